Context: an optimization exercise on an open-source flow, tuned for small area. The choices shown serve that exercise and are no tape-out recipe. At most, simulation tests tie the RTL to the original design; equivalence was not proved. Order is by start time. A run may have started before the one above it ended, and the first run may already hold edits. Not every run is shown, and edits may drop behaviour that the tests do not exercise. Only the layout flow was run in runs 3 to 6 and 16; the RTL was not checked for function there. No driver is modelled on the clock port, so clocking that relies on it looks cheaper here than on a real chip.

===== flow/run.sh =====
#!/bin/bash
# synth_recipe.tcl (not shown) runs the flow's synth.tcl, then flattens the netlist and writes it again
# the make line also repeats each setting of config.mk as NAME=value (left out here)
make -C /OpenROAD-flow-scripts/flow DESIGN_CONFIG=/design/flow/config.mk WORK_HOME=/design/flow/orfs CLKGATE_MAP_FILE= SYNTH_SCRIPT=/design/flow/synth_recipe.tcl finish

===== flow/config.mk =====
export PLATFORM = sky130hd
export DESIGN_NAME = fm_voice
export DESIGN_NICKNAME = fm_voice
export VERILOG_FILES = /design/flow/design.v
export SDC_FILE = /design/flow/constraint.sdc
export NUM_CORES = 4
export LEC_CHECK = 0
export CAP_MARGIN = 20
export CORE_MARGIN = 2
export CORE_UTILIZATION = 40
export SLEW_MARGIN = 20

===== flow/constraint.sdc =====
create_clock -name core_clock -period 10.0 [get_ports {clk37}]
set_input_delay 2.0000 -clock core_clock [delete_from_list [all_inputs] [get_ports {clk37}]]
set_output_delay 2.0000 -clock core_clock [all_outputs]
set_load 0.01 [all_outputs]

===== flow/design.v =====
package synth_pkg;
	localparam int NUM_OPS = 6;
	typedef logic [2:0] op_idx_t;
	localparam int PHASE_W = 32;
	typedef logic [PHASE_W-1:0] phase_t;
	localparam int WAVE_ADDR_W = 8;  
	localparam int WAVE_DEPTH = 1 << WAVE_ADDR_W;
	localparam int WAVE_PEAK = 127;
	typedef logic signed [7:0] wave_t;
	typedef logic signed [31:0] env_amp_t;
	typedef logic signed [15:0] level_t;  
	typedef logic signed [15:0] contrib_t;
	localparam int CONTRIB_SHIFT = 8;
	localparam int MIX_W = 19;  
	typedef logic signed [MIX_W-1:0] mix_acc_t;
	localparam int SAMPLE_SHIFT = 3;
	typedef logic signed [15:0] sample_t;
	typedef enum logic [2:0] {
		ENV_IDLE,
		ENV_ATTACK,
		ENV_DECAY,
		ENV_SUSTAIN,
		ENV_RELEASE
	} env_state_e;
	typedef struct packed {
		logic [31:0] at_time;
		logic signed [31:0] at_inc;
		logic [31:0] de_time;
		logic signed [31:0] de_inc;
		logic [31:0] su_time;
		logic signed [31:0] su_lvl;
		logic [31:0] re_time;
		logic signed [31:0] re_inc;
	} env_params_t;
	typedef enum logic [7:0] {
		CMD_NOP = 8'd0,
		CMD_SET_ENV = 8'd1,
		CMD_KEY = 8'd2,
		CMD_SET_FREQ = 8'd3
	} cmd_code_e;
	localparam int ENV_WORDS = 8;
	localparam int FREQ_WORDS = 1;
	typedef logic [NUM_OPS-1:0] mix_mask_t;
	function automatic signed [15:0] env_level(input logic signed [31:0] amp);
		env_level = amp[31:16];
	endfunction
	function automatic signed [15:0] op_contrib(input logic signed [7:0] wave,
		input logic signed [15:0] level);
		logic signed [23:0] prod;
		prod = wave * level;
		op_contrib = 16'(prod >>> CONTRIB_SHIFT);
	endfunction
	function automatic signed [15:0] mix_scale(input logic signed [MIX_W-1:0] acc);
		mix_scale = 16'(acc >>> SAMPLE_SHIFT);
	endfunction
endpackage
module param_bank
#(
	parameter int W = synth_pkg::PHASE_W
) (
	input logic clk37,
	input logic rst,
	input logic wr_en,
	input synth_pkg::op_idx_t wr_idx,
	input logic [W-1:0] wr_data,
	input synth_pkg::op_idx_t rd_idx,
	output logic [W-1:0] rd_data
);
	logic [W-1:0] entry [synth_pkg::NUM_OPS];
	always_ff @(posedge clk37) begin
		if (rst) begin
			for (int k = 0; k < synth_pkg::NUM_OPS; k++) begin
				entry[k] <= '0;
			end
		end else if (wr_en) begin
			entry[wr_idx] <= wr_data;  
		end
	end
	assign rd_data = entry[rd_idx];
endmodule
module voice_control
(
	input logic clk37,
	input logic rst,
	input logic cmd_valid,
	input logic [31:0] cmd_data,
	output logic cmd_busy,
	output synth_pkg::op_idx_t slot_idx,  
	output logic slot_valid,
	output logic gate,
	output synth_pkg::phase_t phase_inc,  
	output synth_pkg::env_params_t env_params,
	output synth_pkg::mix_mask_t mix_mask
);
	synth_pkg::cmd_code_e hdr_code;
	synth_pkg::op_idx_t hdr_idx;
	synth_pkg::cmd_code_e cur_code;  
	synth_pkg::op_idx_t cur_idx;
	logic [3:0] words_left;
	logic last_word;
	logic idx_ok;
	synth_pkg::env_params_t env_stage;
	synth_pkg::env_params_t env_wr_data;
	logic env_wr_en;
	logic freq_wr_en;
	assign hdr_code = synth_pkg::cmd_code_e'(cmd_data[31:24]);
	assign hdr_idx = cmd_data[18:16];
	assign last_word = cmd_busy && cmd_valid && (words_left == 4'd1);
	assign idx_ok = cur_idx < synth_pkg::NUM_OPS;  
	assign env_wr_en = last_word && idx_ok && (cur_code == synth_pkg::CMD_SET_ENV);
	assign freq_wr_en = last_word && idx_ok && (cur_code == synth_pkg::CMD_SET_FREQ);
	always_comb begin
		env_wr_data = env_stage;
		env_wr_data.re_inc = cmd_data;
	end
	always_ff @(posedge clk37) begin
		if (rst) begin
			cmd_busy <= 1'b0;
			words_left <= '0;
			cur_code <= synth_pkg::CMD_NOP;
			cur_idx <= '0;
			gate <= 1'b0;
			mix_mask <= '0;
		end else if (cmd_valid) begin
			if (cmd_busy) begin
				words_left <= words_left - 4'd1;
				if (words_left == 4'd1) begin
					cmd_busy <= 1'b0;
				end
			end else begin
				cur_code <= hdr_code;
				cur_idx <= hdr_idx;
				case (hdr_code)
					synth_pkg::CMD_SET_ENV: begin
						cmd_busy <= 1'b1;
						words_left <= 4'(synth_pkg::ENV_WORDS);
					end
					synth_pkg::CMD_SET_FREQ: begin
						cmd_busy <= 1'b1;
						words_left <= 4'(synth_pkg::FREQ_WORDS);
					end
					synth_pkg::CMD_KEY: begin
						gate <= cmd_data[0];
						mix_mask <= cmd_data[13:8];
					end
					default: ;  
				endcase
			end
		end
	end
	always_ff @(posedge clk37) begin
		if (cmd_valid && cmd_busy && cur_code == synth_pkg::CMD_SET_ENV) begin
			env_stage[32 * (words_left - 4'd1) +: 32] <= cmd_data;
		end
	end
	always_ff @(posedge clk37) begin
		if (rst) begin
			slot_idx <= '0;
			slot_valid <= 1'b0;
		end else begin
			slot_valid <= 1'b1;
			if (slot_valid) begin
				slot_idx <= (slot_idx == synth_pkg::NUM_OPS - 1) ? '0 : slot_idx + 3'd1;
			end
		end
	end
	param_bank #(.W(8 * 32)) env_bank (
		.clk37(clk37),
		.rst(rst),
		.wr_en(env_wr_en),
		.wr_idx(cur_idx),
		.wr_data(env_wr_data),
		.rd_idx(slot_idx),
		.rd_data(env_params)
	);
	param_bank #(.W(synth_pkg::PHASE_W)) freq_bank (
		.clk37(clk37),
		.rst(rst),
		.wr_en(freq_wr_en),
		.wr_idx(cur_idx),
		.wr_data(cmd_data),
		.rd_idx(slot_idx),
		.rd_data(phase_inc)
	);
endmodule
module wave_rom
(
	input logic [synth_pkg::WAVE_ADDR_W-1:0] addr,
	output synth_pkg::wave_t data
);
	always_comb begin
		case (addr)
			8'd0: data = 8'sd0;
			8'd1: data = 8'sd3;
			8'd2: data = 8'sd6;
			8'd3: data = 8'sd9;
			8'd4: data = 8'sd12;
			8'd5: data = 8'sd16;
			8'd6: data = 8'sd19;
			8'd7: data = 8'sd22;
			8'd8: data = 8'sd25;
			8'd9: data = 8'sd28;
			8'd10: data = 8'sd31;
			8'd11: data = 8'sd34;
			8'd12: data = 8'sd37;
			8'd13: data = 8'sd40;
			8'd14: data = 8'sd43;
			8'd15: data = 8'sd46;
			8'd16: data = 8'sd49;
			8'd17: data = 8'sd51;
			8'd18: data = 8'sd54;
			8'd19: data = 8'sd57;
			8'd20: data = 8'sd60;
			8'd21: data = 8'sd63;
			8'd22: data = 8'sd65;
			8'd23: data = 8'sd68;
			8'd24: data = 8'sd71;
			8'd25: data = 8'sd73;
			8'd26: data = 8'sd76;
			8'd27: data = 8'sd78;
			8'd28: data = 8'sd81;
			8'd29: data = 8'sd83;
			8'd30: data = 8'sd85;
			8'd31: data = 8'sd88;
			8'd32: data = 8'sd90;
			8'd33: data = 8'sd92;
			8'd34: data = 8'sd94;
			8'd35: data = 8'sd96;
			8'd36: data = 8'sd98;
			8'd37: data = 8'sd100;
			8'd38: data = 8'sd102;
			8'd39: data = 8'sd104;
			8'd40: data = 8'sd106;
			8'd41: data = 8'sd107;
			8'd42: data = 8'sd109;
			8'd43: data = 8'sd111;
			8'd44: data = 8'sd112;
			8'd45: data = 8'sd113;
			8'd46: data = 8'sd115;
			8'd47: data = 8'sd116;
			8'd48: data = 8'sd117;
			8'd49: data = 8'sd118;
			8'd50: data = 8'sd120;
			8'd51: data = 8'sd121;
			8'd52: data = 8'sd122;
			8'd53: data = 8'sd122;
			8'd54: data = 8'sd123;
			8'd55: data = 8'sd124;
			8'd56: data = 8'sd125;
			8'd57: data = 8'sd125;
			8'd58: data = 8'sd126;
			8'd59: data = 8'sd126;
			8'd60: data = 8'sd126;
			8'd61: data = 8'sd127;
			8'd62: data = 8'sd127;
			8'd63: data = 8'sd127;
			8'd64: data = 8'sd127;
			8'd65: data = 8'sd127;
			8'd66: data = 8'sd127;
			8'd67: data = 8'sd127;
			8'd68: data = 8'sd126;
			8'd69: data = 8'sd126;
			8'd70: data = 8'sd126;
			8'd71: data = 8'sd125;
			8'd72: data = 8'sd125;
			8'd73: data = 8'sd124;
			8'd74: data = 8'sd123;
			8'd75: data = 8'sd122;
			8'd76: data = 8'sd122;
			8'd77: data = 8'sd121;
			8'd78: data = 8'sd120;
			8'd79: data = 8'sd118;
			8'd80: data = 8'sd117;
			8'd81: data = 8'sd116;
			8'd82: data = 8'sd115;
			8'd83: data = 8'sd113;
			8'd84: data = 8'sd112;
			8'd85: data = 8'sd111;
			8'd86: data = 8'sd109;
			8'd87: data = 8'sd107;
			8'd88: data = 8'sd106;
			8'd89: data = 8'sd104;
			8'd90: data = 8'sd102;
			8'd91: data = 8'sd100;
			8'd92: data = 8'sd98;
			8'd93: data = 8'sd96;
			8'd94: data = 8'sd94;
			8'd95: data = 8'sd92;
			8'd96: data = 8'sd90;
			8'd97: data = 8'sd88;
			8'd98: data = 8'sd85;
			8'd99: data = 8'sd83;
			8'd100: data = 8'sd81;
			8'd101: data = 8'sd78;
			8'd102: data = 8'sd76;
			8'd103: data = 8'sd73;
			8'd104: data = 8'sd71;
			8'd105: data = 8'sd68;
			8'd106: data = 8'sd65;
			8'd107: data = 8'sd63;
			8'd108: data = 8'sd60;
			8'd109: data = 8'sd57;
			8'd110: data = 8'sd54;
			8'd111: data = 8'sd51;
			8'd112: data = 8'sd49;
			8'd113: data = 8'sd46;
			8'd114: data = 8'sd43;
			8'd115: data = 8'sd40;
			8'd116: data = 8'sd37;
			8'd117: data = 8'sd34;
			8'd118: data = 8'sd31;
			8'd119: data = 8'sd28;
			8'd120: data = 8'sd25;
			8'd121: data = 8'sd22;
			8'd122: data = 8'sd19;
			8'd123: data = 8'sd16;
			8'd124: data = 8'sd12;
			8'd125: data = 8'sd9;
			8'd126: data = 8'sd6;
			8'd127: data = 8'sd3;
			8'd128: data = 8'sd0;
			8'd129: data = -8'sd3;
			8'd130: data = -8'sd6;
			8'd131: data = -8'sd9;
			8'd132: data = -8'sd12;
			8'd133: data = -8'sd16;
			8'd134: data = -8'sd19;
			8'd135: data = -8'sd22;
			8'd136: data = -8'sd25;
			8'd137: data = -8'sd28;
			8'd138: data = -8'sd31;
			8'd139: data = -8'sd34;
			8'd140: data = -8'sd37;
			8'd141: data = -8'sd40;
			8'd142: data = -8'sd43;
			8'd143: data = -8'sd46;
			8'd144: data = -8'sd49;
			8'd145: data = -8'sd51;
			8'd146: data = -8'sd54;
			8'd147: data = -8'sd57;
			8'd148: data = -8'sd60;
			8'd149: data = -8'sd63;
			8'd150: data = -8'sd65;
			8'd151: data = -8'sd68;
			8'd152: data = -8'sd71;
			8'd153: data = -8'sd73;
			8'd154: data = -8'sd76;
			8'd155: data = -8'sd78;
			8'd156: data = -8'sd81;
			8'd157: data = -8'sd83;
			8'd158: data = -8'sd85;
			8'd159: data = -8'sd88;
			8'd160: data = -8'sd90;
			8'd161: data = -8'sd92;
			8'd162: data = -8'sd94;
			8'd163: data = -8'sd96;
			8'd164: data = -8'sd98;
			8'd165: data = -8'sd100;
			8'd166: data = -8'sd102;
			8'd167: data = -8'sd104;
			8'd168: data = -8'sd106;
			8'd169: data = -8'sd107;
			8'd170: data = -8'sd109;
			8'd171: data = -8'sd111;
			8'd172: data = -8'sd112;
			8'd173: data = -8'sd113;
			8'd174: data = -8'sd115;
			8'd175: data = -8'sd116;
			8'd176: data = -8'sd117;
			8'd177: data = -8'sd118;
			8'd178: data = -8'sd120;
			8'd179: data = -8'sd121;
			8'd180: data = -8'sd122;
			8'd181: data = -8'sd122;
			8'd182: data = -8'sd123;
			8'd183: data = -8'sd124;
			8'd184: data = -8'sd125;
			8'd185: data = -8'sd125;
			8'd186: data = -8'sd126;
			8'd187: data = -8'sd126;
			8'd188: data = -8'sd126;
			8'd189: data = -8'sd127;
			8'd190: data = -8'sd127;
			8'd191: data = -8'sd127;
			8'd192: data = -8'sd127;
			8'd193: data = -8'sd127;
			8'd194: data = -8'sd127;
			8'd195: data = -8'sd127;
			8'd196: data = -8'sd126;
			8'd197: data = -8'sd126;
			8'd198: data = -8'sd126;
			8'd199: data = -8'sd125;
			8'd200: data = -8'sd125;
			8'd201: data = -8'sd124;
			8'd202: data = -8'sd123;
			8'd203: data = -8'sd122;
			8'd204: data = -8'sd122;
			8'd205: data = -8'sd121;
			8'd206: data = -8'sd120;
			8'd207: data = -8'sd118;
			8'd208: data = -8'sd117;
			8'd209: data = -8'sd116;
			8'd210: data = -8'sd115;
			8'd211: data = -8'sd113;
			8'd212: data = -8'sd112;
			8'd213: data = -8'sd111;
			8'd214: data = -8'sd109;
			8'd215: data = -8'sd107;
			8'd216: data = -8'sd106;
			8'd217: data = -8'sd104;
			8'd218: data = -8'sd102;
			8'd219: data = -8'sd100;
			8'd220: data = -8'sd98;
			8'd221: data = -8'sd96;
			8'd222: data = -8'sd94;
			8'd223: data = -8'sd92;
			8'd224: data = -8'sd90;
			8'd225: data = -8'sd88;
			8'd226: data = -8'sd85;
			8'd227: data = -8'sd83;
			8'd228: data = -8'sd81;
			8'd229: data = -8'sd78;
			8'd230: data = -8'sd76;
			8'd231: data = -8'sd73;
			8'd232: data = -8'sd71;
			8'd233: data = -8'sd68;
			8'd234: data = -8'sd65;
			8'd235: data = -8'sd63;
			8'd236: data = -8'sd60;
			8'd237: data = -8'sd57;
			8'd238: data = -8'sd54;
			8'd239: data = -8'sd51;
			8'd240: data = -8'sd49;
			8'd241: data = -8'sd46;
			8'd242: data = -8'sd43;
			8'd243: data = -8'sd40;
			8'd244: data = -8'sd37;
			8'd245: data = -8'sd34;
			8'd246: data = -8'sd31;
			8'd247: data = -8'sd28;
			8'd248: data = -8'sd25;
			8'd249: data = -8'sd22;
			8'd250: data = -8'sd19;
			8'd251: data = -8'sd16;
			8'd252: data = -8'sd12;
			8'd253: data = -8'sd9;
			8'd254: data = -8'sd6;
			8'd255: data = -8'sd3;
			default: data = '0;
		endcase
	end
endmodule
module phase_oscillator
(
	input logic clk37,
	input logic rst,
	input synth_pkg::op_idx_t slot_idx,
	input logic slot_valid,
	input synth_pkg::phase_t phase_inc,
	output logic res_valid,  
	output synth_pkg::op_idx_t res_slot,
	output synth_pkg::wave_t wave
);
	synth_pkg::phase_t phase_acc [synth_pkg::NUM_OPS];
	synth_pkg::phase_t phase_new;
	logic s1_valid;
	synth_pkg::op_idx_t s1_slot;
	logic [synth_pkg::WAVE_ADDR_W-1:0] s1_addr;
	synth_pkg::wave_t rom_data;
	wave_rom wave_rom_inst (
		.addr(s1_addr),
		.data(rom_data)
	);
	assign phase_new = phase_acc[slot_idx] + phase_inc;
	always_ff @(posedge clk37) begin
		if (rst) begin
			for (int k = 0; k < synth_pkg::NUM_OPS; k++) begin
				phase_acc[k] <= '0;
			end
			s1_valid <= 1'b0;
			res_valid <= 1'b0;
		end else begin
			if (slot_valid) begin
				phase_acc[slot_idx] <= phase_new;  
			end
			s1_valid <= slot_valid;
			res_valid <= s1_valid;
		end
	end
	always_ff @(posedge clk37) begin
		s1_slot <= slot_idx;
		s1_addr <= phase_new[synth_pkg::PHASE_W-1 -: synth_pkg::WAVE_ADDR_W];
		res_slot <= s1_slot;
		wave <= rom_data;
	end
endmodule
module envelope_gen
(
	input logic clk37,
	input logic rst,
	input synth_pkg::op_idx_t slot_idx,
	input logic slot_valid,
	input logic gate,
	input synth_pkg::env_params_t env_params,
	output synth_pkg::level_t level
);
	synth_pkg::env_state_e env_st [synth_pkg::NUM_OPS];
	logic [31:0] env_cnt [synth_pkg::NUM_OPS];  
	synth_pkg::env_amp_t env_amp [synth_pkg::NUM_OPS];
	synth_pkg::env_state_e cur_st;
	synth_pkg::env_state_e nxt_st;
	logic [31:0] cur_cnt;
	logic [31:0] nxt_cnt;
	logic [31:0] cnt_inc;
	synth_pkg::env_amp_t cur_amp;
	synth_pkg::env_amp_t nxt_amp;
	synth_pkg::env_amp_t rel_amp;
	synth_pkg::env_amp_t amp_q;
	assign cur_st = env_st[slot_idx];
	assign cur_cnt = env_cnt[slot_idx];
	assign cur_amp = env_amp[slot_idx];
	assign cnt_inc = cur_cnt + 32'd1;
	assign rel_amp = cur_amp + env_params.re_inc;
	always_comb begin
		nxt_st = cur_st;
		nxt_cnt = cur_cnt;
		nxt_amp = cur_amp;
		case (cur_st)
			synth_pkg::ENV_IDLE: begin
				if (gate) nxt_st = synth_pkg::ENV_ATTACK;
			end
			synth_pkg::ENV_ATTACK: begin
				nxt_cnt = cnt_inc;
				nxt_amp = cur_amp + env_params.at_inc;
				if (!gate) begin
					nxt_st = synth_pkg::ENV_RELEASE;
					nxt_cnt = '0;
				end else if (cur_cnt == env_params.at_time) begin
					nxt_st = synth_pkg::ENV_DECAY;
					nxt_cnt = '0;
				end
			end
			synth_pkg::ENV_DECAY: begin
				nxt_cnt = cnt_inc;
				nxt_amp = cur_amp + env_params.de_inc;
				if (!gate) begin
					nxt_st = synth_pkg::ENV_RELEASE;
					nxt_cnt = '0;
				end else if (cur_cnt == env_params.de_time) begin
					nxt_st = synth_pkg::ENV_SUSTAIN;
					nxt_cnt = '0;
				end
			end
			synth_pkg::ENV_SUSTAIN: begin
				nxt_cnt = cnt_inc;
				nxt_amp = env_params.su_lvl;  
				if (!gate || cur_cnt == env_params.su_time) begin
					nxt_st = synth_pkg::ENV_RELEASE;
					nxt_cnt = '0;
				end
			end
			synth_pkg::ENV_RELEASE: begin
				nxt_cnt = cnt_inc;
				nxt_amp = rel_amp;
				if (cur_cnt == env_params.re_time || rel_amp < 0) begin
					nxt_st = synth_pkg::ENV_IDLE;
					nxt_cnt = '0;
					nxt_amp = '0;
				end
			end
			default: nxt_st = synth_pkg::ENV_IDLE;
		endcase
	end
	always_ff @(posedge clk37) begin
		if (rst) begin
			for (int k = 0; k < synth_pkg::NUM_OPS; k++) begin
				env_st[k] <= synth_pkg::ENV_IDLE;
				env_cnt[k] <= '0;
				env_amp[k] <= '0;
			end
			amp_q <= '0;
			level <= '0;
		end else begin
			if (slot_valid) begin
				env_st[slot_idx] <= nxt_st;
				env_cnt[slot_idx] <= nxt_cnt;
				env_amp[slot_idx] <= nxt_amp;
			end
			amp_q <= nxt_amp;
			level <= synth_pkg::env_level(amp_q);  
		end
	end
endmodule
module voice_mixer
(
	input logic clk37,
	input logic rst,
	input synth_pkg::mix_mask_t mix_mask,
	input logic res_valid,
	input synth_pkg::op_idx_t res_slot,
	input synth_pkg::wave_t wave,
	input synth_pkg::level_t level,
	output synth_pkg::sample_t sample,
	output logic sample_valid
);
	logic mix_valid;
	synth_pkg::op_idx_t mix_slot;
	synth_pkg::contrib_t contrib_q;
	synth_pkg::mix_acc_t acc;
	synth_pkg::mix_acc_t mix_sum;
	logic frame_end;
	always_ff @(posedge clk37) begin
		mix_slot <= res_slot;
		contrib_q <= mix_mask[res_slot] ? synth_pkg::op_contrib(wave, level) : '0;
	end
	assign mix_sum = acc + contrib_q;
	assign frame_end = mix_valid && (mix_slot == synth_pkg::NUM_OPS - 1);
	always_ff @(posedge clk37) begin
		if (rst) begin
			mix_valid <= 1'b0;
			acc <= '0;
			sample_valid <= 1'b0;
		end else begin
			mix_valid <= res_valid;
			sample_valid <= frame_end;
			if (frame_end) begin
				acc <= '0;  
			end else if (mix_valid) begin
				acc <= mix_sum;
			end
		end
	end
	always_ff @(posedge clk37) begin
		if (frame_end) sample <= synth_pkg::mix_scale(mix_sum);
	end
endmodule
module fm_voice (
	input logic clk37,
	input logic rst,
	input logic cmd_valid,
	input logic [31:0] cmd_data,
	output logic signed [15:0] sample,
	output logic sample_valid,
	output logic cmd_busy
);
	synth_pkg::op_idx_t slot_idx;
	logic slot_valid;
	logic gate;
	synth_pkg::phase_t phase_inc;
	synth_pkg::env_params_t env_params;
	synth_pkg::mix_mask_t mix_mask;
	logic res_valid;
	synth_pkg::op_idx_t res_slot;
	synth_pkg::wave_t wave;
	synth_pkg::level_t level;
	voice_control voice_control_inst (
		.clk37(clk37),
		.rst(rst),
		.cmd_valid(cmd_valid),
		.cmd_data(cmd_data),
		.cmd_busy(cmd_busy),
		.slot_idx(slot_idx),
		.slot_valid(slot_valid),
		.gate(gate),
		.phase_inc(phase_inc),
		.env_params(env_params),
		.mix_mask(mix_mask)
	);
	phase_oscillator phase_oscillator_inst (
		.clk37(clk37),
		.rst(rst),
		.slot_idx(slot_idx),
		.slot_valid(slot_valid),
		.phase_inc(phase_inc),
		.res_valid(res_valid),
		.res_slot(res_slot),
		.wave(wave)
	);
	envelope_gen envelope_gen_inst (
		.clk37(clk37),
		.rst(rst),
		.slot_idx(slot_idx),
		.slot_valid(slot_valid),
		.gate(gate),
		.env_params(env_params),
		.level(level)
	);
	voice_mixer voice_mixer_inst (
		.clk37(clk37),
		.rst(rst),
		.mix_mask(mix_mask),
		.res_valid(res_valid),
		.res_slot(res_slot),
		.wave(wave),
		.level(level),
		.sample(sample),
		.sample_valid(sample_valid)
	);
endmodule

==> results.json, run 1 <==
{
  "critPathKind": "register to register",
  "timing.final.crit_period_ps": 7680,
  "synth_warnings": 7,
  "final_area_um2": 182000,
  "n_fill_cell": 35882,
  "synth_top_area_share_pct": 62.1,
  "crit_arrival_ps": 8340,
  "clk_pin_slew_ps": 60,
  "cp_num_buf_inv": 3,
  "final_layout_size_suffix_gt1_share_pct": 13.1,
  "viasPerCell": 5.81,
  "die_height_um": 639,
  "regArea_um2": 103000,
  "clk_path_buf_depth": 4,
  "critPathRequiredTime_ps": 10650,
  "cts_setup_buffers": 0,
  "multi_input_area_um2": 56000,
  "htreeDepth": 5,
  "synth.largest_area_cell": "edfxtp_1",
  "cts_buffers": 371,
  "hold_class": "register to register",
  "crit_path_frequent_cell": "buf_4",
  "post_drt_wl_per_cell_um": 30.0,
  "grt_overflow": 0,
  "drtAntennaViolNets": 0,
  "placed_area_um2": 170000,
  "drc": 0,
  "pre_cts_ws_ps": 2410,
  "skew_ps": 85.7,
  "synth_common_cells": "edfxtp_1 (3,336), nor2_1 (1,909), nand2_1 (1,023), mux4_2 (668), inv_1 (520)",
  "synth.most_common_cell": "edfxtp_1",
  "max_freq_ghz": 0.130,
  "ys_ff_latch": 3462,
  "clk_latency_ps": 990,
  "via_count": 103969,
  "cpPeakStageDelay_ps": 720,
  "ys_seq_area_share_pct": 63.7,
  "synth_flop_cell": "edfxtp_1",
  "io_pins": 53,
  "clockRootBuffer": "clkbuf_16",
  "path_cells": "buf_4 > mux4_2 > mux2i_1 > and2_1 > nand2_4 > buf_4 > inv_1 > and3_1 > a31oi_1 > ha_1 > nor3_1 > o211ai_1 > a311o_1 > nand4_1 > a211oi_1 > o41ai_1 > o21ai_0 > xnor2_1 > o221ai_1 > a22oi_1 > nor2_1",
  "relSlewSlack_pct": 9.59,
  "fp-row-count": 233,
  "coreArea_um2": 402000,
  "netlist_area_um2": 161000,
  "drt-total-wl_um": 536000,
  "dp_hpwl_um": 331000,
  "worst_slack_ps": 2320,
  "place_congestion": 0.981,
  "grt_max_degree": 120,
  "syn_avg_cell_area_um2": 13.7,
  "cts_sinks": 3462,
  "track_usage_pct": 25.8,
  "cp_slowest_cell": "dfxtp_4",
  "layout.nets": 12587,
  "setup_viol": 0,
  "cp_max_fo": 25,
  "final_hold_viol_count": 0,
  "syn_inst": 11752,
  "initial_core_util_pct": 40.1,
  "fin_crit_sh_pct": 76.8,
  "drv_slew": 0,
  "cp-end-kind": "register",
  "synth_area_leaders": "edfxtp_1 (62%), mux4_2 (9.3%), nor2_1 (4.4%)",
  "synth_edf_count": 3336,
  "critPathLaunchType": "register",
  "ys_types": 92,
  "async_reset_ff_share_pct": 0,
  "cts_resized": 0,
  "worstMarginPinSlew_ps": 1350,
  "cts_hold_buf": 0,
  "finalSetupTns_ps": 0,
  "io_buffers": 52,
  "rsz0062_at_grt": "false",
  "tritoncts": "done",
  "grt_pass1_vias": 100565,
  "antenna_found_initial": 39,
  "grt_pass1_wl_um": 754000,
  "die_w_um": 639,
  "maxCapViolations": 0,
  "area_growth_pct": 12.8,
  "first_iter_violations": 14578,
  "drt_pass1_iterations": 9,
  "cp_top_family": "compound AO/OA/AOI/OAI gates",
  "fin_util_pct": 45.3,
  "die_area_um2": 408000,
  "outcome": "finished clean"
}
==> stage by stage <==
step	hold WS (ps)	instances
global route	358	17864
finish	352	17887
CTS	342	17858
floorplan	310	12327
detailed placement	323	17183
global placement	323	17182
==> flip-flops by register name, indices dropped and copies added, names as in the netlist, 4 cells and up, named ones only <==
signal                              cells
voice_control_inst.env_bank.entry    2048
envelope_gen_inst.env_amp             256
envelope_gen_inst.env_cnt             256
phase_oscillator_inst.phase_acc       256
voice_control_inst.freq_bank.entry    256
voice_control_inst.env_stage          224
envelope_gen_inst.env_st               24
voice_mixer_inst.acc                   19
envelope_gen_inst.amp_q                16
envelope_gen_inst.level                16
voice_mixer_inst.contrib_q             16
voice_mixer_inst.sample                16
phase_oscillator_inst.s1_addr           8
phase_oscillator_inst.wave              8
voice_control_inst.cur_code             8
voice_control_inst.mix_mask             6
voice_control_inst.words_left           4
==> metal layers <==
layer / track usage [%] / routed length [µm] / vias up
met3: 5.80 / 57800 / 1181
met2: 40.6 / 246000 / 5985
met4: 13.0 / 31000 / 20
met5: 0 / 132 / -
met1: 33.5 / 201000 / 53145
li1: - / - / 43638
==> final timing paths <==
kind | from | to | slack [ps] | depth (start not counted)
worst max-delay path | register | envelope_gen_inst.env_amp[7][29] | 2320 | 21
worst min-delay path | phase_oscillator_inst.s1_slot[1] | phase_oscillator_inst.res_slot[1] | 350 | 0
worst max register to register | register | envelope_gen_inst.env_amp[7][29] | 2320 | 21
worst min register to register | phase_oscillator_inst.s1_slot[1] | phase_oscillator_inst.res_slot[1] | 350 | 0
==> layout make-up <==
cell class              count  area share [%]
diodes                     28          0.0385
multi-input cells        7606            30.8
well taps                5287            3.64
clock inverters           216            1.04
repair buffers            303            1.57
inverters                 526            1.09
clock buffers             459            5.40
flip-flops and latches   3462            56.5
==> cell families after synthesis <==
group | synth area share [%]
simple gates | 9.79
flops | 63.7
buf+inv | 3.20
xor+xnor | 4.72
other cells | 0.00232
fa+ha+maj | 2.68
compound gates | 4.97
mux | 11.0
==> placed cells by master, fill, tap and decap left out, types with 50 or more instances in the layout <==
master	netlist	routed
and2_1	103	102
clkbuf_16	0	377
and3_1	164	163
mux4_2	668	668
mux2_2	119	119
nor2_1	1909	1901
a31oi_1	227	227
clkinv_1	4	89
a21o_1	57	57
nand2_1	1023	1000
nor3_1	175	171
conb_1	1	576
clkinv_2	0	70
xor2_1	409	409
clkbuf_1	464	74
a21oi_1	267	267
buf_4	20	212
nor4_1	52	50
o22ai_1	100	100
ha_1	177	177
a22o_1	128	128
dfxtp_1	126	121
edfxtp_1	3336	3336
nand3_1	102	100
mux2i_1	129	127
o21ai_0	181	179
xnor2_1	461	461
inv_1	520	518
fa_1	105	105
Power of run 1 is not shown: the default activity estimate is doubtful for this run.
==> run 2: changes to the inputs <==
==> flow/design.v (replaced) <==
package synth_pkg;
	localparam int NUM_OPS = 6;
endpackage
module wave_rom
(
	input logic [6:0] addr,
	output logic [6:0] data
);
	always_comb begin
		case (addr)
			7'd0: data = 7'd0;
			7'd1: data = 7'd3;
			7'd2: data = 7'd6;
			7'd3: data = 7'd9;
			7'd4: data = 7'd12;
			7'd5: data = 7'd16;
			7'd6: data = 7'd19;
			7'd7: data = 7'd22;
			7'd8: data = 7'd25;
			7'd9: data = 7'd28;
			7'd10: data = 7'd31;
			7'd11: data = 7'd34;
			7'd12: data = 7'd37;
			7'd13: data = 7'd40;
			7'd14: data = 7'd43;
			7'd15: data = 7'd46;
			7'd16: data = 7'd49;
			7'd17: data = 7'd51;
			7'd18: data = 7'd54;
			7'd19: data = 7'd57;
			7'd20: data = 7'd60;
			7'd21: data = 7'd63;
			7'd22: data = 7'd65;
			7'd23: data = 7'd68;
			7'd24: data = 7'd71;
			7'd25: data = 7'd73;
			7'd26: data = 7'd76;
			7'd27: data = 7'd78;
			7'd28: data = 7'd81;
			7'd29: data = 7'd83;
			7'd30: data = 7'd85;
			7'd31: data = 7'd88;
			7'd32: data = 7'd90;
			7'd33: data = 7'd92;
			7'd34: data = 7'd94;
			7'd35: data = 7'd96;
			7'd36: data = 7'd98;
			7'd37: data = 7'd100;
			7'd38: data = 7'd102;
			7'd39: data = 7'd104;
			7'd40: data = 7'd106;
			7'd41: data = 7'd107;
			7'd42: data = 7'd109;
			7'd43: data = 7'd111;
			7'd44: data = 7'd112;
			7'd45: data = 7'd113;
			7'd46: data = 7'd115;
			7'd47: data = 7'd116;
			7'd48: data = 7'd117;
			7'd49: data = 7'd118;
			7'd50: data = 7'd120;
			7'd51: data = 7'd121;
			7'd52: data = 7'd122;
			7'd53: data = 7'd122;
			7'd54: data = 7'd123;
			7'd55: data = 7'd124;
			7'd56: data = 7'd125;
			7'd57: data = 7'd125;
			7'd58: data = 7'd126;
			7'd59: data = 7'd126;
			7'd60: data = 7'd126;
			7'd61: data = 7'd127;
			7'd62: data = 7'd127;
			7'd63: data = 7'd127;
			7'd64: data = 7'd127;
			7'd65: data = 7'd127;
			7'd66: data = 7'd127;
			7'd67: data = 7'd127;
			7'd68: data = 7'd126;
			7'd69: data = 7'd126;
			7'd70: data = 7'd126;
			7'd71: data = 7'd125;
			7'd72: data = 7'd125;
			7'd73: data = 7'd124;
			7'd74: data = 7'd123;
			7'd75: data = 7'd122;
			7'd76: data = 7'd122;
			7'd77: data = 7'd121;
			7'd78: data = 7'd120;
			7'd79: data = 7'd118;
			7'd80: data = 7'd117;
			7'd81: data = 7'd116;
			7'd82: data = 7'd115;
			7'd83: data = 7'd113;
			7'd84: data = 7'd112;
			7'd85: data = 7'd111;
			7'd86: data = 7'd109;
			7'd87: data = 7'd107;
			7'd88: data = 7'd106;
			7'd89: data = 7'd104;
			7'd90: data = 7'd102;
			7'd91: data = 7'd100;
			7'd92: data = 7'd98;
			7'd93: data = 7'd96;
			7'd94: data = 7'd94;
			7'd95: data = 7'd92;
			7'd96: data = 7'd90;
			7'd97: data = 7'd88;
			7'd98: data = 7'd85;
			7'd99: data = 7'd83;
			7'd100: data = 7'd81;
			7'd101: data = 7'd78;
			7'd102: data = 7'd76;
			7'd103: data = 7'd73;
			7'd104: data = 7'd71;
			7'd105: data = 7'd68;
			7'd106: data = 7'd65;
			7'd107: data = 7'd63;
			7'd108: data = 7'd60;
			7'd109: data = 7'd57;
			7'd110: data = 7'd54;
			7'd111: data = 7'd51;
			7'd112: data = 7'd49;
			7'd113: data = 7'd46;
			7'd114: data = 7'd43;
			7'd115: data = 7'd40;
			7'd116: data = 7'd37;
			7'd117: data = 7'd34;
			7'd118: data = 7'd31;
			7'd119: data = 7'd28;
			7'd120: data = 7'd25;
			7'd121: data = 7'd22;
			7'd122: data = 7'd19;
			7'd123: data = 7'd16;
			7'd124: data = 7'd12;
			7'd125: data = 7'd9;
			7'd126: data = 7'd6;
			7'd127: data = 7'd3;
			default: data = 7'd0;
		endcase
	end
endmodule
module fm_voice (
	input logic clk37,
	input logic rst,
	input logic cmd_valid,
	input logic [31:0] cmd_data,
	output logic signed [15:0] sample,
	output logic sample_valid,
	output logic cmd_busy
);
	localparam int NOPS = synth_pkg::NUM_OPS;
	logic [2:0] s;
	logic [2:0] s3;  
	logic started;  
	logic zst;  
	logic clr;  
	assign s3 = (s >= 3'd3) ? s - 3'd3 : s + 3'd3;
	always_ff @(posedge clk37) begin
		if (rst) begin
			s <= 3'd3;
			started <= 1'b0;
			zst <= 1'b1;
		end else begin
			s <= (s == 3'd5) ? 3'd0 : s + 3'd1;
			if (s == 3'd1) started <= 1'b1;
			if (started && s == 3'd5) zst <= 1'b0;
		end
	end
	assign clr = zst && !started && (s[2] | (s[1] & s[0]));  
	logic [3:0] words_left;
	logic cur_env;  
	logic [2:0] cur_idx;
	logic gate;
	logic [5:0] mix_mask;
	logic [31:0] stage [7];  
	logic [31:0] last_q;  
	logic [2:0] pidx;  
	logic last_word;
	logic idx_ok;
	logic wr_env;
	logic wr_freq;
	assign cmd_busy = |words_left;
	assign last_word = cmd_valid && (words_left == 4'd1) && !rst;
	assign idx_ok = !(cur_idx[2] && cur_idx[1]);
	assign wr_env = last_word && idx_ok && cur_env;
	assign wr_freq = last_word && idx_ok && !cur_env;
	always_ff @(posedge clk37) begin
		if (rst) begin
			words_left <= '0;
			gate <= 1'b0;
			mix_mask <= '0;
		end else if (cmd_valid) begin
			if (cmd_busy) begin
				words_left <= words_left - 4'd1;
			end else begin
				cur_env <= cmd_data[31:24] == 8'd1;
				cur_idx <= cmd_data[18:16];
				if (cmd_data[31:24] == 8'd1) words_left <= 4'd8;
				if (cmd_data[31:24] == 8'd3) words_left <= 4'd1;
				if (cmd_data[31:24] == 8'd2) begin
					gate <= cmd_data[0];
					mix_mask <= cmd_data[13:8];
				end
			end
		end
	end
	always_ff @(posedge clk37) begin
		if (cmd_valid && words_left > 4'd1) begin
			stage[0] <= cmd_data;
			for (int k = 1; k < 7; k++) stage[k] <= stage[k - 1];
		end
		if (last_word) begin
			last_q <= cmd_data;
			pidx <= cur_idx;
		end
	end
	logic env_pend;
	logic freq_pend;
	logic env_live0, env_live3, env_pend0, env_pend3;
	logic freq_live0, freq_live3, freq_pend0, freq_pend3;
	logic ins_env0, ins_env3, ins_freq0, ins_freq3;
	logic [31:0] re_inc_w;
	logic [31:0] freq_w0, freq_w3;
	logic [255:0] env_w;
	assign env_live0 = wr_env && cur_idx == s;
	assign env_live3 = wr_env && cur_idx == s3;
	assign env_pend0 = env_pend && pidx == s;
	assign env_pend3 = env_pend && pidx == s3;
	assign freq_live0 = wr_freq && cur_idx == s;
	assign freq_live3 = wr_freq && cur_idx == s3;
	assign freq_pend0 = freq_pend && pidx == s;
	assign freq_pend3 = freq_pend && pidx == s3;
	assign ins_env0 = env_live0 || env_pend0;
	assign ins_env3 = env_live3 || env_pend3;
	assign ins_freq0 = freq_live0 || freq_pend0;
	assign ins_freq3 = freq_live3 || freq_pend3;
	assign re_inc_w = wr_env ? cmd_data : last_q;
	assign freq_w0 = freq_live0 ? cmd_data : last_q;
	assign freq_w3 = freq_live3 ? cmd_data : last_q;
	assign env_w = {stage[6], stage[5], stage[4], stage[3], stage[2], stage[1], stage[0], re_inc_w};
	always_ff @(posedge clk37) begin
		if (rst) begin
			env_pend <= 1'b0;
			freq_pend <= 1'b0;
		end else begin
			env_pend <= (wr_env && !env_live0 && !env_live3) || (env_pend && !env_pend0 && !env_pend3);
			freq_pend <= (wr_freq && !freq_live0 && !freq_live3) || (freq_pend && !freq_pend0 && !freq_pend3);
		end
	end
	logic [255:0] envp [NOPS];
	logic [31:0] frqp [NOPS];
	always_ff @(posedge clk37) begin
		envp[0] <= envp[1];
		envp[1] <= envp[2];
		envp[2] <= ins_env3 ? env_w : (clr ? '0 : envp[3]);
		envp[3] <= envp[4];
		envp[4] <= envp[5];
		envp[5] <= ins_env0 ? env_w : (clr ? '0 : envp[0]);
		frqp[0] <= frqp[1];
		frqp[1] <= frqp[2];
		frqp[2] <= ins_freq3 ? freq_w3 : (clr ? '0 : frqp[3]);
		frqp[3] <= frqp[4];
		frqp[4] <= frqp[5];
		frqp[5] <= ins_freq0 ? freq_w0 : (clr ? '0 : frqp[0]);
	end
	logic [31:0] at_time, at_inc, de_time, de_inc, su_time, su_lvl, re_time, re_inc;
	assign {at_time, at_inc, de_time, de_inc, su_time, su_lvl, re_time, re_inc} = envp[0];
	logic [2:0] st_r [NOPS];
	logic [31:0] cnt_r [NOPS];
	logic [31:0] amp_r [NOPS];
	logic [31:0] ph_r [NOPS];
	logic gate_d1, gate_d2;
	always_ff @(posedge clk37) begin
		gate_d1 <= gate;
		gate_d2 <= gate_d1;
	end
	logic [2:0] st;
	logic is_i, is_a, is_d, is_s, is_r;
	logic [31:0] tsel, isel, amp_sum, cnt_inc;
	logic eq, tr;
	logic [2:0] nst;
	logic [31:0] ncnt, namp, nph;
	assign st = zst ? 3'd0 : st_r[0];
	assign is_i = st == 3'd0;
	assign is_a = st == 3'd1;
	assign is_d = st == 3'd2;
	assign is_s = st == 3'd3;
	assign is_r = !(is_i || is_a || is_d || is_s);
	always_comb begin
		case (st)
			3'd1: tsel = at_time;
			3'd2: tsel = de_time;
			3'd3: tsel = su_time;
			default: tsel = re_time;
		endcase
		case (st)
			3'd1: isel = at_inc;
			3'd2: isel = de_inc;
			default: isel = re_inc;
		endcase
	end
	assign eq = cnt_r[0] == tsel;
	assign amp_sum = amp_r[0] + isel;
	assign cnt_inc = cnt_r[0] + 32'd1;
	assign tr = is_r ? (eq || amp_sum[31]) : (eq || !gate_d2);
	always_comb begin
		if (is_i) nst = {2'b00, gate_d2};
		else if (!tr) nst = st;
		else if (is_r) nst = 3'd0;
		else if (gate_d2) nst = st + 3'd1;
		else nst = 3'd4;
	end
	assign ncnt = (is_i || tr) ? 32'd0 : cnt_inc;
	assign namp = is_s ? su_lvl : ((is_i || (is_r && tr)) ? 32'd0 : amp_sum);
	assign nph = (zst ? 32'd0 : ph_r[0]) + frqp[0];
	always_ff @(posedge clk37) begin
		for (int k = 0; k < NOPS - 1; k++) begin
			st_r[k] <= st_r[k + 1];
			cnt_r[k] <= cnt_r[k + 1];
			amp_r[k] <= amp_r[k + 1];
			ph_r[k] <= ph_r[k + 1];
		end
		st_r[NOPS - 1] <= nst;
		cnt_r[NOPS - 1] <= ncnt;
		amp_r[NOPS - 1] <= namp;
		ph_r[NOPS - 1] <= nph;
	end
	logic mix_on;
	logic [6:0] rom_data;
	logic signed [7:0] wave;
	logic signed [15:0] level;
	logic signed [18:0] acc;
	logic signed [26:0] mac;
	always_ff @(posedge clk37) begin
		mix_on <= mix_mask[s];
	end
	wave_rom wave_rom_inst (
		.addr(ph_r[NOPS - 1][30:24]),
		.data(rom_data)
	);
	logic signed [7:0] mag;
	logic signed [26:0] base;
	assign mag = {1'b0, rom_data};
	assign wave = !mix_on ? 8'sd0 : (ph_r[NOPS - 1][31] ? -mag : mag);
	assign level = amp_r[NOPS - 1][31:16];
	assign base = {(s == 3'd1) ? 19'd0 : acc, 8'd0};
	assign mac = base + wave * level;
	always_ff @(posedge clk37) begin
		acc <= mac[26:8];
	end
	assign sample = acc[18:3];
	assign sample_valid = started && s == 3'd1;
endmodule
==> run 2 against run 1 <==
Effect of this change:
- still clean
- cell count down 49%
- sequential share of layout area up 6.0 points
- non-clock buffer count shrank 203
- critical endpoint is now acc[18]
- largest cell class unchanged
==> results.json, run 2 <==
{
  "pre_cts_ws_ps": 2940,
  "reg.largest.list": "envp: 1536 flops, stage: 224 flops",
  "synth.most_common_cell": "dfxtp_1",
  "post_drt_wl_per_cell_um": 16.6,
  "cts_sinks": 2632,
  "drt-total-wl_um": 153000,
  "die_w_um": 444,
  "largest_register_ff_count": 1536,
  "setup_viol": 0,
  "io_buffers": 52,
  "n_fill_cell": 17062,
  "layout.nets": 6730,
  "final_layout_size_suffix_gt1_share_pct": 7.31,
  "grt_pass1_vias": 42372,
  "track_usage_pct": 15.5,
  "final_common_cell": "dfxtp_1",
  "cts_hold_buf": 0,
  "critPathLaunchType": "register",
  "place_inst": 8728,
  "final_hold_viol_count": 0,
  "die_area_um2": 197000,
  "rsz0062_at_grt": "false",
  "worst_slack_ps": 3020,
  "fin_crit_sh_pct": 69.8,
  "tritoncts": "done",
  "worstMarginPinSlew_ps": 1360,
  "layout_common_cells": "dfxtp_1 (2,369), nand2_1 (1,158), o21ai_0 (510)",
  "syn_avg_cell_area_um2": 12.1,
  "clk_path_buf_depth": 3,
  "path_cells": "inv_1 > ha_1 > nand2_1 > nand2_1 > fa_1 > inv_1 > fa_1 > fa_1 > inv_1 > fa_1 > inv_1 > ha_1 > or2_2 > a211oi_1 > o21ai_0 > a31oi_1 > o211ai_1 > nand2_1 > o32ai_1 > or3_1 > a31oi_1 > xnor2_1",
  "cts_resized": 0,
  "synth_warnings": 16,
  "final_cell_count_no_fill": 9173,
  "area_growth_pct": 14.6,
  "outcome": "finished clean",
  "place_congestion": 0.815,
  "fp-row-count": 161,
  "cp-end-kind": "register",
  "hold_class": "register to register",
  "io_pins": 53,
  "critPathKind": "register to register",
  "grt_pass1_wl_um": 243000,
  "ys_ff_latch": 2632,
  "cts_setup_buffers": 0,
  "drtAntennaViolNets": 0,
  "synth_edf_count": 263,
  "relSlewSlack_pct": 9.41,
  "clk_pin_slew_ps": 60,
  "grt_overflow": 0,
  "placed_area_um2": 80300,
  "ys_types": 89,
  "antenna_found_initial": 8,
  "maxCapViolations": 0,
  "final_area_um2": 88700,
  "syn_inst": 6415,
  "dp_hpwl_um": 95600,
  "critPathRequiredTime_ps": 10750,
  "initial_core_util_pct": 40.2,
  "regMostFlops": "envp",
  "die_height_um": 444,
  "coreArea_um2": 192000,
  "drv_slew": 0,
  "drc": 0,
  "skew_ps": 76.2,
  "synth_area_leaders": "dfxtp_1 (61%), edfxtp_1 (10%), nand2_1 (5.6%)",
  "htreeDepth": 4,
  "viasPerCell": 4.67,
  "synth_flop_cell": "dfxtp_1",
  "finalSetupTns_ps": 0,
  "cp_max_fo": 21,
  "clk_latency_ps": 880,
  "first_iter_violations": 2543,
  "crit_path_start": "s[1]",
  "timing.final.crit_period_ps": 6980,
  "num_antenna_cells": 0,
  "worstHoldStart": "envp[1][214]",
  "drt_pass1_iterations": 8,
  "grt_max_degree": 205,
  "via_count": 42842,
  "ys_seq_area_share_pct": 71.5,
  "timing.rr.start": "s[1]",
  "async_reset_ff_share_pct": 0,
  "max_freq_ghz": 0.143,
  "cts_buffers": 234,
  "synth_top_area_share_pct": 61.3,
  "clockRootBuffer": "clkbuf_16",
  "netlist_area_um2": 77300,
  "synth.largest_area_cell": "dfxtp_1",
  "cp_slowest_cell": "nand2_1",
  "synth_common_cells": "dfxtp_1 (2,369), nand2_1 (1,162), o21ai_0 (510), a21oi_1 (291), edfxtp_1 (263)",
  "cpPeakStageDelay_ps": 770,
  "crit_arrival_ps": 7730
}
-- run 2: cell count changes in the layout (fill, tap and decap cells not counted), sizes merged, moves of 208 or more --
cell    delta
xor2     -362
conb     -576
buf      -208
dfxtp   +2243
mux4     -667
o21ai    +318
nor2    -1735
xnor2    -354
edfxtp  -3073
inv      -332
-- run 2: through the flow --
step	hold slack (ps)	utilization, %
detailed placement	312	41.7
finish	288	46.1
floorplan	310	-
CTS	288	46.1
global placement	309	41.7
global route	293	46.1
-- run 2: path summary, 6_finish.rpt --
check            endpoint  slack, ps  cells after the start
max reg2reg       acc[18]       3020                     22
min reg2reg  envp[0][214]        290                      0
min          envp[0][214]        290                      0
max               acc[18]       3020                     22
-- run 2: logic make-up after synthesis --
kind of cell / after synthesis / synth area share [%]
adder cells (fa/ha/maj): 257 / 5.45
multiplexers: 78 / 1.03
flip-flops: 2632 / 71.5
buffers and inverters: 502 / 2.58
XOR/XNOR: 154 / 1.77
AO/OA/AOI/OAI: 1103 / 8.40
AND/OR/NAND/NOR: 1689 / 9.23
-- run 2: layout make-up --
cell class                      instances  area (µm²)  area share [%]
Clock inverter                        101        1450            1.64
Timing Repair Buffer                  100         988            1.11
Multi-Input combinational cell       3281       20100            22.7
Sequential cell                      2632       55300            62.4
Tap cell                             2526        3160            3.57
Inverter                              189         709           0.800
Clock buffer                          344        6920            7.80
-- run 2: critical path, delay by kind of cell, from the launching register on --
family | cells | cell delay (ps)
xor+xnor | 1 | 140
buf+inv | 4 | 260
flops | 1 | 460
compound gates | 6 | 1690
fa+ha+maj | 6 | 2520
simple gates | 5 | 1750
-- run 2: layer usage --
layer  vias to the layer above  GRT usage [%]  wire length [µm]
met4                         2           4.21              3100
met3                       247           2.79              6320
met1                     20533           22.6             76600
met5                         -              0                13
li1                      21303              -                 -
met2                       757           23.5             66600
Power of run 2 is not shown: the default activity estimate is doubtful for this run.
==> run 3: changes to the inputs <==
--- a/flow/design.v
+++ b/flow/design.v
@@ -140,6 +140,23 @@
 		endcase
 	end
 endmodule
+module rip_add #(
+	parameter int W = 16
+) (
+	input logic [W-1:0] a,
+	input logic [W-1:0] b,
+	input logic ci,
+	output logic [W-1:0] s,
+	output logic co
+);
+	logic [W:0] c;
+	assign c[0] = ci;
+	for (genvar i = 0; i < W; i++) begin : g_bit
+		assign s[i] = a[i] ^ b[i] ^ c[i];
+		assign c[i + 1] = (a[i] & b[i]) | (c[i] & (a[i] ^ b[i]));
+	end
+	assign co = c[W];
+endmodule
 module fm_voice (
 	input logic clk37,
 	input logic rst,
@@ -153,29 +170,36 @@
 	logic [2:0] s;
 	logic [2:0] s3;  
 	logic started;  
-	logic zst;  
-	logic clr;  
+	logic z2, z1, z0;  
+	logic clr_f;  
+	logic clr_e;
 	assign s3 = (s >= 3'd3) ? s - 3'd3 : s + 3'd3;
 	always_ff @(posedge clk37) begin
 		if (rst) begin
 			s <= 3'd3;
 			started <= 1'b0;
-			zst <= 1'b1;
+			z2 <= 1'b1;
+			z1 <= 1'b1;
+			z0 <= 1'b1;
 		end else begin
 			s <= (s == 3'd5) ? 3'd0 : s + 3'd1;
 			if (s == 3'd1) started <= 1'b1;
-			if (started && s == 3'd5) zst <= 1'b0;
+			if (started && s == 3'd3) z2 <= 1'b0;
+			z1 <= z2;
+			z0 <= z1;
 		end
 	end
-	assign clr = zst && !started && (s[2] | (s[1] & s[0]));  
+	assign clr_f = z0 && !started && (s[2] | (s[1] & s[0]));  
+	assign clr_e = z2;
 	logic [3:0] words_left;
 	logic cur_env;  
 	logic [2:0] cur_idx;
 	logic gate;
 	logic [5:0] mix_mask;
-	logic [31:0] stage [7];  
+	logic [31:0] fld [1:7];  
 	logic [31:0] last_q;  
-	logic [2:0] pidx;  
+	logic [2:0] eidx;  
+	logic [2:0] fidx;  
 	logic last_word;
 	logic idx_ok;
 	logic wr_env;
@@ -206,66 +230,81 @@
 		end
 	end
 	always_ff @(posedge clk37) begin
-		if (cmd_valid && words_left > 4'd1) begin
-			stage[0] <= cmd_data;
-			for (int k = 1; k < 7; k++) stage[k] <= stage[k - 1];
+		for (int m = 1; m < 8; m++) begin
+			if (cmd_valid && words_left == 4'(9 - m)) fld[m] <= cmd_data;
 		end
-		if (last_word) begin
-			last_q <= cmd_data;
-			pidx <= cur_idx;
-		end
-	end
-	logic env_pend;
-	logic freq_pend;
-	logic env_live0, env_live3, env_pend0, env_pend3;
-	logic freq_live0, freq_live3, freq_pend0, freq_pend3;
-	logic ins_env0, ins_env3, ins_freq0, ins_freq3;
+		if (last_word) last_q <= cmd_data;
+		if (wr_env) eidx <= cur_idx;
+		if (wr_freq) fidx <= cur_idx;
+	end
+	logic pend_a, pend_b, pend_f;
+	logic live0, live3, pa0, pa3, pb3;
+	logic flive0, flive3, pf0, pf3;
+	logic ins_a0, ins_a3, ins_b3, ins_f0, ins_f3;
 	logic [31:0] re_inc_w;
 	logic [31:0] freq_w0, freq_w3;
-	logic [255:0] env_w;
-	assign env_live0 = wr_env && cur_idx == s;
-	assign env_live3 = wr_env && cur_idx == s3;
-	assign env_pend0 = env_pend && pidx == s;
-	assign env_pend3 = env_pend && pidx == s3;
-	assign freq_live0 = wr_freq && cur_idx == s;
-	assign freq_live3 = wr_freq && cur_idx == s3;
-	assign freq_pend0 = freq_pend && pidx == s;
-	assign freq_pend3 = freq_pend && pidx == s3;
-	assign ins_env0 = env_live0 || env_pend0;
-	assign ins_env3 = env_live3 || env_pend3;
-	assign ins_freq0 = freq_live0 || freq_pend0;
-	assign ins_freq3 = freq_live3 || freq_pend3;
+	assign live0 = wr_env && cur_idx == s;
+	assign live3 = wr_env && cur_idx == s3;
+	assign pa0 = pend_a && eidx == s;
+	assign pa3 = pend_a && eidx == s3;
+	assign pb3 = pend_b && eidx == s3;
+	assign flive0 = wr_freq && cur_idx == s;
+	assign flive3 = wr_freq && cur_idx == s3;
+	assign pf0 = pend_f && fidx == s;
+	assign pf3 = pend_f && fidx == s3;
+	assign ins_a0 = live0 || pa0;
+	assign ins_a3 = live3 || pa3;
+	assign ins_b3 = live3 || pb3;
+	assign ins_f0 = flive0 || pf0;
+	assign ins_f3 = flive3 || pf3;
 	assign re_inc_w = wr_env ? cmd_data : last_q;
-	assign freq_w0 = freq_live0 ? cmd_data : last_q;
-	assign freq_w3 = freq_live3 ? cmd_data : last_q;
-	assign env_w = {stage[6], stage[5], stage[4], stage[3], stage[2], stage[1], stage[0], re_inc_w};
+	assign freq_w0 = flive0 ? cmd_data : last_q;
+	assign freq_w3 = flive3 ? cmd_data : last_q;
 	always_ff @(posedge clk37) begin
 		if (rst) begin
-			env_pend <= 1'b0;
-			freq_pend <= 1'b0;
+			pend_a <= 1'b0;
+			pend_b <= 1'b0;
+			pend_f <= 1'b0;
 		end else begin
-			env_pend <= (wr_env && !env_live0 && !env_live3) || (env_pend && !env_pend0 && !env_pend3);
-			freq_pend <= (wr_freq && !freq_live0 && !freq_live3) || (freq_pend && !freq_pend0 && !freq_pend3);
+			pend_a <= (wr_env && !live0 && !live3) || (pend_a && !pa0 && !pa3);
+			pend_b <= (wr_env && !live3) || (pend_b && !pb3);
+			pend_f <= (wr_freq && !flive0 && !flive3) || (pend_f && !pf0 && !pf3);
 		end
 	end
-	logic [255:0] envp [NOPS];
-	logic [31:0] frqp [NOPS];
+	logic [95:0] pa [NOPS];  
+	logic [127:0] pb [NOPS];  
+	logic [31:0] pr [NOPS];  
+	logic [31:0] pf [NOPS];  
+	logic [95:0] a_w;
+	logic [127:0] b_w;
+	assign a_w = {fld[1], fld[2], fld[3]};
+	assign b_w = {fld[4], fld[5], fld[6], fld[7]};
 	always_ff @(posedge clk37) begin
-		envp[0] <= envp[1];
-		envp[1] <= envp[2];
-		envp[2] <= ins_env3 ? env_w : (clr ? '0 : envp[3]);
-		envp[3] <= envp[4];
-		envp[4] <= envp[5];
-		envp[5] <= ins_env0 ? env_w : (clr ? '0 : envp[0]);
-		frqp[0] <= frqp[1];
-		frqp[1] <= frqp[2];
-		frqp[2] <= ins_freq3 ? freq_w3 : (clr ? '0 : frqp[3]);
-		frqp[3] <= frqp[4];
-		frqp[4] <= frqp[5];
-		frqp[5] <= ins_freq0 ? freq_w0 : (clr ? '0 : frqp[0]);
+		pa[0] <= pa[1];
+		pa[1] <= pa[2];
+		pa[2] <= ins_a3 ? a_w : (clr_e ? '0 : pa[3]);
+		pa[3] <= pa[4];
+		pa[4] <= pa[5];
+		pa[5] <= ins_a0 ? a_w : (clr_e ? '0 : pa[0]);
+		pr[0] <= pr[1];
+		pr[1] <= pr[2];
+		pr[2] <= ins_a3 ? re_inc_w : (clr_e ? '0 : pr[3]);
+		pr[3] <= pr[4];
+		pr[4] <= pr[5];
+		pr[5] <= ins_a0 ? re_inc_w : (clr_e ? '0 : pr[0]);
+		pb[0] <= pb[1];
+		pb[1] <= pb[2];
+		pb[2] <= ins_b3 ? b_w : (clr_e ? '0 : pb[3]);
+		pb[3] <= pb[4];
+		pb[4] <= pb[5];
+		pb[5] <= pb[0];
+		pf[0] <= pf[1];
+		pf[1] <= pf[2];
+		pf[2] <= ins_f3 ? freq_w3 : (clr_f ? '0 : pf[3]);
+		pf[3] <= pf[4];
+		pf[4] <= pf[5];
+		pf[5] <= ins_f0 ? freq_w0 : (clr_f ? '0 : pf[0]);
 	end
-	logic [31:0] at_time, at_inc, de_time, de_inc, su_time, su_lvl, re_time, re_inc;
-	assign {at_time, at_inc, de_time, de_inc, su_time, su_lvl, re_time, re_inc} = envp[0];
 	logic [2:0] st_r [NOPS];
 	logic [31:0] cnt_r [NOPS];
 	logic [31:0] amp_r [NOPS];
@@ -275,18 +314,62 @@
 		gate_d1 <= gate;
 		gate_d2 <= gate_d1;
 	end
+	logic [15:0] ph_lo;
+	logic ph_c;
+	rip_add #(16) ph_lo_add (
+		.a(z2 ? 16'd0 : ph_r[2][15:0]),
+		.b(pf[2][15:0]),
+		.ci(1'b0),
+		.s(ph_lo),
+		.co(ph_c)
+	);
+	logic [15:0] ph_hi;
+	logic ph_cq;
+	logic [2:0] st1;
+	logic [15:0] isel1;
+	logic [15:0] amp_lo;
+	logic amp_c, amp_cq;
+	rip_add #(16) ph_hi_add (
+		.a(z1 ? 16'd0 : ph_r[1][31:16]),
+		.b(pf[1][31:16]),
+		.ci(ph_cq),
+		.s(ph_hi),
+		.co()
+	);
+	assign st1 = z1 ? 3'd0 : st_r[1];
+	always_comb begin
+		case (st1)
+			3'd1: isel1 = pa[1][47:32];  
+			3'd2: isel1 = pb[1][111:96];  
+			default: isel1 = pr[1][15:0];  
+		endcase
+	end
+	rip_add #(16) amp_lo_add (
+		.a(amp_r[1][15:0]),
+		.b(isel1),
+		.ci(1'b0),
+		.s(amp_lo),
+		.co(amp_c)
+	);
+	always_ff @(posedge clk37) begin
+		ph_cq <= ph_c;
+		amp_cq <= amp_c;
+	end
+	logic [31:0] at_time, at_inc, de_time, de_inc, su_time, su_lvl, re_time, re_inc;
+	assign {at_time, at_inc, de_time} = pa[0];
+	assign {de_inc, su_time, su_lvl, re_time} = pb[0];
+	assign re_inc = pr[0];
 	logic [2:0] st;
-	logic is_i, is_a, is_d, is_s, is_r;
-	logic [31:0] tsel, isel, amp_sum, cnt_inc;
+	logic is_i, is_s, is_r;
+	logic [31:0] tsel, amp_sum, cnt_inc;
+	logic [15:0] isel0;
 	logic eq, tr;
 	logic [2:0] nst;
-	logic [31:0] ncnt, namp, nph;
-	assign st = zst ? 3'd0 : st_r[0];
+	logic [31:0] ncnt, namp;
+	assign st = z0 ? 3'd0 : st_r[0];
 	assign is_i = st == 3'd0;
-	assign is_a = st == 3'd1;
-	assign is_d = st == 3'd2;
 	assign is_s = st == 3'd3;
-	assign is_r = !(is_i || is_a || is_d || is_s);
+	assign is_r = !(is_i || st == 3'd1 || st == 3'd2 || is_s);
 	always_comb begin
 		case (st)
 			3'd1: tsel = at_time;
@@ -295,13 +378,20 @@
 			default: tsel = re_time;
 		endcase
 		case (st)
-			3'd1: isel = at_inc;
-			3'd2: isel = de_inc;
-			default: isel = re_inc;
+			3'd1: isel0 = at_inc[31:16];
+			3'd2: isel0 = de_inc[31:16];
+			default: isel0 = re_inc[31:16];
 		endcase
 	end
 	assign eq = cnt_r[0] == tsel;
-	assign amp_sum = amp_r[0] + isel;
+	rip_add #(16) amp_hi_add (
+		.a(amp_r[0][31:16]),
+		.b(isel0),
+		.ci(amp_cq),
+		.s(amp_sum[31:16]),
+		.co()
+	);
+	assign amp_sum[15:0] = amp_r[0][15:0];
 	assign cnt_inc = cnt_r[0] + 32'd1;
 	assign tr = is_r ? (eq || amp_sum[31]) : (eq || !gate_d2);
 	always_comb begin
@@ -313,7 +403,6 @@
 	end
 	assign ncnt = (is_i || tr) ? 32'd0 : cnt_inc;
 	assign namp = is_s ? su_lvl : ((is_i || (is_r && tr)) ? 32'd0 : amp_sum);
-	assign nph = (zst ? 32'd0 : ph_r[0]) + frqp[0];
 	always_ff @(posedge clk37) begin
 		for (int k = 0; k < NOPS - 1; k++) begin
 			st_r[k] <= st_r[k + 1];
@@ -321,28 +410,29 @@
 			amp_r[k] <= amp_r[k + 1];
 			ph_r[k] <= ph_r[k + 1];
 		end
+		ph_r[1][15:0] <= ph_lo;
+		ph_r[0][31:16] <= ph_hi;
+		amp_r[0][15:0] <= amp_lo;
 		st_r[NOPS - 1] <= nst;
 		cnt_r[NOPS - 1] <= ncnt;
 		amp_r[NOPS - 1] <= namp;
-		ph_r[NOPS - 1] <= nph;
+		ph_r[NOPS - 1] <= ph_r[0];
 	end
-	logic mix_on;
 	logic [6:0] rom_data;
+	logic signed [7:0] mag;
 	logic signed [7:0] wave;
 	logic signed [15:0] level;
 	logic signed [18:0] acc;
+	logic signed [26:0] base;
 	logic signed [26:0] mac;
-	always_ff @(posedge clk37) begin
-		mix_on <= mix_mask[s];
-	end
 	wave_rom wave_rom_inst (
-		.addr(ph_r[NOPS - 1][30:24]),
+		.addr(ph_r[0][30:24]),
 		.data(rom_data)
 	);
-	logic signed [7:0] mag;
-	logic signed [26:0] base;
 	assign mag = {1'b0, rom_data};
-	assign wave = !mix_on ? 8'sd0 : (ph_r[NOPS - 1][31] ? -mag : mag);
+	always_ff @(posedge clk37) begin
+		wave <= !mix_mask[s] ? 8'sd0 : (ph_r[0][31] ? -mag : mag);
+	end
 	assign level = amp_r[NOPS - 1][31:16];
 	assign base = {(s == 3'd1) ? 19'd0 : acc, 8'd0};
 	assign mac = base + wave * level;
--- a/flow/config.mk
+++ b/flow/config.mk
@@ -7,5 +7,6 @@
 export LEC_CHECK = 0
 export CAP_MARGIN = 20
 export CORE_MARGIN = 2
-export CORE_UTILIZATION = 40
+export CORE_UTILIZATION = 70
+export PLACE_DENSITY = 0.8
 export SLEW_MARGIN = 20
==> run 3 against run 2 <==
Effect of this change:
- still clean on timing, DRC and antenna
- cell count is 19% lower
- design area is 4.1% lower
- sequential cell count is 15 higher
- first-iteration DRC count is 52% higher
- sequential share of layout area is 3.1 points higher
- worst hold slack better by 5.0 ps
- die area is 44% lower
- critical path depth is 5 higher
- register-to-register slack worse by 2700 ps
- clock-buffer cell count is 26 lower
- synthesized cell count is 10% lower
- clock skew is 38 ps lower
- critical endpoint is now amp_r[5][17]
==> results.json, run 3 <==
{
  "synth.largest_area_cell": "dfxtp_1",
  "final_common_cell": "dfxtp_1",
  "io_buffers": 52,
  "die_area_um2": 111000,
  "io_pins": 53,
  "grt_pass1_wl_um": 252000,
  "final_hold_viol_count": 0,
  "syn_inst": 5747,
  "dp_hpwl_um": 89500,
  "skew_ps": 38.3,
  "drtAntennaViolNets": 0,
  "final_layout_size_suffix_gt1_share_pct": 8.54,
  "area_growth_pct": 12.5,
  "ys_ff_latch": 2647,
  "clk_latency_ps": 820,
  "viasPerCell": 5.60,
  "htreeDepth": 4,
  "rsz0062_at_grt": "false",
  "clk_pin_slew_ps": 60,
  "largest_register_ff_count": 768,
  "coreArea_um2": 107000,
  "cts_sinks": 2647,
  "clockRootBuffer": "clkbuf_16",
  "critPathLaunchType": "register",
  "cp-end-kind": "register",
  "n_fill_cell": 5657,
  "timing.final.crit_period_ps": 9690,
  "drv_slew": 0,
  "initial_core_util_pct": 70.6,
  "ys_seq_area_share_pct": 73.6,
  "pre_cts_ws_ps": 163,
  "setup_viol": 0,
  "grt_max_degree": 193,
  "synth_common_cells": "dfxtp_1 (2,381), nand2_1 (735), edfxtp_1 (266), nand3b_1 (257), o21ai_0 (225)",
  "cp_max_fo": 15,
  "track_usage_pct": 29.8,
  "regArea_um2": 55700,
  "relSlewSlack_pct": 25.3,
  "via_count": 41606,
  "ys_types": 71,
  "drc": 0,
  "grt_overflow": 0,
  "fp-row-count": 120,
  "outcome": "finished clean",
  "layout.nets": 6117,
  "drt-total-wl_um": 163000,
  "worstMarginPinSlew_ps": 1120,
  "syn_avg_cell_area_um2": 13.2,
  "finalSetupTns_ps": 0,
  "grt_pass1_vias": 43492,
  "reg.largest.list": "pb: 768 flops, pa: 576 flops, fld: 224 flops",
  "worst_slack_ps": 309,
  "synth.most_common_cell": "dfxtp_1",
  "cts_buffers": 222,
  "multi_input_area_um2": 18200,
  "synth_flop_cell": "dfxtp_1",
  "tritoncts": "done",
  "async_reset_ff_share_pct": 0,
  "hold_class": "register to register",
  "place_congestion": 0.836,
  "fin_crit_sh_pct": 96.9,
  "drt_pass1_iterations": 6,
  "synth_warnings": 20,
  "netlist_area_um2": 75600,
  "crit_arrival_ps": 10380,
  "regMostFlops": "pb",
  "synth_top_area_share_pct": 63.0,
  "synth_edf_count": 266,
  "die_w_um": 333,
  "clk_path_buf_depth": 3,
  "cts_hold_buf": 0,
  "synth_area_leaders": "dfxtp_1 (63%), edfxtp_1 (11%), fa_1 (5.1%)",
  "antenna_found_initial": 9,
  "max_freq_ghz": 0.103,
  "maxCapViolations": 0,
  "layout_common_cells": "dfxtp_1 (2,380), nand2_1 (730), edfxtp_1 (266)",
  "critPathKind": "register to register",
  "critPathRequiredTime_ps": 10690,
  "post_drt_wl_per_cell_um": 22.0,
  "first_iter_violations": 3859,
  "die_height_um": 333
}
-- run 3: cell types whose count changed after synthesis, sizes merged, moves of 28 or more --
cell    delta
nand2    -427
o21ai    -287
nand3b   +254
a21oi    -228
nand2b   +138
a31oi     +59
ha        -59
fa        +58
and3      -57
clkbuf    -57
xnor2     -51
nor2      +44
nand3     +42
a21o      -28
-- run 3: what timing repair did --
action                                  4_1_cts  5_1_grt
resized for setup                             0        4
endpoints found under the setup margin        0       63
setup buffers                                 0        0
-- run 3: layout make-up --
type / count / area share, %
Antenna cell: 1 / 0.00294
Clock inverter: 101 / 1.37
Clock buffer: 318 / 7.65
Inverter: 196 / 0.865
Multi-Input combinational cell: 2640 / 21.3
Sequential cell: 2647 / 65.5
Tap cell: 1403 / 2.06
Timing Repair Buffer: 119 / 1.25
-- run 3: path summary, 6_finish.rpt --
check	from	slack (ps)	to	cells after the start
worst max-delay path	z0	310	amp_r[5][17]	27
worst min-delay path	ph_r[4][10]	290	ph_r[3][10]	0
worst max register to register	z0	310	amp_r[5][17]	27
worst min register to register	ph_r[4][10]	290	ph_r[3][10]	0
-- run 3: cells by family after synthesis --
group                    after synthesis  synth area share, %
flip-flops                          2647                 73.6
multiplexers                          81                 1.16
AO/OA/AOI/OAI                        536                 4.36
adder cells (fa/ha/maj)              256                 6.13
buffers and inverters                460                 2.55
XOR/XNOR                             107                 1.24
AND/OR/NAND/NOR                     1660                 11.0
-- run 3: critical path, stage by stage, from the launching register on --
cell and delay (ps):
dfxtp_1 460, nand2b_1 260, inv_1 100, ha_1 260, and2_1 180, a22oi_1 200
nand2_1 90, fa_1 410, fa_1 460, fa_1 470, fa_1 460, fa_1 460
fa_1 430, fa_1 430, fa_1 420, fa_1 430, fa_1 420, fa_1 450
fa_1 440, fa_1 450, fa_1 440, fa_1 470, xnor2_2 230, xnor2_1 110
and2_2 280, a211oi_4 300, buf_4 350, nor2_2 70
-- run 3: through the flow --
step                area [µm²]  util [%]  hold slack [ps]  std cells
finish                   85000      79.4              293       7425
floorplan                75600         -              310       5747
CTS                      85000      79.4              289       7423
global route             85000      79.4              296       7425
global placement         77300      72.2              309       7004
detailed placement       77300      72.2              312       7004
-- run 3: per-layer routing --
layer	track usage [%]	up-vias	routed length [µm]
met5	0	-	0
met4	9.62	0	4120
met3	4.59	294	9940
met2	49.7	1440	79900
met1	40.6	20933	69400
li1	-	18939	-
Power of run 3 is not shown: the default activity estimate is doubtful for this run.
==> run 4: changes to the inputs <==
--- a/flow/design.v
+++ b/flow/design.v
@@ -157,6 +157,788 @@
 	end
 	assign co = c[W];
 endmodule
+module voice_mixer
+(
+	input logic [6:0] mag,
+	input logic sgn,
+	input logic [15:0] lvl,  
+	input logic [18:0] base,
+	output logic [18:0] acc_new
+);
+	logic [26:8] sum;
+	logic [15:0] lx;
+	assign lx = lvl ^ {16{sgn}};
+	logic p1;
+	logic p2;
+	logic p3;
+	logic p4;
+	logic p5;
+	logic p6;
+	logic p7;
+	logic p8;
+	logic p9;
+	logic p10;
+	logic p11;
+	logic p12;
+	logic p13;
+	logic p14;
+	logic p15;
+	logic p16;
+	logic p17;
+	logic p18;
+	logic p19;
+	logic p20;
+	logic p21;
+	logic p22;
+	logic p23;
+	logic p24;
+	logic p25;
+	logic p26;
+	logic p27;
+	logic p28;
+	logic p29;
+	logic p30;
+	logic p31;
+	logic p32;
+	logic p33;
+	logic p34;
+	logic p35;
+	logic p36;
+	logic p37;
+	logic p38;
+	logic p39;
+	logic p40;
+	logic p41;
+	logic p42;
+	logic p43;
+	logic p44;
+	logic p45;
+	logic p46;
+	logic p47;
+	logic p48;
+	logic p49;
+	logic p50;
+	logic p51;
+	logic p52;
+	logic p53;
+	logic p54;
+	logic p55;
+	logic p56;
+	logic p57;
+	logic p58;
+	logic p59;
+	logic p60;
+	logic p61;
+	logic p62;
+	logic p63;
+	logic p64;
+	logic p65;
+	logic p66;
+	logic p67;
+	logic p68;
+	logic p69;
+	logic p70;
+	logic p71;
+	logic p72;
+	logic p73;
+	logic p74;
+	logic p75;
+	logic p76;
+	logic p77;
+	logic p78;
+	logic p79;
+	logic p80;
+	logic p81;
+	logic p82;
+	logic p83;
+	logic p84;
+	logic p85;
+	logic p86;
+	logic p87;
+	logic p88;
+	logic p89;
+	logic p90;
+	logic p91;
+	logic p92;
+	logic p93;
+	logic p94;
+	logic p95;
+	logic p96;
+	logic p97;
+	logic p98;
+	logic p99;
+	logic p100;
+	logic p101;
+	logic p102;
+	logic p103;
+	logic p104;
+	logic p105;
+	logic p106;
+	logic p107;
+	logic p108;
+	logic p109;
+	logic p110;
+	logic p111;
+	logic p112;
+	logic p113;
+	logic p114;
+	logic p115;
+	logic p116;
+	logic p117;
+	logic p118;
+	logic p119;
+	logic s120;
+	logic c121;
+	logic s122;
+	logic c123;
+	logic s124;
+	logic c125;
+	logic s126;
+	logic c127;
+	logic s128;
+	logic c129;
+	logic s130;
+	logic c131;
+	logic s132;
+	logic c133;
+	logic s134;
+	logic c135;
+	logic s136;
+	logic c137;
+	logic s138;
+	logic c139;
+	logic s140;
+	logic c141;
+	logic s142;
+	logic c143;
+	logic s144;
+	logic c145;
+	logic s146;
+	logic c147;
+	logic s148;
+	logic c149;
+	logic s150;
+	logic c151;
+	logic s152;
+	logic c153;
+	logic s154;
+	logic c155;
+	logic s156;
+	logic c157;
+	logic s158;
+	logic c159;
+	logic s160;
+	logic c161;
+	logic s162;
+	logic c163;
+	logic s164;
+	logic c165;
+	logic s166;
+	logic c167;
+	logic s168;
+	logic c169;
+	logic s170;
+	logic c171;
+	logic s172;
+	logic c173;
+	logic s174;
+	logic c175;
+	logic s176;
+	logic c177;
+	logic s178;
+	logic c179;
+	logic s180;
+	logic c181;
+	logic s182;
+	logic c183;
+	logic s184;
+	logic c185;
+	logic s186;
+	logic c187;
+	logic s188;
+	logic c189;
+	logic s190;
+	logic c191;
+	logic s192;
+	logic c193;
+	logic s194;
+	logic c195;
+	logic s196;
+	logic c197;
+	logic s198;
+	logic c199;
+	logic s200;
+	logic c201;
+	logic s202;
+	logic c203;
+	logic s204;
+	logic c205;
+	logic s206;
+	logic c207;
+	logic s208;
+	logic c209;
+	logic s210;
+	logic c211;
+	logic s212;
+	logic c213;
+	logic s214;
+	logic c215;
+	logic s216;
+	logic c217;
+	logic s218;
+	logic c219;
+	logic s220;
+	logic c221;
+	logic s222;
+	logic c223;
+	logic s224;
+	logic c225;
+	logic s226;
+	logic c227;
+	logic s228;
+	logic c229;
+	logic s230;
+	logic c231;
+	logic s232;
+	logic c233;
+	logic s234;
+	logic c235;
+	logic s236;
+	logic c237;
+	logic s238;
+	logic c239;
+	logic s240;
+	logic c241;
+	logic s242;
+	logic c243;
+	logic s244;
+	logic c245;
+	logic s246;
+	logic c247;
+	logic s248;
+	logic c249;
+	logic s250;
+	logic c251;
+	logic s252;
+	logic c253;
+	logic s254;
+	logic c255;
+	logic s256;
+	logic c257;
+	logic s258;
+	logic c259;
+	logic s260;
+	logic c261;
+	logic s262;
+	logic c263;
+	logic s264;
+	logic c265;
+	logic s266;
+	logic c267;
+	logic s268;
+	logic c269;
+	logic s270;
+	logic c271;
+	logic s272;
+	logic c273;
+	logic s274;
+	logic c275;
+	logic s276;
+	logic c277;
+	logic s278;
+	logic c279;
+	logic s280;
+	logic c281;
+	logic s282;
+	logic c283;
+	logic s284;
+	logic c285;
+	logic s286;
+	logic c287;
+	logic s288;
+	logic c289;
+	logic s290;
+	logic c291;
+	logic s292;
+	logic c293;
+	logic s294;
+	logic c295;
+	logic s296;
+	logic c297;
+	logic s298;
+	logic c299;
+	logic s300;
+	logic c301;
+	logic s302;
+	logic c303;
+	logic s304;
+	logic c305;
+	logic s306;
+	logic c307;
+	logic s308;
+	logic c309;
+	logic s310;
+	logic c311;
+	logic r312;
+	logic r313;
+	logic r314;
+	logic r315;
+	logic r316;
+	logic r317;
+	logic r318;
+	logic r319;
+	logic r320;
+	logic r321;
+	logic r322;
+	logic r323;
+	logic r324;
+	logic r325;
+	logic u326;
+	logic v327;
+	logic r328;
+	logic r329;
+	logic u330;
+	logic v331;
+	logic r332;
+	logic r333;
+	logic u334;
+	logic v335;
+	logic r336;
+	logic r337;
+	logic u338;
+	logic v339;
+	logic r340;
+	logic r341;
+	logic u342;
+	logic v343;
+	logic r344;
+	logic r345;
+	logic u346;
+	logic v347;
+	logic r348;
+	logic r349;
+	logic u350;
+	logic v351;
+	logic r352;
+	logic r353;
+	logic u354;
+	logic v355;
+	logic r356;
+	logic r357;
+	logic u358;
+	logic v359;
+	logic r360;
+	logic r361;
+	logic u362;
+	logic v363;
+	logic r364;
+	logic r365;
+	logic u366;
+	logic v367;
+	logic r368;
+	logic r369;
+	logic u370;
+	logic v371;
+	logic r372;
+	logic r373;
+	logic u374;
+	logic v375;
+	assign p1 = mag[0] & lx[0];
+	assign p2 = mag[0] & lx[1];
+	assign p3 = mag[0] & lx[2];
+	assign p4 = mag[0] & lx[3];
+	assign p5 = mag[0] & lx[4];
+	assign p6 = mag[0] & lx[5];
+	assign p7 = mag[0] & lx[6];
+	assign p8 = mag[0] & lx[7];
+	assign p9 = mag[0] & lx[8];
+	assign p10 = mag[0] & lx[9];
+	assign p11 = mag[0] & lx[10];
+	assign p12 = mag[0] & lx[11];
+	assign p13 = mag[0] & lx[12];
+	assign p14 = mag[0] & lx[13];
+	assign p15 = mag[0] & lx[14];
+	assign p16 = ~(mag[0] & lx[15]);
+	assign p17 = sgn & mag[0];
+	assign p18 = mag[1] & lx[0];
+	assign p19 = mag[1] & lx[1];
+	assign p20 = mag[1] & lx[2];
+	assign p21 = mag[1] & lx[3];
+	assign p22 = mag[1] & lx[4];
+	assign p23 = mag[1] & lx[5];
+	assign p24 = mag[1] & lx[6];
+	assign p25 = mag[1] & lx[7];
+	assign p26 = mag[1] & lx[8];
+	assign p27 = mag[1] & lx[9];
+	assign p28 = mag[1] & lx[10];
+	assign p29 = mag[1] & lx[11];
+	assign p30 = mag[1] & lx[12];
+	assign p31 = mag[1] & lx[13];
+	assign p32 = mag[1] & lx[14];
+	assign p33 = ~(mag[1] & lx[15]);
+	assign p34 = sgn & mag[1];
+	assign p35 = mag[2] & lx[0];
+	assign p36 = mag[2] & lx[1];
+	assign p37 = mag[2] & lx[2];
+	assign p38 = mag[2] & lx[3];
+	assign p39 = mag[2] & lx[4];
+	assign p40 = mag[2] & lx[5];
+	assign p41 = mag[2] & lx[6];
+	assign p42 = mag[2] & lx[7];
+	assign p43 = mag[2] & lx[8];
+	assign p44 = mag[2] & lx[9];
+	assign p45 = mag[2] & lx[10];
+	assign p46 = mag[2] & lx[11];
+	assign p47 = mag[2] & lx[12];
+	assign p48 = mag[2] & lx[13];
+	assign p49 = mag[2] & lx[14];
+	assign p50 = ~(mag[2] & lx[15]);
+	assign p51 = sgn & mag[2];
+	assign p52 = mag[3] & lx[0];
+	assign p53 = mag[3] & lx[1];
+	assign p54 = mag[3] & lx[2];
+	assign p55 = mag[3] & lx[3];
+	assign p56 = mag[3] & lx[4];
+	assign p57 = mag[3] & lx[5];
+	assign p58 = mag[3] & lx[6];
+	assign p59 = mag[3] & lx[7];
+	assign p60 = mag[3] & lx[8];
+	assign p61 = mag[3] & lx[9];
+	assign p62 = mag[3] & lx[10];
+	assign p63 = mag[3] & lx[11];
+	assign p64 = mag[3] & lx[12];
+	assign p65 = mag[3] & lx[13];
+	assign p66 = mag[3] & lx[14];
+	assign p67 = ~(mag[3] & lx[15]);
+	assign p68 = sgn & mag[3];
+	assign p69 = mag[4] & lx[0];
+	assign p70 = mag[4] & lx[1];
+	assign p71 = mag[4] & lx[2];
+	assign p72 = mag[4] & lx[3];
+	assign p73 = mag[4] & lx[4];
+	assign p74 = mag[4] & lx[5];
+	assign p75 = mag[4] & lx[6];
+	assign p76 = mag[4] & lx[7];
+	assign p77 = mag[4] & lx[8];
+	assign p78 = mag[4] & lx[9];
+	assign p79 = mag[4] & lx[10];
+	assign p80 = mag[4] & lx[11];
+	assign p81 = mag[4] & lx[12];
+	assign p82 = mag[4] & lx[13];
+	assign p83 = mag[4] & lx[14];
+	assign p84 = ~(mag[4] & lx[15]);
+	assign p85 = sgn & mag[4];
+	assign p86 = mag[5] & lx[0];
+	assign p87 = mag[5] & lx[1];
+	assign p88 = mag[5] & lx[2];
+	assign p89 = mag[5] & lx[3];
+	assign p90 = mag[5] & lx[4];
+	assign p91 = mag[5] & lx[5];
+	assign p92 = mag[5] & lx[6];
+	assign p93 = mag[5] & lx[7];
+	assign p94 = mag[5] & lx[8];
+	assign p95 = mag[5] & lx[9];
+	assign p96 = mag[5] & lx[10];
+	assign p97 = mag[5] & lx[11];
+	assign p98 = mag[5] & lx[12];
+	assign p99 = mag[5] & lx[13];
+	assign p100 = mag[5] & lx[14];
+	assign p101 = ~(mag[5] & lx[15]);
+	assign p102 = sgn & mag[5];
+	assign p103 = mag[6] & lx[0];
+	assign p104 = mag[6] & lx[1];
+	assign p105 = mag[6] & lx[2];
+	assign p106 = mag[6] & lx[3];
+	assign p107 = mag[6] & lx[4];
+	assign p108 = mag[6] & lx[5];
+	assign p109 = mag[6] & lx[6];
+	assign p110 = mag[6] & lx[7];
+	assign p111 = mag[6] & lx[8];
+	assign p112 = mag[6] & lx[9];
+	assign p113 = mag[6] & lx[10];
+	assign p114 = mag[6] & lx[11];
+	assign p115 = mag[6] & lx[12];
+	assign p116 = mag[6] & lx[13];
+	assign p117 = mag[6] & lx[14];
+	assign p118 = ~(mag[6] & lx[15]);
+	assign p119 = sgn & mag[6];
+	assign s120 = p6 ^ p22;
+	assign c121 = p6 & p22;
+	assign s122 = p7 ^ p23 ^ p39;
+	assign c123 = (p7 & p23) | (p7 & p39) | (p23 & p39);
+	assign s124 = p55 ^ p71;
+	assign c125 = p55 & p71;
+	assign s126 = p8 ^ p24 ^ p40;
+	assign c127 = (p8 & p24) | (p8 & p40) | (p24 & p40);
+	assign s128 = p56 ^ p72;
+	assign c129 = p56 & p72;
+	assign s130 = p9 ^ p25 ^ p41;
+	assign c131 = (p9 & p25) | (p9 & p41) | (p25 & p41);
+	assign s132 = p57 ^ p73 ^ p89;
+	assign c133 = (p57 & p73) | (p57 & p89) | (p73 & p89);
+	assign s134 = p10 ^ p26 ^ p42;
+	assign c135 = (p10 & p26) | (p10 & p42) | (p26 & p42);
+	assign s136 = p58 ^ p74 ^ p90;
+	assign c137 = (p58 & p74) | (p58 & p90) | (p74 & p90);
+	assign s138 = p11 ^ p27 ^ p43;
+	assign c139 = (p11 & p27) | (p11 & p43) | (p27 & p43);
+	assign s140 = p59 ^ p75 ^ p91;
+	assign c141 = (p59 & p75) | (p59 & p91) | (p75 & p91);
+	assign s142 = p12 ^ p28 ^ p44;
+	assign c143 = (p12 & p28) | (p12 & p44) | (p28 & p44);
+	assign s144 = p60 ^ p76 ^ p92;
+	assign c145 = (p60 & p76) | (p60 & p92) | (p76 & p92);
+	assign s146 = p13 ^ p29 ^ p45;
+	assign c147 = (p13 & p29) | (p13 & p45) | (p29 & p45);
+	assign s148 = p61 ^ p77 ^ p93;
+	assign c149 = (p61 & p77) | (p61 & p93) | (p77 & p93);
+	assign s150 = p14 ^ p30 ^ p46;
+	assign c151 = (p14 & p30) | (p14 & p46) | (p30 & p46);
+	assign s152 = p62 ^ p78 ^ p94;
+	assign c153 = (p62 & p78) | (p62 & p94) | (p78 & p94);
+	assign s154 = p15 ^ p31 ^ p47;
+	assign c155 = (p15 & p31) | (p15 & p47) | (p31 & p47);
+	assign s156 = p63 ^ p79 ^ p95;
+	assign c157 = (p63 & p79) | (p63 & p95) | (p79 & p95);
+	assign s158 = p16 ^ p32 ^ p48;
+	assign c159 = (p16 & p32) | (p16 & p48) | (p32 & p48);
+	assign s160 = p64 ^ p80 ^ p96;
+	assign c161 = (p64 & p80) | (p64 & p96) | (p80 & p96);
+	assign s162 = p33 ^ p49 ^ p65;
+	assign c163 = (p33 & p49) | (p33 & p65) | (p49 & p65);
+	assign s164 = p81 ^ p97;
+	assign c165 = p81 & p97;
+	assign s166 = p50 ^ p66 ^ p82;
+	assign c167 = (p50 & p66) | (p50 & p82) | (p66 & p82);
+	assign s168 = p4 ^ p20;
+	assign c169 = p4 & p20;
+	assign s170 = p5 ^ p21 ^ p37;
+	assign c171 = (p5 & p21) | (p5 & p37) | (p21 & p37);
+	assign s172 = p53 ^ p69;
+	assign c173 = p53 & p69;
+	assign s174 = s120 ^ p38 ^ p54;
+	assign c175 = (s120 & p38) | (s120 & p54) | (p38 & p54);
+	assign s176 = p70 ^ p86 ^ p102;
+	assign c177 = (p70 & p86) | (p70 & p102) | (p86 & p102);
+	assign s178 = c121 ^ s122 ^ s124;
+	assign c179 = (c121 & s122) | (c121 & s124) | (s122 & s124);
+	assign s180 = p87 ^ p103 ^ p119;
+	assign c181 = (p87 & p103) | (p87 & p119) | (p103 & p119);
+	assign s182 = c123 ^ c125 ^ s126;
+	assign c183 = (c123 & c125) | (c123 & s126) | (c125 & s126);
+	assign s184 = s128 ^ p88 ^ p104;
+	assign c185 = (s128 & p88) | (s128 & p104) | (p88 & p104);
+	assign s186 = c127 ^ c129 ^ s130;
+	assign c187 = (c127 & c129) | (c127 & s130) | (c129 & s130);
+	assign s188 = s132 ^ p105 ^ base[0];
+	assign c189 = (s132 & p105) | (s132 & base[0]) | (p105 & base[0]);
+	assign s190 = c131 ^ c133 ^ s134;
+	assign c191 = (c131 & c133) | (c131 & s134) | (c133 & s134);
+	assign s192 = s136 ^ p106 ^ base[1];
+	assign c193 = (s136 & p106) | (s136 & base[1]) | (p106 & base[1]);
+	assign s194 = c135 ^ c137 ^ s138;
+	assign c195 = (c135 & c137) | (c135 & s138) | (c137 & s138);
+	assign s196 = s140 ^ p107 ^ base[2];
+	assign c197 = (s140 & p107) | (s140 & base[2]) | (p107 & base[2]);
+	assign s198 = c139 ^ c141 ^ s142;
+	assign c199 = (c139 & c141) | (c139 & s142) | (c141 & s142);
+	assign s200 = s144 ^ p108 ^ base[3];
+	assign c201 = (s144 & p108) | (s144 & base[3]) | (p108 & base[3]);
+	assign s202 = c143 ^ c145 ^ s146;
+	assign c203 = (c143 & c145) | (c143 & s146) | (c145 & s146);
+	assign s204 = s148 ^ p109 ^ base[4];
+	assign c205 = (s148 & p109) | (s148 & base[4]) | (p109 & base[4]);
+	assign s206 = c147 ^ c149 ^ s150;
+	assign c207 = (c147 & c149) | (c147 & s150) | (c149 & s150);
+	assign s208 = s152 ^ p110 ^ base[5];
+	assign c209 = (s152 & p110) | (s152 & base[5]) | (p110 & base[5]);
+	assign s210 = c151 ^ c153 ^ s154;
+	assign c211 = (c151 & c153) | (c151 & s154) | (c153 & s154);
+	assign s212 = s156 ^ p111 ^ base[6];
+	assign c213 = (s156 & p111) | (s156 & base[6]) | (p111 & base[6]);
+	assign s214 = c155 ^ c157 ^ s158;
+	assign c215 = (c155 & c157) | (c155 & s158) | (c157 & s158);
+	assign s216 = s160 ^ p112 ^ base[7];
+	assign c217 = (s160 & p112) | (s160 & base[7]) | (p112 & base[7]);
+	assign s218 = c159 ^ c161 ^ s162;
+	assign c219 = (c159 & c161) | (c159 & s162) | (c161 & s162);
+	assign s220 = s164 ^ p113 ^ base[8];
+	assign c221 = (s164 & p113) | (s164 & base[8]) | (p113 & base[8]);
+	assign s222 = c163 ^ c165 ^ s166;
+	assign c223 = (c163 & c165) | (c163 & s166) | (c165 & s166);
+	assign s224 = p98 ^ p114 ^ base[9];
+	assign c225 = (p98 & p114) | (p98 & base[9]) | (p114 & base[9]);
+	assign s226 = c167 ^ p67 ^ p83;
+	assign c227 = (c167 & p67) | (c167 & p83) | (p67 & p83);
+	assign s228 = p99 ^ p115 ^ base[10];
+	assign c229 = (p99 & p115) | (p99 & base[10]) | (p115 & base[10]);
+	assign s230 = p84 ^ p100 ^ p116;
+	assign c231 = (p84 & p100) | (p84 & p116) | (p100 & p116);
+	assign s232 = p3 ^ p19;
+	assign c233 = p3 & p19;
+	assign s234 = s168 ^ p36 ^ p52;
+	assign c235 = (s168 & p36) | (s168 & p52) | (p36 & p52);
+	assign s236 = c169 ^ s170 ^ s172;
+	assign c237 = (c169 & s170) | (c169 & s172) | (s170 & s172);
+	assign s238 = c171 ^ c173 ^ s174;
+	assign c239 = (c171 & c173) | (c171 & s174) | (c173 & s174);
+	assign s240 = c175 ^ c177 ^ s178;
+	assign c241 = (c175 & c177) | (c175 & s178) | (c177 & s178);
+	assign s242 = c179 ^ c181 ^ s182;
+	assign c243 = (c179 & c181) | (c179 & s182) | (c181 & s182);
+	assign s244 = c183 ^ c185 ^ s186;
+	assign c245 = (c183 & c185) | (c183 & s186) | (c185 & s186);
+	assign s246 = c187 ^ c189 ^ s190;
+	assign c247 = (c187 & c189) | (c187 & s190) | (c189 & s190);
+	assign s248 = c191 ^ c193 ^ s194;
+	assign c249 = (c191 & c193) | (c191 & s194) | (c193 & s194);
+	assign s250 = c195 ^ c197 ^ s198;
+	assign c251 = (c195 & c197) | (c195 & s198) | (c197 & s198);
+	assign s252 = c199 ^ c201 ^ s202;
+	assign c253 = (c199 & c201) | (c199 & s202) | (c201 & s202);
+	assign s254 = c203 ^ c205 ^ s206;
+	assign c255 = (c203 & c205) | (c203 & s206) | (c205 & s206);
+	assign s256 = c207 ^ c209 ^ s210;
+	assign c257 = (c207 & c209) | (c207 & s210) | (c209 & s210);
+	assign s258 = c211 ^ c213 ^ s214;
+	assign c259 = (c211 & c213) | (c211 & s214) | (c213 & s214);
+	assign s260 = c215 ^ c217 ^ s218;
+	assign c261 = (c215 & c217) | (c215 & s218) | (c217 & s218);
+	assign s262 = c219 ^ c221 ^ s222;
+	assign c263 = (c219 & c221) | (c219 & s222) | (c221 & s222);
+	assign s264 = c223 ^ c225 ^ s226;
+	assign c265 = (c223 & c225) | (c223 & s226) | (c225 & s226);
+	assign s266 = c227 ^ c229 ^ s230;
+	assign c267 = (c227 & c229) | (c227 & s230) | (c229 & s230);
+	assign s268 = c231 ^ p101 ^ p117;
+	assign c269 = (c231 & p101) | (c231 & p117) | (p101 & p117);
+	assign s270 = p2 ^ p18;
+	assign c271 = p2 & p18;
+	assign s272 = s232 ^ p35 ^ p51;
+	assign c273 = (s232 & p35) | (s232 & p51) | (p35 & p51);
+	assign s274 = c233 ^ s234 ^ p68;
+	assign c275 = (c233 & s234) | (c233 & p68) | (s234 & p68);
+	assign s276 = c235 ^ s236 ^ p85;
+	assign c277 = (c235 & s236) | (c235 & p85) | (s236 & p85);
+	assign s278 = c237 ^ s238 ^ s176;
+	assign c279 = (c237 & s238) | (c237 & s176) | (s238 & s176);
+	assign s280 = c239 ^ s240 ^ s180;
+	assign c281 = (c239 & s240) | (c239 & s180) | (s240 & s180);
+	assign s282 = c241 ^ s242 ^ s184;
+	assign c283 = (c241 & s242) | (c241 & s184) | (s242 & s184);
+	assign s284 = c243 ^ s244 ^ s188;
+	assign c285 = (c243 & s244) | (c243 & s188) | (s244 & s188);
+	assign s286 = c245 ^ s246 ^ s192;
+	assign c287 = (c245 & s246) | (c245 & s192) | (s246 & s192);
+	assign s288 = c247 ^ s248 ^ s196;
+	assign c289 = (c247 & s248) | (c247 & s196) | (s248 & s196);
+	assign s290 = c249 ^ s250 ^ s200;
+	assign c291 = (c249 & s250) | (c249 & s200) | (s250 & s200);
+	assign s292 = c251 ^ s252 ^ s204;
+	assign c293 = (c251 & s252) | (c251 & s204) | (s252 & s204);
+	assign s294 = c253 ^ s254 ^ s208;
+	assign c295 = (c253 & s254) | (c253 & s208) | (s254 & s208);
+	assign s296 = c255 ^ s256 ^ s212;
+	assign c297 = (c255 & s256) | (c255 & s212) | (s256 & s212);
+	assign s298 = c257 ^ s258 ^ s216;
+	assign c299 = (c257 & s258) | (c257 & s216) | (s258 & s216);
+	assign s300 = c259 ^ s260 ^ s220;
+	assign c301 = (c259 & s260) | (c259 & s220) | (s260 & s220);
+	assign s302 = c261 ^ s262 ^ s224;
+	assign c303 = (c261 & s262) | (c261 & s224) | (s262 & s224);
+	assign s304 = c263 ^ s264 ^ s228;
+	assign c305 = (c263 & s264) | (c263 & s228) | (s264 & s228);
+	assign s306 = c265 ^ s266 ^ base[11];
+	assign c307 = (c265 & s266) | (c265 & base[11]) | (s266 & base[11]);
+	assign s308 = c267 ^ s268 ^ base[12];
+	assign c309 = (c267 & s268) | (c267 & base[12]) | (s268 & base[12]);
+	assign s310 = c269 ^ p118 ^ base[13];
+	assign c311 = (c269 & p118) | (c269 & base[13]) | (p118 & base[13]);
+	assign r312 = (p1 & p17) | (1'b0 & (p1 ^ p17));
+	assign r313 = (s270 & p34) | (r312 & (s270 ^ p34));
+	assign r314 = (c271 & s272) | (r313 & (c271 ^ s272));
+	assign r315 = (c273 & s274) | (r314 & (c273 ^ s274));
+	assign r316 = (c275 & s276) | (r315 & (c275 ^ s276));
+	assign r317 = (c277 & s278) | (r316 & (c277 ^ s278));
+	assign r318 = (c279 & s280) | (r317 & (c279 ^ s280));
+	assign r319 = (c281 & s282) | (r318 & (c281 ^ s282));
+	assign sum[8] = c283 ^ s284 ^ r319;
+	assign r320 = (c283 & s284) | (r319 & (c283 ^ s284));
+	assign sum[9] = c285 ^ s286 ^ r320;
+	assign r321 = (c285 & s286) | (r320 & (c285 ^ s286));
+	assign sum[10] = c287 ^ s288 ^ r321;
+	assign r322 = (c287 & s288) | (r321 & (c287 ^ s288));
+	assign sum[11] = c289 ^ s290 ^ r322;
+	assign r323 = (c289 & s290) | (r322 & (c289 ^ s290));
+	assign sum[12] = c291 ^ s292 ^ r323;
+	assign r324 = (c291 & s292) | (r323 & (c291 ^ s292));
+	assign sum[13] = c293 ^ s294 ^ r324;
+	assign r325 = (c293 & s294) | (r324 & (c293 ^ s294));
+	assign u326 = c295 ^ s296 ^ 1'b0;
+	assign v327 = c295 ^ s296 ^ 1'b1;
+	assign sum[14] = r325 ? v327 : u326;
+	assign r328 = (c295 & s296) | (1'b0 & (c295 ^ s296));
+	assign r329 = (c295 & s296) | (1'b1 & (c295 ^ s296));
+	assign u330 = c297 ^ s298 ^ r328;
+	assign v331 = c297 ^ s298 ^ r329;
+	assign sum[15] = r325 ? v331 : u330;
+	assign r332 = (c297 & s298) | (r328 & (c297 ^ s298));
+	assign r333 = (c297 & s298) | (r329 & (c297 ^ s298));
+	assign u334 = c299 ^ s300 ^ r332;
+	assign v335 = c299 ^ s300 ^ r333;
+	assign sum[16] = r325 ? v335 : u334;
+	assign r336 = (c299 & s300) | (r332 & (c299 ^ s300));
+	assign r337 = (c299 & s300) | (r333 & (c299 ^ s300));
+	assign u338 = c301 ^ s302 ^ r336;
+	assign v339 = c301 ^ s302 ^ r337;
+	assign sum[17] = r325 ? v339 : u338;
+	assign r340 = (c301 & s302) | (r336 & (c301 ^ s302));
+	assign r341 = (c301 & s302) | (r337 & (c301 ^ s302));
+	assign u342 = c303 ^ s304 ^ r340;
+	assign v343 = c303 ^ s304 ^ r341;
+	assign sum[18] = r325 ? v343 : u342;
+	assign r344 = (c303 & s304) | (r340 & (c303 ^ s304));
+	assign r345 = (c303 & s304) | (r341 & (c303 ^ s304));
+	assign u346 = c305 ^ s306 ^ r344;
+	assign v347 = c305 ^ s306 ^ r345;
+	assign sum[19] = r325 ? v347 : u346;
+	assign r348 = (c305 & s306) | (r344 & (c305 ^ s306));
+	assign r349 = (c305 & s306) | (r345 & (c305 ^ s306));
+	assign u350 = c307 ^ s308 ^ r348;
+	assign v351 = c307 ^ s308 ^ r349;
+	assign sum[20] = r325 ? v351 : u350;
+	assign r352 = (c307 & s308) | (r348 & (c307 ^ s308));
+	assign r353 = (c307 & s308) | (r349 & (c307 ^ s308));
+	assign u354 = c309 ^ s310 ^ r352;
+	assign v355 = c309 ^ s310 ^ r353;
+	assign sum[21] = r325 ? v355 : u354;
+	assign r356 = (c309 & s310) | (r352 & (c309 ^ s310));
+	assign r357 = (c309 & s310) | (r353 & (c309 ^ s310));
+	assign u358 = c311 ^ base[14] ^ r356;
+	assign v359 = c311 ^ base[14] ^ r357;
+	assign sum[22] = r325 ? v359 : u358;
+	assign r360 = (c311 & base[14]) | (r356 & (c311 ^ base[14]));
+	assign r361 = (c311 & base[14]) | (r357 & (c311 ^ base[14]));
+	assign u362 = base[15] ^ 1'b0 ^ r360;
+	assign v363 = base[15] ^ 1'b0 ^ r361;
+	assign sum[23] = r325 ? v363 : u362;
+	assign r364 = (base[15] & 1'b0) | (r360 & (base[15] ^ 1'b0));
+	assign r365 = (base[15] & 1'b0) | (r361 & (base[15] ^ 1'b0));
+	assign u366 = base[16] ^ 1'b0 ^ r364;
+	assign v367 = base[16] ^ 1'b0 ^ r365;
+	assign sum[24] = r325 ? v367 : u366;
+	assign r368 = (base[16] & 1'b0) | (r364 & (base[16] ^ 1'b0));
+	assign r369 = (base[16] & 1'b0) | (r365 & (base[16] ^ 1'b0));
+	assign u370 = base[17] ^ 1'b0 ^ r368;
+	assign v371 = base[17] ^ 1'b0 ^ r369;
+	assign sum[25] = r325 ? v371 : u370;
+	assign r372 = (base[17] & 1'b0) | (r368 & (base[17] ^ 1'b0));
+	assign r373 = (base[17] & 1'b0) | (r369 & (base[17] ^ 1'b0));
+	assign u374 = base[18] ^ 1'b0 ^ r372;
+	assign v375 = base[18] ^ 1'b0 ^ r373;
+	assign sum[26] = r325 ? v375 : u374;
+	assign acc_new = sum[26:8];
+endmodule
 module fm_voice (
 	input logic clk37,
 	input logic rst,
@@ -279,31 +1061,37 @@
 	logic [127:0] b_w;
 	assign a_w = {fld[1], fld[2], fld[3]};
 	assign b_w = {fld[4], fld[5], fld[6], fld[7]};
+	logic keep_a0, keep_a3, keep_b3, keep_f0, keep_f3;
+	assign keep_a0 = !ins_a0 && !clr_e;
+	assign keep_a3 = !ins_a3 && !clr_e;
+	assign keep_b3 = !ins_b3 && !clr_e;
+	assign keep_f0 = !ins_f0 && !clr_f;
+	assign keep_f3 = !ins_f3 && !clr_f;
 	always_ff @(posedge clk37) begin
 		pa[0] <= pa[1];
 		pa[1] <= pa[2];
-		pa[2] <= ins_a3 ? a_w : (clr_e ? '0 : pa[3]);
+		pa[2] <= ({96{ins_a3}} & a_w) | ({96{keep_a3}} & pa[3]);
 		pa[3] <= pa[4];
 		pa[4] <= pa[5];
-		pa[5] <= ins_a0 ? a_w : (clr_e ? '0 : pa[0]);
+		pa[5] <= ({96{ins_a0}} & a_w) | ({96{keep_a0}} & pa[0]);
 		pr[0] <= pr[1];
 		pr[1] <= pr[2];
-		pr[2] <= ins_a3 ? re_inc_w : (clr_e ? '0 : pr[3]);
+		pr[2] <= ({32{ins_a3}} & re_inc_w) | ({32{keep_a3}} & pr[3]);
 		pr[3] <= pr[4];
 		pr[4] <= pr[5];
-		pr[5] <= ins_a0 ? re_inc_w : (clr_e ? '0 : pr[0]);
+		pr[5] <= ({32{ins_a0}} & re_inc_w) | ({32{keep_a0}} & pr[0]);
 		pb[0] <= pb[1];
 		pb[1] <= pb[2];
-		pb[2] <= ins_b3 ? b_w : (clr_e ? '0 : pb[3]);
+		pb[2] <= ({128{ins_b3}} & b_w) | ({128{keep_b3}} & pb[3]);
 		pb[3] <= pb[4];
 		pb[4] <= pb[5];
 		pb[5] <= pb[0];
 		pf[0] <= pf[1];
 		pf[1] <= pf[2];
-		pf[2] <= ins_f3 ? freq_w3 : (clr_f ? '0 : pf[3]);
+		pf[2] <= ({32{ins_f3}} & freq_w3) | ({32{keep_f3}} & pf[3]);
 		pf[3] <= pf[4];
 		pf[4] <= pf[5];
-		pf[5] <= ins_f0 ? freq_w0 : (clr_f ? '0 : pf[0]);
+		pf[5] <= ({32{ins_f0}} & freq_w0) | ({32{keep_f0}} & pf[0]);
 	end
 	logic [2:0] st_r [NOPS];
 	logic [31:0] cnt_r [NOPS];
@@ -419,25 +1207,27 @@
 		ph_r[NOPS - 1] <= ph_r[0];
 	end
 	logic [6:0] rom_data;
-	logic signed [7:0] mag;
-	logic signed [7:0] wave;
-	logic signed [15:0] level;
-	logic signed [18:0] acc;
-	logic signed [26:0] base;
-	logic signed [26:0] mac;
+	logic [6:0] mag;
+	logic sgn;
+	logic [18:0] acc;
+	logic [18:0] acc_new;
 	wave_rom wave_rom_inst (
 		.addr(ph_r[0][30:24]),
 		.data(rom_data)
 	);
-	assign mag = {1'b0, rom_data};
 	always_ff @(posedge clk37) begin
-		wave <= !mix_mask[s] ? 8'sd0 : (ph_r[0][31] ? -mag : mag);
+		mag <= mix_mask[s] ? rom_data : 7'd0;
+		sgn <= mix_mask[s] && ph_r[0][31];
 	end
-	assign level = amp_r[NOPS - 1][31:16];
-	assign base = {(s == 3'd1) ? 19'd0 : acc, 8'd0};
-	assign mac = base + wave * level;
+	voice_mixer voice_mixer_inst (
+		.mag(mag),
+		.sgn(sgn),
+		.lvl(amp_r[NOPS - 1][31:16]),
+		.base((s == 3'd1) ? 19'd426752 : acc),
+		.acc_new(acc_new)
+	);
 	always_ff @(posedge clk37) begin
-		acc <= mac[26:8];
+		acc <= acc_new;
 	end
 	assign sample = acc[18:3];
 	assign sample_valid = started && s == 3'd1;
--- a/flow/config.mk
+++ b/flow/config.mk
@@ -8,5 +8,8 @@
 export CAP_MARGIN = 20
 export CORE_MARGIN = 2
 export CORE_UTILIZATION = 70
+export CTS_BUF_LIST = sky130_fd_sc_hd__clkbuf_4
+export CTS_CLUSTER_DIAMETER = 30
+export CTS_CLUSTER_SIZE = 8
 export PLACE_DENSITY = 0.8
 export SLEW_MARGIN = 20
==> run 4 against run 3 <==
Effect of this change:
- critical path depth grew 6
- via count shrank 3.8%
- clock-buffer cell count up 258
- design area decreased by 5.7%
- die area is 3.3% lower
- setup slack improved by 70 ps
- worst hold slack lost 29 ps
- first-iteration DRC count fell by 21%
==> results.json, run 4 <==
{
  "outcome": "finished clean",
  "grt_overflow": 0,
  "io_pins": 53,
  "critPathLaunchType": "register",
  "synth.most_common_cell": "dfxtp_1",
  "worst_slack_ps": 379,
  "async_reset_ff_share_pct": 0,
  "final_hold_viol_count": 0,
  "viasPerCell": 5.33,
  "grt_pass1_wl_um": 225000,
  "netlist_area_um2": 73100,
  "maxCapViolations": 0,
  "placed_area_um2": 75100,
  "rsz0062_at_grt": "false",
  "hold_class": "register to register",
  "clockRootBuffer": "clkbuf_4",
  "regArea_um2": 55500,
  "crit_path_frequent_cell": "fa_2",
  "layout_common_cells": "dfxtp_1 (2,372), nand2_1 (823), clkbuf_4 (576)",
  "synth_top_area_share_pct": 65.0,
  "die_height_um": 327,
  "drtAntennaViolNets": 0,
  "via_count": 40006,
  "ys_seq_area_share_pct": 75.9,
  "cp_slowest_cell": "fa_1",
  "pre_cts_ws_ps": -337,
  "grt_pass1_vias": 41289,
  "initial_core_util_pct": 70.6,
  "place_congestion": 0.824,
  "final_area_um2": 80200,
  "cts_sinks": 2640,
  "tritoncts": "done",
  "clk_path_buf_depth": 4,
  "n_fill_cell": 6126,
  "ys_types": 70,
  "relSlewSlack_pct": 29.7,
  "antenna_found_initial": 13,
  "synth_area_leaders": "dfxtp_1 (65%), edfxtp_1 (11%), fa_1 (4.4%)",
  "syn_inst": 5584,
  "first_iter_violations": 3044,
  "track_usage_pct": 27.1,
  "htreeDepth": 5,
  "final_cell_count_no_fill": 7508,
  "synth.largest_area_cell": "dfxtp_1",
  "cpPeakStageDelay_ps": 530,
  "cp-end-kind": "register",
  "synth_common_cells": "dfxtp_1 (2,374), nand2_1 (823), o21ai_0 (422), a21oi_1 (282), edfxtp_1 (266)",
  "max_freq_ghz": 0.104,
  "largest_register_ff_count": 768,
  "grt_max_degree": 205,
  "syn_avg_cell_area_um2": 13.1,
  "timing.final.crit_period_ps": 9620,
  "drv_slew": 0,
  "clk_pin_slew_ps": 90,
  "ys_ff_latch": 2640,
  "dp_hpwl_um": 83900,
  "worstMarginPinSlew_ps": 1050,
  "synth_warnings": 20,
  "area_growth_pct": 9.66,
  "place_inst": 6829,
  "die_area_um2": 107000,
  "io_buffers": 52,
  "critPathRequiredTime_ps": 11080,
  "final_layout_size_suffix_gt1_share_pct": 12.8,
  "regMostFlops": "pb",
  "final_common_cell": "dfxtp_1",
  "synth_flop_cell": "dfxtp_1",
  "ff2ff_path_depth": 33,
  "cp_max_fo": 8,
  "drt_pass1_iterations": 5,
  "clk_latency_ps": 1280,
  "synth_edf_count": 266,
  "cts_buffers": 414,
  "multi_input_area_um2": 16000,
  "min_path_cells": 0,
  "drc": 0,
  "critPathKind": "register to register",
  "fin_crit_sh_pct": 96.2,
  "fp-row-count": 118,
  "die_w_um": 327,
  "reg.largest.list": "pb: 768 flops, pa: 576 flops, fld: 224 flops",
  "layout.nets": 6106,
  "drt-total-wl_um": 143000,
  "crit_arrival_ps": 10700,
  "coreArea_um2": 103000,
  "skew_ps": 150,
  "post_drt_wl_per_cell_um": 19.0,
  "setup_viol": 0
}
[run 4: changes by cell type after synthesis, sizes merged, moves of 23 or more]
cell,before,now
ha,65,42
a31oi,96,30
nand3b,257,1
a21oi,65,282
and3,18,75
nand2b,162,12
nor2,218,101
nand2,735,823
inv,195,165
o21ai,228,425
nand3,116,45
fa,191,162
[run 4: routing by layer]
metal	part of all wire (%)	track usage (%)
met1	45	38.3
met4	2.5	10.1
met5	0.035	0
met3	5.8	4.72
met2	47	42.5
[run 4: cell families (layout without fill, tap and decap cells)]
kind of cell             count (synthesis)  after routing  synth area share, %
XOR/XNOR                                99             99                 1.19
buffers and inverters                  437            972                 2.48
flip-flops                            2640           2640                 75.9
other                                    0              9                    0
adder cells (fa/ha/maj)                204            204                 5.15
AND/OR/NAND/NOR                       1239           1239                 7.41
multiplexers                            72             72                 1.01
AO/OA/AOI/OAI                          893            893                 6.84
[run 4: layout make-up]
cell class / instances / area share (%)
Tap cell: 1380 / 2.15
Timing Repair Buffer: 139 / 1.54
Clock buffer: 576 / 5.39
Clock inverter: 92 / 0.877
Inverter: 165 / 0.782
Sequential cell: 2640 / 69.2
Multi-Input combinational cell: 2507 / 20.0
Antenna cell: 9 / 0.0281
[run 4: per-stage QoR]
step                util, %  hold WS (ps)  TNS (ps)
floorplan                 -           310         0
global placement       72.5           310      -511
detailed placement     72.6           312      -714
CTS                    77.4           246         0
global route           77.5           248         0
finish                 77.5           264         0
[run 4: repair_timing]
action / 4_1_cts / 5_1_grt
setup buffers: 1 / 0
resized for setup: 3 / 4
hold buffers: 0 / 0
pin swaps: 3 / 9
setup endpoints to repair: 3 / 3
[run 4: worst paths after layout]
kind | end | from | slack (ps)
worst max-delay path | acc[18] | sgn | 380
worst min-delay path | pr[3][31] | pr[4][31] | 260
worst max register to register | acc[18] | sgn | 380
worst min register to register | pr[3][31] | pr[4][31] | 260
[run 4: worst max-delay path, delay by kind of cell (launching register included)]
kind	cells	cell delay, ps
adder cells (fa/ha/maj)	22	8130
AO/OA/AOI/OAI	2	180
buffers and inverters	5	360
AND/OR/NAND/NOR	2	250
flip-flops	1	330
XOR/XNOR	2	310
Power of run 4 is not shown: the default activity estimate is doubtful for this run.
==> run 5: changes to the inputs <==
--- a/flow/config.mk
+++ b/flow/config.mk
@@ -8,8 +8,8 @@
 export CAP_MARGIN = 20
 export CORE_MARGIN = 2
 export CORE_UTILIZATION = 70
-export CTS_BUF_LIST = sky130_fd_sc_hd__clkbuf_4
-export CTS_CLUSTER_DIAMETER = 30
-export CTS_CLUSTER_SIZE = 8
+export CTS_BUF_LIST = sky130_fd_sc_hd__clkbuf_8
+export CTS_CLUSTER_DIAMETER = 40
+export CTS_CLUSTER_SIZE = 12
 export PLACE_DENSITY = 0.8
 export SLEW_MARGIN = 20
==> run 5 against run 4 <==
Effect of this change:
- die area unchanged
- routed wire length decreased by 0.25%
- clock skew down 72 ps
- setup slack better by 26 ps
- area after synthesis stayed put
- via count down 2.1%
- non-clock buffer count down 1
- clock-buffer cell count fell by 286
- first-iteration DRC count increased by 7.1%
- register-to-register slack gained 30 ps
- critical path depth is the same
- cell count is 3.1% lower
==> results.json, run 5 <==
{
  "clockRootBuffer": "clkbuf_8",
  "cpPeakStageDelay_ps": 550,
  "worstHoldStart": "pa[1][8]",
  "n_fill_cell": 6028,
  "regMostFlops": "pb",
  "post_drt_wl_per_cell_um": 19.6,
  "timing.reg2reg.setup_slack_ps": 410,
  "track_usage_pct": 27.0,
  "first_iter_violations": 3261,
  "async_reset_ff_share_pct": 0,
  "cp_slowest_cell": "fa_1",
  "crit_path_frequent_cell": "fa_2",
  "io_pins": 53,
  "placed_area_um2": 75100,
  "worstMarginPinSlew_ps": 1020,
  "area_growth_pct": 9.28,
  "synth.most_common_cell": "dfxtp_1",
  "ys_types": 70,
  "min_path_cells": 0,
  "ys_ff_latch": 2640,
  "regArea_um2": 55500,
  "relSlewSlack_pct": 31.9,
  "clk_pin_slew_ps": 80,
  "cp-end-kind": "register",
  "reg.largest.list": "pb: 768 flops, pa: 576 flops, fld: 224 flops",
  "finalSetupTns_ps": 0,
  "initial_core_util_pct": 70.6,
  "critPathLaunchType": "register",
  "max_freq_ghz": 0.104,
  "rsz0062_at_grt": "false",
  "crit_arrival_ps": 10400,
  "antenna_found_initial": 9,
  "dp_hpwl_um": 83900,
  "drv_slew": 0,
  "grt_pass1_vias": 40382,
  "timing.rr.start": "sgn",
  "netlist_area_um2": 73100,
  "grt_overflow": 0,
  "critPathKind": "register to register",
  "final_area_um2": 79900,
  "htreeDepth": 5,
  "fp-row-count": 118,
  "synth.largest_area_cell": "dfxtp_1",
  "timing.final.crit_period_ps": 9590,
  "final_layout_size_suffix_gt1_share_pct": 7.89,
  "drtAntennaViolNets": 0,
  "layout_common_cells": "dfxtp_1 (2,373), nand2_1 (822), o21ai_0 (421)",
  "die_area_um2": 107000,
  "ff2ff_path_depth": 33,
  "drc": 0,
  "via_count": 39153,
  "grt_max_degree": 205,
  "final_common_cell": "dfxtp_1",
  "layout.nets": 5971,
  "synth_edf_count": 266,
  "hold_path_end": "pa[0][8]",
  "syn_avg_cell_area_um2": 13.1,
  "hold_class": "register to register",
  "io_buffers": 52,
  "coreArea_um2": 103000,
  "critPathRequiredTime_ps": 10810,
  "drt_pass1_iterations": 6,
  "synth_flop_cell": "dfxtp_1",
  "synth_area_leaders": "dfxtp_1 (65%), edfxtp_1 (11%), fa_1 (4.4%)",
  "clk_latency_ps": 980,
  "die_height_um": 327,
  "final_hold_viol_count": 0,
  "cp_max_fo": 8,
  "multi_input_area_um2": 16000,
  "viasPerCell": 5.38,
  "cts_buffers": 280,
  "synth_top_area_share_pct": 65.0,
  "ys_seq_area_share_pct": 75.9,
  "fin_crit_sh_pct": 95.9,
  "grt_pass1_wl_um": 223000,
  "cts_sinks": 2640,
  "synth_common_cells": "dfxtp_1 (2,374), nand2_1 (823), o21ai_0 (422), a21oi_1 (282), edfxtp_1 (266)",
  "fin_util_pct": 77.2,
  "drt-total-wl_um": 143000,
  "place_congestion": 0.824,
  "maxCapViolations": 0,
  "setup_viol": 0,
  "skew_ps": 78.0,
  "syn_inst": 5584,
  "tritoncts": "done",
  "die_w_um": 327,
  "outcome": "finished clean",
  "largest_register_ff_count": 768,
  "r2r_end": "acc[18]",
  "clk_path_buf_depth": 4,
  "synth_warnings": 20
}
==> run 5: cell count changes in the layout (fill, tap and decap cells not counted), moves of 6 or more <==
cell,before,now
clkbuf_4,576,0
clkbuf_8,0,290
inv_1,160,281
clkinv_1,32,1
clkinv_2,28,4
clkinv_4,6,0
==> run 5: cell families after synthesis <==
| kind of cell | share of synthesized area [%] |
|---|---|
| AOI/OAI and AO/OA | 6.84 |
| xor gates and xnor gates | 1.19 |
| adders and majority gates | 5.15 |
| buffers and inverters | 2.48 |
| DFF | 75.9 |
| muxes | 1.01 |
| and+or+nand+nor | 7.41 |
==> run 5: worst max-delay path, delay by kind of cell, from the launching register on <==
| kind | cells | cell delay, ps |
|---|---|---|
| xor+xnor | 2 | 310 |
| buf+inv | 5 | 360 |
| compound gates | 2 | 170 |
| flops | 1 | 330 |
| simple gates | 2 | 250 |
| fa+ha+maj | 22 | 8070 |
==> run 5: timing repair <==
| action | 4_1_cts | 5_1_grt |
|---|---|---|
| hold buffers | 0 | 0 |
| setup buffers | 1 | 0 |
| gates resized for setup | 3 | 4 |
| setup endpoints to repair | 3 | 3 |
| pin swaps | 4 | 11 |
==> run 5: metrics by stage <==
| step | std cells | hold slack, ps | worst slack (ps) |
|---|---|---|---|
| 6_report | 7275 | 273 | 405 |
| 5_1_grt | 7272 | 283 | 17.1 |
| 4_1_cts | 7271 | 264 | 10.2 |
| 3_5_place_dp | 6829 | 312 | -337 |
| 3_3_place_gp | 6828 | 310 | -261 |
| 2_1_floorplan | 5584 | 310 | 7.40 |
==> run 5: layout make-up <==
class,instances,area share (%)
Antenna cell,4,0.0125
Clock buffer,290,5.00
Clock inverter,151,0.966
Inverter,165,0.785
Multi-Input combinational cell,2507,20.1
Sequential cell,2640,69.5
Tap cell,1380,2.16
Timing Repair Buffer,138,1.53
==> run 5: worst max path at each step <==
stage / from / to / slack (ps)
after floorplan: sgn / acc[18] / 7
after global placement: sgn / acc[18] / -260
after detailed placement: sgn / acc[18] / -340
after CTS: sgn / acc[18] / 10
after global routing: sgn / acc[18] / 20
final: sgn / acc[18] / 410
==> run 5: per-layer routing <==
metal	global-route usage, %	vias to the layer above	part of all wire, %
met5	0	-	0.043
met4	10.8	10	3.2
met3	4.99	337	6.1
met2	42.1	1194	46
met1	37.9	19069	45
li1	-	18543	-
Power of run 5 is not shown: the default activity estimate is doubtful for this run.
==> run 6: changes to the inputs <==
--- a/flow/config.mk
+++ b/flow/config.mk
@@ -8,8 +8,8 @@
 export CAP_MARGIN = 20
 export CORE_MARGIN = 2
 export CORE_UTILIZATION = 70
-export CTS_BUF_LIST = sky130_fd_sc_hd__clkbuf_8
-export CTS_CLUSTER_DIAMETER = 40
-export CTS_CLUSTER_SIZE = 12
+export CTS_BUF_LIST = sky130_fd_sc_hd__clkbuf_16
+export CTS_CLUSTER_DIAMETER = 60
+export CTS_CLUSTER_SIZE = 30
 export PLACE_DENSITY = 0.8
 export SLEW_MARGIN = 20
==> run 6 against run 5 <==
Effect of this change:
- area after synthesis did not move
- routed wire length fell by 1.0%
- setup slack better by 11 ps
- maximum frequency up 0.12%
- cell count fell by 2.9%
- critical path depth did not move
- sequential cell count unchanged
- design area is 0.83% lower
- via count shrank 2.0%
- synthesized cell count unchanged
- register-to-register slack is essentially flat
- global-route usage shrank 0.49 points
==> results.json, run 6 <==
{
  "die_area_um2": 107000,
  "drt-total-wl_um": 141000,
  "regArea_um2": 55500,
  "grt_overflow": 0,
  "synth.largest_area_cell": "dfxtp_1",
  "post_drt_wl_per_cell_um": 20.0,
  "tritoncts": "done",
  "regMostFlops": "pb",
  "timing.final.crit_period_ps": 9580,
  "synth.most_common_cell": "dfxtp_1",
  "cts_sinks": 2640,
  "critPathKind": "register to register",
  "async_reset_ff_share_pct": 0,
  "initial_core_util_pct": 70.6,
  "synth_top_area_share_pct": 65.0,
  "cts_buffers": 120,
  "final_area_um2": 79200,
  "clk_path_buf_depth": 3,
  "layout.nets": 5811,
  "ys_ff_latch": 2640,
  "n_fill_cell": 6058,
  "clk_latency_ps": 750,
  "drtAntennaViolNets": 0,
  "crit_arrival_ps": 10210,
  "cpPeakStageDelay_ps": 550,
  "drv_slew": 0,
  "fp-row-count": 118,
  "place_inst": 6829,
  "io_pins": 53,
  "pre_cts_ws_ps": -337,
  "track_usage_pct": 26.5,
  "viasPerCell": 5.43,
  "synth_edf_count": 266,
  "syn_inst": 5584,
  "fin_crit_sh_pct": 95.8,
  "fin_util_pct": 76.6,
  "setup_viol": 0,
  "grt_max_degree": 205,
  "coreArea_um2": 103000,
  "placed_area_um2": 75100,
  "final_hold_viol_count": 0,
  "hold_class": "register to register",
  "htreeDepth": 3,
  "synth_warnings": 20,
  "worst_slack_ps": 417,
  "outcome": "finished clean",
  "relSlewSlack_pct": 24.9,
  "grt_pass1_vias": 38673,
  "ys_types": 70,
  "synth_flop_cell": "dfxtp_1",
  "rsz0062_at_grt": "false",
  "ff2ff_path_depth": 33,
  "place_congestion": 0.824,
  "clk_pin_slew_ps": 110,
  "layout_common_cells": "dfxtp_1 (2,373), nand2_1 (822), o21ai_0 (421)",
  "final_common_cell": "dfxtp_1",
  "grt_pass1_wl_um": 220000,
  "critPathRequiredTime_ps": 10630,
  "die_w_um": 327,
  "synth_common_cells": "dfxtp_1 (2,374), nand2_1 (823), o21ai_0 (422), a21oi_1 (282), edfxtp_1 (266)",
  "cp-end-kind": "register",
  "cts_hold_buf": 0,
  "drt_pass1_iterations": 6,
  "largest_register_ff_count": 768,
  "final_cell_count_no_fill": 7061,
  "die_height_um": 327,
  "dp_hpwl_um": 83900,
  "antenna_found_initial": 10,
  "clockRootBuffer": "clkbuf_16",
  "max_freq_ghz": 0.104,
  "cp_max_fo": 8,
  "cp_slowest_cell": "fa_1",
  "multi_input_area_um2": 16000,
  "io_buffers": 52,
  "worstMarginPinSlew_ps": 1120,
  "synth_area_leaders": "dfxtp_1 (65%), edfxtp_1 (11%), fa_1 (4.4%)",
  "area_growth_pct": 8.37,
  "ys_seq_area_share_pct": 75.9,
  "critPathLaunchType": "register",
  "final_layout_size_suffix_gt1_share_pct": 6.20,
  "via_count": 38370,
  "syn_avg_cell_area_um2": 13.1,
  "maxCapViolations": 0,
  "skew_ps": 34.6,
  "netlist_area_um2": 73100,
  "reg.largest.list": "pb: 768 flops, pa: 576 flops, fld: 224 flops",
  "first_iter_violations": 3296,
  "min_path_cells": 0,
  "crit_path_frequent_cell": "fa_2",
  "drc": 0
}
[run 6: cell count changes in the layout (fill, tap and decap cells not counted), sizes merged]
cell      previous run  this run
clkinvlp            16         3
clkbuf             290       124
clkinv               6        40
diode                4         3
bufinv               4         2
inv                290       224
[run 6: area by class of cell]
type,instances,area share (%)
antenna,3,0.00947
clock buffer,124,3.92
clock inverter,104,1.27
inverter,165,0.791
multi-input combinational,2507,20.2
sequential,2640,70.1
tap,1380,2.18
timing repair buffer,138,1.54
[run 6: cells by family (layout without fill, tap and decap cells)]
group           Yosys count  after routing  share of synthesized area [%]
flops                  2640           2640                           75.9
compound gates          893            893                           6.84
buf+inv                 437            531                           2.48
other cells               0              3                              0
fa+ha+maj               204            204                           5.15
simple gates           1239           1239                           7.41
mux                      72             72                           1.01
xor+xnor                 99             99                           1.19
[run 6: path summary, 6_finish.rpt]
kind,from,slack [ps],end
worst max register to register,sgn,420,acc[18]
worst min-delay path,amp_r[4][22],300,amp_r[3][22]
worst min register to register,amp_r[4][22],300,amp_r[3][22]
worst max-delay path,sgn,420,acc[18]
[run 6: what timing repair did]
item                       in CTS  in global routing
gates cloned                    0                  0
setup endpoints to repair       3                  3
setup buffers                   1                  0
resized for setup               3                  3
pin swaps                       4                  8
[run 6: metrics by stage]
step | setup TNS [ps] | hold WS, ps
2_1_floorplan | 0 | 310
3_3_place_gp | -511 | 310
3_5_place_dp | -714 | 312
4_1_cts | 0 | 315
5_1_grt | 0 | 321
6_report | 0 | 302
[run 6: routing by layer]
metal	vias to the layer above	share of wire [%]	track usage, %
met4	8	2.7	7.24
li1	18220	-	-
met2	1082	47	42.6
met5	-	0.033	0
met1	18816	45	38.5
met3	244	5.8	3.59
[run 6: critical path: cells and delay by family (launching register included)]
family,cells,cell delay (ps)
adder cells (fa/ha/maj),22,8060
buffers and inverters,5,360
flip-flops,1,330
XOR/XNOR,2,310
AND/OR/NAND/NOR,2,250
AO/OA/AOI/OAI,2,160
Power of run 6 is not shown: the default activity estimate is doubtful for this run.
==> run 7: changes to the inputs <==
--- a/flow/design.v
+++ b/flow/design.v
@@ -1012,10 +1012,11 @@
 		end
 	end
 	always_ff @(posedge clk37) begin
-		for (int m = 1; m < 8; m++) begin
+		if ((cmd_valid && words_left == 4'd8) || wr_freq) fld[1] <= cmd_data;
+		for (int m = 2; m < 8; m++) begin
 			if (cmd_valid && words_left == 4'(9 - m)) fld[m] <= cmd_data;
 		end
-		if (last_word) last_q <= cmd_data;
+		if (wr_env) last_q <= cmd_data;
 		if (wr_env) eidx <= cur_idx;
 		if (wr_freq) fidx <= cur_idx;
 	end
@@ -1040,8 +1041,8 @@
 	assign ins_f0 = flive0 || pf0;
 	assign ins_f3 = flive3 || pf3;
 	assign re_inc_w = wr_env ? cmd_data : last_q;
-	assign freq_w0 = flive0 ? cmd_data : last_q;
-	assign freq_w3 = flive3 ? cmd_data : last_q;
+	assign freq_w0 = flive0 ? cmd_data : fld[1];
+	assign freq_w3 = flive3 ? cmd_data : fld[1];
 	always_ff @(posedge clk37) begin
 		if (rst) begin
 			pend_a <= 1'b0;
@@ -1076,10 +1077,10 @@
 		pa[5] <= ({96{ins_a0}} & a_w) | ({96{keep_a0}} & pa[0]);
 		pr[0] <= pr[1];
 		pr[1] <= pr[2];
-		pr[2] <= ({32{ins_a3}} & re_inc_w) | ({32{keep_a3}} & pr[3]);
+		pr[2] <= ({32{ins_b3}} & re_inc_w) | ({32{keep_b3}} & pr[3]);
 		pr[3] <= pr[4];
 		pr[4] <= pr[5];
-		pr[5] <= ({32{ins_a0}} & re_inc_w) | ({32{keep_a0}} & pr[0]);
+		pr[5] <= pr[0];
 		pb[0] <= pb[1];
 		pb[1] <= pb[2];
 		pb[2] <= ({128{ins_b3}} & b_w) | ({128{keep_b3}} & pb[3]);
--- a/flow/config.mk
+++ b/flow/config.mk
@@ -7,9 +7,9 @@
 export LEC_CHECK = 0
 export CAP_MARGIN = 20
 export CORE_MARGIN = 2
-export CORE_UTILIZATION = 70
+export CORE_UTILIZATION = 80
 export CTS_BUF_LIST = sky130_fd_sc_hd__clkbuf_16
 export CTS_CLUSTER_DIAMETER = 60
 export CTS_CLUSTER_SIZE = 30
-export PLACE_DENSITY = 0.8
+export PLACE_DENSITY = 0.88
 export SLEW_MARGIN = 20
==> run 7 against run 6 <==
Effect of this change:
- area after synthesis up 0.30%
- register-to-register slack better by 20 ps
- maximum frequency is 0.18% higher
- synthesized cell count decreased by 0.30%
- clock-buffer cell count is 2 lower
- critical endpoint unchanged
- the layout now fails its checks (slew limit)
- via count is 5.7% higher
- setup slack better by 18 ps
- global-route usage grew 8.7 points
- cell count is 3.2% lower
- die area decreased by 12%
- worst hold slack better by 1.4 ps
==> results.json, run 7 <==
{
  "outcome": "finished with violations",
  "so_faults": "slew limit",
  "layout_common_cells": "dfxtp_1 (2,403), nand2_1 (713), nand2b_1 (240)",
  "critPathRequiredTime_ps": 10610,
  "drc": 0,
  "async_reset_ff_share_pct": 0,
  "layout.nets": 5785,
  "cts_sinks": 2640,
  "track_usage_pct": 35.2,
  "drt-total-wl_um": 165000,
  "via_count": 40555,
  "grt_max_degree": 273,
  "final_common_cell": "dfxtp_1",
  "syn_avg_cell_area_um2": 13.2,
  "n_fill_cell": 3747,
  "fp-row-count": 111,
  "ff2ff_path_depth": 34,
  "largest_register_ff_count": 768,
  "io_pins": 53,
  "drtAntennaViolNets": 0,
  "crit_path_frequent_cell": "fa_2",
  "htreeDepth": 3,
  "antenna_found_initial": 4,
  "setup_viol": 0,
  "die_w_um": 307,
  "post_drt_wl_per_cell_um": 24.2,
  "crit_arrival_ps": 10170,
  "timing.reg2reg.setup_slack_ps": 430,
  "synth_warnings": 20,
  "cp_slowest_cell": "fa_1",
  "final_hold_viol_count": 0,
  "synth_common_cells": "dfxtp_1 (2,406), nand2_1 (718), nand2b_1 (242), edfxtp_1 (234), o21ai_0 (222)",
  "ys_seq_area_share_pct": 75.3,
  "viasPerCell": 5.93,
  "io_buffers": 52,
  "synth_edf_count": 234,
  "reg.largest.list": "pb: 768 flops, pa: 576 flops, fld: 224 flops",
  "grt_pass1_vias": 42248,
  "dp_hpwl_um": 90700,
  "ys_ff_latch": 2640,
  "maxCapViolations": 0,
  "cp-end-kind": "register",
  "cp_max_fo": 7,
  "synth_top_area_share_pct": 65.7,
  "regMostFlops": "pb",
  "grt_overflow": 0,
  "tritoncts": "done",
  "coreArea_um2": 91200,
  "critPathKind": "register to register",
  "finalSetupTns_ps": 0,
  "synth_area_leaders": "dfxtp_1 (66%), edfxtp_1 (9.6%), fa_1 (4.4%)",
  "synth_flop_cell": "dfxtp_1",
  "die_height_um": 307,
  "netlist_area_um2": 73300,
  "worstMarginPinSlew_ps": 1620,
  "cts_buffers": 115,
  "rsz0062_at_grt": "false",
  "ys_types": 61,
  "cts_setup_buffers": 0,
  "first_iter_violations": 4353,
  "clk_pin_slew_ps": 110,
  "initial_core_util_pct": 80.4,
  "final_layout_size_suffix_gt1_share_pct": 5.72,
  "area_growth_pct": 7.73,
  "clk_path_buf_depth": 3,
  "synth.most_common_cell": "dfxtp_1",
  "place_congestion": 0.835,
  "worst_slack_ps": 434,
  "drv_slew": 121,
  "critPathLaunchType": "register",
  "die_area_um2": 94100,
  "cpPeakStageDelay_ps": 560,
  "synth.largest_area_cell": "dfxtp_1",
  "min_path_cells": 0,
  "clk_latency_ps": 750,
  "clockRootBuffer": "clkbuf_16",
  "place_inst": 6613,
  "grt_pass1_wl_um": 250000,
  "cts_hold_buf": 0,
  "max_freq_ghz": 0.105,
  "skew_ps": 42.9,
  "relSlewSlack_pct": -8.13,
  "syn_inst": 5567,
  "hold_class": "register to register",
  "final_cell_count_no_fill": 6834,
  "drt_pass1_iterations": 7,
  "timing.final.crit_period_ps": 9570,
  "pre_cts_ws_ps": -299,
  "fin_crit_sh_pct": 95.7
}
## run 7: cell count changes after synthesis, moves of 38 or more
cell and change:
o21ai_0 -200, nor2_1 +51, a21oi_1 -98, and3_1 -63
a31oi_1 +38, nand2_1 -105, nand3b_1 +129, nand2b_1 +230
## run 7: stage by stage
stage,util (%),area (µm²),hold WS (ps)
after detailed placement,82.2,75000,312
final,86.6,79000,304
after floorplan,-,73400,310
after global routing,86.6,79000,313
after global placement,82.2,75000,309
after CTS,86.5,78900,316
## run 7: metal layers
layer,vias to the layer above,GRT usage [%],part of all wire (%)
met4,2,14.5,4.4
met3,493,6.68,8.2
met1,20153,46.8,39
met5,-,0,0.0097
li1,17964,-,-
met2,1943,57.7,48
## run 7: cells by family (layout without fill, tap and decap cells)
family	after synthesis	count (layout)	share of synthesized area, %
flops	2640	2640	75.3
simple gates	1505	1505	9.99
compound gates	621	621	4.99
mux	74	74	1.06
other cells	0	1	0
buf+inv	423	503	2.36
fa+ha+maj	204	204	5.14
xor+xnor	100	100	1.19
## run 7: layout make-up
| class | instances | area, µm² | share of cell area [%] |
|---|---|---|---|
| diodes | 1 | 2.50 | 0.00317 |
| clock inverters | 96 | 847 | 1.07 |
| inverters | 155 | 582 | 0.736 |
| flip-flops and latches | 2640 | 55200 | 69.9 |
| repair buffers | 130 | 1210 | 1.53 |
| well taps | 1186 | 1480 | 1.88 |
| clock buffers | 122 | 3050 | 3.86 |
| multi-input cells | 2504 | 16600 | 21.0 |
## run 7: what timing repair did
action / 4_1_cts / 5_1_grt
endpoints found under the setup margin: 3 / 3
pin swaps: 6 / 13
gates resized for setup: 3 / 2
hold endpoints to repair: 0 / 0
## run 7: final timing paths
path / startpoint / end
min: amp_r[3][29] / amp_r[2][29]
max reg2reg: sgn / acc[18]
max: sgn / acc[18]
min reg2reg: amp_r[3][29] / amp_r[2][29]
## run 7: worst max-delay path: cells and delay by family, from the launching register on
family                     cells  cell delay (ps)
adders and majority gates     22             7970
AOI/OAI and AO/OA              3              280
xor gates and xnor gates       2              280
and+or+nand+nor                3              230
buffers and inverters          4              310
DFF                            1              360
Power of run 7 is not shown: the default activity estimate is doubtful for this run.
==> run 8: changes to the inputs <==
==> flow/flow/run.sh (new file) <==
#!/bin/bash
# Standard layout, with clock tree synthesis told not to add dummy loads
set -e
cd "$(dirname "$0")/.."
export CTS_ARGS="-sink_clustering_enable -repair_clock_nets -dont_use_dummy_load -sink_clustering_size 30 -sink_clustering_max_diameter 60 -buf_list sky130_fd_sc_hd__clkbuf_16"
mkdir -p benchfiles
cp standard.sh synth_recipe.tcl config.mk constraint.sdc benchfiles/
bash standard.sh > standard.log 2>&1
==> flow/standard.sh (new file) <==
#!/bin/bash
# synth_recipe.tcl (not shown) runs the flow's synth.tcl, then flattens the netlist and writes it again
# the make line also repeats each setting of config.mk as NAME=value (left out here)
make -C /OpenROAD-flow-scripts/flow DESIGN_CONFIG=/design/flow/config.mk WORK_HOME=/design/flow/orfs CLKGATE_MAP_FILE= SYNTH_SCRIPT=/design/flow/synth_recipe.tcl "${@:-finish}"
--- a/flow/config.mk
+++ b/flow/config.mk
@@ -7,9 +7,9 @@
 export LEC_CHECK = 0
 export CAP_MARGIN = 20
 export CORE_MARGIN = 2
-export CORE_UTILIZATION = 80
+export CORE_UTILIZATION = 70
 export CTS_BUF_LIST = sky130_fd_sc_hd__clkbuf_16
 export CTS_CLUSTER_DIAMETER = 60
 export CTS_CLUSTER_SIZE = 30
-export PLACE_DENSITY = 0.88
+export PLACE_DENSITY = 0.8
 export SLEW_MARGIN = 20
removed: flow/run.sh
==> run 8 against run 7 <==
Effect of this change:
- now clean on timing, DRC and antenna
- worst hold slack got worse by 48 ps
- sequential share of layout area rose by 0.58 points
- die area rose by 14%
- critical endpoint unchanged
==> results.json, run 8 <==
{
  "outcome": "finished clean",
  "syn_avg_cell_area_um2": 13.2,
  "die_w_um": 328,
  "post_drt_wl_per_cell_um": 20.7,
  "layout.nets": 5796,
  "clk_path_buf_depth": 3,
  "ys_seq_area_share_pct": 75.3,
  "fin_crit_sh_pct": 96.1,
  "io_pins": 53,
  "timing.final.crit_period_ps": 9610,
  "setup_viol": 0,
  "first_iter_violations": 3134,
  "largest_register_ff_count": 768,
  "area_growth_pct": 6.83,
  "drt-total-wl_um": 144000,
  "cp-end-kind": "register",
  "cp_top_family": "adder cells",
  "synth_edf_count": 234,
  "maxCapViolations": 0,
  "drt_pass1_iterations": 5,
  "ys_ff_latch": 2640,
  "ys_types": 61,
  "clk_pin_slew_ps": 100,
  "regMostFlops": "pb",
  "die_area_um2": 107000,
  "final_layout_size_suffix_gt1_share_pct": 4.81,
  "reg.largest.list": "pb: 768 flops, pa: 576 flops, fld: 224 flops",
  "synth.most_common_cell": "dfxtp_1",
  "max_freq_ghz": 0.104,
  "place_inst": 6814,
  "cts_buffers": 120,
  "tritoncts": "done",
  "hold_class": "register to register",
  "clockRootBuffer": "clkbuf_16",
  "grt_pass1_wl_um": 220000,
  "ff2ff_path_depth": 33,
  "cp_num_buf_inv": 5,
  "coreArea_um2": 104000,
  "initial_core_util_pct": 70.8,
  "layout_common_cells": "dfxtp_1 (2,403), nand2_1 (714), nand2b_1 (240)",
  "synth.largest_area_cell": "dfxtp_1",
  "min_path_cells": 0,
  "placed_area_um2": 75300,
  "skew_ps": 105,
  "synth_flop_cell": "dfxtp_1",
  "critPathLaunchType": "register",
  "crit_arrival_ps": 10180,
  "grt_max_degree": 93,
  "place_congestion": 0.835,
  "worstMarginPinSlew_ps": 1100,
  "dp_hpwl_um": 86800,
  "critPathKind": "register to register",
  "crit_path_frequent_cell": "fa_2",
  "drc": 0,
  "relSlewSlack_pct": 26.9,
  "final_common_cell": "dfxtp_1",
  "antenna_found_initial": 8,
  "cp_max_fo": 8,
  "io_buffers": 52,
  "via_count": 37843,
  "fp-row-count": 118,
  "cts_hold_buf": 0,
  "clk_latency_ps": 740,
  "track_usage_pct": 26.9,
  "drv_slew": 0,
  "final_cell_count_no_fill": 6937,
  "htreeDepth": 3,
  "final_hold_viol_count": 0,
  "grt_pass1_vias": 37873,
  "cp_slowest_cell": "fa_1",
  "viasPerCell": 5.46,
  "drtAntennaViolNets": 0,
  "cpPeakStageDelay_ps": 540,
  "async_reset_ff_share_pct": 0,
  "synth_top_area_share_pct": 65.7,
  "netlist_area_um2": 73300,
  "worst-path-stages": 33,
  "grt_overflow": 0,
  "synth_warnings": 20,
  "cts_sinks": 2640,
  "rsz0062_at_grt": "false",
  "synth_area_leaders": "dfxtp_1 (66%), edfxtp_1 (9.6%), fa_1 (4.4%)",
  "syn_inst": 5567,
  "critPathRequiredTime_ps": 10580,
  "n_fill_cell": 6305,
  "die_height_um": 328,
  "finalSetupTns_ps": 0,
  "synth_common_cells": "dfxtp_1 (2,406), nand2_1 (718), nand2b_1 (242), edfxtp_1 (234), o21ai_0 (222)",
  "final_area_um2": 78300
}
## run 8: layout make-up
| cell class | instances | area, µm² | share of cell area, % |
|---|---|---|---|
| flip-flops and latches | 2640 | 55200 | 70.5 |
| multi-input cells | 2504 | 16600 | 21.2 |
| clock buffers | 120 | 3000 | 3.83 |
| well taps | 1380 | 1730 | 2.20 |
| repair buffers | 136 | 1180 | 1.51 |
| inverters | 155 | 582 | 0.743 |
| diodes | 2 | 5.00 | 0.00639 |
## run 8: path summary, 6_finish.rpt
kind / startpoint / slack [ps] / endpoint
setup / recovery: sgn / 390 / acc[18]
hold / removal: pr[4][12] / 260 / pr[3][12]
setup reg to reg: sgn / 390 / acc[18]
hold reg to reg: pr[4][12] / 260 / pr[3][12]
## run 8: timing repair
action                                  4_1_cts  5_1_grt
resized for setup                             4        5
cloned                                        0        0
pin swaps                                     5        8
setup buffers                                 1        0
endpoints found under the setup margin        3        3
## run 8: kinds of logic (layout without fill, tap and decap cells)
| logic type | Yosys count | after routing | synth area share, % |
|---|---|---|---|
| DFF | 2640 | 2640 | 75.3 |
| and+or+nand+nor | 1505 | 1505 | 9.99 |
| buffers and inverters | 423 | 411 | 2.36 |
| AOI/OAI and AO/OA | 621 | 621 | 4.99 |
| other | 0 | 2 | 0 |
| xor gates and xnor gates | 100 | 100 | 1.19 |
| adders and majority gates | 204 | 204 | 5.14 |
| muxes | 74 | 74 | 1.06 |
## run 8: routing by layer
layer,vias to the layer above,wire length [µm],global-route usage (%)
li1,17882,-,-
met4,2,2900,6.79
met3,170,8860,3.83
met5,-,13,0
met1,18764,65400,39.5
met2,1025,66400,42.8
## run 8: stage by stage
stage | hold WS [ps] | worst slack, ps | util [%]
2_1_floorplan | 310 | 7.40 | -
3_3_place_gp | 309 | -302 | 72.6
3_5_place_dp | 312 | -351 | 72.6
4_1_cts | 256 | 54.7 | 75.6
5_1_grt | 250 | 48.2 | 75.6
6_report | 256 | 395 | 75.6
Power of run 8 is not shown: the default activity estimate is doubtful for this run.
==> run 9: changes to the inputs <==
==> flow/flow/run.sh (replaced) <==
#!/bin/bash
# The standard layout (standard.sh), except that clock tree synthesis adds
# no dummy loads to balance the tree. The full tool output goes to standard.log
# here and to the ORFS logs under orfs/logs.
set -e
cd "$(dirname "$0")/.."
export CTS_ARGS="-sink_clustering_enable -repair_clock_nets -dont_use_dummy_load -sink_clustering_size 30 -sink_clustering_max_diameter 60 -buf_list sky130_fd_sc_hd__clkbuf_16"
bash standard.sh > standard.log 2>&1
==> run 9 against run 8 <==
Effect of this change:
- still clean on timing, DRC and antenna
- sequential cell count is the same
- critical path depth is the same
- routed wire length is the same
- global-route usage is the same
- area after synthesis is the same
- register-to-register slack is essentially flat
- cell count is the same
- maximum frequency is the same
- synthesized cell count is the same
- worst hold slack is the same
- non-clock buffer count is the same
- largest cell class unchanged
==> results.json, run 9 <==
{
  "final_hold_viol_count": 0,
  "dp_hpwl_um": 86800,
  "outcome": "finished clean",
  "drc": 0,
  "ys_seq_area_share_pct": 75.3,
  "io_pins": 53,
  "regMostFlops": "pb",
  "synth_common_cells": "dfxtp_1 (2,406), nand2_1 (718), nand2b_1 (242), edfxtp_1 (234), o21ai_0 (222)",
  "die_w_um": 328,
  "largest_register_ff_count": 768,
  "layout.nets": 5796,
  "setup_viol": 0,
  "hold_class": "register to register",
  "coreArea_um2": 104000,
  "first_iter_violations": 3134,
  "area_growth_pct": 6.83,
  "clk_pin_slew_ps": 100,
  "layout_common_cells": "dfxtp_1 (2,403), nand2_1 (714), nand2b_1 (240)",
  "rsz0062_at_grt": "false",
  "fin_hold_ws_ps": 256,
  "worst_slack_ps": 395,
  "synth.largest_area_cell": "dfxtp_1",
  "clk_path_buf_depth": 3,
  "grt_overflow": 0,
  "synth_area_leaders": "dfxtp_1 (66%), edfxtp_1 (9.6%), fa_1 (4.4%)",
  "cp_top_family": "adder cells",
  "clk_latency_ps": 740,
  "ys_ff_latch": 2640,
  "skew_ps": 105,
  "via_count": 37843,
  "syn_inst": 5567,
  "cp_max_fo": 8,
  "clockRootBuffer": "clkbuf_16",
  "initial_core_util_pct": 70.8,
  "crit_arrival_ps": 10180,
  "critPathLaunchType": "register",
  "relSlewSlack_pct": 26.9,
  "worstMarginPinSlew_ps": 1100,
  "final_cell_count_no_fill": 6937,
  "htreeDepth": 3,
  "final_layout_size_suffix_gt1_share_pct": 4.81,
  "grt_pass1_vias": 37873,
  "pre_cts_ws_ps": -351,
  "fin_crit_sh_pct": 96.1,
  "synth_flop_cell": "dfxtp_1",
  "place_inst": 6814,
  "die_height_um": 328,
  "grt_pass1_wl_um": 220000,
  "cts_hold_buf": 0,
  "tritoncts": "done",
  "synth.most_common_cell": "dfxtp_1",
  "drtAntennaViolNets": 0,
  "viasPerCell": 5.46,
  "cp-end-kind": "register",
  "cp_num_buf_inv": 5,
  "drt_pass1_iterations": 5,
  "synth_top_area_share_pct": 65.7,
  "timing.final.crit_period_ps": 9610,
  "crit_path_frequent_cell": "fa_2",
  "antenna_found_initial": 8,
  "synth_warnings": 20,
  "io_buffers": 52,
  "maxCapViolations": 0,
  "cp_slowest_cell": "fa_1",
  "drv_slew": 0,
  "place_congestion": 0.835,
  "cts_sinks": 2640,
  "cpPeakStageDelay_ps": 540,
  "critPathKind": "register to register",
  "drt-total-wl_um": 144000,
  "max_freq_ghz": 0.104,
  "fp-row-count": 118,
  "reg.largest.list": "pb: 768 flops, pa: 576 flops, fld: 224 flops",
  "critPathRequiredTime_ps": 10580,
  "final_common_cell": "dfxtp_1",
  "synth_edf_count": 234,
  "netlist_area_um2": 73300,
  "async_reset_ff_share_pct": 0,
  "ys_types": 61,
  "die_area_um2": 107000,
  "cts_buffers": 120,
  "track_usage_pct": 26.9,
  "grt_max_degree": 93,
  "syn_avg_cell_area_um2": 13.2,
  "post_drt_wl_per_cell_um": 20.7
}
==> run 9: cell counts after synthesis <==
No cell type changed its count.
==> run 9: area by class of cell <==
cell class / count / area [µm²]
timing repair buffer: 136 / 1180
tap: 1380 / 1730
multi-input combinational: 2504 / 16600
fill: 6305 / 25300
clock buffer: 120 / 3000
sequential: 2640 / 55200
antenna: 2 / 5.00
inverter: 155 / 582
==> run 9: per-stage QoR <==
step / TNS, ps / instance area, µm² / util, %
2_1_floorplan: 0 / 73400 / -
3_3_place_gp: -639 / 75300 / 72.6
3_5_place_dp: -787 / 75300 / 72.6
4_1_cts: 0 / 78300 / 75.6
5_1_grt: 0 / 78300 / 75.6
6_report: 0 / 78300 / 75.6
==> run 9: repair_timing <==
action	CTS	global route
pin swaps	5	8
gates cloned	0	0
resized for setup	4	5
endpoints found under the setup margin	3	3
setup buffers	1	0
==> run 9: final timing paths <==
check	from	to	slack, ps	cells past startpoint
setup / recovery	sgn	acc[18]	390	33
hold / removal	pr[4][12]	pr[3][12]	260	0
setup reg to reg	sgn	acc[18]	390	33
hold reg to reg	pr[4][12]	pr[3][12]	260	0
==> run 9: logic make-up after synthesis <==
kind of cell	after synthesis	share of synthesized area, %
flip-flops	2640	75.3
AND/OR/NAND/NOR	1505	9.99
AO/OA/AOI/OAI	621	4.99
buffers and inverters	423	2.36
adder cells (fa/ha/maj)	204	5.14
XOR/XNOR	100	1.19
multiplexers	74	1.06
==> run 9: layer usage <==
layer  track usage (%)  share of wire (%)
met5                 0             0.0091
met4              6.79                2.0
met2              42.8                 46
met3              3.83                6.2
met1              39.5                 46
Power of run 9 is not shown: the default activity estimate is doubtful for this run.
==> run 10: changes to the inputs <==
--- a/flow/config.mk
+++ b/flow/config.mk
@@ -5,11 +5,12 @@
 export SDC_FILE = /design/flow/constraint.sdc
 export NUM_CORES = 4
 export LEC_CHECK = 0
-export CAP_MARGIN = 20
+export CAP_MARGIN = 0
 export CORE_MARGIN = 2
 export CORE_UTILIZATION = 70
 export CTS_BUF_LIST = sky130_fd_sc_hd__clkbuf_16
 export CTS_CLUSTER_DIAMETER = 60
 export CTS_CLUSTER_SIZE = 30
+export GPL_TIMING_DRIVEN = 0
 export PLACE_DENSITY = 0.8
-export SLEW_MARGIN = 20
+export SLEW_MARGIN = 0
==> run 10 against run 9 <==
Effect of this change:
- still clean
- design area is 1.4% higher
- via count increased by 5.5%
- register-to-register slack got worse by 110 ps
- cell count is 3.1% higher
- sequential cell count unchanged
- critical path depth down 1
==> results.json, run 10 <==
{
  "outcome": "finished clean",
  "grt_max_degree": 33,
  "regMostFlops": "pb",
  "grt_pass1_wl_um": 246000,
  "cts_buffers": 131,
  "antenna_found_initial": 10,
  "grt_pass1_vias": 39288,
  "skew_ps": 76.8,
  "critPathLaunchType": "register",
  "drtAntennaViolNets": 0,
  "place_inst": 7014,
  "layout_common_cells": "dfxtp_1 (2,403), nand2_1 (715), nand2b_1 (240)",
  "cpPeakStageDelay_ps": 480,
  "drv_slew": 0,
  "fin_crit_sh_pct": 97.1,
  "netlist_area_um2": 73300,
  "synthMuxAreaShare_pct": 1.06,
  "relSlewSlack_pct": 8.49,
  "cp-end-kind": "register",
  "n_fill_cell": 6278,
  "cp_slowest_cell": "fa_2",
  "htreeDepth": 4,
  "fp-row-count": 118,
  "post_drt_wl_per_cell_um": 23.4,
  "cp_num_buf_inv": 7,
  "synth-compound-area-share_pct": 4.99,
  "syn_avg_cell_area_um2": 13.2,
  "die_area_um2": 107000,
  "cp_max_fo": 10,
  "final_common_cell": "dfxtp_1",
  "synth_common_cells": "dfxtp_1 (2,406), nand2_1 (718), nand2b_1 (242), edfxtp_1 (234), o21ai_0 (222)",
  "grtUsageMet2_pct": 49.2,
  "yosys.area_share.adder_pct": 5.14,
  "dp_hpwl_um": 116000,
  "final_cell_count_no_fill": 7154,
  "max_freq_ghz": 0.103,
  "die_height_um": 328,
  "worstMarginPinSlew_ps": 1370,
  "synth_top_area_share_pct": 65.7,
  "clk_pin_slew_ps": 100,
  "final_layout_size_suffix_gt1_share_pct": 5.03,
  "drt-total-wl_um": 168000,
  "drt_pass1_iterations": 5,
  "drc": 0,
  "synth_comb_area_leader": "simple AND/OR/NAND/NOR gates",
  "reg.largest.list": "pb: 768 flops, pa: 576 flops, fld: 224 flops",
  "io_pins": 53,
  "timing.final.crit_period_ps": 9710,
  "ys_types": 61,
  "fin_hold_ws_ps": 259,
  "cp_top_family": "adder cells",
  "crit_arrival_ps": 10390,
  "cts_hold_buf": 0,
  "maxCapViolations": 0,
  "ys_seq_area_share_pct": 75.3,
  "async_reset_ff_share_pct": 0,
  "first_iter_violations": 3961,
  "critPathRequiredTime_ps": 10680,
  "layout.nets": 6009,
  "viasPerCell": 5.58,
  "area_growth_pct": 8.30,
  "clockRootBuffer": "clkbuf_16",
  "die_w_um": 328,
  "grt.met3_usage_pct": 4.51,
  "grt_util_met1_pct": 44.4,
  "final_hold_viol_count": 0,
  "synthSimpleGateAreaFrac_pct": 9.99,
  "ys_ff_latch": 2640,
  "initial_core_util_pct": 70.8,
  "largest_register_ff_count": 768,
  "cts_sinks": 2640,
  "finalSetupTns_ps": 0,
  "hold_class": "register to register",
  "synth.largest_area_cell": "dfxtp_1",
  "synth_area_leaders": "dfxtp_1 (66%), edfxtp_1 (9.6%), fa_1 (4.4%)",
  "io_buffers": 52,
  "grt_overflow": 0,
  "synth_xor_area_share_pct": 1.19,
  "syn_inst": 5567,
  "place_congestion": 0.932,
  "synth_edf_count": 234,
  "clk_path_buf_depth": 3,
  "crit_path_frequent_cell": "fa_1",
  "synth_warnings": 20,
  "via_count": 39915,
  "setup_viol": 0,
  "critPathKind": "register to register",
  "top_usage_layer": "met2",
  "clk_latency_ps": 760,
  "synth.most_common_cell": "dfxtp_1",
  "track_usage_pct": 31.4,
  "tritoncts": "done",
  "coreArea_um2": 104000,
  "synth_flop_cell": "dfxtp_1"
}
==> run 10: stage by stage <==
stage / worst slack, ps / util [%] / instance area (µm²)
final: 289 / 76.6 / 79400
after global routing: -15.1 / 76.6 / 79400
after CTS: 16.6 / 76.6 / 79300
after detailed placement: -1070 / 73.3 / 75900
after global placement: -1470 / 73.0 / 75700
after floorplan: 7.40 / - / 73400
==> run 10: cell type report <==
class / instances / area [µm²] / share of cell area [%]
Inverter: 155 / 582 / 0.733
Tap cell: 1380 / 1730 / 2.17
Clock buffer: 131 / 3280 / 4.13
Timing Repair Buffer: 75 / 777 / 0.978
Multi-Input combinational cell: 2504 / 16700 / 21.0
Sequential cell: 2640 / 55200 / 69.5
Buffer: 263 / 1190 / 1.50
Antenna cell: 6 / 15.0 / 0.0189
==> run 10: path summary, 6_finish.rpt <==
kind	from	endpoint	slack [ps]	depth (start not counted)
max	z0	amp_r[5][15]	290	32
min	pb[5][28]	pb[4][28]	260	0
max reg2reg	z0	amp_r[5][15]	290	32
min reg2reg	pb[5][28]	pb[4][28]	260	0
==> run 10: per-layer routing <==
| metal | part of all wire (%) | up-vias |
|---|---|---|
| li1 | - | 18339 |
| met1 | 43 | 19745 |
| met2 | 46 | 1505 |
| met3 | 6.9 | 322 |
| met4 | 4.3 | 4 |
| met5 | 0.011 | - |
==> run 10: logic make-up after synthesis <==
kind of cell / after synthesis
buffers and inverters: 423
flip-flops: 2640
AND/OR/NAND/NOR: 1505
AO/OA/AOI/OAI: 621
multiplexers: 74
adder cells (fa/ha/maj): 204
XOR/XNOR: 100
==> run 10: repair_timing <==
item,4_1_cts,5_1_grt
endpoints found under the setup margin,72,66
endpoints found under the hold margin,0,0
setup buffers,5,3
gates resized for setup,30,20
pin swaps,11,17
==> run 10: worst reg2reg max path: cells and delay by family (launching register included) <==
kind	cells	cell delay, ps
and+or+nand+nor	4	690
DFF	1	460
xor gates and xnor gates	2	420
buffers and inverters	7	1200
AOI/OAI and AO/OA	3	590
adders and majority gates	16	6340
Power of run 10 is not shown: the default activity estimate is doubtful for this run.
==> run 11: changes to the inputs <==
==> flow/config.mk (replaced) <==
export PLATFORM = sky130hd
export DESIGN_NAME = fm_voice
export DESIGN_NICKNAME = fm_voice
export VERILOG_FILES = /design/flow/design.v
export SDC_FILE = /design/flow/constraint.sdc
export NUM_CORES = 4
export LEC_CHECK = 0
export ABC_AREA = 1
export CAP_MARGIN = 20
export CORE_MARGIN = 2
export CORE_UTILIZATION = 70
export CTS_BUF_LIST = sky130_fd_sc_hd__clkbuf_16
export CTS_CLUSTER_DIAMETER = 60
export CTS_CLUSTER_SIZE = 30
export PLACE_DENSITY = 0.8
export SLEW_MARGIN = 20
==> run 11 against run 10 <==
Effect of this change:
- register-to-register slack better by 60 ps
- utilization down 0.93 points
- cell count up 3.7%
- critical endpoint is now acc[18]
- largest cell class unchanged
- highest routed layer unchanged
==> results.json, run 11 <==
{
  "layout.nets": 6278,
  "syn_avg_cell_area_um2": 12.2,
  "r2r_end": "acc[18]",
  "die_height_um": 327,
  "clockRootBuffer": "clkbuf_16",
  "outcome": "finished clean",
  "cts_sinks": 2640,
  "fin_util_pct": 75.7,
  "worstMarginPinSlew_ps": 1080,
  "cts_buffers": 132,
  "max_freq_ghz": 0.104,
  "rsz0062_at_grt": "false",
  "track_usage_pct": 28.5,
  "ff2ff_path_depth": 35,
  "synth_edf_count": 234,
  "place_inst": 7283,
  "critPathKind": "register to register",
  "fin_crit_sh_pct": 96.5,
  "cp_max_fo": 8,
  "synth_common_cells": "dfxtp_1 (2,406), nand2_1 (951), inv_1 (502), nand3_1 (440), nor2_1 (356)",
  "cpPeakStageDelay_ps": 540,
  "cp-end-kind": "register",
  "synth.largest_area_cell": "dfxtp_1",
  "fin_hold_ws_ps": 234,
  "die_area_um2": 107000,
  "ys_types": 53,
  "min_path_cells": 0,
  "synth_area_leaders": "dfxtp_1 (66%), edfxtp_1 (9.6%), nand2_1 (4.9%)",
  "worstHoldStart": "ph_r[5][27]",
  "maxCapViolations": 0,
  "first_iter_violations": 3868,
  "post_drt_wl_per_cell_um": 20.5,
  "timing.rr.start": "sgn",
  "cp_slowest_cell": "fa_1",
  "critPathLaunchType": "register",
  "finalSetupTns_ps": 0,
  "grt_max_degree": 140,
  "clk_pin_slew_ps": 100,
  "via_count": 40127,
  "synth_flop_cell": "dfxtp_1",
  "antenna_found_initial": 8,
  "n_fill_cell": 6279,
  "fp-row-count": 118,
  "multi_input_area_um2": 14900,
  "netlist_area_um2": 73100,
  "hold_class": "register to register",
  "tritoncts": "done",
  "io_buffers": 52,
  "final_cell_count_no_fill": 7419,
  "grt_pass1_wl_um": 231000,
  "coreArea_um2": 103000,
  "grt_overflow": 0,
  "regMostFlops": "pb",
  "synth_warnings": 20,
  "crit_arrival_ps": 10240,
  "area_growth_pct": 7.17,
  "clk_latency_ps": 760,
  "timing.reg2reg.setup_slack_ps": 350,
  "grt_pass1_vias": 39772,
  "largest_register_ff_count": 768,
  "drc": 0,
  "timing.final.crit_period_ps": 9650,
  "initial_core_util_pct": 70.6,
  "crit_path_frequent_cell": "fa_2",
  "drtAntennaViolNets": 0,
  "hold_path_end": "ph_r[4][27]",
  "io_pins": 53,
  "final_hold_viol_count": 0,
  "drv_slew": 0,
  "drt-total-wl_um": 152000,
  "final_layout_size_suffix_gt1_share_pct": 5.15,
  "regArea_um2": 55200,
  "clk_path_buf_depth": 3,
  "skew_ps": 87.0,
  "syn_inst": 5996,
  "viasPerCell": 5.41,
  "critPathRequiredTime_ps": 10580,
  "relSlewSlack_pct": 28.0,
  "layout_common_cells": "dfxtp_1 (2,404), nand2_1 (945), inv_1 (500)",
  "htreeDepth": 4,
  "die_w_um": 327,
  "drt_pass1_iterations": 5,
  "dp_hpwl_um": 93500,
  "final_common_cell": "dfxtp_1",
  "place_congestion": 0.887,
  "ys_seq_area_share_pct": 75.5,
  "ys_ff_latch": 2640,
  "synth_top_area_share_pct": 65.9,
  "setup_viol": 0,
  "synth.most_common_cell": "dfxtp_1",
  "async_reset_ff_share_pct": 0,
  "reg.largest.list": "pb: 768 flops, pa: 576 flops, fld: 224 flops"
}
-- run 11: changes by cell type in the layout (fill, tap and decap cells not counted), moves of 145 or more --
cell / before / now
clkbuf_1: 182 / 0
inv_1: 153 / 500
nand2_1: 715 / 945
nand2b_1: 240 / 0
nand3_1: 75 / 439
nor2_1: 148 / 351
o21ai_1: 1 / 146
-- run 11: worst max-delay path by stage --
| stage | startpoint | to | slack [ps] | depth (start not counted) |
|---|---|---|---|---|
| floorplan | sgn | acc[18] | 20 | 35 |
| global placement | sgn | acc[18] | -240 | 35 |
| detailed placement | sgn | acc[18] | -330 | 35 |
| CTS | sgn | acc[18] | 40 | 35 |
| global route | sgn | acc[18] | 7 | 35 |
| finish | sgn | acc[18] | 350 | 35 |
-- run 11: through the flow --
step                area (µm²)  worst slack (ps)
finish                   78300               346
global route             78300              7.31
CTS                      78300              42.0
detailed placement       75000              -332
global placement         75000              -235
floorplan                73100              18.6
-- run 11: critical path: cells and delay by family (launching register included) --
family / cells / cell delay [ps]
buf+inv: 4 / 210
compound gates: 2 / 170
flops: 1 / 370
fa+ha+maj: 22 / 7920
simple gates: 6 / 700
xor+xnor: 1 / 120
-- run 11: area by class of cell --
cell class	instances	area share (%)
Antenna cell	2	0.00639
Sequential cell	2640	70.5
Tap cell	1380	2.20
Inverter	520	2.51
Multi-Input combinational cell	2605	19.1
Timing Repair Buffer	140	1.55
Clock buffer	132	4.22
-- run 11: per-layer routing --
metal | vias up | track usage (%) | share of wire [%]
met5 | - | 0 | 0.020
met4 | 4 | 9.31 | 2.7
met3 | 261 | 4.77 | 7.8
met2 | 1579 | 43.1 | 44
met1 | 19372 | 42.5 | 45
li1 | 18911 | - | -
-- run 11: logic make-up after synthesis --
family / after synthesis / synth area share [%]
AOI/OAI and AO/OA: 526 / 4.05
xor gates and xnor gates: 34 / 0.418
adders and majority gates: 204 / 5.16
buffers and inverters: 751 / 4.30
DFF: 2640 / 75.5
and+or+nand+nor: 1841 / 10.6
-- run 11: what timing repair did --
action / 4_1_cts / 5_1_grt
hold buffers: 0 / 0
endpoints found under the setup margin: 3 / 3
pin swaps: 6 / 15
gates resized for setup: 4 / 6
setup buffers: 0 / 1
Power of run 11 is not shown: the default activity estimate is doubtful for this run.
==> run 12: changes to the inputs <==
==> flow/flow/run.sh (replaced) <==
#!/bin/bash
# The standard layout (standard.sh), except that clock tree synthesis adds
# no dummy loads to balance the tree. The full tool output goes to standard.log
# here and to the ORFS logs under orfs/logs.
set -e
cd "$(dirname "$0")/.."
export CTS_ARGS="-sink_clustering_enable -repair_clock_nets -dont_use_dummy_load -sink_clustering_size 35 -sink_clustering_max_diameter 55 -buf_list sky130_fd_sc_hd__clkbuf_16"
bash standard.sh > standard.log 2>&1
--- a/flow/config.mk
+++ b/flow/config.mk
@@ -5,7 +5,6 @@
 export SDC_FILE = /design/flow/constraint.sdc
 export NUM_CORES = 4
 export LEC_CHECK = 0
-export ABC_AREA = 1
 export CAP_MARGIN = 20
 export CORE_MARGIN = 2
 export CORE_UTILIZATION = 70
==> run 12 against run 11 <==
Effect of this change:
- sequential cell count is the same
- worst hold slack gained 51 ps
- critical path depth down 2
- critical endpoint unchanged
- clock-buffer cell count rose by 1
- area after synthesis increased by 0.32%
- sequential share of layout area shrank 0.29 points
- largest cell class unchanged
- maximum frequency is 0.22% higher
- via count shrank 5.4%
- clock skew up 3.2 ps
- cell count is 6.3% lower
- highest routed layer unchanged
- routed wire length shrank 5.3%
- global-route usage is 1.3 points lower
- critical path type unchanged
==> results.json, run 12 <==
{
  "finalSetupTns_ps": 0,
  "layout_common_cells": "dfxtp_1 (2,403), nand2_1 (714), nand2b_1 (240)",
  "viasPerCell": 5.46,
  "placed_area_um2": 75300,
  "clk_path_buf_depth": 3,
  "grt_pass1_wl_um": 222000,
  "maxCapViolations": 0,
  "htreeDepth": 4,
  "syn_avg_cell_area_um2": 13.2,
  "tritoncts": "done",
  "place_congestion": 0.835,
  "synth.most_common_cell": "dfxtp_1",
  "synth_edf_count": 234,
  "reg.largest.list": "pb: 768 flops, pa: 576 flops, fld: 224 flops",
  "final_common_cell": "dfxtp_1",
  "post_drt_wl_per_cell_um": 20.8,
  "critPathLaunchType": "register",
  "setup_viol": 0,
  "syn_inst": 5567,
  "cts_sinks": 2640,
  "grt_max_degree": 93,
  "crit_path_frequent_cell": "fa_2",
  "cts_buffers": 133,
  "die_w_um": 328,
  "dp_hpwl_um": 86800,
  "n_fill_cell": 6251,
  "drc": 0,
  "ys_seq_area_share_pct": 75.3,
  "drtAntennaViolNets": 0,
  "first_iter_violations": 3224,
  "synth_flop_cell": "dfxtp_1",
  "synth_area_leaders": "dfxtp_1 (66%), edfxtp_1 (9.6%), fa_1 (4.4%)",
  "multi_input_area_um2": 16600,
  "worstMarginPinSlew_ps": 1080,
  "synth.largest_area_cell": "dfxtp_1",
  "initial_core_util_pct": 70.8,
  "die_height_um": 328,
  "regArea_um2": 55200,
  "die_area_um2": 107000,
  "largest_register_ff_count": 768,
  "cp_max_fo": 8,
  "area_growth_pct": 7.28,
  "async_reset_ff_share_pct": 0,
  "io_buffers": 52,
  "clockRootBuffer": "clkbuf_16",
  "io_pins": 53,
  "via_count": 37965,
  "clk_pin_slew_ps": 80,
  "synth_warnings": 20,
  "fin_crit_sh_pct": 96.3,
  "rsz0062_at_grt": "false",
  "coreArea_um2": 104000,
  "ys_ff_latch": 2640,
  "timing.final.crit_period_ps": 9630,
  "grt_pass1_vias": 38378,
  "final_hold_viol_count": 0,
  "hold_class": "register to register",
  "fp-row-count": 118,
  "critPathRequiredTime_ps": 10600,
  "critPathKind": "register to register",
  "clk_latency_ps": 770,
  "synth_common_cells": "dfxtp_1 (2,406), nand2_1 (718), nand2b_1 (242), edfxtp_1 (234), o21ai_0 (222)",
  "ys_types": 61,
  "cp-end-kind": "register",
  "track_usage_pct": 27.2,
  "max_freq_ghz": 0.104,
  "cpPeakStageDelay_ps": 540,
  "final_layout_size_suffix_gt1_share_pct": 5.01,
  "regMostFlops": "pb",
  "drt_pass1_iterations": 6,
  "crit_arrival_ps": 10240,
  "synth_top_area_share_pct": 65.7,
  "grt_overflow": 0,
  "skew_ps": 90.1,
  "outcome": "finished clean",
  "drt-total-wl_um": 144000,
  "netlist_area_um2": 73300,
  "cp_slowest_cell": "fa_1",
  "final_area_um2": 78700,
  "relSlewSlack_pct": 27.8,
  "antenna_found_initial": 8,
  "drv_slew": 0,
  "layout.nets": 5809
}
## run 12: timing repair
action,CTS,global route
hold buffers,0,0
gates resized for setup,4,4
setup endpoints to repair,3,3
setup buffers,1,0
endpoints found under the hold margin,0,0
pin swaps,4,7
## run 12: final timing paths
check	startpoint	endpoint	slack (ps)	cells past startpoint
worst min-delay path	pb[1][49]	pb[0][49]	280	0
worst max-delay path	sgn	acc[18]	370	33
worst min register to register	pb[1][49]	pb[0][49]	280	0
worst max register to register	sgn	acc[18]	370	33
## run 12: area by class of cell
cell class                      instances  share of cell area [%]
Antenna cell                            4                  0.0127
Inverter                              155                   0.740
Clock buffer                          133                    4.23
Multi-Input combinational cell       2504                    21.2
Timing Repair Buffer                  136                    1.50
Tap cell                             1380                    2.19
Sequential cell                      2640                    70.2
## run 12: layer usage
metal  routed length (µm)  global-route usage [%]  share of wire [%]
met1                65700                    39.6                 45
met2                66500                    43.2                 46
met3                 8670                    4.03                6.0
met4                 3500                    7.80                2.4
met5                   15                       0              0.010
## run 12: cell families (layout without fill, tap and decap cells)
group,after synthesis,in the layout,synth area share (%)
AOI/OAI and AO/OA,621,621,4.99
adders and majority gates,204,204,5.14
and+or+nand+nor,1505,1505,9.99
muxes,74,74,1.06
buffers and inverters,423,424,2.36
DFF,2640,2640,75.3
xor gates and xnor gates,100,100,1.19
other,0,4,0
## run 12: critical path: cells and delay by family (launching register included)
| family | cells | cell delay (ps) |
|---|---|---|
| and+or+nand+nor | 2 | 270 |
| DFF | 1 | 340 |
| adders and majority gates | 22 | 8080 |
| buffers and inverters | 5 | 340 |
| xor gates and xnor gates | 2 | 310 |
| AOI/OAI and AO/OA | 2 | 170 |
## run 12: stage by stage
stage / hold WS [ps] / worst slack [ps] / cells / utilization [%]
global route: 286 / 27.3 / 6951 / 75.9
floorplan: 310 / 7.40 / 5567 / -
CTS: 281 / 0.997 / 6948 / 75.9
detailed placement: 312 / -351 / 6814 / 72.6
global placement: 309 / -302 / 6813 / 72.6
finish: 284 / 368 / 6952 / 75.9
Power of run 12 is not shown: the default activity estimate is doubtful for this run.
==> run 13: changes to the inputs <==
==> flow/flow/run.sh (replaced) <==
#!/bin/bash
# The standard layout (standard.sh), except that clock tree synthesis adds
# no dummy loads to balance the tree. The full tool output goes to standard.log
# here and to the ORFS logs under orfs/logs.
set -e
cd "$(dirname "$0")/.."
export BUFFER_PORTS_ARGS="-buffer_cell sky130_fd_sc_hd__buf_1"
export CTS_ARGS="-sink_clustering_enable -repair_clock_nets -dont_use_dummy_load -sink_clustering_size 30 -sink_clustering_max_diameter 60 -buf_list sky130_fd_sc_hd__clkbuf_16"
bash standard.sh > standard.log 2>&1
==> run 13 against run 12 <==
Effect of this change:
- still clean on timing, DRC and antenna
- critical path depth rose by 1
- first-iteration DRC count fell by 5.6%
- die area did not move
- non-clock buffer count rose by 6
- routed wire length rose by 0.34%
- setup slack improved by 63 ps
- clock skew fell by 2.2 ps
- synthesized cell count did not move
==> results.json, run 13 <==
{
  "outcome": "finished clean",
  "layout_common_cells": "dfxtp_1 (2,404), nand2_1 (713), nand2b_1 (240)",
  "cpPeakStageDelay_ps": 550,
  "first_iter_violations": 3045,
  "drv_slew": 0,
  "initial_core_util_pct": 70.8,
  "drt_pass1_iterations": 5,
  "critPathKind": "register to register",
  "critPathLaunchType": "register",
  "clk_path_buf_depth": 3,
  "via_count": 37887,
  "drt-total-wl_um": 145000,
  "top_usage_layer": "met2",
  "skew_ps": 88.0,
  "grt_overflow": 0,
  "grt_pass1_vias": 38282,
  "r2r_end": "acc[18]",
  "setup_viol": 0,
  "pre_cts_ws_ps": -253,
  "synth.most_common_cell": "dfxtp_1",
  "die_height_um": 328,
  "drc": 0,
  "fin_util_pct": 75.7,
  "hold_class": "register to register",
  "n_fill_cell": 6231,
  "maxCapViolations": 0,
  "syn_avg_cell_area_um2": 13.2,
  "worst_slack_ps": 430,
  "cts_buffers": 133,
  "cts_sinks": 2640,
  "crit_path_end": "acc[18]",
  "coreArea_um2": 104000,
  "final_common_cell": "dfxtp_1",
  "io_buffers": 52,
  "final_hold_viol_count": 0,
  "cts_hold_buf": 0,
  "place_congestion": 0.816,
  "fp-row-count": 118,
  "die_area_um2": 107000,
  "grtUsageMet2_pct": 42.6,
  "largest_register_ff_count": 768,
  "clk_pin_slew_ps": 100,
  "grt_util_met1_pct": 40.8,
  "antenna_found_initial": 6,
  "timing.reg2reg.setup_slack_ps": 430,
  "layout.nets": 5815,
  "cp_slowest_cell": "fa_1",
  "ys_seq_area_share_pct": 75.3,
  "timing.rr.start": "sgn",
  "synth_flop_cell": "dfxtp_1",
  "cp_top_family": "adder cells",
  "reg.largest.list": "pb: 768 flops, pa: 576 flops, fld: 224 flops",
  "post_drt_wl_per_cell_um": 20.8,
  "io_pins": 53,
  "grt.met3_usage_pct": 4.08,
  "synth_common_cells": "dfxtp_1 (2,406), nand2_1 (718), nand2b_1 (242), edfxtp_1 (234), o21ai_0 (222)",
  "fin_crit_sh_pct": 95.7,
  "fin_hold_ws_ps": 265,
  "worst-path-stages": 34,
  "synth.largest_area_cell": "dfxtp_1",
  "dp_hpwl_um": 86300,
  "multi_input_area_um2": 16700,
  "grt_max_degree": 99,
  "synth_warnings": 20,
  "htreeDepth": 4,
  "crit_arrival_ps": 10190,
  "clk_latency_ps": 770,
  "timing.final.crit_period_ps": 9570,
  "syn_inst": 5567,
  "die_w_um": 328,
  "area_growth_pct": 6.93,
  "regArea_um2": 55200,
  "regMostFlops": "pb",
  "drtAntennaViolNets": 0,
  "cp-end-kind": "register",
  "netlist_area_um2": 73300,
  "worstMarginPinSlew_ps": 1120,
  "synth_edf_count": 234,
  "tritoncts": "done",
  "ff2ff_path_depth": 34,
  "cp_num_buf_inv": 6,
  "crit_path_start": "sgn",
  "ys_types": 61,
  "rsz0062_at_grt": "false",
  "clockRootBuffer": "clkbuf_16",
  "crit_path_frequent_cell": "fa_2",
  "relSlewSlack_pct": 25.5,
  "track_usage_pct": 27.3,
  "async_reset_ff_share_pct": 0,
  "cp_max_fo": 7,
  "grt_pass1_wl_um": 224000,
  "synth_area_leaders": "dfxtp_1 (66%), edfxtp_1 (9.6%), fa_1 (4.4%)",
  "final_layout_size_suffix_gt1_share_pct": 5.08,
  "critPathRequiredTime_ps": 10620,
  "viasPerCell": 5.45,
  "synth_top_area_share_pct": 65.7,
  "ys_ff_latch": 2640,
  "max_freq_ghz": 0.104
}
-- run 13: cell count changes in the layout (fill, tap and decap cells not counted), moves of 3 or more --
| cell | delta |
|---|---|
| buf_1 | +52 |
| buf_4 | +4 |
| clkdlybuf4s50_1 | -52 |
| diode_2 | -3 |
-- run 13: logic make-up after synthesis --
family	share of synthesized area, %
flops	75.3
xor+xnor	1.19
fa+ha+maj	5.14
buf+inv	2.36
mux	1.06
simple gates	9.99
compound gates	4.99
-- run 13: routing by layer --
| metal | wire (µm) | up-vias |
|---|---|---|
| met1 | 67000 | 18794 |
| li1 | - | 17904 |
| met5 | 8 | - |
| met2 | 66500 | 991 |
| met3 | 8410 | 196 |
| met4 | 2880 | 2 |
-- run 13: worst min path at each step --
stage / from / end / depth (start not counted)
2_1_floorplan: amp_r[1][16] / amp_r[0][16] / 0
3_5_place_dp: pb[4][77] / pb[3][77] / 0
5_1_grt: amp_r[4][25] / amp_r[3][25] / 0
3_3_place_gp: pa[2][76] / pa[1][76] / 0
6_report: amp_r[4][25] / amp_r[3][25] / 0
4_1_cts: amp_r[4][25] / amp_r[3][25] / 0
-- run 13: cell type report --
cell class | count | share of cell area (%)
inverter | 155 | 0.742
antenna | 1 | 0.00319
tap | 1380 | 2.20
clock buffer | 133 | 4.24
multi-input combinational | 2504 | 21.2
sequential | 2640 | 70.4
timing repair buffer | 142 | 1.18
-- run 13: per-stage QoR --
step | area, µm² | cells | setup TNS, ps
after floorplan | 73400 | 5567 | 0
after global placement | 75000 | 6817 | -516
after detailed placement | 75000 | 6818 | -467
after CTS | 78300 | 6952 | 0
after global routing | 78400 | 6955 | 0
final | 78400 | 6955 | 0
-- run 13: repair_timing --
| item | 4_1_cts | 5_1_grt |
|---|---|---|
| endpoints found under the setup margin | 3 | 3 |
| pin swaps | 4 | 11 |
| setup buffers | 1 | 1 |
| gates resized for setup | 3 | 6 |
Power of run 13 is not shown: the default activity estimate is doubtful for this run.
==> run 14: changes to the inputs <==
--- a/flow/design.v
+++ b/flow/design.v
@@ -950,12 +950,16 @@
 );
 	localparam int NOPS = synth_pkg::NUM_OPS;
 	logic [2:0] s;
+	logic [2:0] s2;  
 	logic [2:0] s3;  
+	logic [2:0] s4;  
 	logic started;  
 	logic z2, z1, z0;  
 	logic clr_f;  
 	logic clr_e;
+	assign s2 = (s >= 3'd4) ? s - 3'd4 : s + 3'd2;
 	assign s3 = (s >= 3'd3) ? s - 3'd3 : s + 3'd3;
+	assign s4 = (s >= 3'd2) ? s - 3'd2 : s + 3'd4;
 	always_ff @(posedge clk37) begin
 		if (rst) begin
 			s <= 3'd3;
@@ -971,7 +975,7 @@
 			z0 <= z1;
 		end
 	end
-	assign clr_f = z0 && !started && (s[2] | (s[1] & s[0]));  
+	assign clr_f = rst || (z0 && !started && (s == 3'd3 || s == 3'd4));  
 	assign clr_e = z2;
 	logic [3:0] words_left;
 	logic cur_env;  
@@ -1020,38 +1024,33 @@
 		if (wr_env) eidx <= cur_idx;
 		if (wr_freq) fidx <= cur_idx;
 	end
-	logic pend_a, pend_b, pend_f;
+	logic pend_a, pend_b, pend_r, pend_f;
 	logic live0, live3, pa0, pa3, pb3;
-	logic flive0, flive3, pf0, pf3;
-	logic ins_a0, ins_a3, ins_b3, ins_f0, ins_f3;
-	logic [31:0] re_inc_w;
-	logic [31:0] freq_w0, freq_w3;
+	logic pf0, pf2, pf4;
+	logic ins_a0, ins_a3, ins_b3, ins_r2;
 	assign live0 = wr_env && cur_idx == s;
 	assign live3 = wr_env && cur_idx == s3;
 	assign pa0 = pend_a && eidx == s;
 	assign pa3 = pend_a && eidx == s3;
 	assign pb3 = pend_b && eidx == s3;
-	assign flive0 = wr_freq && cur_idx == s;
-	assign flive3 = wr_freq && cur_idx == s3;
 	assign pf0 = pend_f && fidx == s;
-	assign pf3 = pend_f && fidx == s3;
+	assign pf2 = pend_f && fidx == s2;
+	assign pf4 = pend_f && fidx == s4;
 	assign ins_a0 = live0 || pa0;
 	assign ins_a3 = live3 || pa3;
 	assign ins_b3 = live3 || pb3;
-	assign ins_f0 = flive0 || pf0;
-	assign ins_f3 = flive3 || pf3;
-	assign re_inc_w = wr_env ? cmd_data : last_q;
-	assign freq_w0 = flive0 ? cmd_data : fld[1];
-	assign freq_w3 = flive3 ? cmd_data : fld[1];
+	assign ins_r2 = pend_r && eidx == s2;
 	always_ff @(posedge clk37) begin
 		if (rst) begin
 			pend_a <= 1'b0;
 			pend_b <= 1'b0;
+			pend_r <= 1'b0;
 			pend_f <= 1'b0;
 		end else begin
 			pend_a <= (wr_env && !live0 && !live3) || (pend_a && !pa0 && !pa3);
 			pend_b <= (wr_env && !live3) || (pend_b && !pb3);
-			pend_f <= (wr_freq && !flive0 && !flive3) || (pend_f && !pf0 && !pf3);
+			pend_r <= wr_env || (pend_r && !ins_r2);
+			pend_f <= wr_freq || (pend_f && !pf0 && !pf2 && !pf4);
 		end
 	end
 	logic [95:0] pa [NOPS];  
@@ -1062,12 +1061,14 @@
 	logic [127:0] b_w;
 	assign a_w = {fld[1], fld[2], fld[3]};
 	assign b_w = {fld[4], fld[5], fld[6], fld[7]};
-	logic keep_a0, keep_a3, keep_b3, keep_f0, keep_f3;
+	logic keep_a0, keep_a3, keep_b3, keep_r2, keep_f0, keep_f2, keep_f4;
 	assign keep_a0 = !ins_a0 && !clr_e;
 	assign keep_a3 = !ins_a3 && !clr_e;
 	assign keep_b3 = !ins_b3 && !clr_e;
-	assign keep_f0 = !ins_f0 && !clr_f;
-	assign keep_f3 = !ins_f3 && !clr_f;
+	assign keep_r2 = !ins_r2 && !clr_e;
+	assign keep_f0 = !pf0 && !clr_f;
+	assign keep_f2 = !pf2 && !clr_f;
+	assign keep_f4 = !pf4 && !clr_f;
 	always_ff @(posedge clk37) begin
 		pa[0] <= pa[1];
 		pa[1] <= pa[2];
@@ -1076,8 +1077,8 @@
 		pa[4] <= pa[5];
 		pa[5] <= ({96{ins_a0}} & a_w) | ({96{keep_a0}} & pa[0]);
 		pr[0] <= pr[1];
-		pr[1] <= pr[2];
-		pr[2] <= ({32{ins_b3}} & re_inc_w) | ({32{keep_b3}} & pr[3]);
+		pr[1] <= ({32{ins_r2}} & last_q) | ({32{keep_r2}} & pr[2]);
+		pr[2] <= pr[3];
 		pr[3] <= pr[4];
 		pr[4] <= pr[5];
 		pr[5] <= pr[0];
@@ -1088,11 +1089,11 @@
 		pb[4] <= pb[5];
 		pb[5] <= pb[0];
 		pf[0] <= pf[1];
-		pf[1] <= pf[2];
-		pf[2] <= ({32{ins_f3}} & freq_w3) | ({32{keep_f3}} & pf[3]);
-		pf[3] <= pf[4];
+		pf[1] <= ({32{pf2}} & fld[1]) | ({32{keep_f2}} & pf[2]);
+		pf[2] <= pf[3];
+		pf[3] <= ({32{pf4}} & fld[1]) | ({32{keep_f4}} & pf[4]);
 		pf[4] <= pf[5];
-		pf[5] <= ({32{ins_f0}} & freq_w0) | ({32{keep_f0}} & pf[0]);
+		pf[5] <= ({32{pf0}} & fld[1]) | ({32{keep_f0}} & pf[0]);
 	end
 	logic [2:0] st_r [NOPS];
 	logic [31:0] cnt_r [NOPS];
@@ -1104,26 +1105,17 @@
 		gate_d2 <= gate_d1;
 	end
 	logic [15:0] ph_lo;
-	logic ph_c;
-	rip_add #(16) ph_lo_add (
-		.a(z2 ? 16'd0 : ph_r[2][15:0]),
-		.b(pf[2][15:0]),
-		.ci(1'b0),
-		.s(ph_lo),
-		.co(ph_c)
-	);
-	logic [15:0] ph_hi;
-	logic ph_cq;
+	logic ph_c, ph_cq;
 	logic [2:0] st1;
 	logic [15:0] isel1;
 	logic [15:0] amp_lo;
 	logic amp_c, amp_cq;
-	rip_add #(16) ph_hi_add (
-		.a(z1 ? 16'd0 : ph_r[1][31:16]),
-		.b(pf[1][31:16]),
-		.ci(ph_cq),
-		.s(ph_hi),
-		.co()
+	rip_add #(16) ph_lo_add (
+		.a(z1 ? 16'd0 : ph_r[1][15:0]),
+		.b(pf[1][15:0]),
+		.ci(1'b0),
+		.s(ph_lo),
+		.co(ph_c)
 	);
 	assign st1 = z1 ? 3'd0 : st_r[1];
 	always_comb begin
@@ -1144,6 +1136,14 @@
 		ph_cq <= ph_c;
 		amp_cq <= amp_c;
 	end
+	logic [15:0] ph_hi;
+	rip_add #(16) ph_hi_add (
+		.a(z0 ? 16'd0 : ph_r[0][31:16]),
+		.b(pf[0][31:16]),
+		.ci(ph_cq),
+		.s(ph_hi),
+		.co()
+	);
 	logic [31:0] at_time, at_inc, de_time, de_inc, su_time, su_lvl, re_time, re_inc;
 	assign {at_time, at_inc, de_time} = pa[0];
 	assign {de_inc, su_time, su_lvl, re_time} = pb[0];
@@ -1199,13 +1199,12 @@
 			amp_r[k] <= amp_r[k + 1];
 			ph_r[k] <= ph_r[k + 1];
 		end
-		ph_r[1][15:0] <= ph_lo;
-		ph_r[0][31:16] <= ph_hi;
+		ph_r[0][15:0] <= ph_lo;
 		amp_r[0][15:0] <= amp_lo;
 		st_r[NOPS - 1] <= nst;
 		cnt_r[NOPS - 1] <= ncnt;
 		amp_r[NOPS - 1] <= namp;
-		ph_r[NOPS - 1] <= ph_r[0];
+		ph_r[NOPS - 1] <= {ph_hi, ph_r[0][15:0]};
 	end
 	logic [6:0] rom_data;
 	logic [6:0] mag;
@@ -1213,12 +1212,12 @@
 	logic [18:0] acc;
 	logic [18:0] acc_new;
 	wave_rom wave_rom_inst (
-		.addr(ph_r[0][30:24]),
+		.addr(ph_hi[14:8]),
 		.data(rom_data)
 	);
 	always_ff @(posedge clk37) begin
 		mag <= mix_mask[s] ? rom_data : 7'd0;
-		sgn <= mix_mask[s] && ph_r[0][31];
+		sgn <= mix_mask[s] && ph_hi[15];
 	end
 	voice_mixer voice_mixer_inst (
 		.mag(mag),
--- a/flow/flow/run.sh
+++ b/flow/flow/run.sh
@@ -4,6 +4,5 @@
 # here and to the ORFS logs under orfs/logs.
 set -e
 cd "$(dirname "$0")/.."
-export BUFFER_PORTS_ARGS="-buffer_cell sky130_fd_sc_hd__buf_1"
 export CTS_ARGS="-sink_clustering_enable -repair_clock_nets -dont_use_dummy_load -sink_clustering_size 30 -sink_clustering_max_diameter 60 -buf_list sky130_fd_sc_hd__clkbuf_16"
 bash standard.sh > standard.log 2>&1
==> run 14 against run 13 <==
Effect of this change:
- setup slack got worse by 97 ps
- register-to-register slack got worse by 97 ps
- via count fell by 1.8%
- critical path depth did not move
- first-iteration DRC count rose by 11%
- sequential cell count rose by 1
- clock skew rose by 20 ps
- critical endpoint unchanged
==> results.json, run 14 <==
{
  "drc": 0,
  "drt_pass1_iterations": 6,
  "drtAntennaViolNets": 0,
  "clk_path_buf_depth": 3,
  "fin_util_pct": 75.5,
  "grt_pass1_vias": 37482,
  "synth_area_leaders": "dfxtp_1 (64%), edfxtp_1 (11%), fa_1 (4.4%)",
  "grt_overflow": 0,
  "drv_slew": 0,
  "final_layout_size_suffix_gt1_share_pct": 8.42,
  "crit_path_start": "sgn",
  "timing.rr.start": "sgn",
  "cpPeakStageDelay_ps": 590,
  "crit_path_end": "acc[18]",
  "worstMarginPinSlew_ps": 1070,
  "synth_common_cells": "dfxtp_1 (2,375), nand2_1 (309), edfxtp_1 (266), o21ai_0 (258), inv_1 (242)",
  "place_inst": 6638,
  "antenna_found_initial": 11,
  "htreeDepth": 3,
  "die_area_um2": 109000,
  "place_congestion": 0.845,
  "r2r_end": "acc[18]",
  "syn_inst": 5358,
  "viasPerCell": 5.50,
  "cp_slowest_cell": "fa_1",
  "grt_pass1_wl_um": 220000,
  "post_drt_wl_per_cell_um": 21.2,
  "outcome": "finished clean",
  "hold_class": "register to register",
  "reg.largest.list": "pb: 768 flops, pa: 576 flops, fld: 224 flops",
  "max_freq_ghz": 0.103,
  "coreArea_um2": 105000,
  "io_pins": 53,
  "clockRootBuffer": "clkbuf_16",
  "grt_max_degree": 197,
  "clk_pin_slew_ps": 100,
  "skew_ps": 108,
  "initial_core_util_pct": 70.7,
  "cts_buffers": 120,
  "synth_top_area_share_pct": 63.8,
  "critPathLaunchType": "register",
  "maxCapViolations": 0,
  "dp_hpwl_um": 87400,
  "largest_register_ff_count": 768,
  "n_fill_cell": 6318,
  "track_usage_pct": 26.7,
  "fin_crit_sh_pct": 96.7,
  "area_growth_pct": 6.89,
  "cts_hold_buf": 0,
  "async_reset_ff_share_pct": 0,
  "setup_viol": 0,
  "syn_avg_cell_area_um2": 13.9,
  "rsz0062_at_grt": "false",
  "cts_sinks": 2641,
  "ys_types": 72,
  "final_common_cell": "dfxtp_1",
  "critPathKind": "register to register",
  "ff2ff_path_depth": 34,
  "final_area_um2": 79600,
  "ys_seq_area_share_pct": 74.5,
  "tritoncts": "done",
  "cp_max_fo": 3,
  "finalSetupTns_ps": 0,
  "crit_arrival_ps": 10210,
  "synth_edf_count": 266,
  "crit_path_frequent_cell": "fa_2",
  "layout_common_cells": "dfxtp_1 (2,373), nand2_1 (308), edfxtp_1 (266)",
  "io_buffers": 52,
  "drt-total-wl_um": 143000,
  "timing.final.crit_period_ps": 9670,
  "timing.reg2reg.setup_slack_ps": 330,
  "layout.nets": 5614,
  "clk_latency_ps": 740,
  "ys_ff_latch": 2641,
  "via_count": 37194,
  "die_w_um": 330,
  "die_height_um": 330,
  "final_hold_viol_count": 0,
  "synth.most_common_cell": "dfxtp_1",
  "regMostFlops": "pb",
  "fp-row-count": 119,
  "synth.largest_area_cell": "dfxtp_1",
  "netlist_area_um2": 74500,
  "synth_flop_cell": "dfxtp_1",
  "relSlewSlack_pct": 28.9,
  "placed_area_um2": 76600,
  "cp-end-kind": "register",
  "final_cell_count_no_fill": 6760,
  "synth_warnings": 20,
  "first_iter_violations": 3388,
  "critPathRequiredTime_ps": 10540
}
## run 14: cell count changes after synthesis, sizes merged, moves of 31 or more
cell and delta:
a21oi -102, a31oi -41, dfxtp -31, edfxtp +32, inv +89, mux2 +193, nand2 -409, nand2b -97
nand3b -96, nor2 -58, nor2b +196, o21ai +38
## run 14: layout make-up
type,count,area (µm²),share of cell area [%]
clock buffers,120,3000,3.77
repair buffers,131,1190,1.49
well taps,1391,1740,2.19
inverters,246,923,1.16
diodes,1,2.50,0.00314
flip-flops and latches,2641,55500,69.7
multi-input cells,2230,17200,21.6
## run 14: repair_timing
item                                    CTS  global route
setup buffers                             0             0
endpoints found under the setup margin    2             3
gates resized for setup                   2             7
pin swaps                                 6            10
## run 14: routing by layer
layer  track usage (%)  vias up  share of wire [%]
met3              3.33      165                6.4
met2              39.9     1085                 44
met1              41.8    18473                 48
li1                  -    17469                  -
met5                 0        -             0.0077
met4              6.88        2                2.1
## run 14: worst max-delay path, delay by kind of cell, from the launching register on
kind / cells / cell delay [ps]
adder cells (fa/ha/maj): 22 / 7930
buffers and inverters: 5 / 380
flip-flops: 1 / 340
XOR/XNOR: 2 / 290
AND/OR/NAND/NOR: 2 / 230
AO/OA/AOI/OAI: 2 / 190
multiplexers: 1 / 180
## run 14: logic make-up after synthesis
| kind of cell | after synthesis | synth area share, % |
|---|---|---|
| fa+ha+maj | 209 | 5.14 |
| compound gates | 602 | 5.22 |
| xor+xnor | 71 | 0.835 |
| flops | 2641 | 74.5 |
| simple gates | 1078 | 7.59 |
| buf+inv | 487 | 2.65 |
| mux | 270 | 4.02 |
## run 14: worst min path at each step
stage	start	to	slack, ps	cells past startpoint
2_1_floorplan	amp_r[1][16]	amp_r[0][16]	310	0
3_3_place_gp	pb[4][97]	pb[3][97]	310	0
3_5_place_dp	cnt_r[1][5]	cnt_r[0][5]	310	0
4_1_cts	amp_r[2][24]	amp_r[1][24]	290	0
5_1_grt	ph_r[4][30]	ph_r[3][30]	280	0
6_report	amp_r[2][24]	amp_r[1][24]	280	0
## run 14: per-stage QoR
stage,hold slack [ps],setup slack [ps]
floorplan,310,48.6
global placement,310,-104
detailed placement,312,-171
CTS,288,15.9
global route,280,24.6
finish,281,334
Power of run 14 is not shown: the default activity estimate is doubtful for this run.
==> run 15: changes to the inputs <==
--- a/flow/config.mk
+++ b/flow/config.mk
@@ -5,6 +5,7 @@
 export SDC_FILE = /design/flow/constraint.sdc
 export NUM_CORES = 4
 export LEC_CHECK = 0
+export ABC_AREA = 1
 export CAP_MARGIN = 20
 export CORE_MARGIN = 2
 export CORE_UTILIZATION = 70
==> run 15 against run 14 <==
Effect of this change:
- clock skew decreased by 18 ps
- design area fell by 2.4%
- sequential share of layout area up 1.7 points
- first-iteration DRC count down 2.8%
- highest routed layer is now met4
==> results.json, run 15 <==
{
  "cts_buffers": 119,
  "layout.nets": 6109,
  "regMostFlops": "pb",
  "synth.most_common_cell": "dfxtp_1",
  "final_cell_count_no_fill": 7245,
  "hold_class": "register to register",
  "worstMarginPinSlew_ps": 1080,
  "layout_common_cells": "dfxtp_1 (2,374), nand2_1 (817), nand3_1 (541)",
  "synth_common_cells": "dfxtp_1 (2,375), nand2_1 (825), nand3_1 (542), inv_1 (493), nor2_1 (310)",
  "crit_path_frequent_cell": "fa_2",
  "clockRootBuffer": "clkbuf_16",
  "skew_ps": 89.8,
  "dp_hpwl_um": 90300,
  "crit_path_start": "sgn",
  "syn_avg_cell_area_um2": 12.4,
  "critPathLaunchType": "register",
  "final_layout_size_suffix_gt1_share_pct": 4.57,
  "synth_flop_cell": "dfxtp_1",
  "cpPeakStageDelay_ps": 570,
  "initial_core_util_pct": 70.4,
  "cp_slowest_cell": "fa_1",
  "place_inst": 7123,
  "reg.largest.list": "pb: 768 flops, pa: 576 flops, fld: 224 flops",
  "final_area_um2": 77700,
  "coreArea_um2": 103000,
  "timing.final.crit_period_ps": 9580,
  "synth_top_area_share_pct": 65.3,
  "drv_slew": 0,
  "post_drt_wl_per_cell_um": 20.0,
  "outcome": "finished clean",
  "synth_area_leaders": "dfxtp_1 (65%), edfxtp_1 (11%), fa_1 (4.5%)",
  "clk_latency_ps": 740,
  "clk_path_buf_depth": 3,
  "tritoncts": "done",
  "first_iter_violations": 3292,
  "drc": 0,
  "die_w_um": 326,
  "ys_types": 53,
  "die_height_um": 326,
  "placed_area_um2": 74700,
  "cts_hold_buf": 0,
  "drtAntennaViolNets": 0,
  "maxCapViolations": 0,
  "largest_register_ff_count": 768,
  "final_hold_viol_count": 0,
  "critPathKind": "register to register",
  "async_reset_ff_share_pct": 0,
  "relSlewSlack_pct": 27.6,
  "fp-row-count": 118,
  "cp-end-kind": "register",
  "viasPerCell": 5.37,
  "max_freq_ghz": 0.104,
  "track_usage_pct": 27.3,
  "via_count": 38884,
  "setup_viol": 0,
  "timing.rr.start": "sgn",
  "worstHoldStart": "pf[3][30]",
  "grt_pass1_wl_um": 223000,
  "netlist_area_um2": 72800,
  "cp_max_fo": 13,
  "io_buffers": 52,
  "ys_ff_latch": 2641,
  "grt_overflow": 0,
  "syn_inst": 5845,
  "ys_seq_area_share_pct": 76.3,
  "grt_pass1_vias": 39364,
  "fin_util_pct": 75.2,
  "antenna_found_initial": 3,
  "fin_hold_ws_ps": 279,
  "area_growth_pct": 6.81,
  "synth_warnings": 20,
  "htreeDepth": 3,
  "rsz0062_at_grt": "false",
  "critPathRequiredTime_ps": 10560,
  "n_fill_cell": 6381,
  "die_area_um2": 107000,
  "place_congestion": 0.881,
  "final_common_cell": "dfxtp_1",
  "drt_pass1_iterations": 6,
  "clk_pin_slew_ps": 100,
  "synth_edf_count": 266,
  "cts_sinks": 2641,
  "grt_max_degree": 145,
  "crit_arrival_ps": 10140,
  "fin_crit_sh_pct": 95.8,
  "io_pins": 53,
  "synth.largest_area_cell": "dfxtp_1",
  "drt-total-wl_um": 145000
}
[run 15: cell types whose count changed after synthesis, moves of 32 or more]
| cell | delta |
|---|---|
| nor2_1 | +217 |
| clkbuf_1 | -32 |
| o22ai_1 | +49 |
| mux2i_1 | -73 |
| mux2_2 | -193 |
| and2_1 | -86 |
| nand3_1 | +437 |
| nor2b_1 | -228 |
| nand2b_1 | -145 |
| nand2_1 | +516 |
| inv_1 | +251 |
[run 15: worst paths after layout]
path,slack (ps),cells after the start,to
setup reg to reg,420,35,acc[18]
hold reg to reg,280,0,pf[2][30]
hold / removal,280,0,pf[2][30]
setup / recovery,420,35,acc[18]
[run 15: cell type report]
cell class,count,area [µm²],share of cell area [%]
inverter,507,1920,2.47
multi-input combinational,2472,14500,18.6
clock buffer,119,2980,3.83
antenna,2,5.00,0.00644
tap,1380,1730,2.22
timing repair buffer,124,1080,1.39
sequential,2641,55500,71.5
[run 15: through the flow]
step           setup slack (ps)  setup TNS [ps]
5_1_grt                    20.6               0
4_1_cts                    23.0               0
3_5_place_dp               -116            -199
2_1_floorplan              18.7               0
3_3_place_gp               10.9               0
6_report                    419               0
[run 15: kinds of logic (layout without fill, tap and decap cells)]
| kind of cell | Yosys count | count (layout) | synth area share [%] |
|---|---|---|---|
| fa+ha+maj | 209 | 209 | 5.27 |
| compound gates | 443 | 443 | 3.43 |
| other cells | 0 | 2 | 0 |
| simple gates | 1781 | 1781 | 10.5 |
| buf+inv | 732 | 750 | 4.02 |
| flops | 2641 | 2641 | 76.3 |
| xor+xnor | 39 | 39 | 0.469 |
[run 15: metal layers]
metal	up-vias	share of wire, %	GRT usage, %
met5	-	0	0
met4	0	3.9	9.96
met3	257	5.5	3.47
met2	1155	48	45.8
met1	18991	42	37.0
li1	18481	-	-
[run 15: critical path: cells and delay by family (launching register included)]
kind	cells	cell delay (ps)
xor gates and xnor gates	1	120
buffers and inverters	6	530
DFF	1	390
and+or+nand+nor	4	250
AOI/OAI and AO/OA	2	170
adders and majority gates	22	7930
[run 15: timing repair]
| action | 4_1_cts | 5_1_grt |
|---|---|---|
| endpoints found under the hold margin | 0 | 0 |
| gates resized for setup | 2 | 8 |
| pin swaps | 5 | 13 |
| endpoints found under the setup margin | 2 | 3 |
| setup buffers | 0 | 1 |
Power of run 15 is not shown: the default activity estimate is doubtful for this run.
==> run 16: changes to the inputs <==
--- a/flow/design.v
+++ b/flow/design.v
@@ -6,8 +6,10 @@
 	input logic [6:0] addr,
 	output logic [6:0] data
 );
+	logic [6:0] idx;  
+	assign idx = addr[6] ? 7'd64 - {1'b0, addr[5:0]} : {1'b0, addr[5:0]};
 	always_comb begin
-		case (addr)
+		case (idx)
 			7'd0: data = 7'd0;
 			7'd1: data = 7'd3;
 			7'd2: data = 7'd6;
@@ -73,69 +75,6 @@
 			7'd62: data = 7'd127;
 			7'd63: data = 7'd127;
 			7'd64: data = 7'd127;
-			7'd65: data = 7'd127;
-			7'd66: data = 7'd127;
-			7'd67: data = 7'd127;
-			7'd68: data = 7'd126;
-			7'd69: data = 7'd126;
-			7'd70: data = 7'd126;
-			7'd71: data = 7'd125;
-			7'd72: data = 7'd125;
-			7'd73: data = 7'd124;
-			7'd74: data = 7'd123;
-			7'd75: data = 7'd122;
-			7'd76: data = 7'd122;
-			7'd77: data = 7'd121;
-			7'd78: data = 7'd120;
-			7'd79: data = 7'd118;
-			7'd80: data = 7'd117;
-			7'd81: data = 7'd116;
-			7'd82: data = 7'd115;
-			7'd83: data = 7'd113;
-			7'd84: data = 7'd112;
-			7'd85: data = 7'd111;
-			7'd86: data = 7'd109;
-			7'd87: data = 7'd107;
-			7'd88: data = 7'd106;
-			7'd89: data = 7'd104;
-			7'd90: data = 7'd102;
-			7'd91: data = 7'd100;
-			7'd92: data = 7'd98;
-			7'd93: data = 7'd96;
-			7'd94: data = 7'd94;
-			7'd95: data = 7'd92;
-			7'd96: data = 7'd90;
-			7'd97: data = 7'd88;
-			7'd98: data = 7'd85;
-			7'd99: data = 7'd83;
-			7'd100: data = 7'd81;
-			7'd101: data = 7'd78;
-			7'd102: data = 7'd76;
-			7'd103: data = 7'd73;
-			7'd104: data = 7'd71;
-			7'd105: data = 7'd68;
-			7'd106: data = 7'd65;
-			7'd107: data = 7'd63;
-			7'd108: data = 7'd60;
-			7'd109: data = 7'd57;
-			7'd110: data = 7'd54;
-			7'd111: data = 7'd51;
-			7'd112: data = 7'd49;
-			7'd113: data = 7'd46;
-			7'd114: data = 7'd43;
-			7'd115: data = 7'd40;
-			7'd116: data = 7'd37;
-			7'd117: data = 7'd34;
-			7'd118: data = 7'd31;
-			7'd119: data = 7'd28;
-			7'd120: data = 7'd25;
-			7'd121: data = 7'd22;
-			7'd122: data = 7'd19;
-			7'd123: data = 7'd16;
-			7'd124: data = 7'd12;
-			7'd125: data = 7'd9;
-			7'd126: data = 7'd6;
-			7'd127: data = 7'd3;
 			default: data = 7'd0;
 		endcase
 	end
@@ -157,6 +96,19 @@
 	end
 	assign co = c[W];
 endmodule
+module rip_inc #(
+	parameter int W = 32
+) (
+	input logic [W-1:0] a,
+	output logic [W-1:0] s
+);
+	logic [W:0] c;
+	assign c[0] = 1'b1;
+	for (genvar i = 0; i < W; i++) begin : g_bit
+		assign s[i] = a[i] ^ c[i];
+		assign c[i + 1] = a[i] & c[i];
+	end
+endmodule
 module voice_mixer
 (
 	input logic [6:0] mag,
@@ -1181,7 +1133,10 @@
 		.co()
 	);
 	assign amp_sum[15:0] = amp_r[0][15:0];
-	assign cnt_inc = cnt_r[0] + 32'd1;
+	rip_inc #(32) cnt_inc_add (
+		.a(cnt_r[0]),
+		.s(cnt_inc)
+	);
 	assign tr = is_r ? (eq || amp_sum[31]) : (eq || !gate_d2);
 	always_comb begin
 		if (is_i) nst = {2'b00, gate_d2};
==> run 16 against run 15 <==
Effect of this change:
- still clean on timing, DRC and antenna
- via count fell by 2.0%
- utilization is 0.54 points higher
- global-route usage grew 0.24 points
- maximum frequency about the same
- first-iteration DRC count up 0.27%
- area after synthesis down 0.71%
- non-clock buffer count up 4
- sequential share of layout area up 0.40 points
- die area decreased by 0.70%
- cell count down 2.0%
- worst hold slack got worse by 40 ps
- critical path type unchanged
==> results.json, run 16 <==
{
  "synth.most_common_cell": "dfxtp_1",
  "dp_hpwl_um": 86400,
  "place_congestion": 0.860,
  "netlist_area_um2": 72200,
  "post_drt_wl_per_cell_um": 20.3,
  "syn_avg_cell_area_um2": 12.7,
  "min_path_cells": 0,
  "regArea_um2": 55500,
  "coreArea_um2": 102000,
  "placed_area_um2": 74300,
  "layout_common_cells": "dfxtp_1 (2,375), nand2_1 (764), nand3_1 (526)",
  "synth_area_leaders": "dfxtp_1 (66%), edfxtp_1 (11%), fa_1 (4.5%)",
  "drt-total-wl_um": 144000,
  "viasPerCell": 5.37,
  "fp-row-count": 117,
  "grt_overflow": 0,
  "multi_input_area_um2": 14000,
  "fin_crit_sh_pct": 95.7,
  "drc": 0,
  "drt_pass1_iterations": 6,
  "worstMarginPinSlew_ps": 1070,
  "io_pins": 53,
  "final_cell_count_no_fill": 7099,
  "num_antenna_cells": 0,
  "ff2ff_path_depth": 36,
  "synth_flop_cell": "dfxtp_1",
  "clk_latency_ps": 730,
  "maxCapViolations": 0,
  "synth_common_cells": "dfxtp_1 (2,375), nand2_1 (771), nand3_1 (529), inv_1 (490), nor2_1 (292)",
  "clk_path_buf_depth": 3,
  "die_height_um": 325,
  "drtAntennaViolNets": 0,
  "cts_buffers": 120,
  "largest_register_ff_count": 768,
  "synth_top_area_share_pct": 65.8,
  "ys_seq_area_share_pct": 76.9,
  "hold_class": "register to register",
  "final_hold_viol_count": 0,
  "outcome": "finished clean",
  "antenna_found_initial": 6,
  "syn_inst": 5705,
  "async_reset_ff_share_pct": 0,
  "max_freq_ghz": 0.104,
  "ys_ff_latch": 2641,
  "htreeDepth": 3,
  "synth_warnings": 20,
  "grt_pass1_vias": 38568,
  "grt_max_degree": 146,
  "cp_slowest_cell": "fa_1",
  "final_layout_size_suffix_gt1_share_pct": 4.69,
  "cpPeakStageDelay_ps": 550,
  "drv_slew": 0,
  "regMostFlops": "pb",
  "skew_ps": 91.4,
  "via_count": 38113,
  "reg.largest.list": "pb: 768 flops, pa: 576 flops, fld: 224 flops",
  "place_inst": 6978,
  "rsz0062_at_grt": "false",
  "io_buffers": 52,
  "setup_viol": 0,
  "relSlewSlack_pct": 28.5,
  "die_area_um2": 106000,
  "tritoncts": "done",
  "layout.nets": 6003,
  "n_fill_cell": 6157,
  "die_w_um": 325,
  "track_usage_pct": 27.6,
  "final_area_um2": 77300,
  "first_iter_violations": 3301,
  "clk_pin_slew_ps": 100,
  "critPathRequiredTime_ps": 10590,
  "cp-end-kind": "register",
  "clockRootBuffer": "clkbuf_16",
  "crit_path_frequent_cell": "fa_2",
  "initial_core_util_pct": 70.8,
  "critPathLaunchType": "register",
  "critPathKind": "register to register",
  "cts_sinks": 2641,
  "cp_max_fo": 12,
  "synth.largest_area_cell": "dfxtp_1",
  "area_growth_pct": 6.97,
  "crit_arrival_ps": 10170,
  "grt_pass1_wl_um": 223000,
  "synth_edf_count": 266,
  "final_common_cell": "dfxtp_1",
  "ys_types": 42,
  "timing.final.crit_period_ps": 9570
}
run 16: changes by cell type after synthesis, sizes merged, moves of 13 or more:
cell	change
nand2	-54
nor3	-35
ha	+26
nor2	-18
a21oi	-13
nand3	-13
run 16: metrics by stage:
| step | setup WS, ps | TNS, ps | hold slack, ps | util [%] |
|---|---|---|---|---|
| 6_report | 425 | 0 | 240 | 75.7 |
| 5_1_grt | 35.9 | 0 | 251 | 75.7 |
| 4_1_cts | 12.9 | 0 | 242 | 75.7 |
| 3_5_place_dp | -180 | -310 | 312 | 72.8 |
| 3_3_place_gp | -106 | -176 | 309 | 72.8 |
| 2_1_floorplan | 17.8 | 0 | 310 | - |
run 16: cell type report:
cell class / count / area share, %
clock buffer: 120 / 3.89
inverter: 500 / 2.45
multi-input combinational: 2342 / 18.1
sequential: 2641 / 71.9
tap: 1368 / 2.21
timing repair buffer: 128 / 1.46
run 16: logic make-up (layout without fill, tap and decap cells):
logic type | count (synthesis) | in the layout | share of synthesized area (%)
compound gates | 422 | 422 | 3.23
xor+xnor | 31 | 31 | 0.376
fa+ha+maj | 235 | 235 | 5.75
buf+inv | 722 | 748 | 3.99
flops | 2641 | 2641 | 76.9
simple gates | 1654 | 1654 | 9.78
run 16: repair_timing:
| action | 4_1_cts | 5_1_grt |
|---|---|---|
| cloned | 0 | 0 |
| endpoints found under the setup margin | 2 | 3 |
| pin swaps | 4 | 10 |
| gates resized for setup | 0 | 4 |
| setup buffers | 0 | 1 |
| hold buffers | 0 | 0 |
run 16: routing by layer:
metal  GRT usage [%]  wire, µm
met3            3.65      8570
met2            44.3     66600
met5               0        13
met1            39.4     64100
met4            8.67      4590
run 16: worst max-delay path, delay by kind of cell (launching register included):
family / cells / cell delay [ps]
adder cells (fa/ha/maj): 22 / 7850
AND/OR/NAND/NOR: 6 / 650
flip-flops: 1 / 340
buffers and inverters: 5 / 330
AO/OA/AOI/OAI: 2 / 180
XOR/XNOR: 1 / 120
run 16: final timing paths:
path	from	end	slack [ps]
max	sgn	acc[18]	430
min	amp_r[3][28]	amp_r[2][28]	240
max reg2reg	sgn	acc[18]	430
min reg2reg	amp_r[3][28]	amp_r[2][28]	240
Power of run 16 is not shown: the default activity estimate is doubtful for this run.
==> run 17: changes to the inputs <==
--- a/flow/design.v
+++ b/flow/design.v
@@ -1070,15 +1070,10 @@
 		.co(ph_c)
 	);
 	assign st1 = z1 ? 3'd0 : st_r[1];
-	always_comb begin
-		case (st1)
-			3'd1: isel1 = pa[1][47:32];  
-			3'd2: isel1 = pb[1][111:96];  
-			default: isel1 = pr[1][15:0];  
-		endcase
-	end
+	assign isel1 = ({16{st1 == 3'd1}} & pa[1][47:32]) | ({16{st1 == 3'd2}} & pb[1][111:96]) |
+		({16{st1 == 3'd3}} & pb[1][47:32]) | ({16{st1[2]}} & pr[1][15:0]);
 	rip_add #(16) amp_lo_add (
-		.a(amp_r[1][15:0]),
+		.a(st1 == 3'd3 ? 16'd0 : amp_r[1][15:0]),
 		.b(isel1),
 		.ci(1'b0),
 		.s(amp_lo),
@@ -1111,22 +1106,17 @@
 	assign is_i = st == 3'd0;
 	assign is_s = st == 3'd3;
 	assign is_r = !(is_i || st == 3'd1 || st == 3'd2 || is_s);
-	always_comb begin
-		case (st)
-			3'd1: tsel = at_time;
-			3'd2: tsel = de_time;
-			3'd3: tsel = su_time;
-			default: tsel = re_time;
-		endcase
-		case (st)
-			3'd1: isel0 = at_inc[31:16];
-			3'd2: isel0 = de_inc[31:16];
-			default: isel0 = re_inc[31:16];
-		endcase
-	end
+	logic sel_a, sel_d, sel_s, sel_r;
+	assign sel_a = st == 3'd1;
+	assign sel_d = st == 3'd2;
+	assign sel_s = is_s;
+	assign sel_r = st[2];
+	assign tsel = ({32{sel_a}} & at_time) | ({32{sel_d}} & de_time) | ({32{sel_s}} & su_time) | ({32{sel_r}} & re_time);
+	assign isel0 = ({16{sel_a}} & at_inc[31:16]) | ({16{sel_d}} & de_inc[31:16]) |
+		({16{sel_s}} & su_lvl[31:16]) | ({16{sel_r}} & re_inc[31:16]);
 	assign eq = cnt_r[0] == tsel;
 	rip_add #(16) amp_hi_add (
-		.a(amp_r[0][31:16]),
+		.a(sel_s ? 16'd0 : amp_r[0][31:16]),
 		.b(isel0),
 		.ci(amp_cq),
 		.s(amp_sum[31:16]),
@@ -1146,7 +1136,7 @@
 		else nst = 3'd4;
 	end
 	assign ncnt = (is_i || tr) ? 32'd0 : cnt_inc;
-	assign namp = is_s ? su_lvl : ((is_i || (is_r && tr)) ? 32'd0 : amp_sum);
+	assign namp = (is_i || (is_r && tr)) ? 32'd0 : amp_sum;
 	always_ff @(posedge clk37) begin
 		for (int k = 0; k < NOPS - 1; k++) begin
 			st_r[k] <= st_r[k + 1];
==> run 17 against run 16 <==
Effect of this change:
- first-iteration DRC count up 9.1%
- global-route usage about the same
- sequential cell count unchanged
- area after synthesis down 0.52%
- via count down 0.92%
- synthesized cell count down 1.0%
- maximum frequency down 1.1%
- highest routed layer unchanged
==> results.json, run 17 <==
{
  "crit_path_start": "sgn",
  "die_w_um": 324,
  "layout.nets": 5982,
  "initial_core_util_pct": 70.6,
  "syn_avg_cell_area_um2": 12.7,
  "die_height_um": 324,
  "async_reset_ff_share_pct": 0,
  "drt-total-wl_um": 144000,
  "area_growth_pct": 7.24,
  "place_congestion": 0.887,
  "hold_class": "register to register",
  "grt_overflow": 0,
  "final_hold_viol_count": 0,
  "maxCapViolations": 0,
  "fin_hold_ws_ps": 263,
  "drc": 0,
  "cp-end-kind": "register",
  "worstMarginPinSlew_ps": 1170,
  "track_usage_pct": 27.6,
  "critPathRequiredTime_ps": 10540,
  "ys_types": 49,
  "ys_ff_latch": 2641,
  "htreeDepth": 3,
  "crit_path_end": "acc[18]",
  "num_antenna_cells": 0,
  "tritoncts": "done",
  "timing.final.crit_period_ps": 9680,
  "synth_warnings": 20,
  "synth_flop_cell": "dfxtp_1",
  "cts_setup_buffers": 0,
  "drv_slew": 0,
  "viasPerCell": 5.33,
  "dp_hpwl_um": 90700,
  "reg.largest.list": "pb: 768 flops, pa: 576 flops, fld: 224 flops",
  "ff2ff_path_depth": 34,
  "grt_pass1_wl_um": 221000,
  "finalSetupTns_ps": 0,
  "min_path_cells": 0,
  "layout_common_cells": "dfxtp_1 (2,375), nand2_1 (891), inv_1 (516)",
  "drtAntennaViolNets": 0,
  "final_layout_size_suffix_gt1_share_pct": 5.07,
  "clk_path_buf_depth": 3,
  "antenna_found_initial": 9,
  "io_buffers": 52,
  "skew_ps": 102,
  "cpPeakStageDelay_ps": 540,
  "timing.rr.start": "sgn",
  "via_count": 37764,
  "cts_buffers": 118,
  "clockRootBuffer": "clkbuf_16",
  "die_area_um2": 105000,
  "fin_crit_sh_pct": 96.8,
  "max_freq_ghz": 0.103,
  "io_pins": 53,
  "clk_pin_slew_ps": 90,
  "worst-path-stages": 34,
  "largest_register_ff_count": 768,
  "rsz0062_at_grt": "true",
  "critPathKind": "register to register",
  "synth.most_common_cell": "dfxtp_1",
  "setup_viol": 0,
  "timing.reg2reg.setup_slack_ps": 320,
  "clk_latency_ps": 730,
  "syn_inst": 5647,
  "synth.largest_area_cell": "dfxtp_1",
  "synth_area_leaders": "dfxtp_1 (66%), edfxtp_1 (11%), nand2_1 (4.7%)",
  "synth_common_cells": "dfxtp_1 (2,375), nand2_1 (896), inv_1 (517), nand3_1 (350), o21ai_0 (326)",
  "cts_sinks": 2641,
  "fp-row-count": 117,
  "first_iter_violations": 3603,
  "cp_num_buf_inv": 5,
  "crit_arrival_ps": 10220,
  "synth_top_area_share_pct": 66.2,
  "final_common_cell": "dfxtp_1",
  "post_drt_wl_per_cell_um": 20.3,
  "outcome": "finished clean",
  "crit_path_frequent_cell": "fa_2",
  "grt_pass1_vias": 37603,
  "coreArea_um2": 102000,
  "ys_seq_area_share_pct": 77.3,
  "synth_edf_count": 266,
  "regMostFlops": "pb",
  "drt_pass1_iterations": 5,
  "cp_slowest_cell": "fa_1",
  "cp_max_fo": 15,
  "cp_top_family": "adder cells",
  "netlist_area_um2": 71900,
  "relSlewSlack_pct": 21.8,
  "r2r_end": "acc[18]",
  "grt_max_degree": 99,
  "critPathLaunchType": "register"
}
run 17: changes by cell type after synthesis, moves of 11 or more:
cell,before,now
nand3_1,529,350
nand2_1,771,896
o21ai_0,258,326
nor2_1,292,236
nand4_1,4,40
o22ai_1,57,22
clkbuf_1,124,92
a221oi_1,0,27
inv_1,490,517
nand3b_1,18,0
buf_1,27,14
o211ai_1,18,6
a21oi_1,42,31
run 17: layout make-up:
class                      count  area (µm²)
inverter                     530        2000
timing repair buffer         147        1270
tap                         1368        1710
fill                        6010       24700
sequential                  2641       55500
multi-input combinational   2280       13600
clock buffer                 118        2950
run 17: cells by family after synthesis:
logic type                 after synthesis  synth area share (%)
AOI/OAI and AO/OA                      460                  3.53
xor gates and xnor gates                29                 0.364
adders and majority gates              229                  5.68
buffers and inverters                  726                  4.09
DFF                                   2641                  77.3
and+or+nand+nor                       1562                  9.06
run 17: repair_timing:
item	4_1_cts	5_1_grt
pin swaps	8	10
hold buffers	0	0
setup endpoints to repair	3	19
resized for setup	1	6
run 17: worst min path at each step:
stage	slack (ps)	end	startpoint
finish	260	amp_r[3][16]	amp_r[4][16]
global route	270	amp_r[3][16]	amp_r[4][16]
CTS	270	pb[3][117]	pb[4][117]
detailed placement	310	pb[0][78]	pb[1][78]
global placement	310	amp_r[1][29]	amp_r[2][29]
floorplan	310	amp_r[0][16]	amp_r[1][16]
run 17: through the flow:
step / cells / area (µm²) / utilization [%] / setup WS [ps]
after CTS: 7082 / 77000 / 75.7 / 8.81
after detailed placement: 6964 / 74000 / 72.8 / -276
after floorplan: 5647 / 71900 / - / 18.6
after global placement: 6964 / 74000 / 72.8 / -159
final: 7084 / 77100 / 75.7 / 323
after global routing: 7084 / 77100 / 75.7 / -20.6
run 17: worst register-to-register path: cells and delay by family (launching register included):
| family | cells | cell delay (ps) |
|---|---|---|
| buffers and inverters | 5 | 350 |
| DFF | 1 | 320 |
| and+or+nand+nor | 4 | 540 |
| adders and majority gates | 22 | 8050 |
| xor gates and xnor gates | 1 | 120 |
| AOI/OAI and AO/OA | 2 | 160 |
run 17: layer usage:
layer	vias up	GRT usage [%]	wire length, µm
li1	17801	-	-
met1	18537	42.3	65900
met2	1204	41.7	63300
met3	220	4.18	11200
met4	2	6.68	3230
met5	-	0	13
Power of run 17 is not shown: the default activity estimate is doubtful for this run.
==> run 18: changes to the inputs <==
--- a/flow/flow/run.sh
+++ b/flow/flow/run.sh
@@ -4,5 +4,6 @@
 # here and to the ORFS logs under orfs/logs.
 set -e
 cd "$(dirname "$0")/.."
+export BUFFER_PORTS_ARGS="-buffer_cell sky130_fd_sc_hd__buf_1"
 export CTS_ARGS="-sink_clustering_enable -repair_clock_nets -dont_use_dummy_load -sink_clustering_size 30 -sink_clustering_max_diameter 60 -buf_list sky130_fd_sc_hd__clkbuf_16"
 bash standard.sh > standard.log 2>&1
==> run 18 against run 17 <==
Effect of this change:
- die area is the same
- via count increased by 0.18%
- routed wire length grew 0.46%
- critical path type unchanged
- clock-buffer cell count grew 3
- first-iteration DRC count rose by 8.3%
- utilization fell by 0.27 points
- design area is 0.35% lower
- setup slack improved by 79 ps
- register-to-register slack gained 80 ps
- still clean
==> results.json, run 18 <==
{
  "synth_top_area_share_pct": 66.2,
  "htreeDepth": 3,
  "synth_warnings": 20,
  "io_pins": 53,
  "regMostFlops": "pb",
  "clockRootBuffer": "clkbuf_16",
  "synthMuxAreaShare_pct": 0,
  "track_usage_pct": 27.5,
  "n_fill_cell": 6054,
  "grt_pass1_wl_um": 221000,
  "cts_buffers": 121,
  "ys_ff_latch": 2641,
  "fin_crit_sh_pct": 96.0,
  "dp_hpwl_um": 90900,
  "synth_flop_cell": "dfxtp_1",
  "timing.reg2reg.setup_slack_ps": 400,
  "layout_common_cells": "dfxtp_1 (2,374), nand2_1 (889), inv_1 (516)",
  "synth_area_leaders": "dfxtp_1 (66%), edfxtp_1 (11%), nand2_1 (4.7%)",
  "drt_pass1_iterations": 6,
  "netlist_area_um2": 71900,
  "synth_comb_area_leader": "simple AND/OR/NAND/NOR gates",
  "crit_path_frequent_cell": "fa_1",
  "grt_pass1_vias": 38004,
  "min_path_cells": 0,
  "first_iter_violations": 3902,
  "initial_core_util_pct": 70.6,
  "tritoncts": "done",
  "cp_slowest_cell": "fa_1",
  "hold_path_end": "amp_r[2][19]",
  "timing.rr.start": "z0",
  "viasPerCell": 5.34,
  "grt_max_degree": 103,
  "cts_setup_buffers": 0,
  "drv_slew": 0,
  "clk_path_buf_depth": 3,
  "place_congestion": 0.860,
  "critPathRequiredTime_ps": 10520,
  "skew_ps": 122,
  "drtAntennaViolNets": 0,
  "critPathKind": "register to register",
  "synth_edf_count": 266,
  "die_w_um": 324,
  "num_antenna_cells": 0,
  "cp-end-kind": "register",
  "ff2ff_path_depth": 32,
  "synth_xor_area_share_pct": 0.364,
  "critPathLaunchType": "register",
  "r2r_end": "amp_r[5][20]",
  "final_layout_size_suffix_gt1_share_pct": 5.15,
  "cpPeakStageDelay_ps": 510,
  "coreArea_um2": 102000,
  "layout.nets": 5980,
  "drc": 0,
  "via_count": 37832,
  "clk_latency_ps": 740,
  "outcome": "finished clean",
  "synth.most_common_cell": "dfxtp_1",
  "cts_sinks": 2641,
  "final_hold_viol_count": 0,
  "maxCapViolations": 0,
  "syn_avg_cell_area_um2": 12.7,
  "fin_util_pct": 75.5,
  "reg.largest.list": "pb: 768 flops, pa: 576 flops, fld: 224 flops",
  "die_height_um": 324,
  "largest_register_ff_count": 768,
  "cp_max_fo": 16,
  "synthSimpleGateAreaFrac_pct": 9.06,
  "async_reset_ff_share_pct": 0,
  "fp-row-count": 117,
  "clk_pin_slew_ps": 80,
  "cp_num_buf_inv": 6,
  "yosys.area_share.adder_pct": 5.68,
  "crit_arrival_ps": 10120,
  "antenna_found_initial": 5,
  "worstMarginPinSlew_ps": 1120,
  "ys_types": 49,
  "io_buffers": 52,
  "cp_top_family": "adder cells",
  "post_drt_wl_per_cell_um": 20.4,
  "timing.final.crit_period_ps": 9600,
  "final_common_cell": "dfxtp_1",
  "max_freq_ghz": 0.104,
  "synth.largest_area_cell": "dfxtp_1",
  "synth_common_cells": "dfxtp_1 (2,375), nand2_1 (896), inv_1 (517), nand3_1 (350), o21ai_0 (326)",
  "drt-total-wl_um": 144000,
  "worstHoldStart": "amp_r[3][19]",
  "synth-compound-area-share_pct": 3.53,
  "syn_inst": 5647,
  "hold_class": "register to register",
  "grt_overflow": 0,
  "setup_viol": 0,
  "area_growth_pct": 6.86,
  "relSlewSlack_pct": 25.5,
  "ys_seq_area_share_pct": 77.3,
  "die_area_um2": 105000
}
[run 18: cells by family after synthesis]
family	count (synthesis)
buf+inv	726
xor+xnor	29
fa+ha+maj	229
flops	2641
compound gates	460
simple gates	1562
[run 18: stage by stage]
step	setup slack, ps	hold WS (ps)	TNS, ps	instance area, µm²	cells
after global placement	-76.7	310	-118	73700	6961
after global routing	-11.7	247	-37.3	76800	7082
after CTS	58.8	252	0	76700	7082
after detailed placement	-199	312	-341	73700	6961
after floorplan	18.6	310	0	71900	5647
final	402	246	0	76800	7082
[run 18: what timing repair did]
item / in CTS / in global routing
gates resized for setup: 2 / 13
hold buffers: 0 / 0
pin swaps: 7 / 13
endpoints found under the setup margin: 2 / 38
[run 18: worst max-delay path by stage]
| stage | start | endpoint | slack (ps) | depth (start not counted) |
|---|---|---|---|---|
| 2_1_floorplan | sgn | acc[18] | 20 | 35 |
| 3_3_place_gp | sgn | acc[18] | -80 | 35 |
| 3_5_place_dp | sgn | acc[18] | -200 | 33 |
| 4_1_cts | sgn | acc[18] | 60 | 35 |
| 5_1_grt | z0 | amp_r[5][18] | -10 | 32 |
| 6_report | z0 | amp_r[5][20] | 400 | 32 |
[run 18: worst reg2reg max path, delay by kind of cell, from the launching register on]
| kind | cells | cell delay, ps |
|---|---|---|
| xor+xnor | 2 | 390 |
| fa+ha+maj | 15 | 6730 |
| compound gates | 3 | 400 |
| simple gates | 6 | 700 |
| flops | 1 | 350 |
| buf+inv | 6 | 810 |
[run 18: cell type report]
type	count	area (µm²)	area share [%]
clock buffers	121	3030	3.94
flip-flops and latches	2641	55500	72.3
inverters	530	2000	2.60
repair buffers	142	895	1.16
well taps	1368	1710	2.23
multi-input cells	2280	13600	17.7
[run 18: metal layers]
layer,global-route usage (%),wire [µm]
met3,3.85,10100
met5,0,12
met1,41.2,65600
met4,7.03,3490
met2,42.9,65100
Power of run 18 is not shown: the default activity estimate is doubtful for this run.
==> run 19: changes to the inputs <==
==> flow/flow/run.sh (replaced) <==
#!/bin/bash
# The standard layout (standard.sh), except that clock tree synthesis adds
# no dummy loads to balance the tree. The full tool output goes to standard.log
# here and to the ORFS logs under orfs/logs.
set -e
cd "$(dirname "$0")/.."
export BUFFER_PORTS_ARGS="-buffer_cell sky130_fd_sc_hd__buf_1"
export CTS_ARGS="-sink_clustering_enable -repair_clock_nets -dont_use_dummy_load -sink_clustering_size 33 -sink_clustering_max_diameter 60 -buf_list sky130_fd_sc_hd__clkbuf_16"
bash standard.sh > standard.log 2>&1
==> run 19 against run 18 <==
Effect of this change:
- synthesized cell count unchanged
- setup slack better by 21 ps
- critical path depth up 3
- register-to-register slack better by 20 ps
- clock-buffer cell count unchanged
- design area about the same
- worst hold slack worse by 19 ps
- maximum frequency up 0.22%
- still clean on timing, DRC and antenna
- non-clock buffer count unchanged
==> results.json, run 19 <==
{
  "outcome": "finished clean",
  "grt_max_degree": 103,
  "drt-total-wl_um": 144000,
  "critPathLaunchType": "register",
  "track_usage_pct": 27.4,
  "synth_area_leaders": "dfxtp_1 (66%), edfxtp_1 (11%), nand2_1 (4.7%)",
  "netlist_area_um2": 71900,
  "relSlewSlack_pct": 26.8,
  "fin_hold_ws_ps": 227,
  "htreeDepth": 3,
  "cp_num_buf_inv": 4,
  "cp_max_fo": 9,
  "final_common_cell": "dfxtp_1",
  "maxCapViolations": 0,
  "coreArea_um2": 102000,
  "ys_types": 49,
  "cpPeakStageDelay_ps": 520,
  "die_w_um": 324,
  "cts_setup_buffers": 0,
  "syn_inst": 5647,
  "worstMarginPinSlew_ps": 1100,
  "cts_buffers": 121,
  "area_growth_pct": 6.87,
  "reg.largest.list": "pb: 768 flops, pa: 576 flops, fld: 224 flops",
  "drt_pass1_iterations": 6,
  "fp-row-count": 117,
  "clk_pin_slew_ps": 100,
  "final_cell_count_no_fill": 7086,
  "drtAntennaViolNets": 0,
  "place_congestion": 0.860,
  "tritoncts": "done",
  "async_reset_ff_share_pct": 0,
  "ys_seq_area_share_pct": 77.3,
  "synth.largest_area_cell": "dfxtp_1",
  "final_layout_size_suffix_gt1_share_pct": 5.15,
  "die_area_um2": 105000,
  "post_drt_wl_per_cell_um": 20.3,
  "fin_crit_sh_pct": 95.8,
  "synth_edf_count": 266,
  "io_pins": 53,
  "die_height_um": 324,
  "layout_common_cells": "dfxtp_1 (2,374), nand2_1 (889), inv_1 (516)",
  "drv_slew": 0,
  "synth.most_common_cell": "dfxtp_1",
  "initial_core_util_pct": 70.6,
  "setup_viol": 0,
  "io_buffers": 52,
  "synth_common_cells": "dfxtp_1 (2,375), nand2_1 (896), inv_1 (517), nand3_1 (350), o21ai_0 (326)",
  "synth_warnings": 20,
  "timing.reg2reg.setup_slack_ps": 420,
  "highest_layer": "met5",
  "dp_hpwl_um": 90900,
  "critPathRequiredTime_ps": 10510,
  "clk_path_buf_depth": 3,
  "place_inst": 6961,
  "final_hold_viol_count": 0,
  "hold_path_end": "pb[1][70]",
  "cp_slowest_cell": "fa_1",
  "final_area_um2": 76800,
  "timing.rr.start": "sgn",
  "drc": 0,
  "crit_arrival_ps": 10090,
  "met3RoutedLength_um": 10400,
  "max_freq_ghz": 0.104,
  "syn_avg_cell_area_um2": 12.7,
  "cts_sinks": 2641,
  "critPathKind": "register to register",
  "via_count": 37793,
  "placed_area_um2": 73700,
  "layout.nets": 5980,
  "crit_path_frequent_cell": "fa_2",
  "regMostFlops": "pb",
  "grt_pass1_vias": 37866,
  "min_path_cells": 0,
  "wl_met1_um": 65700,
  "cp_top_family": "adder cells",
  "hold_class": "register to register",
  "antenna_found_initial": 7,
  "wl_met2_um": 64600,
  "skew_ps": 124,
  "synth_top_area_share_pct": 66.2,
  "ff2ff_path_depth": 35,
  "cp-end-kind": "register",
  "r2r_end": "acc[18]",
  "clockRootBuffer": "clkbuf_16",
  "synth_flop_cell": "dfxtp_1",
  "grt_overflow": 0,
  "timing.final.crit_period_ps": 9580,
  "viasPerCell": 5.33,
  "first_iter_violations": 3829,
  "ys_ff_latch": 2641,
  "worstHoldStart": "pb[2][70]",
  "largest_register_ff_count": 768,
  "grt_pass1_wl_um": 221000,
  "clk_latency_ps": 750
}
-- run 19: area by class of cell --
cell class / count / area [µm²]
Sequential cell: 2641 / 55500
Antenna cell: 4 / 10.0
Clock buffer: 121 / 3030
Multi-Input combinational cell: 2280 / 13600
Tap cell: 1368 / 1710
Inverter: 530 / 2000
Fill cell: 6053 / 24900
Timing Repair Buffer: 142 / 895
-- run 19: cells by family after synthesis --
logic type | share of synthesized area, %
adder cells (fa/ha/maj) | 5.68
AO/OA/AOI/OAI | 3.53
buffers and inverters | 4.09
flip-flops | 77.3
XOR/XNOR | 0.364
AND/OR/NAND/NOR | 9.06
-- run 19: per-layer routing --
metal	vias up	global-route usage (%)
li1	17793	-
met1	18582	41.5
met2	1213	42.4
met3	203	3.68
met4	2	6.95
met5	-	0
-- run 19: stage by stage --
| step | worst slack (ps) | utilization (%) | setup TNS, ps |
|---|---|---|---|
| 4_1_cts | 58.8 | 75.4 | 0 |
| 3_5_place_dp | -199 | 72.4 | -341 |
| 3_3_place_gp | -76.7 | 72.4 | -118 |
| 2_1_floorplan | 18.6 | - | 0 |
| 5_1_grt | -7.05 | 75.5 | -18.7 |
| 6_report | 424 | 75.5 | 0 |
-- run 19: worst max path at each step --
stage	cells after the start	startpoint	end	slack, ps
6_report	35	sgn	acc[18]	420
5_1_grt	32	z0	amp_r[5][18]	-7
4_1_cts	35	sgn	acc[18]	60
3_5_place_dp	33	sgn	acc[18]	-200
3_3_place_gp	35	sgn	acc[18]	-80
2_1_floorplan	35	sgn	acc[18]	20
-- run 19: what timing repair did --
item                                    CTS  global route
gates resized for setup                   2            13
pin swaps                                 7            13
hold buffers                              0             0
endpoints found under the setup margin    2            37
-- run 19: worst reg2reg max path, delay by kind of cell, from the launching register on --
| family | cells | cell delay, ps |
|---|---|---|
| buffers and inverters | 4 | 210 |
| DFF | 1 | 370 |
| adders and majority gates | 22 | 7920 |
| AOI/OAI and AO/OA | 2 | 160 |
| xor gates and xnor gates | 1 | 130 |
| and+or+nand+nor | 6 | 660 |
Power of run 19 is not shown: the default activity estimate is doubtful for this run.
==> run 20: changes to the inputs <==
==> flow/flow/run.sh (replaced) <==
#!/bin/bash
# The standard layout (standard.sh), except that clock tree synthesis adds
# no dummy loads to balance the tree. The full tool output goes to standard.log
# here and to the ORFS logs under orfs/logs.
set -e
cd "$(dirname "$0")/.."
export BUFFER_PORTS_ARGS="-buffer_cell sky130_fd_sc_hd__buf_1"
export REMOVE_ABC_BUFFERS=1
export CTS_ARGS="-sink_clustering_enable -repair_clock_nets -dont_use_dummy_load -sink_clustering_size 30 -sink_clustering_max_diameter 60 -buf_list sky130_fd_sc_hd__clkbuf_16"
bash standard.sh > standard.log 2>&1
==> run 20 against run 19 <==
Effect of this change:
- die area unchanged
- critical path depth is 1 lower
- clock-buffer cell count did not move
- critical path type unchanged
- routed wire length down 2.1%
- critical endpoint unchanged
- maximum frequency is 0.12% lower
- utilization increased by 0.059 points
- synthesized cell count unchanged
- non-clock buffer count rose by 12
- cell count up 0.11%
- still clean
==> results.json, run 20 <==
{
  "rsz0062_at_grt": "true",
  "cp_max_fo": 8,
  "drv_slew": 0,
  "async_reset_ff_share_pct": 0,
  "grt_pass1_wl_um": 218000,
  "clk_pin_slew_ps": 100,
  "outcome": "finished clean",
  "place_congestion": 0.863,
  "ys_types": 49,
  "drc": 0,
  "skew_ps": 114,
  "critPathRequiredTime_ps": 10590,
  "drt-total-wl_um": 141000,
  "maxCapViolations": 0,
  "synth_area_leaders": "dfxtp_1 (66%), edfxtp_1 (11%), nand2_1 (4.7%)",
  "cp_slowest_cell": "fa_1",
  "hold_class": "register to register",
  "timing.final.crit_period_ps": 9590,
  "dp_hpwl_um": 86400,
  "fin_hold_ws_ps": 269,
  "regArea_um2": 55500,
  "io_buffers": 52,
  "num_antenna_cells": 0,
  "synth_top_area_share_pct": 66.2,
  "first_iter_violations": 3489,
  "clk_latency_ps": 750,
  "crit_path_frequent_cell": "fa_2",
  "initial_core_util_pct": 70.6,
  "drt_pass1_iterations": 6,
  "layout_common_cells": "dfxtp_1 (2,374), nand2_1 (890), inv_1 (516)",
  "critPathKind": "register to register",
  "synth.largest_area_cell": "dfxtp_1",
  "antenna_found_initial": 9,
  "crit_arrival_ps": 10180,
  "final_hold_viol_count": 0,
  "die_area_um2": 105000,
  "n_fill_cell": 6110,
  "grt_max_degree": 127,
  "cts_setup_buffers": 0,
  "reg.largest.list": "pb: 768 flops, pa: 576 flops, fld: 224 flops",
  "relSlewSlack_pct": 21.9,
  "cp-end-kind": "register",
  "syn_inst": 5647,
  "worstMarginPinSlew_ps": 1170,
  "post_drt_wl_per_cell_um": 19.9,
  "synth_warnings": 20,
  "io_pins": 53,
  "synth_common_cells": "dfxtp_1 (2,375), nand2_1 (896), inv_1 (517), nand3_1 (350), o21ai_0 (326)",
  "final_common_cell": "dfxtp_1",
  "grt_pass1_vias": 38134,
  "area_growth_pct": 6.96,
  "fp-row-count": 117,
  "syn_avg_cell_area_um2": 12.7,
  "ys_ff_latch": 2641,
  "cpPeakStageDelay_ps": 560,
  "clockRootBuffer": "clkbuf_16",
  "grt_overflow": 0,
  "drtAntennaViolNets": 0,
  "cts_sinks": 2641,
  "synth.most_common_cell": "dfxtp_1",
  "final_layout_size_suffix_gt1_share_pct": 5.26,
  "largest_register_ff_count": 768,
  "die_w_um": 324,
  "regMostFlops": "pb",
  "cts_buffers": 121,
  "setup_viol": 0,
  "via_count": 37675,
  "ys_seq_area_share_pct": 77.3,
  "track_usage_pct": 26.9,
  "critPathLaunchType": "register",
  "synth_flop_cell": "dfxtp_1",
  "clk_path_buf_depth": 3,
  "die_height_um": 324,
  "tritoncts": "done",
  "layout.nets": 5992,
  "coreArea_um2": 102000,
  "htreeDepth": 3,
  "viasPerCell": 5.31,
  "synth_edf_count": 266,
  "multi_input_area_um2": 13600,
  "max_freq_ghz": 0.104,
  "fin_crit_sh_pct": 95.9,
  "netlist_area_um2": 71900
}
==> run 20: path summary, 6_finish.rpt <==
check	depth (start not counted)	startpoint	slack [ps]	endpoint
setup / recovery	34	sgn	410	acc[18]
hold / removal	0	pb[0][110]	270	pb[5][110]
setup reg to reg	34	sgn	410	acc[18]
hold reg to reg	0	pb[0][110]	270	pb[5][110]
==> run 20: logic make-up after synthesis <==
| family | after synthesis | share of synthesized area (%) |
|---|---|---|
| AND/OR/NAND/NOR | 1562 | 9.06 |
| flip-flops | 2641 | 77.3 |
| buffers and inverters | 726 | 4.09 |
| AO/OA/AOI/OAI | 460 | 3.53 |
| XOR/XNOR | 29 | 0.364 |
| adder cells (fa/ha/maj) | 229 | 5.68 |
==> run 20: routing by layer <==
layer	vias up	track usage (%)	routed length, µm
met5	-	0	25
met1	18516	39.4	63900
met2	1125	41.1	63000
met4	4	7.66	3410
met3	225	5.57	10600
li1	17805	-	-
==> run 20: timing repair <==
item                                    4_1_cts  5_1_grt
pin swaps                                     4        8
hold buffers                                  0        0
endpoints found under the setup margin        5        4
resized for setup                            14        8
==> run 20: layout make-up <==
cell class	count	area share (%)
Sequential cell	2641	72.3
Multi-Input combinational cell	2280	17.7
Clock buffer	121	3.94
Inverter	530	2.60
Tap cell	1368	2.23
Timing Repair Buffer	154	1.30
==> run 20: worst max-delay path, delay by kind of cell (launching register included) <==
family / cells / cell delay (ps)
AO/OA/AOI/OAI: 2 / 170
XOR/XNOR: 1 / 120
buffers and inverters: 5 / 360
flip-flops: 1 / 380
AND/OR/NAND/NOR: 4 / 490
adder cells (fa/ha/maj): 22 / 7960
==> run 20: through the flow <==
step           setup slack [ps]  instances  area (µm²)  utilization, %  TNS (ps)
3_5_place_dp               -786       6973       73800            72.5     -2720
2_1_floorplan              -863       5451       70900               -    -34600
5_1_grt                    11.4       7094       76900            75.5         0
3_3_place_gp               -709       6973       73800            72.5     -2340
4_1_cts                    21.9       7094       76800            75.5         0
6_report                    412       7094       76900            75.5         0
Power of run 20 is not shown: the default activity estimate is doubtful for this run.
==> run 21: changes to the inputs <==
--- a/flow/flow/run.sh
+++ b/flow/flow/run.sh
@@ -5,6 +5,5 @@
 set -e
 cd "$(dirname "$0")/.."
 export BUFFER_PORTS_ARGS="-buffer_cell sky130_fd_sc_hd__buf_1"
-export REMOVE_ABC_BUFFERS=1
 export CTS_ARGS="-sink_clustering_enable -repair_clock_nets -dont_use_dummy_load -sink_clustering_size 30 -sink_clustering_max_diameter 60 -buf_list sky130_fd_sc_hd__clkbuf_16"
 bash standard.sh > standard.log 2>&1
==> flow/config.mk (replaced) <==
export PLATFORM = sky130hd
export DESIGN_NAME = fm_voice
export DESIGN_NICKNAME = fm_voice
export VERILOG_FILES = /design/flow/design.v
export SDC_FILE = /design/flow/constraint.sdc
export NUM_CORES = 4
export LEC_CHECK = 0
export ABC_AREA = 1
export CAP_MARGIN = 20
export CORE_MARGIN = 2
export CORE_UTILIZATION = 75
export PLACE_DENSITY = 0.85
export SLEW_MARGIN = 20
==> run 21 against run 20 <==
Effect of this change:
- design area is 0.44% lower
- clock skew shrank 7.5 ps
- critical path type unchanged
- critical path depth decreased by 5
- setup slack got worse by 210 ps
- global-route usage is 5.6 points higher
==> results.json, run 21 <==
{
  "dp_hpwl_um": 96000,
  "synth.largest_area_cell": "dfxtp_1",
  "regMostFlops": "pb",
  "fin_util_pct": 80.5,
  "io_pins": 53,
  "die_height_um": 314,
  "relSlewSlack_pct": 23.3,
  "max_freq_ghz": 0.102,
  "fin_hold_ws_ps": 280,
  "first_iter_violations": 4228,
  "layout.nets": 5974,
  "clk_pin_slew_ps": 110,
  "hold_class": "register to register",
  "final_hold_viol_count": 0,
  "cp_max_fo": 30,
  "cp-end-kind": "register",
  "synth_area_leaders": "dfxtp_1 (66%), edfxtp_1 (11%), nand2_1 (4.7%)",
  "grt_max_degree": 101,
  "cpPeakStageDelay_ps": 510,
  "syn_avg_cell_area_um2": 12.7,
  "netlist_area_um2": 71900,
  "worst_slack_ps": 200,
  "cts_buffers": 114,
  "n_fill_cell": 4821,
  "critPathLaunchType": "register",
  "final_area_um2": 76500,
  "multi_input_area_um2": 13600,
  "final_common_cell": "dfxtp_1",
  "track_usage_pct": 32.5,
  "cts_sinks": 2641,
  "area_growth_pct": 6.48,
  "synth_edf_count": 266,
  "rsz0062_at_grt": "false",
  "fin_crit_sh_pct": 98.0,
  "ys_ff_latch": 2641,
  "drv_slew": 0,
  "die_w_um": 314,
  "drt_pass1_iterations": 7,
  "grt_pass1_wl_um": 240000,
  "grt_overflow": 0,
  "initial_core_util_pct": 75.6,
  "worstMarginPinSlew_ps": 1150,
  "grt_pass1_vias": 40999,
  "critPathKind": "register to register",
  "crit_path_frequent_cell": "fa_1",
  "critPathRequiredTime_ps": 10650,
  "reg.largest.list": "pb: 768 flops, pa: 576 flops, fld: 224 flops",
  "grtUsageMet2_pct": 51.9,
  "syn_inst": 5647,
  "clk_path_buf_depth": 3,
  "grt_util_met1_pct": 45.2,
  "maxCapViolations": 0,
  "tritoncts": "done",
  "top_usage_layer": "met2",
  "cp_slowest_cell": "fa_1",
  "fp-row-count": 113,
  "antenna_found_initial": 4,
  "clk_latency_ps": 740,
  "drtAntennaViolNets": 0,
  "place_congestion": 0.890,
  "ys_seq_area_share_pct": 77.3,
  "layout_common_cells": "dfxtp_1 (2,374), nand2_1 (889), inv_1 (517)",
  "largest_register_ff_count": 768,
  "clockRootBuffer": "clkbuf_16",
  "timing.final.crit_period_ps": 9800,
  "async_reset_ff_share_pct": 0,
  "htreeDepth": 3,
  "drc": 0,
  "synth.most_common_cell": "dfxtp_1",
  "die_area_um2": 98300,
  "via_count": 39583,
  "synth_flop_cell": "dfxtp_1",
  "synth_warnings": 20,
  "post_drt_wl_per_cell_um": 22.7,
  "final_layout_size_suffix_gt1_share_pct": 4.99,
  "placed_area_um2": 73600,
  "synth_top_area_share_pct": 66.2,
  "pre_cts_ws_ps": -343,
  "crit_arrival_ps": 10450,
  "drt-total-wl_um": 158000,
  "setup_viol": 0,
  "io_buffers": 52,
  "viasPerCell": 5.68,
  "coreArea_um2": 95000,
  "skew_ps": 106,
  "outcome": "finished clean",
  "ys_types": 49,
  "regArea_um2": 55500,
  "grt.met3_usage_pct": 5.86,
  "synth_common_cells": "dfxtp_1 (2,375), nand2_1 (896), inv_1 (517), nand3_1 (350), o21ai_0 (326)"
}
-- run 21: cell counts after synthesis --
No cell type changed its count.
-- run 21: final timing paths --
path                                  from          end  slack, ps  cells after the start
worst max-delay path                    z0  cnt_r[5][3]        200                     29
worst min-delay path            pb[5][126]   pb[4][126]        280                      0
worst max register to register          z0  cnt_r[5][3]        200                     29
worst min register to register  pb[5][126]   pb[4][126]        280                      0
-- run 21: kinds of logic after synthesis --
| logic type | count (synthesis) | synth area share, % |
|---|---|---|
| DFF | 2641 | 77.3 |
| and+or+nand+nor | 1562 | 9.06 |
| buffers and inverters | 726 | 4.09 |
| AOI/OAI and AO/OA | 460 | 3.53 |
| adders and majority gates | 229 | 5.68 |
| xor gates and xnor gates | 29 | 0.364 |
-- run 21: worst max-delay path, delay by kind of cell (launching register included) --
kind,cells,cell delay [ps]
adders and majority gates,17,7310
buffers and inverters,4,600
DFF,1,350
and+or+nand+nor,5,820
xor gates and xnor gates,2,370
AOI/OAI and AO/OA,1,230
-- run 21: routing by layer --
layer  part of all wire, %  up-vias
li1                      -    17782
met1                    41    19605
met2                    47     1787
met3                   8.6      407
met4                   3.8        2
met5                0.0082        -
-- run 21: layout make-up --
cell class | count | area share (%)
Clock buffer | 114 | 3.73
Multi-Input combinational cell | 2280 | 17.8
Tap cell | 1265 | 2.07
Inverter | 530 | 2.61
Antenna cell | 1 | 0.00327
Sequential cell | 2641 | 72.6
Timing Repair Buffer | 143 | 1.20
-- run 21: stage by stage --
step                cells  setup TNS, ps
finish               6974              0
global route         6974              0
CTS                  6971              0
detailed placement   6857           -766
global placement     6857           -236
floorplan            5647              0
-- run 21: what timing repair did --
item | in CTS | in global routing
setup buffers | 0 | 2
setup endpoints to repair | 38 | 66
hold buffers | 0 | 0
pin swaps | 6 | 16
gates resized for setup | 6 | 15
Power of run 21 is not shown: the default activity estimate is doubtful for this run.
==> run 22: changes to the inputs <==
==> flow/flow/run.sh (replaced) <==
#!/bin/bash
# The standard layout (standard.sh) with two changes: the input and output
# ports are buffered with the smallest buffer (buf_1), and clock tree synthesis
# adds no dummy loads to balance the tree (leaf clusters of up to 30 sinks within 80 um,
# clkbuf_16 only). The full tool output goes to standard.log here and to the
# ORFS logs under orfs/logs.
set -e
cd "$(dirname "$0")/.."
export BUFFER_PORTS_ARGS="-buffer_cell sky130_fd_sc_hd__buf_1"
export CTS_ARGS="-sink_clustering_enable -repair_clock_nets -dont_use_dummy_load -sink_clustering_size 30 -sink_clustering_max_diameter 80 -buf_list sky130_fd_sc_hd__clkbuf_16"
bash standard.sh > standard.log 2>&1
==> run 22 against run 21 <==
Effect of this change:
- clock-buffer cell count fell by 14
- worst hold slack got worse by 19 ps
- critical path depth increased by 2
- die area is the same
- critical path type unchanged
- non-clock buffer count stayed put
- first-iteration DRC count increased by 3.8%
- clock skew shrank 20 ps
- sequential cell count is the same
- highest routed layer unchanged
==> results.json, run 22 <==
{
  "ys_ff_latch": 2641,
  "clk_pin_slew_ps": 100,
  "cts_buffers": 100,
  "cp_max_fo": 17,
  "synth.largest_area_cell": "dfxtp_1",
  "final_layout_size_suffix_gt1_share_pct": 4.79,
  "hold_path_end": "pa[4][39]",
  "cp-end-kind": "register",
  "grt_pass1_vias": 40651,
  "min_path_cells": 0,
  "tritoncts": "done",
  "die_area_um2": 98300,
  "maxCapViolations": 0,
  "clk_path_buf_depth": 3,
  "synth.most_common_cell": "dfxtp_1",
  "final_hold_viol_count": 0,
  "outcome": "finished clean",
  "dp_hpwl_um": 96000,
  "reg.largest.list": "pb: 768 flops, pa: 576 flops, fld: 224 flops",
  "syn_inst": 5647,
  "place_congestion": 0.890,
  "drtAntennaViolNets": 0,
  "synth_common_cells": "dfxtp_1 (2,375), nand2_1 (896), inv_1 (517), nand3_1 (350), o21ai_0 (326)",
  "r2r_end": "amp_r[5][4]",
  "area_growth_pct": 5.98,
  "relSlewSlack_pct": 23.9,
  "hold_class": "register to register",
  "worstMarginPinSlew_ps": 1140,
  "crit_path_frequent_cell": "fa_1",
  "largest_register_ff_count": 768,
  "via_count": 39594,
  "cp_num_buf_inv": 4,
  "cp_slowest_cell": "fa_1",
  "netlist_area_um2": 71900,
  "ys_seq_area_share_pct": 77.3,
  "worstHoldStart": "pa[5][39]",
  "grt_pass1_wl_um": 238000,
  "cts_sinks": 2641,
  "synth_flop_cell": "dfxtp_1",
  "synth_edf_count": 266,
  "die_w_um": 314,
  "syn_avg_cell_area_um2": 12.7,
  "max_freq_ghz": 0.101,
  "ff2ff_path_depth": 31,
  "drv_slew": 0,
  "critPathLaunchType": "register",
  "fin_hold_ws_ps": 261,
  "clk_latency_ps": 740,
  "drt_pass1_iterations": 8,
  "critPathKind": "register to register",
  "clockRootBuffer": "clkbuf_16",
  "async_reset_ff_share_pct": 0,
  "skew_ps": 86.0,
  "timing.rr.start": "z0",
  "initial_core_util_pct": 75.6,
  "setup_viol": 0,
  "first_iter_violations": 4387,
  "antenna_found_initial": 9,
  "synth_area_leaders": "dfxtp_1 (66%), edfxtp_1 (11%), nand2_1 (4.7%)",
  "fin_crit_sh_pct": 98.7,
  "timing.final.crit_period_ps": 9870,
  "cp_top_family": "adder cells",
  "htreeDepth": 3,
  "io_buffers": 52,
  "crit_arrival_ps": 10510,
  "critPathRequiredTime_ps": 10630,
  "fp-row-count": 113,
  "regMostFlops": "pb",
  "io_pins": 53,
  "grt_max_degree": 101,
  "synth_warnings": 20,
  "viasPerCell": 5.69,
  "coreArea_um2": 95000,
  "timing.reg2reg.setup_slack_ps": 130,
  "synth_top_area_share_pct": 66.2,
  "grt_overflow": 0,
  "layout.nets": 5960,
  "post_drt_wl_per_cell_um": 22.8,
  "drt-total-wl_um": 158000,
  "layout_common_cells": "dfxtp_1 (2,374), nand2_1 (889), inv_1 (517)",
  "die_height_um": 314,
  "ys_types": 49,
  "final_common_cell": "dfxtp_1",
  "track_usage_pct": 32.3,
  "drc": 0,
  "cpPeakStageDelay_ps": 510
}
run 22: changes by cell type in the layout (fill, tap and decap cells not counted), sizes merged:
| cell | previous run | this run |
|---|---|---|
| clkbuf | 114 | 100 |
run 22: through the flow:
| step | TNS, ps | instances | setup slack, ps | utilization (%) | area [µm²] |
|---|---|---|---|---|---|
| 6_report | 0 | 6960 | 127 | 80.2 | 76200 |
| 5_1_grt | -7470 | 6960 | -186 | 80.2 | 76200 |
| 4_1_cts | 0 | 6957 | 49.4 | 80.1 | 76100 |
| 3_5_place_dp | -766 | 6857 | -343 | 77.4 | 73600 |
| 3_3_place_gp | -236 | 6857 | -135 | 77.4 | 73600 |
| 2_1_floorplan | 0 | 5647 | 18.6 | - | 71900 |
run 22: per-layer routing:
layer / vias up / wire, µm / global-route usage [%]
met2: 1814 / 74000 / 52.2
met5: - / 23 / 0
met1: 19644 / 64900 / 44.8
met3: 391 / 13500 / 5.61
li1: 17741 / - / -
met4: 4 / 6060 / 11.5
run 22: layout make-up:
class                      instances  area (µm²)
multi-input combinational       2280       13600
tap                             1265        1580
antenna                            1        2.50
clock buffer                     100        2500
timing repair buffer             143         915
sequential                      2641       55500
inverter                         530        2000
fill                            4856       18900
run 22: timing repair:
action,CTS,global route
endpoints found under the setup margin,3,66
resized for setup,4,14
setup buffers,0,2
hold buffers,0,0
pin swaps,6,14
run 22: kinds of logic after synthesis:
| logic type | count (synthesis) | synth area share (%) |
|---|---|---|
| buffers and inverters | 726 | 4.09 |
| XOR/XNOR | 29 | 0.364 |
| adder cells (fa/ha/maj) | 229 | 5.68 |
| flip-flops | 2641 | 77.3 |
| AND/OR/NAND/NOR | 1562 | 9.06 |
| AO/OA/AOI/OAI | 460 | 3.53 |
run 22: worst max path at each step:
stage,end,slack [ps],start,cells after the start
final,amp_r[5][4],130,z0,31
after detailed placement,acc[18],-340,sgn,37
after CTS,acc[18],50,sgn,35
after global placement,acc[18],-140,sgn,37
after global routing,amp_r[5][23],-190,z0,32
after floorplan,acc[18],20,sgn,35
Power of run 22 is not shown: the default activity estimate is doubtful for this run.
==> run 23: changes to the inputs <==
==> flow/flow/run.sh (replaced) <==
#!/bin/bash
# The standard layout (standard.sh) with two changes: the input and output
# ports are buffered with the smallest buffer (buf_1), and clock tree synthesis
# adds no dummy loads to balance the tree (leaf clusters of up to 28 sinks within 55 um,
# clkbuf_16 only). The full tool output goes to standard.log here and to the
# ORFS logs under orfs/logs.
set -e
cd "$(dirname "$0")/.."
export BUFFER_PORTS_ARGS="-buffer_cell sky130_fd_sc_hd__buf_1"
export CTS_ARGS="-sink_clustering_enable -repair_clock_nets -dont_use_dummy_load -sink_clustering_size 28 -sink_clustering_max_diameter 55 -buf_list sky130_fd_sc_hd__clkbuf_16"
bash standard.sh > standard.log 2>&1
==> run 23 against run 22 <==
Effect of this change:
- routed wire length up 3.0%
- clock skew grew 21 ps
- setup slack improved by 53 ps
- worst hold slack better by 7.2 ps
- design area rose by 0.95%
- critical endpoint is now cnt_r[5][3]
==> results.json, run 23 <==
{
  "largest_register_ff_count": 768,
  "via_count": 40231,
  "die_w_um": 314,
  "drtAntennaViolNets": 0,
  "timing.rr.start": "z0",
  "crit_path_frequent_cell": "fa_1",
  "final_common_cell": "dfxtp_1",
  "synth_area_leaders": "dfxtp_1 (66%), edfxtp_1 (11%), nand2_1 (4.7%)",
  "r2r_end": "cnt_r[5][3]",
  "synth_warnings": 20,
  "die_area_um2": 98300,
  "io_buffers": 52,
  "ys_ff_latch": 2641,
  "synth_comb_area_leader": "simple AND/OR/NAND/NOR gates",
  "coreArea_um2": 95000,
  "tritoncts": "done",
  "final_cell_count_no_fill": 6989,
  "async_reset_ff_share_pct": 0,
  "place_inst": 6857,
  "cts_sinks": 2641,
  "maxCapViolations": 0,
  "finalSetupTns_ps": 0,
  "cpPeakStageDelay_ps": 500,
  "final_layout_size_suffix_gt1_share_pct": 5.24,
  "ys_seq_area_share_pct": 77.3,
  "reg.largest.list": "pb: 768 flops, pa: 576 flops, fld: 224 flops",
  "worst-path-stages": 29,
  "crit_path_start": "z0",
  "grt_pass1_wl_um": 246000,
  "synth_common_cells": "dfxtp_1 (2,375), nand2_1 (896), inv_1 (517), nand3_1 (350), o21ai_0 (326)",
  "synth_top_area_share_pct": 66.2,
  "cp_top_family": "adder cells",
  "cp-end-kind": "register",
  "fin_crit_sh_pct": 98.2,
  "skew_ps": 107,
  "setup_viol": 0,
  "synth.largest_area_cell": "dfxtp_1",
  "netlist_area_um2": 71900,
  "drv_slew": 0,
  "synth_flop_cell": "dfxtp_1",
  "initial_core_util_pct": 75.6,
  "max_freq_ghz": 0.102,
  "first_iter_violations": 4475,
  "clockRootBuffer": "clkbuf_16",
  "cp_num_buf_inv": 4,
  "min_path_cells": 0,
  "fin_util_pct": 80.9,
  "io_pins": 53,
  "hold_class": "register to register",
  "regArea_um2": 55500,
  "grt_pass1_vias": 41755,
  "layout_common_cells": "dfxtp_1 (2,374), nand2_1 (888), inv_1 (517)",
  "grt_overflow": 0,
  "die_height_um": 314,
  "area_growth_pct": 6.98,
  "fin_hold_ws_ps": 268,
  "track_usage_pct": 33.5,
  "htreeDepth": 4,
  "critPathRequiredTime_ps": 10660,
  "ys_types": 49,
  "yosys.area_share.adder_pct": 5.68,
  "post_drt_wl_per_cell_um": 23.3,
  "layout.nets": 5988,
  "cts_setup_buffers": 0,
  "dp_hpwl_um": 96000,
  "outcome": "finished clean",
  "synthSimpleGateAreaFrac_pct": 9.06,
  "antenna_found_initial": 5,
  "synth.most_common_cell": "dfxtp_1",
  "final_hold_viol_count": 0,
  "wl_met2_um": 76400,
  "place_congestion": 0.890,
  "drc": 0,
  "crit_arrival_ps": 10480,
  "worstMarginPinSlew_ps": 1120,
  "grt_max_degree": 101,
  "synth-compound-area-share_pct": 3.53,
  "critPathKind": "register to register",
  "relSlewSlack_pct": 25.2,
  "clk_pin_slew_ps": 90,
  "syn_avg_cell_area_um2": 12.7,
  "synthMuxAreaShare_pct": 0,
  "n_fill_cell": 4695,
  "cp_max_fo": 30,
  "critPathLaunchType": "register",
  "drt-total-wl_um": 163000,
  "multi_input_area_um2": 13600,
  "drt_pass1_iterations": 8,
  "regMostFlops": "pb",
  "synth_xor_area_share_pct": 0.364,
  "fp-row-count": 113,
  "syn_inst": 5647,
  "met3RoutedLength_um": 14800,
  "timing.final.crit_period_ps": 9820,
  "crit_path_end": "cnt_r[5][3]",
  "timing.reg2reg.setup_slack_ps": 180,
  "ff2ff_path_depth": 29,
  "synth_edf_count": 266,
  "cp_slowest_cell": "fa_1",
  "wl_met1_um": 65400,
  "clk_path_buf_depth": 3,
  "clk_latency_ps": 770,
  "viasPerCell": 5.76,
  "highest_layer": "met5",
  "cts_buffers": 130
}
run 23: cell types whose count changed in the layout (fill, tap and decap cells not counted), sizes merged:
cell,previous run,this run
buf,143,141
clkbuf,100,130
diode,1,2
run 23: cells by family after synthesis:
group	count (synthesis)
adders and majority gates	229
and+or+nand+nor	1562
xor gates and xnor gates	29
DFF	2641
AOI/OAI and AO/OA	460
buffers and inverters	726
run 23: layout make-up:
type | count | share of cell area [%]
timing repair buffer | 141 | 1.16
clock buffer | 130 | 4.23
sequential | 2641 | 72.2
multi-input combinational | 2280 | 17.7
tap | 1265 | 2.06
inverter | 530 | 2.60
antenna | 2 | 0.00651
run 23: worst min-delay path by stage:
stage                  from            to  slack, ps
2_1_floorplan  amp_r[1][16]  amp_r[0][16]        310
3_3_place_gp   cnt_r[4][14]  cnt_r[3][14]        310
3_5_place_dp     pb[5][101]    pb[4][101]        310
4_1_cts        amp_r[4][22]  amp_r[3][22]        270
5_1_grt        amp_r[4][22]  amp_r[3][22]        270
6_report       amp_r[4][22]  amp_r[3][22]        270
run 23: per-stage QoR:
stage	setup WS (ps)	cell area [µm²]
after floorplan	18.6	71900
after global placement	-135	73600
after detailed placement	-343	73600
after CTS	1.45	76800
after global routing	-4.03	76900
final	180	76900
run 23: repair_timing:
action,CTS,global route
hold buffers,0,0
endpoints found under the setup margin,3,66
resized for setup,3,10
hold endpoints to repair,0,0
pin swaps,1,11
run 23: layer usage:
metal	track usage, %	vias to the layer above
li1	-	17818
met1	45.7	19975
met2	53.9	1982
met3	6.37	454
met4	13.4	2
met5	0	-
Power of run 23 is not shown: the default activity estimate is doubtful for this run.
==> run 24: changes to the inputs <==
==> flow/flow/run.sh (replaced) <==
#!/bin/bash
# The standard layout (standard.sh) with two changes: the input and output
# ports are buffered with the smallest buffer (buf_1), and clock tree synthesis
# adds no dummy loads to balance the tree (leaf clusters of up to 30 sinks,
# clkbuf_16 only). The full tool output goes to standard.log here and to the
# ORFS logs under orfs/logs.
set -e
cd "$(dirname "$0")/.."
export BUFFER_PORTS_ARGS="-buffer_cell sky130_fd_sc_hd__buf_1"
export CTS_ARGS="-sink_clustering_enable -repair_clock_nets -dont_use_dummy_load -sink_clustering_size 30 -sink_clustering_max_diameter 60 -buf_list sky130_fd_sc_hd__clkbuf_16"
bash standard.sh > standard.log 2>&1
--- a/flow/config.mk
+++ b/flow/config.mk
@@ -8,6 +8,6 @@
 export ABC_AREA = 1
 export CAP_MARGIN = 20
 export CORE_MARGIN = 2
-export CORE_UTILIZATION = 75
-export PLACE_DENSITY = 0.85
+export CORE_UTILIZATION = 73
+export PLACE_DENSITY = 0.83
 export SLEW_MARGIN = 20
==> run 24 against run 23 <==
Effect of this change:
- synthesized cell count unchanged
- area after synthesis stayed put
- worst hold slack got worse by 1.8 ps
- still clean on timing, DRC and antenna
- routed wire length decreased by 7.0%
- sequential cell count unchanged
- via count is 3.4% lower
- cell count grew 0.24%
- largest cell class unchanged
==> results.json, run 24 <==
{
  "outcome": "finished clean",
  "grt_pass1_vias": 40180,
  "cts_hold_buf": 0,
  "grtUsageMet2_pct": 48.1,
  "layout.nets": 5984,
  "pre_cts_ws_ps": -258,
  "synth_area_leaders": "dfxtp_1 (66%), edfxtp_1 (11%), nand2_1 (4.7%)",
  "final_hold_viol_count": 0,
  "synth_warnings": 20,
  "clk_pin_slew_ps": 90,
  "async_reset_ff_share_pct": 0,
  "area_growth_pct": 6.72,
  "drt_pass1_iterations": 8,
  "drtAntennaViolNets": 0,
  "critPathKind": "register to register",
  "cts_buffers": 121,
  "fp-row-count": 115,
  "setup_viol": 0,
  "crit_path_frequent_cell": "fa_1",
  "reg.largest.list": "pb: 768 flops, pa: 576 flops, fld: 224 flops",
  "post_drt_wl_per_cell_um": 21.7,
  "grt_max_degree": 72,
  "clk_latency_ps": 760,
  "cp-end-kind": "register",
  "grt_overflow": 0,
  "clockRootBuffer": "clkbuf_16",
  "finalSetupTns_ps": 0,
  "clk_path_buf_depth": 3,
  "ys_seq_area_share_pct": 77.3,
  "viasPerCell": 5.55,
  "fin_crit_sh_pct": 96.7,
  "ys_ff_latch": 2641,
  "htreeDepth": 3,
  "coreArea_um2": 98000,
  "synth_top_area_share_pct": 66.2,
  "via_count": 38855,
  "syn_avg_cell_area_um2": 12.7,
  "synth_edf_count": 266,
  "die_height_um": 318,
  "critPathLaunchType": "register",
  "cts_sinks": 2641,
  "maxCapViolations": 0,
  "fin_util_pct": 78.3,
  "synth_common_cells": "dfxtp_1 (2,375), nand2_1 (896), inv_1 (517), nand3_1 (350), o21ai_0 (326)",
  "placed_area_um2": 73600,
  "synth_flop_cell": "dfxtp_1",
  "worst_slack_ps": 326,
  "synth.largest_area_cell": "dfxtp_1",
  "critPathRequiredTime_ps": 10530,
  "worstMarginPinSlew_ps": 1030,
  "largest_register_ff_count": 768,
  "n_fill_cell": 5307,
  "synth.most_common_cell": "dfxtp_1",
  "final_layout_size_suffix_gt1_share_pct": 5.19,
  "final_area_um2": 76700,
  "drt-total-wl_um": 152000,
  "cpPeakStageDelay_ps": 490,
  "grt.met3_usage_pct": 5.18,
  "tritoncts": "done",
  "final_common_cell": "dfxtp_1",
  "drv_slew": 0,
  "drc": 0,
  "track_usage_pct": 30.3,
  "grt_pass1_wl_um": 232000,
  "die_area_um2": 101000,
  "hold_class": "register to register",
  "first_iter_violations": 3890,
  "cp_num_buf_inv": 5,
  "ys_types": 49,
  "layout_common_cells": "dfxtp_1 (2,374), nand2_1 (889), inv_1 (516)",
  "timing.final.crit_period_ps": 9670,
  "io_pins": 53,
  "dp_hpwl_um": 91600,
  "relSlewSlack_pct": 31.4,
  "syn_inst": 5647,
  "rsz0062_at_grt": "false",
  "regArea_um2": 55500,
  "skew_ps": 115,
  "cp_max_fo": 16,
  "cts_setup_buffers": 0,
  "initial_core_util_pct": 73.3,
  "die_w_um": 318,
  "grt_util_met1_pct": 43.0,
  "regMostFlops": "pb",
  "max_freq_ghz": 0.103,
  "io_buffers": 52,
  "antenna_found_initial": 4,
  "cp_slowest_cell": "fa_1",
  "crit_arrival_ps": 10200,
  "multi_input_area_um2": 13600,
  "top_usage_layer": "met2",
  "cp_top_family": "adder cells",
  "place_congestion": 0.891,
  "netlist_area_um2": 71900
}
run 24: cell counts after synthesis:
No cell type changed its count.
run 24: logic make-up after synthesis:
| kind of cell | Yosys count | share of synthesized area, % |
|---|---|---|
| XOR/XNOR | 29 | 0.364 |
| buffers and inverters | 726 | 4.09 |
| adder cells (fa/ha/maj) | 229 | 5.68 |
| AO/OA/AOI/OAI | 460 | 3.53 |
| AND/OR/NAND/NOR | 1562 | 9.06 |
| flip-flops | 2641 | 77.3 |
run 24: final timing paths:
kind               startpoint           end  slack, ps  depth (start not counted)
hold reg to reg   ph_r[5][24]   ph_r[4][24]        270                          0
setup / recovery           z0  amp_r[5][21]        330                         32
hold / removal    ph_r[5][24]   ph_r[4][24]        270                          0
setup reg to reg           z0  amp_r[5][21]        330                         32
run 24: metrics by stage:
stage | hold WS, ps | instances
6_report | 266 | 7006
5_1_grt | 266 | 7006
4_1_cts | 267 | 7005
3_5_place_dp | 312 | 6884
3_3_place_gp | 310 | 6884
2_1_floorplan | 310 | 5647
run 24: routing by layer:
| layer | routed length, µm | up-vias |
|---|---|---|
| met5 | 24 | - |
| met4 | 4990 | 4 |
| met3 | 12300 | 340 |
| met2 | 70300 | 1616 |
| met1 | 64100 | 19100 |
| li1 | - | 17795 |
run 24: worst register-to-register path: cells and delay by family (launching register included):
kind | cells | cell delay (ps)
adder cells (fa/ha/maj) | 16 | 7000
AND/OR/NAND/NOR | 8 | 960
buffers and inverters | 5 | 530
XOR/XNOR | 2 | 510
flip-flops | 1 | 330
AO/OA/AOI/OAI | 1 | 130
run 24: repair_timing:
item,CTS,global route
setup endpoints to repair,3,36
resized for setup,4,8
pin swaps,5,7
run 24: cell type report:
type / instances / share of cell area, %
clock buffers: 121 / 3.95
multi-input cells: 2280 / 17.8
inverters: 530 / 2.60
repair buffers: 146 / 1.18
well taps: 1287 / 2.10
flip-flops and latches: 2641 / 72.4
diodes: 1 / 0.00326
Power of run 24 is not shown: the default activity estimate is doubtful for this run.
==> run 25: changes to the inputs <==
==> flow/flow/run.sh (replaced) <==
#!/bin/bash
# The standard layout (standard.sh) with two changes: the input and output
# ports are buffered with the smallest buffer (buf_1), and clock tree synthesis
# adds no dummy loads to balance the tree (leaf clusters of up to 30 sinks within 100 um,
# clkbuf_16 only). The full tool output goes to standard.log here and to the
# ORFS logs under orfs/logs.
set -e
cd "$(dirname "$0")/.."
export BUFFER_PORTS_ARGS="-buffer_cell sky130_fd_sc_hd__buf_1"
export CTS_ARGS="-sink_clustering_enable -repair_clock_nets -dont_use_dummy_load -sink_clustering_size 30 -sink_clustering_max_diameter 100 -buf_list sky130_fd_sc_hd__clkbuf_16"
bash standard.sh > standard.log 2>&1
--- a/flow/config.mk
+++ b/flow/config.mk
@@ -8,6 +8,6 @@
 export ABC_AREA = 1
 export CAP_MARGIN = 20
 export CORE_MARGIN = 2
-export CORE_UTILIZATION = 73
-export PLACE_DENSITY = 0.83
+export CORE_UTILIZATION = 75
+export PLACE_DENSITY = 0.85
 export SLEW_MARGIN = 20
==> run 25 against run 24 <==
Effect of this change:
- critical path depth down 3
- utilization up 1.9 points
- cell count down 0.69%
- maximum frequency down 0.27%
- die area down 2.6%
- area after synthesis unchanged
- synthesized cell count unchanged
- global-route usage up 1.6 points
- via count up 1.2%
- setup slack worse by 26 ps
==> results.json, run 25 <==
{
  "dp_hpwl_um": 96000,
  "setup_viol": 0,
  "ys_seq_area_share_pct": 77.3,
  "drt-total-wl_um": 155000,
  "final_hold_viol_count": 0,
  "timing.reg2reg.setup_slack_ps": 300,
  "min_path_cells": 0,
  "io_buffers": 52,
  "pre_cts_ws_ps": -343,
  "tritoncts": "done",
  "cp-end-kind": "register",
  "coreArea_um2": 95000,
  "reg.largest.list": "pb: 768 flops, pa: 576 flops, fld: 224 flops",
  "cp_top_family": "adder cells",
  "ff2ff_path_depth": 29,
  "r2r_end": "cnt_r[5][3]",
  "hold_class": "register to register",
  "grt_pass1_vias": 40452,
  "first_iter_violations": 4323,
  "layout_common_cells": "dfxtp_1 (2,374), nand2_1 (887), inv_1 (517)",
  "area_growth_pct": 5.95,
  "critPathKind": "register to register",
  "layout.nets": 5958,
  "fin_crit_sh_pct": 97.0,
  "worstHoldStart": "pb[2][69]",
  "finalSetupTns_ps": 0,
  "largest_register_ff_count": 768,
  "die_w_um": 314,
  "critPathRequiredTime_ps": 10600,
  "grt_pass1_wl_um": 235000,
  "timing.rr.start": "z0",
  "die_height_um": 314,
  "final_layout_size_suffix_gt1_share_pct": 4.78,
  "maxCapViolations": 0,
  "drc": 0,
  "crit_path_frequent_cell": "fa_1",
  "place_congestion": 0.890,
  "rsz0062_at_grt": "false",
  "relSlewSlack_pct": 24.8,
  "fin_hold_ws_ps": 259,
  "timing.final.crit_period_ps": 9700,
  "grt_overflow": 0,
  "syn_avg_cell_area_um2": 12.7,
  "outcome": "finished clean",
  "ys_ff_latch": 2641,
  "cpPeakStageDelay_ps": 490,
  "synth_area_leaders": "dfxtp_1 (66%), edfxtp_1 (11%), nand2_1 (4.7%)",
  "io_pins": 53,
  "syn_inst": 5647,
  "die_area_um2": 98300,
  "ys_types": 49,
  "clk_path_buf_depth": 3,
  "clockRootBuffer": "clkbuf_16",
  "antenna_found_initial": 8,
  "regMostFlops": "pb",
  "drv_slew": 0,
  "cp_max_fo": 30,
  "clk_latency_ps": 720,
  "via_count": 39330,
  "cp_num_buf_inv": 4,
  "netlist_area_um2": 71900,
  "clk_pin_slew_ps": 100,
  "synth_top_area_share_pct": 66.2,
  "cts_buffers": 99,
  "viasPerCell": 5.65,
  "synth_warnings": 20,
  "synth_common_cells": "dfxtp_1 (2,375), nand2_1 (896), inv_1 (517), nand3_1 (350), o21ai_0 (326)",
  "final_common_cell": "dfxtp_1",
  "fp-row-count": 113,
  "grt_max_degree": 101,
  "synth_flop_cell": "dfxtp_1",
  "synth.most_common_cell": "dfxtp_1",
  "cts_sinks": 2641,
  "drtAntennaViolNets": 0,
  "worstMarginPinSlew_ps": 1130,
  "skew_ps": 92.9,
  "post_drt_wl_per_cell_um": 22.3,
  "synth_edf_count": 266,
  "cp_slowest_cell": "fa_1",
  "crit_arrival_ps": 10300,
  "synth.largest_area_cell": "dfxtp_1",
  "cts_hold_buf": 0,
  "hold_path_end": "pb[1][69]",
  "max_freq_ghz": 0.103,
  "drt_pass1_iterations": 6,
  "initial_core_util_pct": 75.6,
  "worst_slack_ps": 301,
  "htreeDepth": 3,
  "track_usage_pct": 31.9,
  "critPathLaunchType": "register",
  "async_reset_ff_share_pct": 0
}
[run 25: worst max-delay path by stage]
stage	startpoint	to	cells after the start
2_1_floorplan	sgn	acc[18]	35
3_3_place_gp	sgn	acc[18]	37
3_5_place_dp	sgn	acc[18]	37
4_1_cts	sgn	acc[18]	35
5_1_grt	z0	amp_r[5][0]	31
6_report	z0	cnt_r[5][3]	29
[run 25: cell type report]
class | instances | area (µm²)
sequential | 2641 | 55500
fill | 4888 | 18900
multi-input combinational | 2280 | 13600
clock buffer | 99 | 2480
inverter | 530 | 2000
tap | 1265 | 1580
timing repair buffer | 142 | 907
antenna | 1 | 2.50
[run 25: logic make-up after synthesis]
logic type               count (synthesis)  share of synthesized area [%]
flip-flops                            2641                           77.3
buffers and inverters                  726                           4.09
XOR/XNOR                                29                          0.364
AO/OA/AOI/OAI                          460                           3.53
adder cells (fa/ha/maj)                229                           5.68
AND/OR/NAND/NOR                       1562                           9.06
[run 25: what timing repair did]
item | in CTS | in global routing
pin swaps | 6 | 14
endpoints found under the setup margin | 3 | 66
gates resized for setup | 4 | 18
setup buffers | 0 | 1
[run 25: layer usage]
metal	GRT usage (%)	share of wire [%]	vias up
li1	-	-	17746
met1	45.0	42	19519
met2	51.0	46	1710
met3	5.30	8.2	351
met4	11.1	3.5	4
met5	0	0.021	-
[run 25: stage by stage]
stage,std cells,instance area (µm²),util (%)
floorplan,5647,71900,-
global placement,6857,73600,77.4
detailed placement,6857,73600,77.4
CTS,6956,76100,80.1
global route,6958,76100,80.1
finish,6958,76100,80.1
Power of run 25 is not shown: the default activity estimate is doubtful for this run.
==> run 26: changes to the inputs <==
==> flow/flow/run.sh (replaced) <==
#!/bin/bash
# The standard layout (standard.sh) with two changes: the input and output
# ports are buffered with the smallest buffer (buf_1), and clock tree synthesis
# adds no dummy loads to balance the tree (leaf clusters of up to 33 sinks within 90 um,
# clkbuf_16 only). The full tool output goes to standard.log here and to the
# ORFS logs under orfs/logs.
set -e
cd "$(dirname "$0")/.."
export BUFFER_PORTS_ARGS="-buffer_cell sky130_fd_sc_hd__buf_1"
export CTS_ARGS="-sink_clustering_enable -repair_clock_nets -dont_use_dummy_load -sink_clustering_size 33 -sink_clustering_max_diameter 90 -buf_list sky130_fd_sc_hd__clkbuf_16"
bash standard.sh > standard.log 2>&1
==> run 26 against run 25 <==
Effect of this change:
- area after synthesis is the same
- still clean on timing, DRC and antenna
- routed wire length rose by 0.23%
- register-to-register slack got worse by 170 ps
- critical path depth is 2 higher
- largest cell class unchanged
- worst hold slack better by 16 ps
- global-route usage hardly changed
- maximum frequency shrank 1.7%
==> results.json, run 26 <==
{
  "skew_ps": 72.5,
  "synth.largest_area_cell": "dfxtp_1",
  "synth.most_common_cell": "dfxtp_1",
  "cp-end-kind": "register",
  "place_congestion": 0.890,
  "place_inst": 6857,
  "worstMarginPinSlew_ps": 1100,
  "timing.final.crit_period_ps": 9870,
  "max_freq_ghz": 0.101,
  "clockRootBuffer": "clkbuf_16",
  "dp_hpwl_um": 96000,
  "async_reset_ff_share_pct": 0,
  "ys_ff_latch": 2641,
  "cts_sinks": 2641,
  "clk_path_buf_depth": 3,
  "synthSimpleGateAreaFrac_pct": 9.06,
  "layout.nets": 5951,
  "fin_crit_sh_pct": 98.7,
  "initial_core_util_pct": 75.6,
  "largest_register_ff_count": 768,
  "synth_top_area_share_pct": 66.2,
  "synth_area_leaders": "dfxtp_1 (66%), edfxtp_1 (11%), nand2_1 (4.7%)",
  "final_area_um2": 75900,
  "die_area_um2": 98300,
  "fp-row-count": 113,
  "regMostFlops": "pb",
  "via_count": 39290,
  "placed_area_um2": 73600,
  "ys_seq_area_share_pct": 77.3,
  "drt_pass1_iterations": 6,
  "final_layout_size_suffix_gt1_share_pct": 4.61,
  "crit_path_frequent_cell": "fa_1",
  "drtAntennaViolNets": 0,
  "drc": 0,
  "hold_class": "register to register",
  "syn_inst": 5647,
  "cp_max_fo": 17,
  "cts_buffers": 91,
  "synthMuxAreaShare_pct": 0,
  "grt_overflow": 0,
  "fin_util_pct": 79.9,
  "timing.reg2reg.setup_slack_ps": 130,
  "htreeDepth": 3,
  "track_usage_pct": 31.9,
  "clk_pin_slew_ps": 120,
  "antenna_found_initial": 8,
  "critPathRequiredTime_ps": 10620,
  "outcome": "finished clean",
  "n_fill_cell": 4971,
  "synth_warnings": 20,
  "relSlewSlack_pct": 26.3,
  "post_drt_wl_per_cell_um": 22.4,
  "synth_edf_count": 266,
  "final_common_cell": "dfxtp_1",
  "first_iter_violations": 4172,
  "clk_latency_ps": 740,
  "drt-total-wl_um": 156000,
  "yosys.area_share.adder_pct": 5.68,
  "critPathLaunchType": "register",
  "crit_arrival_ps": 10490,
  "synth_common_cells": "dfxtp_1 (2,375), nand2_1 (896), inv_1 (517), nand3_1 (350), o21ai_0 (326)",
  "tritoncts": "done",
  "io_buffers": 52,
  "synth_xor_area_share_pct": 0.364,
  "coreArea_um2": 95000,
  "pre_cts_ws_ps": -343,
  "setup_viol": 0,
  "cp_slowest_cell": "fa_1",
  "final_hold_viol_count": 0,
  "rsz0062_at_grt": "true",
  "grt_pass1_wl_um": 235000,
  "grt_max_degree": 101,
  "ys_types": 49,
  "io_pins": 53,
  "drv_slew": 0,
  "synth_comb_area_leader": "simple AND/OR/NAND/NOR gates",
  "worst_slack_ps": 129,
  "cpPeakStageDelay_ps": 530,
  "critPathKind": "register to register",
  "synth_flop_cell": "dfxtp_1",
  "reg.largest.list": "pb: 768 flops, pa: 576 flops, fld: 224 flops",
  "maxCapViolations": 0,
  "layout_common_cells": "dfxtp_1 (2,374), nand2_1 (889), inv_1 (517)",
  "die_height_um": 314,
  "area_growth_pct": 5.64,
  "die_w_um": 314,
  "final_cell_count_no_fill": 6951,
  "viasPerCell": 5.65,
  "grt_pass1_vias": 40003,
  "syn_avg_cell_area_um2": 12.7,
  "synth-compound-area-share_pct": 3.53,
  "netlist_area_um2": 71900
}
==> run 26: cell counts after synthesis <==
Identical to the previous run, type by type.
==> run 26: through the flow <==
stage / hold WS (ps) / setup TNS (ps)
after floorplan: 310 / 0
after global placement: 309 / -236
after detailed placement: 312 / -766
after CTS: 285 / 0
after global routing: 277 / -3840
final: 276 / 0
==> run 26: final timing paths <==
kind / startpoint / endpoint / cells after the start
worst min-delay path: ph_r[5][25] / ph_r[4][25] / 0
worst max register to register: z0 / amp_r[5][3] / 31
worst max-delay path: z0 / amp_r[5][3] / 31
worst min register to register: ph_r[5][25] / ph_r[4][25] / 0
==> run 26: cell type report <==
class	instances	area (µm²)	share of cell area, %
multi-input cells	2280	13600	17.9
diodes	1	2.50	0.00330
repair buffers	143	907	1.19
well taps	1265	1580	2.08
inverters	530	2000	2.63
flip-flops and latches	2641	55500	73.2
clock buffers	91	2280	3.00
==> run 26: layer usage <==
metal	part of all wire, %	vias to the layer above	wire (µm)	GRT usage, %
met5	0.033	-	51	0
met4	3.8	8	5990	11.8
met3	8.1	376	12600	5.42
met2	46	1688	72000	50.5
met1	42	19482	65100	45.1
li1	-	17736	-	-
==> run 26: kinds of logic (layout without fill, tap and decap cells) <==
group	count (synthesis)	after routing
adder cells (fa/ha/maj)	229	229
flip-flops	2641	2641
XOR/XNOR	29	29
other	0	1
buffers and inverters	726	764
AND/OR/NAND/NOR	1562	1562
AO/OA/AOI/OAI	460	460
==> run 26: timing repair <==
item	4_1_cts	5_1_grt
setup endpoints to repair	3	66
hold buffers	0	0
pin swaps	5	10
gates resized for setup	4	10
setup buffers	0	2
==> run 26: worst max-delay path: cells and delay by family, from the launching register on <==
kind | cells | cell delay [ps]
adders and majority gates | 17 | 7340
and+or+nand+nor | 7 | 820
buffers and inverters | 4 | 670
xor gates and xnor gates | 2 | 450
DFF | 1 | 340
AOI/OAI and AO/OA | 1 | 130
Power of run 26 is not shown: the default activity estimate is doubtful for this run.
==> run 27: changes to the inputs <==
--- a/flow/design.v
+++ b/flow/design.v
@@ -1059,8 +1059,9 @@
 	logic [15:0] ph_lo;
 	logic ph_c, ph_cq;
 	logic [2:0] st1;
-	logic [15:0] isel1;
-	logic [15:0] amp_lo;
+	localparam int AL = 17;  
+	logic [AL-1:0] isel1;
+	logic [AL-1:0] amp_lo;
 	logic amp_c, amp_cq;
 	rip_add #(16) ph_lo_add (
 		.a(z1 ? 16'd0 : ph_r[1][15:0]),
@@ -1070,10 +1071,10 @@
 		.co(ph_c)
 	);
 	assign st1 = z1 ? 3'd0 : st_r[1];
-	assign isel1 = ({16{st1 == 3'd1}} & pa[1][47:32]) | ({16{st1 == 3'd2}} & pb[1][111:96]) |
-		({16{st1 == 3'd3}} & pb[1][47:32]) | ({16{st1[2]}} & pr[1][15:0]);
-	rip_add #(16) amp_lo_add (
-		.a(st1 == 3'd3 ? 16'd0 : amp_r[1][15:0]),
+	assign isel1 = ({AL{st1 == 3'd1}} & pa[1][32 +: AL]) | ({AL{st1 == 3'd2}} & pb[1][96 +: AL]) |
+		({AL{st1 == 3'd3}} & pb[1][32 +: AL]) | ({AL{st1[2]}} & pr[1][AL-1:0]);
+	rip_add #(AL) amp_lo_add (
+		.a(st1 == 3'd3 ? {AL{1'b0}} : amp_r[1][AL-1:0]),
 		.b(isel1),
 		.ci(1'b0),
 		.s(amp_lo),
@@ -1098,7 +1099,7 @@
 	logic [2:0] st;
 	logic is_i, is_s, is_r;
 	logic [31:0] tsel, amp_sum, cnt_inc;
-	logic [15:0] isel0;
+	logic [31:AL] isel0;
 	logic eq, tr;
 	logic [2:0] nst;
 	logic [31:0] ncnt, namp;
@@ -1112,17 +1113,17 @@
 	assign sel_s = is_s;
 	assign sel_r = st[2];
 	assign tsel = ({32{sel_a}} & at_time) | ({32{sel_d}} & de_time) | ({32{sel_s}} & su_time) | ({32{sel_r}} & re_time);
-	assign isel0 = ({16{sel_a}} & at_inc[31:16]) | ({16{sel_d}} & de_inc[31:16]) |
-		({16{sel_s}} & su_lvl[31:16]) | ({16{sel_r}} & re_inc[31:16]);
+	assign isel0 = ({(32-AL){sel_a}} & at_inc[31:AL]) | ({(32-AL){sel_d}} & de_inc[31:AL]) |
+		({(32-AL){sel_s}} & su_lvl[31:AL]) | ({(32-AL){sel_r}} & re_inc[31:AL]);
 	assign eq = cnt_r[0] == tsel;
-	rip_add #(16) amp_hi_add (
-		.a(sel_s ? 16'd0 : amp_r[0][31:16]),
+	rip_add #(32 - AL) amp_hi_add (
+		.a(sel_s ? {(32-AL){1'b0}} : amp_r[0][31:AL]),
 		.b(isel0),
 		.ci(amp_cq),
-		.s(amp_sum[31:16]),
+		.s(amp_sum[31:AL]),
 		.co()
 	);
-	assign amp_sum[15:0] = amp_r[0][15:0];
+	assign amp_sum[AL-1:0] = amp_r[0][AL-1:0];
 	rip_inc #(32) cnt_inc_add (
 		.a(cnt_r[0]),
 		.s(cnt_inc)
@@ -1145,7 +1146,7 @@
 			ph_r[k] <= ph_r[k + 1];
 		end
 		ph_r[0][15:0] <= ph_lo;
-		amp_r[0][15:0] <= amp_lo;
+		amp_r[0][AL-1:0] <= amp_lo;
 		st_r[NOPS - 1] <= nst;
 		cnt_r[NOPS - 1] <= ncnt;
 		amp_r[NOPS - 1] <= namp;
==> run 27 against run 26 <==
Effect of this change:
- synthesized cell count shrank 0.27%
- critical path depth is the same
- global-route usage is 1.5 points lower
- clock-buffer cell count stayed put
- sequential cell count did not move
- setup slack better by 250 ps
- still clean on timing, DRC and antenna
- die area about the same
- worst hold slack gained 7.3 ps
- design area about the same
- utilization is essentially flat
- critical endpoint is now amp_r[5][15]
- clock skew up 17 ps
- routed wire length fell by 4.8%
==> results.json, run 27 <==
{
  "outcome": "finished clean",
  "crit_path_frequent_cell": "fa_1",
  "maxCapViolations": 0,
  "fp-row-count": 113,
  "final_hold_viol_count": 0,
  "reg.largest.list": "pb: 768 flops, pa: 576 flops, fld: 224 flops",
  "io_buffers": 52,
  "setup_viol": 0,
  "layout_common_cells": "dfxtp_1 (2,375), nand2_1 (884), inv_1 (478)",
  "post_drt_wl_per_cell_um": 21.4,
  "dp_hpwl_um": 90200,
  "clk_path_buf_depth": 3,
  "ys_seq_area_share_pct": 77.3,
  "drt_pass1_iterations": 6,
  "die_w_um": 314,
  "cp-end-kind": "register",
  "tritoncts": "done",
  "placed_area_um2": 73600,
  "hold_class": "register to register",
  "cts_hold_buf": 0,
  "synth.largest_area_cell": "dfxtp_1",
  "final_common_cell": "dfxtp_1",
  "synth_common_cells": "dfxtp_1 (2,375), nand2_1 (892), inv_1 (479), nand3_1 (391), o21ai_0 (310)",
  "cp_slowest_cell": "fa_1",
  "relSlewSlack_pct": 23.7,
  "async_reset_ff_share_pct": 0,
  "clockRootBuffer": "clkbuf_16",
  "die_height_um": 314,
  "largest_register_ff_count": 768,
  "synth.most_common_cell": "dfxtp_1",
  "track_usage_pct": 30.4,
  "drtAntennaViolNets": 0,
  "drt-total-wl_um": 148000,
  "crit_arrival_ps": 10230,
  "synth_top_area_share_pct": 66.2,
  "via_count": 38444,
  "synth_area_leaders": "dfxtp_1 (66%), edfxtp_1 (11%), nand2_1 (4.7%)",
  "first_iter_violations": 3820,
  "ys_types": 45,
  "grt_pass1_wl_um": 226000,
  "synth_flop_cell": "dfxtp_1",
  "cts_buffers": 91,
  "htreeDepth": 3,
  "clk_pin_slew_ps": 120,
  "drc": 0,
  "netlist_area_um2": 71900,
  "critPathKind": "register to register",
  "grt_pass1_vias": 39298,
  "grt_max_degree": 136,
  "rsz0062_at_grt": "false",
  "fin_crit_sh_pct": 96.3,
  "timing.final.crit_period_ps": 9630,
  "clk_latency_ps": 710,
  "place_congestion": 0.872,
  "area_growth_pct": 5.62,
  "regMostFlops": "pb",
  "syn_avg_cell_area_um2": 12.8,
  "final_area_um2": 75900,
  "grt_overflow": 0,
  "cpPeakStageDelay_ps": 500,
  "antenna_found_initial": 13,
  "io_pins": 53,
  "cp_max_fo": 17,
  "syn_inst": 5632,
  "ys_ff_latch": 2641,
  "drv_slew": 0,
  "layout.nets": 5936,
  "critPathLaunchType": "register",
  "cts_sinks": 2641,
  "synth_warnings": 20,
  "final_layout_size_suffix_gt1_share_pct": 4.54,
  "n_fill_cell": 5077,
  "die_area_um2": 98300,
  "synth_edf_count": 266,
  "finalSetupTns_ps": 0,
  "coreArea_um2": 95000,
  "initial_core_util_pct": 75.6,
  "skew_ps": 89.5,
  "critPathRequiredTime_ps": 10600,
  "max_freq_ghz": 0.104,
  "viasPerCell": 5.55,
  "worstMarginPinSlew_ps": 1140
}
## run 27: path summary, 6_finish.rpt
check,from,end,slack (ps),cells after the start
setup / recovery,z0,amp_r[5][15],370,31
hold / removal,pb[4][87],pb[3][87],280,0
setup reg to reg,z0,amp_r[5][15],370,31
hold reg to reg,pb[4][87],pb[3][87],280,0
## run 27: critical path: cells and delay by family, from the launching register on
| family | cells | cell delay [ps] |
|---|---|---|
| buffers and inverters | 5 | 570 |
| adders and majority gates | 15 | 6600 |
| DFF | 1 | 340 |
| and+or+nand+nor | 8 | 1310 |
| xor gates and xnor gates | 2 | 520 |
| AOI/OAI and AO/OA | 1 | 200 |
## run 27: kinds of logic after synthesis
logic type | after synthesis | synth area share [%]
AO/OA/AOI/OAI | 419 | 3.23
XOR/XNOR | 32 | 0.390
adder cells (fa/ha/maj) | 235 | 5.78
buffers and inverters | 691 | 3.90
flip-flops | 2641 | 77.3
AND/OR/NAND/NOR | 1614 | 9.42
## run 27: final cells by class
| type | instances | area [µm²] | share of cell area (%) |
|---|---|---|---|
| Tap cell | 1265 | 1580 | 2.08 |
| Antenna cell | 1 | 2.50 | 0.00330 |
| Timing Repair Buffer | 141 | 922 | 1.21 |
| Inverter | 491 | 1850 | 2.44 |
| Sequential cell | 2641 | 55500 | 73.2 |
| Multi-Input combinational cell | 2300 | 13700 | 18.1 |
| Clock buffer | 91 | 2280 | 3.00 |
## run 27: metrics by stage
step           util, %  setup WS [ps]  instances  hold slack (ps)
2_1_floorplan        -           7.85       5632              310
4_1_cts           79.9           21.7       6928              287
6_report          79.9            374       6930              283
5_1_grt           79.9           37.9       6929              280
3_5_place_dp      77.5           -233       6837              312
3_3_place_gp      77.4           -151       6836              310
## run 27: what timing repair did
item,4_1_cts,5_1_grt
setup buffers,0,1
pin swaps,7,14
setup endpoints to repair,3,20
resized for setup,1,8
## run 27: layer usage
layer,vias up,track usage [%],routed length [µm]
met1,19038,42.0,61900
met2,1349,49.8,70600
met5,-,0,17
met4,2,11.7,5560
met3,337,4.06,10200
li1,17718,-,-
Power of run 27 is not shown: the default activity estimate is doubtful for this run.
==> run 28: changes to the inputs <==
--- a/flow/config.mk
+++ b/flow/config.mk
@@ -8,6 +8,6 @@
 export ABC_AREA = 1
 export CAP_MARGIN = 20
 export CORE_MARGIN = 2
-export CORE_UTILIZATION = 75
-export PLACE_DENSITY = 0.85
+export CORE_UTILIZATION = 78
+export PLACE_DENSITY = 0.88
 export SLEW_MARGIN = 20
==> run 28 against run 27 <==
Effect of this change:
- setup slack lost 130 ps
- synthesized cell count is the same
- area after synthesis is the same
- first-iteration DRC count grew 12%
- still clean
- design area shrank 0.19%
- non-clock buffer count shrank 2
==> results.json, run 28 <==
{
  "drv_slew": 0,
  "htreeDepth": 3,
  "track_usage_pct": 33.3,
  "wl_met1_um": 62700,
  "cp_max_fo": 17,
  "clockRootBuffer": "clkbuf_16",
  "ff2ff_path_depth": 31,
  "fp-row-count": 111,
  "fin_crit_sh_pct": 97.5,
  "clk_pin_slew_ps": 120,
  "reg.largest.list": "pb: 768 flops, pa: 576 flops, fld: 224 flops",
  "cts_buffers": 91,
  "cp_num_buf_inv": 5,
  "layout_common_cells": "dfxtp_1 (2,374), nand2_1 (885), inv_1 (478)",
  "initial_core_util_pct": 78.5,
  "io_pins": 53,
  "synth_flop_cell": "dfxtp_1",
  "viasPerCell": 5.72,
  "synth_edf_count": 266,
  "final_layout_size_suffix_gt1_share_pct": 4.50,
  "r2r_end": "amp_r[5][11]",
  "crit_path_start": "z0",
  "io_buffers": 52,
  "synth_top_area_share_pct": 66.2,
  "timing.final.crit_period_ps": 9750,
  "synth_common_cells": "dfxtp_1 (2,375), nand2_1 (892), inv_1 (479), nand3_1 (391), o21ai_0 (310)",
  "dp_hpwl_um": 94500,
  "syn_avg_cell_area_um2": 12.8,
  "met3RoutedLength_um": 12800,
  "place_inst": 6756,
  "via_count": 39180,
  "wl_met2_um": 74800,
  "clk_latency_ps": 740,
  "drt-total-wl_um": 156000,
  "die_area_um2": 94600,
  "ys_seq_area_share_pct": 77.3,
  "worst_slack_ps": 245,
  "min_path_cells": 0,
  "clk_path_buf_depth": 3,
  "synth_area_leaders": "dfxtp_1 (66%), edfxtp_1 (11%), nand2_1 (4.7%)",
  "crit_arrival_ps": 10360,
  "antenna_found_initial": 7,
  "timing.reg2reg.setup_slack_ps": 250,
  "cp-end-kind": "register",
  "post_drt_wl_per_cell_um": 22.7,
  "largest_register_ff_count": 768,
  "final_cell_count_no_fill": 6851,
  "outcome": "finished clean",
  "grt_max_degree": 101,
  "crit_path_frequent_cell": "fa_1",
  "ys_ff_latch": 2641,
  "synth.largest_area_cell": "dfxtp_1",
  "drc": 0,
  "cpPeakStageDelay_ps": 530,
  "grt_pass1_wl_um": 236000,
  "cp_slowest_cell": "fa_1",
  "die_height_um": 308,
  "regMostFlops": "pb",
  "synth_warnings": 20,
  "first_iter_violations": 4268,
  "drt_pass1_iterations": 8,
  "pre_cts_ws_ps": -282,
  "fin_util_pct": 82.8,
  "final_hold_viol_count": 0,
  "hold_path_end": "amp_r[2][19]",
  "relSlewSlack_pct": 21.4,
  "worstHoldStart": "amp_r[3][19]",
  "cp_top_family": "adder cells",
  "synth.most_common_cell": "dfxtp_1",
  "syn_inst": 5632,
  "final_common_cell": "dfxtp_1",
  "timing.rr.start": "z0",
  "drtAntennaViolNets": 0,
  "finalSetupTns_ps": 0,
  "worst-path-stages": 31,
  "async_reset_ff_share_pct": 0,
  "grt_pass1_vias": 40440,
  "hold_class": "register to register",
  "worstMarginPinSlew_ps": 1180,
  "critPathLaunchType": "register",
  "maxCapViolations": 0,
  "setup_viol": 0,
  "cts_setup_buffers": 0,
  "ys_types": 45,
  "place_congestion": 0.898,
  "critPathRequiredTime_ps": 10610,
  "layout.nets": 5934,
  "highest_layer": "met4",
  "die_w_um": 308,
  "tritoncts": "done",
  "critPathKind": "register to register",
  "coreArea_um2": 91500,
  "netlist_area_um2": 71900,
  "max_freq_ghz": 0.103,
  "cts_sinks": 2641,
  "skew_ps": 88.3,
  "area_growth_pct": 5.42,
  "grt_overflow": 0
}
## run 28: cell types whose count changed in the layout (fill, tap and decap cells not counted), sizes merged
cell    before  now
buf        141  137
clkbuf      91   93
diode        1    3
## run 28: worst max path at each step
stage                        end  slack (ps)
floorplan                acc[18]           8
global placement         acc[18]        -120
detailed placement       acc[18]        -280
CTS                      acc[18]           4
global route          st_r[5][2]         -70
finish              amp_r[5][11]         250
## run 28: layer usage
| metal | GRT usage [%] | up-vias |
|---|---|---|
| li1 | - | 17707 |
| met1 | 45.6 | 19383 |
| met2 | 54.8 | 1737 |
| met3 | 5.15 | 353 |
| met4 | 12.3 | 0 |
| met5 | 0 | - |
## run 28: worst reg2reg max path: cells and delay by family (launching register included)
| kind | cells | cell delay [ps] |
|---|---|---|
| adders and majority gates | 15 | 6690 |
| buffers and inverters | 5 | 580 |
| DFF | 1 | 340 |
| AOI/OAI and AO/OA | 1 | 180 |
| xor gates and xnor gates | 2 | 540 |
| and+or+nand+nor | 8 | 1310 |
## run 28: cell type report
class | count | area, µm²
well taps | 1186 | 1480
flip-flops and latches | 2641 | 55500
fillers | 4293 | 15800
multi-input cells | 2300 | 13700
inverters | 491 | 1850
repair buffers | 139 | 891
clock buffers | 91 | 2280
diodes | 3 | 7.51
## run 28: cell families (layout without fill, tap and decap cells)
| logic type | Yosys count | count (layout) | synth area share [%] |
|---|---|---|---|
| compound gates | 419 | 419 | 3.23 |
| simple gates | 1614 | 1614 | 9.42 |
| buf+inv | 691 | 721 | 3.90 |
| fa+ha+maj | 235 | 235 | 5.78 |
| xor+xnor | 32 | 32 | 0.390 |
| other cells | 0 | 3 | 0 |
| flops | 2641 | 2641 | 77.3 |
## run 28: repair_timing
item	4_1_cts	5_1_grt
endpoints found under the hold margin	0	0
resized for setup	4	5
gates cloned	0	0
hold buffers	0	0
endpoints found under the setup margin	3	22
pin swaps	4	8
## run 28: metrics by stage
stage | cell area [µm²] | hold WS [ps]
global route | 75800 | 271
finish | 75800 | 277
detailed placement | 73400 | 312
global placement | 73400 | 309
floorplan | 71900 | 310
CTS | 75700 | 285
Power of run 28 is not shown: the default activity estimate is doubtful for this run.
==> run 29: changes to the inputs <==
==> flow/flow/run.sh (replaced) <==
#!/bin/bash
# The standard layout (standard.sh) with three changes:
# - synthesis maps the logic with ABC's area-oriented mapper: the ORFS scripts
#   are copied to ./orfs_scripts unchanged except abc_area.script (ABC_AREA is
#   set in config.mk), and SCRIPTS_DIR points there;
# - the input and output ports are buffered with the smallest buffer (buf_1);
# - clock tree synthesis adds no dummy loads to balance the tree (leaf clusters
#   of up to 33 sinks within 90 um, clkbuf_16 only).
# The full tool output goes to standard.log here and to the ORFS logs under
# orfs/logs.
set -e
cd "$(dirname "$0")/.."
rm -rf orfs_scripts
cp -r "$FLOW_HOME/scripts" orfs_scripts
printf 'strash\ndch\namap\ntopo\nstime -c\nbuffer -c\nupsize -c\ndnsize -c\n' > orfs_scripts/abc_area.script
export SCRIPTS_DIR="$PWD/orfs_scripts"
export BUFFER_PORTS_ARGS="-buffer_cell sky130_fd_sc_hd__buf_1"
export CTS_ARGS="-sink_clustering_enable -repair_clock_nets -dont_use_dummy_load -sink_clustering_size 33 -sink_clustering_max_diameter 90 -buf_list sky130_fd_sc_hd__clkbuf_16"
bash standard.sh > standard.log 2>&1
--- a/flow/config.mk
+++ b/flow/config.mk
@@ -8,6 +8,6 @@
 export ABC_AREA = 1
 export CAP_MARGIN = 20
 export CORE_MARGIN = 2
-export CORE_UTILIZATION = 78
-export PLACE_DENSITY = 0.88
+export CORE_UTILIZATION = 75
+export PLACE_DENSITY = 0.85
 export SLEW_MARGIN = 20
==> run 29 against run 28 <==
Effect of this change:
- global-route usage shrank 3.7 points
- largest cell class unchanged
- worst hold slack improved by 3.1 ps
- non-clock buffer count shrank 2
- via count fell by 10%
- routed wire length is 8.9% lower
- still clean
- cell count shrank 8.6%
- area after synthesis shrank 1.9%
- utilization down 2.6 points
==> results.json, run 29 <==
{
  "outcome": "finished clean",
  "synth_edf_count": 266,
  "skew_ps": 83.4,
  "via_count": 35257,
  "netlist_area_um2": 70500,
  "setup_viol": 0,
  "final_layout_size_suffix_gt1_share_pct": 5.50,
  "synth_common_cells": "dfxtp_1 (2,375), inv_1 (634), o22ai_1 (332), edfxtp_1 (266), nor2_1 (214)",
  "final_hold_viol_count": 0,
  "io_pins": 53,
  "clk_path_buf_depth": 3,
  "crit_path_frequent_cell": "fa_2",
  "grt_overflow": 0,
  "antenna_found_initial": 7,
  "clk_pin_slew_ps": 110,
  "place_congestion": 0.845,
  "fp-row-count": 112,
  "grt_pass1_vias": 36485,
  "grt_pass1_wl_um": 216000,
  "cts_hold_buf": 0,
  "cts_buffers": 92,
  "ys_types": 59,
  "timing.reg2reg.setup_slack_ps": 410,
  "viasPerCell": 5.63,
  "reg.largest.list": "pb: 768 flops, pa: 576 flops, fld: 224 flops",
  "relSlewSlack_pct": 13.8,
  "drtAntennaViolNets": 0,
  "grt_max_degree": 129,
  "place_inst": 6165,
  "rsz0062_at_grt": "false",
  "synth_top_area_share_pct": 67.4,
  "critPathRequiredTime_ps": 10540,
  "htreeDepth": 3,
  "hold_class": "register to register",
  "track_usage_pct": 29.6,
  "first_iter_violations": 3514,
  "die_height_um": 311,
  "drv_slew": 0,
  "async_reset_ff_share_pct": 0,
  "die_w_um": 311,
  "drc": 0,
  "cp-end-kind": "register",
  "clk_latency_ps": 720,
  "largest_register_ff_count": 768,
  "ys_seq_area_share_pct": 78.7,
  "cpPeakStageDelay_ps": 550,
  "timing.final.crit_period_ps": 9590,
  "io_buffers": 52,
  "worst_slack_ps": 409,
  "cts_sinks": 2641,
  "syn_avg_cell_area_um2": 14.3,
  "critPathLaunchType": "register",
  "final_common_cell": "dfxtp_1",
  "dp_hpwl_um": 85300,
  "synth_flop_cell": "dfxtp_1",
  "fin_hold_ws_ps": 281,
  "ff2ff_path_depth": 35,
  "tritoncts": "done",
  "synth_warnings": 20,
  "synth.most_common_cell": "dfxtp_1",
  "final_cell_count_no_fill": 6259,
  "synth.largest_area_cell": "dfxtp_1",
  "max_freq_ghz": 0.104,
  "worstMarginPinSlew_ps": 1280,
  "regMostFlops": "pb",
  "crit_arrival_ps": 10130,
  "n_fill_cell": 4617,
  "post_drt_wl_per_cell_um": 22.7,
  "min_path_cells": 0,
  "layout_common_cells": "dfxtp_1 (2,374), inv_1 (631), o22ai_1 (332)",
  "die_area_um2": 96500,
  "synth_area_leaders": "dfxtp_1 (67%), edfxtp_1 (11%), fa_1 (4.6%)",
  "cp_max_fo": 8,
  "ys_ff_latch": 2641,
  "cts_setup_buffers": 0,
  "maxCapViolations": 0,
  "drt-total-wl_um": 142000,
  "layout.nets": 5275,
  "coreArea_um2": 93200,
  "syn_inst": 4944,
  "fin_crit_sh_pct": 95.9,
  "clockRootBuffer": "clkbuf_16",
  "cp_slowest_cell": "fa_1",
  "area_growth_pct": 5.92,
  "drt_pass1_iterations": 6,
  "pre_cts_ws_ps": -286,
  "initial_core_util_pct": 75.7,
  "critPathKind": "register to register"
}
-- run 29: routing by layer --
layer	share of wire (%)	up-vias	GRT usage, %	wire length (µm)
met2	48	1333	47.7	67900
li1	-	16078	-	-
met1	42	17571	41.4	59100
met5	0.0085	-	0	12
met4	3.3	2	10.2	4700
met3	7.3	273	4.99	10300
-- run 29: what timing repair did --
| action | in CTS | in global routing |
|---|---|---|
| pin swaps | 4 | 14 |
| setup endpoints to repair | 3 | 67 |
| resized for setup | 4 | 11 |
-- run 29: worst paths after layout --
kind                       end         start
setup / recovery       acc[18]           sgn
hold reg to reg   amp_r[2][26]  amp_r[3][26]
setup reg to reg       acc[18]           sgn
hold / removal    amp_r[2][26]  amp_r[3][26]
-- run 29: metrics by stage --
stage | utilization, % | area [µm²] | setup TNS [ps]
after floorplan | - | 70600 | 0
after global placement | 77.6 | 72300 | -319
after detailed placement | 77.6 | 72300 | -559
after CTS | 80.1 | 74700 | 0
after global routing | 80.2 | 74700 | 0
final | 80.2 | 74700 | 0
-- run 29: final cells by class --
class	count	area, µm²	area share, %
sequential	2641	55500	74.3
antenna	2	5.00	0.00670
timing repair buffer	137	862	1.15
tap	1254	1570	2.10
inverter	638	2400	3.22
multi-input combinational	1495	12000	16.1
clock buffer	92	2300	3.08
-- run 29: worst max-delay path, delay by kind of cell (launching register included) --
family          cells  cell delay [ps]
fa+ha+maj          22             7920
flops               1              350
buf+inv             5              310
simple gates        3              480
compound gates      5              380
-- run 29: cell families (layout without fill, tap and decap cells) --
family / after synthesis / in the layout / synth area share [%]
flip-flops: 2641 / 2641 / 78.7
buffers and inverters: 808 / 867 / 4.49
AO/OA/AOI/OAI: 727 / 727 / 7.16
AND/OR/NAND/NOR: 524 / 524 / 3.60
adder cells (fa/ha/maj): 235 / 235 / 5.89
XOR/XNOR: 9 / 9 / 0.112
other: 0 / 2 / 0
Power of run 29 is not shown: the default activity estimate is doubtful for this run.
==> run 30: changes to the inputs <==
--- a/flow/flow/run.sh
+++ b/flow/flow/run.sh
@@ -12,7 +12,7 @@
 cd "$(dirname "$0")/.."
 rm -rf orfs_scripts
 cp -r "$FLOW_HOME/scripts" orfs_scripts
-printf 'strash\ndch\namap\ntopo\nstime -c\nbuffer -c\nupsize -c\ndnsize -c\n' > orfs_scripts/abc_area.script
+printf 'strash\ndch\namap\ntopo\nstime -c\n' > orfs_scripts/abc_area.script
 export SCRIPTS_DIR="$PWD/orfs_scripts"
 export BUFFER_PORTS_ARGS="-buffer_cell sky130_fd_sc_hd__buf_1"
 export CTS_ARGS="-sink_clustering_enable -repair_clock_nets -dont_use_dummy_load -sink_clustering_size 33 -sink_clustering_max_diameter 90 -buf_list sky130_fd_sc_hd__clkbuf_16"
==> run 30 against run 29 <==
Effect of this change:
- routed wire length grew 2.9%
- critical path type unchanged
- synthesized cell count shrank 3.1%
- design area is essentially flat
- critical path depth is the same
- utilization grew 1.1 points
- sequential share of layout area is essentially flat
- worst hold slack lost 6.9 ps
==> results.json, run 30 <==
{
  "outcome": "finished clean",
  "num_antenna_cells": 0,
  "reg.largest.list": "pb: 768 flops, pa: 576 flops, fld: 224 flops",
  "tritoncts": "done",
  "syn_avg_cell_area_um2": 14.6,
  "grt_pass1_vias": 37442,
  "clk_pin_slew_ps": 110,
  "ys_ff_latch": 2641,
  "worstMarginPinSlew_ps": 1200,
  "skew_ps": 92.7,
  "area_growth_pct": 6.92,
  "die_height_um": 309,
  "place_congestion": 0.841,
  "clk_latency_ps": 710,
  "timing.final.crit_period_ps": 9570,
  "clockRootBuffer": "clkbuf_16",
  "critPathKind": "register to register",
  "drtAntennaViolNets": 0,
  "syn_inst": 4790,
  "drt_pass1_iterations": 8,
  "htreeDepth": 3,
  "yosys.area_share.adder_pct": 5.95,
  "synth_warnings": 20,
  "fp-row-count": 111,
  "timing.reg2reg.setup_slack_ps": 430,
  "clk_path_buf_depth": 3,
  "maxCapViolations": 0,
  "die_area_um2": 95600,
  "die_w_um": 309,
  "relSlewSlack_pct": 19.9,
  "critPathRequiredTime_ps": 10580,
  "antenna_found_initial": 2,
  "cp_slowest_cell": "fa_1",
  "max_freq_ghz": 0.104,
  "post_drt_wl_per_cell_um": 23.4,
  "hold_class": "register to register",
  "synth_area_leaders": "dfxtp_1 (68%), edfxtp_1 (11%), fa_1 (4.6%)",
  "ys_types": 44,
  "layout_common_cells": "dfxtp_1 (2,374), clkinv_1 (636), o22ai_1 (332)",
  "final_common_cell": "dfxtp_1",
  "crit_arrival_ps": 10150,
  "ys_seq_area_share_pct": 79.5,
  "cp_max_fo": 5,
  "rsz0062_at_grt": "false",
  "synth.largest_area_cell": "dfxtp_1",
  "synth_edf_count": 266,
  "netlist_area_um2": 69800,
  "cts_buffers": 91,
  "cpPeakStageDelay_ps": 500,
  "coreArea_um2": 91900,
  "final_hold_viol_count": 0,
  "setup_viol": 0,
  "cts_sinks": 2641,
  "crit_path_frequent_cell": "fa_2",
  "drc": 0,
  "fin_crit_sh_pct": 95.7,
  "synthSimpleGateAreaFrac_pct": 3.62,
  "finalSetupTns_ps": 0,
  "largest_register_ff_count": 768,
  "drv_slew": 0,
  "regMostFlops": "pb",
  "grt_max_degree": 97,
  "track_usage_pct": 31.1,
  "via_count": 35618,
  "critPathLaunchType": "register",
  "synth_comb_area_leader": "compound AO/OA/AOI/OAI gates",
  "viasPerCell": 5.70,
  "io_pins": 53,
  "synth_xor_area_share_pct": 0.113,
  "cp-end-kind": "register",
  "synth.most_common_cell": "dfxtp_1",
  "io_buffers": 52,
  "async_reset_ff_share_pct": 0,
  "layout.nets": 5280,
  "synth_top_area_share_pct": 68.1,
  "n_fill_cell": 4539,
  "dp_hpwl_um": 84800,
  "synth-compound-area-share_pct": 7.20,
  "first_iter_violations": 3169,
  "initial_core_util_pct": 76.0,
  "synthMuxAreaShare_pct": 0,
  "grt_overflow": 0,
  "drt-total-wl_um": 146000,
  "final_layout_size_suffix_gt1_share_pct": 4.45,
  "synth_flop_cell": "dfxtp_1",
  "synth_common_cells": "dfxtp_1 (2,375), clkinv_1 (638), o22ai_1 (332), edfxtp_1 (266), nor2_1 (214)",
  "grt_pass1_wl_um": 220000
}
## run 30: changes by cell type after synthesis, moves of 2 or more
| cell | before | now |
|---|---|---|
| a211oi_1 | 3 | 5 |
| inv_1 | 634 | 0 |
| or2_0 | 0 | 47 |
| a211oi_2 | 2 | 0 |
| buf_1 | 10 | 0 |
| clkinv_1 | 3 | 638 |
| o21ai_1 | 18 | 0 |
| buf_6 | 6 | 0 |
| o21ai_0 | 46 | 64 |
| or2_2 | 45 | 0 |
| buf_2 | 13 | 0 |
| clkbuf_1 | 121 | 0 |
| buf_4 | 19 | 16 |
## run 30: routing by layer
layer	track usage, %	vias up	wire, µm
li1	-	16094	-
met1	40.1	17883	58800
met2	53.5	1266	72700
met3	3.92	371	7950
met4	13.3	4	6690
met5	0	-	27
## run 30: final cells by class
class / instances / area, µm² / area share (%)
timing repair buffer: 142 / 903 / 1.21
tap: 1243 / 1560 / 2.08
inverter: 638 / 2400 / 3.22
clock buffer: 91 / 2280 / 3.05
multi-input combinational: 1495 / 12000 / 16.1
sequential: 2641 / 55500 / 74.4
timing repair inverter: 1 / 5.00 / 0.00670
## run 30: through the flow
stage	setup WS [ps]	util [%]	cells	hold slack, ps	instance area, µm²
final	430	81.2	6251	274	74700
after global routing	20.4	81.2	6251	264	74700
after CTS	22.6	81.1	6248	274	74600
after detailed placement	-104	78.7	6156	312	72300
after global placement	-15.6	78.7	6156	310	72300
after floorplan	22.6	-	4790	310	69900
## run 30: cells by family after synthesis
| kind of cell | count (synthesis) |
|---|---|
| buf+inv | 654 |
| flops | 2641 |
| simple gates | 524 |
| compound gates | 727 |
| fa+ha+maj | 235 |
| xor+xnor | 9 |
## run 30: worst max-delay path: cells and delay by family (launching register included)
family	cells	cell delay (ps)
adders and majority gates	22	7920
AOI/OAI and AO/OA	5	410
DFF	1	390
and+or+nand+nor	3	390
buffers and inverters	5	350
## run 30: timing repair
| action | 4_1_cts | 5_1_grt |
|---|---|---|
| pin swaps | 3 | 11 |
| resized for setup | 3 | 8 |
| hold buffers | 0 | 0 |
| endpoints found under the setup margin | 2 | 4 |
| setup buffers | 1 | 1 |
| gates cloned | 0 | 1 |
## run 30: path summary, 6_finish.rpt
check | startpoint | to | cells past startpoint
max | sgn | acc[18] | 35
min | amp_r[3][17] | amp_r[2][17] | 0
max reg2reg | sgn | acc[18] | 35
min reg2reg | amp_r[3][17] | amp_r[2][17] | 0
Power of run 30 is not shown: the default activity estimate is doubtful for this run.
==> run 31: changes to the inputs <==
--- a/flow/flow/run.sh
+++ b/flow/flow/run.sh
@@ -12,7 +12,7 @@
 cd "$(dirname "$0")/.."
 rm -rf orfs_scripts
 cp -r "$FLOW_HOME/scripts" orfs_scripts
-printf 'strash\ndch\namap\ntopo\nstime -c\n' > orfs_scripts/abc_area.script
+printf 'strash\nbalance\nrewrite\nrefactor\nbalance\nrewrite\nrewrite -z\nbalance\nrefactor -z\nrewrite -z\nbalance\ndch\namap\ntopo\nstime -c\n' > orfs_scripts/abc_area.script
 export SCRIPTS_DIR="$PWD/orfs_scripts"
 export BUFFER_PORTS_ARGS="-buffer_cell sky130_fd_sc_hd__buf_1"
 export CTS_ARGS="-sink_clustering_enable -repair_clock_nets -dont_use_dummy_load -sink_clustering_size 33 -sink_clustering_max_diameter 90 -buf_list sky130_fd_sc_hd__clkbuf_16"
==> run 31 against run 30 <==
Effect of this change:
- non-clock buffer count shrank 7
- critical path depth is the same
- synthesized cell count shrank 4.1%
- largest cell class unchanged
- still clean
- via count shrank 1.2%
- first-iteration DRC count grew 14%
- global-route usage shrank 0.40 points
- worst hold slack lost 8.5 ps
- maximum frequency is essentially flat
- design area shrank 0.28%
- cell count shrank 3.3%
==> results.json, run 31 <==
{
  "worst-path-stages": 35,
  "setup_viol": 0,
  "place_inst": 5949,
  "crit_path_frequent_cell": "fa_2",
  "cp_num_buf_inv": 4,
  "grt_overflow": 0,
  "clk_pin_slew_ps": 110,
  "die_w_um": 309,
  "timing.rr.start": "sgn",
  "track_usage_pct": 30.7,
  "drv_slew": 0,
  "maxCapViolations": 0,
  "regMostFlops": "pb",
  "crit_arrival_ps": 10150,
  "fin_crit_sh_pct": 95.7,
  "htreeDepth": 3,
  "max_freq_ghz": 0.104,
  "layout_common_cells": "dfxtp_1 (2,373), clkinv_1 (410), edfxtp_1 (266)",
  "syn_avg_cell_area_um2": 15.2,
  "syn_inst": 4592,
  "final_common_cell": "dfxtp_1",
  "largest_register_ff_count": 768,
  "via_count": 35174,
  "first_iter_violations": 3618,
  "clk_latency_ps": 710,
  "hold_class": "register to register",
  "coreArea_um2": 91800,
  "fp-row-count": 111,
  "clk_path_buf_depth": 3,
  "drtAntennaViolNets": 0,
  "final_cell_count_no_fill": 6046,
  "final_hold_viol_count": 0,
  "placed_area_um2": 72100,
  "crit_path_end": "acc[18]",
  "critPathKind": "register to register",
  "grt_pass1_vias": 36486,
  "grt_pass1_wl_um": 219000,
  "initial_core_util_pct": 75.8,
  "io_pins": 53,
  "synth_common_cells": "dfxtp_1 (2,375), clkinv_1 (418), edfxtp_1 (266), a32o_1 (258), nor2_1 (216)",
  "ys_ff_latch": 2641,
  "timing.reg2reg.setup_slack_ps": 430,
  "timing.final.crit_period_ps": 9570,
  "critPathRequiredTime_ps": 10580,
  "final_area_um2": 74500,
  "viasPerCell": 5.82,
  "ff2ff_path_depth": 35,
  "synth_warnings": 20,
  "area_growth_pct": 6.93,
  "worstMarginPinSlew_ps": 1180,
  "die_height_um": 309,
  "async_reset_ff_share_pct": 0,
  "cp-end-kind": "register",
  "drc": 0,
  "r2r_end": "acc[18]",
  "drt-total-wl_um": 144000,
  "antenna_found_initial": 3,
  "ys_types": 44,
  "synth.largest_area_cell": "dfxtp_1",
  "dp_hpwl_um": 82800,
  "tritoncts": "done",
  "ys_seq_area_share_pct": 79.8,
  "cpPeakStageDelay_ps": 560,
  "cts_buffers": 91,
  "place_congestion": 0.838,
  "clockRootBuffer": "clkbuf_16",
  "synth_flop_cell": "dfxtp_1",
  "outcome": "finished clean",
  "relSlewSlack_pct": 21.0,
  "reg.largest.list": "pb: 768 flops, pa: 576 flops, fld: 224 flops",
  "post_drt_wl_per_cell_um": 23.8,
  "cp_slowest_cell": "fa_1",
  "final_layout_size_suffix_gt1_share_pct": 4.89,
  "synth.most_common_cell": "dfxtp_1",
  "drt_pass1_iterations": 6,
  "cp_max_fo": 6,
  "synth_area_leaders": "dfxtp_1 (68%), edfxtp_1 (11%), fa_1 (4.7%)",
  "cts_sinks": 2641,
  "netlist_area_um2": 69600,
  "io_buffers": 52,
  "grt_max_degree": 98,
  "rsz0062_at_grt": "false",
  "critPathLaunchType": "register",
  "fin_hold_ws_ps": 265,
  "cp_top_family": "adder cells",
  "finalSetupTns_ps": 0,
  "crit_path_start": "sgn",
  "layout.nets": 5074,
  "synth_edf_count": 266,
  "skew_ps": 91.2,
  "cts_hold_buf": 0,
  "die_area_um2": 95300,
  "synth_top_area_share_pct": 68.3
}
[run 31: final cells by class]
cell class                 instances  area (µm²)
multi-input combinational       1517       12600
tap                             1243        1560
sequential                      2641       55500
antenna                            1        2.50
fill                            4591       17300
inverter                         418        1590
timing repair buffer             135         847
clock buffer                      91        2280
[run 31: worst register-to-register path: cells and delay by family (launching register included)]
kind	cells	cell delay (ps)
compound gates	5	380
buf+inv	4	330
simple gates	4	420
fa+ha+maj	22	7960
flops	1	380
[run 31: through the flow]
| stage | setup WS, ps | utilization [%] |
|---|---|---|
| 3_5_place_dp | -183 | 78.6 |
| 2_1_floorplan | -291 | - |
| 6_report | 427 | 81.1 |
| 3_3_place_gp | -153 | 78.6 |
| 5_1_grt | 41.2 | 81.1 |
| 4_1_cts | 30.1 | 81.1 |
[run 31: routing by layer]
metal / GRT usage [%] / share of wire, % / vias to the layer above / wire [µm]
met2: 51.1 / 49 / 1285 / 69900
li1: - / - / 15988 / -
met4: 9.95 / 3.4 / 2 / 4820
met1: 42.3 / 42 / 17618 / 60200
met3: 4.25 / 6.3 / 281 / 9060
met5: 0 / 0.0056 / - / 8
[run 31: cell families after synthesis]
kind of cell / count (synthesis) / synth area share, %
flops: 2641 / 79.8
compound gates: 740 / 8.21
simple gates: 542 / 3.64
buf+inv: 434 / 2.43
fa+ha+maj: 235 / 5.97
[run 31: repair_timing]
| item | CTS | global route |
|---|---|---|
| pin swaps | 2 | 9 |
| gates resized for setup | 6 | 3 |
| setup buffers | 4 | 1 |
| setup endpoints to repair | 2 | 3 |
[run 31: worst min path at each step]
| stage | depth (start not counted) | slack (ps) | startpoint | endpoint |
|---|---|---|---|---|
| 3_5_place_dp | 0 | 310 | amp_r[1][21] | amp_r[0][21] |
| 6_report | 0 | 270 | pf[5][13] | pf[4][13] |
| 2_1_floorplan | 0 | 310 | amp_r[1][17] | amp_r[0][17] |
| 3_3_place_gp | 0 | 310 | pa[4][76] | pa[3][76] |
| 5_1_grt | 0 | 270 | pf[5][13] | pf[4][13] |
| 4_1_cts | 0 | 270 | pf[5][13] | pf[4][13] |
Power of run 31 is not shown: the default activity estimate is doubtful for this run.
==> run 32: changes to the inputs <==
--- a/flow/flow/run.sh
+++ b/flow/flow/run.sh
@@ -12,7 +12,7 @@
 cd "$(dirname "$0")/.."
 rm -rf orfs_scripts
 cp -r "$FLOW_HOME/scripts" orfs_scripts
-printf 'strash\nbalance\nrewrite\nrefactor\nbalance\nrewrite\nrewrite -z\nbalance\nrefactor -z\nrewrite -z\nbalance\ndch\namap\ntopo\nstime -c\n' > orfs_scripts/abc_area.script
+printf 'strash\ndch\namap\ntopo\nstime -c\n' > orfs_scripts/abc_area.script
 export SCRIPTS_DIR="$PWD/orfs_scripts"
 export BUFFER_PORTS_ARGS="-buffer_cell sky130_fd_sc_hd__buf_1"
 export CTS_ARGS="-sink_clustering_enable -repair_clock_nets -dont_use_dummy_load -sink_clustering_size 33 -sink_clustering_max_diameter 90 -buf_list sky130_fd_sc_hd__clkbuf_16"
--- a/flow/config.mk
+++ b/flow/config.mk
@@ -6,8 +6,8 @@
 export NUM_CORES = 4
 export LEC_CHECK = 0
 export ABC_AREA = 1
-export CAP_MARGIN = 20
+export CAP_MARGIN = 0
 export CORE_MARGIN = 2
 export CORE_UTILIZATION = 75
 export PLACE_DENSITY = 0.85
-export SLEW_MARGIN = 20
+export SLEW_MARGIN = 0
==> run 32 against run 31 <==
Effect of this change:
- utilization increased by 0.077 points
- clock-buffer cell count unchanged
- maximum frequency barely moved
- synthesized cell count grew 4.3%
- sequential cell count is the same
- die area grew 0.30%
- worst hold slack better by 6.5 ps
- first-iteration DRC count down 17%
- sequential share of layout area decreased by 0.19 points
- largest cell class unchanged
==> results.json, run 32 <==
{
  "grt_pass1_vias": 37442,
  "netlist_area_um2": 69800,
  "drc": 0,
  "timing.rr.start": "sgn",
  "crit_path_start": "sgn",
  "die_height_um": 309,
  "grt_max_degree": 97,
  "cpPeakStageDelay_ps": 500,
  "hold_class": "register to register",
  "maxCapViolations": 0,
  "grt_pass1_wl_um": 220000,
  "cp-end-kind": "register",
  "fp-row-count": 111,
  "async_reset_ff_share_pct": 0,
  "initial_core_util_pct": 76.0,
  "tritoncts": "done",
  "crit_arrival_ps": 10150,
  "timing.final.crit_period_ps": 9570,
  "synthMuxAreaShare_pct": 0,
  "htreeDepth": 3,
  "ff2ff_path_depth": 35,
  "area_growth_pct": 6.88,
  "pre_cts_ws_ps": -104,
  "synth.most_common_cell": "dfxtp_1",
  "synth_comb_area_leader": "compound AO/OA/AOI/OAI gates",
  "die_area_um2": 95600,
  "synth_common_cells": "dfxtp_1 (2,375), clkinv_1 (638), o22ai_1 (332), edfxtp_1 (266), nor2_1 (214)",
  "clockRootBuffer": "clkbuf_16",
  "cts_buffers": 91,
  "synth_xor_area_share_pct": 0.113,
  "via_count": 35552,
  "drtAntennaViolNets": 0,
  "max_freq_ghz": 0.104,
  "critPathKind": "register to register",
  "drt_pass1_iterations": 5,
  "synth_top_area_share_pct": 68.1,
  "syn_inst": 4790,
  "final_layout_size_suffix_gt1_share_pct": 4.41,
  "track_usage_pct": 31.1,
  "crit_path_frequent_cell": "fa_2",
  "yosys.area_share.adder_pct": 5.95,
  "synth.largest_area_cell": "dfxtp_1",
  "place_congestion": 0.841,
  "cp_slowest_cell": "fa_1",
  "viasPerCell": 5.69,
  "r2r_end": "acc[18]",
  "ys_ff_latch": 2641,
  "synth_area_leaders": "dfxtp_1 (68%), edfxtp_1 (11%), fa_1 (4.6%)",
  "worstMarginPinSlew_ps": 1430,
  "synth_flop_cell": "dfxtp_1",
  "fin_crit_sh_pct": 95.7,
  "synth_warnings": 20,
  "layout.nets": 5279,
  "timing.reg2reg.setup_slack_ps": 430,
  "clk_latency_ps": 710,
  "critPathLaunchType": "register",
  "cts_hold_buf": 0,
  "cp_max_fo": 5,
  "cts_sinks": 2641,
  "num_antenna_cells": 0,
  "worstHoldStart": "amp_r[3][17]",
  "relSlewSlack_pct": 4.44,
  "synthSimpleGateAreaFrac_pct": 3.62,
  "critPathRequiredTime_ps": 10580,
  "ys_types": 44,
  "antenna_found_initial": 2,
  "outcome": "finished clean",
  "synth_edf_count": 266,
  "post_drt_wl_per_cell_um": 23.4,
  "final_hold_viol_count": 0,
  "die_w_um": 309,
  "final_common_cell": "dfxtp_1",
  "drt-total-wl_um": 146000,
  "reg.largest.list": "pb: 768 flops, pa: 576 flops, fld: 224 flops",
  "dp_hpwl_um": 84800,
  "syn_avg_cell_area_um2": 14.6,
  "coreArea_um2": 91900,
  "io_buffers": 52,
  "clk_path_buf_depth": 3,
  "worst_slack_ps": 426,
  "io_pins": 53,
  "regMostFlops": "pb",
  "ys_seq_area_share_pct": 79.5,
  "rsz0062_at_grt": "false",
  "crit_path_end": "acc[18]",
  "clk_pin_slew_ps": 110,
  "drv_slew": 0,
  "largest_register_ff_count": 768,
  "skew_ps": 94.6,
  "synth-compound-area-share_pct": 7.20,
  "n_fill_cell": 4545,
  "first_iter_violations": 3007,
  "grt_overflow": 0,
  "setup_viol": 0,
  "layout_common_cells": "dfxtp_1 (2,374), clkinv_1 (636), o22ai_1 (332)"
}
[run 32: cell types whose count changed after synthesis, moves of 16 or more]
cell | before | now
a22o_1 | 6 | 128
a32o_1 | 258 | 1
clkinv_1 | 418 | 638
nand2_1 | 89 | 73
nand3_1 | 58 | 7
nor2b_1 | 88 | 131
o21ai_0 | 125 | 64
o22ai_1 | 167 | 332
[run 32: final cells by class]
class | instances | area, µm² | area share (%)
Clock buffer | 91 | 2280 | 3.05
Inverter | 638 | 2400 | 3.22
Multi-Input combinational cell | 1495 | 12000 | 16.0
Sequential cell | 2641 | 55500 | 74.4
Tap cell | 1243 | 1560 | 2.08
Timing Repair Buffer | 141 | 883 | 1.18
Timing Repair inverter | 1 | 5.00 | 0.00671
[run 32: metal layers]
layer / global-route usage, % / vias to the layer above / routed length, µm
met5: 0 / - / 27
met3: 3.92 / 365 / 8040
met2: 53.5 / 1285 / 72700
li1: - / 16103 / -
met1: 40.1 / 17795 / 58700
met4: 13.3 / 4 / 6570
[run 32: how the worst min path moves through the flow]
stage                    to  slack (ps)  cells after the start
4_1_cts        amp_r[2][17]         270                      0
2_1_floorplan  amp_r[0][17]         310                      0
5_1_grt        amp_r[3][16]         260                      0
3_5_place_dp      pa[4][55]         310                      0
3_3_place_gp    cnt_r[0][6]         310                      0
6_report       amp_r[2][17]         270                      0
[run 32: critical path: cells and delay by family (launching register included)]
| family | cells | cell delay [ps] |
|---|---|---|
| DFF | 1 | 390 |
| adders and majority gates | 22 | 7920 |
| AOI/OAI and AO/OA | 5 | 410 |
| buffers and inverters | 5 | 350 |
| and+or+nand+nor | 3 | 390 |
[run 32: cells by family after synthesis]
group                    count (synthesis)
XOR/XNOR                                 9
AO/OA/AOI/OAI                          727
buffers and inverters                  654
adder cells (fa/ha/maj)                235
AND/OR/NAND/NOR                        524
flip-flops                            2641
[run 32: timing repair]
item,in CTS,in global routing
gates cloned,0,1
pin swaps,3,11
gates resized for setup,3,8
setup endpoints to repair,2,4
setup buffers,1,1
[run 32: metrics by stage]
stage	utilization [%]	hold slack, ps	area (µm²)	setup TNS [ps]	std cells
floorplan	-	310	69900	0	4790
global placement	78.7	310	72300	-15.6	6156
detailed placement	78.7	312	72300	-174	6156
CTS	81.1	274	74600	0	6248
global route	81.2	264	74600	0	6250
finish	81.2	272	74600	0	6250
Power of run 32 is not shown: the default activity estimate is doubtful for this run.
==> run 33: changes to the inputs <==
--- a/flow/flow/run.sh
+++ b/flow/flow/run.sh
@@ -1,6 +1,6 @@
 #!/bin/bash
 # The standard layout (standard.sh) with three changes:
-# - synthesis maps the logic with ABC's area-oriented mapper: the ORFS scripts
+# - synthesis maps the logic with ABC's mapper told to relax delay in favour of area: the ORFS scripts
 #   are copied to ./orfs_scripts unchanged except abc_area.script (ABC_AREA is
 #   set in config.mk), and SCRIPTS_DIR points there;
 # - the input and output ports are buffered with the smallest buffer (buf_1);
@@ -12,7 +12,7 @@
 cd "$(dirname "$0")/.."
 rm -rf orfs_scripts
 cp -r "$FLOW_HOME/scripts" orfs_scripts
-printf 'strash\ndch\namap\ntopo\nstime -c\n' > orfs_scripts/abc_area.script
+printf '&get -n\n&st\n&dch\n&nf -R 1000 -p\n&put\ntopo\nstime -c\n' > orfs_scripts/abc_area.script
 export SCRIPTS_DIR="$PWD/orfs_scripts"
 export BUFFER_PORTS_ARGS="-buffer_cell sky130_fd_sc_hd__buf_1"
 export CTS_ARGS="-sink_clustering_enable -repair_clock_nets -dont_use_dummy_load -sink_clustering_size 33 -sink_clustering_max_diameter 90 -buf_list sky130_fd_sc_hd__clkbuf_16"
--- a/flow/config.mk
+++ b/flow/config.mk
@@ -6,8 +6,8 @@
 export NUM_CORES = 4
 export LEC_CHECK = 0
 export ABC_AREA = 1
-export CAP_MARGIN = 0
+export CAP_MARGIN = 20
 export CORE_MARGIN = 2
 export CORE_UTILIZATION = 75
 export PLACE_DENSITY = 0.85
-export SLEW_MARGIN = 0
+export SLEW_MARGIN = 20
==> run 33 against run 32 <==
Effect of this change:
- still clean
- area after synthesis shrank 1.2%
- worst hold slack improved by 18 ps
- first-iteration DRC count rose by 9.7%
- largest cell class unchanged
- highest routed layer unchanged
==> results.json, run 33 <==
{
  "outcome": "finished clean",
  "r2r_end": "cnt_r[5][7]",
  "htreeDepth": 3,
  "grt_max_degree": 75,
  "top_usage_layer": "met2",
  "viasPerCell": 5.92,
  "placed_area_um2": 71400,
  "final_hold_viol_count": 0,
  "final_layout_size_suffix_gt1_share_pct": 5.17,
  "worstMarginPinSlew_ps": 1160,
  "io_pins": 53,
  "via_count": 33498,
  "die_area_um2": 94400,
  "cts_hold_buf": 0,
  "cp_top_family": "adder cells",
  "synth_common_cells": "dfxtp_1 (2,375), a22o_1 (448), edfxtp_1 (266), nand2_1 (170), fa_1 (162)",
  "max_freq_ghz": 0.104,
  "final_common_cell": "dfxtp_1",
  "relSlewSlack_pct": 21.7,
  "final_cell_count_no_fill": 5660,
  "largest_register_ff_count": 768,
  "tritoncts": "done",
  "place_congestion": 0.860,
  "regMostFlops": "pb",
  "multi_input_area_um2": 13100,
  "hold_class": "register to register",
  "cp_slowest_cell": "fa_1",
  "ff2ff_path_depth": 27,
  "maxCapViolations": 0,
  "io_buffers": 52,
  "crit_path_end": "cnt_r[5][7]",
  "timing.reg2reg.setup_slack_ps": 390,
  "min_path_cells": 0,
  "regArea_um2": 55500,
  "cts_buffers": 91,
  "timing.rr.start": "z0",
  "drt_pass1_iterations": 8,
  "clk_latency_ps": 720,
  "layout.nets": 4742,
  "netlist_area_um2": 69000,
  "cts_sinks": 2641,
  "grt_overflow": 0,
  "fp-row-count": 111,
  "crit_path_frequent_cell": "fa_1",
  "clk_pin_slew_ps": 120,
  "worst-path-stages": 27,
  "dp_hpwl_um": 84600,
  "ys_types": 47,
  "grt.met3_usage_pct": 4.49,
  "clk_path_buf_depth": 3,
  "syn_inst": 4257,
  "place_inst": 5562,
  "synth_top_area_share_pct": 68.9,
  "synth_area_leaders": "dfxtp_1 (69%), edfxtp_1 (12%), a22o_1 (5.7%)",
  "cp-end-kind": "register",
  "grt_pass1_wl_um": 215000,
  "drv_slew": 0,
  "final_area_um2": 73800,
  "synth.most_common_cell": "dfxtp_1",
  "synth_flop_cell": "dfxtp_1",
  "cp_max_fo": 33,
  "drc": 0,
  "critPathLaunchType": "register",
  "area_growth_pct": 6.97,
  "cp_num_buf_inv": 3,
  "synth_edf_count": 266,
  "grtUsageMet2_pct": 49.7,
  "n_fill_cell": 4460,
  "cpPeakStageDelay_ps": 520,
  "fin_crit_sh_pct": 96.1,
  "async_reset_ff_share_pct": 0,
  "critPathRequiredTime_ps": 10600,
  "drt-total-wl_um": 144000,
  "grt_pass1_vias": 34367,
  "coreArea_um2": 91400,
  "crit_arrival_ps": 10220,
  "grt_util_met1_pct": 43.9,
  "rsz0062_at_grt": "false",
  "crit_path_start": "z0",
  "layout_common_cells": "dfxtp_1 (2,373), a22o_1 (448), edfxtp_1 (266)",
  "ys_seq_area_share_pct": 80.5,
  "synth_warnings": 20,
  "clockRootBuffer": "clkbuf_16",
  "timing.final.crit_period_ps": 9610,
  "setup_viol": 0,
  "critPathKind": "register to register",
  "fin_hold_ws_ps": 290,
  "syn_avg_cell_area_um2": 16.2,
  "first_iter_violations": 3298,
  "track_usage_pct": 30.9,
  "post_drt_wl_per_cell_um": 25.5,
  "skew_ps": 88.1,
  "drtAntennaViolNets": 0,
  "die_w_um": 307,
  "ys_ff_latch": 2641,
  "reg.largest.list": "pb: 768 flops, pa: 576 flops, fld: 224 flops",
  "antenna_found_initial": 7,
  "synth.largest_area_cell": "dfxtp_1",
  "initial_core_util_pct": 75.5,
  "die_height_um": 307
}
## run 33: cell count changes after synthesis, sizes merged, moves of 20 or more
cell / before / now
a222oi: 40 / 64
or2: 47 / 6
a21boi: 4 / 27
nor2: 214 / 75
a21oi: 70 / 28
nand2: 73 / 170
nor2b: 131 / 88
o22ai: 332 / 1
o21ai: 64 / 30
xnor2: 0 / 20
and2: 1 / 88
xor2: 9 / 63
clkinv: 638 / 144
a22o: 128 / 448
## run 33: cell type report
cell class | count | area share, %
clock buffers | 91 | 3.09
diodes | 4 | 0.0136
inverters | 144 | 0.732
flip-flops and latches | 2641 | 75.2
well taps | 1186 | 2.01
repair buffers | 138 | 1.16
multi-input cells | 1456 | 17.7
## run 33: through the flow
step	TNS, ps	util [%]	setup slack, ps
2_1_floorplan	0	-	8.43
3_3_place_gp	-99.1	78.2	-67.3
3_5_place_dp	-359	78.2	-204
4_1_cts	0	80.7	12.6
5_1_grt	0	80.8	3.66
6_report	0	80.8	386
## run 33: how the worst min path moves through the flow
stage	startpoint	endpoint	slack, ps
6_report	pa[4][39]	pa[3][39]	290
5_1_grt	pb[5][110]	pb[4][110]	300
2_1_floorplan	amp_r[1][17]	amp_r[0][17]	310
3_5_place_dp	pb[2][36]	pb[1][36]	310
3_3_place_gp	pb[4][35]	pb[3][35]	310
4_1_cts	pa[4][39]	pa[3][39]	300
## run 33: routing by layer
layer	up-vias	share of wire (%)	routed length (µm)
met5	-	0.0055	8
met4	2	3.1	4540
met3	261	7.1	10300
met2	1386	48	68600
met1	17013	42	60700
li1	14836	-	-
## run 33: cells by family (layout without fill, tap and decap cells)
group,after synthesis,after routing,synth area share (%)
xor gates and xnor gates,83,83,1.05
and+or+nand+nor,501,501,3.64
DFF,2641,2641,80.5
muxes,10,10,0.165
buffers and inverters,160,373,0.958
other,0,4,0
adders and majority gates,235,235,6.02
AOI/OAI and AO/OA,627,627,7.67
## run 33: repair_timing
item,4_1_cts,5_1_grt
cloned,0,0
setup endpoints to repair,3,70
resized for setup,3,8
pin swaps,7,15
setup buffers,2,1
Power of run 33 is not shown: the default activity estimate is doubtful for this run.
==> run 34: changes to the inputs <==
--- a/flow/design.v
+++ b/flow/design.v
@@ -445,56 +445,38 @@
 	logic r323;
 	logic r324;
 	logic r325;
-	logic u326;
-	logic v327;
+	logic r326;
+	logic r327;
 	logic r328;
 	logic r329;
-	logic u330;
-	logic v331;
-	logic r332;
-	logic r333;
-	logic u334;
-	logic v335;
-	logic r336;
-	logic r337;
-	logic u338;
-	logic v339;
-	logic r340;
-	logic r341;
-	logic u342;
-	logic v343;
-	logic r344;
-	logic r345;
-	logic u346;
-	logic v347;
-	logic r348;
-	logic r349;
-	logic u350;
-	logic v351;
-	logic r352;
-	logic r353;
-	logic u354;
-	logic v355;
-	logic r356;
-	logic r357;
-	logic u358;
-	logic v359;
-	logic r360;
-	logic r361;
-	logic u362;
-	logic v363;
-	logic r364;
-	logic r365;
-	logic u366;
-	logic v367;
-	logic r368;
-	logic r369;
-	logic u370;
-	logic v371;
-	logic r372;
-	logic r373;
-	logic u374;
-	logic v375;
+	logic r330;
+	logic r331;
+	logic u332;
+	logic v333;
+	logic r334;
+	logic r335;
+	logic u336;
+	logic v337;
+	logic r338;
+	logic r339;
+	logic u340;
+	logic v341;
+	logic r342;
+	logic r343;
+	logic u344;
+	logic v345;
+	logic r346;
+	logic r347;
+	logic u348;
+	logic v349;
+	logic r350;
+	logic r351;
+	logic u352;
+	logic v353;
+	logic r354;
+	logic r355;
+	logic u356;
+	logic v357;
 	assign p1 = mag[0] & lx[0];
 	assign p2 = mag[0] & lx[1];
 	assign p3 = mag[0] & lx[2];
@@ -826,69 +808,51 @@
 	assign r324 = (c291 & s292) | (r323 & (c291 ^ s292));
 	assign sum[13] = c293 ^ s294 ^ r324;
 	assign r325 = (c293 & s294) | (r324 & (c293 ^ s294));
-	assign u326 = c295 ^ s296 ^ 1'b0;
-	assign v327 = c295 ^ s296 ^ 1'b1;
-	assign sum[14] = r325 ? v327 : u326;
-	assign r328 = (c295 & s296) | (1'b0 & (c295 ^ s296));
-	assign r329 = (c295 & s296) | (1'b1 & (c295 ^ s296));
-	assign u330 = c297 ^ s298 ^ r328;
-	assign v331 = c297 ^ s298 ^ r329;
-	assign sum[15] = r325 ? v331 : u330;
-	assign r332 = (c297 & s298) | (r328 & (c297 ^ s298));
-	assign r333 = (c297 & s298) | (r329 & (c297 ^ s298));
-	assign u334 = c299 ^ s300 ^ r332;
-	assign v335 = c299 ^ s300 ^ r333;
-	assign sum[16] = r325 ? v335 : u334;
-	assign r336 = (c299 & s300) | (r332 & (c299 ^ s300));
-	assign r337 = (c299 & s300) | (r333 & (c299 ^ s300));
-	assign u338 = c301 ^ s302 ^ r336;
-	assign v339 = c301 ^ s302 ^ r337;
-	assign sum[17] = r325 ? v339 : u338;
-	assign r340 = (c301 & s302) | (r336 & (c301 ^ s302));
-	assign r341 = (c301 & s302) | (r337 & (c301 ^ s302));
-	assign u342 = c303 ^ s304 ^ r340;
-	assign v343 = c303 ^ s304 ^ r341;
-	assign sum[18] = r325 ? v343 : u342;
-	assign r344 = (c303 & s304) | (r340 & (c303 ^ s304));
-	assign r345 = (c303 & s304) | (r341 & (c303 ^ s304));
-	assign u346 = c305 ^ s306 ^ r344;
-	assign v347 = c305 ^ s306 ^ r345;
-	assign sum[19] = r325 ? v347 : u346;
-	assign r348 = (c305 & s306) | (r344 & (c305 ^ s306));
-	assign r349 = (c305 & s306) | (r345 & (c305 ^ s306));
-	assign u350 = c307 ^ s308 ^ r348;
-	assign v351 = c307 ^ s308 ^ r349;
-	assign sum[20] = r325 ? v351 : u350;
-	assign r352 = (c307 & s308) | (r348 & (c307 ^ s308));
-	assign r353 = (c307 & s308) | (r349 & (c307 ^ s308));
-	assign u354 = c309 ^ s310 ^ r352;
-	assign v355 = c309 ^ s310 ^ r353;
-	assign sum[21] = r325 ? v355 : u354;
-	assign r356 = (c309 & s310) | (r352 & (c309 ^ s310));
-	assign r357 = (c309 & s310) | (r353 & (c309 ^ s310));
-	assign u358 = c311 ^ base[14] ^ r356;
-	assign v359 = c311 ^ base[14] ^ r357;
-	assign sum[22] = r325 ? v359 : u358;
-	assign r360 = (c311 & base[14]) | (r356 & (c311 ^ base[14]));
-	assign r361 = (c311 & base[14]) | (r357 & (c311 ^ base[14]));
-	assign u362 = base[15] ^ 1'b0 ^ r360;
-	assign v363 = base[15] ^ 1'b0 ^ r361;
-	assign sum[23] = r325 ? v363 : u362;
-	assign r364 = (base[15] & 1'b0) | (r360 & (base[15] ^ 1'b0));
-	assign r365 = (base[15] & 1'b0) | (r361 & (base[15] ^ 1'b0));
-	assign u366 = base[16] ^ 1'b0 ^ r364;
-	assign v367 = base[16] ^ 1'b0 ^ r365;
-	assign sum[24] = r325 ? v367 : u366;
-	assign r368 = (base[16] & 1'b0) | (r364 & (base[16] ^ 1'b0));
-	assign r369 = (base[16] & 1'b0) | (r365 & (base[16] ^ 1'b0));
-	assign u370 = base[17] ^ 1'b0 ^ r368;
-	assign v371 = base[17] ^ 1'b0 ^ r369;
-	assign sum[25] = r325 ? v371 : u370;
-	assign r372 = (base[17] & 1'b0) | (r368 & (base[17] ^ 1'b0));
-	assign r373 = (base[17] & 1'b0) | (r369 & (base[17] ^ 1'b0));
-	assign u374 = base[18] ^ 1'b0 ^ r372;
-	assign v375 = base[18] ^ 1'b0 ^ r373;
-	assign sum[26] = r325 ? v375 : u374;
+	assign sum[14] = c295 ^ s296 ^ r325;
+	assign r326 = (c295 & s296) | (r325 & (c295 ^ s296));
+	assign sum[15] = c297 ^ s298 ^ r326;
+	assign r327 = (c297 & s298) | (r326 & (c297 ^ s298));
+	assign sum[16] = c299 ^ s300 ^ r327;
+	assign r328 = (c299 & s300) | (r327 & (c299 ^ s300));
+	assign sum[17] = c301 ^ s302 ^ r328;
+	assign r329 = (c301 & s302) | (r328 & (c301 ^ s302));
+	assign sum[18] = c303 ^ s304 ^ r329;
+	assign r330 = (c303 & s304) | (r329 & (c303 ^ s304));
+	assign sum[19] = c305 ^ s306 ^ r330;
+	assign r331 = (c305 & s306) | (r330 & (c305 ^ s306));
+	assign u332 = c307 ^ s308 ^ 1'b0;
+	assign v333 = c307 ^ s308 ^ 1'b1;
+	assign sum[20] = r331 ? v333 : u332;
+	assign r334 = (c307 & s308) | (1'b0 & (c307 ^ s308));
+	assign r335 = (c307 & s308) | (1'b1 & (c307 ^ s308));
+	assign u336 = c309 ^ s310 ^ r334;
+	assign v337 = c309 ^ s310 ^ r335;
+	assign sum[21] = r331 ? v337 : u336;
+	assign r338 = (c309 & s310) | (r334 & (c309 ^ s310));
+	assign r339 = (c309 & s310) | (r335 & (c309 ^ s310));
+	assign u340 = c311 ^ base[14] ^ r338;
+	assign v341 = c311 ^ base[14] ^ r339;
+	assign sum[22] = r331 ? v341 : u340;
+	assign r342 = (c311 & base[14]) | (r338 & (c311 ^ base[14]));
+	assign r343 = (c311 & base[14]) | (r339 & (c311 ^ base[14]));
+	assign u344 = base[15] ^ 1'b0 ^ r342;
+	assign v345 = base[15] ^ 1'b0 ^ r343;
+	assign sum[23] = r331 ? v345 : u344;
+	assign r346 = (base[15] & 1'b0) | (r342 & (base[15] ^ 1'b0));
+	assign r347 = (base[15] & 1'b0) | (r343 & (base[15] ^ 1'b0));
+	assign u348 = base[16] ^ 1'b0 ^ r346;
+	assign v349 = base[16] ^ 1'b0 ^ r347;
+	assign sum[24] = r331 ? v349 : u348;
+	assign r350 = (base[16] & 1'b0) | (r346 & (base[16] ^ 1'b0));
+	assign r351 = (base[16] & 1'b0) | (r347 & (base[16] ^ 1'b0));
+	assign u352 = base[17] ^ 1'b0 ^ r350;
+	assign v353 = base[17] ^ 1'b0 ^ r351;
+	assign sum[25] = r331 ? v353 : u352;
+	assign r354 = (base[17] & 1'b0) | (r350 & (base[17] ^ 1'b0));
+	assign r355 = (base[17] & 1'b0) | (r351 & (base[17] ^ 1'b0));
+	assign u356 = base[18] ^ 1'b0 ^ r354;
+	assign v357 = base[18] ^ 1'b0 ^ r355;
+	assign sum[26] = r331 ? v357 : u356;
 	assign acc_new = sum[26:8];
 endmodule
 module fm_voice (
--- a/flow/config.mk
+++ b/flow/config.mk
@@ -8,6 +8,6 @@
 export ABC_AREA = 1
 export CAP_MARGIN = 20
 export CORE_MARGIN = 2
-export CORE_UTILIZATION = 75
-export PLACE_DENSITY = 0.85
+export CORE_UTILIZATION = 78
+export PLACE_DENSITY = 0.88
 export SLEW_MARGIN = 20
==> run 34 against run 33 <==
Effect of this change:
- non-clock buffer count is 2 higher
- worst hold slack got worse by 2.3 ps
- sequential share of layout area up 0.18 points
- highest routed layer unchanged
- still clean on timing, DRC and antenna
==> results.json, run 34 <==
{
  "tritoncts": "done",
  "die_w_um": 301,
  "cts_buffers": 91,
  "grt_overflow": 0,
  "synth_warnings": 20,
  "final_common_cell": "dfxtp_1",
  "ys_seq_area_share_pct": 80.7,
  "dp_hpwl_um": 90800,
  "synth_top_area_share_pct": 69.1,
  "drtAntennaViolNets": 0,
  "die_area_um2": 90600,
  "drc": 0,
  "via_count": 34263,
  "maxCapViolations": 0,
  "critPathKind": "register to register",
  "layout.nets": 4709,
  "syn_avg_cell_area_um2": 16.3,
  "htreeDepth": 3,
  "post_drt_wl_per_cell_um": 27.9,
  "synth.largest_area_cell": "dfxtp_1",
  "n_fill_cell": 3741,
  "clockRootBuffer": "clkbuf_16",
  "layout_common_cells": "dfxtp_1 (2,374), a22o_1 (448), edfxtp_1 (266)",
  "largest_register_ff_count": 768,
  "regMostFlops": "pb",
  "outcome": "finished clean",
  "area_growth_pct": 6.98,
  "drt_pass1_iterations": 9,
  "synth_comb_area_leader": "compound AO/OA/AOI/OAI gates",
  "final_layout_size_suffix_gt1_share_pct": 5.27,
  "viasPerCell": 6.12,
  "io_pins": 53,
  "critPathLaunchType": "register",
  "relSlewSlack_pct": 23.9,
  "clk_pin_slew_ps": 120,
  "cp_max_fo": 8,
  "grt_max_degree": 99,
  "crit_path_frequent_cell": "fa_2",
  "clk_path_buf_depth": 3,
  "antenna_found_initial": 7,
  "drt-total-wl_um": 156000,
  "worstMarginPinSlew_ps": 1140,
  "cts_hold_buf": 0,
  "drv_slew": 0,
  "grt_pass1_wl_um": 233000,
  "skew_ps": 81.5,
  "cts_sinks": 2641,
  "synthSimpleGateAreaFrac_pct": 3.57,
  "cp-end-kind": "register",
  "synthMuxAreaShare_pct": 0.149,
  "critPathRequiredTime_ps": 10550,
  "fin_hold_ws_ps": 288,
  "track_usage_pct": 35.1,
  "max_freq_ghz": 0.104,
  "synth_area_leaders": "dfxtp_1 (69%), edfxtp_1 (12%), a22o_1 (5.7%)",
  "ys_types": 51,
  "timing.final.crit_period_ps": 9630,
  "fp-row-count": 108,
  "cpPeakStageDelay_ps": 570,
  "coreArea_um2": 87200,
  "die_height_um": 301,
  "initial_core_util_pct": 79.0,
  "async_reset_ff_share_pct": 0,
  "final_hold_viol_count": 0,
  "clk_latency_ps": 710,
  "setup_viol": 0,
  "synth-compound-area-share_pct": 7.70,
  "synth_edf_count": 266,
  "syn_inst": 4228,
  "synth_flop_cell": "dfxtp_1",
  "netlist_area_um2": 68800,
  "first_iter_violations": 3892,
  "synth_common_cells": "dfxtp_1 (2,375), a22o_1 (448), edfxtp_1 (266), nand2_1 (181), fa_1 (162)",
  "yosys.area_share.adder_pct": 5.93,
  "place_congestion": 0.855,
  "reg.largest.list": "pb: 768 flops, pa: 576 flops, fld: 224 flops",
  "fin_util_pct": 84.5,
  "io_buffers": 52,
  "fin_crit_sh_pct": 96.3,
  "grt_pass1_vias": 36319,
  "crit_arrival_ps": 10180,
  "cp_slowest_cell": "fa_1",
  "synth.most_common_cell": "dfxtp_1",
  "hold_class": "register to register",
  "ys_ff_latch": 2641,
  "synth_xor_area_share_pct": 1.08
}
[run 34: changes by cell type after synthesis, moves of 5 or more]
cell,change
clkinv_1,-14
nand2_1,+11
and2_0,-10
nor2_1,-7
xnor2_1,+7
ha_1,-6
nor2b_1,-6
o21ai_0,-5
xor2_1,-5
[run 34: worst max-delay path, delay by kind of cell (launching register included)]
kind | cells | cell delay (ps)
XOR/XNOR | 1 | 130
AO/OA/AOI/OAI | 2 | 230
buffers and inverters | 5 | 430
AND/OR/NAND/NOR | 1 | 190
adder cells (fa/ha/maj) | 22 | 7980
flip-flops | 1 | 540
[run 34: worst paths after layout]
path / from / end / slack [ps] / depth (start not counted)
worst min register to register: pr[3][19] / pr[2][19] / 290 / 0
worst min-delay path: pr[3][19] / pr[2][19] / 290 / 0
worst max register to register: sgn / acc[17] / 370 / 31
worst max-delay path: sgn / acc[17] / 370 / 31
[run 34: layout make-up]
class | instances | area [µm²] | share of cell area, %
clock buffers | 91 | 2280 | 3.09
well taps | 1155 | 1450 | 1.96
multi-input cells | 1441 | 13000 | 17.7
diodes | 5 | 12.5 | 0.0170
repair buffers | 140 | 872 | 1.18
flip-flops and latches | 2641 | 55500 | 75.4
inverters | 130 | 488 | 0.663
[run 34: logic make-up (layout without fill, tap and decap cells)]
kind of cell    after synthesis  in the layout
xor+xnor                     85             85
other cells                   0              5
compound gates              626            626
simple gates                492            492
flops                      2641           2641
fa+ha+maj                   229            229
buf+inv                     146            361
mux                           9              9
[run 34: what timing repair did]
item	CTS	global route
setup buffers	2	1
setup endpoints to repair	4	4
gates resized for setup	5	13
pin swaps	9	23
[run 34: metrics by stage]
| stage | cells | instance area [µm²] | setup slack, ps | TNS [ps] |
|---|---|---|---|---|
| 2_1_floorplan | 4228 | 68900 | 44.5 | 0 |
| 3_3_place_gp | 5504 | 71200 | -224 | -420 |
| 3_5_place_dp | 5504 | 71200 | -300 | -647 |
| 4_1_cts | 5597 | 73500 | 60.8 | 0 |
| 5_1_grt | 5600 | 73600 | -11.0 | -12.8 |
| 6_report | 5603 | 73600 | 370 | 0 |
[run 34: layer usage]
layer  routed length, µm  GRT usage (%)
met5                 111              0
met1               62100           47.2
met4                6560           13.4
met2               75800           57.9
met3               11800           5.96
Power of run 34 is not shown: the default activity estimate is doubtful for this run.
==> run 35: changes to the inputs <==
--- a/flow/config.mk
+++ b/flow/config.mk
@@ -8,6 +8,6 @@
 export ABC_AREA = 1
 export CAP_MARGIN = 20
 export CORE_MARGIN = 2
-export CORE_UTILIZATION = 78
-export PLACE_DENSITY = 0.88
+export CORE_UTILIZATION = 75
+export PLACE_DENSITY = 0.85
 export SLEW_MARGIN = 20
==> run 35 against run 34 <==
Effect of this change:
- cell count is 0.39% higher
- sequential cell count unchanged
- sequential share of layout area grew 0.091 points
- worst hold slack gained 14 ps
- still clean
- area after synthesis did not move
- global-route usage fell by 4.0 points
- critical endpoint is now acc[18]
- highest routed layer unchanged
- maximum frequency is 0.79% higher
- utilization down 3.9 points
- non-clock buffer count shrank 7
==> results.json, run 35 <==
{
  "regMostFlops": "pb",
  "worstMarginPinSlew_ps": 1170,
  "largest_register_ff_count": 768,
  "maxCapViolations": 0,
  "final_hold_viol_count": 0,
  "cp-end-kind": "register",
  "die_area_um2": 94200,
  "synth_flop_cell": "dfxtp_1",
  "netlist_area_um2": 68800,
  "n_fill_cell": 4476,
  "fin_crit_sh_pct": 95.5,
  "max_freq_ghz": 0.105,
  "synth.most_common_cell": "dfxtp_1",
  "final_common_cell": "dfxtp_1",
  "reg.largest.list": "pb: 768 flops, pa: 576 flops, fld: 224 flops",
  "cpPeakStageDelay_ps": 550,
  "drv_slew": 0,
  "grt_pass1_wl_um": 215000,
  "synth_area_leaders": "dfxtp_1 (69%), edfxtp_1 (12%), a22o_1 (5.7%)",
  "clockRootBuffer": "clkbuf_16",
  "setup_viol": 0,
  "fin_hold_ws_ps": 301,
  "rsz0062_at_grt": "false",
  "synthMuxAreaShare_pct": 0.149,
  "die_w_um": 307,
  "cts_sinks": 2641,
  "critPathKind": "register to register",
  "grt_max_degree": 69,
  "dp_hpwl_um": 86800,
  "track_usage_pct": 31.0,
  "coreArea_um2": 91200,
  "htreeDepth": 3,
  "crit_arrival_ps": 10090,
  "syn_avg_cell_area_um2": 16.3,
  "synth-compound-area-share_pct": 7.70,
  "async_reset_ff_share_pct": 0,
  "final_layout_size_suffix_gt1_share_pct": 4.89,
  "critPathRequiredTime_ps": 10540,
  "first_iter_violations": 3490,
  "die_height_um": 307,
  "synth_edf_count": 266,
  "synth_warnings": 20,
  "hold_class": "register to register",
  "cts_buffers": 91,
  "viasPerCell": 5.91,
  "synthSimpleGateAreaFrac_pct": 3.57,
  "ys_types": 51,
  "relSlewSlack_pct": 22.1,
  "place_congestion": 0.832,
  "antenna_found_initial": 5,
  "cp_slowest_cell": "fa_1",
  "fin_util_pct": 80.6,
  "ys_seq_area_share_pct": 80.7,
  "clk_latency_ps": 720,
  "clk_path_buf_depth": 3,
  "cp_top_family": "adder cells",
  "syn_inst": 4228,
  "outcome": "finished clean",
  "synth_common_cells": "dfxtp_1 (2,375), a22o_1 (448), edfxtp_1 (266), nand2_1 (181), fa_1 (162)",
  "clk_pin_slew_ps": 110,
  "skew_ps": 82.7,
  "io_buffers": 52,
  "synth_top_area_share_pct": 69.1,
  "post_drt_wl_per_cell_um": 25.6,
  "fp-row-count": 111,
  "drt-total-wl_um": 144000,
  "tritoncts": "done",
  "grt_overflow": 0,
  "drtAntennaViolNets": 0,
  "finalSetupTns_ps": 0,
  "drc": 0,
  "cp_max_fo": 8,
  "timing.final.crit_period_ps": 9550,
  "cp_num_buf_inv": 4,
  "yosys.area_share.adder_pct": 5.93,
  "ys_ff_latch": 2641,
  "crit_path_frequent_cell": "fa_2",
  "critPathLaunchType": "register",
  "synth_comb_area_leader": "compound AO/OA/AOI/OAI gates",
  "cts_hold_buf": 0,
  "synth_xor_area_share_pct": 1.08,
  "io_pins": 53,
  "area_growth_pct": 6.85,
  "layout_common_cells": "dfxtp_1 (2,374), a22o_1 (448), edfxtp_1 (266)",
  "synth.largest_area_cell": "dfxtp_1",
  "layout.nets": 4702,
  "via_count": 33232,
  "initial_core_util_pct": 75.4,
  "drt_pass1_iterations": 9,
  "grt_pass1_vias": 34598
}
[run 35: cell count changes in the layout (fill, tap and decap cells not counted), sizes merged]
cell,change
buf,-7
clkinv,+2
diode,-2
inv,-2
[run 35: cell families (layout without fill, tap and decap cells)]
group / after synthesis / in the layout
flip-flops: 2641 / 2641
AO/OA/AOI/OAI: 626 / 626
adder cells (fa/ha/maj): 229 / 229
multiplexers: 9 / 9
buffers and inverters: 146 / 354
other: 0 / 3
XOR/XNOR: 85 / 85
AND/OR/NAND/NOR: 492 / 492
[run 35: final timing paths]
| kind | startpoint | end | slack [ps] | cells after the start |
|---|---|---|---|---|
| min | pb[0][102] | pb[5][102] | 300 | 0 |
| min reg2reg | pb[0][102] | pb[5][102] | 300 | 0 |
| max reg2reg | sgn | acc[18] | 450 | 32 |
| max | sgn | acc[18] | 450 | 32 |
[run 35: area by class of cell]
| type | instances | area, µm² | area share, % |
|---|---|---|---|
| antenna | 3 | 7.51 | 0.0102 |
| timing repair buffer | 133 | 823 | 1.12 |
| tap | 1186 | 1480 | 2.02 |
| clock buffer | 91 | 2280 | 3.10 |
| multi-input combinational | 1441 | 12900 | 17.6 |
| inverter | 130 | 488 | 0.664 |
| sequential | 2641 | 55500 | 75.5 |
[run 35: routing by layer]
layer / vias to the layer above / wire [µm] / track usage, % / part of all wire [%]
met5: - / 10 / 0 / 0.0069
met4: 2 / 4860 / 10.4 / 3.4
met3: 309 / 10500 / 4.41 / 7.3
met2: 1435 / 68600 / 50.8 / 48
met1: 16738 / 60000 / 43.3 / 42
li1: 14748 / - / - / -
[run 35: repair_timing]
action                                 in CTS  in global routing
setup buffers                               1                  0
pin swaps                                   5                  9
gates resized for setup                     3                  1
endpoints found under the hold margin       0                  0
setup endpoints to repair                   3                  3
[run 35: metrics by stage]
stage / std cells / setup slack [ps] / cell area (µm²)
after global routing: 5623 / 19.7 / 73500
after CTS: 5621 / 38.4 / 73500
after detailed placement: 5529 / -219 / 71200
after global placement: 5529 / -129 / 71200
final: 5625 / 446 / 73500
after floorplan: 4228 / 44.5 / 68900
Power of run 35 is not shown: the default activity estimate is doubtful for this run.
==> run 36: changes to the inputs <==
--- a/flow/flow/run.sh
+++ b/flow/flow/run.sh
@@ -5,7 +5,7 @@
 #   set in config.mk), and SCRIPTS_DIR points there;
 # - the input and output ports are buffered with the smallest buffer (buf_1);
 # - clock tree synthesis adds no dummy loads to balance the tree (leaf clusters
-#   of up to 33 sinks within 90 um, clkbuf_16 only).
+#   of up to 34 sinks within 90 um, clkbuf_16 only).
 # The full tool output goes to standard.log here and to the ORFS logs under
 # orfs/logs.
 set -e
@@ -15,5 +15,5 @@
 printf '&get -n\n&st\n&dch\n&nf -R 1000 -p\n&put\ntopo\nstime -c\n' > orfs_scripts/abc_area.script
 export SCRIPTS_DIR="$PWD/orfs_scripts"
 export BUFFER_PORTS_ARGS="-buffer_cell sky130_fd_sc_hd__buf_1"
-export CTS_ARGS="-sink_clustering_enable -repair_clock_nets -dont_use_dummy_load -sink_clustering_size 33 -sink_clustering_max_diameter 90 -buf_list sky130_fd_sc_hd__clkbuf_16"
+export CTS_ARGS="-sink_clustering_enable -repair_clock_nets -dont_use_dummy_load -sink_clustering_size 34 -sink_clustering_max_diameter 90 -buf_list sky130_fd_sc_hd__clkbuf_16"
 bash standard.sh > standard.log 2>&1
==> run 36 against run 35 <==
Effect of this change:
- first-iteration DRC count is 1.6% higher
- register-to-register slack got worse by 40 ps
- design area is essentially flat
- die area unchanged
- utilization about the same
- clock-buffer cell count decreased by 2
- cell count barely moved
- area after synthesis stayed put
- setup slack worse by 36 ps
- sequential share of layout area is essentially flat
- critical path depth rose by 5
- global-route usage is 0.41 points lower
- critical endpoint unchanged
- largest cell class unchanged
==> results.json, run 36 <==
{
  "outcome": "finished clean",
  "async_reset_ff_share_pct": 0,
  "clockRootBuffer": "clkbuf_16",
  "cp-end-kind": "register",
  "wl_met2_um": 68200,
  "cts_sinks": 2641,
  "ys_types": 51,
  "die_area_um2": 94200,
  "clk_path_buf_depth": 3,
  "worstMarginPinSlew_ps": 1170,
  "relSlewSlack_pct": 22.2,
  "drtAntennaViolNets": 0,
  "drt-total-wl_um": 142000,
  "synth_area_leaders": "dfxtp_1 (69%), edfxtp_1 (12%), a22o_1 (5.7%)",
  "max_freq_ghz": 0.104,
  "drt_pass1_iterations": 6,
  "rsz0062_at_grt": "false",
  "dp_hpwl_um": 86800,
  "synth.most_common_cell": "dfxtp_1",
  "tritoncts": "done",
  "maxCapViolations": 0,
  "crit_arrival_ps": 10140,
  "cp_max_fo": 8,
  "setup_viol": 0,
  "layout_common_cells": "dfxtp_1 (2,374), a22o_1 (448), edfxtp_1 (266)",
  "synth_warnings": 20,
  "synth_flop_cell": "dfxtp_1",
  "track_usage_pct": 30.6,
  "placed_area_um2": 71200,
  "grt_max_degree": 69,
  "antenna_found_initial": 6,
  "crit_path_frequent_cell": "fa_2",
  "netlist_area_um2": 68800,
  "skew_ps": 68.0,
  "cts_hold_buf": 0,
  "synth_top_area_share_pct": 69.1,
  "cp_slowest_cell": "fa_1",
  "via_count": 33112,
  "initial_core_util_pct": 75.4,
  "regMostFlops": "pb",
  "grt_pass1_vias": 34336,
  "reg.largest.list": "pb: 768 flops, pa: 576 flops, fld: 224 flops",
  "clk_latency_ps": 680,
  "critPathRequiredTime_ps": 10550,
  "drv_slew": 0,
  "highest_layer": "met4",
  "layout.nets": 4702,
  "hold_class": "register to register",
  "area_growth_pct": 6.82,
  "place_congestion": 0.832,
  "clk_pin_slew_ps": 110,
  "io_buffers": 52,
  "critPathLaunchType": "register",
  "grt_pass1_wl_um": 213000,
  "fp-row-count": 111,
  "final_area_um2": 73500,
  "grt_overflow": 0,
  "wl_met1_um": 59900,
  "drc": 0,
  "coreArea_um2": 91200,
  "die_w_um": 307,
  "cpPeakStageDelay_ps": 510,
  "ys_seq_area_share_pct": 80.7,
  "synth_edf_count": 266,
  "htreeDepth": 3,
  "n_fill_cell": 4458,
  "finalSetupTns_ps": 0,
  "largest_register_ff_count": 768,
  "syn_avg_cell_area_um2": 16.3,
  "io_pins": 53,
  "fin_hold_ws_ps": 302,
  "fin_crit_sh_pct": 95.9,
  "final_layout_size_suffix_gt1_share_pct": 4.89,
  "timing.final.crit_period_ps": 9590,
  "critPathKind": "register to register",
  "ys_ff_latch": 2641,
  "post_drt_wl_per_cell_um": 25.3,
  "final_common_cell": "dfxtp_1",
  "met3RoutedLength_um": 9650,
  "syn_inst": 4228,
  "final_hold_viol_count": 0,
  "synth.largest_area_cell": "dfxtp_1",
  "first_iter_violations": 3546,
  "die_height_um": 307,
  "cts_buffers": 89,
  "viasPerCell": 5.89,
  "synth_common_cells": "dfxtp_1 (2,375), a22o_1 (448), edfxtp_1 (266), nand2_1 (181), fa_1 (162)"
}
-- run 36: area by class of cell --
| cell class | count | area (µm²) | share of cell area, % |
|---|---|---|---|
| well taps | 1186 | 1480 | 2.02 |
| multi-input cells | 1441 | 12900 | 17.6 |
| clock buffers | 89 | 2230 | 3.03 |
| inverters | 130 | 488 | 0.664 |
| flip-flops and latches | 2641 | 55500 | 75.5 |
| diodes | 2 | 5.00 | 0.00681 |
| repair buffers | 135 | 851 | 1.16 |
-- run 36: repair_timing --
action                                 CTS  global route
endpoints found under the hold margin    0             0
gates resized for setup                  2             2
setup endpoints to repair                3             3
pin swaps                                6            10
setup buffers                            2             0
-- run 36: per-stage QoR --
stage	instances	worst slack, ps	utilization (%)
6_report	5624	409	80.6
5_1_grt	5623	9.51	80.6
4_1_cts	5620	27.3	80.5
3_5_place_dp	5529	-219	78.0
3_3_place_gp	5529	-129	78.0
2_1_floorplan	4228	44.5	-
-- run 36: final timing paths --
check	start	end	slack (ps)	cells after the start
worst min register to register	pr[1][31]	pr[0][31]	300	0
worst min-delay path	pr[1][31]	pr[0][31]	300	0
worst max-delay path	sgn	acc[18]	410	37
worst max register to register	sgn	acc[18]	410	37
-- run 36: kinds of logic (layout without fill, tap and decap cells) --
logic type | Yosys count | after routing | share of synthesized area, %
DFF | 2641 | 2641 | 80.7
and+or+nand+nor | 492 | 492 | 3.57
other | 0 | 2 | 0
muxes | 9 | 9 | 0.149
buffers and inverters | 146 | 354 | 0.884
AOI/OAI and AO/OA | 626 | 626 | 7.70
xor gates and xnor gates | 85 | 85 | 1.08
adders and majority gates | 229 | 229 | 5.93
-- run 36: routing by layer --
layer | vias up | global-route usage (%)
met3 | 263 | 4.49
met5 | - | 0
met4 | 0 | 9.17
met1 | 16731 | 43.1
met2 | 1343 | 50.2
li1 | 14775 | -
-- run 36: critical path, delay by kind of cell, from the launching register on --
kind / cells / cell delay (ps)
AO/OA/AOI/OAI: 4 / 310
XOR/XNOR: 2 / 280
adder cells (fa/ha/maj): 21 / 7340
buffers and inverters: 6 / 610
flip-flops: 1 / 430
AND/OR/NAND/NOR: 4 / 460
Power of run 36 is not shown: the default activity estimate is doubtful for this run.
==> run 37: changes to the inputs <==
--- a/flow/flow/run.sh
+++ b/flow/flow/run.sh
@@ -5,7 +5,7 @@
 #   set in config.mk), and SCRIPTS_DIR points there;
 # - the input and output ports are buffered with the smallest buffer (buf_1);
 # - clock tree synthesis adds no dummy loads to balance the tree (leaf clusters
-#   of up to 34 sinks within 90 um, clkbuf_16 only).
+#   of up to 32 sinks within 110 um, clkbuf_16 only).
 # The full tool output goes to standard.log here and to the ORFS logs under
 # orfs/logs.
 set -e
@@ -15,5 +15,5 @@
 printf '&get -n\n&st\n&dch\n&nf -R 1000 -p\n&put\ntopo\nstime -c\n' > orfs_scripts/abc_area.script
 export SCRIPTS_DIR="$PWD/orfs_scripts"
 export BUFFER_PORTS_ARGS="-buffer_cell sky130_fd_sc_hd__buf_1"
-export CTS_ARGS="-sink_clustering_enable -repair_clock_nets -dont_use_dummy_load -sink_clustering_size 34 -sink_clustering_max_diameter 90 -buf_list sky130_fd_sc_hd__clkbuf_16"
+export CTS_ARGS="-sink_clustering_enable -repair_clock_nets -dont_use_dummy_load -sink_clustering_size 32 -sink_clustering_max_diameter 110 -buf_list sky130_fd_sc_hd__clkbuf_16"
 bash standard.sh > standard.log 2>&1
==> run 37 against run 36 <==
Effect of this change:
- still clean
- sequential share of layout area about the same
- via count up 0.35%
- register-to-register slack worse by 40 ps
- maximum frequency down 0.41%
- worst hold slack better by 3.7 ps
- cell count about the same
- utilization up 0.052 points
- clock-buffer cell count up 3
- routed wire length up 1.4%
- area after synthesis unchanged
==> results.json, run 37 <==
{
  "antenna_found_initial": 6,
  "relSlewSlack_pct": 21.1,
  "final_hold_viol_count": 0,
  "grt_max_degree": 69,
  "finalSetupTns_ps": 0,
  "final_cell_count_no_fill": 5625,
  "fp-row-count": 111,
  "outcome": "finished clean",
  "setup_viol": 0,
  "r2r_end": "amp_r[5][17]",
  "grt_pass1_wl_um": 216000,
  "die_w_um": 307,
  "timing.final.crit_period_ps": 9630,
  "clockRootBuffer": "clkbuf_16",
  "place_congestion": 0.832,
  "io_pins": 53,
  "worstMarginPinSlew_ps": 1180,
  "drt_pass1_iterations": 6,
  "drv_slew": 0,
  "regMostFlops": "pb",
  "cp_slowest_cell": "fa_1",
  "cp-end-kind": "register",
  "synth_edf_count": 266,
  "regArea_um2": 55500,
  "initial_core_util_pct": 75.4,
  "syn_inst": 4228,
  "final_area_um2": 73600,
  "n_fill_cell": 4449,
  "skew_ps": 50.3,
  "die_area_um2": 94200,
  "largest_register_ff_count": 768,
  "fin_hold_ws_ps": 305,
  "netlist_area_um2": 68800,
  "syn_avg_cell_area_um2": 16.3,
  "ys_ff_latch": 2641,
  "grt_overflow": 0,
  "synth_common_cells": "dfxtp_1 (2,375), a22o_1 (448), edfxtp_1 (266), nand2_1 (181), fa_1 (162)",
  "rsz0062_at_grt": "false",
  "clk_latency_ps": 710,
  "cts_buffers": 92,
  "die_height_um": 307,
  "cp_num_buf_inv": 3,
  "grt_pass1_vias": 34636,
  "drc": 0,
  "io_buffers": 52,
  "synth_top_area_share_pct": 69.1,
  "tritoncts": "done",
  "layout.nets": 4703,
  "critPathKind": "register to register",
  "drtAntennaViolNets": 0,
  "placed_area_um2": 71200,
  "timing.reg2reg.setup_slack_ps": 370,
  "synth_area_leaders": "dfxtp_1 (69%), edfxtp_1 (12%), a22o_1 (5.7%)",
  "multi_input_area_um2": 12900,
  "critPathLaunchType": "register",
  "synth.most_common_cell": "dfxtp_1",
  "dp_hpwl_um": 86800,
  "reg.largest.list": "pb: 768 flops, pa: 576 flops, fld: 224 flops",
  "ys_types": 51,
  "via_count": 33227,
  "clk_path_buf_depth": 3,
  "max_freq_ghz": 0.104,
  "crit_path_frequent_cell": "fa_1",
  "timing.rr.start": "z0",
  "layout_common_cells": "dfxtp_1 (2,374), a22o_1 (448), edfxtp_1 (266)",
  "cts_sinks": 2641,
  "first_iter_violations": 3403,
  "synth_flop_cell": "dfxtp_1",
  "cp_max_fo": 16,
  "hold_class": "register to register",
  "viasPerCell": 5.91,
  "cpPeakStageDelay_ps": 560,
  "area_growth_pct": 6.88,
  "critPathRequiredTime_ps": 10580,
  "maxCapViolations": 0,
  "ys_seq_area_share_pct": 80.7,
  "min_path_cells": 0,
  "coreArea_um2": 91200,
  "final_common_cell": "dfxtp_1",
  "hold_path_end": "pb[5][102]",
  "fin_crit_sh_pct": 96.3,
  "drt-total-wl_um": 144000,
  "worstHoldStart": "pb[0][102]",
  "post_drt_wl_per_cell_um": 25.6,
  "htreeDepth": 3,
  "async_reset_ff_share_pct": 0,
  "place_inst": 5529,
  "final_layout_size_suffix_gt1_share_pct": 4.91,
  "track_usage_pct": 31.0,
  "synth_warnings": 20,
  "synth.largest_area_cell": "dfxtp_1",
  "clk_pin_slew_ps": 110,
  "crit_arrival_ps": 10210,
  "ff2ff_path_depth": 27,
  "cp_top_family": "adder cells"
}
[run 37: metrics by stage]
| step | setup WS [ps] | util (%) |
|---|---|---|
| detailed placement | -219 | 78.0 |
| global route | 38.1 | 80.6 |
| floorplan | 44.5 | - |
| CTS | 29.6 | 80.6 |
| global placement | -129 | 78.0 |
| finish | 370 | 80.6 |
[run 37: worst max-delay path by stage]
stage	from	to	slack, ps	depth (start not counted)
after floorplan	cmd_valid	pa[5][0]	40	6
after global placement	sgn	acc[18]	-130	32
after detailed placement	sgn	acc[18]	-220	32
after CTS	sgn	acc[18]	30	37
after global routing	sgn	acc[18]	40	37
final	z0	amp_r[5][17]	370	27
[run 37: worst register-to-register path: stages (launching register included)]
cell,delay [ps]
dfxtp_1,370
nand2b_1,260
clkinv_1,110
ha_1,170
ha_2,250
buf_4,310
a222oi_1,160
a21boi_0,200
fa_1,520
fa_1,490
fa_1,460
fa_1,480
fa_1,460
fa_1,460
fa_1,460
fa_1,470
fa_1,470
fa_1,500
fa_1,560
fa_1,490
fa_1,460
xnor2_1,240
xnor2_1,180
a211o_1,350
nand2_1,90
nand2_1,110
buf_4,230
nor2b_1,240
[run 37: kinds of logic after synthesis]
kind of cell / count (synthesis) / share of synthesized area (%)
DFF: 2641 / 80.7
AOI/OAI and AO/OA: 626 / 7.70
and+or+nand+nor: 492 / 3.57
adders and majority gates: 229 / 5.93
buffers and inverters: 146 / 0.884
xor gates and xnor gates: 85 / 1.08
muxes: 9 / 0.149
[run 37: metal layers]
layer  GRT usage [%]  share of wire [%]
met1            43.8                 42
met2            50.4                 48
met3            4.27                6.9
met4            10.3                3.5
met5               0              0.019
[run 37: repair_timing]
action                     CTS  global route
hold buffers                 0             0
pin swaps                    5             9
setup buffers                1             0
setup endpoints to repair    3             3
gates resized for setup      2             2
[run 37: cell type report]
class,instances,share of cell area [%]
Antenna cell,2,0.00680
Clock buffer,92,3.13
Inverter,130,0.663
Multi-Input combinational cell,1441,17.6
Sequential cell,2641,75.5
Tap cell,1186,2.02
Timing Repair Buffer,133,1.12
Power of run 37 is not shown: the default activity estimate is doubtful for this run.
==> run 38: too many edits to list; what changed since run 37 <==
flow/design.v: 1144 -> 881 lines; modules unchanged: 3
  voice_mixer: edited, 746 -> 483 lines, shown in part
  fm_voice: edited, 287 -> 287 lines
==> module voice_mixer as of run 38, first 141 of 483 lines <==
module voice_mixer
(
	input logic [6:0] mag,
	input logic sgn,
	input logic [15:0] lvl,  
	input logic [18:0] base,
	output logic [18:0] acc_new
);
	logic [26:8] sum;
	logic [3:0] b_one, b_two, b_neg;  
	logic x1;
	logic x2;
	logic x3;
	logic x4;
	logic x5;
	logic x6;
	logic x7;
	logic x8;
	logic x9;
	logic x10;
	logic x11;
	logic x12;
	logic x13;
	logic x14;
	logic x15;
	logic x16;
	logic x17;
	logic s18;
	logic x19;
	logic x20;
	logic x21;
	logic x22;
	logic x23;
	logic x24;
	logic x25;
	logic x26;
	logic x27;
	logic x28;
	logic x29;
	logic x30;
	logic x31;
	logic x32;
	logic x33;
	logic x34;
	logic x35;
	logic s36;
	logic x37;
	logic x38;
	logic x39;
	logic x40;
	logic x41;
	logic x42;
	logic x43;
	logic x44;
	logic x45;
	logic x46;
	logic x47;
	logic x48;
	logic x49;
	logic x50;
	logic x51;
	logic x52;
	logic x53;
	logic s54;
	logic x55;
	logic x56;
	logic x57;
	logic x58;
	logic x59;
	logic x60;
	logic x61;
	logic x62;
	logic x63;
	logic x64;
	logic x65;
	logic x66;
	logic x67;
	logic x68;
	logic x69;
	logic x70;
	logic x71;
	logic s72;
	logic s73;
	logic c74;
	logic s75;
	logic c76;
	logic s77;
	logic c78;
	logic s79;
	logic c80;
	logic s81;
	logic c82;
	logic s83;
	logic c84;
	logic s85;
	logic c86;
	logic s87;
	logic c88;
	logic s89;
	logic c90;
	logic s91;
	logic c92;
	logic s93;
	logic c94;
	logic s95;
	logic c96;
	logic s97;
	logic c98;
	logic s99;
	logic c100;
	logic s101;
	logic c102;
	logic s103;
	logic c104;
	logic s105;
	logic c106;
	logic s107;
	logic c108;
	logic s109;
	logic c110;
	logic s111;
	logic c112;
	logic s113;
	logic c114;
	logic s115;
	logic c116;
	logic s117;
	logic c118;
	logic s119;
	logic c120;
	logic s121;
	logic c122;
	logic s123;
	logic c124;
	logic s125;
	logic c126;
	logic s127;
	logic c128;
	logic s129;
	logic c130;
	logic s131;
==> module fm_voice, changes in run 38 <==
@@ -276,7 +276,7 @@
 		.mag(mag),
 		.sgn(sgn),
 		.lvl(amp_r[NOPS - 1][31:16]),
-		.base((s == 3'd1) ? 19'd426752 : acc),
+		.base((s == 3'd1) ? 19'd393728 : acc),
 		.acc_new(acc_new)
 	);
 	always_ff @(posedge clk37) begin
--- a/flow/flow/run.sh
+++ b/flow/flow/run.sh
@@ -5,7 +5,7 @@
 #   set in config.mk), and SCRIPTS_DIR points there;
 # - the input and output ports are buffered with the smallest buffer (buf_1);
 # - clock tree synthesis adds no dummy loads to balance the tree (leaf clusters
-#   of up to 32 sinks within 110 um, clkbuf_16 only).
+#   of up to 33 sinks within 90 um, clkbuf_16 only).
 # The full tool output goes to standard.log here and to the ORFS logs under
 # orfs/logs.
 set -e
@@ -15,5 +15,5 @@
 printf '&get -n\n&st\n&dch\n&nf -R 1000 -p\n&put\ntopo\nstime -c\n' > orfs_scripts/abc_area.script
 export SCRIPTS_DIR="$PWD/orfs_scripts"
 export BUFFER_PORTS_ARGS="-buffer_cell sky130_fd_sc_hd__buf_1"
-export CTS_ARGS="-sink_clustering_enable -repair_clock_nets -dont_use_dummy_load -sink_clustering_size 32 -sink_clustering_max_diameter 110 -buf_list sky130_fd_sc_hd__clkbuf_16"
+export CTS_ARGS="-sink_clustering_enable -repair_clock_nets -dont_use_dummy_load -sink_clustering_size 33 -sink_clustering_max_diameter 90 -buf_list sky130_fd_sc_hd__clkbuf_16"
 bash standard.sh > standard.log 2>&1
==> run 38 against run 37 <==
Effect of this change:
- still clean on timing, DRC and antenna
- die area shrank 0.66%
- maximum frequency is 0.20% higher
- design area is 0.62% lower
- register-to-register slack gained 20 ps
- routed wire length is 4.7% lower
- critical path type unchanged
- critical endpoint is now acc[18]
==> results.json, run 38 <==
{
  "grt_max_degree": 70,
  "synth_top_area_share_pct": 69.5,
  "fin_util_pct": 81.1,
  "grt_pass1_wl_um": 208000,
  "via_count": 32933,
  "layout.nets": 4646,
  "hold_path_end": "amp_r[3][20]",
  "min_path_cells": 0,
  "critPathKind": "register to register",
  "largest_register_ff_count": 768,
  "first_iter_violations": 3415,
  "ys_ff_latch": 2641,
  "netlist_area_um2": 68400,
  "synth_area_leaders": "dfxtp_1 (70%), edfxtp_1 (12%), a22o_1 (5.8%)",
  "syn_avg_cell_area_um2": 16.2,
  "timing.reg2reg.setup_slack_ps": 390,
  "worstHoldStart": "amp_r[4][20]",
  "drt_pass1_iterations": 9,
  "synth_warnings": 20,
  "r2r_end": "acc[18]",
  "grt_pass1_vias": 33992,
  "io_buffers": 52,
  "die_area_um2": 93600,
  "setup_viol": 0,
  "die_height_um": 306,
  "max_freq_ghz": 0.104,
  "grt_overflow": 0,
  "relSlewSlack_pct": 24.1,
  "rsz0062_at_grt": "false",
  "final_layout_size_suffix_gt1_share_pct": 5.23,
  "place_congestion": 0.886,
  "crit_arrival_ps": 10180,
  "track_usage_pct": 29.6,
  "final_common_cell": "dfxtp_1",
  "cts_hold_buf": 0,
  "dp_hpwl_um": 79100,
  "outcome": "finished clean",
  "crit_path_frequent_cell": "fa_2",
  "cp_slowest_cell": "fa_1",
  "io_pins": 53,
  "timing.rr.start": "mag[1]",
  "final_hold_viol_count": 0,
  "async_reset_ff_share_pct": 0,
  "synth_common_cells": "dfxtp_1 (2,375), a22o_1 (449), edfxtp_1 (266), nand2_1 (132), clkinv_1 (126)",
  "coreArea_um2": 90100,
  "critPathLaunchType": "register",
  "synth_edf_count": 266,
  "area_growth_pct": 6.93,
  "clk_path_buf_depth": 3,
  "worstMarginPinSlew_ps": 1140,
  "cp-end-kind": "register",
  "skew_ps": 120,
  "fin_hold_ws_ps": 214,
  "n_fill_cell": 4377,
  "fin_crit_sh_pct": 96.1,
  "cts_sinks": 2641,
  "layout_common_cells": "dfxtp_1 (2,371), a22o_1 (448), edfxtp_1 (266)",
  "ys_types": 51,
  "drv_slew": 0,
  "synth.most_common_cell": "dfxtp_1",
  "initial_core_util_pct": 75.8,
  "maxCapViolations": 0,
  "drc": 0,
  "syn_inst": 4212,
  "post_drt_wl_per_cell_um": 24.5,
  "hold_class": "register to register",
  "antenna_found_initial": 3,
  "tritoncts": "done",
  "cts_buffers": 91,
  "cp_max_fo": 4,
  "synth.largest_area_cell": "dfxtp_1",
  "drt-total-wl_um": 137000,
  "viasPerCell": 5.88,
  "reg.largest.list": "pb: 768 flops, pa: 576 flops, fld: 224 flops",
  "die_w_um": 306,
  "cpPeakStageDelay_ps": 490,
  "drtAntennaViolNets": 0,
  "clk_pin_slew_ps": 120,
  "critPathRequiredTime_ps": 10570,
  "htreeDepth": 3,
  "clockRootBuffer": "clkbuf_16",
  "fp-row-count": 110,
  "ys_seq_area_share_pct": 81.2,
  "ff2ff_path_depth": 34,
  "timing.final.crit_period_ps": 9610,
  "clk_latency_ps": 720,
  "regMostFlops": "pb",
  "synth_flop_cell": "dfxtp_1"
}
[run 38: cell count changes after synthesis, moves of 5 or more]
cell | previous run | this run
o21ai_0 | 25 | 37
nand3_1 | 8 | 13
a22oi_1 | 2 | 59
nor2_1 | 68 | 76
nor2b_1 | 82 | 97
mux2i_1 | 8 | 1
nor3_1 | 10 | 19
nand2_1 | 181 | 132
fa_1 | 162 | 115
xnor2_1 | 27 | 63
xor2_1 | 58 | 72
ha_1 | 67 | 73
and2_0 | 78 | 7
[run 38: cell type report]
type / instances / area, µm² / area share (%)
timing repair buffer: 134 / 822 / 1.12
clock buffer: 91 / 2280 / 3.11
sequential: 2641 / 55500 / 76.0
inverter: 126 / 478 / 0.654
multi-input combinational: 1429 / 12500 / 17.1
antenna: 1 / 2.50 / 0.00342
tap: 1176 / 1470 / 2.01
[run 38: timing repair]
action,in CTS,in global routing
setup endpoints to repair,2,58
gates cloned,0,0
pin swaps,0,5
gates resized for setup,8,5
setup buffers,0,0
[run 38: logic make-up (layout without fill, tap and decap cells)]
family	after synthesis	in the layout	share of synthesized area [%]
buffers and inverters	142	351	0.867
other	0	1	0
XOR/XNOR	135	135	1.73
flip-flops	2641	2641	81.2
AND/OR/NAND/NOR	403	403	2.90
AO/OA/AOI/OAI	701	701	8.52
multiplexers	2	2	0.0476
adder cells (fa/ha/maj)	188	188	4.70
[run 38: critical path: cells and delay by family, from the launching register on]
family | cells | cell delay [ps]
AO/OA/AOI/OAI | 4 | 360
XOR/XNOR | 2 | 260
adder cells (fa/ha/maj) | 21 | 7850
buffers and inverters | 3 | 290
flip-flops | 1 | 390
AND/OR/NAND/NOR | 4 | 360
[run 38: worst max path at each step]
stage / end / slack, ps / startpoint
finish: acc[18] / 390 / mag[1]
global placement: acc[18] / -9 / mag[1]
floorplan: acc[18] / -2 / sgn
CTS: acc[18] / 20 / mag[1]
global route: acc[18] / 8 / mag[1]
detailed placement: acc[18] / -140 / mag[1]
[run 38: stage by stage]
stage	cell area, µm²	TNS [ps]	cells	worst slack (ps)
floorplan	68500	-2.19	4212	-2.19
finish	73100	0	5598	389
detailed placement	70800	-222	5506	-139
global route	73100	0	5597	8.17
CTS	73100	0	5597	25.0
global placement	70800	-8.95	5506	-8.95
[run 38: routing by layer]
metal  part of all wire, %  vias to the layer above  GRT usage, %
met5                0.0095                        -             0
met4                   3.1                        2          9.07
met3                   5.7                      241          3.14
met2                    49                     1246          49.6
met1                    43                    16602          41.5
li1                      -                    14842             -
Power of run 38 is not shown: the default activity estimate is doubtful for this run.
==> run 39: changes to the inputs <==
--- a/flow/design.v
+++ b/flow/design.v
@@ -313,32 +313,13 @@
 	logic r192;
 	logic r193;
 	logic r194;
-	logic u195;
-	logic v196;
+	logic r195;
+	logic r196;
 	logic r197;
 	logic r198;
-	logic u199;
-	logic v200;
+	logic r199;
+	logic r200;
 	logic r201;
-	logic r202;
-	logic u203;
-	logic v204;
-	logic r205;
-	logic r206;
-	logic u207;
-	logic v208;
-	logic r209;
-	logic r210;
-	logic u211;
-	logic v212;
-	logic r213;
-	logic r214;
-	logic u215;
-	logic v216;
-	logic r217;
-	logic r218;
-	logic u219;
-	logic v220;
 	assign b_one[0] = mag[0] ^ 1'b0;
 	assign b_two[0] = (mag[1] & ~mag[0] & ~1'b0) | (~mag[1] & mag[0] & 1'b0);
 	assign b_neg[0] = mag[1] ^ sgn;
@@ -557,39 +538,20 @@
 	assign r193 = (c164 & s165) | (r192 & (c164 ^ s165));
 	assign sum[19] = c166 ^ s167 ^ r193;
 	assign r194 = (c166 & s167) | (r193 & (c166 ^ s167));
-	assign u195 = c168 ^ s169 ^ 1'b0;
-	assign v196 = c168 ^ s169 ^ 1'b1;
-	assign sum[20] = r194 ? v196 : u195;
-	assign r197 = (c168 & s169) | (1'b0 & (c168 ^ s169));
-	assign r198 = (c168 & s169) | (1'b1 & (c168 ^ s169));
-	assign u199 = c170 ^ s171 ^ r197;
-	assign v200 = c170 ^ s171 ^ r198;
-	assign sum[21] = r194 ? v200 : u199;
-	assign r201 = (c170 & s171) | (r197 & (c170 ^ s171));
-	assign r202 = (c170 & s171) | (r198 & (c170 ^ s171));
-	assign u203 = c172 ^ s173 ^ r201;
-	assign v204 = c172 ^ s173 ^ r202;
-	assign sum[22] = r194 ? v204 : u203;
-	assign r205 = (c172 & s173) | (r201 & (c172 ^ s173));
-	assign r206 = (c172 & s173) | (r202 & (c172 ^ s173));
-	assign u207 = c174 ^ base[15] ^ r205;
-	assign v208 = c174 ^ base[15] ^ r206;
-	assign sum[23] = r194 ? v208 : u207;
-	assign r209 = (c174 & base[15]) | (r205 & (c174 ^ base[15]));
-	assign r210 = (c174 & base[15]) | (r206 & (c174 ^ base[15]));
-	assign u211 = base[16] ^ 1'b0 ^ r209;
-	assign v212 = base[16] ^ 1'b0 ^ r210;
-	assign sum[24] = r194 ? v212 : u211;
-	assign r213 = (base[16] & 1'b0) | (r209 & (base[16] ^ 1'b0));
-	assign r214 = (base[16] & 1'b0) | (r210 & (base[16] ^ 1'b0));
-	assign u215 = base[17] ^ 1'b0 ^ r213;
-	assign v216 = base[17] ^ 1'b0 ^ r214;
-	assign sum[25] = r194 ? v216 : u215;
-	assign r217 = (base[17] & 1'b0) | (r213 & (base[17] ^ 1'b0));
-	assign r218 = (base[17] & 1'b0) | (r214 & (base[17] ^ 1'b0));
-	assign u219 = base[18] ^ 1'b0 ^ r217;
-	assign v220 = base[18] ^ 1'b0 ^ r218;
-	assign sum[26] = r194 ? v220 : u219;
+	assign sum[20] = c168 ^ s169 ^ r194;
+	assign r195 = (c168 & s169) | (r194 & (c168 ^ s169));
+	assign sum[21] = c170 ^ s171 ^ r195;
+	assign r196 = (c170 & s171) | (r195 & (c170 ^ s171));
+	assign sum[22] = c172 ^ s173 ^ r196;
+	assign r197 = (c172 & s173) | (r196 & (c172 ^ s173));
+	assign sum[23] = c174 ^ base[15] ^ r197;
+	assign r198 = (c174 & base[15]) | (r197 & (c174 ^ base[15]));
+	assign sum[24] = base[16] ^ 1'b0 ^ r198;
+	assign r199 = (base[16] & 1'b0) | (r198 & (base[16] ^ 1'b0));
+	assign sum[25] = base[17] ^ 1'b0 ^ r199;
+	assign r200 = (base[17] & 1'b0) | (r199 & (base[17] ^ 1'b0));
+	assign sum[26] = base[18] ^ 1'b0 ^ r200;
+	assign r201 = (base[18] & 1'b0) | (r200 & (base[18] ^ 1'b0));
 	assign acc_new = sum[26:8];
 endmodule
 module fm_voice (
==> run 39 against run 38 <==
Effect of this change:
- area after synthesis is 0.15% lower
- routed wire length is 4.1% higher
- via count is 1.4% higher
- first-iteration DRC count is 1.3% lower
- clock skew is 36 ps lower
- cell count is 0.41% lower
- sequential share of layout area is 0.12 points higher
- maximum frequency is 0.50% lower
- die area is 0.15% lower
- utilization is 0.13 points lower
- worst hold slack better by 51 ps
==> results.json, run 39 <==
{
  "outcome": "finished clean",
  "netlist_area_um2": 68300,
  "synth.most_common_cell": "dfxtp_1",
  "setup_viol": 0,
  "synth_common_cells": "dfxtp_1 (2,375), a22o_1 (448), edfxtp_1 (266), nand2_1 (138), clkinv_1 (117)",
  "syn_inst": 4191,
  "track_usage_pct": 30.8,
  "drc": 0,
  "cts_buffers": 90,
  "clk_path_buf_depth": 3,
  "drt-total-wl_um": 143000,
  "critPathLaunchType": "register",
  "synth_edf_count": 266,
  "via_count": 33379,
  "die_w_um": 306,
  "die_height_um": 306,
  "clk_latency_ps": 720,
  "clk_pin_slew_ps": 120,
  "synth_top_area_share_pct": 69.6,
  "skew_ps": 83.6,
  "synth_flop_cell": "dfxtp_1",
  "grt_overflow": 0,
  "hold_class": "register to register",
  "viasPerCell": 5.99,
  "synth_comb_area_leader": "compound AO/OA/AOI/OAI gates",
  "die_area_um2": 93400,
  "timing.final.crit_period_ps": 9660,
  "relSlewSlack_pct": 22.9,
  "first_iter_violations": 3371,
  "finalSetupTns_ps": 0,
  "synth.largest_area_cell": "dfxtp_1",
  "synth_area_leaders": "dfxtp_1 (70%), edfxtp_1 (12%), a22o_1 (5.7%)",
  "largest_register_ff_count": 768,
  "fin_crit_sh_pct": 96.6,
  "final_hold_viol_count": 0,
  "worst_slack_ps": 341,
  "fp-row-count": 110,
  "reg.largest.list": "pb: 768 flops, pa: 576 flops, fld: 224 flops",
  "layout_common_cells": "dfxtp_1 (2,371), a22o_1 (448), edfxtp_1 (266)",
  "drv_slew": 0,
  "syn_avg_cell_area_um2": 16.3,
  "place_congestion": 0.870,
  "max_freq_ghz": 0.104,
  "cp-end-kind": "register",
  "cp_max_fo": 37,
  "coreArea_um2": 90100,
  "synth_warnings": 20,
  "io_pins": 53,
  "synthSimpleGateAreaFrac_pct": 2.88,
  "drtAntennaViolNets": 0,
  "critPathRequiredTime_ps": 10570,
  "rsz0062_at_grt": "false",
  "antenna_found_initial": 6,
  "cts_setup_buffers": 0,
  "yosys.area_share.adder_pct": 4.68,
  "ys_types": 52,
  "pre_cts_ws_ps": -160,
  "async_reset_ff_share_pct": 0,
  "layout.nets": 4620,
  "grt_pass1_vias": 34822,
  "ys_ff_latch": 2641,
  "cts_sinks": 2641,
  "initial_core_util_pct": 75.7,
  "critPathKind": "register to register",
  "drt_pass1_iterations": 6,
  "synthMuxAreaShare_pct": 0.0642,
  "clockRootBuffer": "clkbuf_16",
  "ys_seq_area_share_pct": 81.4,
  "final_common_cell": "dfxtp_1",
  "final_area_um2": 73000,
  "placed_area_um2": 70600,
  "crit_arrival_ps": 10230,
  "final_layout_size_suffix_gt1_share_pct": 5.21,
  "htreeDepth": 3,
  "regMostFlops": "pb",
  "tritoncts": "done",
  "maxCapViolations": 0,
  "grt_pass1_wl_um": 214000,
  "area_growth_pct": 6.92,
  "io_buffers": 52,
  "worstMarginPinSlew_ps": 1160,
  "synth_xor_area_share_pct": 1.72,
  "post_drt_wl_per_cell_um": 25.7,
  "dp_hpwl_um": 83300,
  "synth-compound-area-share_pct": 8.49,
  "grt_max_degree": 75
}
## run 39: cell types whose count changed in the layout (fill, tap and decap cells not counted), moves of 3 or more
| cell | delta |
|---|---|
| ha_1 | -3 |
| nor2b_1 | -8 |
| a21oi_1 | -3 |
| clkinv_1 | -8 |
| buf_4 | -3 |
| a311oi_1 | +3 |
| nand3_1 | -4 |
| nand2_1 | +5 |
| xnor2_1 | -11 |
| xor2_1 | +9 |
| o21ai_0 | -9 |
| or3_1 | +3 |
## run 39: area by class of cell
type                            count  area (µm²)
Timing Repair Buffer              132         827
Antenna cell                        2        5.00
Clock buffer                       90        2250
Inverter                          117         439
Multi-Input combinational cell   1417       12500
Fill cell                        4324       17200
Sequential cell                  2641       55500
Tap cell                         1176        1470
## run 39: path summary, 6_finish.rpt
kind                            startpoint          end  slack, ps  cells after the start
worst max-delay path                    z0  amp_r[5][0]        340                     27
worst min-delay path            pb[0][111]   pb[5][111]        260                      0
worst min register to register  pb[0][111]   pb[5][111]        260                      0
worst max register to register          z0  amp_r[5][0]        340                     27
## run 39: layer usage
layer / vias up / GRT usage (%) / part of all wire [%]
li1: 14772 / - / -
met1: 16958 / 42.2 / 41
met2: 1352 / 51.5 / 49
met3: 291 / 4.01 / 6.3
met4: 6 / 11.0 / 3.7
met5: - / 0 / 0.024
## run 39: repair_timing
action | in CTS | in global routing
hold buffers | 0 | 0
gates resized for setup | 6 | 11
pin swaps | 2 | 6
setup endpoints to repair | 3 | 66
## run 39: critical path, cell delays in order (launching register included)
cell and delay, ps:
dfxtp_1 330, nand2b_1 250, clkinv_1 130, ha_1 160, ha_2 210, buf_6 370, a222oi_1 180, a21boi_0 190
fa_1 490, fa_1 470, fa_1 520, fa_1 500, fa_1 470, fa_1 460, fa_1 460, fa_1 460
fa_1 470, fa_1 480, fa_1 500, fa_1 480, fa_1 470, xnor2_1 330, xnor2_2 210, a211o_1 210
nand2_1 70, nand2_1 140, buf_6 350, nor2b_1 120
## run 39: logic make-up (layout without fill, tap and decap cells)
family / count (synthesis) / in the layout
other cells: 0 / 2
compound gates: 693 / 693
xor+xnor: 134 / 134
simple gates: 401 / 401
fa+ha+maj: 186 / 186
mux: 3 / 3
flops: 2641 / 2641
buf+inv: 133 / 339
## run 39: metrics by stage
| step | instances | utilization, % | hold WS [ps] |
|---|---|---|---|
| 6_report | 5575 | 81.0 | 264 |
| 5_1_grt | 5574 | 81.0 | 265 |
| 4_1_cts | 5572 | 80.9 | 266 |
| 3_5_place_dp | 5482 | 78.4 | 312 |
| 3_3_place_gp | 5482 | 78.4 | 309 |
| 2_1_floorplan | 4191 | - | 310 |
Power of run 39 is not shown: the default activity estimate is doubtful for this run.
==> run 40: changes to the inputs <==
--- a/flow/config.mk
+++ b/flow/config.mk
@@ -9,5 +9,5 @@
 export CAP_MARGIN = 20
 export CORE_MARGIN = 2
 export CORE_UTILIZATION = 75
-export PLACE_DENSITY = 0.85
+export PLACE_DENSITY = 0.8
 export SLEW_MARGIN = 20
==> run 40 against run 39 <==
Effect of this change:
- sequential share of layout area barely moved
- utilization barely moved
- area after synthesis did not move
- setup slack improved by 25 ps
- die area did not move
- cell count did not move
- maximum frequency rose by 0.26%
- synthesized cell count did not move
- non-clock buffer count rose by 1
- clock-buffer cell count did not move
- global-route usage fell by 2.3 points
==> results.json, run 40 <==
{
  "outcome": "finished clean",
  "crit_path_frequent_cell": "fa_2",
  "final_cell_count_no_fill": 5575,
  "n_fill_cell": 4692,
  "critPathKind": "register to register",
  "max_freq_ghz": 0.104,
  "drt_pass1_iterations": 8,
  "ys_ff_latch": 2641,
  "cp_max_fo": 4,
  "synth_common_cells": "dfxtp_1 (2,375), a22o_1 (448), edfxtp_1 (266), nand2_1 (138), clkinv_1 (117)",
  "cts_sinks": 2641,
  "track_usage_pct": 28.6,
  "hold_class": "register to register",
  "drt-total-wl_um": 132000,
  "place_congestion": 0.855,
  "drc": 0,
  "grt_overflow": 0,
  "post_drt_wl_per_cell_um": 23.7,
  "clk_pin_slew_ps": 110,
  "fp-row-count": 110,
  "drv_slew": 0,
  "ys_types": 52,
  "coreArea_um2": 90100,
  "largest_register_ff_count": 768,
  "syn_inst": 4191,
  "via_count": 32193,
  "clockRootBuffer": "clkbuf_16",
  "synth.most_common_cell": "dfxtp_1",
  "first_iter_violations": 2954,
  "multi_input_area_um2": 12400,
  "grt_pass1_vias": 33142,
  "cp_slowest_cell": "fa_1",
  "cts_hold_buf": 0,
  "dp_hpwl_um": 78200,
  "cp-end-kind": "register",
  "place_inst": 5482,
  "ys_seq_area_share_pct": 81.4,
  "final_layout_size_suffix_gt1_share_pct": 5.16,
  "synth_top_area_share_pct": 69.6,
  "die_height_um": 306,
  "fin_util_pct": 80.9,
  "setup_viol": 0,
  "regArea_um2": 55500,
  "drtAntennaViolNets": 0,
  "synth_area_leaders": "dfxtp_1 (70%), edfxtp_1 (12%), a22o_1 (5.7%)",
  "fin_crit_sh_pct": 96.3,
  "area_growth_pct": 6.90,
  "critPathRequiredTime_ps": 10580,
  "htreeDepth": 3,
  "async_reset_ff_share_pct": 0,
  "die_area_um2": 93400,
  "timing.final.crit_period_ps": 9630,
  "maxCapViolations": 0,
  "io_buffers": 52,
  "die_w_um": 306,
  "crit_arrival_ps": 10210,
  "antenna_found_initial": 2,
  "grt_pass1_wl_um": 201000,
  "syn_avg_cell_area_um2": 16.3,
  "clk_path_buf_depth": 3,
  "netlist_area_um2": 68300,
  "layout.nets": 4621,
  "relSlewSlack_pct": 23.1,
  "rsz0062_at_grt": "false",
  "cts_buffers": 90,
  "cpPeakStageDelay_ps": 530,
  "pre_cts_ws_ps": -148,
  "io_pins": 53,
  "finalSetupTns_ps": 0,
  "final_hold_viol_count": 0,
  "layout_common_cells": "dfxtp_1 (2,372), a22o_1 (448), edfxtp_1 (266)",
  "final_common_cell": "dfxtp_1",
  "grt_max_degree": 78,
  "viasPerCell": 5.77,
  "critPathLaunchType": "register",
  "synth.largest_area_cell": "dfxtp_1",
  "worstMarginPinSlew_ps": 1150,
  "synth_flop_cell": "dfxtp_1",
  "regMostFlops": "pb",
  "initial_core_util_pct": 75.7,
  "tritoncts": "done",
  "synth_edf_count": 266,
  "worst_slack_ps": 366,
  "skew_ps": 53.1,
  "clk_latency_ps": 680,
  "reg.largest.list": "pb: 768 flops, pa: 576 flops, fld: 224 flops",
  "synth_warnings": 20
}
## run 40: per-stage QoR
step / instance area [µm²] / hold WS [ps]
after floorplan: 68400 / 310
after global placement: 70600 / 309
after detailed placement: 70600 / 312
after CTS: 72900 / 309
after global routing: 73000 / 324
final: 73000 / 314
## run 40: routing by layer
layer	vias up	GRT usage [%]	share of wire, %
li1	14785	-	-
met1	16216	41.4	44
met2	1013	46.6	48
met3	179	3.15	5.4
met4	0	8.10	2.8
met5	-	0	0
## run 40: final timing paths
path         cells past startpoint        end      start  slack (ps)
max                             33    acc[18]     mag[1]         370
min                              0  pb[1][29]  pb[2][29]         310
max reg2reg                     33    acc[18]     mag[1]         370
min reg2reg                      0  pb[1][29]  pb[2][29]         310
## run 40: worst max-delay path: cells and delay by family, from the launching register on
kind,cells,cell delay (ps)
simple gates,3,360
xor+xnor,2,260
flops,1,380
fa+ha+maj,22,8000
buf+inv,3,310
compound gates,3,220
## run 40: cell type report
type	instances	area share, %
timing repair buffer	133	1.14
clock buffer	90	3.09
tap	1176	2.02
antenna	1	0.00343
inverter	117	0.602
multi-input combinational	1417	17.0
sequential	2641	76.1
## run 40: cell families after synthesis
| family | after synthesis | synth area share, % |
|---|---|---|
| compound gates | 693 | 8.49 |
| xor+xnor | 134 | 1.72 |
| fa+ha+maj | 186 | 4.68 |
| buf+inv | 133 | 0.819 |
| flops | 2641 | 81.4 |
| mux | 3 | 0.0641 |
| simple gates | 401 | 2.88 |
## run 40: timing repair
| action | 4_1_cts | 5_1_grt |
|---|---|---|
| endpoints found under the setup margin | 2 | 3 |
| endpoints found under the hold margin | 0 | 0 |
| setup buffers | 0 | 0 |
| resized for setup | 7 | 2 |
| pin swaps | 1 | 3 |
Power of run 40 is not shown: the default activity estimate is doubtful for this run.
==> run 41: changes to the inputs <==
--- a/flow/flow/run.sh
+++ b/flow/flow/run.sh
@@ -14,6 +14,7 @@
 cp -r "$FLOW_HOME/scripts" orfs_scripts
 printf '&get -n\n&st\n&dch\n&nf -R 1000 -p\n&put\ntopo\nstime -c\n' > orfs_scripts/abc_area.script
 export SCRIPTS_DIR="$PWD/orfs_scripts"
+export REMOVE_ABC_BUFFERS=1
 export BUFFER_PORTS_ARGS="-buffer_cell sky130_fd_sc_hd__buf_1"
 export CTS_ARGS="-sink_clustering_enable -repair_clock_nets -dont_use_dummy_load -sink_clustering_size 33 -sink_clustering_max_diameter 90 -buf_list sky130_fd_sc_hd__clkbuf_16"
 bash standard.sh > standard.log 2>&1
--- a/flow/config.mk
+++ b/flow/config.mk
@@ -9,5 +9,5 @@
 export CAP_MARGIN = 20
 export CORE_MARGIN = 2
 export CORE_UTILIZATION = 75
-export PLACE_DENSITY = 0.8
+export PLACE_DENSITY = 0.85
 export SLEW_MARGIN = 20
==> run 41 against run 40 <==
Effect of this change:
- maximum frequency decreased by 0.15%
- clock skew increased by 34 ps
- clock-buffer cell count unchanged
- sequential cell count unchanged
- register-to-register slack about the same
- cell count increased by 0.48%
- non-clock buffer count increased by 26
- die area unchanged
- utilization increased by 0.16 points
- critical endpoint unchanged
- critical path type unchanged
- via count increased by 2.4%
- setup slack got worse by 15 ps
==> results.json, run 41 <==
{
  "synth_top_area_share_pct": 69.6,
  "tritoncts": "done",
  "clockRootBuffer": "clkbuf_16",
  "first_iter_violations": 3112,
  "yosys.area_share.adder_pct": 4.68,
  "die_height_um": 306,
  "drt_pass1_iterations": 10,
  "antenna_found_initial": 3,
  "crit_path_frequent_cell": "fa_2",
  "clk_path_buf_depth": 3,
  "layout.nets": 4647,
  "fin_crit_sh_pct": 96.5,
  "drtAntennaViolNets": 0,
  "finalSetupTns_ps": 0,
  "fp-row-count": 110,
  "final_layout_size_suffix_gt1_share_pct": 5.61,
  "min_path_cells": 0,
  "cp_slowest_cell": "fa_1",
  "synth-compound-area-share_pct": 8.49,
  "critPathRequiredTime_ps": 10590,
  "grt.met3_usage_pct": 3.68,
  "syn_inst": 4191,
  "clk_pin_slew_ps": 110,
  "grt_pass1_vias": 34126,
  "synth.most_common_cell": "dfxtp_1",
  "die_w_um": 306,
  "grtUsageMet2_pct": 49.1,
  "setup_viol": 0,
  "maxCapViolations": 0,
  "cts_sinks": 2641,
  "synthSimpleGateAreaFrac_pct": 2.88,
  "area_growth_pct": 7.10,
  "cts_setup_buffers": 0,
  "grt_max_degree": 72,
  "initial_core_util_pct": 75.7,
  "syn_avg_cell_area_um2": 16.3,
  "synth_flop_cell": "dfxtp_1",
  "placed_area_um2": 70800,
  "worstHoldStart": "amp_r[1][30]",
  "layout_common_cells": "dfxtp_1 (2,373), a22o_1 (448), edfxtp_1 (266)",
  "hold_class": "register to register",
  "timing.reg2reg.setup_slack_ps": 350,
  "reg.largest.list": "pb: 768 flops, pa: 576 flops, fld: 224 flops",
  "synth_xor_area_share_pct": 1.72,
  "htreeDepth": 3,
  "drt-total-wl_um": 138000,
  "max_freq_ghz": 0.104,
  "cp-end-kind": "register",
  "largest_register_ff_count": 768,
  "track_usage_pct": 29.8,
  "final_area_um2": 73100,
  "ff2ff_path_depth": 30,
  "drc": 0,
  "dp_hpwl_um": 81500,
  "timing.rr.start": "mag[1]",
  "clk_latency_ps": 700,
  "synth_edf_count": 266,
  "hold_path_end": "amp_r[0][30]",
  "cts_hold_buf": 0,
  "regMostFlops": "pb",
  "top_usage_layer": "met2",
  "synth.largest_area_cell": "dfxtp_1",
  "cpPeakStageDelay_ps": 540,
  "final_common_cell": "dfxtp_1",
  "io_buffers": 52,
  "relSlewSlack_pct": 25.3,
  "synthMuxAreaShare_pct": 0.0642,
  "grt_util_met1_pct": 41.1,
  "ys_seq_area_share_pct": 81.4,
  "viasPerCell": 5.88,
  "drv_slew": 0,
  "skew_ps": 87.5,
  "io_pins": 53,
  "r2r_end": "acc[18]",
  "final_hold_viol_count": 0,
  "critPathLaunchType": "register",
  "outcome": "finished clean",
  "timing.final.crit_period_ps": 9650,
  "place_congestion": 0.852,
  "async_reset_ff_share_pct": 0,
  "synth_comb_area_leader": "compound AO/OA/AOI/OAI gates",
  "synth_common_cells": "dfxtp_1 (2,375), a22o_1 (448), edfxtp_1 (266), nand2_1 (138), clkinv_1 (117)",
  "post_drt_wl_per_cell_um": 24.7,
  "netlist_area_um2": 68300,
  "ys_ff_latch": 2641,
  "synth_warnings": 20,
  "coreArea_um2": 90100,
  "crit_arrival_ps": 10240,
  "cp_max_fo": 15,
  "grt_overflow": 0,
  "synth_area_leaders": "dfxtp_1 (70%), edfxtp_1 (12%), a22o_1 (5.7%)",
  "worstMarginPinSlew_ps": 1120,
  "via_count": 32952,
  "critPathKind": "register to register",
  "ys_types": 52,
  "die_area_um2": 93400,
  "grt_pass1_wl_um": 209000,
  "rsz0062_at_grt": "false",
  "cts_buffers": 90
}
## run 41: cell counts after synthesis
No cell type changed its count.
## run 41: worst max-delay path: cells and delay by family, from the launching register on
kind,cells,cell delay (ps)
AOI/OAI and AO/OA,1,100
xor gates and xnor gates,2,310
adders and majority gates,21,7990
buffers and inverters,4,530
DFF,1,340
and+or+nand+nor,2,310
## run 41: through the flow
| step | worst slack (ps) | cells | util [%] | hold WS (ps) |
|---|---|---|---|---|
| 6_report | 351 | 5602 | 81.1 | 277 |
| 5_1_grt | 20.7 | 5600 | 81.1 | 274 |
| 4_1_cts | 29.5 | 5600 | 81.1 | 281 |
| 3_5_place_dp | -1120 | 5510 | 78.5 | 312 |
| 3_3_place_gp | -929 | 5509 | 78.5 | 310 |
| 2_1_floorplan | -3490 | 4175 | - | 310 |
## run 41: worst max path at each step
| stage | from | slack, ps | to |
|---|---|---|---|
| 6_report | mag[1] | 350 | acc[18] |
| 5_1_grt | mag[1] | 20 | acc[18] |
| 4_1_cts | mag[1] | 30 | acc[18] |
| 3_5_place_dp | mag[1] | -1120 | acc[18] |
| 3_3_place_gp | mag[1] | -930 | acc[18] |
| 2_1_floorplan | cmd_valid | -3490 | pa[5][0] |
## run 41: routing by layer
layer | wire length [µm] | vias up
met5 | 22 | -
met4 | 5480 | 4
met3 | 8630 | 269
met2 | 66300 | 1262
met1 | 57900 | 16573
li1 | - | 14844
## run 41: repair_timing
action	CTS	global route
pin swaps	6	9
setup endpoints to repair	5	4
gates resized for setup	21	2
## run 41: cell families (layout without fill, tap and decap cells)
family	after synthesis	after routing
mux	3	3
simple gates	401	401
compound gates	693	693
fa+ha+maj	186	186
buf+inv	133	366
other cells	0	2
flops	2641	2641
xor+xnor	134	134
## run 41: layout make-up
| type | instances | area (µm²) |
|---|---|---|
| antenna | 2 | 5.00 |
| fill | 4363 | 17000 |
| inverter | 117 | 439 |
| clock buffer | 90 | 2250 |
| sequential | 2641 | 55500 |
| timing repair buffer | 159 | 1030 |
| tap | 1176 | 1470 |
| multi-input combinational | 1417 | 12400 |
Power of run 41 is not shown: the default activity estimate is doubtful for this run.

afterwards: timing with drivers on the ports:
In the flow no input, the clock included, has a driving cell. The finished layouts below were timed again as built, in two steps.
Step 1 (the two cells are an assumption about what drives the block):
set clk [get_ports {clk37}]
set_driving_cell -lib_cell sky130_fd_sc_hd__clkbuf_16 $clk
set_driving_cell -lib_cell sky130_fd_sc_hd__buf_2 [delete_from_list [all_inputs] $clk]
Step 2, shift: input delay + t, output delay - t, t = (earliest + latest rising clock arrival at the registers) / 2. This alone moves slack from input paths to output paths.
Three values: ideal ports, drivers, drivers and shift; two values: the first two.
run	shift t [ns]	setup slack, ns	hold WS [ns]	worst register clock-pin slew, ns	worst data-port slew with drivers (ns)
run 1	1.067	2.318 / 2.318 / 2.318	0.352 / 0.352 / 0.352	0.07 / 0.07	0.09
run 2	0.925	3.024 / 3.024 / 3.000	0.288 / 0.288 / 0.288	0.07 / 0.07	0.10
run 3	0.883	0.309 / 0.309 / 0.309	0.293 / 0.293 / 0.293	0.07 / 0.07	0.15
run 4	1.267	0.379 / 0.379 / 0.379	0.264 / 0.264 / 0.264	0.10 / 0.10	0.12
run 5	1.004	0.405 / 0.405 / 0.405	0.273 / 0.273 / 0.273	0.08 / 0.08	0.11
run 6	0.807	0.417 / 0.417 / 0.417	0.302 / 0.302 / 0.302	0.11 / 0.11	0.13
run 7	0.808	0.434 / 0.434 / 0.434	0.304 / 0.304 / 0.304	0.11 / 0.11	0.12
run 8	0.766	0.395 / 0.395 / 0.395	0.256 / 0.256 / 0.256	0.11 / 0.11	0.13
run 9	0.766	0.395 / 0.395 / 0.395	0.256 / 0.256 / 0.256	0.11 / 0.11	0.13
run 10	0.808	0.289 / 0.289 / 0.289	0.259 / 0.259 / 0.259	0.11 / 0.11	0.07
run 11	0.789	0.346 / 0.346 / 0.346	0.234 / 0.234 / 0.234	0.11 / 0.11	0.11
run 12	0.797	0.368 / 0.368 / 0.368	0.284 / 0.284 / 0.284	0.12 / 0.12	0.14
run 13	0.799	0.430 / 0.430 / 0.430	0.265 / 0.265 / 0.265	0.11 / 0.11	0.12
run 14	0.760	0.334 / 0.334 / 0.334	0.281 / 0.281 / 0.281	0.11 / 0.11	0.12
run 15	0.768	0.419 / 0.419 / 0.419	0.279 / 0.279 / 0.279	0.11 / 0.11	0.11
run 16	0.766	0.425 / 0.425 / 0.425	0.240 / 0.240 / 0.240	0.11 / 0.11	0.10
run 17	0.754	0.323 / 0.323 / 0.323	0.263 / 0.263 / 0.263	0.11 / 0.11	0.12
run 18	0.757	0.402 / 0.402 / 0.402	0.246 / 0.246 / 0.246	0.11 / 0.11	0.11
run 19	0.760	0.424 / 0.424 / 0.424	0.227 / 0.227 / 0.227	0.11 / 0.11	0.12
run 20	0.765	0.412 / 0.412 / 0.412	0.269 / 0.269 / 0.269	0.11 / 0.11	0.14
run 21	0.768	0.200 / 0.200 / 0.200	0.280 / 0.280 / 0.280	0.11 / 0.11	0.13
run 22	0.757	0.127 / 0.127 / 0.127	0.261 / 0.261 / 0.261	0.11 / 0.11	0.12
run 23	0.791	0.180 / 0.180 / 0.180	0.268 / 0.268 / 0.268	0.11 / 0.11	0.14
run 24	0.780	0.326 / 0.326 / 0.326	0.266 / 0.266 / 0.266	0.11 / 0.11	0.12
run 25	0.758	0.301 / 0.301 / 0.301	0.259 / 0.259 / 0.259	0.11 / 0.11	0.13
run 26	0.772	0.129 / 0.129 / 0.129	0.276 / 0.276 / 0.276	0.12 / 0.12	0.13
run 27	0.744	0.374 / 0.374 / 0.374	0.283 / 0.283 / 0.283	0.12 / 0.12	0.13
run 28	0.765	0.245 / 0.245 / 0.245	0.277 / 0.277 / 0.277	0.12 / 0.12	0.12
run 29	0.742	0.409 / 0.409 / 0.409	0.281 / 0.281 / 0.281	0.12 / 0.12	0.09
run 30	0.744	0.430 / 0.430 / 0.430	0.274 / 0.274 / 0.274	0.12 / 0.12	0.09
run 31	0.738	0.427 / 0.427 / 0.427	0.265 / 0.265 / 0.265	0.12 / 0.12	0.14
run 32	0.740	0.426 / 0.426 / 0.426	0.272 / 0.272 / 0.272	0.12 / 0.12	0.09
run 33	0.744	0.386 / 0.386 / 0.386	0.290 / 0.290 / 0.290	0.12 / 0.12	0.12
run 34	0.742	0.370 / 0.370 / 0.370	0.288 / 0.288 / 0.288	0.12 / 0.12	0.12
run 35	0.738	0.446 / 0.446 / 0.446	0.301 / 0.301 / 0.301	0.12 / 0.12	0.10
run 36	0.734	0.409 / 0.409 / 0.409	0.302 / 0.302 / 0.302	0.12 / 0.12	0.12
run 37	0.760	0.370 / 0.370 / 0.370	0.305 / 0.305 / 0.305	0.12 / 0.12	0.10
run 38	0.735	0.389 / 0.389 / 0.389	0.214 / 0.214 / 0.214	0.12 / 0.12	0.11
run 39	0.754	0.341 / 0.341 / 0.341	0.264 / 0.264 / 0.264	0.12 / 0.12	0.10
run 40	0.736	0.366 / 0.366 / 0.366	0.314 / 0.314 / 0.314	0.12 / 0.12	0.12
run 41	0.733	0.351 / 0.351 / 0.351	0.277 / 0.277 / 0.277	0.12 / 0.12	0.12
The setup slack of run 2, which loses most, moves by 0.000 ns with the drivers and by -0.024 ns with both steps.
